Background: an optimization exercise with open tools, aiming at small area and a short achievable clock period. Do not read the settings as production practice. Where RTL was checked, it was by simulation tests only, not by an equivalence proof against the original. The runs stand in the order in which they began. Some may have run side by side, so a run need not build on the results above it, and the first need not be the original design. The series may have gaps, and a smaller design here may also do less where the tests do not look. Only the layout flow was run in runs 2 to 7, 10, 11, 17, 22, 23, 26 and 27; the RTL was not checked for function there. No activity file was given, so power comes from the tool's default toggle rates.

<file path="design/flow/run.sh">
#!/bin/bash
# synth_recipe.tcl (not shown) runs the flow's synth.tcl, then flattens the netlist and writes it again
# the make line also repeats each setting of config.mk as NAME=value (left out here)
make -C /OpenROAD-flow-scripts/flow DESIGN_CONFIG=/design/flow/config.mk WORK_HOME=/design/flow/orfs CLKGATE_MAP_FILE= SYNTH_SCRIPT=/design/flow/synth_recipe.tcl finish
</file>
<file path="design/flow/config.mk">
export PLATFORM = sky130hd
export DESIGN_NAME = fp32_mul
export DESIGN_NICKNAME = fp32_mul
export VERILOG_FILES = /design/flow/design.v
export SDC_FILE = /design/flow/constraint.sdc
export NUM_CORES = 4
export LEC_CHECK = 0
export CAP_MARGIN = 20
export CORE_MARGIN = 2
export CORE_UTILIZATION = 40
export SLEW_MARGIN = 20
</file>
<file path="design/flow/constraint.sdc">
create_clock -name core_clock -period 8.5 [get_ports {clk}]
set_input_delay 1.7000 -clock core_clock [delete_from_list [all_inputs] [get_ports {clk}]]
set_output_delay 1.7000 -clock core_clock [all_outputs]
set_load 0.01 [all_outputs]
</file>
<file path="design/flow/design.v">
package fp32_pkg;
    localparam int EXP_BITS = 8;                     
    localparam int MAN_BITS = 23;                    
    localparam int FP_BIAS  = 127;
    localparam int EXP_MAX  = 255;                   
    localparam int SGN_BIT  = EXP_BITS + MAN_BITS;
    typedef logic [SGN_BIT:0]          fp_word_t;    
    typedef logic [EXP_BITS-1:0]       exp_t;        
    typedef logic [MAN_BITS:0]         sig_t;        
    typedef logic [MAN_BITS-1:0]       frac_t;       
    typedef logic signed [EXP_BITS+1:0] wide_exp_t;  
    typedef logic [2*MAN_BITS+1:0]     prod_t;       
    localparam fp_word_t QNAN_WORD = 32'h7FC0_0000;  
    typedef enum logic [2:0] {
        FP_ZERO,
        FP_SUB,
        FP_NORM,
        FP_INF,
        FP_NAN
    } fp_class_e;
    typedef struct packed {
        logic      sign;
        fp_class_e cls;
        exp_t      exp;                              
        sig_t      sig;
    } dec_operand_t;
    typedef struct packed {
        dec_operand_t a;
        dec_operand_t b;
    } dec_pair_t;
    typedef struct packed {
        logic      sign;
        wide_exp_t exp;                              
        prod_t     prod;
        logic      is_special;                       
        fp_word_t  special;
    } mul_res_t;
endpackage
module fp_decode_stage
(
    input  logic      clk,
    input  logic      rst_n,
    input  logic      in_valid,
    input  fp32_pkg::fp_word_t  a,
    input  fp32_pkg::fp_word_t  b,
    output logic      valid,
    output fp32_pkg::dec_pair_t dec
);
    fp32_pkg::dec_operand_t a_dec;
    fp32_pkg::dec_operand_t b_dec;
    function automatic fp32_pkg::dec_operand_t decode(input fp32_pkg::fp_word_t w);
        fp32_pkg::exp_t         e;
        fp32_pkg::frac_t        f;
        fp32_pkg::dec_operand_t d;
        e      = w[fp32_pkg::MAN_BITS +: fp32_pkg::EXP_BITS];
        f      = w[fp32_pkg::MAN_BITS-1:0];
        d.sign = w[fp32_pkg::SGN_BIT];
        if (e == '0) begin
            d.cls = (f == '0) ? fp32_pkg::FP_ZERO : fp32_pkg::FP_SUB;
        end else if (e == fp32_pkg::EXP_MAX) begin
            d.cls = (f == '0) ? fp32_pkg::FP_INF : fp32_pkg::FP_NAN;
        end else begin
            d.cls = fp32_pkg::FP_NORM;
        end
        d.exp = (d.cls == fp32_pkg::FP_SUB) ? 8'(1) : e;
        d.sig = {(e != '0), f};                      
        decode = d;
    endfunction
    always_comb begin
        a_dec = decode(a);
        b_dec = decode(b);
    end
    always_ff @(posedge clk or negedge rst_n) begin
        if (!rst_n) begin
            valid <= 1'b0;
        end else begin
            valid <= in_valid;
        end
    end
    always_ff @(posedge clk) begin
        if (in_valid) begin
            dec.a <= a_dec;
            dec.b <= b_dec;
        end
    end
endmodule
module fp_mul_stage
(
    input  logic      clk,
    input  logic      rst_n,
    input  logic      valid_in,
    input  fp32_pkg::dec_pair_t dec,
    output logic      valid,
    output fp32_pkg::mul_res_t  res
);
    logic      prod_sign;
    fp32_pkg::wide_exp_t prov_exp;
    fp32_pkg::prod_t     prod;
    logic      a_zero;
    logic      b_zero;
    logic      a_inf;
    logic      b_inf;
    logic      res_nan;
    logic      res_inf;
    logic      res_zero;
    fp32_pkg::fp_word_t  special_word;
    assign prod_sign = dec.a.sign ^ dec.b.sign;
    assign prov_exp = $signed(10'({2'b00, dec.a.exp}))
                    + $signed(10'({2'b00, dec.b.exp}))
                    - $signed(10'(fp32_pkg::FP_BIAS));
    assign prod = dec.a.sig * dec.b.sig;             
    assign a_zero = (dec.a.cls == fp32_pkg::FP_ZERO);
    assign b_zero = (dec.b.cls == fp32_pkg::FP_ZERO);
    assign a_inf  = (dec.a.cls == fp32_pkg::FP_INF);
    assign b_inf  = (dec.b.cls == fp32_pkg::FP_INF);
    assign res_nan  = (dec.a.cls == fp32_pkg::FP_NAN) || (dec.b.cls == fp32_pkg::FP_NAN)
                   || (a_inf && b_zero) || (b_inf && a_zero);
    assign res_inf  = !res_nan && (a_inf || b_inf);
    assign res_zero = !res_nan && !res_inf && (a_zero || b_zero);
    always_comb begin
        if (res_nan) begin
            special_word = fp32_pkg::QNAN_WORD;
        end else if (res_inf) begin
            special_word = {prod_sign, 8'(fp32_pkg::EXP_MAX), 23'(0)};
        end else if (res_zero) begin
            special_word = {prod_sign, 8'(0), 23'(0)};
        end else begin
            special_word = '0;                       
        end
    end
    always_ff @(posedge clk or negedge rst_n) begin
        if (!rst_n) begin
            valid <= 1'b0;
        end else begin
            valid <= valid_in;
        end
    end
    always_ff @(posedge clk) begin
        if (valid_in) begin
            res.sign       <= prod_sign;
            res.exp        <= prov_exp;
            res.prod       <= prod;
            res.is_special <= res_nan || res_inf || res_zero;
            res.special    <= special_word;
        end
    end
endmodule
module fp_normalizer
(
    input  fp32_pkg::prod_t     prod,
    input  fp32_pkg::wide_exp_t exp_in,
    output fp32_pkg::prod_t     norm,
    output fp32_pkg::wide_exp_t exp_out
);
    localparam int TOP_BIT = 2 * fp32_pkg::MAN_BITS;           
    logic [5:0] lead_zeros;
    logic       carry_bit;
    assign carry_bit = prod[TOP_BIT+1];              
    always_comb begin
        lead_zeros = '0;
        for (int i = 0; i <= TOP_BIT; i++) begin
            if (prod[i]) begin
                lead_zeros = 6'(TOP_BIT - i);
            end
        end
    end
    always_comb begin
        if (carry_bit) begin
            norm    = (prod >> 1) | 48'(prod[0]);    
            exp_out = exp_in + $signed(10'(1));
        end else begin
            norm    = prod << lead_zeros;            
            exp_out = exp_in - $signed(10'({4'b0000, lead_zeros}));
        end
    end
endmodule
module fp_round_stage
(
    input  logic     clk,
    input  logic     rst_n,
    input  logic     valid_in,
    input  fp32_pkg::mul_res_t res,
    output logic     out_valid,
    output fp32_pkg::fp_word_t result
);
    fp32_pkg::prod_t                norm_prod;
    fp32_pkg::wide_exp_t            norm_exp;
    fp32_pkg::frac_t                frac_raw;
    logic                 guard_bit;
    logic                 round_bit;
    logic                 sticky_bit;
    logic                 round_up;
    logic [fp32_pkg::MAN_BITS:0]    frac_sum;                  
    fp32_pkg::wide_exp_t            final_exp;
    fp32_pkg::fp_word_t             word_next;
    fp_normalizer u_norm (
        .prod    (res.prod),
        .exp_in  (res.exp),
        .norm    (norm_prod),
        .exp_out (norm_exp)
    );
    assign frac_raw   = norm_prod[2*fp32_pkg::MAN_BITS-1 -: fp32_pkg::MAN_BITS];
    assign guard_bit  = norm_prod[fp32_pkg::MAN_BITS-1];
    assign round_bit  = norm_prod[fp32_pkg::MAN_BITS-2];
    assign sticky_bit = |norm_prod[fp32_pkg::MAN_BITS-3:0];
    assign round_up = guard_bit && (round_bit || sticky_bit || frac_raw[0]);
    assign frac_sum = {1'b0, frac_raw} + 24'(round_up);
    assign final_exp = norm_exp + $signed(10'({9'd0, frac_sum[fp32_pkg::MAN_BITS]}));
    always_comb begin
        if (res.is_special) begin
            word_next = res.special;
        end else if (final_exp >= fp32_pkg::EXP_MAX) begin
            word_next = {res.sign, 8'(fp32_pkg::EXP_MAX), 23'(0)};   
        end else if (final_exp <= 0) begin
            word_next = {res.sign, 8'(0), 23'(0)};         
        end else begin
            word_next = {res.sign, 8'(final_exp), frac_sum[fp32_pkg::MAN_BITS-1:0]};
        end
    end
    always_ff @(posedge clk or negedge rst_n) begin
        if (!rst_n) begin
            out_valid <= 1'b0;
            result    <= '0;
        end else begin
            out_valid <= valid_in;
            if (valid_in) begin
                result <= word_next;
            end
        end
    end
endmodule
module fp32_mul
(
    input  logic     clk,
    input  logic     rst_n,
    input  fp32_pkg::fp_word_t a,
    input  fp32_pkg::fp_word_t b,
    input  logic     in_valid,
    output logic     out_valid,
    output fp32_pkg::fp_word_t result
);
    logic      s1_valid;                             
    fp32_pkg::dec_pair_t s1_dec;
    logic      s2_valid;                             
    fp32_pkg::mul_res_t  s2_res;
    fp_decode_stage u_decode (
        .clk      (clk),
        .rst_n    (rst_n),
        .in_valid (in_valid),
        .a        (a),
        .b        (b),
        .valid    (s1_valid),
        .dec      (s1_dec)
    );
    fp_mul_stage u_mul (
        .clk      (clk),
        .rst_n    (rst_n),
        .valid_in (s1_valid),
        .dec      (s1_dec),
        .valid    (s2_valid),
        .res      (s2_res)
    );
    fp_round_stage u_round (
        .clk       (clk),
        .rst_n     (rst_n),
        .valid_in  (s2_valid),
        .res       (s2_res),
        .out_valid (out_valid),
        .result    (result)
    );
endmodule
</file>
==> summary.txt, run 1 <==
- Post-synth ARST share: 0.2059
- Commonest non-fill, non-tap cell in the layout: inv_1
- Final-report hold violation count: 0
- Remaining antenna violation count after routing: 0
- Vias per cell: between 5 and 6
- Max-slew violation count: 0
- Critical path data arrival time: just over 8000 ps
- Synth Flop Type: edfxtp_1
- Critical Path Sink Type: register
- I/O Buffers: 99
- Status: no timing/DRC/antenna violations
- DIE WIDTH: 278.9 microns
- CTS Buf Count: 17
- IO Count: 100
- TNS Setup: 0 ps
- Die Footprint: ~0.078 sq mm
- Clk_skew: roughly 20 ps
- Chip Height: 278.9 microns
- Crit path launch: u_decode.dec[47]$_DFFE_PP_
- Nets: ~4k
- Maxcap violations: 0
- TritonCTS clock tree: done
- Worst Hold Launch: u_round.result[15]$_DFFE_PN0P_
- Initial DRC Count: 2,140
- Antenna Cells: 0
- Worst hold path endpoint: u_round.result[15]$_DFFE_PN0P_
- Post-synthesis cell type count: 102
- CP required: 8750 ps
- Worst hold path cell count: 1
- Ys Warns: 4
- Tcrit/Tclk final: 0.9340
- Skew-Pair Late Insertion Delay: a little over 500 ps
- Core box area: around 0.075 sq mm
- Worst-margin pin slew: 972.3 ps
- Total grt overflow: 0
- RSZ-0062 raised after global routing: false
- Maximum clock insertion buffer count: 2
- Sequential-to-total area share from yosys stat: 0.1631
- Drt first pass iters: 6
- CTS resizes: 0
- Setup CP Type: reg -> reg
- Most frequent cells in the layout: inv_1, nand2_1, fa_1
- Slowest CP cell: edfxtp_1
- Total wire length: 89.56 mm
- Synth Register Bits: 170
- Final HPWL DP: slightly above 70 mm
- Final number of setup-violating endpoints: 0
- Hold-fix buffers, CTS: 0
- Post-synthesis cell count: 3,321
- Crit Path Max Fanout: 21
- First-pass GRT wire length: about 140 mm
- Fraction of layout cells with a size suffix above 1: 0.05731
- Crit path top cell by count: fa_1
- Initial antenna violation count: 1
- DRC: 0
- FILL cells: roughly 7.3k
- Clock transition at path regs: roughly 80 ps
- Slowest Stage Delay on Critical Path: between 900 and 1000 ps
- Post-CTS Setup Repair Bufs: 0
- Avg Inst Size Synth: slightly above 9 sq um
- Slew HR: 0.3518
- Largest net degree at the start of global routing: 65
- Starting density of the core: 0.4053
- Root Buffer Master: clkbuf_16
- Number of global-route vias before repair: ~25k
- Post-synth EDFFs: between 100 and 150
- Clock Sinks: 170
- Hold Crit Class: reg -> reg
- H-Tree Depth: 4
- Reg2reg end: u_mul.res[79]$_DFFE_PP_
- Synth-to-layout area growth: 8.880%
- GP Congestion: between 0.9 and 1
- Reg2reg start: u_decode.dec[47]$_DFFE_PP_
- Achievable Freq: between 100 and 150 MHz
- Rows: 100
- WL/cell: between 20 and 25 microns
- CP Launch Type: register
- Routed vias: roughly 24k
- GRT Overall Usage: 0.2346
- Flop2flop setup slack: about 560 ps
- Worst R2R Path Depth: 28
- Tmin final: approximately 8000 ps
- Netlist Area Pre-Place: 0.03023 sq mm
flip-flops by register name, indices dropped and copies added (netlist names):
| name | flops |
|---|---|
| u_mul.res | 63 |
| u_round.result | 32 |
| u_mul.valid | 1 |
| u_round.out_valid | 1 |
| u_decode.valid | 1 |
| u_decode.dec | 72 |
area by class of cell:
cell class | count | area (sq um) | area share
flip-flops and latches | 170 | 4931 | 0.1498
multi-input cells | 2432 | 22450 | 0.6821
clock inverters | 14 | 183.9 | 0.005589
clock buffers | 18 | 429.2 | 0.01304
well taps | 969 | 1212 | 0.03684
inverters | 513 | 1926 | 0.05851
repair buffers | 203 | 1779 | 0.05406
synthesized netlist by cell type (11+ instances only):
| master | n | area (sq um) |
|---|---|---|
| nor3_1 | 55 | 275.3 |
| ha_1 | 196 | 2452 |
| nand2b_1 | 15 | 93.84 |
| and2_1 | 221 | 1383 |
| nand4_1 | 20 | 125.1 |
| nand2_1 | 505 | 1896 |
| nor2_1 | 122 | 457.9 |
| edfxtp_1 | 135 | 4054 |
| buf_4 | 19 | 142.6 |
| inv_1 | 512 | 1922 |
| buf_2 | 30 | 150.1 |
| o21ai_0 | 70 | 350.3 |
| o22ai_1 | 16 | 100.1 |
| a21oi_1 | 116 | 580.6 |
| o21a_1 | 18 | 135.1 |
| fa_1 | 484 | 9689 |
| xnor2_1 | 65 | 569.3 |
| clkbuf_1 | 143 | 536.8 |
| a211oi_1 | 41 | 307.8 |
| nand3_1 | 36 | 180.2 |
| o31ai_1 | 13 | 97.59 |
| dfrtp_1 | 35 | 875.8 |
| and3_1 | 19 | 118.9 |
| o211ai_1 | 39 | 292.8 |
| or4_1 | 11 | 82.58 |
| o2bb2ai_1 | 21 | 183.9 |
| a21o_1 | 22 | 165.2 |
| xor2_1 | 32 | 280.3 |
| nor4_1 | 30 | 187.7 |
| a31oi_1 | 18 | 112.6 |
| o21bai_1 | 12 | 90.09 |
| nor2b_1 | 11 | 68.82 |
| mux2i_1 | 53 | 530.5 |
stage by stage:
step,hold slack (ps),setup WS (ps),cell area (sq um),cells,utilization
after floorplan,448.9,1446,30230,3321,-
after global placement,471.3,574.9,32290,4286,0.4330
after detailed placement,473.0,596.1,32290,4286,0.4330
after CTS,493.2,556.1,32900,4318,0.4412
after global routing,501.4,145.1,32910,4319,0.4413
final,490.2,561.3,32910,4319,0.4413
per-layer routing:
metal	vias up	track usage	routed length [microns]
li1	10850	-	-
met1	12180	0.3224	38670
met2	893	0.3810	42170
met3	134	0.03464	6068
met4	0	0.07706	2648
met5	-	0	0
critical path, delay by kind of cell (launching register included):
kind	cells	cell delay [ps]
buffers and inverters	5	260
AO/OA/AOI/OAI	10	1970
adder cells (fa/ha/maj)	8	3800
AND/OR/NAND/NOR	4	490
XOR/XNOR	1	130
flip-flops	1	990
cell families (layout without fill, tap and decap cells):
| group | Yosys count | after routing | synth area share |
|---|---|---|---|
| adder cells (fa/ha/maj) | 680 | 680 | 0.4017 |
| AND/OR/NAND/NOR | 1091 | 1091 | 0.1751 |
| XOR/XNOR | 97 | 97 | 0.02811 |
| flip-flops | 170 | 170 | 0.1631 |
| AO/OA/AOI/OAI | 499 | 499 | 0.1144 |
| buffers and inverters | 719 | 748 | 0.09484 |
| multiplexers | 65 | 65 | 0.02277 |
how the worst max path moves through the flow:
stage | to | slack [ps] | depth (start not counted)
floorplan | u_mul.res[79]$_DFFE_PP_ | 1450 | 29
global placement | u_round.result[22]$_DFFE_PN0P_ | 570 | 24
detailed placement | u_mul.res[79]$_DFFE_PP_ | 600 | 25
CTS | u_mul.res[79]$_DFFE_PP_ | 560 | 25
global route | u_mul.res[79]$_DFFE_PP_ | 150 | 25
finish | u_mul.res[79]$_DFFE_PP_ | 560 | 28
Power of run 1 is not shown: default switching activity piles up to over one toggle a cycle in this logic, so the estimate is an artifact.
==> run 2, diff against run 1 <==
==> design/flow/design.v (replaced) <==
module fa_cell (input logic a, input logic b, input logic ci, output logic s, output logic co);
  assign s  = a ^ b ^ ci;
  assign co = (a & b) | (a & ci) | (b & ci);
endmodule
module ha_cell (input logic a, input logic b, output logic s, output logic co);
  assign s  = a ^ b;
  assign co = a & b;
endmodule
module booth_sel (input logic one, input logic two, input logic neg, input logic x0, input logic x1, output logic pp);
  assign pp = ((one & x0) | (two & x1)) ^ neg;
endmodule
module fp_mul_tree (
  input  logic [23:0] x,
  input  logic [12:0] one,
  input  logic [11:0] two,
  input  logic [11:0] neg,
  output logic [47:0] r0,
  output logic [47:0] r1
);
  wire b0_n = neg[0];
  wire b0_one = one[0];
  wire b0_two = two[0];
  wire pp0_0 = (b0_one & x[0]) ^ b0_n;
  wire pp0_1;
  booth_sel upp0_1 (.one(b0_one), .two(b0_two), .neg(b0_n), .x0(x[1]), .x1(x[0]), .pp(pp0_1));
  wire pp0_2;
  booth_sel upp0_2 (.one(b0_one), .two(b0_two), .neg(b0_n), .x0(x[2]), .x1(x[1]), .pp(pp0_2));
  wire pp0_3;
  booth_sel upp0_3 (.one(b0_one), .two(b0_two), .neg(b0_n), .x0(x[3]), .x1(x[2]), .pp(pp0_3));
  wire pp0_4;
  booth_sel upp0_4 (.one(b0_one), .two(b0_two), .neg(b0_n), .x0(x[4]), .x1(x[3]), .pp(pp0_4));
  wire pp0_5;
  booth_sel upp0_5 (.one(b0_one), .two(b0_two), .neg(b0_n), .x0(x[5]), .x1(x[4]), .pp(pp0_5));
  wire pp0_6;
  booth_sel upp0_6 (.one(b0_one), .two(b0_two), .neg(b0_n), .x0(x[6]), .x1(x[5]), .pp(pp0_6));
  wire pp0_7;
  booth_sel upp0_7 (.one(b0_one), .two(b0_two), .neg(b0_n), .x0(x[7]), .x1(x[6]), .pp(pp0_7));
  wire pp0_8;
  booth_sel upp0_8 (.one(b0_one), .two(b0_two), .neg(b0_n), .x0(x[8]), .x1(x[7]), .pp(pp0_8));
  wire pp0_9;
  booth_sel upp0_9 (.one(b0_one), .two(b0_two), .neg(b0_n), .x0(x[9]), .x1(x[8]), .pp(pp0_9));
  wire pp0_10;
  booth_sel upp0_10 (.one(b0_one), .two(b0_two), .neg(b0_n), .x0(x[10]), .x1(x[9]), .pp(pp0_10));
  wire pp0_11;
  booth_sel upp0_11 (.one(b0_one), .two(b0_two), .neg(b0_n), .x0(x[11]), .x1(x[10]), .pp(pp0_11));
  wire pp0_12;
  booth_sel upp0_12 (.one(b0_one), .two(b0_two), .neg(b0_n), .x0(x[12]), .x1(x[11]), .pp(pp0_12));
  wire pp0_13;
  booth_sel upp0_13 (.one(b0_one), .two(b0_two), .neg(b0_n), .x0(x[13]), .x1(x[12]), .pp(pp0_13));
  wire pp0_14;
  booth_sel upp0_14 (.one(b0_one), .two(b0_two), .neg(b0_n), .x0(x[14]), .x1(x[13]), .pp(pp0_14));
  wire pp0_15;
  booth_sel upp0_15 (.one(b0_one), .two(b0_two), .neg(b0_n), .x0(x[15]), .x1(x[14]), .pp(pp0_15));
  wire pp0_16;
  booth_sel upp0_16 (.one(b0_one), .two(b0_two), .neg(b0_n), .x0(x[16]), .x1(x[15]), .pp(pp0_16));
  wire pp0_17;
  booth_sel upp0_17 (.one(b0_one), .two(b0_two), .neg(b0_n), .x0(x[17]), .x1(x[16]), .pp(pp0_17));
  wire pp0_18;
  booth_sel upp0_18 (.one(b0_one), .two(b0_two), .neg(b0_n), .x0(x[18]), .x1(x[17]), .pp(pp0_18));
  wire pp0_19;
  booth_sel upp0_19 (.one(b0_one), .two(b0_two), .neg(b0_n), .x0(x[19]), .x1(x[18]), .pp(pp0_19));
  wire pp0_20;
  booth_sel upp0_20 (.one(b0_one), .two(b0_two), .neg(b0_n), .x0(x[20]), .x1(x[19]), .pp(pp0_20));
  wire pp0_21;
  booth_sel upp0_21 (.one(b0_one), .two(b0_two), .neg(b0_n), .x0(x[21]), .x1(x[20]), .pp(pp0_21));
  wire pp0_22;
  booth_sel upp0_22 (.one(b0_one), .two(b0_two), .neg(b0_n), .x0(x[22]), .x1(x[21]), .pp(pp0_22));
  wire pp0_23;
  booth_sel upp0_23 (.one(b0_one), .two(b0_two), .neg(b0_n), .x0(x[23]), .x1(x[22]), .pp(pp0_23));
  wire pp0_24 = (b0_two & x[23]) ^ b0_n;
  wire b1_n = neg[1];
  wire b1_one = one[1];
  wire b1_two = two[1];
  wire pp1_0 = (b1_one & x[0]) ^ b1_n;
  wire pp1_1;
  booth_sel upp1_1 (.one(b1_one), .two(b1_two), .neg(b1_n), .x0(x[1]), .x1(x[0]), .pp(pp1_1));
  wire pp1_2;
  booth_sel upp1_2 (.one(b1_one), .two(b1_two), .neg(b1_n), .x0(x[2]), .x1(x[1]), .pp(pp1_2));
  wire pp1_3;
  booth_sel upp1_3 (.one(b1_one), .two(b1_two), .neg(b1_n), .x0(x[3]), .x1(x[2]), .pp(pp1_3));
  wire pp1_4;
  booth_sel upp1_4 (.one(b1_one), .two(b1_two), .neg(b1_n), .x0(x[4]), .x1(x[3]), .pp(pp1_4));
  wire pp1_5;
  booth_sel upp1_5 (.one(b1_one), .two(b1_two), .neg(b1_n), .x0(x[5]), .x1(x[4]), .pp(pp1_5));
  wire pp1_6;
  booth_sel upp1_6 (.one(b1_one), .two(b1_two), .neg(b1_n), .x0(x[6]), .x1(x[5]), .pp(pp1_6));
  wire pp1_7;
  booth_sel upp1_7 (.one(b1_one), .two(b1_two), .neg(b1_n), .x0(x[7]), .x1(x[6]), .pp(pp1_7));
  wire pp1_8;
  booth_sel upp1_8 (.one(b1_one), .two(b1_two), .neg(b1_n), .x0(x[8]), .x1(x[7]), .pp(pp1_8));
  wire pp1_9;
  booth_sel upp1_9 (.one(b1_one), .two(b1_two), .neg(b1_n), .x0(x[9]), .x1(x[8]), .pp(pp1_9));
  wire pp1_10;
  booth_sel upp1_10 (.one(b1_one), .two(b1_two), .neg(b1_n), .x0(x[10]), .x1(x[9]), .pp(pp1_10));
  wire pp1_11;
  booth_sel upp1_11 (.one(b1_one), .two(b1_two), .neg(b1_n), .x0(x[11]), .x1(x[10]), .pp(pp1_11));
  wire pp1_12;
  booth_sel upp1_12 (.one(b1_one), .two(b1_two), .neg(b1_n), .x0(x[12]), .x1(x[11]), .pp(pp1_12));
  wire pp1_13;
  booth_sel upp1_13 (.one(b1_one), .two(b1_two), .neg(b1_n), .x0(x[13]), .x1(x[12]), .pp(pp1_13));
  wire pp1_14;
  booth_sel upp1_14 (.one(b1_one), .two(b1_two), .neg(b1_n), .x0(x[14]), .x1(x[13]), .pp(pp1_14));
  wire pp1_15;
  booth_sel upp1_15 (.one(b1_one), .two(b1_two), .neg(b1_n), .x0(x[15]), .x1(x[14]), .pp(pp1_15));
  wire pp1_16;
  booth_sel upp1_16 (.one(b1_one), .two(b1_two), .neg(b1_n), .x0(x[16]), .x1(x[15]), .pp(pp1_16));
  wire pp1_17;
  booth_sel upp1_17 (.one(b1_one), .two(b1_two), .neg(b1_n), .x0(x[17]), .x1(x[16]), .pp(pp1_17));
  wire pp1_18;
  booth_sel upp1_18 (.one(b1_one), .two(b1_two), .neg(b1_n), .x0(x[18]), .x1(x[17]), .pp(pp1_18));
  wire pp1_19;
  booth_sel upp1_19 (.one(b1_one), .two(b1_two), .neg(b1_n), .x0(x[19]), .x1(x[18]), .pp(pp1_19));
  wire pp1_20;
  booth_sel upp1_20 (.one(b1_one), .two(b1_two), .neg(b1_n), .x0(x[20]), .x1(x[19]), .pp(pp1_20));
  wire pp1_21;
  booth_sel upp1_21 (.one(b1_one), .two(b1_two), .neg(b1_n), .x0(x[21]), .x1(x[20]), .pp(pp1_21));
  wire pp1_22;
  booth_sel upp1_22 (.one(b1_one), .two(b1_two), .neg(b1_n), .x0(x[22]), .x1(x[21]), .pp(pp1_22));
  wire pp1_23;
  booth_sel upp1_23 (.one(b1_one), .two(b1_two), .neg(b1_n), .x0(x[23]), .x1(x[22]), .pp(pp1_23));
  wire pp1_24 = (b1_two & x[23]) ^ b1_n;
  wire b2_n = neg[2];
  wire b2_one = one[2];
  wire b2_two = two[2];
  wire pp2_0 = (b2_one & x[0]) ^ b2_n;
  wire pp2_1;
  booth_sel upp2_1 (.one(b2_one), .two(b2_two), .neg(b2_n), .x0(x[1]), .x1(x[0]), .pp(pp2_1));
  wire pp2_2;
  booth_sel upp2_2 (.one(b2_one), .two(b2_two), .neg(b2_n), .x0(x[2]), .x1(x[1]), .pp(pp2_2));
  wire pp2_3;
  booth_sel upp2_3 (.one(b2_one), .two(b2_two), .neg(b2_n), .x0(x[3]), .x1(x[2]), .pp(pp2_3));
  wire pp2_4;
  booth_sel upp2_4 (.one(b2_one), .two(b2_two), .neg(b2_n), .x0(x[4]), .x1(x[3]), .pp(pp2_4));
  wire pp2_5;
  booth_sel upp2_5 (.one(b2_one), .two(b2_two), .neg(b2_n), .x0(x[5]), .x1(x[4]), .pp(pp2_5));
  wire pp2_6;
  booth_sel upp2_6 (.one(b2_one), .two(b2_two), .neg(b2_n), .x0(x[6]), .x1(x[5]), .pp(pp2_6));
  wire pp2_7;
  booth_sel upp2_7 (.one(b2_one), .two(b2_two), .neg(b2_n), .x0(x[7]), .x1(x[6]), .pp(pp2_7));
  wire pp2_8;
  booth_sel upp2_8 (.one(b2_one), .two(b2_two), .neg(b2_n), .x0(x[8]), .x1(x[7]), .pp(pp2_8));
  wire pp2_9;
  booth_sel upp2_9 (.one(b2_one), .two(b2_two), .neg(b2_n), .x0(x[9]), .x1(x[8]), .pp(pp2_9));
  wire pp2_10;
  booth_sel upp2_10 (.one(b2_one), .two(b2_two), .neg(b2_n), .x0(x[10]), .x1(x[9]), .pp(pp2_10));
  wire pp2_11;
  booth_sel upp2_11 (.one(b2_one), .two(b2_two), .neg(b2_n), .x0(x[11]), .x1(x[10]), .pp(pp2_11));
  wire pp2_12;
  booth_sel upp2_12 (.one(b2_one), .two(b2_two), .neg(b2_n), .x0(x[12]), .x1(x[11]), .pp(pp2_12));
  wire pp2_13;
  booth_sel upp2_13 (.one(b2_one), .two(b2_two), .neg(b2_n), .x0(x[13]), .x1(x[12]), .pp(pp2_13));
  wire pp2_14;
  booth_sel upp2_14 (.one(b2_one), .two(b2_two), .neg(b2_n), .x0(x[14]), .x1(x[13]), .pp(pp2_14));
  wire pp2_15;
  booth_sel upp2_15 (.one(b2_one), .two(b2_two), .neg(b2_n), .x0(x[15]), .x1(x[14]), .pp(pp2_15));
  wire pp2_16;
  booth_sel upp2_16 (.one(b2_one), .two(b2_two), .neg(b2_n), .x0(x[16]), .x1(x[15]), .pp(pp2_16));
  wire pp2_17;
  booth_sel upp2_17 (.one(b2_one), .two(b2_two), .neg(b2_n), .x0(x[17]), .x1(x[16]), .pp(pp2_17));
  wire pp2_18;
  booth_sel upp2_18 (.one(b2_one), .two(b2_two), .neg(b2_n), .x0(x[18]), .x1(x[17]), .pp(pp2_18));
  wire pp2_19;
  booth_sel upp2_19 (.one(b2_one), .two(b2_two), .neg(b2_n), .x0(x[19]), .x1(x[18]), .pp(pp2_19));
  wire pp2_20;
  booth_sel upp2_20 (.one(b2_one), .two(b2_two), .neg(b2_n), .x0(x[20]), .x1(x[19]), .pp(pp2_20));
  wire pp2_21;
  booth_sel upp2_21 (.one(b2_one), .two(b2_two), .neg(b2_n), .x0(x[21]), .x1(x[20]), .pp(pp2_21));
  wire pp2_22;
  booth_sel upp2_22 (.one(b2_one), .two(b2_two), .neg(b2_n), .x0(x[22]), .x1(x[21]), .pp(pp2_22));
  wire pp2_23;
  booth_sel upp2_23 (.one(b2_one), .two(b2_two), .neg(b2_n), .x0(x[23]), .x1(x[22]), .pp(pp2_23));
  wire pp2_24 = (b2_two & x[23]) ^ b2_n;
  wire b3_n = neg[3];
  wire b3_one = one[3];
  wire b3_two = two[3];
  wire pp3_0 = (b3_one & x[0]) ^ b3_n;
  wire pp3_1;
  booth_sel upp3_1 (.one(b3_one), .two(b3_two), .neg(b3_n), .x0(x[1]), .x1(x[0]), .pp(pp3_1));
  wire pp3_2;
  booth_sel upp3_2 (.one(b3_one), .two(b3_two), .neg(b3_n), .x0(x[2]), .x1(x[1]), .pp(pp3_2));
  wire pp3_3;
  booth_sel upp3_3 (.one(b3_one), .two(b3_two), .neg(b3_n), .x0(x[3]), .x1(x[2]), .pp(pp3_3));
  wire pp3_4;
  booth_sel upp3_4 (.one(b3_one), .two(b3_two), .neg(b3_n), .x0(x[4]), .x1(x[3]), .pp(pp3_4));
  wire pp3_5;
  booth_sel upp3_5 (.one(b3_one), .two(b3_two), .neg(b3_n), .x0(x[5]), .x1(x[4]), .pp(pp3_5));
  wire pp3_6;
  booth_sel upp3_6 (.one(b3_one), .two(b3_two), .neg(b3_n), .x0(x[6]), .x1(x[5]), .pp(pp3_6));
  wire pp3_7;
  booth_sel upp3_7 (.one(b3_one), .two(b3_two), .neg(b3_n), .x0(x[7]), .x1(x[6]), .pp(pp3_7));
  wire pp3_8;
  booth_sel upp3_8 (.one(b3_one), .two(b3_two), .neg(b3_n), .x0(x[8]), .x1(x[7]), .pp(pp3_8));
  wire pp3_9;
  booth_sel upp3_9 (.one(b3_one), .two(b3_two), .neg(b3_n), .x0(x[9]), .x1(x[8]), .pp(pp3_9));
  wire pp3_10;
  booth_sel upp3_10 (.one(b3_one), .two(b3_two), .neg(b3_n), .x0(x[10]), .x1(x[9]), .pp(pp3_10));
  wire pp3_11;
  booth_sel upp3_11 (.one(b3_one), .two(b3_two), .neg(b3_n), .x0(x[11]), .x1(x[10]), .pp(pp3_11));
  wire pp3_12;
  booth_sel upp3_12 (.one(b3_one), .two(b3_two), .neg(b3_n), .x0(x[12]), .x1(x[11]), .pp(pp3_12));
  wire pp3_13;
  booth_sel upp3_13 (.one(b3_one), .two(b3_two), .neg(b3_n), .x0(x[13]), .x1(x[12]), .pp(pp3_13));
  wire pp3_14;
  booth_sel upp3_14 (.one(b3_one), .two(b3_two), .neg(b3_n), .x0(x[14]), .x1(x[13]), .pp(pp3_14));
  wire pp3_15;
  booth_sel upp3_15 (.one(b3_one), .two(b3_two), .neg(b3_n), .x0(x[15]), .x1(x[14]), .pp(pp3_15));
  wire pp3_16;
  booth_sel upp3_16 (.one(b3_one), .two(b3_two), .neg(b3_n), .x0(x[16]), .x1(x[15]), .pp(pp3_16));
  wire pp3_17;
  booth_sel upp3_17 (.one(b3_one), .two(b3_two), .neg(b3_n), .x0(x[17]), .x1(x[16]), .pp(pp3_17));
  wire pp3_18;
  booth_sel upp3_18 (.one(b3_one), .two(b3_two), .neg(b3_n), .x0(x[18]), .x1(x[17]), .pp(pp3_18));
  wire pp3_19;
  booth_sel upp3_19 (.one(b3_one), .two(b3_two), .neg(b3_n), .x0(x[19]), .x1(x[18]), .pp(pp3_19));
  wire pp3_20;
  booth_sel upp3_20 (.one(b3_one), .two(b3_two), .neg(b3_n), .x0(x[20]), .x1(x[19]), .pp(pp3_20));
  wire pp3_21;
  booth_sel upp3_21 (.one(b3_one), .two(b3_two), .neg(b3_n), .x0(x[21]), .x1(x[20]), .pp(pp3_21));
  wire pp3_22;
  booth_sel upp3_22 (.one(b3_one), .two(b3_two), .neg(b3_n), .x0(x[22]), .x1(x[21]), .pp(pp3_22));
  wire pp3_23;
  booth_sel upp3_23 (.one(b3_one), .two(b3_two), .neg(b3_n), .x0(x[23]), .x1(x[22]), .pp(pp3_23));
  wire pp3_24 = (b3_two & x[23]) ^ b3_n;
  wire b4_n = neg[4];
  wire b4_one = one[4];
  wire b4_two = two[4];
  wire pp4_0 = (b4_one & x[0]) ^ b4_n;
  wire pp4_1;
  booth_sel upp4_1 (.one(b4_one), .two(b4_two), .neg(b4_n), .x0(x[1]), .x1(x[0]), .pp(pp4_1));
  wire pp4_2;
  booth_sel upp4_2 (.one(b4_one), .two(b4_two), .neg(b4_n), .x0(x[2]), .x1(x[1]), .pp(pp4_2));
  wire pp4_3;
  booth_sel upp4_3 (.one(b4_one), .two(b4_two), .neg(b4_n), .x0(x[3]), .x1(x[2]), .pp(pp4_3));
  wire pp4_4;
  booth_sel upp4_4 (.one(b4_one), .two(b4_two), .neg(b4_n), .x0(x[4]), .x1(x[3]), .pp(pp4_4));
  wire pp4_5;
  booth_sel upp4_5 (.one(b4_one), .two(b4_two), .neg(b4_n), .x0(x[5]), .x1(x[4]), .pp(pp4_5));
  wire pp4_6;
  booth_sel upp4_6 (.one(b4_one), .two(b4_two), .neg(b4_n), .x0(x[6]), .x1(x[5]), .pp(pp4_6));
  wire pp4_7;
  booth_sel upp4_7 (.one(b4_one), .two(b4_two), .neg(b4_n), .x0(x[7]), .x1(x[6]), .pp(pp4_7));
  wire pp4_8;
  booth_sel upp4_8 (.one(b4_one), .two(b4_two), .neg(b4_n), .x0(x[8]), .x1(x[7]), .pp(pp4_8));
  wire pp4_9;
  booth_sel upp4_9 (.one(b4_one), .two(b4_two), .neg(b4_n), .x0(x[9]), .x1(x[8]), .pp(pp4_9));
  wire pp4_10;
  booth_sel upp4_10 (.one(b4_one), .two(b4_two), .neg(b4_n), .x0(x[10]), .x1(x[9]), .pp(pp4_10));
  wire pp4_11;
  booth_sel upp4_11 (.one(b4_one), .two(b4_two), .neg(b4_n), .x0(x[11]), .x1(x[10]), .pp(pp4_11));
  wire pp4_12;
  booth_sel upp4_12 (.one(b4_one), .two(b4_two), .neg(b4_n), .x0(x[12]), .x1(x[11]), .pp(pp4_12));
  wire pp4_13;
  booth_sel upp4_13 (.one(b4_one), .two(b4_two), .neg(b4_n), .x0(x[13]), .x1(x[12]), .pp(pp4_13));
  wire pp4_14;
  booth_sel upp4_14 (.one(b4_one), .two(b4_two), .neg(b4_n), .x0(x[14]), .x1(x[13]), .pp(pp4_14));
  wire pp4_15;
  booth_sel upp4_15 (.one(b4_one), .two(b4_two), .neg(b4_n), .x0(x[15]), .x1(x[14]), .pp(pp4_15));
  wire pp4_16;
  booth_sel upp4_16 (.one(b4_one), .two(b4_two), .neg(b4_n), .x0(x[16]), .x1(x[15]), .pp(pp4_16));
  wire pp4_17;
  booth_sel upp4_17 (.one(b4_one), .two(b4_two), .neg(b4_n), .x0(x[17]), .x1(x[16]), .pp(pp4_17));
  wire pp4_18;
  booth_sel upp4_18 (.one(b4_one), .two(b4_two), .neg(b4_n), .x0(x[18]), .x1(x[17]), .pp(pp4_18));
  wire pp4_19;
  booth_sel upp4_19 (.one(b4_one), .two(b4_two), .neg(b4_n), .x0(x[19]), .x1(x[18]), .pp(pp4_19));
  wire pp4_20;
  booth_sel upp4_20 (.one(b4_one), .two(b4_two), .neg(b4_n), .x0(x[20]), .x1(x[19]), .pp(pp4_20));
  wire pp4_21;
  booth_sel upp4_21 (.one(b4_one), .two(b4_two), .neg(b4_n), .x0(x[21]), .x1(x[20]), .pp(pp4_21));
  wire pp4_22;
  booth_sel upp4_22 (.one(b4_one), .two(b4_two), .neg(b4_n), .x0(x[22]), .x1(x[21]), .pp(pp4_22));
  wire pp4_23;
  booth_sel upp4_23 (.one(b4_one), .two(b4_two), .neg(b4_n), .x0(x[23]), .x1(x[22]), .pp(pp4_23));
  wire pp4_24 = (b4_two & x[23]) ^ b4_n;
  wire b5_n = neg[5];
  wire b5_one = one[5];
  wire b5_two = two[5];
  wire pp5_0 = (b5_one & x[0]) ^ b5_n;
  wire pp5_1;
  booth_sel upp5_1 (.one(b5_one), .two(b5_two), .neg(b5_n), .x0(x[1]), .x1(x[0]), .pp(pp5_1));
  wire pp5_2;
  booth_sel upp5_2 (.one(b5_one), .two(b5_two), .neg(b5_n), .x0(x[2]), .x1(x[1]), .pp(pp5_2));
  wire pp5_3;
  booth_sel upp5_3 (.one(b5_one), .two(b5_two), .neg(b5_n), .x0(x[3]), .x1(x[2]), .pp(pp5_3));
  wire pp5_4;
  booth_sel upp5_4 (.one(b5_one), .two(b5_two), .neg(b5_n), .x0(x[4]), .x1(x[3]), .pp(pp5_4));
  wire pp5_5;
  booth_sel upp5_5 (.one(b5_one), .two(b5_two), .neg(b5_n), .x0(x[5]), .x1(x[4]), .pp(pp5_5));
  wire pp5_6;
  booth_sel upp5_6 (.one(b5_one), .two(b5_two), .neg(b5_n), .x0(x[6]), .x1(x[5]), .pp(pp5_6));
  wire pp5_7;
  booth_sel upp5_7 (.one(b5_one), .two(b5_two), .neg(b5_n), .x0(x[7]), .x1(x[6]), .pp(pp5_7));
  wire pp5_8;
  booth_sel upp5_8 (.one(b5_one), .two(b5_two), .neg(b5_n), .x0(x[8]), .x1(x[7]), .pp(pp5_8));
  wire pp5_9;
  booth_sel upp5_9 (.one(b5_one), .two(b5_two), .neg(b5_n), .x0(x[9]), .x1(x[8]), .pp(pp5_9));
  wire pp5_10;
  booth_sel upp5_10 (.one(b5_one), .two(b5_two), .neg(b5_n), .x0(x[10]), .x1(x[9]), .pp(pp5_10));
  wire pp5_11;
  booth_sel upp5_11 (.one(b5_one), .two(b5_two), .neg(b5_n), .x0(x[11]), .x1(x[10]), .pp(pp5_11));
  wire pp5_12;
  booth_sel upp5_12 (.one(b5_one), .two(b5_two), .neg(b5_n), .x0(x[12]), .x1(x[11]), .pp(pp5_12));
  wire pp5_13;
  booth_sel upp5_13 (.one(b5_one), .two(b5_two), .neg(b5_n), .x0(x[13]), .x1(x[12]), .pp(pp5_13));
  wire pp5_14;
  booth_sel upp5_14 (.one(b5_one), .two(b5_two), .neg(b5_n), .x0(x[14]), .x1(x[13]), .pp(pp5_14));
  wire pp5_15;
  booth_sel upp5_15 (.one(b5_one), .two(b5_two), .neg(b5_n), .x0(x[15]), .x1(x[14]), .pp(pp5_15));
  wire pp5_16;
  booth_sel upp5_16 (.one(b5_one), .two(b5_two), .neg(b5_n), .x0(x[16]), .x1(x[15]), .pp(pp5_16));
  wire pp5_17;
  booth_sel upp5_17 (.one(b5_one), .two(b5_two), .neg(b5_n), .x0(x[17]), .x1(x[16]), .pp(pp5_17));
  wire pp5_18;
  booth_sel upp5_18 (.one(b5_one), .two(b5_two), .neg(b5_n), .x0(x[18]), .x1(x[17]), .pp(pp5_18));
  wire pp5_19;
  booth_sel upp5_19 (.one(b5_one), .two(b5_two), .neg(b5_n), .x0(x[19]), .x1(x[18]), .pp(pp5_19));
  wire pp5_20;
  booth_sel upp5_20 (.one(b5_one), .two(b5_two), .neg(b5_n), .x0(x[20]), .x1(x[19]), .pp(pp5_20));
  wire pp5_21;
  booth_sel upp5_21 (.one(b5_one), .two(b5_two), .neg(b5_n), .x0(x[21]), .x1(x[20]), .pp(pp5_21));
  wire pp5_22;
  booth_sel upp5_22 (.one(b5_one), .two(b5_two), .neg(b5_n), .x0(x[22]), .x1(x[21]), .pp(pp5_22));
  wire pp5_23;
  booth_sel upp5_23 (.one(b5_one), .two(b5_two), .neg(b5_n), .x0(x[23]), .x1(x[22]), .pp(pp5_23));
  wire pp5_24 = (b5_two & x[23]) ^ b5_n;
  wire b6_n = neg[6];
  wire b6_one = one[6];
  wire b6_two = two[6];
  wire pp6_0 = (b6_one & x[0]) ^ b6_n;
  wire pp6_1;
  booth_sel upp6_1 (.one(b6_one), .two(b6_two), .neg(b6_n), .x0(x[1]), .x1(x[0]), .pp(pp6_1));
  wire pp6_2;
  booth_sel upp6_2 (.one(b6_one), .two(b6_two), .neg(b6_n), .x0(x[2]), .x1(x[1]), .pp(pp6_2));
  wire pp6_3;
  booth_sel upp6_3 (.one(b6_one), .two(b6_two), .neg(b6_n), .x0(x[3]), .x1(x[2]), .pp(pp6_3));
  wire pp6_4;
  booth_sel upp6_4 (.one(b6_one), .two(b6_two), .neg(b6_n), .x0(x[4]), .x1(x[3]), .pp(pp6_4));
  wire pp6_5;
  booth_sel upp6_5 (.one(b6_one), .two(b6_two), .neg(b6_n), .x0(x[5]), .x1(x[4]), .pp(pp6_5));
  wire pp6_6;
  booth_sel upp6_6 (.one(b6_one), .two(b6_two), .neg(b6_n), .x0(x[6]), .x1(x[5]), .pp(pp6_6));
  wire pp6_7;
  booth_sel upp6_7 (.one(b6_one), .two(b6_two), .neg(b6_n), .x0(x[7]), .x1(x[6]), .pp(pp6_7));
  wire pp6_8;
  booth_sel upp6_8 (.one(b6_one), .two(b6_two), .neg(b6_n), .x0(x[8]), .x1(x[7]), .pp(pp6_8));
  wire pp6_9;
  booth_sel upp6_9 (.one(b6_one), .two(b6_two), .neg(b6_n), .x0(x[9]), .x1(x[8]), .pp(pp6_9));
  wire pp6_10;
  booth_sel upp6_10 (.one(b6_one), .two(b6_two), .neg(b6_n), .x0(x[10]), .x1(x[9]), .pp(pp6_10));
  wire pp6_11;
  booth_sel upp6_11 (.one(b6_one), .two(b6_two), .neg(b6_n), .x0(x[11]), .x1(x[10]), .pp(pp6_11));
  wire pp6_12;
  booth_sel upp6_12 (.one(b6_one), .two(b6_two), .neg(b6_n), .x0(x[12]), .x1(x[11]), .pp(pp6_12));
  wire pp6_13;
  booth_sel upp6_13 (.one(b6_one), .two(b6_two), .neg(b6_n), .x0(x[13]), .x1(x[12]), .pp(pp6_13));
  wire pp6_14;
  booth_sel upp6_14 (.one(b6_one), .two(b6_two), .neg(b6_n), .x0(x[14]), .x1(x[13]), .pp(pp6_14));
  wire pp6_15;
  booth_sel upp6_15 (.one(b6_one), .two(b6_two), .neg(b6_n), .x0(x[15]), .x1(x[14]), .pp(pp6_15));
  wire pp6_16;
  booth_sel upp6_16 (.one(b6_one), .two(b6_two), .neg(b6_n), .x0(x[16]), .x1(x[15]), .pp(pp6_16));
  wire pp6_17;
  booth_sel upp6_17 (.one(b6_one), .two(b6_two), .neg(b6_n), .x0(x[17]), .x1(x[16]), .pp(pp6_17));
  wire pp6_18;
  booth_sel upp6_18 (.one(b6_one), .two(b6_two), .neg(b6_n), .x0(x[18]), .x1(x[17]), .pp(pp6_18));
  wire pp6_19;
  booth_sel upp6_19 (.one(b6_one), .two(b6_two), .neg(b6_n), .x0(x[19]), .x1(x[18]), .pp(pp6_19));
  wire pp6_20;
  booth_sel upp6_20 (.one(b6_one), .two(b6_two), .neg(b6_n), .x0(x[20]), .x1(x[19]), .pp(pp6_20));
  wire pp6_21;
  booth_sel upp6_21 (.one(b6_one), .two(b6_two), .neg(b6_n), .x0(x[21]), .x1(x[20]), .pp(pp6_21));
  wire pp6_22;
  booth_sel upp6_22 (.one(b6_one), .two(b6_two), .neg(b6_n), .x0(x[22]), .x1(x[21]), .pp(pp6_22));
  wire pp6_23;
  booth_sel upp6_23 (.one(b6_one), .two(b6_two), .neg(b6_n), .x0(x[23]), .x1(x[22]), .pp(pp6_23));
  wire pp6_24 = (b6_two & x[23]) ^ b6_n;
  wire b7_n = neg[7];
  wire b7_one = one[7];
  wire b7_two = two[7];
  wire pp7_0 = (b7_one & x[0]) ^ b7_n;
  wire pp7_1;
  booth_sel upp7_1 (.one(b7_one), .two(b7_two), .neg(b7_n), .x0(x[1]), .x1(x[0]), .pp(pp7_1));
  wire pp7_2;
  booth_sel upp7_2 (.one(b7_one), .two(b7_two), .neg(b7_n), .x0(x[2]), .x1(x[1]), .pp(pp7_2));
  wire pp7_3;
  booth_sel upp7_3 (.one(b7_one), .two(b7_two), .neg(b7_n), .x0(x[3]), .x1(x[2]), .pp(pp7_3));
  wire pp7_4;
  booth_sel upp7_4 (.one(b7_one), .two(b7_two), .neg(b7_n), .x0(x[4]), .x1(x[3]), .pp(pp7_4));
  wire pp7_5;
  booth_sel upp7_5 (.one(b7_one), .two(b7_two), .neg(b7_n), .x0(x[5]), .x1(x[4]), .pp(pp7_5));
  wire pp7_6;
  booth_sel upp7_6 (.one(b7_one), .two(b7_two), .neg(b7_n), .x0(x[6]), .x1(x[5]), .pp(pp7_6));
  wire pp7_7;
  booth_sel upp7_7 (.one(b7_one), .two(b7_two), .neg(b7_n), .x0(x[7]), .x1(x[6]), .pp(pp7_7));
  wire pp7_8;
  booth_sel upp7_8 (.one(b7_one), .two(b7_two), .neg(b7_n), .x0(x[8]), .x1(x[7]), .pp(pp7_8));
  wire pp7_9;
  booth_sel upp7_9 (.one(b7_one), .two(b7_two), .neg(b7_n), .x0(x[9]), .x1(x[8]), .pp(pp7_9));
  wire pp7_10;
  booth_sel upp7_10 (.one(b7_one), .two(b7_two), .neg(b7_n), .x0(x[10]), .x1(x[9]), .pp(pp7_10));
  wire pp7_11;
  booth_sel upp7_11 (.one(b7_one), .two(b7_two), .neg(b7_n), .x0(x[11]), .x1(x[10]), .pp(pp7_11));
  wire pp7_12;
  booth_sel upp7_12 (.one(b7_one), .two(b7_two), .neg(b7_n), .x0(x[12]), .x1(x[11]), .pp(pp7_12));
  wire pp7_13;
  booth_sel upp7_13 (.one(b7_one), .two(b7_two), .neg(b7_n), .x0(x[13]), .x1(x[12]), .pp(pp7_13));
  wire pp7_14;
  booth_sel upp7_14 (.one(b7_one), .two(b7_two), .neg(b7_n), .x0(x[14]), .x1(x[13]), .pp(pp7_14));
  wire pp7_15;
  booth_sel upp7_15 (.one(b7_one), .two(b7_two), .neg(b7_n), .x0(x[15]), .x1(x[14]), .pp(pp7_15));
  wire pp7_16;
  booth_sel upp7_16 (.one(b7_one), .two(b7_two), .neg(b7_n), .x0(x[16]), .x1(x[15]), .pp(pp7_16));
  wire pp7_17;
  booth_sel upp7_17 (.one(b7_one), .two(b7_two), .neg(b7_n), .x0(x[17]), .x1(x[16]), .pp(pp7_17));
  wire pp7_18;
  booth_sel upp7_18 (.one(b7_one), .two(b7_two), .neg(b7_n), .x0(x[18]), .x1(x[17]), .pp(pp7_18));
  wire pp7_19;
  booth_sel upp7_19 (.one(b7_one), .two(b7_two), .neg(b7_n), .x0(x[19]), .x1(x[18]), .pp(pp7_19));
  wire pp7_20;
  booth_sel upp7_20 (.one(b7_one), .two(b7_two), .neg(b7_n), .x0(x[20]), .x1(x[19]), .pp(pp7_20));
  wire pp7_21;
  booth_sel upp7_21 (.one(b7_one), .two(b7_two), .neg(b7_n), .x0(x[21]), .x1(x[20]), .pp(pp7_21));
  wire pp7_22;
  booth_sel upp7_22 (.one(b7_one), .two(b7_two), .neg(b7_n), .x0(x[22]), .x1(x[21]), .pp(pp7_22));
  wire pp7_23;
  booth_sel upp7_23 (.one(b7_one), .two(b7_two), .neg(b7_n), .x0(x[23]), .x1(x[22]), .pp(pp7_23));
  wire pp7_24 = (b7_two & x[23]) ^ b7_n;
  wire b8_n = neg[8];
  wire b8_one = one[8];
  wire b8_two = two[8];
  wire pp8_0 = (b8_one & x[0]) ^ b8_n;
  wire pp8_1;
  booth_sel upp8_1 (.one(b8_one), .two(b8_two), .neg(b8_n), .x0(x[1]), .x1(x[0]), .pp(pp8_1));
  wire pp8_2;
  booth_sel upp8_2 (.one(b8_one), .two(b8_two), .neg(b8_n), .x0(x[2]), .x1(x[1]), .pp(pp8_2));
  wire pp8_3;
  booth_sel upp8_3 (.one(b8_one), .two(b8_two), .neg(b8_n), .x0(x[3]), .x1(x[2]), .pp(pp8_3));
  wire pp8_4;
  booth_sel upp8_4 (.one(b8_one), .two(b8_two), .neg(b8_n), .x0(x[4]), .x1(x[3]), .pp(pp8_4));
  wire pp8_5;
  booth_sel upp8_5 (.one(b8_one), .two(b8_two), .neg(b8_n), .x0(x[5]), .x1(x[4]), .pp(pp8_5));
  wire pp8_6;
  booth_sel upp8_6 (.one(b8_one), .two(b8_two), .neg(b8_n), .x0(x[6]), .x1(x[5]), .pp(pp8_6));
  wire pp8_7;
  booth_sel upp8_7 (.one(b8_one), .two(b8_two), .neg(b8_n), .x0(x[7]), .x1(x[6]), .pp(pp8_7));
  wire pp8_8;
  booth_sel upp8_8 (.one(b8_one), .two(b8_two), .neg(b8_n), .x0(x[8]), .x1(x[7]), .pp(pp8_8));
  wire pp8_9;
  booth_sel upp8_9 (.one(b8_one), .two(b8_two), .neg(b8_n), .x0(x[9]), .x1(x[8]), .pp(pp8_9));
  wire pp8_10;
  booth_sel upp8_10 (.one(b8_one), .two(b8_two), .neg(b8_n), .x0(x[10]), .x1(x[9]), .pp(pp8_10));
  wire pp8_11;
  booth_sel upp8_11 (.one(b8_one), .two(b8_two), .neg(b8_n), .x0(x[11]), .x1(x[10]), .pp(pp8_11));
  wire pp8_12;
  booth_sel upp8_12 (.one(b8_one), .two(b8_two), .neg(b8_n), .x0(x[12]), .x1(x[11]), .pp(pp8_12));
  wire pp8_13;
  booth_sel upp8_13 (.one(b8_one), .two(b8_two), .neg(b8_n), .x0(x[13]), .x1(x[12]), .pp(pp8_13));
  wire pp8_14;
  booth_sel upp8_14 (.one(b8_one), .two(b8_two), .neg(b8_n), .x0(x[14]), .x1(x[13]), .pp(pp8_14));
  wire pp8_15;
  booth_sel upp8_15 (.one(b8_one), .two(b8_two), .neg(b8_n), .x0(x[15]), .x1(x[14]), .pp(pp8_15));
  wire pp8_16;
  booth_sel upp8_16 (.one(b8_one), .two(b8_two), .neg(b8_n), .x0(x[16]), .x1(x[15]), .pp(pp8_16));
  wire pp8_17;
  booth_sel upp8_17 (.one(b8_one), .two(b8_two), .neg(b8_n), .x0(x[17]), .x1(x[16]), .pp(pp8_17));
  wire pp8_18;
  booth_sel upp8_18 (.one(b8_one), .two(b8_two), .neg(b8_n), .x0(x[18]), .x1(x[17]), .pp(pp8_18));
  wire pp8_19;
  booth_sel upp8_19 (.one(b8_one), .two(b8_two), .neg(b8_n), .x0(x[19]), .x1(x[18]), .pp(pp8_19));
  wire pp8_20;
  booth_sel upp8_20 (.one(b8_one), .two(b8_two), .neg(b8_n), .x0(x[20]), .x1(x[19]), .pp(pp8_20));
  wire pp8_21;
  booth_sel upp8_21 (.one(b8_one), .two(b8_two), .neg(b8_n), .x0(x[21]), .x1(x[20]), .pp(pp8_21));
  wire pp8_22;
  booth_sel upp8_22 (.one(b8_one), .two(b8_two), .neg(b8_n), .x0(x[22]), .x1(x[21]), .pp(pp8_22));
  wire pp8_23;
  booth_sel upp8_23 (.one(b8_one), .two(b8_two), .neg(b8_n), .x0(x[23]), .x1(x[22]), .pp(pp8_23));
  wire pp8_24 = (b8_two & x[23]) ^ b8_n;
  wire b9_n = neg[9];
  wire b9_one = one[9];
  wire b9_two = two[9];
  wire pp9_0 = (b9_one & x[0]) ^ b9_n;
  wire pp9_1;
  booth_sel upp9_1 (.one(b9_one), .two(b9_two), .neg(b9_n), .x0(x[1]), .x1(x[0]), .pp(pp9_1));
  wire pp9_2;
  booth_sel upp9_2 (.one(b9_one), .two(b9_two), .neg(b9_n), .x0(x[2]), .x1(x[1]), .pp(pp9_2));
  wire pp9_3;
  booth_sel upp9_3 (.one(b9_one), .two(b9_two), .neg(b9_n), .x0(x[3]), .x1(x[2]), .pp(pp9_3));
  wire pp9_4;
  booth_sel upp9_4 (.one(b9_one), .two(b9_two), .neg(b9_n), .x0(x[4]), .x1(x[3]), .pp(pp9_4));
  wire pp9_5;
  booth_sel upp9_5 (.one(b9_one), .two(b9_two), .neg(b9_n), .x0(x[5]), .x1(x[4]), .pp(pp9_5));
  wire pp9_6;
  booth_sel upp9_6 (.one(b9_one), .two(b9_two), .neg(b9_n), .x0(x[6]), .x1(x[5]), .pp(pp9_6));
  wire pp9_7;
  booth_sel upp9_7 (.one(b9_one), .two(b9_two), .neg(b9_n), .x0(x[7]), .x1(x[6]), .pp(pp9_7));
  wire pp9_8;
  booth_sel upp9_8 (.one(b9_one), .two(b9_two), .neg(b9_n), .x0(x[8]), .x1(x[7]), .pp(pp9_8));
  wire pp9_9;
  booth_sel upp9_9 (.one(b9_one), .two(b9_two), .neg(b9_n), .x0(x[9]), .x1(x[8]), .pp(pp9_9));
  wire pp9_10;
  booth_sel upp9_10 (.one(b9_one), .two(b9_two), .neg(b9_n), .x0(x[10]), .x1(x[9]), .pp(pp9_10));
  wire pp9_11;
  booth_sel upp9_11 (.one(b9_one), .two(b9_two), .neg(b9_n), .x0(x[11]), .x1(x[10]), .pp(pp9_11));
  wire pp9_12;
  booth_sel upp9_12 (.one(b9_one), .two(b9_two), .neg(b9_n), .x0(x[12]), .x1(x[11]), .pp(pp9_12));
  wire pp9_13;
  booth_sel upp9_13 (.one(b9_one), .two(b9_two), .neg(b9_n), .x0(x[13]), .x1(x[12]), .pp(pp9_13));
  wire pp9_14;
  booth_sel upp9_14 (.one(b9_one), .two(b9_two), .neg(b9_n), .x0(x[14]), .x1(x[13]), .pp(pp9_14));
  wire pp9_15;
  booth_sel upp9_15 (.one(b9_one), .two(b9_two), .neg(b9_n), .x0(x[15]), .x1(x[14]), .pp(pp9_15));
  wire pp9_16;
  booth_sel upp9_16 (.one(b9_one), .two(b9_two), .neg(b9_n), .x0(x[16]), .x1(x[15]), .pp(pp9_16));
  wire pp9_17;
  booth_sel upp9_17 (.one(b9_one), .two(b9_two), .neg(b9_n), .x0(x[17]), .x1(x[16]), .pp(pp9_17));
  wire pp9_18;
  booth_sel upp9_18 (.one(b9_one), .two(b9_two), .neg(b9_n), .x0(x[18]), .x1(x[17]), .pp(pp9_18));
  wire pp9_19;
  booth_sel upp9_19 (.one(b9_one), .two(b9_two), .neg(b9_n), .x0(x[19]), .x1(x[18]), .pp(pp9_19));
  wire pp9_20;
  booth_sel upp9_20 (.one(b9_one), .two(b9_two), .neg(b9_n), .x0(x[20]), .x1(x[19]), .pp(pp9_20));
  wire pp9_21;
  booth_sel upp9_21 (.one(b9_one), .two(b9_two), .neg(b9_n), .x0(x[21]), .x1(x[20]), .pp(pp9_21));
  wire pp9_22;
  booth_sel upp9_22 (.one(b9_one), .two(b9_two), .neg(b9_n), .x0(x[22]), .x1(x[21]), .pp(pp9_22));
  wire pp9_23;
  booth_sel upp9_23 (.one(b9_one), .two(b9_two), .neg(b9_n), .x0(x[23]), .x1(x[22]), .pp(pp9_23));
  wire pp9_24 = (b9_two & x[23]) ^ b9_n;
  wire b10_n = neg[10];
  wire b10_one = one[10];
  wire b10_two = two[10];
  wire pp10_0 = (b10_one & x[0]) ^ b10_n;
  wire pp10_1;
  booth_sel upp10_1 (.one(b10_one), .two(b10_two), .neg(b10_n), .x0(x[1]), .x1(x[0]), .pp(pp10_1));
  wire pp10_2;
  booth_sel upp10_2 (.one(b10_one), .two(b10_two), .neg(b10_n), .x0(x[2]), .x1(x[1]), .pp(pp10_2));
  wire pp10_3;
  booth_sel upp10_3 (.one(b10_one), .two(b10_two), .neg(b10_n), .x0(x[3]), .x1(x[2]), .pp(pp10_3));
  wire pp10_4;
  booth_sel upp10_4 (.one(b10_one), .two(b10_two), .neg(b10_n), .x0(x[4]), .x1(x[3]), .pp(pp10_4));
  wire pp10_5;
  booth_sel upp10_5 (.one(b10_one), .two(b10_two), .neg(b10_n), .x0(x[5]), .x1(x[4]), .pp(pp10_5));
  wire pp10_6;
  booth_sel upp10_6 (.one(b10_one), .two(b10_two), .neg(b10_n), .x0(x[6]), .x1(x[5]), .pp(pp10_6));
  wire pp10_7;
  booth_sel upp10_7 (.one(b10_one), .two(b10_two), .neg(b10_n), .x0(x[7]), .x1(x[6]), .pp(pp10_7));
  wire pp10_8;
  booth_sel upp10_8 (.one(b10_one), .two(b10_two), .neg(b10_n), .x0(x[8]), .x1(x[7]), .pp(pp10_8));
  wire pp10_9;
  booth_sel upp10_9 (.one(b10_one), .two(b10_two), .neg(b10_n), .x0(x[9]), .x1(x[8]), .pp(pp10_9));
  wire pp10_10;
  booth_sel upp10_10 (.one(b10_one), .two(b10_two), .neg(b10_n), .x0(x[10]), .x1(x[9]), .pp(pp10_10));
  wire pp10_11;
  booth_sel upp10_11 (.one(b10_one), .two(b10_two), .neg(b10_n), .x0(x[11]), .x1(x[10]), .pp(pp10_11));
  wire pp10_12;
  booth_sel upp10_12 (.one(b10_one), .two(b10_two), .neg(b10_n), .x0(x[12]), .x1(x[11]), .pp(pp10_12));
  wire pp10_13;
  booth_sel upp10_13 (.one(b10_one), .two(b10_two), .neg(b10_n), .x0(x[13]), .x1(x[12]), .pp(pp10_13));
  wire pp10_14;
  booth_sel upp10_14 (.one(b10_one), .two(b10_two), .neg(b10_n), .x0(x[14]), .x1(x[13]), .pp(pp10_14));
  wire pp10_15;
  booth_sel upp10_15 (.one(b10_one), .two(b10_two), .neg(b10_n), .x0(x[15]), .x1(x[14]), .pp(pp10_15));
  wire pp10_16;
  booth_sel upp10_16 (.one(b10_one), .two(b10_two), .neg(b10_n), .x0(x[16]), .x1(x[15]), .pp(pp10_16));
  wire pp10_17;
  booth_sel upp10_17 (.one(b10_one), .two(b10_two), .neg(b10_n), .x0(x[17]), .x1(x[16]), .pp(pp10_17));
  wire pp10_18;
  booth_sel upp10_18 (.one(b10_one), .two(b10_two), .neg(b10_n), .x0(x[18]), .x1(x[17]), .pp(pp10_18));
  wire pp10_19;
  booth_sel upp10_19 (.one(b10_one), .two(b10_two), .neg(b10_n), .x0(x[19]), .x1(x[18]), .pp(pp10_19));
  wire pp10_20;
  booth_sel upp10_20 (.one(b10_one), .two(b10_two), .neg(b10_n), .x0(x[20]), .x1(x[19]), .pp(pp10_20));
  wire pp10_21;
  booth_sel upp10_21 (.one(b10_one), .two(b10_two), .neg(b10_n), .x0(x[21]), .x1(x[20]), .pp(pp10_21));
  wire pp10_22;
  booth_sel upp10_22 (.one(b10_one), .two(b10_two), .neg(b10_n), .x0(x[22]), .x1(x[21]), .pp(pp10_22));
  wire pp10_23;
  booth_sel upp10_23 (.one(b10_one), .two(b10_two), .neg(b10_n), .x0(x[23]), .x1(x[22]), .pp(pp10_23));
  wire pp10_24 = (b10_two & x[23]) ^ b10_n;
  wire b11_n = neg[11];
  wire b11_one = one[11];
  wire b11_two = two[11];
  wire pp11_0 = (b11_one & x[0]) ^ b11_n;
  wire pp11_1;
  booth_sel upp11_1 (.one(b11_one), .two(b11_two), .neg(b11_n), .x0(x[1]), .x1(x[0]), .pp(pp11_1));
  wire pp11_2;
  booth_sel upp11_2 (.one(b11_one), .two(b11_two), .neg(b11_n), .x0(x[2]), .x1(x[1]), .pp(pp11_2));
  wire pp11_3;
  booth_sel upp11_3 (.one(b11_one), .two(b11_two), .neg(b11_n), .x0(x[3]), .x1(x[2]), .pp(pp11_3));
  wire pp11_4;
  booth_sel upp11_4 (.one(b11_one), .two(b11_two), .neg(b11_n), .x0(x[4]), .x1(x[3]), .pp(pp11_4));
  wire pp11_5;
  booth_sel upp11_5 (.one(b11_one), .two(b11_two), .neg(b11_n), .x0(x[5]), .x1(x[4]), .pp(pp11_5));
  wire pp11_6;
  booth_sel upp11_6 (.one(b11_one), .two(b11_two), .neg(b11_n), .x0(x[6]), .x1(x[5]), .pp(pp11_6));
  wire pp11_7;
  booth_sel upp11_7 (.one(b11_one), .two(b11_two), .neg(b11_n), .x0(x[7]), .x1(x[6]), .pp(pp11_7));
  wire pp11_8;
  booth_sel upp11_8 (.one(b11_one), .two(b11_two), .neg(b11_n), .x0(x[8]), .x1(x[7]), .pp(pp11_8));
  wire pp11_9;
  booth_sel upp11_9 (.one(b11_one), .two(b11_two), .neg(b11_n), .x0(x[9]), .x1(x[8]), .pp(pp11_9));
  wire pp11_10;
  booth_sel upp11_10 (.one(b11_one), .two(b11_two), .neg(b11_n), .x0(x[10]), .x1(x[9]), .pp(pp11_10));
  wire pp11_11;
  booth_sel upp11_11 (.one(b11_one), .two(b11_two), .neg(b11_n), .x0(x[11]), .x1(x[10]), .pp(pp11_11));
  wire pp11_12;
  booth_sel upp11_12 (.one(b11_one), .two(b11_two), .neg(b11_n), .x0(x[12]), .x1(x[11]), .pp(pp11_12));
  wire pp11_13;
  booth_sel upp11_13 (.one(b11_one), .two(b11_two), .neg(b11_n), .x0(x[13]), .x1(x[12]), .pp(pp11_13));
  wire pp11_14;
  booth_sel upp11_14 (.one(b11_one), .two(b11_two), .neg(b11_n), .x0(x[14]), .x1(x[13]), .pp(pp11_14));
  wire pp11_15;
  booth_sel upp11_15 (.one(b11_one), .two(b11_two), .neg(b11_n), .x0(x[15]), .x1(x[14]), .pp(pp11_15));
  wire pp11_16;
  booth_sel upp11_16 (.one(b11_one), .two(b11_two), .neg(b11_n), .x0(x[16]), .x1(x[15]), .pp(pp11_16));
  wire pp11_17;
  booth_sel upp11_17 (.one(b11_one), .two(b11_two), .neg(b11_n), .x0(x[17]), .x1(x[16]), .pp(pp11_17));
  wire pp11_18;
  booth_sel upp11_18 (.one(b11_one), .two(b11_two), .neg(b11_n), .x0(x[18]), .x1(x[17]), .pp(pp11_18));
  wire pp11_19;
  booth_sel upp11_19 (.one(b11_one), .two(b11_two), .neg(b11_n), .x0(x[19]), .x1(x[18]), .pp(pp11_19));
  wire pp11_20;
  booth_sel upp11_20 (.one(b11_one), .two(b11_two), .neg(b11_n), .x0(x[20]), .x1(x[19]), .pp(pp11_20));
  wire pp11_21;
  booth_sel upp11_21 (.one(b11_one), .two(b11_two), .neg(b11_n), .x0(x[21]), .x1(x[20]), .pp(pp11_21));
  wire pp11_22;
  booth_sel upp11_22 (.one(b11_one), .two(b11_two), .neg(b11_n), .x0(x[22]), .x1(x[21]), .pp(pp11_22));
  wire pp11_23;
  booth_sel upp11_23 (.one(b11_one), .two(b11_two), .neg(b11_n), .x0(x[23]), .x1(x[22]), .pp(pp11_23));
  wire pp11_24 = (b11_two & x[23]) ^ b11_n;
  wire b12_one = one[12];
  wire pp12_0 = b12_one & x[0];
  wire pp12_1 = b12_one & x[1];
  wire pp12_2 = b12_one & x[2];
  wire pp12_3 = b12_one & x[3];
  wire pp12_4 = b12_one & x[4];
  wire pp12_5 = b12_one & x[5];
  wire pp12_6 = b12_one & x[6];
  wire pp12_7 = b12_one & x[7];
  wire pp12_8 = b12_one & x[8];
  wire pp12_9 = b12_one & x[9];
  wire pp12_10 = b12_one & x[10];
  wire pp12_11 = b12_one & x[11];
  wire pp12_12 = b12_one & x[12];
  wire pp12_13 = b12_one & x[13];
  wire pp12_14 = b12_one & x[14];
  wire pp12_15 = b12_one & x[15];
  wire pp12_16 = b12_one & x[16];
  wire pp12_17 = b12_one & x[17];
  wire pp12_18 = b12_one & x[18];
  wire pp12_19 = b12_one & x[19];
  wire pp12_20 = b12_one & x[20];
  wire pp12_21 = b12_one & x[21];
  wire pp12_22 = b12_one & x[22];
  wire pp12_23 = b12_one & x[23];
  wire s1, c2;
  ha_cell us1 (.a(b1_n), .b(pp0_2), .s(s1), .co(c2));
  wire s3, c4;
  ha_cell us3 (.a(pp0_3), .b(pp1_1), .s(s3), .co(c4));
  wire s5, c6;
  fa_cell us5 (.a(b2_n), .b(pp0_4), .ci(pp1_2), .s(s5), .co(c6));
  wire s7, c8;
  ha_cell us7 (.a(pp2_0), .b(c4), .s(s7), .co(c8));
  wire s9, c10;
  fa_cell us9 (.a(pp0_5), .b(pp1_3), .ci(pp2_1), .s(s9), .co(c10));
  wire s11, c12;
  ha_cell us11 (.a(c6), .b(s9), .s(s11), .co(c12));
  wire s13, c14;
  fa_cell us13 (.a(b3_n), .b(pp0_6), .ci(pp1_4), .s(s13), .co(c14));
  wire s15, c16;
  fa_cell us15 (.a(pp2_2), .b(pp3_0), .ci(c10), .s(s15), .co(c16));
  wire s17, c18;
  ha_cell us17 (.a(s13), .b(c12), .s(s17), .co(c18));
  wire s19, c20;
  fa_cell us19 (.a(pp0_7), .b(pp1_5), .ci(pp2_3), .s(s19), .co(c20));
  wire s21, c22;
  fa_cell us21 (.a(pp3_1), .b(c14), .ci(s19), .s(s21), .co(c22));
  wire s23, c24;
  ha_cell us23 (.a(c16), .b(s21), .s(s23), .co(c24));
  wire s25, c26;
  fa_cell us25 (.a(b4_n), .b(pp0_8), .ci(pp1_6), .s(s25), .co(c26));
  wire s27, c28;
  fa_cell us27 (.a(pp2_4), .b(pp3_2), .ci(pp4_0), .s(s27), .co(c28));
  wire s29, c30;
  fa_cell us29 (.a(c20), .b(s25), .ci(s27), .s(s29), .co(c30));
  wire s31, c32;
  ha_cell us31 (.a(c22), .b(s29), .s(s31), .co(c32));
  wire s33, c34;
  fa_cell us33 (.a(pp0_9), .b(pp1_7), .ci(pp2_5), .s(s33), .co(c34));
  wire s35, c36;
  fa_cell us35 (.a(pp3_3), .b(pp4_1), .ci(c26), .s(s35), .co(c36));
  wire s37, c38;
  fa_cell us37 (.a(c28), .b(s33), .ci(c30), .s(s37), .co(c38));
  wire s39, c40;
  ha_cell us39 (.a(s35), .b(c32), .s(s39), .co(c40));
  wire s41, c42;
  fa_cell us41 (.a(b5_n), .b(pp0_10), .ci(pp1_8), .s(s41), .co(c42));
  wire s43, c44;
  fa_cell us43 (.a(pp2_6), .b(pp3_4), .ci(pp4_2), .s(s43), .co(c44));
  wire s45, c46;
  fa_cell us45 (.a(pp5_0), .b(c34), .ci(s41), .s(s45), .co(c46));
  wire s47, c48;
  fa_cell us47 (.a(s43), .b(c36), .ci(s45), .s(s47), .co(c48));
  wire s49, c50;
  ha_cell us49 (.a(c38), .b(s47), .s(s49), .co(c50));
  wire s51, c52;
  fa_cell us51 (.a(pp0_11), .b(pp1_9), .ci(pp2_7), .s(s51), .co(c52));
  wire s53, c54;
  fa_cell us53 (.a(pp3_5), .b(pp4_3), .ci(pp5_1), .s(s53), .co(c54));
  wire s55, c56;
  fa_cell us55 (.a(c42), .b(c44), .ci(s51), .s(s55), .co(c56));
  wire s57, c58;
  fa_cell us57 (.a(s53), .b(c46), .ci(s55), .s(s57), .co(c58));
  wire s59, c60;
  ha_cell us59 (.a(c48), .b(s57), .s(s59), .co(c60));
  wire s61, c62;
  fa_cell us61 (.a(b6_n), .b(pp0_12), .ci(pp1_10), .s(s61), .co(c62));
  wire s63, c64;
  fa_cell us63 (.a(pp2_8), .b(pp3_6), .ci(pp4_4), .s(s63), .co(c64));
  wire s65, c66;
  fa_cell us65 (.a(pp5_2), .b(pp6_0), .ci(c52), .s(s65), .co(c66));
  wire s67, c68;
  fa_cell us67 (.a(c54), .b(s61), .ci(s63), .s(s67), .co(c68));
  wire s69, c70;
  fa_cell us69 (.a(c56), .b(s65), .ci(s67), .s(s69), .co(c70));
  wire s71, c72;
  ha_cell us71 (.a(c58), .b(s69), .s(s71), .co(c72));
  wire s73, c74;
  fa_cell us73 (.a(pp0_13), .b(pp1_11), .ci(pp2_9), .s(s73), .co(c74));
  wire s75, c76;
  fa_cell us75 (.a(pp3_7), .b(pp4_5), .ci(pp5_3), .s(s75), .co(c76));
  wire s77, c78;
  fa_cell us77 (.a(pp6_1), .b(c62), .ci(c64), .s(s77), .co(c78));
  wire s79, c80;
  fa_cell us79 (.a(s73), .b(s75), .ci(c66), .s(s79), .co(c80));
  wire s81, c82;
  fa_cell us81 (.a(c68), .b(s77), .ci(s79), .s(s81), .co(c82));
  wire s83, c84;
  ha_cell us83 (.a(c70), .b(s81), .s(s83), .co(c84));
  wire s85, c86;
  fa_cell us85 (.a(b7_n), .b(pp0_14), .ci(pp1_12), .s(s85), .co(c86));
  wire s87, c88;
  fa_cell us87 (.a(pp2_10), .b(pp3_8), .ci(pp4_6), .s(s87), .co(c88));
  wire s89, c90;
  fa_cell us89 (.a(pp5_4), .b(pp6_2), .ci(pp7_0), .s(s89), .co(c90));
  wire s91, c92;
  fa_cell us91 (.a(c74), .b(c76), .ci(s85), .s(s91), .co(c92));
  wire s93, c94;
  fa_cell us93 (.a(s87), .b(s89), .ci(c78), .s(s93), .co(c94));
  wire s95, c96;
  fa_cell us95 (.a(s91), .b(c80), .ci(s93), .s(s95), .co(c96));
  wire s97, c98;
  ha_cell us97 (.a(c82), .b(s95), .s(s97), .co(c98));
  wire s99, c100;
  fa_cell us99 (.a(pp0_15), .b(pp1_13), .ci(pp2_11), .s(s99), .co(c100));
  wire s101, c102;
  fa_cell us101 (.a(pp3_9), .b(pp4_7), .ci(pp5_5), .s(s101), .co(c102));
  wire s103, c104;
  fa_cell us103 (.a(pp6_3), .b(pp7_1), .ci(c86), .s(s103), .co(c104));
  wire s105, c106;
  fa_cell us105 (.a(c88), .b(c90), .ci(s101), .s(s105), .co(c106));
  wire s107, c108;
  fa_cell us107 (.a(s99), .b(c92), .ci(s103), .s(s107), .co(c108));
  wire s109, c110;
  fa_cell us109 (.a(s105), .b(c94), .ci(s107), .s(s109), .co(c110));
  wire s111, c112;
  ha_cell us111 (.a(c96), .b(s109), .s(s111), .co(c112));
  wire s113, c114;
  fa_cell us113 (.a(b8_n), .b(pp0_16), .ci(pp1_14), .s(s113), .co(c114));
  wire s115, c116;
  fa_cell us115 (.a(pp2_12), .b(pp3_10), .ci(pp4_8), .s(s115), .co(c116));
  wire s117, c118;
  fa_cell us117 (.a(pp5_6), .b(pp6_4), .ci(pp7_2), .s(s117), .co(c118));
  wire s119, c120;
  fa_cell us119 (.a(pp8_0), .b(c100), .ci(c102), .s(s119), .co(c120));
  wire s121, c122;
  fa_cell us121 (.a(s113), .b(s115), .ci(s117), .s(s121), .co(c122));
  wire s123, c124;
  fa_cell us123 (.a(c104), .b(c106), .ci(s119), .s(s123), .co(c124));
  wire s125, c126;
  fa_cell us125 (.a(s121), .b(c108), .ci(s123), .s(s125), .co(c126));
  wire s127, c128;
  ha_cell us127 (.a(c110), .b(s125), .s(s127), .co(c128));
  wire s129, c130;
  fa_cell us129 (.a(pp0_17), .b(pp1_15), .ci(pp2_13), .s(s129), .co(c130));
  wire s131, c132;
  fa_cell us131 (.a(pp3_11), .b(pp4_9), .ci(pp5_7), .s(s131), .co(c132));
  wire s133, c134;
  fa_cell us133 (.a(pp6_5), .b(pp7_3), .ci(pp8_1), .s(s133), .co(c134));
  wire s135, c136;
  fa_cell us135 (.a(c114), .b(c116), .ci(c118), .s(s135), .co(c136));
  wire s137, c138;
  fa_cell us137 (.a(s129), .b(s131), .ci(s133), .s(s137), .co(c138));
  wire s139, c140;
  fa_cell us139 (.a(c120), .b(c122), .ci(s135), .s(s139), .co(c140));
  wire s141, c142;
  fa_cell us141 (.a(s137), .b(c124), .ci(s139), .s(s141), .co(c142));
  wire s143, c144;
  ha_cell us143 (.a(c126), .b(s141), .s(s143), .co(c144));
  wire s145, c146;
  fa_cell us145 (.a(b9_n), .b(pp0_18), .ci(pp1_16), .s(s145), .co(c146));
  wire s147, c148;
  fa_cell us147 (.a(pp2_14), .b(pp3_12), .ci(pp4_10), .s(s147), .co(c148));
  wire s149, c150;
  fa_cell us149 (.a(pp5_8), .b(pp6_6), .ci(pp7_4), .s(s149), .co(c150));
  wire s151, c152;
  fa_cell us151 (.a(pp8_2), .b(pp9_0), .ci(c130), .s(s151), .co(c152));
  wire s153, c154;
  fa_cell us153 (.a(c132), .b(c134), .ci(s145), .s(s153), .co(c154));
  wire s155, c156;
  fa_cell us155 (.a(s147), .b(s149), .ci(c136), .s(s155), .co(c156));
  wire s157, c158;
  fa_cell us157 (.a(c138), .b(s151), .ci(s153), .s(s157), .co(c158));
  wire s159, c160;
  fa_cell us159 (.a(c140), .b(s155), .ci(s157), .s(s159), .co(c160));
  wire s161, c162;
  ha_cell us161 (.a(c142), .b(s159), .s(s161), .co(c162));
  wire s163, c164;
  fa_cell us163 (.a(pp0_19), .b(pp1_17), .ci(pp2_15), .s(s163), .co(c164));
  wire s165, c166;
  fa_cell us165 (.a(pp3_13), .b(pp4_11), .ci(pp5_9), .s(s165), .co(c166));
  wire s167, c168;
  fa_cell us167 (.a(pp6_7), .b(pp7_5), .ci(pp8_3), .s(s167), .co(c168));
  wire s169, c170;
  fa_cell us169 (.a(pp9_1), .b(c146), .ci(c148), .s(s169), .co(c170));
  wire s171, c172;
  fa_cell us171 (.a(c150), .b(s163), .ci(s165), .s(s171), .co(c172));
  wire s173, c174;
  fa_cell us173 (.a(s167), .b(c152), .ci(c154), .s(s173), .co(c174));
  wire s175, c176;
  fa_cell us175 (.a(s169), .b(s171), .ci(c156), .s(s175), .co(c176));
  wire s177, c178;
  fa_cell us177 (.a(s173), .b(c158), .ci(s175), .s(s177), .co(c178));
  wire s179, c180;
  ha_cell us179 (.a(c160), .b(s177), .s(s179), .co(c180));
  wire s181, c182;
  fa_cell us181 (.a(b10_n), .b(pp0_20), .ci(pp10_0), .s(s181), .co(c182));
  wire s183, c184;
  fa_cell us183 (.a(pp1_18), .b(pp2_16), .ci(pp3_14), .s(s183), .co(c184));
  wire s185, c186;
  fa_cell us185 (.a(pp4_12), .b(pp5_10), .ci(pp6_8), .s(s185), .co(c186));
  wire s187, c188;
  fa_cell us187 (.a(pp7_6), .b(pp8_4), .ci(pp9_2), .s(s187), .co(c188));
  wire s189, c190;
  fa_cell us189 (.a(c164), .b(c166), .ci(c168), .s(s189), .co(c190));
  wire s191, c192;
  fa_cell us191 (.a(s181), .b(s183), .ci(s185), .s(s191), .co(c192));
  wire s193, c194;
  fa_cell us193 (.a(s187), .b(c170), .ci(c172), .s(s193), .co(c194));
  wire s195, c196;
  fa_cell us195 (.a(s189), .b(s191), .ci(c174), .s(s195), .co(c196));
  wire s197, c198;
  fa_cell us197 (.a(s193), .b(c176), .ci(s195), .s(s197), .co(c198));
  wire s199, c200;
  ha_cell us199 (.a(c178), .b(s197), .s(s199), .co(c200));
  wire s201, c202;
  fa_cell us201 (.a(pp0_21), .b(pp10_1), .ci(pp1_19), .s(s201), .co(c202));
  wire s203, c204;
  fa_cell us203 (.a(pp2_17), .b(pp3_15), .ci(pp4_13), .s(s203), .co(c204));
  wire s205, c206;
  fa_cell us205 (.a(pp5_11), .b(pp6_9), .ci(pp7_7), .s(s205), .co(c206));
  wire s207, c208;
  fa_cell us207 (.a(pp8_5), .b(pp9_3), .ci(c182), .s(s207), .co(c208));
  wire s209, c210;
  fa_cell us209 (.a(c184), .b(c186), .ci(c188), .s(s209), .co(c210));
  wire s211, c212;
  fa_cell us211 (.a(s201), .b(s203), .ci(s205), .s(s211), .co(c212));
  wire s213, c214;
  fa_cell us213 (.a(c190), .b(c192), .ci(s207), .s(s213), .co(c214));
  wire s215, c216;
  fa_cell us215 (.a(s209), .b(s211), .ci(c194), .s(s215), .co(c216));
  wire s217, c218;
  fa_cell us217 (.a(s213), .b(c196), .ci(s215), .s(s217), .co(c218));
  wire s219, c220;
  ha_cell us219 (.a(c198), .b(s217), .s(s219), .co(c220));
  wire s221, c222;
  fa_cell us221 (.a(b11_n), .b(pp0_22), .ci(pp10_2), .s(s221), .co(c222));
  wire s223, c224;
  fa_cell us223 (.a(pp11_0), .b(pp1_20), .ci(pp2_18), .s(s223), .co(c224));
  wire s225, c226;
  fa_cell us225 (.a(pp3_16), .b(pp4_14), .ci(pp5_12), .s(s225), .co(c226));
  wire s227, c228;
  fa_cell us227 (.a(pp6_10), .b(pp7_8), .ci(pp8_6), .s(s227), .co(c228));
  wire s229, c230;
  fa_cell us229 (.a(pp9_4), .b(c202), .ci(c204), .s(s229), .co(c230));
  wire s231, c232;
  fa_cell us231 (.a(c206), .b(s221), .ci(s223), .s(s231), .co(c232));
  wire s233, c234;
  fa_cell us233 (.a(s225), .b(s227), .ci(c208), .s(s233), .co(c234));
  wire s235, c236;
  fa_cell us235 (.a(c210), .b(c212), .ci(s229), .s(s235), .co(c236));
  wire s237, c238;
  fa_cell us237 (.a(s231), .b(c214), .ci(s233), .s(s237), .co(c238));
  wire s239, c240;
  fa_cell us239 (.a(s235), .b(c216), .ci(s237), .s(s239), .co(c240));
  wire s241, c242;
  ha_cell us241 (.a(c218), .b(s239), .s(s241), .co(c242));
  wire s243, c244;
  fa_cell us243 (.a(pp0_23), .b(pp10_3), .ci(pp11_1), .s(s243), .co(c244));
  wire s245, c246;
  fa_cell us245 (.a(pp1_21), .b(pp2_19), .ci(pp3_17), .s(s245), .co(c246));
  wire s247, c248;
  fa_cell us247 (.a(pp4_15), .b(pp5_13), .ci(pp6_11), .s(s247), .co(c248));
  wire s249, c250;
  fa_cell us249 (.a(pp7_9), .b(pp8_7), .ci(pp9_5), .s(s249), .co(c250));
  wire s251, c252;
  fa_cell us251 (.a(c222), .b(c224), .ci(c226), .s(s251), .co(c252));
  wire s253, c254;
  fa_cell us253 (.a(c228), .b(s243), .ci(s245), .s(s253), .co(c254));
  wire s255, c256;
  fa_cell us255 (.a(s247), .b(s249), .ci(c230), .s(s255), .co(c256));
  wire s257, c258;
  fa_cell us257 (.a(c232), .b(s251), .ci(s253), .s(s257), .co(c258));
  wire s259, c260;
  fa_cell us259 (.a(c234), .b(c236), .ci(s255), .s(s259), .co(c260));
  wire s261, c262;
  fa_cell us261 (.a(s257), .b(c238), .ci(s259), .s(s261), .co(c262));
  wire s263, c264;
  ha_cell us263 (.a(c240), .b(s261), .s(s263), .co(c264));
  wire s265, c266;
  fa_cell us265 (.a(pp0_24), .b(pp10_4), .ci(pp11_2), .s(s265), .co(c266));
  wire s267, c268;
  fa_cell us267 (.a(pp12_0), .b(pp1_22), .ci(pp2_20), .s(s267), .co(c268));
  wire s269, c270;
  fa_cell us269 (.a(pp3_18), .b(pp4_16), .ci(pp5_14), .s(s269), .co(c270));
  wire s271, c272;
  fa_cell us271 (.a(pp6_12), .b(pp7_10), .ci(pp8_8), .s(s271), .co(c272));
  wire s273, c274;
  fa_cell us273 (.a(pp9_6), .b(c244), .ci(c246), .s(s273), .co(c274));
  wire s275, c276;
  fa_cell us275 (.a(c248), .b(c250), .ci(s265), .s(s275), .co(c276));
  wire s277, c278;
  fa_cell us277 (.a(s267), .b(s269), .ci(s271), .s(s277), .co(c278));
  wire s279, c280;
  fa_cell us279 (.a(c252), .b(c254), .ci(s273), .s(s279), .co(c280));
  wire s281, c282;
  fa_cell us281 (.a(s275), .b(s277), .ci(c256), .s(s281), .co(c282));
  wire s283, c284;
  fa_cell us283 (.a(s279), .b(c258), .ci(s281), .s(s283), .co(c284));
  wire s285, c286;
  fa_cell us285 (.a(c260), .b(s283), .ci(c262), .s(s285), .co(c286));
  wire s287, c288;
  fa_cell us287 (.a(b0_n), .b(pp10_5), .ci(pp11_3), .s(s287), .co(c288));
  wire s289, c290;
  fa_cell us289 (.a(pp12_1), .b(pp1_23), .ci(pp2_21), .s(s289), .co(c290));
  wire s291, c292;
  fa_cell us291 (.a(pp3_19), .b(pp4_17), .ci(pp5_15), .s(s291), .co(c292));
  wire s293, c294;
  fa_cell us293 (.a(pp6_13), .b(pp7_11), .ci(pp8_9), .s(s293), .co(c294));
  wire s295, c296;
  fa_cell us295 (.a(pp9_7), .b(c266), .ci(c268), .s(s295), .co(c296));
  wire s297, c298;
  fa_cell us297 (.a(c270), .b(c272), .ci(s287), .s(s297), .co(c298));
  wire s299, c300;
  fa_cell us299 (.a(s289), .b(s291), .ci(s293), .s(s299), .co(c300));
  wire s301, c302;
  fa_cell us301 (.a(c274), .b(c276), .ci(c278), .s(s301), .co(c302));
  wire s303, c304;
  fa_cell us303 (.a(s295), .b(s297), .ci(s299), .s(s303), .co(c304));
  wire s305, c306;
  fa_cell us305 (.a(c280), .b(s301), .ci(s303), .s(s305), .co(c306));
  wire s307, c308;
  fa_cell us307 (.a(c282), .b(s305), .ci(c284), .s(s307), .co(c308));
  wire s309, c310;
  fa_cell us309 (.a(b0_n), .b(pp10_6), .ci(pp11_4), .s(s309), .co(c310));
  wire s311, c312;
  fa_cell us311 (.a(pp12_2), .b(pp1_24), .ci(pp2_22), .s(s311), .co(c312));
  wire s313, c314;
  fa_cell us313 (.a(pp3_20), .b(pp4_18), .ci(pp5_16), .s(s313), .co(c314));
  wire s315, c316;
  fa_cell us315 (.a(pp6_14), .b(pp7_12), .ci(pp8_10), .s(s315), .co(c316));
  wire s317, c318;
  fa_cell us317 (.a(pp9_8), .b(c288), .ci(c290), .s(s317), .co(c318));
  wire s319, c320;
  fa_cell us319 (.a(c292), .b(c294), .ci(s309), .s(s319), .co(c320));
  wire s321, c322;
  fa_cell us321 (.a(s311), .b(s313), .ci(s315), .s(s321), .co(c322));
  wire s323, c324;
  fa_cell us323 (.a(c296), .b(c298), .ci(c300), .s(s323), .co(c324));
  wire s325, c326;
  fa_cell us325 (.a(s317), .b(s319), .ci(s321), .s(s325), .co(c326));
  wire s327, c328;
  fa_cell us327 (.a(c302), .b(s323), .ci(c304), .s(s327), .co(c328));
  wire s329, c330;
  fa_cell us329 (.a(s325), .b(c306), .ci(s327), .s(s329), .co(c330));
  wire s331, c332;
  fa_cell us331 (.a(pp10_7), .b(pp11_5), .ci(pp12_3), .s(s331), .co(c332));
  wire s333, c334;
  fa_cell us333 (.a(pp2_23), .b(pp3_21), .ci(pp4_19), .s(s333), .co(c334));
  wire s335, c336;
  fa_cell us335 (.a(pp5_17), .b(pp6_15), .ci(pp7_13), .s(s335), .co(c336));
  wire s337, c338;
  fa_cell us337 (.a(pp8_11), .b(pp9_9), .ci(~b0_n), .s(s337), .co(c338));
  wire s339, c340;
  fa_cell us339 (.a(~b1_n), .b(c310), .ci(c312), .s(s339), .co(c340));
  wire s341, c342;
  fa_cell us341 (.a(c314), .b(c316), .ci(s331), .s(s341), .co(c342));
  wire s343, c344;
  fa_cell us343 (.a(s333), .b(s335), .ci(s337), .s(s343), .co(c344));
  wire s345, c346;
  fa_cell us345 (.a(c318), .b(c320), .ci(c322), .s(s345), .co(c346));
  wire s347, c348;
  fa_cell us347 (.a(s339), .b(s341), .ci(s343), .s(s347), .co(c348));
  wire s349, c350;
  fa_cell us349 (.a(c324), .b(s345), .ci(c326), .s(s349), .co(c350));
  wire s351, c352;
  fa_cell us351 (.a(s347), .b(c328), .ci(s349), .s(s351), .co(c352));
  wire s353, c354;
  fa_cell us353 (.a(pp10_8), .b(pp11_6), .ci(pp12_4), .s(s353), .co(c354));
  wire s355, c356;
  fa_cell us355 (.a(pp2_24), .b(pp3_22), .ci(pp4_20), .s(s355), .co(c356));
  wire s357, c358;
  fa_cell us357 (.a(pp5_18), .b(pp6_16), .ci(pp7_14), .s(s357), .co(c358));
  wire s359, c360;
  fa_cell us359 (.a(pp8_12), .b(~pp9_10), .ci(c332), .s(s359), .co(c360));
  wire s361, c362;
  fa_cell us361 (.a(c334), .b(c336), .ci(c338), .s(s361), .co(c362));
  wire s363, c364;
  fa_cell us363 (.a(s353), .b(s355), .ci(s357), .s(s363), .co(c364));
  wire s365, c366;
  fa_cell us365 (.a(c340), .b(c342), .ci(c344), .s(s365), .co(c366));
  wire s367, c368;
  fa_cell us367 (.a(s359), .b(s361), .ci(s363), .s(s367), .co(c368));
  wire s369, c370;
  fa_cell us369 (.a(c346), .b(s365), .ci(c348), .s(s369), .co(c370));
  wire s371, c372;
  fa_cell us371 (.a(s367), .b(c350), .ci(s369), .s(s371), .co(c372));
  wire s373, c374;
  fa_cell us373 (.a(pp10_9), .b(pp11_7), .ci(pp12_5), .s(s373), .co(c374));
  wire s375, c376;
  fa_cell us375 (.a(pp3_23), .b(pp4_21), .ci(pp5_19), .s(s375), .co(c376));
  wire s377, c378;
  fa_cell us377 (.a(pp6_17), .b(pp7_15), .ci(pp8_13), .s(s377), .co(c378));
  wire s379, c380;
  fa_cell us379 (.a(pp9_10), .b(pp9_11), .ci(~b2_n), .s(s379), .co(c380));
  wire s381, c382;
  fa_cell us381 (.a(c354), .b(c356), .ci(c358), .s(s381), .co(c382));
  wire s383, c384;
  fa_cell us383 (.a(s373), .b(s375), .ci(s377), .s(s383), .co(c384));
  wire s385, c386;
  fa_cell us385 (.a(s379), .b(c360), .ci(c362), .s(s385), .co(c386));
  wire s387, c388;
  fa_cell us387 (.a(c364), .b(s381), .ci(s383), .s(s387), .co(c388));
  wire s389, c390;
  fa_cell us389 (.a(c366), .b(s385), .ci(c368), .s(s389), .co(c390));
  wire s391, c392;
  fa_cell us391 (.a(s387), .b(c370), .ci(s389), .s(s391), .co(c392));
  wire s393, c394;
  fa_cell us393 (.a(pp10_10), .b(pp11_8), .ci(pp12_6), .s(s393), .co(c394));
  wire s395, c396;
  fa_cell us395 (.a(pp3_24), .b(pp4_22), .ci(pp5_20), .s(s395), .co(c396));
  wire s397, c398;
  fa_cell us397 (.a(pp6_18), .b(pp7_16), .ci(pp8_14), .s(s397), .co(c398));
  wire s399, c400;
  fa_cell us399 (.a(~pp9_12), .b(c374), .ci(c376), .s(s399), .co(c400));
  wire s401, c402;
  fa_cell us401 (.a(c378), .b(c380), .ci(s393), .s(s401), .co(c402));
  wire s403, c404;
  fa_cell us403 (.a(s395), .b(s397), .ci(c382), .s(s403), .co(c404));
  wire s405, c406;
  fa_cell us405 (.a(c384), .b(s399), .ci(s401), .s(s405), .co(c406));
  wire s407, c408;
  fa_cell us407 (.a(c386), .b(s403), .ci(c388), .s(s407), .co(c408));
  wire s409, c410;
  fa_cell us409 (.a(s405), .b(c390), .ci(s407), .s(s409), .co(c410));
  wire s411, c412;
  fa_cell us411 (.a(pp10_11), .b(pp11_9), .ci(pp12_7), .s(s411), .co(c412));
  wire s413, c414;
  fa_cell us413 (.a(pp4_23), .b(pp5_21), .ci(pp6_19), .s(s413), .co(c414));
  wire s415, c416;
  fa_cell us415 (.a(pp7_17), .b(pp8_15), .ci(pp9_12), .s(s415), .co(c416));
  wire s417, c418;
  fa_cell us417 (.a(pp9_13), .b(~b3_n), .ci(c394), .s(s417), .co(c418));
  wire s419, c420;
  fa_cell us419 (.a(c396), .b(c398), .ci(s411), .s(s419), .co(c420));
  wire s421, c422;
  fa_cell us421 (.a(s413), .b(s415), .ci(c400), .s(s421), .co(c422));
  wire s423, c424;
  fa_cell us423 (.a(c402), .b(s417), .ci(s419), .s(s423), .co(c424));
  wire s425, c426;
  fa_cell us425 (.a(c404), .b(s421), .ci(c406), .s(s425), .co(c426));
  wire s427, c428;
  fa_cell us427 (.a(s423), .b(c408), .ci(s425), .s(s427), .co(c428));
  wire s429, c430;
  fa_cell us429 (.a(pp10_12), .b(pp11_10), .ci(pp12_8), .s(s429), .co(c430));
  wire s431, c432;
  fa_cell us431 (.a(pp4_24), .b(pp5_22), .ci(pp6_20), .s(s431), .co(c432));
  wire s433, c434;
  fa_cell us433 (.a(pp7_18), .b(pp8_16), .ci(~pp9_14), .s(s433), .co(c434));
  wire s435, c436;
  fa_cell us435 (.a(c412), .b(c414), .ci(c416), .s(s435), .co(c436));
  wire s437, c438;
  fa_cell us437 (.a(s429), .b(s431), .ci(s433), .s(s437), .co(c438));
  wire s439, c440;
  fa_cell us439 (.a(c418), .b(c420), .ci(s435), .s(s439), .co(c440));
  wire s441, c442;
  fa_cell us441 (.a(s437), .b(c422), .ci(s439), .s(s441), .co(c442));
  wire s443, c444;
  fa_cell us443 (.a(c424), .b(c426), .ci(s441), .s(s443), .co(c444));
  wire s445, c446;
  fa_cell us445 (.a(pp10_13), .b(pp11_11), .ci(pp12_9), .s(s445), .co(c446));
  wire s447, c448;
  fa_cell us447 (.a(pp5_23), .b(pp6_21), .ci(pp7_19), .s(s447), .co(c448));
  wire s449, c450;
  fa_cell us449 (.a(pp8_17), .b(pp9_14), .ci(pp9_15), .s(s449), .co(c450));
  wire s451, c452;
  fa_cell us451 (.a(~b4_n), .b(c430), .ci(c432), .s(s451), .co(c452));
  wire s453, c454;
  fa_cell us453 (.a(c434), .b(s445), .ci(s447), .s(s453), .co(c454));
  wire s455, c456;
  fa_cell us455 (.a(s449), .b(c436), .ci(c438), .s(s455), .co(c456));
  wire s457, c458;
  fa_cell us457 (.a(s451), .b(s453), .ci(c440), .s(s457), .co(c458));
  wire s459, c460;
  fa_cell us459 (.a(s455), .b(c442), .ci(s457), .s(s459), .co(c460));
  wire s461, c462;
  fa_cell us461 (.a(pp10_14), .b(pp11_12), .ci(pp12_10), .s(s461), .co(c462));
  wire s463, c464;
  fa_cell us463 (.a(pp5_24), .b(pp6_22), .ci(pp7_20), .s(s463), .co(c464));
  wire s465, c466;
  fa_cell us465 (.a(pp8_18), .b(~pp9_16), .ci(c446), .s(s465), .co(c466));
  wire s467, c468;
  fa_cell us467 (.a(c448), .b(c450), .ci(s461), .s(s467), .co(c468));
  wire s469, c470;
  fa_cell us469 (.a(s463), .b(c452), .ci(c454), .s(s469), .co(c470));
  wire s471, c472;
  fa_cell us471 (.a(s465), .b(s467), .ci(c456), .s(s471), .co(c472));
  wire s473, c474;
  fa_cell us473 (.a(s469), .b(c458), .ci(s471), .s(s473), .co(c474));
  wire s475, c476;
  fa_cell us475 (.a(pp10_15), .b(pp11_13), .ci(pp12_11), .s(s475), .co(c476));
  wire s477, c478;
  fa_cell us477 (.a(pp6_23), .b(pp7_21), .ci(pp8_19), .s(s477), .co(c478));
  wire s479, c480;
  fa_cell us479 (.a(pp9_16), .b(pp9_17), .ci(~b5_n), .s(s479), .co(c480));
  wire s481, c482;
  fa_cell us481 (.a(c462), .b(c464), .ci(s475), .s(s481), .co(c482));
  wire s483, c484;
  fa_cell us483 (.a(s477), .b(s479), .ci(c466), .s(s483), .co(c484));
  wire s485, c486;
  fa_cell us485 (.a(c468), .b(s481), .ci(c470), .s(s485), .co(c486));
  wire s487, c488;
  fa_cell us487 (.a(s483), .b(c472), .ci(s485), .s(s487), .co(c488));
  wire s489, c490;
  fa_cell us489 (.a(pp10_16), .b(pp11_14), .ci(pp12_12), .s(s489), .co(c490));
  wire s491, c492;
  fa_cell us491 (.a(pp6_24), .b(pp7_22), .ci(pp8_20), .s(s491), .co(c492));
  wire s493, c494;
  fa_cell us493 (.a(~pp9_18), .b(c476), .ci(c478), .s(s493), .co(c494));
  wire s495, c496;
  fa_cell us495 (.a(c480), .b(s489), .ci(s491), .s(s495), .co(c496));
  wire s497, c498;
  fa_cell us497 (.a(c482), .b(s493), .ci(s495), .s(s497), .co(c498));
  wire s499, c500;
  fa_cell us499 (.a(c484), .b(s497), .ci(c486), .s(s499), .co(c500));
  wire s501, c502;
  fa_cell us501 (.a(pp10_17), .b(pp11_15), .ci(pp12_13), .s(s501), .co(c502));
  wire s503, c504;
  fa_cell us503 (.a(pp7_23), .b(pp8_21), .ci(pp9_18), .s(s503), .co(c504));
  wire s505, c506;
  fa_cell us505 (.a(pp9_19), .b(~b6_n), .ci(c490), .s(s505), .co(c506));
  wire s507, c508;
  fa_cell us507 (.a(c492), .b(s501), .ci(s503), .s(s507), .co(c508));
  wire s509, c510;
  fa_cell us509 (.a(c494), .b(c496), .ci(s505), .s(s509), .co(c510));
  wire s511, c512;
  fa_cell us511 (.a(s507), .b(s509), .ci(c498), .s(s511), .co(c512));
  wire s513, c514;
  fa_cell us513 (.a(pp10_18), .b(pp11_16), .ci(pp12_14), .s(s513), .co(c514));
  wire s515, c516;
  fa_cell us515 (.a(pp7_24), .b(pp8_22), .ci(~pp9_20), .s(s515), .co(c516));
  wire s517, c518;
  fa_cell us517 (.a(c502), .b(c504), .ci(s513), .s(s517), .co(c518));
  wire s519, c520;
  fa_cell us519 (.a(s515), .b(c506), .ci(c508), .s(s519), .co(c520));
  wire s521, c522;
  fa_cell us521 (.a(s517), .b(c510), .ci(s519), .s(s521), .co(c522));
  wire s523, c524;
  fa_cell us523 (.a(pp10_19), .b(pp11_17), .ci(pp12_15), .s(s523), .co(c524));
  wire s525, c526;
  fa_cell us525 (.a(pp8_23), .b(pp9_20), .ci(pp9_21), .s(s525), .co(c526));
  wire s527, c528;
  fa_cell us527 (.a(~b7_n), .b(c514), .ci(c516), .s(s527), .co(c528));
  wire s529, c530;
  fa_cell us529 (.a(s523), .b(s525), .ci(c518), .s(s529), .co(c530));
  wire s531, c532;
  fa_cell us531 (.a(s527), .b(c520), .ci(s529), .s(s531), .co(c532));
  wire s533, c534;
  fa_cell us533 (.a(pp10_20), .b(pp11_18), .ci(pp12_16), .s(s533), .co(c534));
  wire s535, c536;
  fa_cell us535 (.a(pp8_24), .b(~pp9_22), .ci(c524), .s(s535), .co(c536));
  wire s537, c538;
  fa_cell us537 (.a(c526), .b(s533), .ci(c528), .s(s537), .co(c538));
  wire s539, c540;
  fa_cell us539 (.a(s535), .b(c530), .ci(s537), .s(s539), .co(c540));
  wire s541, c542;
  fa_cell us541 (.a(pp10_21), .b(pp11_19), .ci(pp12_17), .s(s541), .co(c542));
  wire s543, c544;
  fa_cell us543 (.a(pp9_22), .b(pp9_23), .ci(~b8_n), .s(s543), .co(c544));
  wire s545, c546;
  fa_cell us545 (.a(c534), .b(s541), .ci(s543), .s(s545), .co(c546));
  wire s547, c548;
  fa_cell us547 (.a(c536), .b(s545), .ci(c538), .s(s547), .co(c548));
  wire s549, c550;
  fa_cell us549 (.a(pp10_22), .b(pp11_20), .ci(pp12_18), .s(s549), .co(c550));
  wire s551, c552;
  fa_cell us551 (.a(~pp9_24), .b(c542), .ci(c544), .s(s551), .co(c552));
  wire s553, c554;
  fa_cell us553 (.a(s549), .b(c546), .ci(s551), .s(s553), .co(c554));
  wire s555, c556;
  fa_cell us555 (.a(pp10_23), .b(pp11_21), .ci(pp12_19), .s(s555), .co(c556));
  wire s557, c558;
  fa_cell us557 (.a(pp9_24), .b(~b9_n), .ci(c550), .s(s557), .co(c558));
  wire s559, c560;
  fa_cell us559 (.a(s555), .b(c552), .ci(s557), .s(s559), .co(c560));
  wire s561, c562;
  fa_cell us561 (.a(pp10_24), .b(pp11_22), .ci(~pp12_20), .s(s561), .co(c562));
  wire s563, c564;
  fa_cell us563 (.a(c556), .b(s561), .ci(c558), .s(s563), .co(c564));
  wire s565, c566;
  fa_cell us565 (.a(pp11_23), .b(pp12_20), .ci(pp12_21), .s(s565), .co(c566));
  wire s567, c568;
  fa_cell us567 (.a(~b10_n), .b(c562), .ci(s565), .s(s567), .co(c568));
  wire s569, c570;
  fa_cell us569 (.a(pp11_24), .b(~pp12_22), .ci(c566), .s(s569), .co(c570));
  wire s571, c572;
  fa_cell us571 (.a(pp12_22), .b(pp12_23), .ci(~b11_n), .s(s571), .co(c572));
  assign r0 = {s571, c568, s567, c560, c554, s553, s547, c532, c522, c512, s511, s499, c474, c460, c444, c428, c410, c392, c372, c352, c330, s329, s307, c264, c242, c220, c200, c180, c162, c144, c128, c112, c98, c84, c72, c60, c50, c40, s37, c24, c18, s15, c8, s5, c2, pp1_0, pp0_1, b0_n};
  assign r1 = {c570, s569, c564, s563, s559, c548, c540, s539, s531, s521, c500, c488, s487, s473, s459, s443, s427, s409, s391, s371, s351, c308, c286, s285, s263, s241, s219, s199, s179, s161, s143, s127, s111, s97, s83, s71, s59, s49, s39, s31, s23, s17, s11, s7, s3, s1, 1'b0, pp0_0};
endmodule
module fp_norm_shift (
    input  logic [47:0] p,
    input  logic [4:0]  sh,
    output logic [25:0] win,
    output logic        st21
);
    logic [47:0] t16, t8, t4, t2, t1;
    logic [21:0] por;
    assign t16 = sh[4] ? {p[31:0],   16'd0} : p;
    assign t8  = sh[3] ? {t16[39:0], 8'd0}  : t16;
    assign t4  = sh[2] ? {t8[43:0],  4'd0}  : t8;
    assign t2  = sh[1] ? {t4[45:0],  2'd0}  : t4;
    assign t1  = sh[0] ? {t2[46:0],  1'd0}  : t2;
    assign win = t1[47:22];
    always_comb begin
        por[0] = p[0];
        for (int k = 1; k < 22; k++) por[k] = por[k-1] | p[k];
    end
    assign st21 = (sh > 5'd21) ? 1'b0 : por[5'd21 - sh];
endmodule
module fp_round_inc (
    input  logic [22:0] f,
    input  logic        up,
    output logic [22:0] y,
    output logic        cy
);
    logic [23:0] c;                   
    fp_prefix_and u_pa (.f(f), .up(up), .c(c));
    assign y  = f ^ c[22:0];
    assign cy = c[23];
endmodule
module fp_prefix_and (
    input  logic [22:0] f,
    input  logic        up,
    output logic [23:0] c
);
    always_comb begin
        c[0] = up;
        for (int i = 1; i < 24; i++) c[i] = c[i-1] & f[i-1];
    end
endmodule
module fp_add48 (
    input  logic [47:0] a,
    input  logic [47:0] b,
    output logic [47:0] s
);
    assign s = a + b;
endmodule
module fp_lzc24 (
    input  logic [23:0] v,
    output logic [4:0]  n
);
    always_comb begin
        n = 5'd0;
        for (int i = 0; i < 24; i++) begin
            if (v[i]) n = 5'(23 - i);
        end
    end
endmodule
module fp32_mul
(
    input  logic        clk,
    input  logic        rst_n,
    input  logic [31:0] a,
    input  logic [31:0] b,
    input  logic        in_valid,
    output logic        out_valid,
    output logic [31:0] result
);
    logic [7:0]  ea, eb;
    logic        ha, hb, fza, fzb, ea_max, eb_max;
    logic        a_zero, b_zero, a_inf, b_inf, a_nan, b_nan;
    logic        r_nan, r_inf, r_zero;
    logic [23:0] sa, sb;
    logic [12:0] bd_one, bd_two, bd_neg;
    logic [8:0]  esum;
    assign ea     = a[30:23];
    assign eb     = b[30:23];
    assign ha     = |ea;
    assign hb     = |eb;
    assign ea_max = &ea;
    assign eb_max = &eb;
    assign fza    = ~|a[22:0];
    assign fzb    = ~|b[22:0];
    assign a_zero = ~ha & fza;
    assign b_zero = ~hb & fzb;
    assign a_inf  = ea_max & fza;
    assign b_inf  = eb_max & fzb;
    assign a_nan  = ea_max & ~fza;
    assign b_nan  = eb_max & ~fzb;
    assign sa     = {ha, a[22:0]};
    assign sb     = {hb, b[22:0]};
    assign r_nan  = a_nan | b_nan | (a_inf & b_zero) | (b_inf & a_zero);
    assign r_inf  = ~r_nan & (a_inf | b_inf);
    assign r_zero = ~r_nan & ~r_inf & (a_zero | b_zero);
    always_comb begin
        for (int k = 0; k < 13; k++) begin
            logic y2, y1, y0;
            y2 = (2*k+1 < 24) ? sb[2*k+1] : 1'b0;
            y1 = (2*k   < 24) ? sb[2*k]   : 1'b0;
            y0 = (k > 0)      ? sb[2*k-1] : 1'b0;
            bd_neg[k] = y2;
            bd_one[k] = y1 ^ y0;
            bd_two[k] = (y2 & ~y1 & ~y0) | (~y2 & y1 & y0);
        end
    end
    logic [4:0]  lz_a, lz_b;
    fp_lzc24 u_lza (.v(sa), .n(lz_a));
    fp_lzc24 u_lzb (.v(sb), .n(lz_b));
    assign esum = {1'b0, ea[7:1], ea[0] | ~ha} + {1'b0, eb[7:1], eb[0] | ~hb};
    logic        v1, s1;
    logic [1:0]  sp1;                 
    logic [23:0] sa1;
    logic [12:0] one1;
    logic [11:0] two1, neg1;
    logic [8:0]  esum1;
    logic [4:0]  lz1;
    always_ff @(posedge clk or negedge rst_n) begin
        if (!rst_n) v1 <= 1'b0;
        else        v1 <= in_valid;
    end
    always_ff @(posedge clk) begin
        s1    <= a[31] ^ b[31];
        sp1   <= r_nan ? 2'd3 : r_inf ? 2'd2 : r_zero ? 2'd1 : 2'd0;
        sa1   <= sa;
        one1  <= bd_one;
        two1  <= bd_two[11:0];
        neg1  <= bd_neg[11:0];
        esum1 <= esum;
        lz1   <= lz_a | lz_b;
    end
    logic [47:0] row0, row1;
    logic signed [9:0] e0;
    fp_mul_tree u_tree (
        .x   (sa1),
        .one (one1),
        .two (two1),
        .neg (neg1),
        .r0  (row0),
        .r1  (row1)
    );
    assign e0 = $signed({1'b0, esum1}) - $signed(10'd127) - $signed({5'd0, lz1});
    logic        v2, s2;
    logic [1:0]  sp2;
    logic [47:0] row0_2, row1_2;
    logic signed [9:0] e0_2;
    logic [4:0]  lz2;
    always_ff @(posedge clk or negedge rst_n) begin
        if (!rst_n) v2 <= 1'b0;
        else        v2 <= v1;
    end
    always_ff @(posedge clk) begin
        s2     <= s1;
        sp2    <= sp1;
        row0_2 <= row0;
        row1_2 <= row1;
        e0_2   <= e0;
        lz2    <= lz1;
    end
    logic [47:0] prod;
    logic [25:0] win;                 
    logic        st21;                
    logic        top, g, st, rup;
    logic [22:0] frac;
    logic signed [9:0] e1;
    fp_add48 u_add (.a(row0_2), .b(row1_2), .s(prod));
    fp_norm_shift u_shift (
        .p    (prod),
        .sh   (lz2),
        .win  (win),
        .st21 (st21)
    );
    assign top  = win[25];
    assign frac = top ? win[24:2] : win[23:1];
    assign g    = top ? win[1] : win[0];
    assign st   = top ? (win[0] | st21) : st21;
    assign rup  = g & (st | frac[0]);
    assign e1   = e0_2 + $signed({9'd0, top});
    logic        v3, s3, rup3;
    logic [1:0]  sp3;
    logic [22:0] frac3;
    logic signed [9:0] e1_3;
    always_ff @(posedge clk or negedge rst_n) begin
        if (!rst_n) v3 <= 1'b0;
        else        v3 <= v2;
    end
    always_ff @(posedge clk) begin
        s3    <= s2;
        sp3   <= sp2;
        frac3 <= frac;
        rup3  <= rup;
        e1_3  <= e1;
    end
    logic        cy;
    logic [22:0] frac_r;
    logic signed [9:0] e1p, ef;
    logic        ovf, unf;
    fp_round_inc u_inc (
        .f   (frac3),
        .up  (rup3),
        .y   (frac_r),
        .cy  (cy)
    );
    assign e1p = e1_3 + $signed(10'd1);
    assign ef  = cy ? e1p : e1_3;
    assign ovf = (ef >= $signed(10'd255));
    assign unf = (ef <= $signed(10'd0));
    always_comb begin
        if (sp3 == 2'd3)                              result = 32'h7FC0_0000;
        else if (sp3 == 2'd2 || (sp3 == 2'd0 && ovf)) result = {s3, 8'hFF, 23'd0};
        else if (sp3 == 2'd1 || unf)                  result = {s3, 31'd0};
        else                                          result = {s3, ef[7:0], frac_r};
    end
    assign out_valid = v3;
endmodule
--- a/design/flow/config.mk
+++ b/design/flow/config.mk
@@ -11 +11,3 @@
 export SLEW_MARGIN = 20
+export SYNTH_HIERARCHICAL = 1
+export SYNTH_MINIMUM_KEEP_SIZE = 0
==> run 2 against run 1 <==
  * Register-to-register slack improved by 2600 ps
  * Critical path depth fell by 16
  * Synthesized cell count fell by 29%
  * Via count fell by 20%
  * Cell count fell by 25%
  * Fmax rose by 29%
  * Sequential share of layout area rose by 1.7 points
  * Die area fell by 16%
  * Wire length fell by 16%
  * Critical endpoint is now result[22]
  * Largest cell class unchanged
  * Highest routed layer is now met5
==> summary.txt, run 2 <==
- Tcrit/Tclk final: 0.7258 (was 0.9340)
- GP Congestion: 0.9024 (was 0.9888)
- Reg2reg start: row0_2[0]$_DFF_P_ (was u_decode.dec[47]$_DFFE_PP_)
- PnR Total Power: approximately 12,000 uW
- Worst-margin pin slew: 875.3 ps (was 972.3 ps)
- Post-synthesis cell count: 2,353 (was 3,321)
- Synth top cells by count: xnor2_1, a22oi_2, fa_1 (was inv_1, nand2_1, fa_1)
- CP Launch Type: register (unchanged)
- Final setup margin: 2331 ps (was 561.3 ps)
- Status: no timing/DRC/antenna violations (unchanged)
- Netlist Area Pre-Place: 0.02544 sq mm (was 0.03023 sq mm)
- Rows: 92 (was 100)
- Number of global-route vias before repair: 20.07k (was 24.63k)
- Worst hold path endpoint: s2$_DFF_P_ (was u_round.result[15]$_DFFE_PN0P_)
- Tmin final: 6169 ps (was 7939 ps)
- Chip Height: 256.2 microns (was 278.9 microns)
- Avg Inst Size Synth: 10.81 sq um (was 9.101 sq um)
- Slew HR: 0.4040 (was 0.3518)
- I/O Buffers: 99 (unchanged)
- CP required: 6800 ps (was 8750 ps)
- Hold Crit Class: reg -> reg (unchanged)
- CP top delay family: simple AND/OR/NAND/NOR gates (was adder cells)
- Clk_skew: 22.88 ps (was 19.72 ps)
- Placed Area: 0.02695 sq mm (was 0.03229 sq mm)
- Core box area: 0.06297 sq mm (was 0.07457 sq mm)
- DRC: 0 (unchanged)
- Commonest non-fill, non-tap cell in the layout: xnor2_1 (was inv_1)
- TNS Setup: 0 ps (unchanged)
- Vias per cell: 5.893 (was 5.569)
- First-pass GRT wire length: 116.7 mm (was 141.4 mm)
- Post-CTS Setup Repair Bufs: 0 (unchanged)
- Sequential-to-total area share from yosys stat: 0.1824 (was 0.1631)
- Largest net degree at the start of global routing: 52 (was 65)
- TritonCTS clock tree: done (unchanged)
- PD cells: roughly 410 mW/mm^2
- Synth top area cells: fa_1, dfxtp_1, a22oi_2, xnor2_1, ha_1 (was fa_1, edfxtp_1, ha_1, inv_1, nand2_1)
- DIE WIDTH: 256.2 microns (was 278.9 microns)
- H-Tree Depth: 1 (was 4)
- Leakage power: 0.009894 uW
- Synth Flop Type: dfxtp_1 (was edfxtp_1)
- Hold-fix buffers, CTS: 0 (unchanged)
- Max-slew violation count: 0 (unchanged)
- Synth-to-layout area growth: 9.494% (was 8.880%)
- Fraction of layout cells with a size suffix above 1: 0.2135 (was 0.05731)
- RSZ-0062 raised after global routing: false (unchanged)
- Slowest CP cell: or4b_1 (was edfxtp_1)
- Post-synthesis cell type count: 90 (was 102)
- Initial DRC Count: 1,513 (was 2,140)
- Top-count cell post-synth: xnor2_1 (was inv_1)
- Biggest regs: row0_2 x48, row1_2 x48, sa1 x24 (was u_decode.dec x72, u_mul.res x63, u_round.result x32)
- Worst hold path cell count: 0 (was 1)
- Maximum clock insertion buffer count: 3 (was 2)
- GRT Overall Usage: 0.2237 (was 0.2346)
- Critical path data arrival time: 4470 ps (was 8190 ps)
- Starting density of the core: 0.4040 (was 0.4053)
- Cell count along the critical path: 12 (was 28)
- Total grt overflow: 0 (unchanged)
- Nets: 2,820 (was 4,084)
- Die Footprint: 0.06562 sq mm (was 0.07778 sq mm)
- Clock Sinks: 231 (was 170)
- Skew-Pair Late Insertion Delay: 560 ps (was 510 ps)
- Worst VDD drop: about 0.00023 V
- Ys Warns: 10 (was 4)
- Initial antenna violation count: 2 (was 1)
- Final-report hold violation count: 0 (unchanged)
- Post-synth EDFFs: 0 (was 135)
- Final HPWL DP: 50.86 mm (was 72.66 mm)
- Maxcap violations: 0 (unchanged)
- Placement Setup Slack: 2882 ps (was 596.1 ps)
- CTS Buf Count: 27 (was 17)
- Critical Path Sink Type: output pin (was register)
- Root Buffer Master: clkbuf_16 (unchanged)
- Drt first pass iters: 5 (was 6)
- Reg2reg end: e1_3[4]$_DFF_P_ (was u_mul.res[79]$_DFFE_PP_)
- Worst R2R Path Depth: 20 (was 28)
- CTS resizes: 0 (unchanged)
- Slowest Stage Delay on Critical Path: 540 ps (was 990 ps)
- IO Count: 100 (unchanged)
- Critical-path cell list: and4_1, nand4_1, nor4_2, buf_4, nand4_4, or4b_1, a21oi_1, o2111a_2, a211oi_2, buf_4, a22o_2, clkdlybuf4s50_1
- Antenna Cells: 0 (unchanged)
- Remaining antenna violation count after routing: 0 (unchanged)
- Post-synth ARST share: 0.01299 (was 0.2059)
- Crit path top cell by count: buf_4 (was fa_1)
- Routed vias: 19.20k (was 24.05k)
- Achievable Freq: 162.1 MHz (was 126.0 MHz)
- Setup CP Type: reg -> out (was reg -> reg)
- Worst Hold Launch: s1$_DFF_P_ (was u_round.result[15]$_DFFE_PN0P_)
- Min Hold Slack: 325.3 ps (was 490.2 ps)
- Top-area cell type share of the netlist area: 0.2101 (was 0.3206)
- Total wire length: 75.05 mm (was 89.56 mm)
- Crit Path Max Fanout: 23 (was 21)
- Flop2flop setup slack: 3150 ps (was 560 ps)
- Most frequent cells in the layout: xnor2_1, a22oi_2, fa_1 (was inv_1, nand2_1, fa_1)
- WL/cell: 23.03 microns (was 20.74 microns)
- Synth Register Bits: 231 (was 170)
- Largest area contributor in the netlist: fa_1 (unchanged)
- Cell area after layout: 0.02785 sq mm (was 0.03291 sq mm)
- Final number of setup-violating endpoints: 0 (unchanged)
- Worst Path Buf+Inv: 3 (was 5)
- Clock transition at path regs: 50 ps (was 80 ps)
## run 2: changes by cell type in the layout (fill, tap and decap cells not counted), moves of 103 or more
| cell | previous run | this run |
|---|---|---|
| nand2_1 | 505 | 94 |
| and2_1 | 221 | 25 |
| fa_1 | 484 | 267 |
| ha_1 | 196 | 93 |
| xnor2_1 | 65 | 353 |
| inv_1 | 511 | 65 |
| edfxtp_1 | 135 | 0 |
| a22oi_2 | 0 | 276 |
| dfxtp_1 | 0 | 223 |
## run 2: metrics by stage
step / util / std cells
final: 0.4423 / 3258
after global placement: 0.4280 / 3209
after detailed placement: 0.4280 / 3209
after floorplan: - / 2353
after CTS: 0.4419 / 3257
after global routing: 0.4423 / 3258
## run 2: cell families after synthesis
kind of cell               count (synthesis)  share of synthesized area
and+or+nand+nor                          433                    0.09317
adders and majority gates                360                     0.2559
DFF                                      231                     0.1824
other                                      1                  0.0001474
muxes                                    126                    0.06400
AOI/OAI and AO/OA                        573                     0.2129
buffers and inverters                    221                    0.05101
xor gates and xnor gates                 408                     0.1405
## run 2: per-layer routing
layer  vias up  share of wire  track usage
li1       8448              -            -
met1      9601           0.42       0.2946
met2       940           0.46       0.3616
met3       210          0.086      0.05150
met4         2          0.035      0.07505
met5         -        0.00017            0
## run 2: how the worst max path moves through the flow
stage / endpoint / startpoint / slack, ps
finish: result[22] / rup3$_DFF_P_ / 2330
detailed placement: result[22] / rup3$_DFF_P_ / 2880
global placement: result[22] / rup3$_DFF_P_ / 2890
floorplan: result[10] / frac3[9]$_DFF_P_ / 3720
global route: result[22] / rup3$_DFF_P_ / 1890
CTS: result[22] / rup3$_DFF_P_ / 2260
## run 2: power by group
part           switching, uW  leakage [uW]  internal [uW]
sequential               230       0.00195           1570
clock                    465      0.000435            658
combinational           4700       0.00751           3920
total                   5400       0.00989           6140
## run 2: worst register-to-register path, cell delays in order (launching register included)
cell and delay, ps:
dfxtp_1 300, ha_1 210, fa_1 400, a21oi_1 200
o21ai_1 110, o21ai_1 220, o21ai_1 210, a21oi_1 340
o21a_1 270, a211oi_1 130, nand2b_1 210, a311oi_1 290
mux2i_1 120, mux2_2 300, o21ai_0 190, a21oi_1 140
mux2i_4 700, ha_1 390, ha_1 270, nand3_1 120
xnor2_1 140
## run 2: Yosys stat by module, one instance, submodules excluded, a selection
module	area (sq um)	flip-flops and latches	cells
ha_cell	12.51	0	1
fp_prefix_and	240.2	0	45
fp32_mul	7038	231	555
fp_norm_shift	2003	0	220
fp_round_inc	201.4	0	23
fp_add48	2689	0	381
## run 2: area by class of cell
cell class	instances	area, sq um
clock inverter	15	126.4
sequential	231	4646
timing repair buffer	164	1499
inverter	68	255.2
fill	5898	35110
multi-input combinational	1901	19520
clock buffer	33	748.2
tap	846	1059
==> run 3, diff against run 2 <==
--- a/design/flow/design.v
+++ b/design/flow/design.v
@@ -656,20 +656,17 @@
   wire pp12_23 = b12_one & x[23];
-  wire s1, c2;
-  ha_cell us1 (.a(b1_n), .b(pp0_2), .s(s1), .co(c2));
-  wire s3, c4;
-  ha_cell us3 (.a(pp0_3), .b(pp1_1), .s(s3), .co(c4));
-  wire s5, c6;
-  fa_cell us5 (.a(b2_n), .b(pp0_4), .ci(pp1_2), .s(s5), .co(c6));
-  wire s7, c8;
-  ha_cell us7 (.a(pp2_0), .b(c4), .s(s7), .co(c8));
+  ha_cell us1 (.a(b1_n), .b(pp0_2), .s(r1[2]), .co(r0[3]));
+  wire c4;
+  ha_cell us3 (.a(pp0_3), .b(pp1_1), .s(r1[3]), .co(c4));
+  wire c6;
+  fa_cell us5 (.a(b2_n), .b(pp0_4), .ci(pp1_2), .s(r0[4]), .co(c6));
+  ha_cell us7 (.a(pp2_0), .b(c4), .s(r1[4]), .co(r0[5]));
   wire s9, c10;
   fa_cell us9 (.a(pp0_5), .b(pp1_3), .ci(pp2_1), .s(s9), .co(c10));
-  wire s11, c12;
-  ha_cell us11 (.a(c6), .b(s9), .s(s11), .co(c12));
+  wire c12;
+  ha_cell us11 (.a(c6), .b(s9), .s(r1[5]), .co(c12));
   wire s13, c14;
   fa_cell us13 (.a(b3_n), .b(pp0_6), .ci(pp1_4), .s(s13), .co(c14));
-  wire s15, c16;
-  fa_cell us15 (.a(pp2_2), .b(pp3_0), .ci(c10), .s(s15), .co(c16));
-  wire s17, c18;
-  ha_cell us17 (.a(s13), .b(c12), .s(s17), .co(c18));
+  wire c16;
+  fa_cell us15 (.a(pp2_2), .b(pp3_0), .ci(c10), .s(r0[6]), .co(c16));
+  ha_cell us17 (.a(s13), .b(c12), .s(r1[6]), .co(r0[7]));
   wire s19, c20;
@@ -678,4 +675,3 @@
   fa_cell us21 (.a(pp3_1), .b(c14), .ci(s19), .s(s21), .co(c22));
-  wire s23, c24;
-  ha_cell us23 (.a(c16), .b(s21), .s(s23), .co(c24));
+  ha_cell us23 (.a(c16), .b(s21), .s(r1[7]), .co(r0[8]));
   wire s25, c26;
@@ -686,4 +682,4 @@
   fa_cell us29 (.a(c20), .b(s25), .ci(s27), .s(s29), .co(c30));
-  wire s31, c32;
-  ha_cell us31 (.a(c22), .b(s29), .s(s31), .co(c32));
+  wire c32;
+  ha_cell us31 (.a(c22), .b(s29), .s(r1[8]), .co(c32));
   wire s33, c34;
@@ -692,6 +688,5 @@
   fa_cell us35 (.a(pp3_3), .b(pp4_1), .ci(c26), .s(s35), .co(c36));
-  wire s37, c38;
-  fa_cell us37 (.a(c28), .b(s33), .ci(c30), .s(s37), .co(c38));
-  wire s39, c40;
-  ha_cell us39 (.a(s35), .b(c32), .s(s39), .co(c40));
+  wire c38;
+  fa_cell us37 (.a(c28), .b(s33), .ci(c30), .s(r0[9]), .co(c38));
+  ha_cell us39 (.a(s35), .b(c32), .s(r1[9]), .co(r0[10]));
   wire s41, c42;
@@ -704,4 +699,3 @@
   fa_cell us47 (.a(s43), .b(c36), .ci(s45), .s(s47), .co(c48));
-  wire s49, c50;
-  ha_cell us49 (.a(c38), .b(s47), .s(s49), .co(c50));
+  ha_cell us49 (.a(c38), .b(s47), .s(r1[10]), .co(r0[11]));
   wire s51, c52;
@@ -714,4 +708,3 @@
   fa_cell us57 (.a(s53), .b(c46), .ci(s55), .s(s57), .co(c58));
-  wire s59, c60;
-  ha_cell us59 (.a(c48), .b(s57), .s(s59), .co(c60));
+  ha_cell us59 (.a(c48), .b(s57), .s(r1[11]), .co(r0[12]));
   wire s61, c62;
@@ -726,4 +719,3 @@
   fa_cell us69 (.a(c56), .b(s65), .ci(s67), .s(s69), .co(c70));
-  wire s71, c72;
-  ha_cell us71 (.a(c58), .b(s69), .s(s71), .co(c72));
+  ha_cell us71 (.a(c58), .b(s69), .s(r1[12]), .co(r0[13]));
   wire s73, c74;
@@ -738,4 +730,3 @@
   fa_cell us81 (.a(c68), .b(s77), .ci(s79), .s(s81), .co(c82));
-  wire s83, c84;
-  ha_cell us83 (.a(c70), .b(s81), .s(s83), .co(c84));
+  ha_cell us83 (.a(c70), .b(s81), .s(r1[13]), .co(r0[14]));
   wire s85, c86;
@@ -752,4 +743,3 @@
   fa_cell us95 (.a(s91), .b(c80), .ci(s93), .s(s95), .co(c96));
-  wire s97, c98;
-  ha_cell us97 (.a(c82), .b(s95), .s(s97), .co(c98));
+  ha_cell us97 (.a(c82), .b(s95), .s(r1[14]), .co(r0[15]));
   wire s99, c100;
@@ -766,4 +756,3 @@
   fa_cell us109 (.a(s105), .b(c94), .ci(s107), .s(s109), .co(c110));
-  wire s111, c112;
-  ha_cell us111 (.a(c96), .b(s109), .s(s111), .co(c112));
+  ha_cell us111 (.a(c96), .b(s109), .s(r1[15]), .co(r0[16]));
   wire s113, c114;
@@ -782,4 +771,3 @@
   fa_cell us125 (.a(s121), .b(c108), .ci(s123), .s(s125), .co(c126));
-  wire s127, c128;
-  ha_cell us127 (.a(c110), .b(s125), .s(s127), .co(c128));
+  ha_cell us127 (.a(c110), .b(s125), .s(r1[16]), .co(r0[17]));
   wire s129, c130;
@@ -798,4 +786,3 @@
   fa_cell us141 (.a(s137), .b(c124), .ci(s139), .s(s141), .co(c142));
-  wire s143, c144;
-  ha_cell us143 (.a(c126), .b(s141), .s(s143), .co(c144));
+  ha_cell us143 (.a(c126), .b(s141), .s(r1[17]), .co(r0[18]));
   wire s145, c146;
@@ -816,4 +803,3 @@
   fa_cell us159 (.a(c140), .b(s155), .ci(s157), .s(s159), .co(c160));
-  wire s161, c162;
-  ha_cell us161 (.a(c142), .b(s159), .s(s161), .co(c162));
+  ha_cell us161 (.a(c142), .b(s159), .s(r1[18]), .co(r0[19]));
   wire s163, c164;
@@ -834,4 +820,3 @@
   fa_cell us177 (.a(s173), .b(c158), .ci(s175), .s(s177), .co(c178));
-  wire s179, c180;
-  ha_cell us179 (.a(c160), .b(s177), .s(s179), .co(c180));
+  ha_cell us179 (.a(c160), .b(s177), .s(r1[19]), .co(r0[20]));
   wire s181, c182;
@@ -854,4 +839,3 @@
   fa_cell us197 (.a(s193), .b(c176), .ci(s195), .s(s197), .co(c198));
-  wire s199, c200;
-  ha_cell us199 (.a(c178), .b(s197), .s(s199), .co(c200));
+  ha_cell us199 (.a(c178), .b(s197), .s(r1[20]), .co(r0[21]));
   wire s201, c202;
@@ -874,4 +858,3 @@
   fa_cell us217 (.a(s213), .b(c196), .ci(s215), .s(s217), .co(c218));
-  wire s219, c220;
-  ha_cell us219 (.a(c198), .b(s217), .s(s219), .co(c220));
+  ha_cell us219 (.a(c198), .b(s217), .s(r1[21]), .co(r0[22]));
   wire s221, c222;
@@ -896,4 +879,3 @@
   fa_cell us239 (.a(s235), .b(c216), .ci(s237), .s(s239), .co(c240));
-  wire s241, c242;
-  ha_cell us241 (.a(c218), .b(s239), .s(s241), .co(c242));
+  ha_cell us241 (.a(c218), .b(s239), .s(r1[22]), .co(r0[23]));
   wire s243, c244;
@@ -918,4 +900,3 @@
   fa_cell us261 (.a(s257), .b(c238), .ci(s259), .s(s261), .co(c262));
-  wire s263, c264;
-  ha_cell us263 (.a(c240), .b(s261), .s(s263), .co(c264));
+  ha_cell us263 (.a(c240), .b(s261), .s(r1[23]), .co(r0[24]));
   wire s265, c266;
@@ -940,4 +921,3 @@
   fa_cell us283 (.a(s279), .b(c258), .ci(s281), .s(s283), .co(c284));
-  wire s285, c286;
-  fa_cell us285 (.a(c260), .b(s283), .ci(c262), .s(s285), .co(c286));
+  fa_cell us285 (.a(c260), .b(s283), .ci(c262), .s(r1[24]), .co(r1[25]));
   wire s287, c288;
@@ -962,4 +942,3 @@
   fa_cell us305 (.a(c280), .b(s301), .ci(s303), .s(s305), .co(c306));
-  wire s307, c308;
-  fa_cell us307 (.a(c282), .b(s305), .ci(c284), .s(s307), .co(c308));
+  fa_cell us307 (.a(c282), .b(s305), .ci(c284), .s(r0[25]), .co(r1[26]));
   wire s309, c310;
@@ -984,4 +963,3 @@
   fa_cell us327 (.a(c302), .b(s323), .ci(c304), .s(s327), .co(c328));
-  wire s329, c330;
-  fa_cell us329 (.a(s325), .b(c306), .ci(s327), .s(s329), .co(c330));
+  fa_cell us329 (.a(s325), .b(c306), .ci(s327), .s(r0[26]), .co(r0[27]));
   wire s331, c332;
@@ -1006,4 +984,3 @@
   fa_cell us349 (.a(c324), .b(s345), .ci(c326), .s(s349), .co(c350));
-  wire s351, c352;
-  fa_cell us351 (.a(s347), .b(c328), .ci(s349), .s(s351), .co(c352));
+  fa_cell us351 (.a(s347), .b(c328), .ci(s349), .s(r1[27]), .co(r0[28]));
   wire s353, c354;
@@ -1026,4 +1003,3 @@
   fa_cell us369 (.a(c346), .b(s365), .ci(c348), .s(s369), .co(c370));
-  wire s371, c372;
-  fa_cell us371 (.a(s367), .b(c350), .ci(s369), .s(s371), .co(c372));
+  fa_cell us371 (.a(s367), .b(c350), .ci(s369), .s(r1[28]), .co(r0[29]));
   wire s373, c374;
@@ -1046,4 +1022,3 @@
   fa_cell us389 (.a(c366), .b(s385), .ci(c368), .s(s389), .co(c390));
-  wire s391, c392;
-  fa_cell us391 (.a(s387), .b(c370), .ci(s389), .s(s391), .co(c392));
+  fa_cell us391 (.a(s387), .b(c370), .ci(s389), .s(r1[29]), .co(r0[30]));
   wire s393, c394;
@@ -1064,4 +1039,3 @@
   fa_cell us407 (.a(c386), .b(s403), .ci(c388), .s(s407), .co(c408));
-  wire s409, c410;
-  fa_cell us409 (.a(s405), .b(c390), .ci(s407), .s(s409), .co(c410));
+  fa_cell us409 (.a(s405), .b(c390), .ci(s407), .s(r1[30]), .co(r0[31]));
   wire s411, c412;
@@ -1082,4 +1056,3 @@
   fa_cell us425 (.a(c404), .b(s421), .ci(c406), .s(s425), .co(c426));
-  wire s427, c428;
-  fa_cell us427 (.a(s423), .b(c408), .ci(s425), .s(s427), .co(c428));
+  fa_cell us427 (.a(s423), .b(c408), .ci(s425), .s(r1[31]), .co(r0[32]));
   wire s429, c430;
@@ -1098,4 +1071,3 @@
   fa_cell us441 (.a(s437), .b(c422), .ci(s439), .s(s441), .co(c442));
-  wire s443, c444;
-  fa_cell us443 (.a(c424), .b(c426), .ci(s441), .s(s443), .co(c444));
+  fa_cell us443 (.a(c424), .b(c426), .ci(s441), .s(r1[32]), .co(r0[33]));
   wire s445, c446;
@@ -1114,4 +1086,3 @@
   fa_cell us457 (.a(s451), .b(s453), .ci(c440), .s(s457), .co(c458));
-  wire s459, c460;
-  fa_cell us459 (.a(s455), .b(c442), .ci(s457), .s(s459), .co(c460));
+  fa_cell us459 (.a(s455), .b(c442), .ci(s457), .s(r1[33]), .co(r0[34]));
   wire s461, c462;
@@ -1128,4 +1099,3 @@
   fa_cell us471 (.a(s465), .b(s467), .ci(c456), .s(s471), .co(c472));
-  wire s473, c474;
-  fa_cell us473 (.a(s469), .b(c458), .ci(s471), .s(s473), .co(c474));
+  fa_cell us473 (.a(s469), .b(c458), .ci(s471), .s(r1[34]), .co(r0[35]));
   wire s475, c476;
@@ -1142,4 +1112,3 @@
   fa_cell us485 (.a(c468), .b(s481), .ci(c470), .s(s485), .co(c486));
-  wire s487, c488;
-  fa_cell us487 (.a(s483), .b(c472), .ci(s485), .s(s487), .co(c488));
+  fa_cell us487 (.a(s483), .b(c472), .ci(s485), .s(r1[35]), .co(r1[36]));
   wire s489, c490;
@@ -1154,4 +1123,3 @@
   fa_cell us497 (.a(c482), .b(s493), .ci(s495), .s(s497), .co(c498));
-  wire s499, c500;
-  fa_cell us499 (.a(c484), .b(s497), .ci(c486), .s(s499), .co(c500));
+  fa_cell us499 (.a(c484), .b(s497), .ci(c486), .s(r0[36]), .co(r1[37]));
   wire s501, c502;
@@ -1166,4 +1134,3 @@
   fa_cell us509 (.a(c494), .b(c496), .ci(s505), .s(s509), .co(c510));
-  wire s511, c512;
-  fa_cell us511 (.a(s507), .b(s509), .ci(c498), .s(s511), .co(c512));
+  fa_cell us511 (.a(s507), .b(s509), .ci(c498), .s(r0[37]), .co(r0[38]));
   wire s513, c514;
@@ -1176,4 +1143,3 @@
   fa_cell us519 (.a(s515), .b(c506), .ci(c508), .s(s519), .co(c520));
-  wire s521, c522;
-  fa_cell us521 (.a(s517), .b(c510), .ci(s519), .s(s521), .co(c522));
+  fa_cell us521 (.a(s517), .b(c510), .ci(s519), .s(r1[38]), .co(r0[39]));
   wire s523, c524;
@@ -1186,4 +1152,3 @@
   fa_cell us529 (.a(s523), .b(s525), .ci(c518), .s(s529), .co(c530));
-  wire s531, c532;
-  fa_cell us531 (.a(s527), .b(c520), .ci(s529), .s(s531), .co(c532));
+  fa_cell us531 (.a(s527), .b(c520), .ci(s529), .s(r1[39]), .co(r0[40]));
   wire s533, c534;
@@ -1194,4 +1159,3 @@
   fa_cell us537 (.a(c526), .b(s533), .ci(c528), .s(s537), .co(c538));
-  wire s539, c540;
-  fa_cell us539 (.a(s535), .b(c530), .ci(s537), .s(s539), .co(c540));
+  fa_cell us539 (.a(s535), .b(c530), .ci(s537), .s(r1[40]), .co(r1[41]));
   wire s541, c542;
@@ -1202,4 +1166,3 @@
   fa_cell us545 (.a(c534), .b(s541), .ci(s543), .s(s545), .co(c546));
-  wire s547, c548;
-  fa_cell us547 (.a(c536), .b(s545), .ci(c538), .s(s547), .co(c548));
+  fa_cell us547 (.a(c536), .b(s545), .ci(c538), .s(r0[41]), .co(r1[42]));
   wire s549, c550;
@@ -1208,4 +1171,3 @@
   fa_cell us551 (.a(~pp9_24), .b(c542), .ci(c544), .s(s551), .co(c552));
-  wire s553, c554;
-  fa_cell us553 (.a(s549), .b(c546), .ci(s551), .s(s553), .co(c554));
+  fa_cell us553 (.a(s549), .b(c546), .ci(s551), .s(r0[42]), .co(r0[43]));
   wire s555, c556;
@@ -1214,18 +1176,304 @@
   fa_cell us557 (.a(pp9_24), .b(~b9_n), .ci(c550), .s(s557), .co(c558));
-  wire s559, c560;
-  fa_cell us559 (.a(s555), .b(c552), .ci(s557), .s(s559), .co(c560));
+  fa_cell us559 (.a(s555), .b(c552), .ci(s557), .s(r1[43]), .co(r0[44]));
   wire s561, c562;
   fa_cell us561 (.a(pp10_24), .b(pp11_22), .ci(~pp12_20), .s(s561), .co(c562));
-  wire s563, c564;
-  fa_cell us563 (.a(c556), .b(s561), .ci(c558), .s(s563), .co(c564));
+  fa_cell us563 (.a(c556), .b(s561), .ci(c558), .s(r1[44]), .co(r1[45]));
   wire s565, c566;
   fa_cell us565 (.a(pp11_23), .b(pp12_20), .ci(pp12_21), .s(s565), .co(c566));
-  wire s567, c568;
-  fa_cell us567 (.a(~b10_n), .b(c562), .ci(s565), .s(s567), .co(c568));
-  wire s569, c570;
-  fa_cell us569 (.a(pp11_24), .b(~pp12_22), .ci(c566), .s(s569), .co(c570));
-  wire s571, c572;
-  fa_cell us571 (.a(pp12_22), .b(pp12_23), .ci(~b11_n), .s(s571), .co(c572));
-  assign r0 = {s571, c568, s567, c560, c554, s553, s547, c532, c522, c512, s511, s499, c474, c460, c444, c428, c410, c392, c372, c352, c330, s329, s307, c264, c242, c220, c200, c180, c162, c144, c128, c112, c98, c84, c72, c60, c50, c40, s37, c24, c18, s15, c8, s5, c2, pp1_0, pp0_1, b0_n};
-  assign r1 = {c570, s569, c564, s563, s559, c548, c540, s539, s531, s521, c500, c488, s487, s473, s459, s443, s427, s409, s391, s371, s351, c308, c286, s285, s263, s241, s219, s199, s179, s161, s143, s127, s111, s97, s83, s71, s59, s49, s39, s31, s23, s17, s11, s7, s3, s1, 1'b0, pp0_0};
+  fa_cell us567 (.a(~b10_n), .b(c562), .ci(s565), .s(r0[45]), .co(r0[46]));
+  fa_cell us569 (.a(pp11_24), .b(~pp12_22), .ci(c566), .s(r1[46]), .co(r1[47]));
+  wire c572;
+  fa_cell us571 (.a(pp12_22), .b(pp12_23), .ci(~b11_n), .s(r0[47]), .co(c572));
+  assign r0[0] = b0_n;
+  assign r0[1] = pp0_1;
+  assign r0[2] = pp1_0;
+  assign r1[0] = pp0_0;
+  assign r1[1] = 1'b0;
+endmodule
+module fp_add_lo (
+    input  logic [11:0] a,
+    input  logic [11:0] b,
+    output logic [11:0] s,
+    output logic co
+);
+  logic [11:0] p, g;
+  assign p = a ^ b;
+  assign g = a & b;
+  wire gg1 = g[1] | (p[1] & g[0]);
+  wire pp1 = p[1] & p[0];
+  wire gg2 = g[3] | (p[3] & g[2]);
+  wire pp2 = p[3] & p[2];
+  wire gg3 = g[5] | (p[5] & g[4]);
+  wire pp3 = p[5] & p[4];
+  wire gg4 = g[7] | (p[7] & g[6]);
+  wire pp4 = p[7] & p[6];
+  wire gg5 = g[9] | (p[9] & g[8]);
+  wire pp5 = p[9] & p[8];
+  wire gg6 = g[11] | (p[11] & g[10]);
+  wire pp6 = p[11] & p[10];
+  wire gg7 = g[2] | (p[2] & gg1);
+  wire pp7 = p[2] & pp1;
+  wire gg8 = gg2 | (pp2 & gg1);
+  wire pp8 = pp2 & pp1;
+  wire gg9 = g[6] | (p[6] & gg3);
+  wire pp9 = p[6] & pp3;
+  wire gg10 = gg4 | (pp4 & gg3);
+  wire pp10 = pp4 & pp3;
+  wire gg11 = g[10] | (p[10] & gg5);
+  wire pp11 = p[10] & pp5;
+  wire gg12 = gg6 | (pp6 & gg5);
+  wire pp12 = pp6 & pp5;
+  wire gg13 = g[4] | (p[4] & gg8);
+  wire pp13 = p[4] & pp8;
+  wire gg14 = gg3 | (pp3 & gg8);
+  wire pp14 = pp3 & pp8;
+  wire gg15 = gg9 | (pp9 & gg8);
+  wire pp15 = pp9 & pp8;
+  wire gg16 = gg10 | (pp10 & gg8);
+  wire pp16 = pp10 & pp8;
+  wire gg17 = g[8] | (p[8] & gg16);
+  wire pp17 = p[8] & pp16;
+  wire gg18 = gg5 | (pp5 & gg16);
+  wire pp18 = pp5 & pp16;
+  wire gg19 = gg11 | (pp11 & gg16);
+  wire pp19 = pp11 & pp16;
+  wire gg20 = gg12 | (pp12 & gg16);
+  wire pp20 = pp12 & pp16;
+  assign s[0] = p[0] ^ 1'b0;
+  assign s[1] = p[1] ^ g[0];
+  assign s[2] = p[2] ^ gg1;
+  assign s[3] = p[3] ^ gg7;
+  assign s[4] = p[4] ^ gg8;
+  assign s[5] = p[5] ^ gg13;
+  assign s[6] = p[6] ^ gg14;
+  assign s[7] = p[7] ^ gg15;
+  assign s[8] = p[8] ^ gg16;
+  assign s[9] = p[9] ^ gg17;
+  assign s[10] = p[10] ^ gg18;
+  assign s[11] = p[11] ^ gg19;
+  assign co = gg20;
+endmodule
+module fp_add_hi (
+    input  logic [35:0] a,
+    input  logic [35:0] b,
+    input  logic ci,
+    output logic [35:0] s
+);
+  logic [35:0] p, g;
+  assign p = a ^ b;
+  assign g = a & b;
+  logic g0c;
+  assign g0c = g[0] | (p[0] & ci);
+  wire gg1 = g[1] | (p[1] & g0c);
+  wire pp1 = p[1] & p[0];
+  wire gg2 = g[3] | (p[3] & g[2]);
+  wire pp2 = p[3] & p[2];
+  wire gg3 = g[5] | (p[5] & g[4]);
+  wire pp3 = p[5] & p[4];
+  wire gg4 = g[7] | (p[7] & g[6]);
+  wire pp4 = p[7] & p[6];
+  wire gg5 = g[9] | (p[9] & g[8]);
+  wire pp5 = p[9] & p[8];
+  wire gg6 = g[11] | (p[11] & g[10]);
+  wire pp6 = p[11] & p[10];
+  wire gg7 = g[13] | (p[13] & g[12]);
+  wire pp7 = p[13] & p[12];
+  wire gg8 = g[15] | (p[15] & g[14]);
+  wire pp8 = p[15] & p[14];
+  wire gg9 = g[17] | (p[17] & g[16]);
+  wire pp9 = p[17] & p[16];
+  wire gg10 = g[19] | (p[19] & g[18]);
+  wire pp10 = p[19] & p[18];
+  wire gg11 = g[21] | (p[21] & g[20]);
+  wire pp11 = p[21] & p[20];
+  wire gg12 = g[23] | (p[23] & g[22]);
+  wire pp12 = p[23] & p[22];
+  wire gg13 = g[25] | (p[25] & g[24]);
+  wire pp13 = p[25] & p[24];
+  wire gg14 = g[27] | (p[27] & g[26]);
+  wire pp14 = p[27] & p[26];
+  wire gg15 = g[29] | (p[29] & g[28]);
+  wire pp15 = p[29] & p[28];
+  wire gg16 = g[31] | (p[31] & g[30]);
+  wire pp16 = p[31] & p[30];
+  wire gg17 = g[33] | (p[33] & g[32]);
+  wire pp17 = p[33] & p[32];
+  wire gg18 = g[35] | (p[35] & g[34]);
+  wire pp18 = p[35] & p[34];
+  wire gg19 = g[2] | (p[2] & gg1);
+  wire pp19 = p[2] & pp1;
+  wire gg20 = gg2 | (pp2 & gg1);
+  wire pp20 = pp2 & pp1;
+  wire gg21 = g[6] | (p[6] & gg3);
+  wire pp21 = p[6] & pp3;
+  wire gg22 = gg4 | (pp4 & gg3);
+  wire pp22 = pp4 & pp3;
+  wire gg23 = g[10] | (p[10] & gg5);
+  wire pp23 = p[10] & pp5;
+  wire gg24 = gg6 | (pp6 & gg5);
+  wire pp24 = pp6 & pp5;
+  wire gg25 = g[14] | (p[14] & gg7);
+  wire pp25 = p[14] & pp7;
+  wire gg26 = gg8 | (pp8 & gg7);
+  wire pp26 = pp8 & pp7;
+  wire gg27 = g[18] | (p[18] & gg9);
+  wire pp27 = p[18] & pp9;
+  wire gg28 = gg10 | (pp10 & gg9);
+  wire pp28 = pp10 & pp9;
+  wire gg29 = g[22] | (p[22] & gg11);
+  wire pp29 = p[22] & pp11;
+  wire gg30 = gg12 | (pp12 & gg11);
+  wire pp30 = pp12 & pp11;
+  wire gg31 = g[26] | (p[26] & gg13);
+  wire pp31 = p[26] & pp13;
+  wire gg32 = gg14 | (pp14 & gg13);
+  wire pp32 = pp14 & pp13;
+  wire gg33 = g[30] | (p[30] & gg15);
+  wire pp33 = p[30] & pp15;
+  wire gg34 = gg16 | (pp16 & gg15);
+  wire pp34 = pp16 & pp15;
+  wire gg35 = g[34] | (p[34] & gg17);
+  wire pp35 = p[34] & pp17;
+  wire gg36 = gg18 | (pp18 & gg17);
+  wire pp36 = pp18 & pp17;
+  wire gg37 = g[4] | (p[4] & gg20);
+  wire pp37 = p[4] & pp20;
+  wire gg38 = gg3 | (pp3 & gg20);
+  wire pp38 = pp3 & pp20;
+  wire gg39 = gg21 | (pp21 & gg20);
+  wire pp39 = pp21 & pp20;
+  wire gg40 = gg22 | (pp22 & gg20);
+  wire pp40 = pp22 & pp20;
+  wire gg41 = g[12] | (p[12] & gg24);
+  wire pp41 = p[12] & pp24;
+  wire gg42 = gg7 | (pp7 & gg24);
+  wire pp42 = pp7 & pp24;
+  wire gg43 = gg25 | (pp25 & gg24);
+  wire pp43 = pp25 & pp24;
+  wire gg44 = gg26 | (pp26 & gg24);
+  wire pp44 = pp26 & pp24;
+  wire gg45 = g[20] | (p[20] & gg28);
+  wire pp45 = p[20] & pp28;
+  wire gg46 = gg11 | (pp11 & gg28);
+  wire pp46 = pp11 & pp28;
+  wire gg47 = gg29 | (pp29 & gg28);
+  wire pp47 = pp29 & pp28;
+  wire gg48 = gg30 | (pp30 & gg28);
+  wire pp48 = pp30 & pp28;
+  wire gg49 = g[28] | (p[28] & gg32);
+  wire pp49 = p[28] & pp32;
+  wire gg50 = gg15 | (pp15 & gg32);
+  wire pp50 = pp15 & pp32;
+  wire gg51 = gg33 | (pp33 & gg32);
+  wire pp51 = pp33 & pp32;
+  wire gg52 = gg34 | (pp34 & gg32);
+  wire pp52 = pp34 & pp32;
+  wire gg53 = g[8] | (p[8] & gg40);
+  wire pp53 = p[8] & pp40;
+  wire gg54 = gg5 | (pp5 & gg40);
+  wire pp54 = pp5 & pp40;
+  wire gg55 = gg23 | (pp23 & gg40);
+  wire pp55 = pp23 & pp40;
+  wire gg56 = gg24 | (pp24 & gg40);
+  wire pp56 = pp24 & pp40;
+  wire gg57 = gg41 | (pp41 & gg40);
+  wire pp57 = pp41 & pp40;
+  wire gg58 = gg42 | (pp42 & gg40);
+  wire pp58 = pp42 & pp40;
+  wire gg59 = gg43 | (pp43 & gg40);
+  wire pp59 = pp43 & pp40;
+  wire gg60 = gg44 | (pp44 & gg40);
+  wire pp60 = pp44 & pp40;
+  wire gg61 = g[24] | (p[24] & gg48);
+  wire pp61 = p[24] & pp48;
+  wire gg62 = gg13 | (pp13 & gg48);
+  wire pp62 = pp13 & pp48;
+  wire gg63 = gg31 | (pp31 & gg48);
+  wire pp63 = pp31 & pp48;
+  wire gg64 = gg32 | (pp32 & gg48);
+  wire pp64 = pp32 & pp48;
+  wire gg65 = gg49 | (pp49 & gg48);
+  wire pp65 = pp49 & pp48;
+  wire gg66 = gg50 | (pp50 & gg48);
+  wire pp66 = pp50 & pp48;
+  wire gg67 = gg51 | (pp51 & gg48);
+  wire pp67 = pp51 & pp48;
+  wire gg68 = gg52 | (pp52 & gg48);
+  wire pp68 = pp52 & pp48;
+  wire gg69 = g[16] | (p[16] & gg60);
+  wire pp69 = p[16] & pp60;
+  wire gg70 = gg9 | (pp9 & gg60);
+  wire pp70 = pp9 & pp60;
+  wire gg71 = gg27 | (pp27 & gg60);
+  wire pp71 = pp27 & pp60;
+  wire gg72 = gg28 | (pp28 & gg60);
+  wire pp72 = pp28 & pp60;
+  wire gg73 = gg45 | (pp45 & gg60);
+  wire pp73 = pp45 & pp60;
+  wire gg74 = gg46 | (pp46 & gg60);
+  wire pp74 = pp46 & pp60;
+  wire gg75 = gg47 | (pp47 & gg60);
+  wire pp75 = pp47 & pp60;
+  wire gg76 = gg48 | (pp48 & gg60);
+  wire pp76 = pp48 & pp60;
+  wire gg77 = gg61 | (pp61 & gg60);
+  wire pp77 = pp61 & pp60;
+  wire gg78 = gg62 | (pp62 & gg60);
+  wire pp78 = pp62 & pp60;
+  wire gg79 = gg63 | (pp63 & gg60);
+  wire pp79 = pp63 & pp60;
+  wire gg80 = gg64 | (pp64 & gg60);
+  wire pp80 = pp64 & pp60;
+  wire gg81 = gg65 | (pp65 & gg60);
+  wire pp81 = pp65 & pp60;
+  wire gg82 = gg66 | (pp66 & gg60);
+  wire pp82 = pp66 & pp60;
+  wire gg83 = gg67 | (pp67 & gg60);
+  wire pp83 = pp67 & pp60;
+  wire gg84 = gg68 | (pp68 & gg60);
+  wire pp84 = pp68 & pp60;
+  wire gg85 = g[32] | (p[32] & gg84);
+  wire pp85 = p[32] & pp84;
+  wire gg86 = gg17 | (pp17 & gg84);
+  wire pp86 = pp17 & pp84;
+  wire gg87 = gg35 | (pp35 & gg84);
+  wire pp87 = pp35 & pp84;
+  wire gg88 = gg36 | (pp36 & gg84);
+  wire pp88 = pp36 & pp84;
+  assign s[0] = p[0] ^ ci;
+  assign s[1] = p[1] ^ g0c;
+  assign s[2] = p[2] ^ gg1;
+  assign s[3] = p[3] ^ gg19;
+  assign s[4] = p[4] ^ gg20;
+  assign s[5] = p[5] ^ gg37;
+  assign s[6] = p[6] ^ gg38;
+  assign s[7] = p[7] ^ gg39;
+  assign s[8] = p[8] ^ gg40;
+  assign s[9] = p[9] ^ gg53;
+  assign s[10] = p[10] ^ gg54;
+  assign s[11] = p[11] ^ gg55;
+  assign s[12] = p[12] ^ gg56;
+  assign s[13] = p[13] ^ gg57;
+  assign s[14] = p[14] ^ gg58;
+  assign s[15] = p[15] ^ gg59;
+  assign s[16] = p[16] ^ gg60;
+  assign s[17] = p[17] ^ gg69;
+  assign s[18] = p[18] ^ gg70;
+  assign s[19] = p[19] ^ gg71;
+  assign s[20] = p[20] ^ gg72;
+  assign s[21] = p[21] ^ gg73;
+  assign s[22] = p[22] ^ gg74;
+  assign s[23] = p[23] ^ gg75;
+  assign s[24] = p[24] ^ gg76;
+  assign s[25] = p[25] ^ gg77;
+  assign s[26] = p[26] ^ gg78;
+  assign s[27] = p[27] ^ gg79;
+  assign s[28] = p[28] ^ gg80;
+  assign s[29] = p[29] ^ gg81;
+  assign s[30] = p[30] ^ gg82;
+  assign s[31] = p[31] ^ gg83;
+  assign s[32] = p[32] ^ gg84;
+  assign s[33] = p[33] ^ gg85;
+  assign s[34] = p[34] ^ gg86;
+  assign s[35] = p[35] ^ gg87;
 endmodule
@@ -1373,5 +1621,9 @@
     assign e0 = $signed({1'b0, esum1}) - $signed(10'd127) - $signed({5'd0, lz1});
-    logic        v2, s2;
+    logic [12-1:0] plo;
+    logic           clo;
+    fp_add_lo u_lo (.a(row0[12-1:0]), .b(row1[12-1:0]), .s(plo), .co(clo));
+    logic        v2, s2, clo2;
     logic [1:0]  sp2;
-    logic [47:0] row0_2, row1_2;
+    logic [47:12] hi0_2, hi1_2;
+    logic [12-1:0] plo2;
     logic signed [9:0] e0_2;
@@ -1383,9 +1635,12 @@
     always_ff @(posedge clk) begin
-        s2     <= s1;
-        sp2    <= sp1;
-        row0_2 <= row0;
-        row1_2 <= row1;
-        e0_2   <= e0;
-        lz2    <= lz1;
+        s2    <= s1;
+        sp2   <= sp1;
+        hi0_2 <= row0[47:12];
+        hi1_2 <= row1[47:12];
+        plo2  <= plo;
+        clo2  <= clo;
+        e0_2  <= e0;
+        lz2   <= lz1;
     end
+    logic [47:12] phi;
     logic [47:0] prod;
@@ -1393,6 +1648,4 @@
     logic        st21;                
-    logic        top, g, st, rup;
-    logic [22:0] frac;
-    logic signed [9:0] e1;
-    fp_add48 u_add (.a(row0_2), .b(row1_2), .s(prod));
+    fp_add_hi u_hi (.a(hi0_2), .b(hi1_2), .ci(clo2), .s(phi));
+    assign prod = {phi, plo2};
     fp_norm_shift u_shift (
@@ -1403,12 +1656,14 @@
     );
-    assign top  = win[25];
-    assign frac = top ? win[24:2] : win[23:1];
-    assign g    = top ? win[1] : win[0];
-    assign st   = top ? (win[0] | st21) : st21;
-    assign rup  = g & (st | frac[0]);
-    assign e1   = e0_2 + $signed({9'd0, top});
-    logic        v3, s3, rup3;
+    logic        ge253, ge254, ge255, le0, lem1, lem2;
+    assign ge253 = (e0_2 >= $signed(10'd253));
+    assign ge254 = (e0_2 >= $signed(10'd254));
+    assign ge255 = (e0_2 >= $signed(10'd255));
+    assign le0   = (e0_2 <= $signed(10'd0));
+    assign lem1  = (e0_2 <= $signed(-10'sd1));
+    assign lem2  = (e0_2 <= $signed(-10'sd2));
+    logic        v3, s3, st3;
     logic [1:0]  sp3;
-    logic [22:0] frac3;
-    logic signed [9:0] e1_3;
+    logic [25:0] win3;
+    logic [7:0]  e0_3;
+    logic        ge253_3, ge254_3, ge255_3, le0_3, lem1_3, lem2_3;
     always_ff @(posedge clk or negedge rst_n) begin
@@ -1418,29 +1673,53 @@
     always_ff @(posedge clk) begin
-        s3    <= s2;
-        sp3   <= sp2;
-        frac3 <= frac;
-        rup3  <= rup;
-        e1_3  <= e1;
-    end
-    logic        cy;
-    logic [22:0] frac_r;
-    logic signed [9:0] e1p, ef;
-    logic        ovf, unf;
+        s3      <= s2;
+        sp3     <= sp2;
+        win3    <= win;
+        st3     <= st21;
+        e0_3    <= e0_2[7:0];
+        ge253_3 <= ge253;
+        ge254_3 <= ge254;
+        ge255_3 <= ge255;
+        le0_3   <= le0;
+        lem1_3  <= lem1;
+        lem2_3  <= lem2;
+    end
+    logic        top, g, st, rup, ones, cy;
+    logic [22:0] frac, frac_r;
+    logic [7:0]  e0p1, e0p2, ef;
+    logic        fin, is_inf, is_zero, unused_cy;
+    logic [31:0] res_next;
+    assign top  = win3[25];
+    assign frac = top ? win3[24:2] : win3[23:1];
+    assign g    = top ? win3[1] : win3[0];
+    assign st   = top ? (win3[0] | st3) : st3;
+    assign rup  = g & (st | frac[0]);
+    assign ones = top ? (&win3[24:2]) : (&win3[23:1]);
+    assign cy   = rup & ones;         
     fp_round_inc u_inc (
-        .f   (frac3),
-        .up  (rup3),
+        .f   (frac),
+        .up  (rup),
         .y   (frac_r),
-        .cy  (cy)
+        .cy  (unused_cy)
     );
-    assign e1p = e1_3 + $signed(10'd1);
-    assign ef  = cy ? e1p : e1_3;
-    assign ovf = (ef >= $signed(10'd255));
-    assign unf = (ef <= $signed(10'd0));
+    assign e0p1 = e0_3 + 8'd1;
+    assign e0p2 = e0_3 + 8'd2;
+    assign ef   = (top & cy) ? e0p2 : (top | cy) ? e0p1 : e0_3;
+    assign fin     = (sp3 == 2'd0);
+    assign is_inf  = (sp3 == 2'd2) | (fin & ((top & cy) ? ge253_3 : (top | cy) ? ge254_3 : ge255_3));
+    assign is_zero = (sp3 == 2'd1) | (fin & ((top & cy) ? lem2_3  : (top | cy) ? lem1_3  : le0_3));
     always_comb begin
-        if (sp3 == 2'd3)                              result = 32'h7FC0_0000;
-        else if (sp3 == 2'd2 || (sp3 == 2'd0 && ovf)) result = {s3, 8'hFF, 23'd0};
-        else if (sp3 == 2'd1 || unf)                  result = {s3, 31'd0};
-        else                                          result = {s3, ef[7:0], frac_r};
+        if (sp3 == 2'd3)  res_next = 32'h7FC0_0000;
+        else if (is_inf)  res_next = {s3, 8'hFF, 23'd0};
+        else if (is_zero) res_next = {s3, 31'd0};
+        else              res_next = {s3, ef, frac_r};
+    end
+    logic        v4;
+    always_ff @(posedge clk or negedge rst_n) begin
+        if (!rst_n) v4 <= 1'b0;
+        else        v4 <= v3;
+    end
+    always_ff @(posedge clk) begin
+        result <= res_next;
     end
-    assign out_valid = v3;
+    assign out_valid = v4;
 endmodule
==> run 3 against run 2 <==
  * Worst setup slack better by 1900 ps
  * Sequential share of layout area up 2.2 points
  * Flip-flop and latch count up 29
  * Area after synthesis down 3.5%
  * Worst hold slack worse by 0.73 ps
  * Non-clock buffer count down 1
  * Highest routed layer unchanged
  * Largest power group unchanged
  * Final area down 0.34%
  * Global-route usage up 0.12 points
  * Fmax up 46%
==> summary.txt, run 3 <==
- Ys Warns: 10 (unchanged)
- Total grt overflow: 0 (unchanged)
- Most Crowded Layer GR: met2 (unchanged)
- Cell count along the critical path: 16 (was 12)
- Placed instance count: 3,062 (was 3,209)
- DIE WIDTH: 251.7 microns (was 256.2 microns)
- Worst R2R Path Depth: 16 (was 20)
- GRT Overall Usage: 0.2248 (was 0.2237)
- GR Layer Usage met1: 0.2845 (was 0.2946)
- Achievable Freq: 237.0 MHz (was 162.1 MHz)
- H-Tree Depth: 1 (unchanged)
- I/O Buffers: 99 (unchanged)
- PD cells: 398.5 mW/mm^2 (was 414.4 mW/mm^2)
- TritonCTS clock tree: done (unchanged)
- Critical Path Sink Type: register (was output pin)
- Initial antenna violation count: 2 (unchanged)
- Non-Filler Instances: 3,117 (was 3,258)
- Reg2reg end: win3[23]$_DFF_P_ (was e1_3[4]$_DFF_P_)
- Commonest non-fill, non-tap cell in the layout: xnor2_1 (unchanged)
- Post-synthesis cell count: 2,159 (was 2,353)
- Crit path top cell by count: fa_1 (was buf_4)
- Initial DRC Count: 1,110 (was 1,513)
- Rows: 90 (was 92)
- CTS Buf Count: 31 (was 27)
- Final HPWL DP: 48.23 mm (was 50.86 mm)
- Clock Sinks: 260 (was 231)
- Critical-path cell list: inv_1, fa_1, fa_1, nand2b_1, a211oi_2, o21ai_2, a211oi_2, nor2_1, o21ai_2, a21oi_1, fa_1, xnor2_1, mux4_2, mux2i_1, mux2_2, mux2i_1 (was and4_1, nand4_1, nor4_2, buf_4, nand4_4, or4b_1, a21oi_1, o2111a_2, a211oi_2, buf_4, a22o_2, clkdlybuf4s50_1)
- Netlist Area Pre-Place: 0.02454 sq mm (was 0.02544 sq mm)
- Clock group share of total power: 0.119 (was 0.097)
- Leakage power: 0.009889 uW (was 0.009894 uW)
- CP required: 8990 ps (was 6800 ps)
- Antenna Cells: 0 (unchanged)
- Status: no timing/DRC/antenna violations (unchanged)
- Slowest CP cell: mux4_2 (was or4b_1)
- Die Footprint: 0.06336 sq mm (was 0.06562 sq mm)
- Vias per cell: 5.796 (was 5.893)
- Remaining antenna violation count after routing: 0 (unchanged)
- Avg Inst Size Synth: 11.37 sq um (was 10.81 sq um)
- Cell area after layout: 0.02776 sq mm (was 0.02785 sq mm)
- Root Buffer Master: clkbuf_16 (unchanged)
- Maxcap violations: 0 (unchanged)
- Flop2flop setup slack: 4280 ps (was 3150 ps)
- Sw power: 4987 uW (was 5400 uW)
- CP Launch Type: register (unchanged)
- DRC: 0 (unchanged)
- Comb pwr share: 0.702 (was 0.747)
- Starting density of the core: 0.4059 (was 0.4040)
- Hold-fix buffers, CTS: 0 (unchanged)
- Nets: 2,746 (was 2,820)
- Met2 usage: 0.3724 (was 0.3616)
- Worst VDD drop: 0.0002158 V (was 0.0002285 V)
- Critical path endpoint: win3[23]$_DFF_P_ (was result[22])
- Fraction of layout cells with a size suffix above 1: 0.2137 (was 0.2135)
- Clk_skew: 17.70 ps (was 22.88 ps)
- Critical path data arrival time: 4710 ps (was 4470 ps)
- TNS Setup: 0 ps (unchanged)
- CP top delay family: adder cells (was simple AND/OR/NAND/NOR gates)
- Routed vias: 18.07k (was 19.20k)
- Slew HR: 0.3160 (was 0.4040)
- Int Pwr: 6073 uW (was 6142 uW)
- Placed Area: 0.02673 sq mm (was 0.02695 sq mm)
- FILL cells: 5,586 (was 5,898)
- GR Util met3: 0.04653 (was 0.05150)
- Core box area: 0.06047 sq mm (was 0.06297 sq mm)
- Largest net degree at the start of global routing: 52 (unchanged)
- GP Congestion: 0.8859 (was 0.9024)
- Crit Path Max Fanout: 3 (was 23)
- Biggest regs: hi0_2 x36, hi1_2 x36, result x32 (was row0_2 x48, row1_2 x48, sa1 x24)
- WL/cell: 22.97 microns (was 23.03 microns)
- Synth-to-layout area growth: 13.09% (was 9.494%)
- Chip Height: 251.7 microns (was 256.2 microns)
- Crit path launch: hi0_2[12]$_DFF_P_ (was rup3$_DFF_P_)
- Flop pwr share: 0.179 (was 0.156)
- Total wire length: 71.59 mm (was 75.05 mm)
- Number of global-route vias before repair: 19.40k (was 20.07k)
- Setup CP Type: reg -> reg (was reg -> out)
- Clock transition at path regs: 60 ps (was 50 ps)
- Hold Crit Class: reg -> reg (unchanged)
- Maximum clock insertion buffer count: 3 (unchanged)
- Max-slew violation count: 0 (unchanged)
- Drt first pass iters: 5 (unchanged)
- CTS resizes: 0 (unchanged)
- Worst-margin pin slew: 1026 ps (was 875.3 ps)
- Tcrit/Tclk final: 0.4964 (was 0.7258)
- Skew-Pair Late Insertion Delay: 600 ps (was 560 ps)
- IO Count: 100 (unchanged)
- RSZ-0062 raised after global routing: false (unchanged)
- Final number of setup-violating endpoints: 0 (unchanged)
- First-pass GRT wire length: 111.1 mm (was 116.7 mm)
- Most frequent cells in the layout: xnor2_1, fa_1, a22oi_2 (was xnor2_1, a22oi_2, fa_1)
- Slowest Stage Delay on Critical Path: 450 ps (was 540 ps)
- Tmin final: 4219 ps (was 6169 ps)
- Post-CTS Setup Repair Bufs: 0 (unchanged)
- Final-report hold violation count: 0 (unchanged)
- Worst Path Buf+Inv: 1 (was 3)
- Reg2reg start: hi0_2[12]$_DFF_P_ (was row0_2[0]$_DFF_P_)
- Sw frac: 0.4509 (was 0.4679)
run 3: changes by cell type in the layout (fill, tap and decap cells not counted), sizes merged, moves of 12 or more:
cell,change
dfxtp,+28
a21oi,-28
xnor2,-19
a21o,-23
nand3,-12
inv,+27
run 3: power groups by stage:
| stage | logic (uW) | clock network, uW | registers (uW) |
|---|---|---|---|
| final | 7760 | 1320 | 1980 |
| after global routing | 8600 | 1400 | 2020 |
| after CTS | 7730 | 1360 | 1980 |
| after detailed placement | 7680 | 0 | 2000 |
| after global placement | 7570 | 0 | 2000 |
| after floorplan | 5170 | 0 | 2110 |
run 3: metal layers:
metal / wire length, microns / vias up
li1: - / 8048
met1: 29830 / 9026
met2: 33460 / 795
met3: 5544 / 195
met4: 2740 / 2
met5: 8 / -
run 3: final cells by class:
type / count / area, sq um / area share
repair buffers: 163 / 1471 / 0.05301
well taps: 782 / 978.4 / 0.03525
inverters: 93 / 349.1 / 0.01258
multi-input cells: 1764 / 18710 / 0.6739
flip-flops and latches: 260 / 5230 / 0.1884
clock buffers: 40 / 859.6 / 0.03097
clock inverters: 15 / 162.7 / 0.005860
run 3: how the worst min path moves through the flow:
stage,start,endpoint,slack [ps],depth (start not counted)
2_1_floorplan,s1$_DFF_P_,s2$_DFF_P_,310,0
3_3_place_gp,s1$_DFF_P_,s2$_DFF_P_,320,0
3_5_place_dp,sp2[0]$_DFF_P_,sp3[0]$_DFF_P_,310,0
4_1_cts,sp2[0]$_DFF_P_,sp3[0]$_DFF_P_,330,0
5_1_grt,sp2[0]$_DFF_P_,sp3[0]$_DFF_P_,330,0
6_report,s1$_DFF_P_,s2$_DFF_P_,320,0
run 3: through the flow:
| stage | hold WS (ps) | setup WS [ps] | util | power (uW) |
|---|---|---|---|---|
| floorplan | 309.6 | 4313 | - | 7277 |
| global placement | 317.6 | 3912 | 0.4421 | 9568 |
| detailed placement | 312.1 | 3856 | 0.4421 | 9689 |
| CTS | 325.7 | 4249 | 0.4590 | 11070 |
| global route | 334.6 | 4044 | 0.4590 | 12020 |
| finish | 324.6 | 4281 | 0.4590 | 11060 |
run 3: worst reg2reg max path: stages (launching register included):
cell and delay, ps:
dfxtp_1 310, inv_1 50, fa_1 430, fa_1 400, nand2b_1 210, a211oi_2 370, o21ai_2 190, a211oi_2 310
nor2_1 120, o21ai_2 190, a21oi_1 110, fa_1 390, xnor2_1 140, mux4_2 450, mux2i_1 200, mux2_2 210
mux2i_1 70
==> run 4, diff against run 3 <==
--- a/design/flow/config.mk
+++ b/design/flow/config.mk
@@ -10,2 +10,3 @@
 export CORE_UTILIZATION = 40
+export SETUP_SLACK_MARGIN = 4.5
 export SLEW_MARGIN = 20
==> run 4 against run 3 <==
  * Critical path depth is the same
  * Sequential share of layout area is essentially flat
  * Non-clock buffer count grew 4
  * Critical path type unchanged
  * Power grew 2.2%
  * Clock-buffer cell count shrank 1
  * Worst setup slack gained 250 ps
  * Final area grew 2.8%
  * Still clean on timing, DRC and antenna
  * Die area is the same
  * Via count grew 2.0%
  * Core utilization grew 1.3 points
  * First-iteration DRC count grew 1.3%
==> summary.txt, run 4 <==
- Synth-to-layout area growth: 16.28% (was 13.09%)
- Chip Height: 251.7 microns (unchanged)
- Maxcap violations: 0 (unchanged)
- TNS Setup: 0 ps (unchanged)
- Post-synthesis cell count: 2,159 (unchanged)
- Largest net degree at the start of global routing: 52 (unchanged)
- Worst hold path cell count: 0 (unchanged)
- Crit Path Max Fanout: 3 (unchanged)
- Reg2reg end: win3[23]$_DFF_P_ (unchanged)
- I/O Buffers: 99 (unchanged)
- Sw frac: 0.4538 (was 0.4509)
- FILL cells: 5,424 (was 5,586)
- Avg Inst Size Synth: 11.37 sq um (unchanged)
- Commonest non-fill, non-tap cell in the layout: xnor2_1 (unchanged)
- Max-slew violation count: 0 (unchanged)
- DRC: 0 (unchanged)
- CP top delay family: adder cells (unchanged)
- Skew-Pair Late Insertion Delay: 590 ps (was 600 ps)
- GP Congestion: 0.8827 (was 0.8859)
- Flop2flop setup slack: 4530 ps (was 4280 ps)
- Clock group share of total power: 0.113 (was 0.119)
- Most frequent cells in the layout: xnor2_1, a22oi_2, fa_1 (was xnor2_1, fa_1, a22oi_2)
- Clock transition at path regs: 70 ps (was 60 ps)
- Final number of setup-violating endpoints: 0 (unchanged)
- Min Hold Slack: 328.6 ps (was 324.6 ps)
- Clk_skew: 39.50 ps (was 17.70 ps)
- Crit path top cell by count: fa_2 (was fa_1)
- RSZ-0062 raised after global routing: true (was false)
- WL/cell: 24.21 microns (was 22.97 microns)
- Routed vias: 18.42k (was 18.07k)
- Number of global-route vias before repair: 18.97k (was 19.40k)
- Worst Hold Launch: sp2[0]$_DFF_P_ (was s1$_DFF_P_)
- Hold-fix buffers, CTS: 0 (unchanged)
- Tcrit/Tclk final: 0.4673 (was 0.4964)
- Comb pwr share: 0.701 (was 0.702)
- Maximum clock insertion buffer count: 3 (unchanged)
- Setup CP Type: reg -> reg (unchanged)
- Netlist Area Pre-Place: 0.02454 sq mm (unchanged)
- Total grt overflow: 0 (unchanged)
- DIE WIDTH: 251.7 microns (unchanged)
- Achievable Freq: 251.7 MHz (was 237.0 MHz)
- GRT Overall Usage: 0.2199 (was 0.2248)
- Slowest Stage Delay on Critical Path: 540 ps (was 450 ps)
- Worst-margin pin slew: 994.9 ps (was 1026 ps)
- PD cells: 396.1 mW/mm^2 (was 398.5 mW/mm^2)
- Tmin final: 3972 ps (was 4219 ps)
- First-pass GRT wire length: 108.9 mm (was 111.1 mm)
- Fraction of layout cells with a size suffix above 1: 0.2412 (was 0.2137)
- Critical path data arrival time: 4410 ps (was 4710 ps)
- Remaining antenna violation count after routing: 0 (unchanged)
- CP required: 8940 ps (was 8990 ps)
- Reg2reg start: hi1_2[12]$_DFF_P_ (was hi0_2[12]$_DFF_P_)
- Worst Path Buf+Inv: 2 (was 1)
- Die Footprint: 0.06336 sq mm (unchanged)
- Hold Crit Class: reg -> reg (unchanged)
- Leakage power: 0.01012 uW (was 0.009889 uW)
- Critical-path cell list: inv_1, fa_2, fa_2, nand2b_4, a211oi_4, o21ai_4, a211oi_2, nor2_2, o21ai_2, a21oi_2, fa_2, inv_2, mux4_2, mux2i_2, mux2_4, mux2i_2 (was inv_1, fa_1, fa_1, nand2b_1, a211oi_2, o21ai_2, a211oi_2, nor2_1, o21ai_2, a21oi_1, fa_1, xnor2_1, mux4_2, mux2i_1, mux2_2, mux2i_1)
- TritonCTS clock tree: done (unchanged)
- CTS Buf Count: 30 (was 31)
- Sw power: 5131 uW (was 4987 uW)
- Slowest CP cell: fa_2 (was mux4_2)
- Slew HR: 0.3367 (was 0.3160)
- Vias per cell: 5.901 (was 5.796)
- Final HPWL DP: 47.84 mm (was 48.23 mm)
- IO Count: 100 (unchanged)
- Total wire length: 75.59 mm (was 71.59 mm)
- Status: no timing/DRC/antenna violations (unchanged)
- Critical Path Sink Type: register (unchanged)
- Nets: 2,749 (was 2,746)
- Initial antenna violation count: 2 (unchanged)
- Final-report hold violation count: 0 (unchanged)
- Ys Warns: 10 (unchanged)
- Worst VDD drop: 0.0002047 V (was 0.0002158 V)
- Drt first pass iters: 6 (was 5)
- Flop pwr share: 0.186 (was 0.179)
- Initial DRC Count: 1,124 (was 1,110)
- Worst R2R Path Depth: 16 (unchanged)
- Root Buffer Master: clkbuf_16 (unchanged)
- Core box area: 0.06047 sq mm (unchanged)
- Worst hold path endpoint: sp3[0]$_DFF_P_ (was s2$_DFF_P_)
- Rows: 90 (unchanged)
- Clock Sinks: 260 (unchanged)
- Int Pwr: 6175 uW (was 6073 uW)
- H-Tree Depth: 1 (unchanged)
- CP Launch Type: register (unchanged)
- Biggest regs: hi0_2 x36, hi1_2 x36, result x32 (unchanged)
- Starting density of the core: 0.4059 (unchanged)
run 4: worst max path at each step:
| stage | start | to | slack [ps] | cells past startpoint |
|---|---|---|---|---|
| 2_1_floorplan | two1[4]$_DFF_P_ | hi1_2[24]$_DFF_P_ | 4500 | 8 |
| 3_3_place_gp | a[24] | esum1[8]$_DFF_P_ | 3800 | 14 |
| 3_5_place_dp | a[28] | esum1[8]$_DFF_P_ | 3780 | 14 |
| 4_1_cts | neg1[0]$_DFF_P_ | hi1_2[24]$_DFF_P_ | 4500 | 8 |
| 5_1_grt | clo2$_DFF_P_ | win3[24]$_DFF_P_ | 4380 | 17 |
| 6_report | hi1_2[12]$_DFF_P_ | win3[23]$_DFF_P_ | 4530 | 16 |
run 4: what timing repair did:
action / CTS / global route
setup endpoints to repair: 44 / 28
pin swaps: 6 / 13
endpoints found under the hold margin: 0 / 0
resized for setup: 45 / 34
setup buffers: 3 / 36
run 4: layout make-up:
cell class | count | area (sq um) | share of cell area
inverter | 93 | 349.1 | 0.01223
clock inverter | 15 | 173.9 | 0.006094
clock buffer | 39 | 834.6 | 0.02924
multi-input combinational | 1764 | 18800 | 0.6586
tap | 782 | 978.4 | 0.03428
sequential | 260 | 5371 | 0.1882
timing repair buffer | 167 | 2031 | 0.07116
antenna | 2 | 5.005 | 0.0001754
run 4: worst register-to-register path, cell delays in order (launching register included):
cell,delay [ps]
dfxtp_2,320
inv_1,50
fa_2,360
fa_2,360
nand2b_4,170
a211oi_4,300
o21ai_4,140
a211oi_2,300
nor2_2,80
o21ai_2,180
a21oi_2,90
fa_2,540
inv_2,40
mux4_2,450
mux2i_2,180
mux2_4,190
mux2i_2,60
run 4: layer usage:
metal | vias up | GRT usage | share of wire
met2 | 935 | 0.3618 | 0.46
met1 | 9193 | 0.2859 | 0.41
met3 | 242 | 0.04281 | 0.086
li1 | 8053 | - | -
met5 | - | 0 | 0
met4 | 0 | 0.08418 | 0.048
run 4: power by group through the flow:
stage | combinational (uW) | clock (uW) | sequential, uW
3_5_place_dp | 7580 | 0 | 2160
2_1_floorplan | 5160 | 0 | 2110
3_3_place_gp | 7460 | 0 | 2160
6_report | 7920 | 1280 | 2100
5_1_grt | 8760 | 1370 | 2140
4_1_cts | 7670 | 1320 | 2140
run 4: stage by stage:
step | area (sq um) | std cells | total power [uW] | util | setup slack [ps]
6_report | 28540 | 3122 | 11310 | 0.4719 | 4528
3_5_place_dp | 26520 | 3027 | 9747 | 0.4386 | 3781
4_1_cts | 27680 | 3084 | 11120 | 0.4578 | 4504
3_3_place_gp | 26520 | 3027 | 9612 | 0.4386 | 3797
5_1_grt | 28530 | 3120 | 12260 | 0.4719 | 4383
2_1_floorplan | 24600 | 2159 | 7278 | - | 4503
==> run 5, diff against run 4 <==
--- a/design/flow/design.v
+++ b/design/flow/design.v
@@ -9,3 +9,11 @@
 module booth_sel (input logic one, input logic two, input logic neg, input logic x0, input logic x1, output logic pp);
-  assign pp = ((one & x0) | (two & x1)) ^ neg;
+  logic m;
+  ao22_cell u_m (.a(one), .b(x0), .c(two), .d(x1), .y(m));
+  xor2_cell u_x (.a(m), .b(neg), .y(pp));
+endmodule
+module ao22_cell (input logic a, input logic b, input logic c, input logic d, output logic y);
+  assign y = (a & b) | (c & d);
+endmodule
+module xor2_cell (input logic a, input logic b, output logic y);
+  assign y = a ^ b;
 endmodule
@@ -1302,142 +1310,94 @@
   wire pp18 = p[35] & p[34];
-  wire gg19 = g[2] | (p[2] & gg1);
-  wire pp19 = p[2] & pp1;
-  wire gg20 = gg2 | (pp2 & gg1);
-  wire pp20 = pp2 & pp1;
-  wire gg21 = g[6] | (p[6] & gg3);
-  wire pp21 = p[6] & pp3;
-  wire gg22 = gg4 | (pp4 & gg3);
-  wire pp22 = pp4 & pp3;
-  wire gg23 = g[10] | (p[10] & gg5);
-  wire pp23 = p[10] & pp5;
-  wire gg24 = gg6 | (pp6 & gg5);
-  wire pp24 = pp6 & pp5;
-  wire gg25 = g[14] | (p[14] & gg7);
-  wire pp25 = p[14] & pp7;
-  wire gg26 = gg8 | (pp8 & gg7);
-  wire pp26 = pp8 & pp7;
-  wire gg27 = g[18] | (p[18] & gg9);
-  wire pp27 = p[18] & pp9;
-  wire gg28 = gg10 | (pp10 & gg9);
-  wire pp28 = pp10 & pp9;
-  wire gg29 = g[22] | (p[22] & gg11);
-  wire pp29 = p[22] & pp11;
-  wire gg30 = gg12 | (pp12 & gg11);
-  wire pp30 = pp12 & pp11;
-  wire gg31 = g[26] | (p[26] & gg13);
-  wire pp31 = p[26] & pp13;
-  wire gg32 = gg14 | (pp14 & gg13);
-  wire pp32 = pp14 & pp13;
-  wire gg33 = g[30] | (p[30] & gg15);
-  wire pp33 = p[30] & pp15;
-  wire gg34 = gg16 | (pp16 & gg15);
-  wire pp34 = pp16 & pp15;
-  wire gg35 = g[34] | (p[34] & gg17);
-  wire pp35 = p[34] & pp17;
-  wire gg36 = gg18 | (pp18 & gg17);
-  wire pp36 = pp18 & pp17;
-  wire gg37 = g[4] | (p[4] & gg20);
-  wire pp37 = p[4] & pp20;
-  wire gg38 = gg3 | (pp3 & gg20);
-  wire pp38 = pp3 & pp20;
-  wire gg39 = gg21 | (pp21 & gg20);
-  wire pp39 = pp21 & pp20;
-  wire gg40 = gg22 | (pp22 & gg20);
-  wire pp40 = pp22 & pp20;
-  wire gg41 = g[12] | (p[12] & gg24);
-  wire pp41 = p[12] & pp24;
-  wire gg42 = gg7 | (pp7 & gg24);
-  wire pp42 = pp7 & pp24;
-  wire gg43 = gg25 | (pp25 & gg24);
-  wire pp43 = pp25 & pp24;
-  wire gg44 = gg26 | (pp26 & gg24);
-  wire pp44 = pp26 & pp24;
-  wire gg45 = g[20] | (p[20] & gg28);
-  wire pp45 = p[20] & pp28;
-  wire gg46 = gg11 | (pp11 & gg28);
-  wire pp46 = pp11 & pp28;
-  wire gg47 = gg29 | (pp29 & gg28);
-  wire pp47 = pp29 & pp28;
-  wire gg48 = gg30 | (pp30 & gg28);
-  wire pp48 = pp30 & pp28;
-  wire gg49 = g[28] | (p[28] & gg32);
-  wire pp49 = p[28] & pp32;
-  wire gg50 = gg15 | (pp15 & gg32);
-  wire pp50 = pp15 & pp32;
-  wire gg51 = gg33 | (pp33 & gg32);
-  wire pp51 = pp33 & pp32;
-  wire gg52 = gg34 | (pp34 & gg32);
-  wire pp52 = pp34 & pp32;
-  wire gg53 = g[8] | (p[8] & gg40);
-  wire pp53 = p[8] & pp40;
-  wire gg54 = gg5 | (pp5 & gg40);
-  wire pp54 = pp5 & pp40;
-  wire gg55 = gg23 | (pp23 & gg40);
-  wire pp55 = pp23 & pp40;
-  wire gg56 = gg24 | (pp24 & gg40);
-  wire pp56 = pp24 & pp40;
-  wire gg57 = gg41 | (pp41 & gg40);
-  wire pp57 = pp41 & pp40;
-  wire gg58 = gg42 | (pp42 & gg40);
-  wire pp58 = pp42 & pp40;
-  wire gg59 = gg43 | (pp43 & gg40);
-  wire pp59 = pp43 & pp40;
-  wire gg60 = gg44 | (pp44 & gg40);
-  wire pp60 = pp44 & pp40;
-  wire gg61 = g[24] | (p[24] & gg48);
-  wire pp61 = p[24] & pp48;
-  wire gg62 = gg13 | (pp13 & gg48);
-  wire pp62 = pp13 & pp48;
-  wire gg63 = gg31 | (pp31 & gg48);
-  wire pp63 = pp31 & pp48;
-  wire gg64 = gg32 | (pp32 & gg48);
-  wire pp64 = pp32 & pp48;
-  wire gg65 = gg49 | (pp49 & gg48);
-  wire pp65 = pp49 & pp48;
-  wire gg66 = gg50 | (pp50 & gg48);
-  wire pp66 = pp50 & pp48;
-  wire gg67 = gg51 | (pp51 & gg48);
-  wire pp67 = pp51 & pp48;
-  wire gg68 = gg52 | (pp52 & gg48);
-  wire pp68 = pp52 & pp48;
-  wire gg69 = g[16] | (p[16] & gg60);
-  wire pp69 = p[16] & pp60;
-  wire gg70 = gg9 | (pp9 & gg60);
-  wire pp70 = pp9 & pp60;
-  wire gg71 = gg27 | (pp27 & gg60);
-  wire pp71 = pp27 & pp60;
-  wire gg72 = gg28 | (pp28 & gg60);
-  wire pp72 = pp28 & pp60;
-  wire gg73 = gg45 | (pp45 & gg60);
-  wire pp73 = pp45 & pp60;
-  wire gg74 = gg46 | (pp46 & gg60);
-  wire pp74 = pp46 & pp60;
-  wire gg75 = gg47 | (pp47 & gg60);
-  wire pp75 = pp47 & pp60;
-  wire gg76 = gg48 | (pp48 & gg60);
-  wire pp76 = pp48 & pp60;
-  wire gg77 = gg61 | (pp61 & gg60);
-  wire pp77 = pp61 & pp60;
-  wire gg78 = gg62 | (pp62 & gg60);
-  wire pp78 = pp62 & pp60;
-  wire gg79 = gg63 | (pp63 & gg60);
-  wire pp79 = pp63 & pp60;
-  wire gg80 = gg64 | (pp64 & gg60);
-  wire pp80 = pp64 & pp60;
-  wire gg81 = gg65 | (pp65 & gg60);
-  wire pp81 = pp65 & pp60;
-  wire gg82 = gg66 | (pp66 & gg60);
-  wire pp82 = pp66 & pp60;
-  wire gg83 = gg67 | (pp67 & gg60);
-  wire pp83 = pp67 & pp60;
-  wire gg84 = gg68 | (pp68 & gg60);
-  wire pp84 = pp68 & pp60;
-  wire gg85 = g[32] | (p[32] & gg84);
-  wire pp85 = p[32] & pp84;
-  wire gg86 = gg17 | (pp17 & gg84);
-  wire pp86 = pp17 & pp84;
-  wire gg87 = gg35 | (pp35 & gg84);
-  wire pp87 = pp35 & pp84;
-  wire gg88 = gg36 | (pp36 & gg84);
-  wire pp88 = pp36 & pp84;
+  wire gg19 = gg2 | (pp2 & gg1);
+  wire pp19 = pp2 & pp1;
+  wire gg20 = gg4 | (pp4 & gg3);
+  wire pp20 = pp4 & pp3;
+  wire gg21 = gg6 | (pp6 & gg5);
+  wire pp21 = pp6 & pp5;
+  wire gg22 = gg8 | (pp8 & gg7);
+  wire pp22 = pp8 & pp7;
+  wire gg23 = gg10 | (pp10 & gg9);
+  wire pp23 = pp10 & pp9;
+  wire gg24 = gg12 | (pp12 & gg11);
+  wire pp24 = pp12 & pp11;
+  wire gg25 = gg14 | (pp14 & gg13);
+  wire pp25 = pp14 & pp13;
+  wire gg26 = gg16 | (pp16 & gg15);
+  wire pp26 = pp16 & pp15;
+  wire gg27 = gg18 | (pp18 & gg17);
+  wire pp27 = pp18 & pp17;
+  wire gg28 = gg20 | (pp20 & gg19);
+  wire pp28 = pp20 & pp19;
+  wire gg29 = gg22 | (pp22 & gg21);
+  wire pp29 = pp22 & pp21;
+  wire gg30 = gg24 | (pp24 & gg23);
+  wire pp30 = pp24 & pp23;
+  wire gg31 = gg26 | (pp26 & gg25);
+  wire pp31 = pp26 & pp25;
+  wire gg32 = gg29 | (pp29 & gg28);
+  wire pp32 = pp29 & pp28;
+  wire gg33 = gg31 | (pp31 & gg30);
+  wire pp33 = pp31 & pp30;
+  wire gg34 = gg33 | (pp33 & gg32);
+  wire pp34 = pp33 & pp32;
+  wire gg35 = gg30 | (pp30 & gg32);
+  wire pp35 = pp30 & pp32;
+  wire gg36 = gg21 | (pp21 & gg28);
+  wire pp36 = pp21 & pp28;
+  wire gg37 = gg23 | (pp23 & gg32);
+  wire pp37 = pp23 & pp32;
+  wire gg38 = gg25 | (pp25 & gg35);
+  wire pp38 = pp25 & pp35;
+  wire gg39 = gg27 | (pp27 & gg34);
+  wire pp39 = pp27 & pp34;
+  wire gg40 = gg3 | (pp3 & gg19);
+  wire pp40 = pp3 & pp19;
+  wire gg41 = gg5 | (pp5 & gg28);
+  wire pp41 = pp5 & pp28;
+  wire gg42 = gg7 | (pp7 & gg36);
+  wire pp42 = pp7 & pp36;
+  wire gg43 = gg9 | (pp9 & gg32);
+  wire pp43 = pp9 & pp32;
+  wire gg44 = gg11 | (pp11 & gg37);
+  wire pp44 = pp11 & pp37;
+  wire gg45 = gg13 | (pp13 & gg35);
+  wire pp45 = pp13 & pp35;
+  wire gg46 = gg15 | (pp15 & gg38);
+  wire pp46 = pp15 & pp38;
+  wire gg47 = gg17 | (pp17 & gg34);
+  wire pp47 = pp17 & pp34;
+  wire gg48 = g[2] | (p[2] & gg1);
+  wire pp48 = p[2] & pp1;
+  wire gg49 = g[4] | (p[4] & gg19);
+  wire pp49 = p[4] & pp19;
+  wire gg50 = g[6] | (p[6] & gg40);
+  wire pp50 = p[6] & pp40;
+  wire gg51 = g[8] | (p[8] & gg28);
+  wire pp51 = p[8] & pp28;
+  wire gg52 = g[10] | (p[10] & gg41);
+  wire pp52 = p[10] & pp41;
+  wire gg53 = g[12] | (p[12] & gg36);
+  wire pp53 = p[12] & pp36;
+  wire gg54 = g[14] | (p[14] & gg42);
+  wire pp54 = p[14] & pp42;
+  wire gg55 = g[16] | (p[16] & gg32);
+  wire pp55 = p[16] & pp32;
+  wire gg56 = g[18] | (p[18] & gg43);
+  wire pp56 = p[18] & pp43;
+  wire gg57 = g[20] | (p[20] & gg37);
+  wire pp57 = p[20] & pp37;
+  wire gg58 = g[22] | (p[22] & gg44);
+  wire pp58 = p[22] & pp44;
+  wire gg59 = g[24] | (p[24] & gg35);
+  wire pp59 = p[24] & pp35;
+  wire gg60 = g[26] | (p[26] & gg45);
+  wire pp60 = p[26] & pp45;
+  wire gg61 = g[28] | (p[28] & gg38);
+  wire pp61 = p[28] & pp38;
+  wire gg62 = g[30] | (p[30] & gg46);
+  wire pp62 = p[30] & pp46;
+  wire gg63 = g[32] | (p[32] & gg34);
+  wire pp63 = p[32] & pp34;
+  wire gg64 = g[34] | (p[34] & gg47);
+  wire pp64 = p[34] & pp47;
   assign s[0] = p[0] ^ ci;
@@ -1445,35 +1405,35 @@
   assign s[2] = p[2] ^ gg1;
-  assign s[3] = p[3] ^ gg19;
-  assign s[4] = p[4] ^ gg20;
-  assign s[5] = p[5] ^ gg37;
-  assign s[6] = p[6] ^ gg38;
-  assign s[7] = p[7] ^ gg39;
-  assign s[8] = p[8] ^ gg40;
-  assign s[9] = p[9] ^ gg53;
-  assign s[10] = p[10] ^ gg54;
-  assign s[11] = p[11] ^ gg55;
-  assign s[12] = p[12] ^ gg56;
-  assign s[13] = p[13] ^ gg57;
-  assign s[14] = p[14] ^ gg58;
-  assign s[15] = p[15] ^ gg59;
-  assign s[16] = p[16] ^ gg60;
-  assign s[17] = p[17] ^ gg69;
-  assign s[18] = p[18] ^ gg70;
-  assign s[19] = p[19] ^ gg71;
-  assign s[20] = p[20] ^ gg72;
-  assign s[21] = p[21] ^ gg73;
-  assign s[22] = p[22] ^ gg74;
-  assign s[23] = p[23] ^ gg75;
-  assign s[24] = p[24] ^ gg76;
-  assign s[25] = p[25] ^ gg77;
-  assign s[26] = p[26] ^ gg78;
-  assign s[27] = p[27] ^ gg79;
-  assign s[28] = p[28] ^ gg80;
-  assign s[29] = p[29] ^ gg81;
-  assign s[30] = p[30] ^ gg82;
-  assign s[31] = p[31] ^ gg83;
-  assign s[32] = p[32] ^ gg84;
-  assign s[33] = p[33] ^ gg85;
-  assign s[34] = p[34] ^ gg86;
-  assign s[35] = p[35] ^ gg87;
+  assign s[3] = p[3] ^ gg48;
+  assign s[4] = p[4] ^ gg19;
+  assign s[5] = p[5] ^ gg49;
+  assign s[6] = p[6] ^ gg40;
+  assign s[7] = p[7] ^ gg50;
+  assign s[8] = p[8] ^ gg28;
+  assign s[9] = p[9] ^ gg51;
+  assign s[10] = p[10] ^ gg41;
+  assign s[11] = p[11] ^ gg52;
+  assign s[12] = p[12] ^ gg36;
+  assign s[13] = p[13] ^ gg53;
+  assign s[14] = p[14] ^ gg42;
+  assign s[15] = p[15] ^ gg54;
+  assign s[16] = p[16] ^ gg32;
+  assign s[17] = p[17] ^ gg55;
+  assign s[18] = p[18] ^ gg43;
+  assign s[19] = p[19] ^ gg56;
+  assign s[20] = p[20] ^ gg37;
+  assign s[21] = p[21] ^ gg57;
+  assign s[22] = p[22] ^ gg44;
+  assign s[23] = p[23] ^ gg58;
+  assign s[24] = p[24] ^ gg35;
+  assign s[25] = p[25] ^ gg59;
+  assign s[26] = p[26] ^ gg45;
+  assign s[27] = p[27] ^ gg60;
+  assign s[28] = p[28] ^ gg38;
+  assign s[29] = p[29] ^ gg61;
+  assign s[30] = p[30] ^ gg46;
+  assign s[31] = p[31] ^ gg62;
+  assign s[32] = p[32] ^ gg34;
+  assign s[33] = p[33] ^ gg63;
+  assign s[34] = p[34] ^ gg47;
+  assign s[35] = p[35] ^ gg64;
 endmodule
==> run 5 against run 4 <==
  * Still clean on timing, DRC and antenna
  * Via count fell by 4.1%
  * Worst hold slack better by 1.4 ps
  * Non-clock buffer count down 4
  * Final area down 5.6%
  * Combinational power decreased by 6.7%
  * Critical path depth down 7
  * Wire length shrank 6.3%
  * Clock power up 9%
  * Power is 3.9% lower
  * Critical path type unchanged
==> summary.txt, run 5 <==
- Status: no timing/DRC/antenna violations (unchanged)
- WL/cell: 23.21 microns (was 24.21 microns)
- Crit path top cell by count: fa_1 (was fa_2)
- Die Footprint: 0.06034 sq mm (was 0.06336 sq mm)
- Clock Sinks: 260 (unchanged)
- CP required: 8980 ps (was 8940 ps)
- Routed vias: 17.67k (was 18.42k)
- Critical path data arrival time: 4410 ps (about the same)
- Setup CP Type: reg -> reg (unchanged)
- Initial antenna violation count: 4 (was 2)
- PD cells: 403.6 mW/mm^2 (was 396.1 mW/mm^2)
- First-pass GRT wire length: 110.1 mm (was 108.9 mm)
- Slew HR: 0.3407 (was 0.3367)
- Slowest CP cell: fa_1 (was fa_2)
- IO Count: 100 (unchanged)
- Min Hold Slack: 330.0 ps (was 328.6 ps)
- FILL cells: 5,340 (was 5,424)
- Final-report hold violation count: 0 (unchanged)
- Critical-path cell list: buf_4, a22o_1, xor2_1, fa_1, fa_1, fa_1, fa_1, fa_1, fa_1 (was inv_1, fa_2, fa_2, nand2b_4, a211oi_4, o21ai_4, a211oi_2, nor2_2, o21ai_2, a21oi_2, fa_2, inv_2, mux4_2, mux2i_2, mux2_4, mux2i_2)
- PnR Total Power: 10,870 uW (was 11,310 uW)
- Max-slew violation count: 0 (unchanged)
- I/O Buffers: 99 (unchanged)
- Crit Path Max Fanout: 25 (was 3)
- CP Launch Type: register (unchanged)
- Total grt overflow: 0 (unchanged)
- Netlist Area Pre-Place: 0.02336 sq mm (was 0.02454 sq mm)
- Synth-to-layout area growth: 15.30% (was 16.28%)
- Chip Height: 245.6 microns (was 251.7 microns)
- Remaining antenna violation count after routing: 0 (unchanged)
- Ys Warns: 10 (unchanged)
- RSZ-0062 raised after global routing: true (unchanged)
- Biggest regs: hi0_2 x36, hi1_2 x36, result x32 (unchanged)
- Drt first pass iters: 7 (was 6)
- Vias per cell: 5.792 (was 5.901)
- Total wire length: 70.82 mm (was 75.59 mm)
- Commonest non-fill, non-tap cell in the layout: xor2_1 (was xnor2_1)
- GP Congestion: 0.9047 (was 0.8827)
- Skew-Pair Late Insertion Delay: 590 ps (about the same)
- Fraction of layout cells with a size suffix above 1: 0.1098 (was 0.2412)
- Final number of setup-violating endpoints: 0 (unchanged)
- CTS Buf Count: 31 (was 30)
- Nets: 2,707 (was 2,749)
- Rows: 88 (was 90)
- Clock transition at path regs: 70 ps (about the same)
- Worst VDD drop: 0.0001968 V (was 0.0002047 V)
- DRC: 0 (unchanged)
- Antenna Cells: 0 (was 2)
- H-Tree Depth: 1 (unchanged)
- Largest net degree at the start of global routing: 52 (unchanged)
- Most frequent cells in the layout: xor2_1, fa_1, a22o_1 (was xnor2_1, a22oi_2, fa_1)
- Final HPWL DP: 47.46 mm (was 47.84 mm)
- Maxcap violations: 0 (unchanged)
- Maximum clock insertion buffer count: 3 (unchanged)
- Avg Inst Size Synth: 11.08 sq um (was 11.37 sq um)
- Fin util: 0.4668 (was 0.4719)
- Root Buffer Master: clkbuf_16 (unchanged)
- Initial DRC Count: 1,278 (was 1,124)
- Number of global-route vias before repair: 18.80k (was 18.97k)
- GRT Overall Usage: 0.2349 (was 0.2199)
- Slowest Stage Delay on Critical Path: 510 ps (was 540 ps)
- Worst R2R Path Depth: 9 (was 16)
- Hold-fix buffers, CTS: 0 (unchanged)
- Worst hold path cell count: 0 (unchanged)
- Post-synthesis cell count: 2,108 (was 2,159)
- Clk_skew: 16.45 ps (was 39.50 ps)
- Tmin final: 3934 ps (was 3972 ps)
- DIE WIDTH: 245.6 microns (was 251.7 microns)
- Starting density of the core: 0.4048 (was 0.4059)
- Worst-margin pin slew: 981.8 ps (was 994.9 ps)
- TritonCTS clock tree: done (unchanged)
- Critical Path Sink Type: register (unchanged)
- Core box area: 0.05770 sq mm (was 0.06047 sq mm)
- TNS Setup: 0 ps (unchanged)
- Achievable Freq: 254.2 MHz (was 251.7 MHz)
- Hold Crit Class: reg -> reg (unchanged)
- Leakage power: 0.01094 uW (was 0.01012 uW)
- Tcrit/Tclk final: 0.4628 (was 0.4673)
==> run 5: cell count changes in the layout (fill, tap and decap cells not counted), sizes merged, moves of 5 or more <==
cell / previous run / this run
xnor2: 334 / 49
a22oi: 278 / 2
xor2: 51 / 331
a21o: 16 / 21
nor3: 28 / 21
nand3: 21 / 15
nor2: 70 / 52
fa: 277 / 289
a21oi: 49 / 41
a22o: 0 / 276
==> run 5: path summary, 6_finish.rpt <==
path	end	slack, ps	start
setup / recovery	hi1_2[24]$_DFF_P_	4570	sa1[13]$_DFF_P_
hold / removal	s2$_DFF_P_	330	s1$_DFF_P_
setup reg to reg	hi1_2[24]$_DFF_P_	4570	sa1[13]$_DFF_P_
hold reg to reg	s2$_DFF_P_	330	s1$_DFF_P_
max in group asynchronous	v2$_DFF_PN0_	7030	rst_n
min in group asynchronous	v3$_DFF_PN0_	1310	rst_n
==> run 5: what timing repair did <==
| item | CTS | global route |
|---|---|---|
| cloned | 0 | 0 |
| pin swaps | 6 | 21 |
| setup buffers | 1 | 6 |
| endpoints found under the hold margin | 0 | 0 |
| endpoints found under the setup margin | 43 | 32 |
| resized for setup | 17 | 70 |
==> run 5: per-layer routing <==
layer | vias up | track usage | share of wire
li1 | 7832 | - | -
met1 | 8709 | 0.3090 | 0.41
met2 | 951 | 0.3763 | 0.46
met3 | 178 | 0.05522 | 0.093
met4 | 0 | 0.08538 | 0.037
met5 | - | 0 | 0
==> run 5: report_power, final <==
group | leakage [uW] | internal (uW) | switching [uW]
sequential | 0.00220 | 1770 | 308
clock | 0.000527 | 849 | 550
combinational | 0.00822 | 3450 | 3950
==> run 5: area by class of cell <==
class                   instances  area [sq um]  share of cell area
well taps                     765         957.2             0.03554
clock buffers                  38         832.0             0.03090
flip-flops and latches        260          5264              0.1955
inverters                      94         352.8             0.01310
multi-input cells            1713         17670              0.6562
repair buffers                163          1608             0.05970
clock inverters                18         245.2            0.009106
==> run 5: through the flow <==
step	area, sq um	cells	worst slack [ps]
CTS	26630	3045	4502
detailed placement	25490	2988	3969
floorplan	23370	2108	4517
global placement	25480	2988	3940
finish	26930	3051	4566
global route	26930	3051	4437
==> run 5: critical path: cells and delay by family (launching register included) <==
| family | cells | cell delay, ps |
|---|---|---|
| AO/OA/AOI/OAI | 1 | 240 |
| XOR/XNOR | 1 | 200 |
| adder cells (fa/ha/maj) | 6 | 2720 |
| buffers and inverters | 1 | 340 |
| flip-flops | 1 | 310 |
==> run 6, diff against run 5 <==
--- a/design/flow/config.mk
+++ b/design/flow/config.mk
@@ -10,2 +10,3 @@
 export CORE_UTILIZATION = 40
+export CTS_BUF_LIST = sky130_fd_sc_hd__clkbuf_4 sky130_fd_sc_hd__clkbuf_8
 export SETUP_SLACK_MARGIN = 4.5
==> run 6 against run 5 <==
  * Clock-buffer cell count grew 29
  * Still clean on timing, DRC and antenna
  * Largest cell class unchanged
  * Sequential power is essentially flat
  * Synthesized cell count is the same
  * Power shrank 1.4%
  * Critical path depth is the same
  * Core utilization is essentially flat
  * Die area is the same
  * First-iteration DRC count grew 13%
  * Global-route usage grew 0.084 points
  * Fmax shrank 0.46%
  * Worst hold slack lost 0.78 ps
  * Clock skew grew 31 ps
==> summary.txt, run 6 <==
- Status: no timing/DRC/antenna violations (unchanged)
- Rows: 88 (unchanged)
- Nets: 2,721 (was 2,707)
- Starting density of the core: 0.4048 (unchanged)
- Chip Height: 245.6 microns (unchanged)
- Hold-fix buffers, CTS: 0 (unchanged)
- CP Launch Type: register (unchanged)
- Synth-to-layout area growth: 15.19% (was 15.30%)
- PnR Total Power: 10,710 uW (was 10,870 uW)
- Largest net degree at the start of global routing: 52 (unchanged)
- Maxcap violations: 0 (unchanged)
- PD cells: 398.1 mW/mm^2 (was 403.6 mW/mm^2)
- Fin util: 0.4663 (was 0.4668)
- Avg Inst Size Synth: 11.08 sq um (unchanged)
- Critical Path Sink Type: register (unchanged)
- WL/cell: 23.01 microns (was 23.21 microns)
- H-Tree Depth: 2 (was 1)
- FILL cells: 5,384 (was 5,340)
- Worst VDD drop: 0.0001580 V (was 0.0001968 V)
- Fraction of layout cells with a size suffix above 1: 0.1216 (was 0.1098)
- I/O Buffers: 99 (unchanged)
- Clock Sinks: 260 (unchanged)
- CP top delay family: adder cells (unchanged)
- Number of global-route vias before repair: 18.95k (was 18.80k)
- Clk_skew: 47.37 ps (was 16.45 ps)
- Core box area: 0.05770 sq mm (unchanged)
- Crit path top cell by count: fa_1 (unchanged)
- Setup CP Type: reg -> reg (unchanged)
- Placement Setup Slack: 3969 ps (unchanged)
- RSZ-0062 raised after global routing: true (unchanged)
- First-pass GRT wire length: 110.0 mm (was 110.1 mm)
- Tcrit/Tclk final: 0.4650 (was 0.4628)
- TNS Setup: 0 ps (unchanged)
- Final-report hold violation count: 0 (unchanged)
- Skew-Pair Late Insertion Delay: 650 ps (was 590 ps)
- GP Congestion: 0.9047 (unchanged)
- Vias per cell: 5.751 (was 5.792)
- CTS Buf Count: 48 (was 31)
- Most frequent cells in the layout: xor2_1, fa_1, a22o_1 (unchanged)
- Hold Crit Class: reg -> reg (unchanged)
- Slowest CP cell: fa_1 (unchanged)
- DRC: 0 (unchanged)
- Initial DRC Count: 1,447 (was 1,278)
- Leakage power: 0.01096 uW (was 0.01094 uW)
- Worst-margin pin slew: 987.4 ps (was 981.8 ps)
- Drt first pass iters: 5 (was 7)
- Worst Path Buf+Inv: 1 (unchanged)
- Routed vias: 17.70k (was 17.67k)
- Post-synthesis cell count: 2,108 (unchanged)
- Total grt overflow: 0 (unchanged)
- Final number of setup-violating endpoints: 0 (unchanged)
- Critical path data arrival time: 4470 ps (was 4410 ps)
- Slew HR: 0.3370 (was 0.3407)
- Total wire length: 70.82 mm (about the same)
- GRT Overall Usage: 0.2357 (was 0.2349)
- Maximum clock insertion buffer count: 3 (unchanged)
- TritonCTS clock tree: done (unchanged)
- Netlist Area Pre-Place: 0.02336 sq mm (unchanged)
- DIE WIDTH: 245.6 microns (unchanged)
- Die Footprint: 0.06034 sq mm (unchanged)
- Initial antenna violation count: 4 (unchanged)
- IO Count: 100 (unchanged)
- Max-slew violation count: 0 (unchanged)
- Ys Warns: 10 (unchanged)
- Commonest non-fill, non-tap cell in the layout: xor2_1 (unchanged)
- CP required: 9020 ps (was 8980 ps)
- Slowest Stage Delay on Critical Path: 510 ps (about the same)
- Critical-path cell list: buf_6, a22o_1, xor2_1, fa_1, fa_1, fa_1, fa_1, fa_1, fa_1 (was buf_4, a22o_1, xor2_1, fa_1, fa_1, fa_1, fa_1, fa_1, fa_1)
- Final HPWL DP: 47.46 mm (unchanged)
- Placed instance count: 2,988 (unchanged)
- Remaining antenna violation count after routing: 0 (unchanged)
- Non-Filler Instances: 3,077 (was 3,051)
- Tmin final: 3952 ps (was 3934 ps)
- Achievable Freq: 253.0 MHz (was 254.2 MHz)
- Crit Path Max Fanout: 25 (unchanged)
- Root Buffer Master: clkbuf_8 (was clkbuf_16)
- Biggest regs: hi0_2 x36, hi1_2 x36, result x32 (unchanged)
- Final setup margin: 4548 ps (was 4566 ps)
- Clock transition at path regs: 60 ps (was 70 ps)
## run 6: cell types whose count changed in the layout (fill, tap and decap cells not counted), sizes merged
cell,change
bufinv,-3
clkbuf,+29
inv,-2
buf,-3
clkinv,+4
diode,+1
## run 6: path summary, 6_finish.rpt
kind                       slack, ps                 to  depth (start not counted)             from
min                              330         s2$_DFF_P_                          0       s1$_DFF_P_
max in group asynchronous       7060       v2$_DFF_PN0_                          1            rst_n
max reg2reg                     4550  hi1_2[24]$_DFF_P_                          9  sa1[19]$_DFF_P_
max                             4550  hi1_2[24]$_DFF_P_                          9  sa1[19]$_DFF_P_
min reg2reg                      330         s2$_DFF_P_                          0       s1$_DFF_P_
min in group asynchronous       1280       v3$_DFF_PN0_                          1            rst_n
## run 6: timing repair
item                                    in CTS  in global routing
setup buffers                                0                  4
pin swaps                                    6                 20
gates resized for setup                     18                 77
endpoints found under the setup margin      44                 31
## run 6: final cells by class
cell class	count	area, sq um	share of cell area
repair buffers	160	1633	0.06069
inverters	94	352.8	0.01311
flip-flops and latches	260	5264	0.1956
clock inverters	17	161.4	0.005999
diodes	1	2.502	0.00009301
clock buffers	67	859.6	0.03195
well taps	765	957.2	0.03558
multi-input cells	1713	17670	0.6569
## run 6: layer usage
| metal | global-route usage | vias up | share of wire |
|---|---|---|---|
| met5 | 0 | - | 0 |
| met4 | 0.09893 | 0 | 0.039 |
| met3 | 0.05828 | 189 | 0.088 |
| met2 | 0.3731 | 906 | 0.46 |
| met1 | 0.3070 | 8731 | 0.42 |
| li1 | - | 7869 | - |
## run 6: where the power goes
| part | leakage [uW] | internal, uW | total, uW | switching (uW) |
|---|---|---|---|---|
| Sequential | 0.00220 | 1770 | 2080 | 307 |
| Clock | 0.000541 | 720 | 1270 | 546 |
| Combinational | 0.00822 | 3430 | 7370 | 3940 |
## run 6: through the flow
step | hold slack [ps] | instance area (sq um)
2_1_floorplan | 309.6 | 23370
3_3_place_gp | 311.1 | 25480
3_5_place_dp | 322.9 | 25490
4_1_cts | 333.2 | 26570
5_1_grt | 336.3 | 26900
6_report | 329.2 | 26900
==> run 7, diff against run 6 <==
--- a/design/flow/config.mk
+++ b/design/flow/config.mk
@@ -10,4 +10,3 @@
 export CORE_UTILIZATION = 40
-export CTS_BUF_LIST = sky130_fd_sc_hd__clkbuf_4 sky130_fd_sc_hd__clkbuf_8
-export SETUP_SLACK_MARGIN = 4.5
+export SETUP_SLACK_MARGIN = 5
 export SLEW_MARGIN = 20
==> run 7 against run 6 <==
  * Worst hold slack got worse by 3.9 ps
  * Die area unchanged
  * Combinational power rose by 16%
  * Fmax is 0.79% higher
  * Sequential power up 2%
  * Still clean
  * Cell count increased by 4.6%
  * Highest routed layer is now met5
==> summary.txt, run 7 <==
- Rows: 88 (unchanged)
- Hold-fix buffers, CTS: 0 (unchanged)
- Commonest non-fill, non-tap cell in the layout: xor2_1 (unchanged)
- RSZ-0062 raised after global routing: true (unchanged)
- Min Hold Slack: 325.3 ps (was 329.2 ps)
- Skew-Pair Late Insertion Delay: 620 ps (was 650 ps)
- Largest net degree at the start of global routing: 42 (was 52)
- Slew HR: 0.3155 (was 0.3370)
- Crit path launch: hi0_2[12]$_DFF_P_ (was sa1[19]$_DFF_P_)
- Clock group share of total power: 0.115 (was 0.118)
- Remaining antenna violation count after routing: 0 (unchanged)
- Root Buffer Master: clkbuf_16 (was clkbuf_8)
- Placed instance count: 2,944 (was 2,988)
- TritonCTS clock tree: done (unchanged)
- Critical path endpoint: win3[2]$_DFF_P_ (was hi1_2[24]$_DFF_P_)
- Final number of setup-violating endpoints: 0 (unchanged)
- Starting density of the core: 0.4048 (unchanged)
- Achievable Freq: 255.0 MHz (was 253.0 MHz)
- Slowest Stage Delay on Critical Path: 510 ps (about the same)
- Avg Inst Size Synth: 11.08 sq um (unchanged)
- Netlist Area Pre-Place: 0.02336 sq mm (unchanged)
- Setup CP Type: reg -> reg (unchanged)
- Tcrit/Tclk final: 0.4613 (was 0.4650)
- Total wire length: 87.43 mm (was 70.82 mm)
- Routed vias: 19.68k (was 17.70k)
- GP Congestion: 0.8936 (was 0.9047)
- Maximum clock insertion buffer count: 3 (unchanged)
- Worst-margin pin slew: 1027 ps (was 987.4 ps)
- Hold Crit Class: reg -> reg (unchanged)
- Vias per cell: 6.112 (was 5.751)
- Status: no timing/DRC/antenna violations (unchanged)
- GRT Overall Usage: 0.2737 (was 0.2357)
- WL/cell: 27.15 microns (was 23.01 microns)
- Crit path top cell by count: fa_2 (was fa_1)
- Nets: 2,874 (was 2,721)
- Clk_skew: 28.98 ps (was 47.37 ps)
- Int Pwr: 6656 uW (was 5922 uW)
- IO Count: 100 (unchanged)
- Fraction of layout cells with a size suffix above 1: 0.2664 (was 0.1216)
- Worst R2R Path Depth: 16 (was 9)
- Core box area: 0.05770 sq mm (unchanged)
- Leakage power: 0.01220 uW (was 0.01096 uW)
- Most frequent cells in the layout: xor2_1, a22o_1, dfxtp_1 (was xor2_1, fa_1, a22o_1)
- Comb pwr share: 0.709 (was 0.688)
- Clock Sinks: 260 (unchanged)
- DRC: 0 (unchanged)
- Sw frac: 0.4460 (was 0.4472)
- First-pass GRT wire length: 124.0 mm (was 110.0 mm)
- Crit Path Max Fanout: 3 (was 25)
- PD cells: 398.2 mW/mm^2 (was 398.1 mW/mm^2)
- Critical path data arrival time: 4380 ps (was 4470 ps)
- Sw power: 5359 uW (was 4790 uW)
- Initial antenna violation count: 2 (was 4)
- Worst VDD drop: 0.0003081 V (was 0.0001580 V)
- Final HPWL DP: 47.02 mm (was 47.46 mm)
- TNS Setup: 0 ps (unchanged)
- Initial DRC Count: 2,537 (was 1,447)
- Number of global-route vias before repair: 19.91k (was 18.95k)
- Final-report hold violation count: 0 (unchanged)
- Antenna Cells: 0 (was 1)
- DIE WIDTH: 245.6 microns (unchanged)
- Synth-to-layout area growth: 29.19% (was 15.19%)
- Reg2reg end: win3[2]$_DFF_P_ (was hi1_2[24]$_DFF_P_)
- Critical Path Sink Type: register (unchanged)
- Flop2flop setup slack: 4580 ps (was 4550 ps)
- Non-Filler Instances: 3,220 (was 3,077)
- I/O Buffers: 99 (unchanged)
- CTS Buf Count: 31 (was 48)
- Max-slew violation count: 0 (unchanged)
- Biggest regs: hi0_2 x36, hi1_2 x36, result x32 (unchanged)
- Post-synthesis cell count: 2,108 (unchanged)
- Drt first pass iters: 7 (was 5)
- Clock transition at path regs: 60 ps (about the same)
- CP Launch Type: register (unchanged)
- Reg2reg start: hi0_2[12]$_DFF_P_ (was sa1[19]$_DFF_P_)
- CP required: 8960 ps (was 9020 ps)
- Total grt overflow: 0 (unchanged)
- Critical-path cell list: inv_2, fa_2, fa_2, nand2b_4, a21oi_4, o2111ai_4, buf_4, buf_6, a21oi_2, nor2b_2, fa_1, inv_1, mux4_2, mux2_2, mux2i_2, mux2i_1 (was buf_6, a22o_1, xor2_1, fa_1, fa_1, fa_1, fa_1, fa_1, fa_1)
- Chip Height: 245.6 microns (unchanged)
- Ys Warns: 10 (unchanged)
- Slowest CP cell: mux4_2 (was fa_1)
- Flop pwr share: 0.176 (was 0.194)
- H-Tree Depth: 1 (was 2)
- Maxcap violations: 0 (unchanged)
- FILL cells: 5,005 (was 5,384)
- Tmin final: 3921 ps (was 3952 ps)
- Die Footprint: 0.06034 sq mm (unchanged)
==> run 7: repair_timing <==
item                                    4_1_cts  5_1_grt
gates cloned                                  2        3
setup buffers                               154       59
pin swaps                                    63       89
endpoints found under the setup margin       77       70
resized for setup                           193      155
==> run 7: metal layers <==
metal	share of wire	global-route usage	wire length [microns]	up-vias
li1	-	-	-	8150
met1	0.37	0.3395	32710	9639
met2	0.43	0.4202	37910	1475
met3	0.12	0.08894	10590	416
met4	0.071	0.1517	6211	2
met5	0.00014	0	12	-
==> run 7: worst min path at each step <==
stage	start	to	slack [ps]	cells after the start
floorplan	s1$_DFF_P_	s2$_DFF_P_	310	0
global placement	s1$_DFF_P_	s2$_DFF_P_	310	0
detailed placement	sp2[1]$_DFF_P_	sp3[1]$_DFF_P_	310	0
CTS	sp2[1]$_DFF_P_	sp3[1]$_DFF_P_	330	0
global route	sp2[1]$_DFF_P_	sp3[1]$_DFF_P_	330	0
finish	sp2[1]$_DFF_P_	sp3[1]$_DFF_P_	330	0
==> run 7: critical path: cells and delay by family (launching register included) <==
kind | cells | cell delay, ps
adders and majority gates | 3 | 1210
muxes | 4 | 1110
AOI/OAI and AO/OA | 3 | 490
and+or+nand+nor | 2 | 230
buffers and inverters | 4 | 380
DFF | 1 | 320
==> run 7: cell type report <==
type / count / area, sq um / share of cell area
clock inverter: 21 / 254.0 / 0.008418
multi-input combinational: 1713 / 18550 / 0.6148
inverter: 94 / 352.8 / 0.01169
sequential: 260 / 5438 / 0.1802
clock buffer: 37 / 798.3 / 0.02646
tap: 765 / 957.2 / 0.03172
timing repair buffer: 330 / 3824 / 0.1267
==> run 7: through the flow <==
step                      utilization  area [sq um]  total power [uW]  setup slack (ps)
after floorplan                     -         23590              6991              4888
after global placement         0.4399         25380              9157              4139
after detailed placement       0.4399         25380              9336              4153
after CTS                      0.4994         28810             11400              4537
after global routing           0.5230         30170             12890              4426
final                          0.5230         30170             12020              4579
==> run 7: power by group through the flow <==
stage / registers (uW) / logic (uW) / clock network (uW)
floorplan: 2080 / 4910 / 0
global placement: 2220 / 6940 / 0
detailed placement: 2220 / 7110 / 0
CTS: 2110 / 7890 / 1390
global route: 2150 / 9290 / 1450
finish: 2120 / 8520 / 1380
## Run 8: large edit since run 7, in outline
design/flow/design.v: 1685 -> 2038 lines; modules unchanged: 9
  fp_mul_tree_a: new, 1095 lines, shown in part
  fp_mul_tree_b: new, 58 lines, not shown
  fp_add_lo: edited, 63 -> 43 lines
  fp_add_hi: edited, 176 -> 252 lines, not shown
  fp_add48: edited, 7 -> 313 lines, not shown
  fp32_mul: edited, 187 -> 206 lines, not shown
  removed: fp_mul_tree
==> module fp_mul_tree_a as of run 8, first 38 of 1095 lines <==
module fp_mul_tree_a (
  input  logic [23:0] x,
  input  logic [12:0] one,
  input  logic [11:0] two,
  input  logic [11:0] neg,
  output logic [139:0] m
);
  wire b0_n = neg[0];
  wire b0_one = one[0];
  wire b0_two = two[0];
  wire pp0_0 = (b0_one & x[0]) ^ b0_n;
  wire pp0_1;
  booth_sel upp0_1 (.one(b0_one), .two(b0_two), .neg(b0_n), .x0(x[1]), .x1(x[0]), .pp(pp0_1));
  wire pp0_2;
  booth_sel upp0_2 (.one(b0_one), .two(b0_two), .neg(b0_n), .x0(x[2]), .x1(x[1]), .pp(pp0_2));
  wire pp0_3;
  booth_sel upp0_3 (.one(b0_one), .two(b0_two), .neg(b0_n), .x0(x[3]), .x1(x[2]), .pp(pp0_3));
  wire pp0_4;
  booth_sel upp0_4 (.one(b0_one), .two(b0_two), .neg(b0_n), .x0(x[4]), .x1(x[3]), .pp(pp0_4));
  wire pp0_5;
  booth_sel upp0_5 (.one(b0_one), .two(b0_two), .neg(b0_n), .x0(x[5]), .x1(x[4]), .pp(pp0_5));
  wire pp0_6;
  booth_sel upp0_6 (.one(b0_one), .two(b0_two), .neg(b0_n), .x0(x[6]), .x1(x[5]), .pp(pp0_6));
  wire pp0_7;
  booth_sel upp0_7 (.one(b0_one), .two(b0_two), .neg(b0_n), .x0(x[7]), .x1(x[6]), .pp(pp0_7));
  wire pp0_8;
  booth_sel upp0_8 (.one(b0_one), .two(b0_two), .neg(b0_n), .x0(x[8]), .x1(x[7]), .pp(pp0_8));
  wire pp0_9;
  booth_sel upp0_9 (.one(b0_one), .two(b0_two), .neg(b0_n), .x0(x[9]), .x1(x[8]), .pp(pp0_9));
  wire pp0_10;
  booth_sel upp0_10 (.one(b0_one), .two(b0_two), .neg(b0_n), .x0(x[10]), .x1(x[9]), .pp(pp0_10));
  wire pp0_11;
  booth_sel upp0_11 (.one(b0_one), .two(b0_two), .neg(b0_n), .x0(x[11]), .x1(x[10]), .pp(pp0_11));
  wire pp0_12;
  booth_sel upp0_12 (.one(b0_one), .two(b0_two), .neg(b0_n), .x0(x[12]), .x1(x[11]), .pp(pp0_12));
  wire pp0_13;
  booth_sel upp0_13 (.one(b0_one), .two(b0_two), .neg(b0_n), .x0(x[13]), .x1(x[12]), .pp(pp0_13));
  wire pp0_14;
==> module fp_add_lo as of run 8 <==
module fp_add_lo (
    input  logic [7:0] a,
    input  logic [7:0] b,
    output logic [7:0] s,
    output logic co
);
  logic [7:0] p, g;
  assign p = a ^ b;
  assign g = a & b;
  wire gg1 = g[1] | (p[1] & g[0]);
  wire pp1 = p[1] & p[0];
  wire gg2 = g[3] | (p[3] & g[2]);
  wire pp2 = p[3] & p[2];
  wire gg3 = g[5] | (p[5] & g[4]);
  wire pp3 = p[5] & p[4];
  wire gg4 = g[7] | (p[7] & g[6]);
  wire pp4 = p[7] & p[6];
  wire gg5 = g[2] | (p[2] & gg1);
  wire pp5 = p[2] & pp1;
  wire gg6 = gg2 | (pp2 & gg1);
  wire pp6 = pp2 & pp1;
  wire gg7 = g[6] | (p[6] & gg3);
  wire pp7 = p[6] & pp3;
  wire gg8 = gg4 | (pp4 & gg3);
  wire pp8 = pp4 & pp3;
  wire gg9 = g[4] | (p[4] & gg6);
  wire pp9 = p[4] & pp6;
  wire gg10 = gg3 | (pp3 & gg6);
  wire pp10 = pp3 & pp6;
  wire gg11 = gg7 | (pp7 & gg6);
  wire pp11 = pp7 & pp6;
  wire gg12 = gg8 | (pp8 & gg6);
  wire pp12 = pp8 & pp6;
  assign s[0] = p[0] ^ 1'b0;
  assign s[1] = p[1] ^ g[0];
  assign s[2] = p[2] ^ gg1;
  assign s[3] = p[3] ^ gg5;
  assign s[4] = p[4] ^ gg6;
  assign s[5] = p[5] ^ gg9;
  assign s[6] = p[6] ^ gg10;
  assign s[7] = p[7] ^ gg11;
  assign co = gg12;
endmodule
==> run 8 against run 7 <==
  * Clock skew rose by 5.4 ps
  * Synthesized cell count rose by 8.7%
  * Critical path depth fell by 9
  * Via count fell by 4.2%
  * Final area fell by 1.1%
  * Worst setup slack improved by 500 ps
  * Critical path type unchanged
  * Highest routed layer is now met4
  * Still clean
  * Fmax rose by 14%
  * Wire length fell by 16%
  * Clock-buffer cell count rose by 21
  * Cell count rose by 3.2%
  * Global-route usage fell by 5.5 points
  * Power fell by 5.0%
==> summary.txt, run 8 <==
- Status: no timing/DRC/antenna violations (unchanged)
- GR Layer Usage met1: 0.2943 (was 0.3395)
- Sw frac: 0.4127 (was 0.4460)
- Setup CP Type: reg -> reg (unchanged)
- Max FFs per register: 140
- Max-slew violation count: 0 (unchanged)
- Top-count cell post-synth: dfxtp_1
- Clock Sinks: 391 (was 260)
- TritonCTS clock tree: done (unchanged)
- First-pass GRT wire length: 114.9 mm (was 124.0 mm)
- Rows: 93 (was 88)
- CTS Buf Count: 46 (was 31)
- DIE WIDTH: 259.4 microns (was 245.6 microns)
- XOR/XNOR Fraction of Synth Area: 0.1259
- Vias per cell: 5.673 (was 6.112)
- Routed vias: 18.86k (was 19.68k)
- Clock transition at path regs: 70 ps (was 60 ps)
- Chip Height: 259.4 microns (was 245.6 microns)
- Synth Flop Type: dfxtp_1
- Maxcap violations: 0 (unchanged)
- Comb pwr share: 0.551 (was 0.709)
- Drt first pass iters: 6 (was 7)
- GP Congestion: 0.9275 (was 0.8936)
- Post-synthesis mux area share: 0.06357
- Most Crowded Layer GR: met2 (unchanged)
- FILL cells: 5,920 (was 5,005)
- I/O Buffers: 99 (unchanged)
- Maximum clock insertion buffer count: 3 (unchanged)
- Post-synthesis cell type count: 88
- Remaining antenna violation count after routing: 0 (unchanged)
- Netlist Area Pre-Place: 0.02610 sq mm (was 0.02336 sq mm)
- Leakage power: 0.01203 uW (was 0.01220 uW)
- Post-synthesis simple-gate area fraction: 0.07872
- H-Tree Depth: 2 (was 1)
- Root Buffer Master: clkbuf_16 (unchanged)
- GRT Overall Usage: 0.2190 (was 0.2737)
- Post-synth ARST share: 0.01279
- Synth Register Bits: around 390
- Avg Inst Size Synth: 11.39 sq um (was 11.08 sq um)
- Ys Warns: 10 (unchanged)
- TNS Setup: 0 ps (unchanged)
- RSZ-0062 raised after global routing: false (was true)
- Final HPWL DP: 49.76 mm (was 47.02 mm)
- Largest net degree at the start of global routing: 52 (was 42)
- Starting density of the core: 0.4048 (about the same)
- Initial antenna violation count: 4 (was 2)
- Largest family of logic cells by synthesized area: adder cells
- Total wire length: 73.57 mm (was 87.43 mm)
- Sequential-to-total area share from yosys stat: 0.3009
- Crit Path Max Fanout: 24 (was 3)
- Fraction of layout cells with a size suffix above 1: 0.1009 (was 0.2664)
- Biggest regs: m2 x140, prod3 x48, result x32 (was hi0_2 x36, hi1_2 x36, result x32)
- Compound-gate portion of the synthesized area: 0.1491
- Placed Area: 0.02818 sq mm (was 0.02538 sq mm)
- Clk_skew: 34.34 ps (was 28.98 ps)
- Reg2reg start: one1[2]$_DFF_P_ (was hi0_2[12]$_DFF_P_)
- Int Pwr: 6703 uW (was 6656 uW)
- Skew-Pair Late Insertion Delay: 600 ps (was 620 ps)
- Synth top area cells: dfxtp_1, fa_1, xor2_1, a22o_1, ha_1
- Most frequent cells in the layout: dfxtp_1, xor2_1, a22o_1 (was xor2_1, a22o_1, dfxtp_1)
- Final number of setup-violating endpoints: 0 (unchanged)
- Die Footprint: 0.06730 sq mm (was 0.06034 sq mm)
- Hold Crit Class: reg -> reg (unchanged)
- CP Launch Type: register (unchanged)
- Commonest non-fill, non-tap cell in the layout: dfxtp_1 (was xor2_1)
- Final-report hold violation count: 0 (unchanged)
- Slew HR: 0.3571 (was 0.3155)
- Antenna Cells: 0 (unchanged)
- Multi-input gate area: 0.01754 sq mm (was 0.01855 sq mm)
- Cell area after layout: 0.02983 sq mm (was 0.03017 sq mm)
- Largest area contributor in the netlist: dfxtp_1
- Top-area cell type share of the netlist area: 0.2961
- Clock group share of total power: 0.180 (was 0.115)
- Number of global-route vias before repair: 19.55k (was 19.91k)
- PD cells: 382.6 mW/mm^2 (was 398.2 mW/mm^2)
- GR Util met3: 0.05009 (was 0.08894)
- Core box area: 0.06446 sq mm (was 0.05770 sq mm)
- Initial DRC Count: 1,681 (was 2,537)
- Worst hold path cell count: 0 (unchanged)
- Synth-to-layout area growth: 14.31% (was 29.19%)
- Critical path data arrival time: 3890 ps (was 4380 ps)
- Worst-margin pin slew: 964.3 ps (was 1027 ps)
- Sw power: 4710 uW (was 5359 uW)
- Worst Hold Launch: e0_3[3]$_DFF_P_ (was sp2[1]$_DFF_P_)
- Post-synthesis cell count: 2,292 (was 2,108)
- Worst R2R Path Depth: 7 (was 16)
- Hold-fix buffers, CTS: 0 (unchanged)
- Min Hold Slack: 323.3 ps (was 325.3 ps)
- CP required: 8970 ps (was 8960 ps)
- Worst VDD drop: 0.0002199 V (was 0.0003081 V)
- Area share of fa/ha/maj cells after synthesis: 0.2536
- IO Count: 100 (unchanged)
- WL/cell: 22.13 microns (was 27.15 microns)
- Tmin final: 3426 ps (was 3921 ps)
- Total grt overflow: 0 (unchanged)
- PnR Total Power: 11,410 uW (was 12,020 uW)
- Achievable Freq: 291.9 MHz (was 255.0 MHz)
- Tcrit/Tclk final: 0.4030 (was 0.4613)
- Met2 usage: 0.3492 (was 0.4202)
- Critical Path Sink Type: register (unchanged)
- Register area: 0.007885 sq mm (was 0.005438 sq mm)
- Flop pwr share: 0.269 (was 0.176)
- Top reg by flops: m2
- Nets: 2,863 (was 2,874)
- Synth top cells by count: dfxtp_1, xor2_1, a22o_1
- Crit path launch: one1[2]$_DFF_P_ (was hi0_2[12]$_DFF_P_)
- Post-synth EDFFs: 0
- DRC: 0 (unchanged)
run 8: final cells by class:
type | instances | share of cell area
Clock buffer | 58 | 0.04244
Clock inverter | 25 | 0.01145
Inverter | 92 | 0.01158
Multi-Input combinational cell | 1752 | 0.5878
Sequential cell | 391 | 0.2643
Tap cell | 855 | 0.03586
Timing Repair Buffer | 151 | 0.04655
run 8: kinds of logic (layout without fill, tap and decap cells):
group,Yosys count,after routing
compound gates,487,487
simple gates,397,397
flops,391,391
xor+xnor,375,375
fa+ha+maj,363,363
buf+inv,149,326
mux,129,129
other cells,1,1
run 8: what timing repair did:
action                     in CTS  in global routing
setup buffers                   0                  0
gates resized for setup        12                  7
setup endpoints to repair      22                 31
run 8: modules after synthesis (local to each module, per instance), a selection:
module / copies in the design / flip-flops and latches
fp32_mul: 1 / 391
fp_add48: 1 / 0
fp_norm_shift: 1 / 0
fp_mul_tree_a: 1 / 0
fp_lzc24: 2 / 0
fp_prefix_and: 1 / 0
fp_round_inc: 1 / 0
fp_mul_tree_b: 1 / 0
fa_cell: 264 / 0
ha_cell: 22 / 0
ao22_cell: 276 / 0
xor2_cell: 276 / 0
run 8: final timing paths:
check	endpoint	slack [ps]
worst max register to register	m2[70]$_DFF_P_	5070
min in group asynchronous	v3$_DFF_PN0_	1310
worst min-delay path	e0_4[3]$_DFF_P_	320
worst min register to register	e0_4[3]$_DFF_P_	320
max in group asynchronous	v5$_DFF_PN0_	7000
worst max-delay path	m2[70]$_DFF_P_	5070
run 8: layer usage:
layer  vias to the layer above  part of all wire
met3                       169             0.084
met1                      9334              0.43
met5                         -                 0
met4                         0             0.028
met2                       944              0.46
li1                       8410                 -
run 8: power groups by stage:
stage / Combinational [uW] / Clock, uW / Sequential [uW]
finish: 6280 / 2050 / 3080
global route: 7060 / 2170 / 3150
CTS: 6260 / 2100 / 3080
detailed placement: 6220 / 0 / 3120
global placement: 6090 / 0 / 3100
floorplan: 4440 / 0 / 3020
run 8: metrics by stage:
step,instances,worst slack (ps),utilization
3_3_place_gp,3241,4820,0.4371
4_1_cts,3324,5077,0.4623
6_report,3324,5074,0.4628
3_5_place_dp,3241,4765,0.4371
5_1_grt,3324,5012,0.4628
2_1_floorplan,2292,5010,-
run 8: critical path: stages (launching register included):
cell and delay [ps]:
dfxtp_2 680, a22o_1 270, xor2_1 100, fa_1 470
fa_1 430, fa_1 430, fa_1 510, fa_1 410
==> run 9, diff against run 8 <==
==> design/flow/flow/run.sh (new file) <==
#!/bin/bash
set -e
cat standard.sh > standard_copy.log
export SETUP_SLACK_MARGIN=5.3
bash standard.sh > standard.log 2>&1
==> design/flow/standard.sh (new file) <==
#!/bin/bash
# synth_recipe.tcl (not shown) runs the flow's synth.tcl, then flattens the netlist and writes it again
# the make line also repeats each setting of config.mk as NAME=value (left out here)
make -C /OpenROAD-flow-scripts/flow DESIGN_CONFIG=/design/flow/config.mk WORK_HOME=/design/flow/orfs CLKGATE_MAP_FILE= SYNTH_SCRIPT=/design/flow/synth_recipe.tcl "${@:-finish}"
--- a/design/flow/config.mk
+++ b/design/flow/config.mk
@@ -10,3 +10,2 @@
 export CORE_UTILIZATION = 40
-export SETUP_SLACK_MARGIN = 5
 export SLEW_MARGIN = 20
removed: design/flow/run.sh
==> run 9 against run 8 <==
  * Sequential share of layout area is 0.25 points lower
  * Register-to-register slack better by 270 ps
  * Wire length is 4.2% higher
  * Power is 1.5% higher
  * Fmax is 8.4% higher
  * Highest routed layer unchanged
  * Still clean
  * Flip-flop and latch count stayed put
==> summary.txt, run 9 <==
- Total wire length: 76.62 mm (was 73.57 mm)
- Worst Path Buf+Inv: 0 (unchanged)
- RSZ-0062 raised after global routing: true (was false)
- Routed vias: 19.18k (was 18.86k)
- Comb pwr share: 0.561 (was 0.551)
- Maxcap violations: 0 (unchanged)
- Int Pwr: 6743 uW (was 6703 uW)
- Largest net degree at the start of global routing: 52 (unchanged)
- Largest area contributor in the netlist: dfxtp_1 (unchanged)
- Worst hold path cell count: 0 (unchanged)
- TritonCTS clock tree: done (unchanged)
- Placed Area: 0.02810 sq mm (was 0.02818 sq mm)
- Flop pwr share: 0.268 (was 0.269)
- Most frequent cells in the layout: dfxtp_1, xor2_1, a22o_1 (unchanged)
- Worst VDD drop: 0.0002369 V (was 0.0002199 V)
- Worst Hold Launch: e0_3[4]$_DFF_P_ (was e0_3[3]$_DFF_P_)
- Crit Path Max Fanout: 24 (unchanged)
- Slowest CP cell: dfxtp_4 (was dfxtp_2)
- Synth Flop Type: dfxtp_1 (unchanged)
- Reg2reg end: m2[67]$_DFF_P_ (was m2[70]$_DFF_P_)
- Clock Sinks: 391 (unchanged)
- Top reg by flops: m2 (unchanged)
- Top-count cell post-synth: dfxtp_1 (unchanged)
- Drt first pass iters: 5 (was 6)
- Achievable Freq: 316.5 MHz (was 291.9 MHz)
- Worst-margin pin slew: 975.0 ps (was 964.3 ps)
- Chip Height: 259.4 microns (unchanged)
- Setup CP Type: reg -> reg (unchanged)
- Core box area: 0.06446 sq mm (unchanged)
- Total grt overflow: 0 (unchanged)
- WL/cell: 22.97 microns (was 22.13 microns)
- Status: no timing/DRC/antenna violations (unchanged)
- Die Footprint: 0.06730 sq mm (unchanged)
- Hold Crit Class: reg -> reg (unchanged)
- GRT Overall Usage: 0.2215 (was 0.2190)
- Clk_skew: 21.86 ps (was 34.34 ps)
- Post-synth ARST share: 0.01279 (unchanged)
- Synth-to-layout area growth: 16.44% (was 14.31%)
- Rows: 93 (unchanged)
- Post-synthesis cell count: 2,292 (unchanged)
- H-Tree Depth: 2 (unchanged)
- Max FFs per register: 140 (unchanged)
- Flop2flop setup slack: 5340 ps (was 5070 ps)
- Worst R2R Path Depth: 7 (unchanged)
- IO Count: 100 (unchanged)
- Final number of setup-violating endpoints: 0 (unchanged)
- Sequential-to-total area share from yosys stat: 0.3009 (unchanged)
- Initial antenna violation count: 0 (was 4)
- Min Hold Slack: 325.6 ps (was 323.3 ps)
- Leakage power: 0.01220 uW (was 0.01203 uW)
- Remaining antenna violation count after routing: 0 (unchanged)
- Placement Setup Slack: 4706 ps (was 4765 ps)
- Reg2reg start: two1[1]$_DFF_P_ (was one1[2]$_DFF_P_)
- Number of global-route vias before repair: 19.76k (was 19.55k)
- Tmin final: 3159 ps (was 3426 ps)
- Post-synthesis cell type count: 88 (unchanged)
- Biggest regs: m2 x140, prod3 x48, result x32 (unchanged)
- Tcrit/Tclk final: 0.3717 (was 0.4030)
- Max-slew violation count: 0 (unchanged)
- DRC: 0 (unchanged)
- Nets: 2,876 (was 2,863)
- CP required: 8970 ps (about the same)
- Vias per cell: 5.749 (was 5.673)
- Antenna Cells: 0 (unchanged)
- Critical path data arrival time: 3630 ps (was 3890 ps)
- Commonest non-fill, non-tap cell in the layout: dfxtp_1 (unchanged)
- Crit path top cell by count: fa_1 (unchanged)
- Maximum clock insertion buffer count: 3 (unchanged)
- DIE WIDTH: 259.4 microns (unchanged)
- Root Buffer Master: clkbuf_16 (unchanged)
- Slew HR: 0.3500 (was 0.3571)
- Worst hold path endpoint: e0_4[4]$_DFF_P_ (was e0_4[3]$_DFF_P_)
- Final setup margin: 5341 ps (was 5074 ps)
- First-pass GRT wire length: 116.0 mm (was 114.9 mm)
- Clock transition at path regs: 60 ps (was 70 ps)
- Final HPWL DP: 49.57 mm (was 49.76 mm)
- Clock group share of total power: 0.171 (was 0.180)
- Ys Warns: 10 (unchanged)
- GP Congestion: 0.8752 (was 0.9275)
- Post-synth EDFFs: 0 (unchanged)
- Skew-Pair Late Insertion Delay: 590 ps (was 600 ps)
- Final-report hold violation count: 0 (unchanged)
- I/O Buffers: 99 (unchanged)
- Starting density of the core: 0.4048 (unchanged)
- Slowest Stage Delay on Critical Path: 590 ps (was 680 ps)
- Top-area cell type share of the netlist area: 0.2961 (unchanged)
- Sw power: 4843 uW (was 4710 uW)
- CTS Buf Count: 45 (was 46)
- Critical Path Sink Type: register (unchanged)
- Avg Inst Size Synth: 11.39 sq um (unchanged)
- Synth top cells by count: dfxtp_1, xor2_1, a22o_1 (unchanged)
- Cell area after layout: 0.03039 sq mm (was 0.02983 sq mm)
- Sw frac: 0.4180 (was 0.4127)
- Critical-path cell list: a22o_1, xor2_1, fa_1, fa_1, fa_2, fa_1, ha_1 (was a22o_1, xor2_1, fa_1, fa_1, fa_1, fa_1, fa_1)
- Netlist Area Pre-Place: 0.02610 sq mm (unchanged)
- TNS Setup: 0 ps (unchanged)
- Fraction of layout cells with a size suffix above 1: 0.1197 (was 0.1009)
- Initial DRC Count: 1,680 (was 1,681)
- CP Launch Type: register (unchanged)
- PD cells: 381.3 mW/mm^2 (was 382.6 mW/mm^2)
- Cell count along the critical path: 7 (unchanged)
- Synth top area cells: dfxtp_1, fa_1, xor2_1, a22o_1, ha_1 (unchanged)
- CP top delay family: adder cells (unchanged)
- Synth Register Bits: 391 (unchanged)
[run 9: cell counts after synthesis]
No cell type changed its count.
[run 9: worst max path at each step]
stage	to	slack, ps	start
floorplan	m2[70]$_DFF_P_	5300	neg1[0]$_DFF_P_
CTS	m2[67]$_DFF_P_	5220	two1[6]$_DFF_P_
global route	m2[67]$_DFF_P_	5270	sa1[19]$_DFF_P_
global placement	m2[67]$_DFF_P_	4820	one1[1]$_DFF_P_
finish	m2[67]$_DFF_P_	5340	two1[1]$_DFF_P_
detailed placement	lz1[4]$_DFF_P_	4710	a[28]
[run 9: through the flow]
step / instances / total power [uW] / util
after floorplan: 2292 / 7462 / -
after CTS: 3318 / 11480 / 0.4640
after detailed placement: 3228 / 9377 / 0.4359
final: 3336 / 11590 / 0.4714
after global placement: 3228 / 9223 / 0.4359
after global routing: 3336 / 12560 / 0.4714
[run 9: power groups by stage]
stage | combinational (uW) | sequential [uW] | clock [uW]
final | 6500 | 3110 | 1980
after global routing | 7290 | 3170 | 2100
after CTS | 6340 | 3110 | 2030
after detailed placement | 6210 | 3160 | 0
after global placement | 6080 | 3140 | 0
after floorplan | 4440 | 3020 | 0
[run 9: final cells by class]
cell class | count | area (sq um)
Multi-Input combinational cell | 1753 | 17670
Clock buffer | 57 | 1241
Sequential cell | 391 | 7958
Clock inverter | 24 | 290.3
Fill cell | 5824 | 34080
Timing Repair Buffer | 164 | 1815
Inverter | 92 | 345.3
Tap cell | 855 | 1070
[run 9: per-layer routing]
metal  GRT usage  wire length (microns)  share of wire
met1      0.2926                  31980           0.42
met2      0.3499                  34730           0.45
met3     0.05194                   7124          0.093
met4     0.09004                   2788          0.036
met5           0                      0              0
[run 9: logic make-up after synthesis]
kind of cell               after synthesis  share of synthesized area
xor gates and xnor gates               375                     0.1259
other                                    1                  0.0001437
AOI/OAI and AO/OA                      487                     0.1491
muxes                                  129                    0.06357
adders and majority gates              363                     0.2536
and+or+nand+nor                        397                    0.07872
buffers and inverters                  149                    0.02809
DFF                                    391                     0.3009
[run 9: worst reg2reg max path: stages, from the launching register on]
cell and delay [ps]:
dfxtp_4 590, a22o_1 230, xor2_1 220, fa_1 460
fa_1 440, fa_2 420, fa_1 400, ha_1 270
[run 9: modules after synthesis (local to each module, per instance), excerpt]
| module | area (sq um) | flops+latches |
|---|---|---|
| ao22_cell | 8.758 | 0 |
| fp32_mul | 9938 | 391 |
| fp_mul_tree_b | 41.29 | 0 |
| fp_norm_shift | 2003 | 0 |
| fp_prefix_and | 240.2 | 0 |
| fp_round_inc | 201.4 | 0 |
| ha_cell | 12.51 | 0 |
[run 9: what timing repair did]
| item | 4_1_cts | 5_1_grt |
|---|---|---|
| endpoints found under the setup margin | 79 | 94 |
| hold buffers | 0 | 0 |
| cloned | 0 | 2 |
| gates resized for setup | 53 | 62 |
| setup buffers | 9 | 16 |
| pin swaps | 2 | 10 |
==> run 10, diff against run 9 <==
--- a/design/flow/design.v
+++ b/design/flow/design.v
@@ -1832,2 +1832,22 @@
 endmodule
+module fp_norm_shift15 (
+    input  logic [40:0] p,            
+    input  logic        sq,
+    input  logic [3:0]  sh,
+    output logic [25:0] win,
+    output logic        st21
+);
+    logic [40:0] t8, t4, t2, t1;
+    logic [14:0] por;                 
+    assign t8  = sh[3] ? {p[32:0],  8'd0} : p;
+    assign t4  = sh[2] ? {t8[36:0], 4'd0} : t8;
+    assign t2  = sh[1] ? {t4[38:0], 2'd0} : t4;
+    assign t1  = sh[0] ? {t2[39:0], 1'd0} : t2;
+    assign win = t1[40:15];
+    always_comb begin
+        por[0] = p[0];
+        for (int k = 1; k < 15; k++) por[k] = por[k-1] | p[k];
+    end
+    assign st21 = sq | ((sh == 4'd15) ? 1'b0 : por[4'd14 - sh]);
+endmodule
 module fp32_mul
@@ -1937,2 +1957,8 @@
     fp_add48 u_add (.a(row0), .b(row1), .s(prod));
+    logic [47:0] t16;
+    logic [40:0] p16;                 
+    logic        sq16;                
+    assign t16  = lz2[4] ? {prod[31:0], 16'd0} : prod;
+    assign p16  = t16[47:7];
+    assign sq16 = |t16[6:0];
     logic        ge253, ge254, ge255, le0, lem1, lem2;
@@ -1946,5 +1972,6 @@
     logic [1:0]  sp3;
-    logic [47:0] prod3;
+    logic [40:0] p16_3;
+    logic        sq16_3;
     logic [7:0]  e0_3;
-    logic [4:0]  lz3;
+    logic [3:0]  lz3;
     logic        ge253_3, ge254_3, ge255_3, le0_3, lem1_3, lem2_3;
@@ -1957,5 +1984,6 @@
         sp3     <= sp2;
-        prod3   <= prod;
+        p16_3   <= p16;
+        sq16_3  <= sq16;
         e0_3    <= e0_2[7:0];
-        lz3     <= lz2;
+        lz3     <= lz2[3:0];
         ge253_3 <= ge253;
@@ -1971,4 +1999,5 @@
     logic [22:0] frac;
-    fp_norm_shift u_shift (
-        .p    (prod3),
+    fp_norm_shift15 u_shift (
+        .p    (p16_3),
+        .sq   (sq16_3),
         .sh   (lz3),
==> design/flow/run.sh (new file) <==
#!/bin/bash
# synth_recipe.tcl (not shown) runs the flow's synth.tcl, then flattens the netlist and writes it again
# the make line also repeats each setting of config.mk as NAME=value (left out here)
make -C /OpenROAD-flow-scripts/flow DESIGN_CONFIG=/design/flow/config.mk WORK_HOME=/design/flow/orfs CLKGATE_MAP_FILE= SYNTH_SCRIPT=/design/flow/synth_recipe.tcl finish
--- a/design/flow/config.mk
+++ b/design/flow/config.mk
@@ -10,2 +10,5 @@
 export CORE_UTILIZATION = 40
+export CTS_CLUSTER_DIAMETER = 100
+export CTS_CLUSTER_SIZE = 25
+export SETUP_SLACK_MARGIN = 5
 export SLEW_MARGIN = 20
removed: design/flow/flow/run.sh
removed: design/flow/standard.sh
==> run 10 against run 9 <==
  * Critical path type unchanged
  * Via count fell by 2.6%
  * Sequential power is 6.4% lower
  * Sequential share of layout area increased by 0.41 points
  * Cell count down 2.1%
  * Area after synthesis is 0.97% lower
  * Worst hold slack worse by 9.5 ps
==> summary.txt, run 10 <==
- Synth top area cells: dfxtp_1, fa_1, xor2_1, a22o_1, ha_1 (unchanged)
- Critical path data arrival time: 4020 ps (was 3630 ps)
- Reg2reg start: m2[81]$_DFF_P_ (was two1[1]$_DFF_P_)
- Remaining antenna violation count after routing: 0 (unchanged)
- PD cells: 412.6 mW/mm^2 (was 381.3 mW/mm^2)
- Skew-Pair Late Insertion Delay: 560 ps (was 590 ps)
- CTS Buf Count: 21 (was 45)
- Maximum clock insertion buffer count: 3 (unchanged)
- Post-synthesis cell type count: 76 (was 88)
- Crit path launch: m2[81]$_DFF_P_ (was two1[1]$_DFF_P_)
- GRT Overall Usage: 0.2226 (was 0.2215)
- Biggest regs: m2 x140, p16_3 x41, result x32 (was m2 x140, prod3 x48, result x32)
- TritonCTS clock tree: done (unchanged)
- Largest net degree at the start of global routing: 52 (unchanged)
- TNS Setup: 0 ps (unchanged)
- Status: no timing/DRC/antenna violations (unchanged)
- Antenna Cells: 0 (unchanged)
- Clk_skew: 28.07 ps (was 21.86 ps)
- Worst R2R Path Depth: 12 (was 7)
- I/O Buffers: 99 (unchanged)
- Root Buffer Master: clkbuf_16 (unchanged)
- Fraction of layout cells with a size suffix above 1: 0.1103 (was 0.1197)
- Synth top cells by count: dfxtp_1, xor2_1, a22o_1, fa_1, inv_1 (was dfxtp_1, xor2_1, a22o_1)
- Placed instance count: 3,215 (was 3,228)
- Netlist Area Pre-Place: 0.02584 sq mm (was 0.02610 sq mm)
- Synth Register Bits: 384 (was 391)
- Largest area contributor in the netlist: dfxtp_1 (unchanged)
- Final-report hold violation count: 0 (unchanged)
- Avg Inst Size Synth: 11.47 sq um (was 11.39 sq um)
- Slowest CP cell: fa_1 (was dfxtp_4)
- Achievable Freq: 279.8 MHz (was 316.5 MHz)
- Flop2flop setup slack: 4930 ps (was 5340 ps)
- H-Tree Depth: 1 (was 2)
- Post-synthesis cell count: 2,253 (was 2,292)
- PnR Total Power: 11,990 uW (was 11,590 uW)
- Synth-to-layout area growth: 12.42% (was 16.44%)
- Initial DRC Count: 1,490 (was 1,680)
- DIE WIDTH: 258.2 microns (was 259.4 microns)
- Most frequent cells in the layout: dfxtp_1, xor2_1, a22o_1 (unchanged)
- Top-area cell type share of the netlist area: 0.2936 (was 0.2961)
- Starting density of the core: 0.4031 (was 0.4048)
- Max-slew violation count: 0 (unchanged)
- Vias per cell: 5.719 (was 5.749)
- Synth Flop Type: dfxtp_1 (unchanged)
- Slowest Stage Delay on Critical Path: 580 ps (was 590 ps)
- Cell area after layout: 0.02906 sq mm (was 0.03039 sq mm)
- WL/cell: 22.91 microns (was 22.97 microns)
- Setup CP Type: reg -> reg (unchanged)
- Tmin final: 3574 ps (was 3159 ps)
- Slew HR: 0.3756 (was 0.3500)
- Post-synth EDFFs: 0 (unchanged)
- Leakage power: 0.01169 uW (was 0.01220 uW)
- GP Congestion: 0.8893 (was 0.8752)
- Maxcap violations: 0 (unchanged)
- Hold Crit Class: reg -> reg (unchanged)
- Worst-margin pin slew: 936.6 ps (was 975.0 ps)
- Number of global-route vias before repair: 19.83k (was 19.76k)
- Total grt overflow: 0 (unchanged)
- Drt first pass iters: 5 (unchanged)
- Placed Area: 0.02803 sq mm (was 0.02810 sq mm)
- Sequential-to-total area share from yosys stat: 0.2984 (was 0.3009)
- Worst hold path cell count: 0 (unchanged)
- First-pass GRT wire length: 115.9 mm (was 116.0 mm)
- Tcrit/Tclk final: 0.4205 (was 0.3717)
- Cell count along the critical path: 12 (was 7)
- Crit path top cell by count: o41ai_4 (was fa_1)
- IO Count: 100 (unchanged)
- Rows: 93 (unchanged)
- Worst VDD drop: 0.0002974 V (was 0.0002369 V)
- CP required: 8940 ps (was 8970 ps)
- Clock transition at path regs: 100 ps (was 60 ps)
- Nets: 2,831 (was 2,876)
- Critical-path cell list: fa_1, ha_4, a21o_1, a211o_1, a221oi_2, o221ai_2, o41ai_4, a21boi_2, o41ai_4, buf_4, a211oi_2, mux2_4 (was a22o_1, xor2_1, fa_1, fa_1, fa_2, fa_1, ha_1)
- DRC: 0 (unchanged)
- Total wire length: 74.82 mm (was 76.62 mm)
- Post-synth ARST share: 0.01302 (was 0.01279)
- Commonest non-fill, non-tap cell in the layout: dfxtp_1 (unchanged)
- Critical Path Sink Type: register (unchanged)
- Final number of setup-violating endpoints: 0 (unchanged)
- Crit Path Max Fanout: 3 (was 24)
- Routed vias: 18.68k (was 19.18k)
- Ys Warns: 10 (unchanged)
- RSZ-0062 raised after global routing: true (unchanged)
- CP Launch Type: register (unchanged)
- Chip Height: 258.2 microns (was 259.4 microns)
- Max FFs per register: 140 (unchanged)
- CP top delay family: compound AO/OA/AOI/OAI gates (was adder cells)
- Die Footprint: 0.06666 sq mm (was 0.06730 sq mm)
- Reg2reg end: p16_3[40]$_DFF_P_ (was m2[67]$_DFF_P_)
- Final HPWL DP: 49.88 mm (was 49.57 mm)
- Top-count cell post-synth: dfxtp_1 (unchanged)
- Worst Hold Launch: lz2[2]$_DFF_P_ (was e0_3[4]$_DFF_P_)
- Core box area: 0.06412 sq mm (was 0.06446 sq mm)
- Worst hold path endpoint: lz3[2]$_DFF_P_ (was e0_4[4]$_DFF_P_)
- Clock Sinks: 384 (was 391)
- Non-Filler Instances: 3,266 (was 3,336)
- Worst Path Buf+Inv: 1 (was 0)
- Top reg by flops: m2 (unchanged)
- Initial antenna violation count: 2 (was 0)
[run 10: cell types whose count changed after synthesis, sizes merged, moves of 11 or more]
| cell | previous run | this run |
|---|---|---|
| nand2 | 87 | 64 |
| mux4 | 24 | 35 |
| mux2 | 45 | 63 |
| mux2i | 60 | 27 |
| nor2b | 12 | 23 |
[run 10: power breakdown]
part | switching [uW] | internal (uW)
Clock | 628 | 517
Sequential | 378 | 2540
Combinational | 4230 | 3700
[run 10: final cells by class]
| class | count | area [sq um] |
|---|---|---|
| clock inverter | 8 | 118.9 |
| tap | 855 | 1070 |
| sequential | 384 | 7727 |
| clock buffer | 24 | 556.8 |
| multi-input combinational | 1715 | 17590 |
| timing repair buffer | 181 | 1622 |
| fill | 5810 | 35060 |
| inverter | 99 | 371.6 |
[run 10: cells by family after synthesis]
kind of cell	after synthesis	synth area share
AOI/OAI and AO/OA	461	0.1415
and+or+nand+nor	389	0.07920
DFF	384	0.2984
xor gates and xnor gates	375	0.1271
adders and majority gates	364	0.2565
buffers and inverters	154	0.02866
muxes	125	0.06855
other	1	0.0001451
[run 10: per-module statistics from Yosys (local to each module, per instance), excerpt]
module / flops+latches / cells / times used
fp_mul_tree_a: 0 / 112 / 1
fp32_mul: 384 / 720 / 1
xor2_cell: 0 / 1 / 276
fp_lzc24: 0 / 48 / 2
fa_cell: 0 / 1 / 264
fp_round_inc: 0 / 23 / 1
[run 10: metrics by stage]
step / hold slack (ps) / util / setup slack [ps]
2_1_floorplan: 309.6 / - / 5010
3_3_place_gp: 310.3 / 0.4371 / 4780
3_5_place_dp: 312.8 / 0.4371 / 4705
4_1_cts: 320.0 / 0.4504 / 4946
5_1_grt: 329.6 / 0.4532 / 4815
6_report: 316.1 / 0.4532 / 4926
[run 10: routing by layer]
layer	routed length, microns	track usage
met3	6170	0.04319
met5	0	0
met4	2533	0.08012
met1	31730	0.2971
met2	34380	0.3601
[run 10: repair_timing]
item                       in CTS  in global routing
setup buffers                   9                 10
resized for setup              20                 22
pin swaps                      15                 13
setup endpoints to repair      15                 25
hold buffers                    0                  0
[run 10: worst max-delay path by stage]
stage	endpoint	slack, ps
2_1_floorplan	m2[70]$_DFF_P_	5010
3_5_place_dp	p16_3[39]$_DFF_P_	4710
6_report	p16_3[40]$_DFF_P_	4930
5_1_grt	p16_3[40]$_DFF_P_	4810
3_3_place_gp	p16_3[40]$_DFF_P_	4780
4_1_cts	p16_3[40]$_DFF_P_	4950
==> run 11: too many edits to list; what changed since run 10 <==
design/flow/design.v: 2067 -> 2068 lines; modules unchanged: 15
  fp_mul_tree_a: edited, 1095 -> 1096 lines, shown in part
==> module fp_mul_tree_a, changes in run 11, first 39 of 774 lines <==
@@ -644,435 +644,436 @@
   wire pp12_23 = b12_one & x[23];
-  ha_cell us1 (.a(b2_n), .b(pp0_4), .s(m[10]), .co(m[12]));
-  ha_cell us3 (.a(pp0_5), .b(pp1_3), .s(m[13]), .co(m[14]));
-  fa_cell us5 (.a(b3_n), .b(pp0_6), .ci(pp1_4), .s(m[15]), .co(m[17]));
-  wire c8;
-  ha_cell us7 (.a(pp2_2), .b(pp3_0), .s(m[16]), .co(c8));
-  wire c10;
-  fa_cell us9 (.a(pp0_7), .b(pp1_5), .ci(pp2_3), .s(m[18]), .co(c10));
-  ha_cell us11 (.a(pp3_1), .b(c8), .s(m[19]), .co(m[21]));
+  wire s1, c2;
+  ha_cell us1 (.a(b8_n), .b(pp0_16), .s(s1), .co(c2));
+  wire s3, c4;
+  ha_cell us3 (.a(pp0_17), .b(pp1_15), .s(s3), .co(c4));
+  wire s5, c6;
+  fa_cell us5 (.a(b9_n), .b(pp0_18), .ci(pp1_16), .s(s5), .co(c6));
+  wire s7, c8;
+  ha_cell us7 (.a(pp2_14), .b(pp3_12), .s(s7), .co(c8));
+  wire s9, c10;
+  fa_cell us9 (.a(pp0_19), .b(pp1_17), .ci(pp2_15), .s(s9), .co(c10));
+  wire s11, c12;
+  ha_cell us11 (.a(pp3_13), .b(pp4_11), .s(s11), .co(c12));
   wire s13, c14;
-  fa_cell us13 (.a(b4_n), .b(pp0_8), .ci(pp1_6), .s(s13), .co(c14));
-  wire c16;
-  fa_cell us15 (.a(pp2_4), .b(pp3_2), .ci(pp4_0), .s(m[20]), .co(c16));
-  ha_cell us17 (.a(c10), .b(s13), .s(m[22]), .co(m[23]));
+  fa_cell us13 (.a(b10_n), .b(pp0_20), .ci(pp10_0), .s(s13), .co(c14));
+  wire s15, c16;
+  fa_cell us15 (.a(pp1_18), .b(pp2_16), .ci(pp3_14), .s(s15), .co(c16));
+  wire s17, c18;
+  ha_cell us17 (.a(pp4_12), .b(pp5_10), .s(s17), .co(c18));
   wire s19, c20;
-  fa_cell us19 (.a(pp0_9), .b(pp1_7), .ci(pp2_5), .s(s19), .co(c20));
-  wire c22;
-  fa_cell us21 (.a(pp3_3), .b(pp4_1), .ci(c14), .s(m[24]), .co(c22));
-  ha_cell us23 (.a(c16), .b(s19), .s(m[25]), .co(m[26]));
+  fa_cell us19 (.a(pp0_21), .b(pp10_1), .ci(pp1_19), .s(s19), .co(c20));
+  wire s21, c22;
removed: design/flow/run.sh
==> design/flow/flow/run.sh (new file) <==
#!/bin/bash
# Own layout flow: the standard layout (standard.sh, ORFS from synthesis
# to finish, synthesis unchanged) with two changes to how the layout is made:
#  - repair_timing aims below the clock period: a path with less than
#    SETUP_SLACK_MARGIN ns of setup slack is treated as one to fix;
#  - the port buffers that buffer_ports inserts on every input and output
#    are sky130_fd_sc_hd__buf_2 rather than the cell it picks by default.
# Each tool's full output stays in orfs/logs; make's output in standard.log.
set -euo pipefail
export SETUP_SLACK_MARGIN=5.4
export BUFFER_PORTS_ARGS="-buffer_cell sky130_fd_sc_hd__buf_2"
bash standard.sh > standard.log 2>&1
==> design/flow/standard.sh (new file) <==
#!/bin/bash
# synth_recipe.tcl (not shown) runs the flow's synth.tcl, then flattens the netlist and writes it again
# the make line also repeats each setting of config.mk as NAME=value (left out here)
make -C /OpenROAD-flow-scripts/flow DESIGN_CONFIG=/design/flow/config.mk WORK_HOME=/design/flow/orfs CLKGATE_MAP_FILE= SYNTH_SCRIPT=/design/flow/synth_recipe.tcl "${@:-finish}"
--- a/design/flow/config.mk
+++ b/design/flow/config.mk
@@ -10,5 +10,2 @@
 export CORE_UTILIZATION = 40
-export CTS_CLUSTER_DIAMETER = 100
-export CTS_CLUSTER_SIZE = 25
-export SETUP_SLACK_MARGIN = 5
 export SLEW_MARGIN = 20
==> run 11 against run 10 <==
  * Worst setup slack worse by 14 ps
  * Synthesized cell count unchanged
  * Critical path depth is the same
  * Core utilization grew 2.7 points
  * Die area stayed put
  * Global-route usage up 0.10 points
  * First-iteration DRC count rose by 15%
  * Clock-buffer cell count increased by 37
  * Clock skew is 1.4 ps lower
  * Cell count is 2.2% higher
  * Fmax down 0.38%
  * Largest cell class unchanged
==> summary.txt, run 11 <==
- Tmin final: 3588 ps (was 3574 ps)
- Tcrit/Tclk final: 0.4221 (was 0.4205)
- Final number of setup-violating endpoints: 0 (unchanged)
- RSZ-0062 raised after global routing: true (unchanged)
- TNS Setup: 0 ps (unchanged)
- FILL cells: 5,715 (was 5,810)
- Worst-margin pin slew: 1012 ps (was 936.6 ps)
- XOR/XNOR Fraction of Synth Area: 0.1271 (unchanged)
- Post-synthesis simple-gate area fraction: 0.07920 (unchanged)
- Core box area: 0.06412 sq mm (unchanged)
- Largest family of logic cells by synthesized area: adder cells (unchanged)
- Clock Sinks: 384 (unchanged)
- Final-report hold violation count: 0 (unchanged)
- Reg2reg start: m2[80]$_DFF_P_ (was m2[81]$_DFF_P_)
- CP top delay family: compound AO/OA/AOI/OAI gates (unchanged)
- Synth Flop Type: dfxtp_1 (unchanged)
- Total wire length: 76.84 mm (was 74.82 mm)
- DIE WIDTH: 258.2 microns (unchanged)
- I/O Buffers: 99 (unchanged)
- Fraction of layout cells with a size suffix above 1: 0.2044 (was 0.1103)
- Root Buffer Master: clkbuf_16 (unchanged)
- Ys Warns: 10 (unchanged)
- Critical-path cell list: fa_1, ha_4, a21o_1, a211o_1, a221oi_2, o221ai_2, o41ai_4, a21boi_2, o41ai_4, o21bai_1, xor2_1, mux2_2 (was fa_1, ha_4, a21o_1, a211o_1, a221oi_2, o221ai_2, o41ai_4, a21boi_2, o41ai_4, buf_4, a211oi_2, mux2_4)
- Worst R2R Path Depth: 12 (unchanged)
- GRT Overall Usage: 0.2236 (was 0.2226)
- Compound-gate portion of the synthesized area: 0.1415 (unchanged)
- Largest net degree at the start of global routing: 52 (unchanged)
- Final HPWL DP: 48.65 mm (was 49.88 mm)
- Netlist Area Pre-Place: 0.02584 sq mm (unchanged)
- Reg2reg end: p16_3[39]$_DFF_P_ (was p16_3[40]$_DFF_P_)
- Slowest Stage Delay on Critical Path: 590 ps (was 580 ps)
- Vias per cell: 5.749 (was 5.719)
- Maximum clock insertion buffer count: 3 (unchanged)
- CP Launch Type: register (unchanged)
- Worst hold path endpoint: e0_4[0]$_DFF_P_ (was lz3[2]$_DFF_P_)
- Initial antenna violation count: 4 (was 2)
- Crit path top cell by count: o41ai_4 (unchanged)
- Flop2flop setup slack: 4910 ps (was 4930 ps)
- Post-synthesis cell type count: 76 (unchanged)
- Biggest regs: m2 x140, p16_3 x41, result x32 (unchanged)
- Most frequent cells in the layout: dfxtp_1, xor2_1, a22o_1 (unchanged)
- First-pass GRT wire length: 115.5 mm (was 115.9 mm)
- Slowest CP cell: fa_1 (unchanged)
- Avg Inst Size Synth: 11.47 sq um (unchanged)
- Maxcap violations: 0 (unchanged)
- Clock transition at path regs: 70 ps (was 100 ps)
- Synth top cells by count: dfxtp_1, xor2_1, a22o_1, fa_1, inv_1 (unchanged)
- Top reg by flops: m2 (unchanged)
- Sequential-to-total area share from yosys stat: 0.2984 (unchanged)
- Post-synthesis mux area share: 0.06855 (unchanged)
- Drt first pass iters: 5 (unchanged)
- Nets: 2,878 (was 2,831)
- H-Tree Depth: 2 (was 1)
- Area share of fa/ha/maj cells after synthesis: 0.2565 (unchanged)
- Initial DRC Count: 1,717 (was 1,490)
- Die Footprint: 0.06666 sq mm (unchanged)
- WL/cell: 23.03 microns (was 22.91 microns)
- Synth-to-layout area growth: 19.05% (was 12.42%)
- IO Count: 100 (unchanged)
- GP Congestion: 0.9351 (was 0.8893)
- Worst Hold Launch: e0_3[0]$_DFF_P_ (was lz2[2]$_DFF_P_)
- Chip Height: 258.2 microns (unchanged)
- Status: no timing/DRC/antenna violations (unchanged)
- TritonCTS clock tree: done (unchanged)
- Synth Register Bits: 384 (unchanged)
- Total grt overflow: 0 (unchanged)
- Max FFs per register: 140 (unchanged)
- Hold Crit Class: reg -> reg (unchanged)
- Post-synthesis cell count: 2,253 (unchanged)
- Post-synth ARST share: 0.01302 (unchanged)
- Critical Path Sink Type: register (unchanged)
- Routed vias: 19.18k (was 18.68k)
- Top-area cell type share of the netlist area: 0.2936 (unchanged)
- Critical path data arrival time: 4050 ps (was 4020 ps)
- Skew-Pair Late Insertion Delay: 590 ps (was 560 ps)
- Number of global-route vias before repair: 20.05k (was 19.83k)
- DRC: 0 (unchanged)
- Clk_skew: 26.68 ps (was 28.07 ps)
- Synth top area cells: dfxtp_1, fa_1, xor2_1, a22o_1, ha_1 (unchanged)
- Setup CP Type: reg -> reg (unchanged)
- Largest area contributor in the netlist: dfxtp_1 (unchanged)
- Worst hold path cell count: 0 (unchanged)
- Slew HR: 0.3256 (was 0.3756)
- Crit Path Max Fanout: 4 (was 3)
- Rows: 93 (unchanged)
- Worst Path Buf+Inv: 0 (was 1)
- Post-synth EDFFs: 0 (unchanged)
- CTS Buf Count: 44 (was 21)
- Achievable Freq: 278.7 MHz (was 279.8 MHz)
- Top-count cell post-synth: dfxtp_1 (unchanged)
- Commonest non-fill, non-tap cell in the layout: dfxtp_1 (unchanged)
- CP required: 8970 ps (was 8940 ps)
- Max-slew violation count: 0 (unchanged)
- Starting density of the core: 0.4031 (unchanged)
- Remaining antenna violation count after routing: 0 (unchanged)
## run 11: cell counts after synthesis
Identical to the previous run, type by type.
## run 11: worst reg2reg max path: cells and delay by family (launching register included)
family | cells | cell delay [ps]
adder cells (fa/ha/maj) | 2 | 810
XOR/XNOR | 1 | 150
flip-flops | 1 | 330
AO/OA/AOI/OAI | 8 | 1920
multiplexers | 1 | 260
## run 11: worst max-delay path by stage
stage / from / end / slack (ps) / cells after the start
2_1_floorplan: m2[80]$_DFF_P_ / p16_3[39]$_DFF_P_ / 5060 / 12
3_3_place_gp: m2[11]$_DFF_P_ / p16_3[39]$_DFF_P_ / 4750 / 12
3_5_place_dp: m2[41]$_DFF_P_ / p16_3[39]$_DFF_P_ / 4700 / 12
4_1_cts: m2[80]$_DFF_P_ / p16_3[39]$_DFF_P_ / 4970 / 12
5_1_grt: m2[80]$_DFF_P_ / p16_3[39]$_DFF_P_ / 4700 / 12
6_report: m2[80]$_DFF_P_ / p16_3[39]$_DFF_P_ / 4910 / 12
## run 11: area by class of cell
cell class                      count  area, sq um  area share
Timing Repair Buffer              205         1933     0.06283
Antenna cell                        1        2.502  0.00008133
Multi-Input combinational cell   1715        18110      0.5887
Inverter                           99        374.1     0.01216
Sequential cell                   384         7770      0.2525
Clock buffer                       61         1256     0.04083
Tap cell                          855         1070     0.03477
Clock inverter                     17        250.2    0.008133
## run 11: what timing repair did
action                     4_1_cts  5_1_grt
setup buffers                   25       24
gates resized for setup        105      154
hold buffers                     0        0
cloned                           0        2
pin swaps                       23       36
setup endpoints to repair       97       86
## run 11: through the flow
stage / cell area, sq um / hold WS [ps] / instances / util / setup WS (ps)
after global placement: 27530 / 310.8 / 3207 / 0.4294 / 4749
after detailed placement: 27530 / 312.1 / 3207 / 0.4294 / 4700
after global routing: 30770 / 318.7 / 3337 / 0.4799 / 4704
after floorplan: 25910 / 309.6 / 2253 / - / 5057
final: 30770 / 319.0 / 3337 / 0.4799 / 4912
after CTS: 29740 / 313.8 / 3310 / 0.4638 / 4967
## run 11: logic make-up (layout without fill, tap and decap cells)
family,after synthesis,in the layout
other,1,2
buffers and inverters,154,382
AOI/OAI and AO/OA,461,461
muxes,125,125
DFF,384,384
adders and majority gates,364,364
xor gates and xnor gates,375,375
and+or+nand+nor,389,389
## run 11: layer usage
metal | track usage | part of all wire | vias up
met2 | 0.3518 | 0.45 | 1061
met5 | 0 | 0.00035 | -
li1 | - | - | 8387
met1 | 0.2948 | 0.42 | 9510
met3 | 0.05359 | 0.094 | 221
met4 | 0.09489 | 0.039 | 4
## run 11: modules after synthesis (local to each module, per instance), a selection
module | copies in the design | flip-flops and latches
fp32_mul | 1 | 384
fp_norm_shift15 | 1 | 0
fp_prefix_and | 1 | 0
fp_round_inc | 1 | 0
ao22_cell | 276 | 0
xor2_cell | 276 | 0
Power of run 11 is not shown: the default activity estimate is doubtful for this run.
## Run 12: large edit since run 11, in outline
design/flow/design.v: 2068 -> 2039 lines; modules unchanged: 11
  booth_sel: edited, 5 -> 5 lines
  oai22_cell: new, 3 lines
  fp_mul_tree_a: edited, 1096 -> 1095 lines, shown in part
  fp32_mul: edited, 215 -> 207 lines
  removed: ao22_cell, fp_norm_shift15
==> module booth_sel as of run 12 <==
module booth_sel (input logic onen, input logic twon, input logic neg, input logic x0n, input logic x1n, output logic pp);
  logic m;
  oai22_cell u_m (.a(onen), .b(x0n), .c(twon), .d(x1n), .y(m));
  xor2_cell u_x (.a(m), .b(neg), .y(pp));
endmodule
==> module oai22_cell as of run 12 <==
module oai22_cell (input logic a, input logic b, input logic c, input logic d, output logic y);
  assign y = ~((a | b) & (c | d));
endmodule
==> module fp_mul_tree_a, changes in run 12, first 36 of 996 lines <==
@@ -1,5 +1,5 @@
 module fp_mul_tree_a (
-  input  logic [23:0] x,
-  input  logic [12:0] one,
-  input  logic [11:0] two,
+  input  logic [23:0] xn,
+  input  logic [12:0] onen,
+  input  logic [11:0] twon,
   input  logic [11:0] neg,
@@ -8,638 +8,637 @@
   wire b0_n = neg[0];
-  wire b0_one = one[0];
-  wire b0_two = two[0];
-  wire pp0_0 = (b0_one & x[0]) ^ b0_n;
+  wire b0_onen = onen[0];
+  wire b0_twon = twon[0];
+  wire pp0_0 = ~(b0_onen | xn[0]) ^ b0_n;
   wire pp0_1;
-  booth_sel upp0_1 (.one(b0_one), .two(b0_two), .neg(b0_n), .x0(x[1]), .x1(x[0]), .pp(pp0_1));
+  booth_sel upp0_1 (.onen(b0_onen), .twon(b0_twon), .neg(b0_n), .x0n(xn[1]), .x1n(xn[0]), .pp(pp0_1));
   wire pp0_2;
-  booth_sel upp0_2 (.one(b0_one), .two(b0_two), .neg(b0_n), .x0(x[2]), .x1(x[1]), .pp(pp0_2));
+  booth_sel upp0_2 (.onen(b0_onen), .twon(b0_twon), .neg(b0_n), .x0n(xn[2]), .x1n(xn[1]), .pp(pp0_2));
   wire pp0_3;
-  booth_sel upp0_3 (.one(b0_one), .two(b0_two), .neg(b0_n), .x0(x[3]), .x1(x[2]), .pp(pp0_3));
+  booth_sel upp0_3 (.onen(b0_onen), .twon(b0_twon), .neg(b0_n), .x0n(xn[3]), .x1n(xn[2]), .pp(pp0_3));
   wire pp0_4;
-  booth_sel upp0_4 (.one(b0_one), .two(b0_two), .neg(b0_n), .x0(x[4]), .x1(x[3]), .pp(pp0_4));
+  booth_sel upp0_4 (.onen(b0_onen), .twon(b0_twon), .neg(b0_n), .x0n(xn[4]), .x1n(xn[3]), .pp(pp0_4));
   wire pp0_5;
-  booth_sel upp0_5 (.one(b0_one), .two(b0_two), .neg(b0_n), .x0(x[5]), .x1(x[4]), .pp(pp0_5));
+  booth_sel upp0_5 (.onen(b0_onen), .twon(b0_twon), .neg(b0_n), .x0n(xn[5]), .x1n(xn[4]), .pp(pp0_5));
   wire pp0_6;
-  booth_sel upp0_6 (.one(b0_one), .two(b0_two), .neg(b0_n), .x0(x[6]), .x1(x[5]), .pp(pp0_6));
+  booth_sel upp0_6 (.onen(b0_onen), .twon(b0_twon), .neg(b0_n), .x0n(xn[6]), .x1n(xn[5]), .pp(pp0_6));
   wire pp0_7;
==> module fp32_mul, changes in run 12 <==
@@ -51,5 +51,6 @@
     logic [1:0]  sp1;                 
-    logic [23:0] sa1;
-    logic [12:0] one1;
-    logic [11:0] two1, neg1;
+    logic [23:0] sa1_n;               
+    logic [12:0] one1_n;              
+    logic [11:0] two1_n;              
+    logic [11:0] neg1;
     logic [7:0]  ea1, eb1;            
@@ -63,6 +64,6 @@
         sp1  <= r_nan ? 2'd3 : r_inf ? 2'd2 : r_zero ? 2'd1 : 2'd0;
-        sa1  <= sa;
-        one1 <= bd_one;
-        two1 <= bd_two[11:0];
-        neg1 <= bd_neg[11:0];
+        sa1_n  <= ~sa;
+        one1_n <= ~bd_one;
+        two1_n <= ~bd_two[11:0];
+        neg1   <= bd_neg[11:0];
         ea1  <= {ea[7:1], ea[0] | ~ha};
@@ -74,7 +75,7 @@
     fp_mul_tree_a u_tree_a (
-        .x   (sa1),
-        .one (one1),
-        .two (two1),
-        .neg (neg1),
-        .m   (m)
+        .xn   (sa1_n),
+        .onen (one1_n),
+        .twon (two1_n),
+        .neg  (neg1),
+        .m    (m)
     );
@@ -105,8 +106,2 @@
     fp_add48 u_add (.a(row0), .b(row1), .s(prod));
-    logic [47:0] t16;
-    logic [40:0] p16;                 
-    logic        sq16;                
-    assign t16  = lz2[4] ? {prod[31:0], 16'd0} : prod;
-    assign p16  = t16[47:7];
-    assign sq16 = |t16[6:0];
     logic        ge253, ge254, ge255, le0, lem1, lem2;
@@ -120,6 +115,5 @@
     logic [1:0]  sp3;
-    logic [40:0] p16_3;
-    logic        sq16_3;
+    logic [47:0] prod3;
     logic [7:0]  e0_3;
-    logic [3:0]  lz3;
+    logic [4:0]  lz3;
     logic        ge253_3, ge254_3, ge255_3, le0_3, lem1_3, lem2_3;
@@ -132,6 +126,5 @@
         sp3     <= sp2;
-        p16_3   <= p16;
-        sq16_3  <= sq16;
+        prod3   <= prod;
         e0_3    <= e0_2[7:0];
-        lz3     <= lz2[3:0];
+        lz3     <= lz2;
         ge253_3 <= ge253;
@@ -147,5 +140,4 @@
     logic [22:0] frac;
-    fp_norm_shift15 u_shift (
-        .p    (p16_3),
-        .sq   (sq16_3),
+    fp_norm_shift u_shift (
+        .p    (prod3),
         .sh   (lz3),
--- a/design/flow/flow/run.sh
+++ b/design/flow/flow/run.sh
@@ -9,3 +9,3 @@
 set -euo pipefail
-export SETUP_SLACK_MARGIN=5.4
+export SETUP_SLACK_MARGIN=5.5
 export BUFFER_PORTS_ARGS="-buffer_cell sky130_fd_sc_hd__buf_2"
--- a/design/flow/config.mk
+++ b/design/flow/config.mk
@@ -10,2 +10,4 @@
 export CORE_UTILIZATION = 40
+export CTS_CLUSTER_DIAMETER = 100
+export CTS_CLUSTER_SIZE = 25
 export SLEW_MARGIN = 20
==> run 12 against run 11 <==
  * Area after synthesis fell by 1.7%
  * Worst setup slack improved by 400 ps
  * Clock skew fell by 5.6 ps
  * Fmax rose by 13%
  * First-iteration DRC count rose by 35%
  * Final area fell by 1.9%
  * Flip-flop and latch count rose by 8
  * Register-to-register slack improved by 400 ps
  * Worst hold slack improved by 8.5 ps
  * Global-route usage rose by 0.25 points
  * Sequential share of layout area rose by 1.4 points
  * Cell count rose by 1.0%
==> summary.txt, run 12 <==
- Status: no timing/DRC/antenna violations (unchanged)
- Crit path top cell by count: o2bb2ai_4 (was o41ai_4)
- Tmin final: 3185 ps (was 3588 ps)
- Worst-margin pin slew: 829.6 ps (was 1012 ps)
- TNS Setup: 0 ps (unchanged)
- Ys Warns: 10 (unchanged)
- Routed vias: 19.99k (was 19.18k)
- Synth top cells by count: dfxtp_1, xor2_1, fa_1, o22ai_1, nor2_1 (was dfxtp_1, xor2_1, a22o_1, fa_1, inv_1)
- Critical-path cell list: fa_2, ha_4, and2_4, a221o_1, o2bb2ai_4, o2bb2ai_4, or2_4, buf_4, a22oi_2, o21bai_1, xor2_1 (was fa_1, ha_4, a21o_1, a211o_1, a221oi_2, o221ai_2, o41ai_4, a21boi_2, o41ai_4, o21bai_1, xor2_1, mux2_2)
- Avg Inst Size Synth: 10.97 sq um (was 11.47 sq um)
- Hold-fix buffers, CTS: 0 (unchanged)
- Die Footprint: 0.06555 sq mm (was 0.06666 sq mm)
- GRT Overall Usage: 0.2262 (was 0.2236)
- Setup CP Type: reg -> reg (unchanged)
- DRC: 0 (unchanged)
- Fraction of layout cells with a size suffix above 1: 0.2151 (was 0.2044)
- Post-synthesis cell type count: 82 (was 76)
- Synth Register Bits: 392 (was 384)
- CTS Buf Count: 22 (was 44)
- Chip Height: 256.0 microns (was 258.2 microns)
- Largest area contributor in the netlist: dfxtp_1 (unchanged)
- Slowest CP cell: fa_2 (was fa_1)
- Final-report hold violation count: 0 (unchanged)
- Core box area: 0.06297 sq mm (was 0.06412 sq mm)
- Clk_skew: 21.13 ps (was 26.68 ps)
- CP top delay family: compound AO/OA/AOI/OAI gates (unchanged)
- Top-count cell post-synth: dfxtp_1 (unchanged)
- Initial antenna violation count: 2 (was 4)
- Sequential-to-total area share from yosys stat: 0.3099 (was 0.2984)
- Crit Path Max Fanout: 5 (was 4)
- Post-synthesis cell count: 2,315 (was 2,253)
- DIE WIDTH: 256.0 microns (was 258.2 microns)
- Final HPWL DP: 50.55 mm (was 48.65 mm)
- Number of global-route vias before repair: 19.64k (was 20.05k)
- Hold Crit Class: reg -> reg (unchanged)
- Critical path data arrival time: 3660 ps (was 4050 ps)
- Synth Flop Type: dfxtp_1 (unchanged)
- Synth top area cells: dfxtp_1, fa_1, xor2_1, o22ai_1, ha_1 (was dfxtp_1, fa_1, xor2_1, a22o_1, ha_1)
- PnR Total Power: about 12,000 uW
- Most frequent cells in the layout: dfxtp_1, xor2_1, fa_1 (was dfxtp_1, xor2_1, a22o_1)
- PD cells: about 390 mW/mm^2
- Final number of setup-violating endpoints: 0 (unchanged)
- CP required: 8970 ps (about the same)
- CP Launch Type: register (unchanged)
- Post-synth ARST share: 0.01276 (was 0.01302)
- Total wire length: 82.23 mm (was 76.84 mm)
- WL/cell: 24.39 microns (was 23.03 microns)
- Starting density of the core: 0.4035 (was 0.4031)
- I/O Buffers: 99 (unchanged)
- Nets: 2,945 (was 2,878)
- Slowest Stage Delay on Critical Path: 670 ps (was 590 ps)
- Critical Path Sink Type: register (unchanged)
- Worst VDD drop: between 0.0002 and 0.00025 V
- Top reg by flops: m2 (unchanged)
- Tcrit/Tclk final: 0.3747 (was 0.4221)
- Vias per cell: 5.931 (was 5.749)
- Worst Path Buf+Inv: 1 (was 0)
- Maximum clock insertion buffer count: 3 (unchanged)
- GP Congestion: 0.9501 (was 0.9351)
- TritonCTS clock tree: done (unchanged)
- Max-slew violation count: 0 (unchanged)
- Commonest non-fill, non-tap cell in the layout: dfxtp_1 (unchanged)
- Initial DRC Count: 2,319 (was 1,717)
- Achievable Freq: 314.0 MHz (was 278.7 MHz)
- Top-area cell type share of the netlist area: 0.3049 (was 0.2936)
- Biggest regs: m2 x140, prod3 x48, result x32 (was m2 x140, p16_3 x41, result x32)
- H-Tree Depth: 1 (was 2)
- Drt first pass iters: 9 (was 5)
- Slew HR: 0.4469 (was 0.3256)
- Max FFs per register: 140 (unchanged)
- Remaining antenna violation count after routing: 0 (unchanged)
- Leakage power: 0.01203 uW
- RSZ-0062 raised after global routing: true (unchanged)
- Rows: 92 (was 93)
- Clock transition at path regs: 90 ps (was 70 ps)
- IO Count: 100 (unchanged)
- Synth-to-layout area growth: 18.78% (was 19.05%)
- Root Buffer Master: clkbuf_16 (unchanged)
- Total grt overflow: 0 (unchanged)
- Largest net degree at the start of global routing: 42 (was 52)
- Post-synth EDFFs: 0 (unchanged)
- Maxcap violations: 0 (unchanged)
- Skew-Pair Late Insertion Delay: 590 ps (about the same)
- First-pass GRT wire length: 115.8 mm (was 115.5 mm)
- Netlist Area Pre-Place: 0.02541 sq mm (was 0.02584 sq mm)
- Clock Sinks: 392 (was 384)
-- run 12: kinds of logic (layout without fill, tap and decap cells) --
family                     count (synthesis)  count (layout)  synth area share
other                                      1               2         0.0001476
adders and majority gates                363             363            0.2605
and+or+nand+nor                          393             393           0.07614
buffers and inverters                    168             377           0.03108
xor gates and xnor gates                 378             378            0.1303
DFF                                      392             392            0.3099
muxes                                    132             132           0.06639
AOI/OAI and AO/OA                        488             488            0.1255
-- run 12: timing repair --
action,4_1_cts,5_1_grt
setup endpoints to repair,106,85
gates resized for setup,114,193
cloned,0,15
pin swaps,23,70
setup buffers,26,58
-- run 12: worst paths after layout --
| kind | cells after the start | to | slack (ps) | start |
|---|---|---|---|---|
| max in group asynchronous | 1 | v2$_DFF_PN0_ | 7470 | rst_n |
| min in group asynchronous | 1 | v5$_DFF_PN0_ | 900 | rst_n |
| worst max register to register | 11 | prod3[39]$_DFF_P_ | 5320 | m2[53]$_DFF_P_ |
| worst min register to register | 0 | e0_4[0]$_DFF_P_ | 330 | e0_3[0]$_DFF_P_ |
| worst min-delay path | 0 | e0_4[0]$_DFF_P_ | 330 | e0_3[0]$_DFF_P_ |
| worst max-delay path | 11 | prod3[39]$_DFF_P_ | 5320 | m2[53]$_DFF_P_ |
-- run 12: metrics by stage --
step / instance area [sq um] / utilization / std cells / worst slack, ps / hold slack (ps)
6_report: 30180 / 0.4793 / 3371 / 5315 / 327.5
4_1_cts: 28320 / 0.4498 / 3297 / 5366 / 325.8
3_5_place_dp: 26910 / 0.4274 / 3239 / 4952 / 312.1
5_1_grt: 30180 / 0.4792 / 3370 / 5299 / 327.8
3_3_place_gp: 26910 / 0.4274 / 3239 / 4994 / 310.0
2_1_floorplan: 25440 / - / 2315 / 5503 / 309.6
-- run 12: where the power goes --
group          internal, uW  switching (uW)  leakage (uW)  total (uW)
registers              2600             540       0.00332        3140
logic                  3540            3900       0.00838        7440
clock network           496             662      0.000323        1160
total                  6630            5100        0.0120       11700
-- run 12: metal layers --
metal / part of all wire / up-vias / GRT usage / routed length [microns]
met5: 0 / - / 0 / 0
met4: 0.064 / 0 / 0.09600 / 5230
met3: 0.11 / 314 / 0.05199 / 9064
met2: 0.44 / 1329 / 0.3596 / 36160
met1: 0.39 / 9749 / 0.2962 / 31780
li1: - / 8601 / - / -
-- run 12: worst reg2reg max path, cell delays in order, from the launching register on --
cell	delay (ps)
dfxtp_2	340
fa_2	670
ha_4	240
and2_4	160
a221o_1	390
o2bb2ai_4	170
o2bb2ai_4	160
or2_4	300
buf_4	150
a22oi_2	130
o21bai_1	90
xor2_1	270
-- run 12: layout make-up --
cell class / instances / area, sq um
clock buffers: 23 / 554.3
multi-input cells: 1755 / 17600
flip-flops and latches: 392 / 8056
inverters: 111 / 424.2
well taps: 846 / 1059
diodes: 1 / 2.502
repair buffers: 234 / 2366
clock inverters: 9 / 115.1
fillers: 5670 / 32790
-- run 12: modules after synthesis (local to each module, per instance), a selection --
module,cells inside,times used
fp_mul_tree_b,6,1
fp_mul_tree_a,112,1
fa_cell,1,264
fp_prefix_and,45,1
fp_round_inc,23,1
xor2_cell,1,276
ha_cell,1,22
==> run 13, diff against run 12 <==
--- a/design/flow/flow/run.sh
+++ b/design/flow/flow/run.sh
@@ -9,3 +9,3 @@
 set -euo pipefail
-export SETUP_SLACK_MARGIN=5.5
+export SETUP_SLACK_MARGIN=5.1
 export BUFFER_PORTS_ARGS="-buffer_cell sky130_fd_sc_hd__buf_2"
==> run 13 against run 12 <==
  * Still clean
  * Register-to-register slack worse by 130 ps
  * Final area fell by 8.4%
  * Clock skew up 12 ps
  * Area after synthesis is the same
  * Critical path type unchanged
  * Largest power group unchanged
==> summary.txt, run 13 <==
- Status: no timing/DRC/antenna violations (unchanged)
- Top reg by flops: m2 (unchanged)
- Placed instance count: 3,253 (was 3,239)
- Post-synthesis cell count: 2,315 (unchanged)
- Synth top area cells: dfxtp_1, fa_1, xor2_1, o22ai_1, ha_1 (unchanged)
- Final number of setup-violating endpoints: 0 (unchanged)
- Top-area cell type share of the netlist area: 0.3049 (unchanged)
- Largest net degree at the start of global routing: 42 (unchanged)
- Largest area contributor in the netlist: dfxtp_1 (unchanged)
- Synth Flop Type: dfxtp_1 (unchanged)
- Clock Sinks: 392 (unchanged)
- Post-synth EDFFs: 0 (unchanged)
- Sw power: 4556 uW (was 5102 uW)
- Critical Path Sink Type: register (unchanged)
- Root Buffer Master: clkbuf_16 (unchanged)
- Post-synth ARST share: 0.01276 (unchanged)
- Clock group share of total power: 0.103 (was 0.099)
- Nets: 2,859 (was 2,945)
- Sw frac: 0.4346 (was 0.4349)
- Non-Filler Instances: 3,283 (was 3,371)
- Maxcap violations: 0 (unchanged)
- First-pass GRT wire length: 113.9 mm (was 115.8 mm)
- Biggest regs: m2 x140, prod3 x48, result x32 (unchanged)
- Cell area after layout: 0.02763 sq mm (was 0.03018 sq mm)
- Tcrit/Tclk final: 0.3895 (was 0.3747)
- Slowest CP cell: dfxtp_2 (was fa_2)
- Placement Setup Slack: 4839 ps (was 4952 ps)
- Hold Crit Class: reg -> reg (unchanged)
- Initial DRC Count: 2,137 (was 2,319)
- PD cells: 379.4 mW/mm^2 (was 388.7 mW/mm^2)
- Achievable Freq: 302.0 MHz (was 314.0 MHz)
- Sequential-to-total area share from yosys stat: 0.3099 (unchanged)
- Avg Inst Size Synth: 10.97 sq um (unchanged)
- Clock transition at path regs: 90 ps (about the same)
- Ys Warns: 10 (unchanged)
- Netlist Area Pre-Place: 0.02541 sq mm (unchanged)
- FILL cells: 5,936 (was 5,670)
- WL/cell: 22.57 microns (was 24.39 microns)
- CTS Buf Count: 20 (was 22)
- Worst-margin pin slew: 956.3 ps (was 829.6 ps)
- Final-report hold violation count: 0 (unchanged)
- Final HPWL DP: 50.83 mm (was 50.55 mm)
- Critical path data arrival time: 3730 ps (was 3660 ps)
- Clk_skew: 32.76 ps (was 21.13 ps)
- Comb pwr share: 0.600 (was 0.634)
- Synth-to-layout area growth: 8.767% (was 18.78%)
- Commonest non-fill, non-tap cell in the layout: dfxtp_1 (unchanged)
- IO Count: 100 (unchanged)
- GP Congestion: 0.9308 (was 0.9501)
- Number of global-route vias before repair: 19.62k (was 19.64k)
- Setup CP Type: reg -> reg (unchanged)
- DRC: 0 (unchanged)
- Multi-input gate area: 0.01677 sq mm (was 0.01760 sq mm)
- Most frequent cells in the layout: dfxtp_1, xor2_1, o22ai_1 (was dfxtp_1, xor2_1, fa_1)
- Routed vias: 19.02k (was 19.99k)
- Flop pwr share: 0.296 (was 0.267)
- Top-count cell post-synth: dfxtp_1 (unchanged)
- Int Pwr: 5927 uW (was 6629 uW)
- Fraction of layout cells with a size suffix above 1: 0.1194 (was 0.2151)
- RSZ-0062 raised after global routing: false (was true)
- Skew-Pair Late Insertion Delay: 570 ps (was 590 ps)
- Die Footprint: 0.06555 sq mm (unchanged)
- Total wire length: 74.08 mm (was 82.23 mm)
- Core box area: 0.06297 sq mm (unchanged)
- Crit Path Max Fanout: 25 (was 5)
- Slew HR: 0.3625 (was 0.4469)
- Placed Area: 0.02698 sq mm (was 0.02691 sq mm)
- Antenna Cells: 0 (was 1)
- Total grt overflow: 0 (unchanged)
- CP Launch Type: register (unchanged)
- TNS Setup: 0 ps (unchanged)
- Initial antenna violation count: 1 (was 2)
- H-Tree Depth: 1 (unchanged)
- Chip Height: 256.0 microns (unchanged)
- Register area: 0.007905 sq mm (was 0.008056 sq mm)
- Vias per cell: 5.795 (was 5.931)
- Hold-fix buffers, CTS: 0 (unchanged)
- CP required: 8920 ps (was 8970 ps)
- I/O Buffers: 99 (unchanged)
- Tmin final: 3311 ps (was 3185 ps)
- Max FFs per register: 140 (unchanged)
- Critical-path cell list: o22ai_1, xor2_1, fa_1, fa_1, fa_1, fa_1 (was fa_2, ha_4, and2_4, a221o_1, o2bb2ai_4, o2bb2ai_4, or2_4, buf_4, a22oi_2, o21bai_1, xor2_1)
- Slowest Stage Delay on Critical Path: 790 ps (was 670 ps)
- TritonCTS clock tree: done (unchanged)
- Max-slew violation count: 0 (unchanged)
- DIE WIDTH: 256.0 microns (unchanged)
- Post-synthesis cell type count: 82 (unchanged)
- Leakage power: 0.01112 uW (was 0.01203 uW)
- CP top delay family: adder cells (was compound AO/OA/AOI/OAI gates)
- Crit path top cell by count: fa_1 (was o2bb2ai_4)
- Starting density of the core: 0.4035 (unchanged)
- Maximum clock insertion buffer count: 3 (unchanged)
- Rows: 92 (unchanged)
- Remaining antenna violation count after routing: 0 (unchanged)
- GRT Overall Usage: 0.2208 (was 0.2262)
- Final setup margin: 5189 ps (was 5315 ps)
- Drt first pass iters: 5 (was 9)
- Worst Path Buf+Inv: 0 (was 1)
- Worst VDD drop: 0.0001942 V (was 0.0002494 V)
- Synth top cells by count: dfxtp_1, xor2_1, fa_1, o22ai_1, nor2_1 (unchanged)
- Synth Register Bits: 392 (unchanged)
==> run 13: cell counts after synthesis <==
No cell type changed its count.
==> run 13: cell families (layout without fill, tap and decap cells) <==
group | Yosys count | in the layout | synth area share
other cells | 1 | 1 | 0.0001476
flops | 392 | 392 | 0.3099
xor+xnor | 378 | 378 | 0.1303
simple gates | 393 | 393 | 0.07614
buf+inv | 168 | 290 | 0.03108
mux | 132 | 132 | 0.06639
fa+ha+maj | 363 | 363 | 0.2605
compound gates | 488 | 488 | 0.1255
==> run 13: routing by layer <==
metal	GRT usage	wire, microns
met5	0	0
met4	0.09519	3360
met3	0.05565	7164
met2	0.3526	33360
met1	0.2840	30200
==> run 13: path summary, 6_finish.rpt <==
path | start | end | slack [ps] | cells past startpoint
worst max-delay path | sa1_n[20]$_DFF_P_ | m2[84]$_DFF_P_ | 5190 | 6
worst min-delay path | lz2[3]$_DFF_P_ | lz3[3]$_DFF_P_ | 330 | 0
worst max register to register | sa1_n[20]$_DFF_P_ | m2[84]$_DFF_P_ | 5190 | 6
worst min register to register | lz2[3]$_DFF_P_ | lz3[3]$_DFF_P_ | 330 | 0
max in group asynchronous | rst_n | v1$_DFF_PN0_ | 7430 | 1
min in group asynchronous | rst_n | v5$_DFF_PN0_ | 940 | 1
==> run 13: what timing repair did <==
| action | 4_1_cts | 5_1_grt |
|---|---|---|
| gates resized for setup | 16 | 6 |
| endpoints found under the setup margin | 31 | 32 |
| setup buffers | 0 | 1 |
| endpoints found under the hold margin | 0 | 0 |
==> run 13: per-module statistics from Yosys, one instance, submodules excluded, a selection <==
module | cells | flip-flops and latches
fp32_mul | 703 | 392
fp_add48 | 272 | 0
fp_norm_shift | 220 | 0
fp_mul_tree_a | 112 | 0
fp_lzc24 | 48 | 0
fp_prefix_and | 45 | 0
fp_round_inc | 23 | 0
fp_mul_tree_b | 6 | 0
fa_cell | 1 | 0
ha_cell | 1 | 0
xor2_cell | 1 | 0
oai22_cell | 1 | 0
==> run 13: final cells by class <==
class	instances	area share
multi-input combinational	1755	0.6067
sequential	392	0.2861
tap	846	0.03831
timing repair buffer	150	0.03251
clock buffer	26	0.02006
inverter	111	0.01508
clock inverter	3	0.001223
==> run 13: per-stage QoR <==
step	power (uW)	utilization	hold slack, ps
floorplan	7464	-	309.6
global placement	9090	0.4285	310.5
detailed placement	9332	0.4285	312.1
CTS	10440	0.4382	332.6
global route	11390	0.4389	336.0
finish	10480	0.4389	330.0
==> run 13: power by group through the flow <==
stage	registers (uW)	logic, uW	clock network, uW
finish	3110	6290	1080
CTS	3110	6210	1120
global route	3170	7030	1190
global placement	3130	5960	0
floorplan	3040	4420	0
detailed placement	3150	6180	0
==> run 14, diff against run 13 <==
--- a/design/flow/flow/run.sh
+++ b/design/flow/flow/run.sh
@@ -9,3 +9,3 @@
 set -euo pipefail
-export SETUP_SLACK_MARGIN=5.1
+export SETUP_SLACK_MARGIN=5.3
 export BUFFER_PORTS_ARGS="-buffer_cell sky130_fd_sc_hd__buf_2"
--- a/design/flow/config.mk
+++ b/design/flow/config.mk
@@ -9,5 +9,3 @@
 export CORE_MARGIN = 2
-export CORE_UTILIZATION = 40
-export CTS_CLUSTER_DIAMETER = 100
-export CTS_CLUSTER_SIZE = 25
+export CORE_UTILIZATION = 55
 export SLEW_MARGIN = 20
==> run 14 against run 13 <==
  * Final area is 2.9% higher
  * Still clean
  * Core utilization up 19 points
  * Critical endpoint is now m2[81]$_DFF_P_
  * Flip-flop and latch count is the same
  * Power up 10%
==> summary.txt, run 14 <==
- Status: no timing/DRC/antenna violations (unchanged)
- IO Count: 100 (unchanged)
- TritonCTS clock tree: done (unchanged)
- Clk_skew: 25.41 ps (was 32.76 ps)
- Final HPWL DP: 51.20 mm (was 50.83 mm)
- Synth Register Bits: 392 (unchanged)
- Initial antenna violation count: 1 (unchanged)
- Core box area: 0.04548 sq mm (was 0.06297 sq mm)
- I/O Buffers: 99 (unchanged)
- Max-slew violation count: 0 (unchanged)
- Avg Inst Size Synth: 10.97 sq um (unchanged)
- Vias per cell: 6.193 (was 5.795)
- First-pass GRT wire length: 115.1 mm (was 113.9 mm)
- Biggest regs: m2 x140, prod3 x48, result x32 (unchanged)
- Clock transition at path regs: 60 ps (was 90 ps)
- TNS Setup: 0 ps (unchanged)
- Leakage power: 0.01159 uW (was 0.01112 uW)
- Hold-fix buffers, CTS: 0 (unchanged)
- Initial DRC Count: 1,929 (was 2,137)
- DIE WIDTH: 218.9 microns (was 256.0 microns)
- Antenna Cells: 0 (unchanged)
- Starting density of the core: 0.5586 (was 0.4035)
- CP required: 8940 ps (was 8920 ps)
- Synth Flop Type: dfxtp_1 (unchanged)
- Tmin final: 3160 ps (was 3311 ps)
- DRC: 0 (unchanged)
- Achievable Freq: 316.4 MHz (was 302.0 MHz)
- Post-synthesis cell type count: 82 (unchanged)
- Post-synth EDFFs: 0 (unchanged)
- Post-synthesis cell count: 2,315 (unchanged)
- Nets: 2,887 (was 2,859)
- Max FFs per register: 140 (unchanged)
- Fraction of layout cells with a size suffix above 1: 0.1457 (was 0.1194)
- Worst-margin pin slew: 980.4 ps (was 956.3 ps)
- Crit Path Max Fanout: 13 (was 25)
- Total wire length: 75.70 mm (was 74.08 mm)
- Most frequent cells in the layout: dfxtp_1, xor2_1, o22ai_1 (unchanged)
- GRT Overall Usage: 0.3185 (was 0.2208)
- Critical Path Sink Type: register (unchanged)
- CP Launch Type: register (unchanged)
- Root Buffer Master: clkbuf_16 (unchanged)
- Commonest non-fill, non-tap cell in the layout: dfxtp_1 (unchanged)
- Drt first pass iters: 5 (unchanged)
- Top reg by flops: m2 (unchanged)
- Rows: 78 (was 92)
- Largest area contributor in the netlist: dfxtp_1 (unchanged)
- Sequential-to-total area share from yosys stat: 0.3099 (unchanged)
- Synth top area cells: dfxtp_1, fa_1, xor2_1, o22ai_1, ha_1 (unchanged)
- Remaining antenna violation count after routing: 0 (unchanged)
- Final-report hold violation count: 0 (unchanged)
- Post-synth ARST share: 0.01276 (unchanged)
- Top-count cell post-synth: dfxtp_1 (unchanged)
- Maxcap violations: 0 (unchanged)
- Maximum clock insertion buffer count: 3 (unchanged)
- Netlist Area Pre-Place: 0.02541 sq mm (unchanged)
- Synth top cells by count: dfxtp_1, xor2_1, fa_1, o22ai_1, nor2_1 (unchanged)
- Clock Sinks: 392 (unchanged)
- Skew-Pair Late Insertion Delay: 590 ps (was 570 ps)
- GP Congestion: 0.8759 (was 0.9308)
- Hold Crit Class: reg -> reg (unchanged)
- Routed vias: 19.14k (was 19.02k)
- Slew HR: 0.3464 (was 0.3625)
- Worst VDD drop: 0.0002630 V (was 0.0001942 V)
- Chip Height: 218.9 microns (was 256.0 microns)
- PD cells: 407.0 mW/mm^2 (was 379.4 mW/mm^2)
- CTS Buf Count: 44 (was 20)
- Setup CP Type: reg -> reg (unchanged)
- Placement Setup Slack: 4851 ps (was 4839 ps)
- Total grt overflow: 0 (unchanged)
- Final number of setup-violating endpoints: 0 (unchanged)
- Number of global-route vias before repair: 19.57k (was 19.62k)
- H-Tree Depth: 2 (was 1)
- Final setup margin: 5340 ps (was 5189 ps)
- Tcrit/Tclk final: 0.3718 (was 0.3895)
- Die Footprint: 0.04793 sq mm (was 0.06555 sq mm)
- Ys Warns: 10 (unchanged)
- Min Hold Slack: 324.3 ps (was 330.0 ps)
- Largest net degree at the start of global routing: 42 (unchanged)
- Synth-to-layout area growth: 11.94% (was 8.767%)
- RSZ-0062 raised after global routing: false (unchanged)
- WL/cell: 24.49 microns (was 22.57 microns)
- Top-area cell type share of the netlist area: 0.3049 (unchanged)
- Critical path data arrival time: 3600 ps (was 3730 ps)
==> run 14: layout make-up <==
cell class | instances | area [sq um]
clock inverters | 21 | 216.5
clock buffers | 58 | 1214
multi-input cells | 1755 | 16900
well taps | 600 | 750.7
flip-flops and latches | 392 | 7945
inverters | 111 | 416.7
fillers | 3795 | 17040
repair buffers | 154 | 999.7
==> run 14: where the power goes <==
group          internal, uW  leakage (uW)  switching (uW)
logic                  2970       0.00757            3620
clock network          1080      0.000708             794
registers              2600       0.00331             511
==> run 14: metal layers <==
layer / track usage / part of all wire / wire length, microns / vias to the layer above
li1: - / - / - / 8501
met1: 0.4307 / 0.41 / 31300 / 9407
met2: 0.4871 / 0.44 / 33460 / 1027
met3: 0.07789 / 0.099 / 7509 / 208
met4: 0.1399 / 0.045 / 3426 / 0
met5: 0 / 0 / 0 / -
==> run 14: Yosys stat by module, one instance, submodules excluded, excerpt <==
module,cells,flip-flops and latches,copies in the design
fp_round_inc,23,0,1
fp_add48,272,0,1
fp_prefix_and,45,0,1
fp_mul_tree_b,6,0,1
ha_cell,1,0,22
oai22_cell,1,0,276
fp_lzc24,48,0,2
fp_mul_tree_a,112,0,1
fa_cell,1,0,264
==> run 14: worst max-delay path: stages (launching register included) <==
cell and delay (ps):
dfxtp_2 520, buf_4 300, o22ai_1 120, xor2_1 190, fa_1 450, fa_1 450, fa_1 550, fa_1 430
==> run 14: cells by family (layout without fill, tap and decap cells) <==
kind of cell / after synthesis / after routing / share of synthesized area
AO/OA/AOI/OAI: 488 / 488 / 0.1255
AND/OR/NAND/NOR: 393 / 393 / 0.07614
flip-flops: 392 / 392 / 0.3099
XOR/XNOR: 378 / 378 / 0.1303
adder cells (fa/ha/maj): 363 / 363 / 0.2605
buffers and inverters: 168 / 344 / 0.03108
multiplexers: 132 / 132 / 0.06639
other: 1 / 1 / 0.0001476
==> run 14: path summary, 6_finish.rpt <==
check	start	end	slack, ps	depth (start not counted)
max in group asynchronous	rst_n	v4$_DFF_PN0_	7430	1
min in group asynchronous	rst_n	v5$_DFF_PN0_	930	1
hold reg to reg	ge253_3$_DFF_P_	ge253_4$_DFF_P_	320	0
setup reg to reg	one1_n[7]$_DFF_P_	m2[81]$_DFF_P_	5340	7
hold / removal	ge253_3$_DFF_P_	ge253_4$_DFF_P_	320	0
setup / recovery	one1_n[7]$_DFF_P_	m2[81]$_DFF_P_	5340	7
==> run 14: through the flow <==
step	area, sq um	utilization	std cells	power, uW
6_report	28440	0.6253	3091	11570
5_1_grt	28440	0.6253	3091	12530
2_1_floorplan	25410	-	2315	7464
3_3_place_gp	26700	0.5870	3010	9286
4_1_cts	28230	0.6207	3090	11460
3_5_place_dp	26700	0.5870	3010	9448
==> run 14: repair_timing <==
item,4_1_cts,5_1_grt
setup buffers,1,1
setup endpoints to repair,76,35
pin swaps,2,7
endpoints found under the hold margin,0,0
resized for setup,31,45
==> run 15, diff against run 14 <==
--- a/design/flow/config.mk
+++ b/design/flow/config.mk
@@ -9,3 +9,3 @@
 export CORE_MARGIN = 2
-export CORE_UTILIZATION = 55
+export CORE_UTILIZATION = 40
 export SLEW_MARGIN = 20
==> run 15 against run 14 <==
  * Still clean
  * Sequential share of layout area decreased by 0.20 points
  * Critical path depth decreased by 1
  * Sequential power hardly changed
  * Power down 1.1%
  * Largest cell class unchanged
  * Highest routed layer unchanged
==> summary.txt, run 15 <==
- Drt first pass iters: 6 (was 5)
- Remaining antenna violation count after routing: 0 (unchanged)
- Tmin final: 3174 ps (was 3160 ps)
- Post-synthesis simple-gate area fraction: 0.07614 (unchanged)
- Post-synthesis cell count: 2,315 (unchanged)
- Most frequent cells in the layout: dfxtp_1, xor2_1, o22ai_1 (unchanged)
- Critical Path Sink Type: register (unchanged)
- Max FFs per register: 140 (unchanged)
- Sequential-to-total area share from yosys stat: 0.3099 (unchanged)
- First-pass GRT wire length: 114.1 mm (was 115.1 mm)
- Largest family of logic cells by synthesized area: adder cells (unchanged)
- Final-report hold violation count: 0 (unchanged)
- Area share of fa/ha/maj cells after synthesis: 0.2605 (unchanged)
- Crit Path Max Fanout: 24 (was 13)
- Flop pwr share: 0.273 (was 0.269)
- Skew-Pair Late Insertion Delay: 600 ps (was 590 ps)
- DIE WIDTH: 256.0 microns (was 218.9 microns)
- FILL cells: 5,866 (was 3,795)
- Top-area cell type share of the netlist area: 0.3049 (unchanged)
- Achievable Freq: 315.1 MHz (was 316.4 MHz)
- Slowest CP cell: dfxtp_2 (was fa_1)
- Routed vias: 19.30k (was 19.14k)
- CP required: 8940 ps (about the same)
- Synth Flop Type: dfxtp_1 (unchanged)
- Top reg by flops: m2 (unchanged)
- Nets: 2,881 (was 2,887)
- Rows: 92 (was 78)
- PD cells: 399.3 mW/mm^2 (was 407.0 mW/mm^2)
- Maxcap violations: 0 (unchanged)
- TNS Setup: 0 ps (unchanged)
- Register area: 0.007955 sq mm (was 0.007945 sq mm)
- Worst hold path cell count: 0 (unchanged)
- Hold-fix buffers, CTS: 0 (unchanged)
- Largest area contributor in the netlist: dfxtp_1 (unchanged)
- RSZ-0062 raised after global routing: true (was false)
- Synth top cells by count: dfxtp_1, xor2_1, fa_1, o22ai_1, nor2_1 (unchanged)
- Critical path data arrival time: 3620 ps (was 3600 ps)
- GRT Overall Usage: 0.2235 (was 0.3185)
- Initial DRC Count: 1,844 (was 1,929)
- Post-synth ARST share: 0.01276 (unchanged)
- TritonCTS clock tree: done (unchanged)
- Multi-input gate area: 0.01685 sq mm (was 0.01690 sq mm)
- Maximum clock insertion buffer count: 3 (unchanged)
- CTS Buf Count: 43 (was 44)
- Post-synthesis cell type count: 82 (unchanged)
- Worst-margin pin slew: 978.1 ps (was 980.4 ps)
- H-Tree Depth: 2 (unchanged)
- Post-synthesis mux area share: 0.06639 (unchanged)
- Post-synth EDFFs: 0 (unchanged)
- Synth Register Bits: 392 (unchanged)
- XOR/XNOR Fraction of Synth Area: 0.1303 (unchanged)
- Tcrit/Tclk final: 0.3734 (was 0.3718)
- DRC: 0 (unchanged)
- Sw power: 4745 uW (was 4926 uW)
- Placement Setup Slack: 4863 ps (was 4851 ps)
- Starting density of the core: 0.4035 (was 0.5586)
- Netlist Area Pre-Place: 0.02541 sq mm (unchanged)
- Slowest Stage Delay on Critical Path: 720 ps (was 550 ps)
- Avg Inst Size Synth: 10.97 sq um (unchanged)
- Final HPWL DP: 50.78 mm (was 51.20 mm)
- Final setup margin: 5326 ps (was 5340 ps)
- Total grt overflow: 0 (unchanged)
- Synth-to-layout area growth: 12.88% (was 11.94%)
- Clock Sinks: 392 (unchanged)
- Placed Area: 0.02694 sq mm (was 0.02670 sq mm)
- Slew HR: 0.3479 (was 0.3464)
- WL/cell: 22.47 microns (was 24.49 microns)
- Flop2flop setup slack: 5330 ps (was 5340 ps)
- Largest net degree at the start of global routing: 42 (unchanged)
- Initial antenna violation count: 1 (unchanged)
- Max-slew violation count: 0 (unchanged)
- GP Congestion: 0.9434 (was 0.8759)
- Commonest non-fill, non-tap cell in the layout: dfxtp_1 (unchanged)
- Hold Crit Class: reg -> reg (unchanged)
- Root Buffer Master: clkbuf_16 (unchanged)
- Worst VDD drop: 0.0002327 V (was 0.0002630 V)
- Int Pwr: 6707 uW (was 6649 uW)
- I/O Buffers: 99 (unchanged)
- CP Launch Type: register (unchanged)
- Fraction of layout cells with a size suffix above 1: 0.1424 (was 0.1457)
- IO Count: 100 (unchanged)
- Sw frac: 0.4144 (was 0.4256)
- Vias per cell: 5.788 (was 6.193)
- Comb pwr share: 0.557 (was 0.569)
- Compound-gate portion of the synthesized area: 0.1255 (unchanged)
- Worst R2R Path Depth: 6 (was 7)
- Top-count cell post-synth: dfxtp_1 (unchanged)
- Final number of setup-violating endpoints: 0 (unchanged)
- Die Footprint: 0.06555 sq mm (was 0.04793 sq mm)
- Critical-path cell list: o22ai_1, xor2_1, fa_1, fa_1, fa_1, fa_1 (was buf_4, o22ai_1, xor2_1, fa_1, fa_1, fa_1, fa_1)
- Leakage power: 0.01157 uW (was 0.01159 uW)
- Cell area after layout: 0.02868 sq mm (was 0.02844 sq mm)
- Status: no timing/DRC/antenna violations (unchanged)
- Total wire length: 74.92 mm (was 75.70 mm)
- Biggest regs: m2 x140, prod3 x48, result x32 (unchanged)
- Setup CP Type: reg -> reg (unchanged)
- Ys Warns: 10 (unchanged)
- Chip Height: 256.0 microns (was 218.9 microns)
- Clk_skew: 35.43 ps (was 25.41 ps)
- Number of global-route vias before repair: 19.69k (was 19.57k)
- Clock transition at path regs: 60 ps (about the same)
- Crit path top cell by count: fa_1 (unchanged)
- Synth top area cells: dfxtp_1, fa_1, xor2_1, o22ai_1, ha_1 (unchanged)
- Clock group share of total power: 0.170 (was 0.162)
- Core box area: 0.06297 sq mm (was 0.04548 sq mm)
run 15: cell counts after synthesis:
No cell type changed its count.
run 15: cell families (layout without fill, tap and decap cells):
logic type / count (synthesis) / count (layout)
AOI/OAI and AO/OA: 488 / 488
other: 1 / 4
DFF: 392 / 392
xor gates and xnor gates: 378 / 378
buffers and inverters: 168 / 339
and+or+nand+nor: 393 / 393
muxes: 132 / 132
adders and majority gates: 363 / 363
run 15: layout make-up:
type                       count  area share
multi-input combinational   1755      0.5876
sequential                   392      0.2774
clock buffer                  55     0.04084
tap                          846     0.03691
timing repair buffer         149     0.03141
inverter                     111     0.01453
clock inverter                24     0.01104
antenna                        3   0.0002618
run 15: path summary, 6_finish.rpt:
path	from	to
worst min register to register	e0_3[2]$_DFF_P_	e0_4[2]$_DFF_P_
worst max register to register	two1_n[6]$_DFF_P_	m2[75]$_DFF_P_
worst min-delay path	e0_3[2]$_DFF_P_	e0_4[2]$_DFF_P_
min in group asynchronous	rst_n	v2$_DFF_PN0_
worst max-delay path	two1_n[6]$_DFF_P_	m2[75]$_DFF_P_
max in group asynchronous	rst_n	v4$_DFF_PN0_
run 15: routing by layer:
metal / track usage / part of all wire / up-vias
li1: - / - / 8489
met1: 0.2841 / 0.40 / 9371
met2: 0.3493 / 0.44 / 1178
met3: 0.06278 / 0.10 / 264
met4: 0.1113 / 0.050 / 0
met5: 0 / 0 / -
run 15: worst max-delay path, delay by kind of cell (launching register included):
family / cells / cell delay, ps
DFF: 1 / 720
adders and majority gates: 4 / 1910
xor gates and xnor gates: 1 / 210
AOI/OAI and AO/OA: 1 / 190
run 15: power groups by stage:
| stage | clock [uW] | sequential [uW] | combinational [uW] |
|---|---|---|---|
| after CTS | 1990 | 3130 | 6200 |
| after detailed placement | 0 | 3170 | 6100 |
| after floorplan | 0 | 3040 | 4420 |
| after global routing | 2070 | 3190 | 7140 |
| final | 1950 | 3130 | 6380 |
| after global placement | 0 | 3140 | 5960 |
run 15: modules after synthesis, one instance, submodules excluded, a selection:
module	area (sq um)	flops+latches	times used
fa_cell	20.02	0	264
fp32_mul	9965	392	1
fp_mul_tree_a	615.6	0	1
fp_norm_shift	2003	0	1
fp_prefix_and	240.2	0	1
fp_round_inc	201.4	0	1
ha_cell	12.51	0	22
oai22_cell	6.256	0	276
xor2_cell	8.758	0	276
run 15: what timing repair did:
item / CTS / global route
setup buffers: 2 / 4
endpoints found under the setup margin: 55 / 53
pin swaps: 1 / 6
gates cloned: 0 / 0
resized for setup: 32 / 25
run 15: through the flow:
step	power, uW	hold WS, ps	utilization	std cells
2_1_floorplan	7464	309.6	-	2315
3_3_place_gp	9101	310.2	0.4278	3247
3_5_place_dp	9265	312.1	0.4278	3247
4_1_cts	11330	312.3	0.4532	3328
5_1_grt	12400	320.1	0.4553	3332
6_report	11450	315.8	0.4555	3335
==> run 16, diff against run 15 <==
--- a/design/flow/config.mk
+++ b/design/flow/config.mk
@@ -10,2 +10,4 @@
 export CORE_UTILIZATION = 40
+export CTS_CLUSTER_DIAMETER = 100
+export CTS_CLUSTER_SIZE = 25
 export SLEW_MARGIN = 20
==> run 16 against run 15 <==
  * First-iteration DRC count grew 0.38%
  * Via count fell by 1.3%
  * Synthesized cell count did not move
  * Sequential share of layout area grew 0.79 points
  * Fmax shrank 0.34%
  * Combinational power down 0.6%
  * Critical path depth unchanged
  * Area after synthesis stayed put
  * Wire length shrank 1.1%
  * Worst setup slack worse by 11 ps
  * Critical path type unchanged
  * Largest cell class unchanged
==> summary.txt, run 16 <==
- Nets: 2,859 (was 2,881)
- Rows: 92 (unchanged)
- Initial antenna violation count: 1 (unchanged)
- CTS Buf Count: 22 (was 43)
- Post-synthesis cell count: 2,315 (unchanged)
- I/O Buffers: 99 (unchanged)
- Max-slew violation count: 0 (unchanged)
- Crit path top cell by count: fa_1 (unchanged)
- Biggest regs: m2 x140, prod3 x48, result x32 (unchanged)
- Top-area cell type share of the netlist area: 0.3049 (unchanged)
- Clock Sinks: 392 (unchanged)
- CP required: 8960 ps (was 8940 ps)
- Ys Warns: 10 (unchanged)
- Avg Inst Size Synth: 10.97 sq um (unchanged)
- Root Buffer Master: clkbuf_16 (unchanged)
- Chip Height: 256.0 microns (unchanged)
- Worst hold path cell count: 0 (unchanged)
- Final-report hold violation count: 0 (unchanged)
- Flop2flop setup slack: 5320 ps (was 5330 ps)
- Fin util: 0.4431 (was 0.4555)
- Sequential-to-total area share from yosys stat: 0.3099 (unchanged)
- Synth-to-layout area growth: 9.810% (was 12.88%)
- Largest area contributor in the netlist: dfxtp_1 (unchanged)
- Area share of fa/ha/maj cells after synthesis: 0.2605 (unchanged)
- Tcrit/Tclk final: 0.3747 (was 0.3734)
- Largest family of logic cells by synthesized area: adder cells (unchanged)
- Worst-margin pin slew: 830.1 ps (was 978.1 ps)
- WL met3: 7.610 mm (was 7.737 mm)
- Core box area: 0.06297 sq mm (unchanged)
- Vias per cell: 5.795 (was 5.788)
- Max FFs per register: 140 (unchanged)
- DRC: 0 (unchanged)
- Met2 WL: 32.98 mm (was 33.13 mm)
- Compound-gate portion of the synthesized area: 0.1255 (unchanged)
- Post-synthesis simple-gate area fraction: 0.07614 (unchanged)
- Commonest non-fill, non-tap cell in the layout: dfxtp_1 (unchanged)
- Synth top area cells: dfxtp_1, fa_1, xor2_1, o22ai_1, ha_1 (unchanged)
- Critical Path Sink Type: register (unchanged)
- Worst R2R Path Depth: 6 (unchanged)
- Number of global-route vias before repair: 19.55k (was 19.69k)
- TNS Setup: 0 ps (unchanged)
- CP Launch Type: register (unchanged)
- Initial DRC Count: 1,851 (was 1,844)
- H-Tree Depth: 1 (was 2)
- Critical-path cell list: buf_4, inv_1, xnor2_1, fa_1, fa_1, fa_1 (was o22ai_1, xor2_1, fa_1, fa_1, fa_1, fa_1)
- Drt first pass iters: 5 (was 6)
- Post-synthesis mux area share: 0.06639 (unchanged)
- Starting density of the core: 0.4035 (unchanged)
- Tmin final: 3185 ps (was 3174 ps)
- Achievable Freq: 314.0 MHz (was 315.1 MHz)
- Skew-Pair Late Insertion Delay: 580 ps (was 600 ps)
- Die Footprint: 0.06555 sq mm (unchanged)
- Maximum clock insertion buffer count: 3 (unchanged)
- Most frequent cells in the layout: dfxtp_1, xor2_1, o22ai_1 (unchanged)
- Final HPWL DP: 50.78 mm (unchanged)
- Worst VDD drop: 0.0002201 V (was 0.0002327 V)
- FILL cells: 5,935 (was 5,866)
- Non-Filler Instances: 3,286 (was 3,335)
- CP top delay family: adder cells (unchanged)
- First-pass GRT wire length: 113.2 mm (was 114.1 mm)
- PD cells: 381.5 mW/mm^2 (was 399.3 mW/mm^2)
- Slew HR: 0.4466 (was 0.3479)
- Critical path data arrival time: 3650 ps (was 3620 ps)
- Maxcap violations: 0 (unchanged)
- Largest net degree at the start of global routing: 42 (unchanged)
- Register area: 0.007958 sq mm (was 0.007955 sq mm)
- PnR Total Power: 10,640 uW (was 11,450 uW)
- M1 WL: 29.98 mm (was 30.30 mm)
- Top sig layer: met4 (unchanged)
- Hold Crit Class: reg -> reg (unchanged)
- Total wire length: 74.09 mm (was 74.92 mm)
- Fraction of layout cells with a size suffix above 1: 0.1287 (was 0.1424)
- Netlist Area Pre-Place: 0.02541 sq mm (unchanged)
- Crit Path Max Fanout: 26 (was 24)
- Post-synthesis cell type count: 82 (unchanged)
- Clock transition at path regs: 100 ps (was 60 ps)
- XOR/XNOR Fraction of Synth Area: 0.1303 (unchanged)
- DIE WIDTH: 256.0 microns (unchanged)
- TritonCTS clock tree: done (unchanged)
- WL/cell: 22.55 microns (was 22.47 microns)
- GRT Overall Usage: 0.2211 (was 0.2235)
- Cell area after layout: 0.02790 sq mm (was 0.02868 sq mm)
- Synth top cells by count: dfxtp_1, xor2_1, fa_1, o22ai_1, nor2_1 (unchanged)
- RSZ-0062 raised after global routing: true (unchanged)
- Placed Area: 0.02694 sq mm (unchanged)
- Remaining antenna violation count after routing: 0 (unchanged)
- Top-count cell post-synth: dfxtp_1 (unchanged)
- Top reg by flops: m2 (unchanged)
- Setup CP Type: reg -> reg (unchanged)
- GP Congestion: 0.9434 (unchanged)
- Multi-input gate area: 0.01684 sq mm (was 0.01685 sq mm)
- IO Count: 100 (unchanged)
- Synth Flop Type: dfxtp_1 (unchanged)
- Final number of setup-violating endpoints: 0 (unchanged)
- Leakage power: 0.01118 uW (was 0.01157 uW)
- Cell count along the critical path: 6 (unchanged)
- Total grt overflow: 0 (unchanged)
- Status: no timing/DRC/antenna violations (unchanged)
- Placed instance count: 3,247 (unchanged)
- Routed vias: 19.04k (was 19.30k)
- Clk_skew: 30.31 ps (was 35.43 ps)
- Post-synth ARST share: 0.01276 (unchanged)
- Post-synth EDFFs: 0 (unchanged)
- Slowest Stage Delay on Critical Path: 530 ps (was 720 ps)
- Worst Path Buf+Inv: 2 (was 0)
- Synth Register Bits: 392 (unchanged)
- Slowest CP cell: fa_1 (was dfxtp_2)
run 16: cell counts after synthesis:
No cell type changed its count.
run 16: layer usage:
metal	track usage	vias to the layer above
li1	-	8411
met1	0.2832	9209
met2	0.3502	1185
met3	0.05843	237
met4	0.1010	0
met5	0	-
run 16: final timing paths:
check / from / end
worst max-delay path: neg1[9]$_DFF_P_ / m2[54]$_DFF_P_
worst max register to register: neg1[9]$_DFF_P_ / m2[54]$_DFF_P_
worst min-delay path: lz2[4]$_DFF_P_ / lz3[4]$_DFF_P_
max in group asynchronous: rst_n / v4$_DFF_PN0_
worst min register to register: lz2[4]$_DFF_P_ / lz3[4]$_DFF_P_
min in group asynchronous: rst_n / v2$_DFF_PN0_
run 16: cells by family after synthesis:
family,Yosys count
xor gates and xnor gates,378
buffers and inverters,168
other,1
adders and majority gates,363
and+or+nand+nor,393
AOI/OAI and AO/OA,488
muxes,132
DFF,392
run 16: Yosys stat by module, one instance, submodules excluded, a selection:
module	cells inside	area, sq um	flops+latches	copies in the design
fp_prefix_and	45	240.2	0	1
xor2_cell	1	8.758	0	276
fp_mul_tree_b	6	41.29	0	1
ha_cell	1	12.51	0	22
fa_cell	1	20.02	0	264
fp_round_inc	23	201.4	0	1
run 16: area by class of cell:
cell class | count | share of cell area
Antenna cell | 1 | 0.00008970
Clock buffer | 23 | 0.01987
Clock inverter | 10 | 0.004978
Inverter | 111 | 0.01493
Multi-Input combinational cell | 1755 | 0.6037
Sequential cell | 392 | 0.2852
Tap cell | 846 | 0.03794
Timing Repair Buffer | 148 | 0.03323
run 16: power breakdown:
part           switching, uW  total (uW)  internal (uW)  leakage, uW
Sequential               531        3120           2590      0.00332
Combinational           3430        6340           2910      0.00753
Clock                    650        1180            526     0.000341
run 16: timing repair:
action	in CTS	in global routing
hold buffers	0	0
setup endpoints to repair	57	55
setup buffers	2	3
pin swaps	0	7
hold endpoints to repair	0	0
resized for setup	28	43
run 16: stage by stage:
| stage | hold slack (ps) | setup WS (ps) |
|---|---|---|
| floorplan | 309.6 | 5332 |
| detailed placement | 312.1 | 4863 |
| global placement | 310.2 | 4871 |
| global route | 323.4 | 5260 |
| finish | 323.7 | 5315 |
| CTS | 325.7 | 5268 |
==> run 17, diff against run 16 <==
--- a/design/flow/design.v
+++ b/design/flow/design.v
@@ -24,3 +24,3 @@
   input  logic [11:0] neg,
-  output logic [139:0] m
+  output logic [179:0] m
 );
@@ -914,184 +914,74 @@
   fa_cell us251 (.a(pp10_19), .b(pp11_17), .ci(pp12_15), .s(s251), .co(c252));
-  wire c254;
-  ha_cell us253 (.a(b3_n), .b(pp0_6), .s(m[16]), .co(c254));
-  wire c256;
-  ha_cell us255 (.a(pp0_7), .b(pp1_5), .s(m[19]), .co(c256));
-  wire c258;
-  fa_cell us257 (.a(b4_n), .b(pp0_8), .ci(pp1_6), .s(m[22]), .co(c258));
-  wire s259, c260;
-  ha_cell us259 (.a(pp2_4), .b(pp3_2), .s(s259), .co(c260));
-  wire c262;
-  fa_cell us261 (.a(pp0_9), .b(pp1_7), .ci(pp2_5), .s(m[25]), .co(c262));
-  wire s263, c264;
-  ha_cell us263 (.a(pp3_3), .b(pp4_1), .s(s263), .co(c264));
-  wire s265, c266;
-  fa_cell us265 (.a(pp1_8), .b(pp2_6), .ci(pp3_4), .s(s265), .co(c266));
-  wire c268;
-  fa_cell us267 (.a(pp4_2), .b(pp5_0), .ci(s97), .s(m[28]), .co(c268));
-  wire s269, c270;
-  fa_cell us269 (.a(pp2_7), .b(pp3_5), .ci(pp4_3), .s(s269), .co(c270));
-  wire c272;
-  fa_cell us271 (.a(pp5_1), .b(c98), .ci(s99), .s(m[31]), .co(c272));
-  wire s273, c274;
-  fa_cell us273 (.a(pp4_4), .b(pp5_2), .ci(pp6_0), .s(s273), .co(c274));
-  wire c276;
-  fa_cell us275 (.a(c100), .b(s103), .ci(s101), .s(m[34]), .co(c276));
-  wire s277, c278;
-  fa_cell us277 (.a(pp5_3), .b(pp6_1), .ci(c104), .s(s277), .co(c278));
-  wire c280;
-  fa_cell us279 (.a(s107), .b(c102), .ci(s105), .s(m[37]), .co(c280));
-  wire s281, c282;
-  fa_cell us281 (.a(pp7_0), .b(c108), .ci(s113), .s(s281), .co(c282));
-  wire c284;
-  fa_cell us283 (.a(c106), .b(s109), .ci(s111), .s(m[40]), .co(c284));
-  wire s285, c286;
-  fa_cell us285 (.a(c114), .b(s119), .ci(c110), .s(s285), .co(c286));
-  wire c288;
-  fa_cell us287 (.a(c112), .b(s115), .ci(s117), .s(m[43]), .co(c288));
-  wire s289, c290;
-  fa_cell us289 (.a(c120), .b(c116), .ci(c118), .s(s289), .co(c290));
-  wire c292;
-  fa_cell us291 (.a(s121), .b(s123), .ci(s125), .s(m[46]), .co(c292));
-  wire s293, c294;
-  fa_cell us293 (.a(c122), .b(c124), .ci(s127), .s(s293), .co(c294));
-  wire c296;
-  fa_cell us295 (.a(s129), .b(c126), .ci(s131), .s(m[49]), .co(c296));
-  wire s297, c298;
-  fa_cell us297 (.a(c128), .b(c130), .ci(s133), .s(s297), .co(c298));
-  wire c300;
-  fa_cell us299 (.a(s135), .b(c132), .ci(s137), .s(m[52]), .co(c300));
-  wire s301, c302;
-  fa_cell us301 (.a(c134), .b(c136), .ci(s139), .s(s301), .co(c302));
-  wire c304;
-  fa_cell us303 (.a(s141), .b(c138), .ci(s143), .s(m[55]), .co(c304));
-  wire s305, c306;
-  fa_cell us305 (.a(c140), .b(s145), .ci(c142), .s(s305), .co(c306));
-  wire c308;
-  fa_cell us307 (.a(s147), .b(c144), .ci(s149), .s(m[58]), .co(c308));
-  wire s309, c310;
-  fa_cell us309 (.a(c146), .b(s151), .ci(c148), .s(s309), .co(c310));
-  wire c312;
-  fa_cell us311 (.a(c150), .b(s153), .ci(s155), .s(m[61]), .co(c312));
-  wire s313, c314;
-  fa_cell us313 (.a(c152), .b(c154), .ci(s157), .s(s313), .co(c314));
-  wire c316;
-  fa_cell us315 (.a(c156), .b(s159), .ci(s161), .s(m[64]), .co(c316));
-  wire s317, c318;
-  fa_cell us317 (.a(c158), .b(c160), .ci(s163), .s(s317), .co(c318));
-  wire c320;
-  fa_cell us319 (.a(c162), .b(s165), .ci(s167), .s(m[67]), .co(c320));
-  wire s321, c322;
-  fa_cell us321 (.a(c164), .b(c166), .ci(c168), .s(s321), .co(c322));
-  wire c324;
-  fa_cell us323 (.a(s169), .b(s171), .ci(s173), .s(m[70]), .co(c324));
-  wire s325, c326;
-  fa_cell us325 (.a(c170), .b(c172), .ci(c174), .s(s325), .co(c326));
-  wire c328;
-  fa_cell us327 (.a(s175), .b(s177), .ci(s179), .s(m[73]), .co(c328));
-  wire s329, c330;
-  fa_cell us329 (.a(c176), .b(c178), .ci(c180), .s(s329), .co(c330));
-  wire c332;
-  fa_cell us331 (.a(s181), .b(s183), .ci(s185), .s(m[76]), .co(c332));
-  wire s333, c334;
-  fa_cell us333 (.a(c182), .b(c184), .ci(c186), .s(s333), .co(c334));
-  wire c336;
-  fa_cell us335 (.a(s187), .b(s189), .ci(s191), .s(m[79]), .co(c336));
-  wire s337, c338;
-  fa_cell us337 (.a(c188), .b(c190), .ci(c192), .s(s337), .co(c338));
-  wire c340;
-  fa_cell us339 (.a(s193), .b(s195), .ci(s197), .s(m[82]), .co(c340));
-  wire s341, c342;
-  fa_cell us341 (.a(s199), .b(c194), .ci(c196), .s(s341), .co(c342));
-  wire c344;
-  fa_cell us343 (.a(c198), .b(s201), .ci(s203), .s(m[85]), .co(c344));
-  wire s345, c346;
-  fa_cell us345 (.a(c200), .b(s205), .ci(c202), .s(s345), .co(c346));
-  wire c348;
-  fa_cell us347 (.a(c204), .b(s207), .ci(s209), .s(m[88]), .co(c348));
-  wire s349, c350;
-  fa_cell us349 (.a(c206), .b(s211), .ci(c208), .s(s349), .co(c350));
-  wire c352;
-  fa_cell us351 (.a(c210), .b(s213), .ci(s215), .s(m[91]), .co(c352));
-  wire s353, c354;
-  fa_cell us353 (.a(c212), .b(s217), .ci(s219), .s(s353), .co(c354));
-  wire c356;
-  fa_cell us355 (.a(c214), .b(c216), .ci(s221), .s(m[94]), .co(c356));
-  wire s357, c358;
-  fa_cell us357 (.a(c218), .b(c220), .ci(s223), .s(s357), .co(c358));
-  fa_cell us359 (.a(s225), .b(c222), .ci(s227), .s(m[97]), .co(m[100]));
-  wire s361, c362;
-  fa_cell us361 (.a(c224), .b(c226), .ci(s229), .s(s361), .co(c362));
-  wire s363, c364;
-  fa_cell us363 (.a(s231), .b(c228), .ci(s233), .s(s363), .co(c364));
-  wire s365, c366;
-  fa_cell us365 (.a(c230), .b(c232), .ci(s235), .s(s365), .co(c366));
-  fa_cell us367 (.a(s237), .b(s239), .ci(c234), .s(m[103]), .co(m[106]));
-  wire s369, c370;
-  fa_cell us369 (.a(~pp9_18), .b(c236), .ci(c238), .s(s369), .co(c370));
-  wire s371, c372;
-  fa_cell us371 (.a(c240), .b(s241), .ci(s243), .s(s371), .co(c372));
-  wire s373, c374;
-  fa_cell us373 (.a(pp9_19), .b(~b6_n), .ci(c242), .s(s373), .co(c374));
-  wire c376;
-  fa_cell us375 (.a(c244), .b(s245), .ci(s247), .s(m[109]), .co(c376));
-  wire s377, c378;
-  fa_cell us377 (.a(pp7_24), .b(pp8_22), .ci(~pp9_20), .s(s377), .co(c378));
-  wire c380;
-  fa_cell us379 (.a(c246), .b(c248), .ci(s249), .s(m[112]), .co(c380));
-  wire s381, c382;
-  fa_cell us381 (.a(pp8_23), .b(pp9_20), .ci(pp9_21), .s(s381), .co(c382));
-  wire c384;
-  fa_cell us383 (.a(~b7_n), .b(c250), .ci(s251), .s(m[115]), .co(c384));
-  wire s385, c386;
-  fa_cell us385 (.a(pp10_20), .b(pp11_18), .ci(pp12_16), .s(s385), .co(c386));
-  fa_cell us387 (.a(pp8_24), .b(~pp9_22), .ci(c252), .s(m[118]), .co(m[121]));
-  wire s389, c390;
-  fa_cell us389 (.a(pp10_21), .b(pp11_19), .ci(pp12_17), .s(s389), .co(c390));
-  wire s391, c392;
-  fa_cell us391 (.a(pp9_22), .b(pp9_23), .ci(~b8_n), .s(s391), .co(c392));
-  wire c394;
-  fa_cell us393 (.a(pp10_22), .b(pp11_20), .ci(pp12_18), .s(m[124]), .co(c394));
-  fa_cell us395 (.a(pp10_23), .b(pp11_21), .ci(pp12_19), .s(m[127]), .co(m[130]));
-  ha_cell us397 (.a(b2_n), .b(pp0_4), .s(m[8]), .co(m[11]));
-  ha_cell us399 (.a(pp0_5), .b(pp1_3), .s(m[12]), .co(m[14]));
-  fa_cell us401 (.a(pp1_4), .b(pp2_2), .ci(pp3_0), .s(m[15]), .co(m[17]));
-  fa_cell us403 (.a(pp2_3), .b(pp3_1), .ci(c254), .s(m[18]), .co(m[20]));
-  fa_cell us405 (.a(pp4_0), .b(c256), .ci(s259), .s(m[21]), .co(m[23]));
-  fa_cell us407 (.a(c260), .b(s263), .ci(c258), .s(m[24]), .co(m[26]));
-  fa_cell us409 (.a(c264), .b(c262), .ci(s265), .s(m[27]), .co(m[29]));
-  fa_cell us411 (.a(c266), .b(s269), .ci(c268), .s(m[30]), .co(m[32]));
-  fa_cell us413 (.a(c270), .b(s273), .ci(c272), .s(m[33]), .co(m[35]));
-  fa_cell us415 (.a(c274), .b(s277), .ci(c276), .s(m[36]), .co(m[38]));
-  fa_cell us417 (.a(c278), .b(s281), .ci(c280), .s(m[39]), .co(m[41]));
-  fa_cell us419 (.a(c282), .b(c284), .ci(s285), .s(m[42]), .co(m[44]));
-  fa_cell us421 (.a(c286), .b(c288), .ci(s289), .s(m[45]), .co(m[47]));
-  fa_cell us423 (.a(c290), .b(s293), .ci(c292), .s(m[48]), .co(m[50]));
-  fa_cell us425 (.a(c294), .b(s297), .ci(c296), .s(m[51]), .co(m[53]));
-  fa_cell us427 (.a(c298), .b(s301), .ci(c300), .s(m[54]), .co(m[56]));
-  fa_cell us429 (.a(c302), .b(s305), .ci(c304), .s(m[57]), .co(m[59]));
-  fa_cell us431 (.a(c306), .b(s309), .ci(c308), .s(m[60]), .co(m[62]));
-  fa_cell us433 (.a(c310), .b(s313), .ci(c312), .s(m[63]), .co(m[65]));
-  fa_cell us435 (.a(c314), .b(s317), .ci(c316), .s(m[66]), .co(m[68]));
-  fa_cell us437 (.a(c318), .b(s321), .ci(c320), .s(m[69]), .co(m[71]));
-  fa_cell us439 (.a(c322), .b(s325), .ci(c324), .s(m[72]), .co(m[74]));
-  fa_cell us441 (.a(c326), .b(s329), .ci(c328), .s(m[75]), .co(m[77]));
-  fa_cell us443 (.a(c330), .b(s333), .ci(c332), .s(m[78]), .co(m[80]));
-  fa_cell us445 (.a(c334), .b(s337), .ci(c336), .s(m[81]), .co(m[83]));
-  fa_cell us447 (.a(c338), .b(s341), .ci(c340), .s(m[84]), .co(m[86]));
-  fa_cell us449 (.a(c342), .b(s345), .ci(c344), .s(m[87]), .co(m[89]));
-  fa_cell us451 (.a(c346), .b(s349), .ci(c348), .s(m[90]), .co(m[92]));
-  fa_cell us453 (.a(s353), .b(c350), .ci(c352), .s(m[93]), .co(m[95]));
-  fa_cell us455 (.a(c354), .b(s357), .ci(c356), .s(m[96]), .co(m[98]));
-  fa_cell us457 (.a(c358), .b(s361), .ci(s363), .s(m[99]), .co(m[101]));
-  fa_cell us459 (.a(c362), .b(s365), .ci(c364), .s(m[102]), .co(m[104]));
-  fa_cell us461 (.a(c366), .b(s369), .ci(s371), .s(m[105]), .co(m[107]));
-  fa_cell us463 (.a(c370), .b(c372), .ci(s373), .s(m[108]), .co(m[110]));
-  fa_cell us465 (.a(s377), .b(c374), .ci(c376), .s(m[111]), .co(m[113]));
-  fa_cell us467 (.a(c378), .b(s381), .ci(c380), .s(m[114]), .co(m[116]));
-  fa_cell us469 (.a(c382), .b(s385), .ci(c384), .s(m[117]), .co(m[119]));
-  fa_cell us471 (.a(c386), .b(s389), .ci(s391), .s(m[120]), .co(m[122]));
-  fa_cell us473 (.a(~pp9_24), .b(c390), .ci(c392), .s(m[123]), .co(m[125]));
-  fa_cell us475 (.a(pp9_24), .b(~b9_n), .ci(c394), .s(m[126]), .co(m[128]));
-  fa_cell us477 (.a(pp10_24), .b(pp11_22), .ci(~pp12_20), .s(m[129]), .co(m[131]));
-  fa_cell us479 (.a(pp11_23), .b(pp12_20), .ci(pp12_21), .s(m[132]), .co(m[134]));
+  ha_cell us253 (.a(b3_n), .b(pp0_6), .s(m[15]), .co(m[19]));
+  ha_cell us255 (.a(pp0_7), .b(pp1_5), .s(m[20]), .co(m[23]));
+  fa_cell us257 (.a(b4_n), .b(pp0_8), .ci(pp1_6), .s(m[24]), .co(m[27]));
+  ha_cell us259 (.a(pp2_4), .b(pp3_2), .s(m[25]), .co(m[28]));
+  fa_cell us261 (.a(pp0_9), .b(pp1_7), .ci(pp2_5), .s(m[29]), .co(m[31]));
+  ha_cell us263 (.a(pp3_3), .b(pp4_1), .s(m[30]), .co(m[32]));
+  fa_cell us265 (.a(pp1_8), .b(pp2_6), .ci(pp3_4), .s(m[33]), .co(m[35]));
+  fa_cell us267 (.a(pp4_2), .b(pp5_0), .ci(s97), .s(m[34]), .co(m[36]));
+  fa_cell us269 (.a(pp2_7), .b(pp3_5), .ci(pp4_3), .s(m[37]), .co(m[39]));
+  fa_cell us271 (.a(pp5_1), .b(c98), .ci(s99), .s(m[38]), .co(m[40]));
+  fa_cell us273 (.a(pp4_4), .b(pp5_2), .ci(pp6_0), .s(m[41]), .co(m[43]));
+  fa_cell us275 (.a(c100), .b(s103), .ci(s101), .s(m[42]), .co(m[44]));
+  fa_cell us277 (.a(pp5_3), .b(pp6_1), .ci(c104), .s(m[45]), .co(m[47]));
+  fa_cell us279 (.a(s107), .b(c102), .ci(s105), .s(m[46]), .co(m[48]));
+  fa_cell us281 (.a(pp7_0), .b(c108), .ci(s113), .s(m[49]), .co(m[51]));
+  fa_cell us283 (.a(c106), .b(s109), .ci(s111), .s(m[50]), .co(m[52]));
+  fa_cell us285 (.a(c114), .b(s119), .ci(c110), .s(m[53]), .co(m[55]));
+  fa_cell us287 (.a(c112), .b(s115), .ci(s117), .s(m[54]), .co(m[56]));
+  fa_cell us289 (.a(c120), .b(c116), .ci(c118), .s(m[57]), .co(m[59]));
+  fa_cell us291 (.a(s121), .b(s123), .ci(s125), .s(m[58]), .co(m[60]));
+  fa_cell us293 (.a(c122), .b(c124), .ci(s127), .s(m[61]), .co(m[63]));
+  fa_cell us295 (.a(s129), .b(c126), .ci(s131), .s(m[62]), .co(m[64]));
+  fa_cell us297 (.a(c128), .b(c130), .ci(s133), .s(m[65]), .co(m[67]));
+  fa_cell us299 (.a(s135), .b(c132), .ci(s137), .s(m[66]), .co(m[68]));
+  fa_cell us301 (.a(c134), .b(c136), .ci(s139), .s(m[69]), .co(m[71]));
+  fa_cell us303 (.a(s141), .b(c138), .ci(s143), .s(m[70]), .co(m[72]));
+  fa_cell us305 (.a(c140), .b(s145), .ci(c142), .s(m[73]), .co(m[75]));
+  fa_cell us307 (.a(s147), .b(c144), .ci(s149), .s(m[74]), .co(m[76]));
+  fa_cell us309 (.a(c146), .b(s151), .ci(c148), .s(m[77]), .co(m[79]));
+  fa_cell us311 (.a(c150), .b(s153), .ci(s155), .s(m[78]), .co(m[80]));
+  fa_cell us313 (.a(c152), .b(c154), .ci(s157), .s(m[81]), .co(m[83]));
+  fa_cell us315 (.a(c156), .b(s159), .ci(s161), .s(m[82]), .co(m[84]));
+  fa_cell us317 (.a(c158), .b(c160), .ci(s163), .s(m[85]), .co(m[87]));
+  fa_cell us319 (.a(c162), .b(s165), .ci(s167), .s(m[86]), .co(m[88]));
+  fa_cell us321 (.a(c164), .b(c166), .ci(c168), .s(m[89]), .co(m[91]));
+  fa_cell us323 (.a(s169), .b(s171), .ci(s173), .s(m[90]), .co(m[92]));
+  fa_cell us325 (.a(c170), .b(c172), .ci(c174), .s(m[93]), .co(m[95]));
+  fa_cell us327 (.a(s175), .b(s177), .ci(s179), .s(m[94]), .co(m[96]));
+  fa_cell us329 (.a(c176), .b(c178), .ci(c180), .s(m[97]), .co(m[99]));
+  fa_cell us331 (.a(s181), .b(s183), .ci(s185), .s(m[98]), .co(m[100]));
+  fa_cell us333 (.a(c182), .b(c184), .ci(c186), .s(m[101]), .co(m[103]));
+  fa_cell us335 (.a(s187), .b(s189), .ci(s191), .s(m[102]), .co(m[104]));
+  fa_cell us337 (.a(c188), .b(c190), .ci(c192), .s(m[105]), .co(m[107]));
+  fa_cell us339 (.a(s193), .b(s195), .ci(s197), .s(m[106]), .co(m[108]));
+  fa_cell us341 (.a(s199), .b(c194), .ci(c196), .s(m[109]), .co(m[111]));
+  fa_cell us343 (.a(c198), .b(s201), .ci(s203), .s(m[110]), .co(m[112]));
+  fa_cell us345 (.a(c200), .b(s205), .ci(c202), .s(m[113]), .co(m[115]));
+  fa_cell us347 (.a(c204), .b(s207), .ci(s209), .s(m[114]), .co(m[116]));
+  fa_cell us349 (.a(c206), .b(s211), .ci(c208), .s(m[117]), .co(m[119]));
+  fa_cell us351 (.a(c210), .b(s213), .ci(s215), .s(m[118]), .co(m[120]));
+  fa_cell us353 (.a(c212), .b(s217), .ci(s219), .s(m[121]), .co(m[123]));
+  fa_cell us355 (.a(c214), .b(c216), .ci(s221), .s(m[122]), .co(m[124]));
+  fa_cell us357 (.a(c218), .b(c220), .ci(s223), .s(m[125]), .co(m[127]));
+  fa_cell us359 (.a(s225), .b(c222), .ci(s227), .s(m[126]), .co(m[128]));
+  fa_cell us361 (.a(c224), .b(c226), .ci(s229), .s(m[129]), .co(m[131]));
+  fa_cell us363 (.a(s231), .b(c228), .ci(s233), .s(m[130]), .co(m[132]));
+  fa_cell us365 (.a(c230), .b(c232), .ci(s235), .s(m[133]), .co(m[135]));
+  fa_cell us367 (.a(s237), .b(s239), .ci(c234), .s(m[134]), .co(m[136]));
+  fa_cell us369 (.a(~pp9_18), .b(c236), .ci(c238), .s(m[137]), .co(m[139]));
+  fa_cell us371 (.a(c240), .b(s241), .ci(s243), .s(m[138]), .co(m[140]));
+  fa_cell us373 (.a(pp9_19), .b(~b6_n), .ci(c242), .s(m[141]), .co(m[143]));
+  fa_cell us375 (.a(c244), .b(s245), .ci(s247), .s(m[142]), .co(m[144]));
+  fa_cell us377 (.a(pp7_24), .b(pp8_22), .ci(~pp9_20), .s(m[145]), .co(m[147]));
+  fa_cell us379 (.a(c246), .b(c248), .ci(s249), .s(m[146]), .co(m[148]));
+  fa_cell us381 (.a(pp8_23), .b(pp9_20), .ci(pp9_21), .s(m[149]), .co(m[151]));
+  fa_cell us383 (.a(~b7_n), .b(c250), .ci(s251), .s(m[150]), .co(m[152]));
+  fa_cell us385 (.a(pp10_20), .b(pp11_18), .ci(pp12_16), .s(m[153]), .co(m[155]));
+  fa_cell us387 (.a(pp8_24), .b(~pp9_22), .ci(c252), .s(m[154]), .co(m[156]));
+  fa_cell us389 (.a(pp10_21), .b(pp11_19), .ci(pp12_17), .s(m[157]), .co(m[159]));
+  fa_cell us391 (.a(pp9_22), .b(pp9_23), .ci(~b8_n), .s(m[158]), .co(m[160]));
+  fa_cell us393 (.a(pp10_22), .b(pp11_20), .ci(pp12_18), .s(m[161]), .co(m[163]));
+  fa_cell us395 (.a(pp10_23), .b(pp11_21), .ci(pp12_19), .s(m[164]), .co(m[167]));
   assign m[0] = b0_n;
@@ -1104,14 +994,33 @@
   assign m[7] = pp1_1;
-  assign m[9] = pp1_2;
-  assign m[10] = pp2_0;
-  assign m[13] = pp2_1;
-  assign m[133] = ~b10_n;
-  assign m[135] = pp11_24;
-  assign m[136] = ~pp12_22;
-  assign m[137] = pp12_22;
-  assign m[138] = pp12_23;
-  assign m[139] = ~b11_n;
+  assign m[8] = b2_n;
+  assign m[9] = pp0_4;
+  assign m[10] = pp1_2;
+  assign m[11] = pp2_0;
+  assign m[12] = pp0_5;
+  assign m[13] = pp1_3;
+  assign m[14] = pp2_1;
+  assign m[16] = pp1_4;
+  assign m[17] = pp2_2;
+  assign m[18] = pp3_0;
+  assign m[21] = pp2_3;
+  assign m[22] = pp3_1;
+  assign m[26] = pp4_0;
+  assign m[162] = ~pp9_24;
+  assign m[165] = pp9_24;
+  assign m[166] = ~b9_n;
+  assign m[168] = pp10_24;
+  assign m[169] = pp11_22;
+  assign m[170] = ~pp12_20;
+  assign m[171] = pp11_23;
+  assign m[172] = pp12_20;
+  assign m[173] = pp12_21;
+  assign m[174] = ~b10_n;
+  assign m[175] = pp11_24;
+  assign m[176] = ~pp12_22;
+  assign m[177] = pp12_22;
+  assign m[178] = pp12_23;
+  assign m[179] = ~b11_n;
 endmodule
 module fp_mul_tree_b (
-  input  logic [139:0] m,
+  input  logic [179:0] m,
   output logic [47:0] r0,
@@ -1119,49 +1028,133 @@
 );
+  wire s397, c398;
+  ha_cell us397 (.a(m[10]), .b(m[11]), .s(s397), .co(c398));
+  wire s399, c400;
+  ha_cell us399 (.a(m[12]), .b(m[13]), .s(s399), .co(c400));
+  wire s401, c402;
+  fa_cell us401 (.a(m[15]), .b(m[16]), .ci(m[17]), .s(s401), .co(c402));
+  wire s403, c404;
+  fa_cell us403 (.a(m[19]), .b(m[20]), .ci(m[21]), .s(s403), .co(c404));
+  wire s405, c406;
+  fa_cell us405 (.a(m[23]), .b(m[24]), .ci(m[25]), .s(s405), .co(c406));
+  wire s407, c408;
+  fa_cell us407 (.a(m[27]), .b(m[28]), .ci(m[29]), .s(s407), .co(c408));
+  wire s409, c410;
+  fa_cell us409 (.a(m[31]), .b(m[32]), .ci(m[33]), .s(s409), .co(c410));
+  wire s411, c412;
+  fa_cell us411 (.a(m[35]), .b(m[36]), .ci(m[37]), .s(s411), .co(c412));
+  wire s413, c414;
+  fa_cell us413 (.a(m[39]), .b(m[40]), .ci(m[41]), .s(s413), .co(c414));
+  wire s415, c416;
+  fa_cell us415 (.a(m[43]), .b(m[44]), .ci(m[45]), .s(s415), .co(c416));
+  wire s417, c418;
+  fa_cell us417 (.a(m[47]), .b(m[48]), .ci(m[49]), .s(s417), .co(c418));
+  wire s419, c420;
+  fa_cell us419 (.a(m[51]), .b(m[52]), .ci(m[53]), .s(s419), .co(c420));
+  wire s421, c422;
+  fa_cell us421 (.a(m[55]), .b(m[56]), .ci(m[57]), .s(s421), .co(c422));
+  wire s423, c424;
+  fa_cell us423 (.a(m[59]), .b(m[60]), .ci(m[61]), .s(s423), .co(c424));
+  wire s425, c426;
+  fa_cell us425 (.a(m[63]), .b(m[64]), .ci(m[65]), .s(s425), .co(c426));
+  wire s427, c428;
+  fa_cell us427 (.a(m[67]), .b(m[68]), .ci(m[69]), .s(s427), .co(c428));
+  wire s429, c430;
+  fa_cell us429 (.a(m[71]), .b(m[72]), .ci(m[73]), .s(s429), .co(c430));
+  wire s431, c432;
+  fa_cell us431 (.a(m[75]), .b(m[76]), .ci(m[77]), .s(s431), .co(c432));
+  wire s433, c434;
+  fa_cell us433 (.a(m[79]), .b(m[80]), .ci(m[81]), .s(s433), .co(c434));
+  wire s435, c436;
+  fa_cell us435 (.a(m[83]), .b(m[84]), .ci(m[85]), .s(s435), .co(c436));
+  wire s437, c438;
+  fa_cell us437 (.a(m[87]), .b(m[88]), .ci(m[89]), .s(s437), .co(c438));
+  wire s439, c440;
+  fa_cell us439 (.a(m[91]), .b(m[92]), .ci(m[93]), .s(s439), .co(c440));
+  wire s441, c442;
+  fa_cell us441 (.a(m[95]), .b(m[96]), .ci(m[97]), .s(s441), .co(c442));
+  wire s443, c444;
+  fa_cell us443 (.a(m[100]), .b(m[101]), .ci(m[102]), .s(s443), .co(c444));
+  wire s445, c446;
+  fa_cell us445 (.a(m[103]), .b(m[104]), .ci(m[105]), .s(s445), .co(c446));
+  wire s447, c448;
+  fa_cell us447 (.a(m[107]), .b(m[108]), .ci(m[109]), .s(s447), .co(c448));
+  wire s449, c450;
+  fa_cell us449 (.a(m[111]), .b(m[112]), .ci(m[113]), .s(s449), .co(c450));
+  wire s451, c452;
+  fa_cell us451 (.a(m[115]), .b(m[116]), .ci(m[117]), .s(s451), .co(c452));
+  wire s453, c454;
+  fa_cell us453 (.a(m[119]), .b(m[120]), .ci(m[121]), .s(s453), .co(c454));
+  wire s455, c456;
+  fa_cell us455 (.a(m[123]), .b(m[124]), .ci(m[125]), .s(s455), .co(c456));
+  wire s457, c458;
+  fa_cell us457 (.a(m[127]), .b(m[128]), .ci(m[129]), .s(s457), .co(c458));
+  wire s459, c460;
+  fa_cell us459 (.a(m[131]), .b(m[132]), .ci(m[133]), .s(s459), .co(c460));
+  wire s461, c462;
+  fa_cell us461 (.a(m[135]), .b(m[136]), .ci(m[137]), .s(s461), .co(c462));
+  wire s463, c464;
+  fa_cell us463 (.a(m[139]), .b(m[140]), .ci(m[141]), .s(s463), .co(c464));
+  wire s465, c466;
+  fa_cell us465 (.a(m[143]), .b(m[144]), .ci(m[145]), .s(s465), .co(c466));
+  wire s467, c468;
+  fa_cell us467 (.a(m[147]), .b(m[148]), .ci(m[149]), .s(s467), .co(c468));
+  wire s469, c470;
+  fa_cell us469 (.a(m[151]), .b(m[152]), .ci(m[153]), .s(s469), .co(c470));
+  wire s471, c472;
+  fa_cell us471 (.a(m[155]), .b(m[156]), .ci(m[157]), .s(s471), .co(c472));
+  wire s473, c474;
+  fa_cell us473 (.a(m[159]), .b(m[160]), .ci(m[161]), .s(s473), .co(c474));
+  wire s475, c476;
+  fa_cell us475 (.a(m[163]), .b(m[164]), .ci(m[165]), .s(s475), .co(c476));
+  wire s477, c478;
+  fa_cell us477 (.a(m[167]), .b(m[168]), .ci(m[169]), .s(s477), .co(c478));
+  wire s479, c480;
+  fa_cell us479 (.a(m[171]), .b(m[172]), .ci(m[173]), .s(s479), .co(c480));
   ha_cell us481 (.a(m[3]), .b(m[4]), .s(r1[2]), .co(r0[3]));
   ha_cell us483 (.a(m[6]), .b(m[7]), .s(r1[3]), .co(r0[4]));
-  fa_cell us485 (.a(m[10]), .b(m[8]), .ci(m[9]), .s(r1[4]), .co(r0[5]));
-  fa_cell us487 (.a(m[11]), .b(m[12]), .ci(m[13]), .s(r1[5]), .co(r0[6]));
-  fa_cell us489 (.a(m[14]), .b(m[15]), .ci(m[16]), .s(r1[6]), .co(r0[7]));
-  fa_cell us491 (.a(m[17]), .b(m[18]), .ci(m[19]), .s(r1[7]), .co(r0[8]));
-  fa_cell us493 (.a(m[20]), .b(m[21]), .ci(m[22]), .s(r1[8]), .co(r0[9]));
-  fa_cell us495 (.a(m[23]), .b(m[24]), .ci(m[25]), .s(r1[9]), .co(r0[10]));
-  fa_cell us497 (.a(m[26]), .b(m[27]), .ci(m[28]), .s(r1[10]), .co(r0[11]));
-  fa_cell us499 (.a(m[29]), .b(m[30]), .ci(m[31]), .s(r1[11]), .co(r0[12]));
-  fa_cell us501 (.a(m[32]), .b(m[33]), .ci(m[34]), .s(r1[12]), .co(r0[13]));
-  fa_cell us503 (.a(m[35]), .b(m[36]), .ci(m[37]), .s(r1[13]), .co(r0[14]));
-  fa_cell us505 (.a(m[38]), .b(m[39]), .ci(m[40]), .s(r1[14]), .co(r0[15]));
-  fa_cell us507 (.a(m[41]), .b(m[42]), .ci(m[43]), .s(r1[15]), .co(r0[16]));
-  fa_cell us509 (.a(m[44]), .b(m[45]), .ci(m[46]), .s(r1[16]), .co(r0[17]));
-  fa_cell us511 (.a(m[47]), .b(m[48]), .ci(m[49]), .s(r1[17]), .co(r0[18]));
-  fa_cell us513 (.a(m[50]), .b(m[51]), .ci(m[52]), .s(r1[18]), .co(r0[19]));
-  fa_cell us515 (.a(m[53]), .b(m[54]), .ci(m[55]), .s(r1[19]), .co(r0[20]));
-  fa_cell us517 (.a(m[56]), .b(m[57]), .ci(m[58]), .s(r1[20]), .co(r0[21]));
-  fa_cell us519 (.a(m[59]), .b(m[60]), .ci(m[61]), .s(r1[21]), .co(r0[22]));
-  fa_cell us521 (.a(m[62]), .b(m[63]), .ci(m[64]), .s(r1[22]), .co(r0[23]));
-  fa_cell us523 (.a(m[65]), .b(m[66]), .ci(m[67]), .s(r1[23]), .co(r0[24]));
-  fa_cell us525 (.a(m[68]), .b(m[69]), .ci(m[70]), .s(r1[24]), .co(r0[25]));
-  fa_cell us527 (.a(m[71]), .b(m[72]), .ci(m[73]), .s(r1[25]), .co(r0[26]));
-  fa_cell us529 (.a(m[74]), .b(m[75]), .ci(m[76]), .s(r1[26]), .co(r0[27]));
-  fa_cell us531 (.a(m[77]), .b(m[78]), .ci(m[79]), .s(r1[27]), .co(r0[28]));
-  fa_cell us533 (.a(m[80]), .b(m[81]), .ci(m[82]), .s(r1[28]), .co(r0[29]));
-  fa_cell us535 (.a(m[83]), .b(m[84]), .ci(m[85]), .s(r1[29]), .co(r0[30]));
-  fa_cell us537 (.a(m[86]), .b(m[87]), .ci(m[88]), .s(r1[30]), .co(r0[31]));
-  fa_cell us539 (.a(m[89]), .b(m[90]), .ci(m[91]), .s(r1[31]), .co(r0[32]));
-  fa_cell us541 (.a(m[92]), .b(m[93]), .ci(m[94]), .s(r1[32]), .co(r0[33]));
-  fa_cell us543 (.a(m[95]), .b(m[96]), .ci(m[97]), .s(r1[33]), .co(r0[34]));
-  fa_cell us545 (.a(m[100]), .b(m[98]), .ci(m[99]), .s(r1[34]), .co(r0[35]));
-  fa_cell us547 (.a(m[101]), .b(m[102]), .ci(m[103]), .s(r1[35]), .co(r0[36]));
-  fa_cell us549 (.a(m[104]), .b(m[105]), .ci(m[106]), .s(r1[36]), .co(r0[37]));
-  fa_cell us551 (.a(m[107]), .b(m[108]), .ci(m[109]), .s(r1[37]), .co(r0[38]));
-  fa_cell us553 (.a(m[110]), .b(m[111]), .ci(m[112]), .s(r1[38]), .co(r0[39]));
-  fa_cell us555 (.a(m[113]), .b(m[114]), .ci(m[115]), .s(r1[39]), .co(r0[40]));
-  fa_cell us557 (.a(m[116]), .b(m[117]), .ci(m[118]), .s(r1[40]), .co(r0[41]));
-  fa_cell us559 (.a(m[119]), .b(m[120]), .ci(m[121]), .s(r1[41]), .co(r0[42]));
-  fa_cell us561 (.a(m[122]), .b(m[123]), .ci(m[124]), .s(r1[42]), .co(r0[43]));
-  fa_cell us563 (.a(m[125]), .b(m[126]), .ci(m[127]), .s(r1[43]), .co(r0[44]));
-  fa_cell us565 (.a(m[128]), .b(m[129]), .ci(m[130]), .s(r1[44]), .co(r0[45]));
-  fa_cell us567 (.a(m[131]), .b(m[132]), .ci(m[133]), .s(r1[45]), .co(r0[46]));
-  fa_cell us569 (.a(m[134]), .b(m[135]), .ci(m[136]), .s(r1[46]), .co(r0[47]));
+  fa_cell us485 (.a(m[8]), .b(m[9]), .ci(s397), .s(r1[4]), .co(r0[5]));
+  fa_cell us487 (.a(m[14]), .b(c398), .ci(s399), .s(r1[5]), .co(r0[6]));
+  fa_cell us489 (.a(m[18]), .b(c400), .ci(s401), .s(r1[6]), .co(r0[7]));
+  fa_cell us491 (.a(m[22]), .b(c402), .ci(s403), .s(r1[7]), .co(r0[8]));
+  fa_cell us493 (.a(m[26]), .b(c404), .ci(s405), .s(r1[8]), .co(r0[9]));
+  fa_cell us495 (.a(m[30]), .b(c406), .ci(s407), .s(r1[9]), .co(r0[10]));
+  fa_cell us497 (.a(m[34]), .b(c408), .ci(s409), .s(r1[10]), .co(r0[11]));
+  fa_cell us499 (.a(m[38]), .b(c410), .ci(s411), .s(r1[11]), .co(r0[12]));
+  fa_cell us501 (.a(m[42]), .b(c412), .ci(s413), .s(r1[12]), .co(r0[13]));
+  fa_cell us503 (.a(m[46]), .b(c414), .ci(s415), .s(r1[13]), .co(r0[14]));
+  fa_cell us505 (.a(m[50]), .b(c416), .ci(s417), .s(r1[14]), .co(r0[15]));
+  fa_cell us507 (.a(m[54]), .b(c418), .ci(s419), .s(r1[15]), .co(r0[16]));
+  fa_cell us509 (.a(m[58]), .b(c420), .ci(s421), .s(r1[16]), .co(r0[17]));
+  fa_cell us511 (.a(m[62]), .b(c422), .ci(s423), .s(r1[17]), .co(r0[18]));
+  fa_cell us513 (.a(m[66]), .b(c424), .ci(s425), .s(r1[18]), .co(r0[19]));
+  fa_cell us515 (.a(m[70]), .b(c426), .ci(s427), .s(r1[19]), .co(r0[20]));
+  fa_cell us517 (.a(m[74]), .b(c428), .ci(s429), .s(r1[20]), .co(r0[21]));
+  fa_cell us519 (.a(m[78]), .b(c430), .ci(s431), .s(r1[21]), .co(r0[22]));
+  fa_cell us521 (.a(m[82]), .b(c432), .ci(s433), .s(r1[22]), .co(r0[23]));
+  fa_cell us523 (.a(m[86]), .b(c434), .ci(s435), .s(r1[23]), .co(r0[24]));
+  fa_cell us525 (.a(m[90]), .b(c436), .ci(s437), .s(r1[24]), .co(r0[25]));
+  fa_cell us527 (.a(m[94]), .b(c438), .ci(s439), .s(r1[25]), .co(r0[26]));
+  fa_cell us529 (.a(m[98]), .b(c440), .ci(s441), .s(r1[26]), .co(r0[27]));
+  fa_cell us531 (.a(m[99]), .b(c442), .ci(s443), .s(r1[27]), .co(r0[28]));
+  fa_cell us533 (.a(m[106]), .b(c444), .ci(s445), .s(r1[28]), .co(r0[29]));
+  fa_cell us535 (.a(m[110]), .b(c446), .ci(s447), .s(r1[29]), .co(r0[30]));
+  fa_cell us537 (.a(m[114]), .b(c448), .ci(s449), .s(r1[30]), .co(r0[31]));
+  fa_cell us539 (.a(m[118]), .b(c450), .ci(s451), .s(r1[31]), .co(r0[32]));
+  fa_cell us541 (.a(m[122]), .b(c452), .ci(s453), .s(r1[32]), .co(r0[33]));
+  fa_cell us543 (.a(m[126]), .b(c454), .ci(s455), .s(r1[33]), .co(r0[34]));
+  fa_cell us545 (.a(m[130]), .b(c456), .ci(s457), .s(r1[34]), .co(r0[35]));
+  fa_cell us547 (.a(m[134]), .b(c458), .ci(s459), .s(r1[35]), .co(r0[36]));
+  fa_cell us549 (.a(m[138]), .b(c460), .ci(s461), .s(r1[36]), .co(r0[37]));
+  fa_cell us551 (.a(m[142]), .b(c462), .ci(s463), .s(r1[37]), .co(r0[38]));
+  fa_cell us553 (.a(m[146]), .b(c464), .ci(s465), .s(r1[38]), .co(r0[39]));
+  fa_cell us555 (.a(m[150]), .b(c466), .ci(s467), .s(r1[39]), .co(r0[40]));
+  fa_cell us557 (.a(m[154]), .b(c468), .ci(s469), .s(r1[40]), .co(r0[41]));
+  fa_cell us559 (.a(m[158]), .b(c470), .ci(s471), .s(r1[41]), .co(r0[42]));
+  fa_cell us561 (.a(m[162]), .b(c472), .ci(s473), .s(r1[42]), .co(r0[43]));
+  fa_cell us563 (.a(m[166]), .b(c474), .ci(s475), .s(r1[43]), .co(r0[44]));
+  fa_cell us565 (.a(m[170]), .b(c476), .ci(s477), .s(r1[44]), .co(r0[45]));
+  fa_cell us567 (.a(m[174]), .b(c478), .ci(s479), .s(r1[45]), .co(r0[46]));
+  fa_cell us569 (.a(m[175]), .b(m[176]), .ci(c480), .s(r1[46]), .co(r1[47]));
   wire c572;
-  fa_cell us571 (.a(m[137]), .b(m[138]), .ci(m[139]), .s(r1[47]), .co(c572));
+  fa_cell us571 (.a(m[177]), .b(m[178]), .ci(m[179]), .s(r0[47]), .co(c572));
   assign r0[0] = m[0];
@@ -1904,3 +1897,3 @@
     end
-    logic [140-1:0] m;
+    logic [180-1:0] m;
     logic signed [9:0] e0;
@@ -1917,3 +1910,3 @@
     logic [1:0]  sp2;
-    logic [140-1:0] m2;
+    logic [180-1:0] m2;
     logic signed [9:0] e0_2;
--- a/design/flow/flow/run.sh
+++ b/design/flow/flow/run.sh
@@ -9,3 +9,3 @@
 set -euo pipefail
-export SETUP_SLACK_MARGIN=5.3
+export SETUP_SLACK_MARGIN=5.4
 export BUFFER_PORTS_ARGS="-buffer_cell sky130_fd_sc_hd__buf_2"
==> run 17 against run 16 <==
  * Via count rose by 3.2%
  * Worst setup slack got worse by 230 ps
  * Critical path depth rose by 5
  * Register-to-register slack got worse by 230 ps
  * Critical path type unchanged
==> summary.txt, run 17 <==
- Routed vias: 19.65k (was 19.04k)
- CTS Buf Count: 23 (was 22)
- Starting density of the core: 0.4019 (was 0.4035)
- Final-report hold violation count: 0 (unchanged)
- Non-Filler Instances: 3,387 (was 3,286)
- Largest area contributor in the netlist: dfxtp_1 (unchanged)
- Clock transition at path regs: 100 ps (about the same)
- Fraction of layout cells with a size suffix above 1: 0.1585 (was 0.1287)
- Placed instance count: 3,322 (was 3,247)
- Rows: 94 (was 92)
- Post-synth EDFFs: 0 (unchanged)
- Final number of setup-violating endpoints: 0 (unchanged)
- Clk_skew: 49.07 ps (was 30.31 ps)
- Clock Sinks: 432 (was 392)
- Critical path data arrival time: 3890 ps (was 3650 ps)
- Remaining antenna violation count after routing: 0 (unchanged)
- Maximum clock insertion buffer count: 3 (unchanged)
- FILL cells: 5,991 (was 5,935)
- Total wire length: 77.34 mm (was 74.09 mm)
- Worst-margin pin slew: 987.9 ps (was 830.1 ps)
- Sequential-to-total area share from yosys stat: 0.3294 (was 0.3099)
- Skew-Pair Late Insertion Delay: 600 ps (was 580 ps)
- Critical Path Sink Type: register (unchanged)
- Total grt overflow: 0 (unchanged)
- Synth Register Bits: 432 (was 392)
- H-Tree Depth: 1 (unchanged)
- Synth top area cells: dfxtp_1, fa_1, xor2_1, o22ai_1, ha_1 (unchanged)
- Post-synthesis cell count: 2,372 (was 2,315)
- Tmin final: 3414 ps (was 3185 ps)
- Max FFs per register: 180 (was 140)
- CP Launch Type: register (unchanged)
- Synth-to-layout area growth: 11.83% (was 9.810%)
- Maxcap violations: 0 (unchanged)
- Final HPWL DP: 51.99 mm (was 50.78 mm)
- Chip Height: 260.6 microns (was 256.0 microns)
- I/O Buffers: 99 (unchanged)
- DIE WIDTH: 260.6 microns (was 256.0 microns)
- Post-synth ARST share: 0.01157 (was 0.01276)
- Die Footprint: 0.06789 sq mm (was 0.06555 sq mm)
- Crit Path Max Fanout: 3 (was 26)
- Biggest regs: m2 x180, prod3 x48, result x32 (was m2 x140, prod3 x48, result x32)
- Initial antenna violation count: 2 (was 1)
- CP required: 8970 ps (was 8960 ps)
- Largest net degree at the start of global routing: 42 (unchanged)
- Commonest non-fill, non-tap cell in the layout: dfxtp_1 (unchanged)
- Synth top cells by count: dfxtp_1, xor2_1, fa_1, o22ai_1, nor2_1 (unchanged)
- Nets: 2,944 (was 2,859)
- Top reg by flops: m2 (unchanged)
- Post-synthesis cell type count: 83 (was 82)
- Top-count cell post-synth: dfxtp_1 (unchanged)
- Initial DRC Count: 1,917 (was 1,851)
- Antenna Cells: 0 (was 1)
- WL/cell: 22.84 microns (was 22.55 microns)
- RSZ-0062 raised after global routing: true (unchanged)
- GRT Overall Usage: 0.2240 (was 0.2211)
- DRC: 0 (unchanged)
- TNS Setup: 0 ps (unchanged)
- Avg Inst Size Synth: 11.10 sq um (was 10.97 sq um)
- Root Buffer Master: clkbuf_16 (unchanged)
- Setup CP Type: reg -> reg (unchanged)
- Vias per cell: 5.801 (was 5.795)
- Most frequent cells in the layout: dfxtp_1, xor2_1, fa_1, o22ai_1, nor2_1 (was dfxtp_1, xor2_1, o22ai_1)
- Tcrit/Tclk final: 0.4017 (was 0.3747)
- Achievable Freq: 292.9 MHz (was 314.0 MHz)
- Slew HR: 0.3414 (was 0.4466)
- Top-area cell type share of the netlist area: 0.3247 (was 0.3049)
- Ys Warns: 10 (unchanged)
- TritonCTS clock tree: done (unchanged)
- Number of global-route vias before repair: 20.03k (was 19.55k)
- First-pass GRT wire length: 117.7 mm (was 113.2 mm)
- GP Congestion: 0.9108 (was 0.9434)
- Synth Flop Type: dfxtp_1 (unchanged)
- Netlist Area Pre-Place: 0.02633 sq mm (was 0.02541 sq mm)
- Max-slew violation count: 0 (unchanged)
- Hold Crit Class: reg -> reg (unchanged)
- Drt first pass iters: 6 (was 5)
- IO Count: 100 (unchanged)
- Core box area: 0.06551 sq mm (was 0.06297 sq mm)
- Status: no timing/DRC/antenna violations (unchanged)
run 17: cell count changes in the layout (fill, tap and decap cells not counted), sizes merged, moves of 2 or more:
cell    delta
clkbuf     +3
nand2      +2
buf       +42
dfxtp     +40
clkinv     -2
run 17: routing by layer:
metal | up-vias | share of wire | global-route usage
met4 | 0 | 0.035 | 0.07730
met3 | 198 | 0.088 | 0.04371
li1 | 8613 | - | -
met1 | 9737 | 0.42 | 0.2989
met2 | 1101 | 0.46 | 0.3636
met5 | - | 0 | 0
run 17: area by class of cell:
| class | instances | area, sq um | area share |
|---|---|---|---|
| multi-input cells | 1756 | 17300 | 0.5876 |
| inverters | 112 | 420.4 | 0.01428 |
| well taps | 864 | 1081 | 0.03672 |
| clock inverters | 7 | 126.4 | 0.004292 |
| clock buffers | 26 | 606.8 | 0.02061 |
| repair buffers | 190 | 1212 | 0.04118 |
| flip-flops and latches | 432 | 8695 | 0.2953 |
run 17: kinds of logic (layout without fill, tap and decap cells):
kind of cell	Yosys count	after routing	synth area share
XOR/XNOR	378	378	0.1257
adder cells (fa/ha/maj)	363	363	0.2514
flip-flops	432	432	0.3294
AO/OA/AOI/OAI	488	488	0.1215
multiplexers	132	132	0.06406
buffers and inverters	184	335	0.03426
other	1	1	0.0001424
AND/OR/NAND/NOR	394	394	0.07347
run 17: worst paths after layout:
kind | start | slack [ps] | depth (start not counted) | endpoint
worst max-delay path | m2[51]$_DFF_P_ | 5090 | 11 | prod3[23]$_DFF_P_
worst min-delay path | lem2_3$_DFF_P_ | 330 | 0 | lem2_4$_DFF_P_
worst max register to register | m2[51]$_DFF_P_ | 5090 | 11 | prod3[23]$_DFF_P_
worst min register to register | lem2_3$_DFF_P_ | 330 | 0 | lem2_4$_DFF_P_
max in group asynchronous | rst_n | 7480 | 1 | v2$_DFF_PN0_
min in group asynchronous | rst_n | 890 | 1 | v3$_DFF_PN0_
run 17: repair_timing:
action                     in CTS  in global routing
hold buffers                    0                  0
resized for setup              62                 33
pin swaps                      30                 23
setup buffers                  21                 11
setup endpoints to repair      88                 91
hold endpoints to repair        0                  0
run 17: per-module statistics from Yosys (local to each module, per instance), a selection:
module	cells	cell area [sq um]
fa_cell	1	20.02
fp32_mul	743	10770
fp_add48	273	2096
fp_lzc24	48	270.3
fp_mul_tree_a	128	735.7
fp_mul_tree_b	6	41.29
fp_norm_shift	220	2003
fp_prefix_and	45	240.2
fp_round_inc	23	201.4
ha_cell	1	12.51
oai22_cell	1	6.256
xor2_cell	1	8.758
run 17: stage by stage:
step	cell area, sq um	util	hold slack [ps]	setup WS [ps]
after floorplan	26450	-	309.6	5325
final	29440	0.4494	326.5	5086
after detailed placement	28010	0.4275	312.1	4918
after global placement	28000	0.4275	311.6	4936
after CTS	29190	0.4456	327.8	5132
after global routing	29440	0.4494	329.1	4989
run 17: worst max-delay path, cell delays in order, from the launching register on:
cell and delay (ps):
dfxtp_2 330, fa_1 550, fa_1 470, ha_4 280, and4_4 200, and3_4 170, a32o_2 250, o21ai_2 200
a21boi_2 90, o21a_2 240, or4_4 430, o311ai_4 110
Power of run 17 is not shown: the default activity estimate is doubtful for this run.
==> run 18, diff against run 17 <==
==> design/flow/design.v: back to that of run 12 <==
--- a/design/flow/flow/run.sh
+++ b/design/flow/flow/run.sh
@@ -9,3 +9,3 @@
 set -euo pipefail
-export SETUP_SLACK_MARGIN=5.4
+export SETUP_SLACK_MARGIN=5.3
 export BUFFER_PORTS_ARGS="-buffer_cell sky130_fd_sc_hd__buf_2"
--- a/design/flow/config.mk
+++ b/design/flow/config.mk
@@ -7,3 +7,3 @@
 export LEC_CHECK = 0
-export CAP_MARGIN = 20
+export CAP_MARGIN = 10
 export CORE_MARGIN = 2
@@ -12,3 +12,3 @@
 export CTS_CLUSTER_SIZE = 25
-export SLEW_MARGIN = 20
+export SLEW_MARGIN = 10
 export SYNTH_HIERARCHICAL = 1
==> run 18 against run 17 <==
  * Via count fell by 3.1%
  * Die area decreased by 3.4%
  * Cell count decreased by 3.0%
  * Worst setup slack improved by 230 ps
  * Sequential share of layout area is 1.0 points lower
  * Critical path depth decreased by 5
  * Worst hold slack got worse by 2.8 ps
  * Register-to-register slack gained 230 ps
  * Global-route usage fell by 0.28 points
  * Area after synthesis shrank 3.5%
  * Synthesized cell count fell by 2.4%
  * Critical path type unchanged
==> summary.txt, run 18 <==
- Top reg by flops: m2 (unchanged)
- CP required: 8960 ps (was 8970 ps)
- Root Buffer Master: clkbuf_16 (unchanged)
- IO Count: 100 (unchanged)
- Slew HR: 0.4466 (was 0.3414)
- First-pass GRT wire length: 113.2 mm (was 117.7 mm)
- Total grt overflow: 0 (unchanged)
- Tcrit/Tclk final: 0.3747 (was 0.4017)
- Reg2reg start: neg1[9]$_DFF_P_ (was m2[51]$_DFF_P_)
- Synth Register Bits: 392 (was 432)
- Post-synthesis cell type count: 82 (was 83)
- Initial DRC Count: 1,851 (was 1,917)
- PD cells: roughly 380 mW/mm^2
- CP top delay family: adder cells (unchanged)
- Worst-margin pin slew: 830.1 ps (was 987.9 ps)
- Top-count cell post-synth: dfxtp_1 (unchanged)
- Critical-path cell list: buf_4, inv_1, xnor2_1, fa_1, fa_1, fa_1 (was fa_1, fa_1, ha_4, and4_4, and3_4, a32o_2, o21ai_2, a21boi_2, o21a_2, or4_4, o311ai_4)
- Die Footprint: 0.06555 sq mm (was 0.06789 sq mm)
- Core box area: 0.06297 sq mm (was 0.06551 sq mm)
- Hold-fix buffers, CTS: 0 (unchanged)
- GP Congestion: 0.9434 (was 0.9108)
- Skew-Pair Late Insertion Delay: 580 ps (was 600 ps)
- Top-area cell type share of the netlist area: 0.3049 (was 0.3247)
- Rows: 92 (was 94)
- Crit path top cell by count: fa_1 (unchanged)
- Number of global-route vias before repair: 19.55k (was 20.03k)
- Largest area contributor in the netlist: dfxtp_1 (unchanged)
- Setup CP Type: reg -> reg (unchanged)
- Tmin final: 3185 ps (was 3414 ps)
- Synth top cells by count: dfxtp_1, xor2_1, fa_1, o22ai_1, nor2_1 (unchanged)
- Maxcap violations: 0 (unchanged)
- Final number of setup-violating endpoints: 0 (unchanged)
- Cell area after layout: 0.02790 sq mm (was 0.02944 sq mm)
- Biggest regs: m2 x140, prod3 x48, result x32 (was m2 x180, prod3 x48, result x32)
- Post-synthesis cell count: 2,315 (was 2,372)
- GRT Overall Usage: 0.2211 (was 0.2240)
- Netlist Area Pre-Place: 0.02541 sq mm (was 0.02633 sq mm)
- Max-slew violation count: 0 (unchanged)
- Status: no timing/DRC/antenna violations (unchanged)
- Drt first pass iters: 5 (was 6)
- Final HPWL DP: 50.78 mm (was 51.99 mm)
- Critical path data arrival time: 3650 ps (was 3890 ps)
- Total wire length: 74.09 mm (was 77.34 mm)
- Fraction of layout cells with a size suffix above 1: 0.1287 (was 0.1585)
- Clock transition at path regs: 100 ps (about the same)
- Critical Path Sink Type: register (unchanged)
- Post-synth ARST share: 0.01276 (was 0.01157)
- Clock Sinks: 392 (was 432)
- Slowest Stage Delay on Critical Path: 530 ps (was 550 ps)
- WL/cell: 22.55 microns (was 22.84 microns)
- Synth-to-layout area growth: 9.810% (was 11.83%)
- Final-report hold violation count: 0 (unchanged)
- Chip Height: 256.0 microns (was 260.6 microns)
- Most frequent cells in the layout: dfxtp_1, xor2_1, o22ai_1 (was dfxtp_1, xor2_1, fa_1, o22ai_1, nor2_1)
- DIE WIDTH: 256.0 microns (was 260.6 microns)
- Worst Hold Launch: lz2[4]$_DFF_P_ (was lem2_3$_DFF_P_)
- I/O Buffers: 99 (unchanged)
- Max FFs per register: 140 (was 180)
- Crit Path Max Fanout: 26 (was 3)
- Routed vias: 19.04k (was 19.65k)
- CTS Buf Count: 22 (was 23)
- Nets: 2,859 (was 2,944)
- CP Launch Type: register (unchanged)
- Worst VDD drop: about 0.00022 V
- H-Tree Depth: 1 (unchanged)
- Largest net degree at the start of global routing: 42 (unchanged)
- TNS Setup: 0 ps (unchanged)
- Ys Warns: 10 (unchanged)
- Synth Flop Type: dfxtp_1 (unchanged)
- Starting density of the core: 0.4035 (was 0.4019)
- Avg Inst Size Synth: 10.97 sq um (was 11.10 sq um)
- Vias per cell: 5.795 (was 5.801)
- Maximum clock insertion buffer count: 3 (unchanged)
- Synth top area cells: dfxtp_1, fa_1, xor2_1, o22ai_1, ha_1 (unchanged)
- Hold Crit Class: reg -> reg (unchanged)
- Sequential-to-total area share from yosys stat: 0.3099 (was 0.3294)
- Worst Path Buf+Inv: 2 (was 0)
- Leakage power: ~0.011 uW
- Commonest non-fill, non-tap cell in the layout: dfxtp_1 (unchanged)
- Initial antenna violation count: 1 (was 2)
- RSZ-0062 raised after global routing: true (unchanged)
- TritonCTS clock tree: done (unchanged)
- Clk_skew: 30.31 ps (was 49.07 ps)
- Slowest CP cell: fa_1 (unchanged)
- Crit path launch: neg1[9]$_DFF_P_ (was m2[51]$_DFF_P_)
- Achievable Freq: 314.0 MHz (was 292.9 MHz)
- Remaining antenna violation count after routing: 0 (unchanged)
- Post-synth EDFFs: 0 (unchanged)
- DRC: 0 (unchanged)
- Placed Area: 0.02694 sq mm (was 0.02801 sq mm)
run 18: cell types whose count changed after synthesis, sizes merged:
cell / change
dfxtp: -40
buf: -15
nand2: -2
a211o: +1
a21oi: -1
a22oi: +1
and3: +1
inv: -1
o21ai: -1
o21bai: +1
o221ai: -1
run 18: cell families (layout without fill, tap and decap cells):
group	after synthesis	after routing	share of synthesized area
AOI/OAI and AO/OA	488	488	0.1255
DFF	392	392	0.3099
adders and majority gates	363	363	0.2605
muxes	132	132	0.06639
other	1	2	0.0001476
and+or+nand+nor	393	393	0.07614
xor gates and xnor gates	378	378	0.1303
buffers and inverters	168	292	0.03108
run 18: timing repair:
item,in CTS,in global routing
gates resized for setup,28,43
endpoints found under the setup margin,57,55
gates cloned,0,0
setup buffers,2,3
pin swaps,0,7
run 18: path summary, 6_finish.rpt:
path	slack, ps	cells after the start	to
max	5320	6	m2[54]$_DFF_P_
min	320	0	lz3[4]$_DFF_P_
max reg2reg	5320	6	m2[54]$_DFF_P_
min reg2reg	320	0	lz3[4]$_DFF_P_
max in group asynchronous	7470	1	v4$_DFF_PN0_
min in group asynchronous	900	1	v2$_DFF_PN0_
run 18: routing by layer:
metal,global-route usage,vias to the layer above,wire (microns)
li1,-,8411,-
met1,0.2832,9209,29980
met2,0.3502,1185,32980
met3,0.05843,237,7610
met4,0.1010,0,3520
met5,0,-,0
run 18: final cells by class:
type	instances	area (sq um)
Timing Repair Buffer	148	927.1
Sequential cell	392	7958
Tap cell	846	1059
Antenna cell	1	2.502
Clock inverter	10	138.9
Clock buffer	23	554.3
Fill cell	5935	35070
Multi-Input combinational cell	1755	16840
Inverter	111	416.7
run 18: stage by stage:
| step | total power, uW | util | setup slack [ps] | instances | hold WS, ps |
|---|---|---|---|---|---|
| 5_1_grt | 11560 | 0.4430 | 5260 | 3285 | 323.4 |
| 3_5_place_dp | 9265 | 0.4278 | 4863 | 3247 | 312.1 |
| 4_1_cts | 10500 | 0.4402 | 5268 | 3282 | 325.7 |
| 6_report | 10640 | 0.4431 | 5315 | 3286 | 323.7 |
| 3_3_place_gp | 9101 | 0.4278 | 4871 | 3247 | 310.2 |
| 2_1_floorplan | 7464 | - | 5332 | 2315 | 309.6 |
run 18: power breakdown:
| part | internal (uW) | switching (uW) |
|---|---|---|
| Combinational | 2910 | 3430 |
| Clock | 526 | 650 |
| Sequential | 2590 | 531 |
run 18: Yosys stat by module, one instance, submodules excluded, excerpt:
| module | cells | cell area [sq um] |
|---|---|---|
| fa_cell | 1 | 20.02 |
| fp32_mul | 703 | 9965 |
| fp_add48 | 272 | 2095 |
| fp_lzc24 | 48 | 270.3 |
| fp_mul_tree_a | 112 | 615.6 |
| fp_mul_tree_b | 6 | 41.29 |
| fp_norm_shift | 220 | 2003 |
| fp_prefix_and | 45 | 240.2 |
| fp_round_inc | 23 | 201.4 |
| ha_cell | 1 | 12.51 |
| oai22_cell | 1 | 6.256 |
| xor2_cell | 1 | 8.758 |
==> run 19, diff against run 18 <==
--- a/design/flow/config.mk
+++ b/design/flow/config.mk
@@ -7,3 +7,3 @@
 export LEC_CHECK = 0
-export CAP_MARGIN = 10
+export CAP_MARGIN = 20
 export CORE_MARGIN = 2
@@ -11,4 +11,4 @@
 export CTS_CLUSTER_DIAMETER = 100
-export CTS_CLUSTER_SIZE = 25
-export SLEW_MARGIN = 10
+export CTS_CLUSTER_SIZE = 32
+export SLEW_MARGIN = 20
 export SYNTH_HIERARCHICAL = 1
==> run 19 against run 18 <==
  * Critical path depth up 1
  * Power is 0.20% higher
  * Still clean on timing, DRC and antenna
  * Core utilization up 0.091 points
  * First-iteration DRC count grew 7.6%
  * Flip-flop and latch count stayed put
  * Combinational power about the same
  * Largest power group unchanged
  * Worst hold slack better by 5.7 ps
  * Clock power is essentially flat
  * Clock-buffer cell count did not move
  * Register-to-register slack is essentially flat
==> summary.txt, run 19 <==
- Synth top cells by count: dfxtp_1, xor2_1, fa_1, o22ai_1, nor2_1 (unchanged)
- Total wire length: 74.06 mm (was 74.09 mm)
- Drt first pass iters: 6 (was 5)
- Clock transition at path regs: 110 ps (was 100 ps)
- FILL cells: 5,913 (was 5,935)
- Synth-to-layout area growth: 10.04% (was 9.810%)
- Vias per cell: 5.771 (was 5.795)
- DIE WIDTH: 256.0 microns (unchanged)
- Non-Filler Instances: 3,286 (unchanged)
- Post-synth EDFFs: 0 (unchanged)
- Final-report hold violation count: 0 (unchanged)
- Tmin final: 3177 ps (was 3185 ps)
- Final number of setup-violating endpoints: 0 (unchanged)
- Initial antenna violation count: 0 (was 1)
- TNS Setup: 0 ps (unchanged)
- Chip Height: 256.0 microns (unchanged)
- Core box area: 0.06297 sq mm (unchanged)
- Synth Register Bits: 392 (unchanged)
- Netlist Area Pre-Place: 0.02541 sq mm (unchanged)
- Initial DRC Count: 1,991 (was 1,851)
- Critical path data arrival time: 3630 ps (was 3650 ps)
- Nets: 2,857 (was 2,859)
- Clk_skew: 50.33 ps (was 30.31 ps)
- Sequential-to-total area share from yosys stat: 0.3099 (unchanged)
- Starting density of the core: 0.4035 (unchanged)
- GP Congestion: 0.9434 (unchanged)
- PD cells: 381.4 mW/mm^2 (was 381.5 mW/mm^2)
- GRT Overall Usage: 0.2206 (was 0.2211)
- Remaining antenna violation count after routing: 0 (unchanged)
- Register area: 0.007960 sq mm (was 0.007958 sq mm)
- Maxcap violations: 0 (unchanged)
- TritonCTS clock tree: done (unchanged)
- Worst VDD drop: 0.0002224 V (was 0.0002201 V)
- Critical Path Sink Type: register (unchanged)
- Largest net degree at the start of global routing: 42 (unchanged)
- Post-synthesis cell type count: 82 (unchanged)
- Fin util: 0.4440 (was 0.4431)
- Tcrit/Tclk final: 0.3737 (was 0.3747)
- Top-area cell type share of the netlist area: 0.3049 (unchanged)
- Top reg by flops: m2 (unchanged)
- Rows: 92 (unchanged)
- WL/cell: 22.54 microns (was 22.55 microns)
- Final HPWL DP: 50.78 mm (unchanged)
- CP Launch Type: register (unchanged)
- Clock Sinks: 392 (unchanged)
- Slew HR: 0.4471 (was 0.4466)
- Max-slew violation count: 0 (unchanged)
- Top-count cell post-synth: dfxtp_1 (unchanged)
- I/O Buffers: 99 (unchanged)
- Fraction of layout cells with a size suffix above 1: 0.1283 (was 0.1287)
- Die Footprint: 0.06555 sq mm (unchanged)
- Number of global-route vias before repair: 19.41k (was 19.55k)
- Achievable Freq: 314.8 MHz (was 314.0 MHz)
- Total grt overflow: 0 (unchanged)
- Hold Crit Class: reg -> reg (unchanged)
- First-pass GRT wire length: 113.1 mm (was 113.2 mm)
- Min Hold Slack: 329.4 ps (was 323.7 ps)
- Biggest regs: m2 x140, prod3 x48, result x32 (unchanged)
- Multi-input gate area: 0.01684 sq mm (about the same)
- Post-synth ARST share: 0.01276 (unchanged)
- CP required: 8950 ps (was 8960 ps)
- Synth top area cells: dfxtp_1, fa_1, xor2_1, o22ai_1, ha_1 (unchanged)
- Ys Warns: 10 (unchanged)
- DRC: 0 (unchanged)
- RSZ-0062 raised after global routing: true (unchanged)
- Post-synthesis cell count: 2,315 (unchanged)
- PnR Total Power: 10,660 uW (was 10,640 uW)
- IO Count: 100 (unchanged)
- Avg Inst Size Synth: 10.97 sq um (unchanged)
- Crit Path Max Fanout: 25 (was 26)
- Synth Flop Type: dfxtp_1 (unchanged)
- Leakage power: 0.01119 uW (was 0.01118 uW)
- Most frequent cells in the layout: dfxtp_1, xor2_1, o22ai_1 (unchanged)
- Maximum clock insertion buffer count: 3 (unchanged)
- Status: no timing/DRC/antenna violations (unchanged)
- Commonest non-fill, non-tap cell in the layout: dfxtp_1 (unchanged)
- Largest area contributor in the netlist: dfxtp_1 (unchanged)
- Antenna Cells: 0 (was 1)
- Root Buffer Master: clkbuf_16 (unchanged)
- Worst-margin pin slew: 829.4 ps (was 830.1 ps)
- Setup CP Type: reg -> reg (unchanged)
- Max FFs per register: 140 (unchanged)
- H-Tree Depth: 1 (unchanged)
- Skew-Pair Late Insertion Delay: 590 ps (was 580 ps)
- Routed vias: 18.96k (was 19.04k)
- Placed instance count: 3,247 (unchanged)
- CTS Buf Count: 20 (was 22)
==> run 19: cell types whose count changed in the layout (fill, tap and decap cells not counted), moves of 2 or more <==
cell | previous run | this run
clkinv_2 | 3 | 0
buf_4 | 36 | 34
clkinv_16 | 0 | 4
clkbuf_16 | 22 | 20
buf_6 | 9 | 11
==> run 19: layer usage <==
layer,vias up,wire (microns),global-route usage
met5,-,0,0
met3,217,7311,0.05605
met4,0,3322,0.09828
met1,9216,30510,0.2858
li1,8402,-,-
met2,1128,32920,0.3484
==> run 19: cell families (layout without fill, tap and decap cells) <==
logic type	Yosys count	in the layout	synth area share
AO/OA/AOI/OAI	488	488	0.1255
AND/OR/NAND/NOR	393	393	0.07614
flip-flops	392	392	0.3099
XOR/XNOR	378	378	0.1303
adder cells (fa/ha/maj)	363	363	0.2605
buffers and inverters	168	293	0.03108
multiplexers	132	132	0.06639
other	1	1	0.0001476
==> run 19: timing repair <==
action / CTS / global route
pin swaps: 0 / 8
hold buffers: 0 / 0
setup endpoints to repair: 58 / 58
setup buffers: 2 / 3
cloned: 0 / 0
gates resized for setup: 29 / 43
==> run 19: report_power, final <==
part	internal, uW	switching (uW)	leakage (uW)
sequential	2590	532	0.00332
clock	519	682	0.000348
combinational	2900	3440	0.00753
==> run 19: final timing paths <==
check	startpoint	to	slack [ps]	depth (start not counted)
max	sa1_n[11]$_DFF_P_	m2[75]$_DFF_P_	5320	7
min	lz2[4]$_DFF_P_	lz3[4]$_DFF_P_	330	0
max reg2reg	sa1_n[11]$_DFF_P_	m2[75]$_DFF_P_	5320	7
min reg2reg	lz2[4]$_DFF_P_	lz3[4]$_DFF_P_	330	0
max in group asynchronous	rst_n	v4$_DFF_PN0_	7450	1
min in group asynchronous	rst_n	v3$_DFF_PN0_	900	1
==> run 19: Yosys stat by module, one instance, submodules excluded, a selection <==
module | cell area, sq um | times used | cells
oai22_cell | 6.256 | 276 | 1
fp_prefix_and | 240.2 | 1 | 45
fp_add48 | 2095 | 1 | 272
fa_cell | 20.02 | 264 | 1
fp_lzc24 | 270.3 | 2 | 48
fp_norm_shift | 2003 | 1 | 220
fp_mul_tree_a | 615.6 | 1 | 112
==> run 19: per-stage QoR <==
stage	setup WS, ps	cell area (sq um)
floorplan	5332	25410
global placement	4871	26940
detailed placement	4863	26940
CTS	5280	27770
global route	5267	27960
finish	5323	27960
==> run 19: final cells by class <==
class                           count  share of cell area
Multi-Input combinational cell   1755              0.6023
Tap cell                          846             0.03786
Clock buffer                       23             0.01866
Sequential cell                   392              0.2847
Clock inverter                     11            0.008101
Timing Repair Buffer              148             0.03343
Inverter                          111             0.01490
==> run 19: worst max-delay path, cell delays in order (launching register included) <==
cell	delay, ps
dfxtp_1	320
buf_4	370
o22ai_1	170
xor2_1	300
fa_1	500
fa_1	410
fa_1	530
fa_1	420
==> run 20, diff against run 19 <==
--- a/design/flow/config.mk
+++ b/design/flow/config.mk
@@ -11,3 +11,4 @@
 export CTS_CLUSTER_DIAMETER = 100
-export CTS_CLUSTER_SIZE = 32
+export CTS_CLUSTER_SIZE = 25
+export PLACE_DENSITY = 0.75
 export SLEW_MARGIN = 20
==> run 20 against run 19 <==
  * Die area did not move
  * Fmax down 1.2%
  * First-iteration DRC count increased by 7.2%
  * Clock-buffer cell count decreased by 1
  * Wire length down 7.1%
  * Final area fell by 0.38%
  * Flip-flop and latch count stayed put
  * Non-clock buffer count up 10
  * Sequential power about the same
  * Worst hold slack worse by 19 ps
==> summary.txt, run 20 <==
- Post-synthesis cell type count: 82 (unchanged)
- Flop2flop setup slack: 5280 ps (was 5320 ps)
- Top reg by flops: m2 (unchanged)
- Tcrit/Tclk final: 0.3782 (was 0.3737)
- Synth-to-layout area growth: 9.614% (was 10.04%)
- Critical Path Sink Type: register (unchanged)
- Hold-fix buffers, CTS: 0 (unchanged)
- Crit path top cell by count: fa_1 (unchanged)
- Netlist Area Pre-Place: 0.02541 sq mm (unchanged)
- Leakage power: 0.01117 uW (was 0.01119 uW)
- PD cells: 380.1 mW/mm^2 (was 381.4 mW/mm^2)
- Critical-path cell list: o22ai_1, xor2_1, fa_1, fa_1, fa_1, fa_1 (was buf_4, o22ai_1, xor2_1, fa_1, fa_1, fa_1, fa_1)
- Fin util: 0.4423 (was 0.4440)
- Top-area cell type share of the netlist area: 0.3049 (unchanged)
- Avg Inst Size Synth: 10.97 sq um (unchanged)
- Routed vias: 19.07k (was 18.96k)
- Final-report hold violation count: 0 (unchanged)
- First-pass GRT wire length: 107.3 mm (was 113.1 mm)
- Core box area: 0.06297 sq mm (unchanged)
- Post-synth ARST share: 0.01276 (unchanged)
- Tmin final: 3215 ps (was 3177 ps)
- Placed instance count: 3,253 (was 3,247)
- Max-slew violation count: 0 (unchanged)
- Largest area contributor in the netlist: dfxtp_1 (unchanged)
- Initial antenna violation count: 1 (was 0)
- Most frequent cells in the layout: dfxtp_1, xor2_1, o22ai_1 (unchanged)
- TritonCTS clock tree: done (unchanged)
- CP required: 8940 ps (was 8950 ps)
- Remaining antenna violation count after routing: 0 (unchanged)
- Reg2reg end: m2[57]$_DFF_P_ (was m2[75]$_DFF_P_)
- Sequential-to-total area share from yosys stat: 0.3099 (unchanged)
- Slew HR: 0.5822 (was 0.4471)
- Starting density of the core: 0.4035 (unchanged)
- Clock Sinks: 392 (unchanged)
- I/O Buffers: 99 (unchanged)
- FILL cells: 5,816 (was 5,913)
- GP Congestion: 0.9268 (was 0.9434)
- Worst hold path cell count: 0 (unchanged)
- Worst VDD drop: 0.0002588 V (was 0.0002224 V)
- Top-count cell post-synth: dfxtp_1 (unchanged)
- CP top delay family: adder cells (unchanged)
- Slowest Stage Delay on Critical Path: 750 ps (was 530 ps)
- Initial DRC Count: 2,135 (was 1,991)
- Critical path data arrival time: 3650 ps (was 3630 ps)
- H-Tree Depth: 1 (unchanged)
- Clk_skew: 43.53 ps (was 50.33 ps)
- CTS Buf Count: 20 (unchanged)
- Largest net degree at the start of global routing: 42 (unchanged)
- DIE WIDTH: 256.0 microns (unchanged)
- Synth Flop Type: dfxtp_1 (unchanged)
- Min Hold Slack: 310.0 ps (was 329.4 ps)
- Ys Warns: 10 (unchanged)
- Status: no timing/DRC/antenna violations (unchanged)
- Maxcap violations: 0 (unchanged)
- Worst Path Buf+Inv: 0 (was 1)
- RSZ-0062 raised after global routing: false (was true)
- Worst-margin pin slew: 626.7 ps (was 829.4 ps)
- Synth top area cells: dfxtp_1, fa_1, xor2_1, o22ai_1, ha_1 (unchanged)
- Nets: 2,867 (was 2,857)
- Slowest CP cell: dfxtp_2 (was fa_1)
- Biggest regs: m2 x140, prod3 x48, result x32 (unchanged)
- Total grt overflow: 0 (unchanged)
- Maximum clock insertion buffer count: 3 (unchanged)
- Non-Filler Instances: 3,286 (unchanged)
- Vias per cell: 5.803 (was 5.771)
- Crit Path Max Fanout: 24 (was 25)
- Post-synthesis cell count: 2,315 (unchanged)
- Fraction of layout cells with a size suffix above 1: 0.1279 (was 0.1283)
- Max FFs per register: 140 (unchanged)
- Rows: 92 (unchanged)
- GRT Overall Usage: 0.2052 (was 0.2206)
- IO Count: 100 (unchanged)
- DRC: 0 (unchanged)
- Reg2reg start: two1_n[0]$_DFF_P_ (was sa1_n[11]$_DFF_P_)
- PnR Total Power: 10,580 uW (was 10,660 uW)
- Worst R2R Path Depth: 6 (was 7)
- Commonest non-fill, non-tap cell in the layout: dfxtp_1 (unchanged)
- TNS Setup: 0 ps (unchanged)
- Synth top cells by count: dfxtp_1, xor2_1, fa_1, o22ai_1, nor2_1 (unchanged)
- WL/cell: 20.94 microns (was 22.54 microns)
- Setup CP Type: reg -> reg (unchanged)
- Hold Crit Class: reg -> reg (unchanged)
- Worst Hold Launch: lz2[2]$_DFF_P_ (was lz2[4]$_DFF_P_)
- CP Launch Type: register (unchanged)
- Post-synth EDFFs: 0 (unchanged)
- Worst hold path endpoint: lz3[2]$_DFF_P_ (was lz3[4]$_DFF_P_)
- Root Buffer Master: clkbuf_16 (unchanged)
- Chip Height: 256.0 microns (unchanged)
- Clock transition at path regs: 110 ps (about the same)
- Die Footprint: 0.06555 sq mm (unchanged)
- Antenna Cells: 0 (unchanged)
- Achievable Freq: 311.0 MHz (was 314.8 MHz)
- Skew-Pair Late Insertion Delay: 570 ps (was 590 ps)
- Final HPWL DP: 46.78 mm (was 50.78 mm)
- Final number of setup-violating endpoints: 0 (unchanged)
- Number of global-route vias before repair: 19.37k (was 19.41k)
- Drt first pass iters: 6 (unchanged)
- Synth Register Bits: 392 (unchanged)
- Total wire length: 68.81 mm (was 74.06 mm)
run 20: final cells by class:
type	instances	area, sq um	area share
clock inverter	2	36.28	0.001303
clock buffer	22	539.3	0.01936
inverter	111	416.7	0.01496
timing repair buffer	158	979.7	0.03518
multi-input combinational	1755	16880	0.6060
tap	846	1059	0.03801
sequential	392	7941	0.2852
run 20: routing by layer:
layer | wire (microns) | GRT usage
met5 | 13 | 0
met4 | 3175 | 0.08869
met3 | 8434 | 0.06189
met2 | 29550 | 0.3119
met1 | 27640 | 0.2709
run 20: Yosys stat by module (local to each module, per instance), a selection:
module | area, sq um | cells
oai22_cell | 6.256 | 1
fp_norm_shift | 2003 | 220
ha_cell | 12.51 | 1
fa_cell | 20.02 | 1
xor2_cell | 8.758 | 1
fp_lzc24 | 270.3 | 48
fp_mul_tree_a | 615.6 | 112
fp_mul_tree_b | 41.29 | 6
fp32_mul | 9965 | 703
fp_add48 | 2095 | 272
fp_prefix_and | 240.2 | 45
fp_round_inc | 201.4 | 23
run 20: worst register-to-register path: stages (launching register included):
cell     delay [ps]
dfxtp_2         750
o22ai_1         170
xor2_1          190
fa_1            590
fa_1            470
fa_1            410
fa_1            490
run 20: what timing repair did:
item,4_1_cts,5_1_grt
setup buffers,1,8
resized for setup,29,26
setup endpoints to repair,46,35
pin swaps,2,6
run 20: worst max-delay path by stage:
stage / startpoint / to / slack [ps] / depth (start not counted)
global placement: neg1[0]$_DFF_P_ / m2[78]$_DFF_P_ / 4960 / 6
detailed placement: neg1[0]$_DFF_P_ / m2[78]$_DFF_P_ / 4950 / 6
floorplan: neg1[4]$_DFF_P_ / m2[72]$_DFF_P_ / 5330 / 5
global route: m2[11]$_DFF_P_ / prod3[47]$_DFF_P_ / 5300 / 10
CTS: neg1[1]$_DFF_P_ / m2[78]$_DFF_P_ / 5300 / 6
finish: two1_n[0]$_DFF_P_ / m2[57]$_DFF_P_ / 5280 / 6
run 20: kinds of logic after synthesis:
| logic type | synth area share |
|---|---|
| simple gates | 0.07614 |
| flops | 0.3099 |
| compound gates | 0.1255 |
| buf+inv | 0.03108 |
| fa+ha+maj | 0.2605 |
| mux | 0.06639 |
| xor+xnor | 0.1303 |
| other cells | 0.0001476 |
run 20: power breakdown:
part           switching (uW)  internal [uW]
Combinational            3440           2980
Clock                     610            462
Sequential                494           2590
run 20: metrics by stage:
step	setup slack (ps)	instance area [sq um]
floorplan	5332	25410
global placement	4959	26980
detailed placement	4948	26980
CTS	5295	27640
global route	5297	27850
finish	5285	27850
==> run 21, diff against run 20 <==
--- a/design/flow/config.mk
+++ b/design/flow/config.mk
@@ -12,3 +12,3 @@
 export CTS_CLUSTER_SIZE = 25
-export PLACE_DENSITY = 0.75
+export PLACE_DENSITY = 0.45
 export SLEW_MARGIN = 20
==> run 21 against run 20 <==
  * Still clean on timing, DRC and antenna
  * Via count decreased by 1.2%
  * Power increased by 6.9%
  * Register-to-register slack improved by 80 ps
  * Sequential power about the same
  * Wire length increased by 20%
  * Global-route usage increased by 4.2 points
  * Cell count increased by 0.91%
  * Clock-buffer cell count increased by 4
  * Worst hold slack improved by 18 ps
  * Non-clock buffer count increased by 16
  * Combinational power increased by 8.1%
  * Clock skew decreased by 21 ps
  * Critical endpoint is now m2[75]$_DFF_P_
==> summary.txt, run 21 <==
- Status: no timing/DRC/antenna violations (unchanged)
- Skew-Pair Late Insertion Delay: 600 ps (was 570 ps)
- I/O Buffers: 99 (unchanged)
- Final number of setup-violating endpoints: 0 (unchanged)
- CP Launch Type: register (unchanged)
- Sw frac: 0.4447 (was 0.4296)
- Synth Register Bits: 392 (unchanged)
- Chip Height: 256.0 microns (unchanged)
- Tmin final: 3133 ps (was 3215 ps)
- H-Tree Depth: 1 (unchanged)
- Maxcap violations: 0 (unchanged)
- Biggest regs: m2 x140, prod3 x48, result x32 (unchanged)
- Die Footprint: 0.06555 sq mm (unchanged)
- Max-slew violation count: 0 (unchanged)
- Sequential-to-total area share from yosys stat: 0.3099 (unchanged)
- Post-synth EDFFs: 0 (unchanged)
- Top reg by flops: m2 (unchanged)
- DRC: 0 (unchanged)
- Slew HR: 0.5990 (was 0.5822)
- GRT Overall Usage: 0.2471 (was 0.2052)
- Clock transition at path regs: 100 ps (was 110 ps)
- GP Congestion: 0.8590 (was 0.9268)
- Top-count cell post-synth: dfxtp_1 (unchanged)
- Synth-to-layout area growth: 11.99% (was 9.614%)
- Number of global-route vias before repair: 19.65k (was 19.37k)
- Clock group share of total power: 0.113 (was 0.101)
- Maximum clock insertion buffer count: 3 (unchanged)
- Setup CP Type: reg -> reg (unchanged)
- Critical path data arrival time: 3600 ps (was 3650 ps)
- Avg Inst Size Synth: 10.97 sq um (unchanged)
- Ys Warns: 10 (unchanged)
- Comb pwr share: 0.614 (was 0.607)
- Core box area: 0.06297 sq mm (unchanged)
- Worst Hold Launch: e0_3[1]$_DFF_P_ (was lz2[2]$_DFF_P_)
- Remaining antenna violation count after routing: 0 (unchanged)
- Initial DRC Count: 1,288 (was 2,135)
- Post-synthesis cell type count: 82 (unchanged)
- PnR Total Power: 11,310 uW (was 10,580 uW)
- WL/cell: 24.89 microns (was 20.94 microns)
- Synth Flop Type: dfxtp_1 (unchanged)
- IO Count: 100 (unchanged)
- Top-area cell type share of the netlist area: 0.3049 (unchanged)
- Reg2reg start: one1_n[8]$_DFF_P_ (was two1_n[0]$_DFF_P_)
- Leakage power: 0.01141 uW (was 0.01117 uW)
- Drt first pass iters: 5 (was 6)
- Crit path launch: one1_n[8]$_DFF_P_ (was two1_n[0]$_DFF_P_)
- Initial antenna violation count: 0 (was 1)
- Nets: 2,887 (was 2,867)
- DIE WIDTH: 256.0 microns (unchanged)
- RSZ-0062 raised after global routing: true (was false)
- Post-synthesis cell count: 2,315 (unchanged)
- Post-synth ARST share: 0.01276 (unchanged)
- First-pass GRT wire length: 123.8 mm (was 107.3 mm)
- Final HPWL DP: 56.52 mm (was 46.78 mm)
- Critical Path Sink Type: register (unchanged)
- Root Buffer Master: clkbuf_16 (unchanged)
- Achievable Freq: 319.2 MHz (was 311.0 MHz)
- Total grt overflow: 0 (unchanged)
- Starting density of the core: 0.4035 (unchanged)
- Vias per cell: 5.679 (was 5.803)
- Largest area contributor in the netlist: dfxtp_1 (unchanged)
- CP required: 8970 ps (was 8940 ps)
- Synth top cells by count: dfxtp_1, xor2_1, fa_1, o22ai_1, nor2_1 (unchanged)
- Final-report hold violation count: 0 (unchanged)
- Rows: 92 (unchanged)
- Largest net degree at the start of global routing: 42 (unchanged)
- Most frequent cells in the layout: dfxtp_1, xor2_1, o22ai_1 (unchanged)
- TNS Setup: 0 ps (unchanged)
- Fraction of layout cells with a size suffix above 1: 0.1450 (was 0.1279)
- Clock Sinks: 392 (unchanged)
- Worst-margin pin slew: 597.2 ps (was 626.7 ps)
- Synth top area cells: dfxtp_1, fa_1, xor2_1, o22ai_1, ha_1 (unchanged)
- Total wire length: 82.55 mm (was 68.81 mm)
- PD cells: 397.5 mW/mm^2 (was 380.1 mW/mm^2)
- Commonest non-fill, non-tap cell in the layout: dfxtp_1 (unchanged)
- Clk_skew: 22.71 ps (was 43.53 ps)
- Sw power: 5029 uW (was 4547 uW)
- Tcrit/Tclk final: 0.3686 (was 0.3782)
- Hold Crit Class: reg -> reg (unchanged)
- Crit Path Max Fanout: 16 (was 24)
- Netlist Area Pre-Place: 0.02541 sq mm (unchanged)
- Int Pwr: 6281 uW (was 6038 uW)
- Flop pwr share: 0.273 (was 0.292)
- TritonCTS clock tree: done (unchanged)
- Max FFs per register: 140 (unchanged)
- Worst VDD drop: 0.0002672 V (was 0.0002588 V)
- Routed vias: 18.83k (was 19.07k)
- Hold-fix buffers, CTS: 0 (unchanged)
- CTS Buf Count: 23 (was 20)
run 21: cell count changes in the layout (fill, tap and decap cells not counted), sizes merged, moves of 2 or more:
cell,change
clkbuf,+5
buf,+15
inv,+3
clkinvlp,+2
clkinv,+2
run 21: through the flow:
step | util | cell area, sq um | hold slack, ps | worst slack, ps | std cells
finish | 0.4519 | 28450 | 327.6 | 5367 | 3316
global route | 0.4518 | 28450 | 345.5 | 5260 | 3315
CTS | 0.4442 | 27970 | 334.8 | 5287 | 3303
detailed placement | 0.4301 | 27080 | 313.5 | 4900 | 3265
global placement | 0.4301 | 27080 | 314.2 | 4890 | 3265
floorplan | - | 25410 | 309.6 | 5332 | 2315
run 21: per-module statistics from Yosys, one instance, submodules excluded, a selection:
| module | cell area (sq um) | flops+latches |
|---|---|---|
| fp32_mul | 9965 | 392 |
| fp_add48 | 2095 | 0 |
| fp_lzc24 | 270.3 | 0 |
| fp_prefix_and | 240.2 | 0 |
| fp_round_inc | 201.4 | 0 |
| oai22_cell | 6.256 | 0 |
| xor2_cell | 8.758 | 0 |
run 21: cells by family (layout without fill, tap and decap cells):
group / count (synthesis) / in the layout / synth area share
and+or+nand+nor: 393 / 393 / 0.07614
buffers and inverters: 168 / 321 / 0.03108
other: 1 / 2 / 0.0001476
xor gates and xnor gates: 378 / 378 / 0.1303
adders and majority gates: 363 / 363 / 0.2605
DFF: 392 / 392 / 0.3099
muxes: 132 / 133 / 0.06639
AOI/OAI and AO/OA: 488 / 488 / 0.1255
run 21: path summary, 6_finish.rpt:
kind / to / slack, ps / cells past startpoint
max: m2[75]$_DFF_P_ / 5370 / 7
max reg2reg: m2[75]$_DFF_P_ / 5370 / 7
min: e0_4[1]$_DFF_P_ / 330 / 0
min in group asynchronous: v3$_DFF_PN0_ / 890 / 1
min reg2reg: e0_4[1]$_DFF_P_ / 330 / 0
max in group asynchronous: v1$_DFF_PN0_ / 7490 / 1
run 21: final cells by class:
| class | instances | area [sq um] |
|---|---|---|
| clock inverter | 10 | 176.4 |
| tap | 846 | 1059 |
| sequential | 392 | 7929 |
| antenna | 1 | 2.502 |
| timing repair buffer | 174 | 1272 |
| inverter | 111 | 420.4 |
| multi-input combinational | 1756 | 17000 |
| clock buffer | 26 | 596.8 |
| fill | 5990 | 34510 |
run 21: power groups by stage:
| stage | clock network, uW | registers [uW] | logic [uW] |
|---|---|---|---|
| after CTS | 1330 | 3100 | 6650 |
| after global routing | 1390 | 3160 | 7740 |
| final | 1280 | 3090 | 6940 |
| after floorplan | 0 | 3040 | 4420 |
| after detailed placement | 0 | 3140 | 6550 |
| after global placement | 0 | 3130 | 6450 |
run 21: per-layer routing:
metal	GRT usage	vias up	wire [microns]
met5	0	-	0
met4	0.06725	0	2383
met3	0.04446	151	6184
met2	0.3991	803	37330
met1	0.3408	9411	36650
li1	-	8467	-
run 21: worst max-delay path, stage by stage (launching register included):
cell	delay [ps]
dfxtp_2	450
buf_4	320
o22ai_1	140
xor2_1	280
fa_1	480
fa_1	400
fa_1	520
fa_1	420
run 21: timing repair:
action,in CTS,in global routing
gates cloned,0,1
endpoints found under the setup margin,71,61
hold endpoints to repair,0,0
pin swaps,1,10
setup buffers,2,11
gates resized for setup,35,73
==> run 22: too many edits to list; what changed since run 21 <==
design/flow/design.v: 2039 -> 2063 lines; modules unchanged: 13
  booth_seln: new, 5 lines
  xnor2_cell: new, 3 lines
  fp_mul_tree_a: edited, 1095 -> 1108 lines, shown in part
  fp32_mul: edited, 207 -> 210 lines
==> module booth_seln as of run 22 <==
module booth_seln (input logic onen, input logic twon, input logic negn, input logic x0n, input logic x1n, output logic pp);
  logic m;
  oai22_cell u_m (.a(onen), .b(x0n), .c(twon), .d(x1n), .y(m));
  xnor2_cell u_x (.a(m), .b(negn), .y(pp));
endmodule
==> module xnor2_cell as of run 22 <==
module xnor2_cell (input logic a, input logic b, output logic y);
  assign y = ~(a ^ b);
endmodule
==> module fp_mul_tree_a, changes in run 22, first 29 of 674 lines <==
@@ -5,2 +5,3 @@
   input  logic [11:0] neg,
+  input  logic [11:0] negnh,
   output logic [139:0] m
@@ -8,2 +9,3 @@
   wire b0_n = neg[0];
+  wire b0_nnh = negnh[0];
   wire b0_onen = onen[0];
@@ -34,27 +36,28 @@
   wire pp0_12;
-  booth_sel upp0_12 (.onen(b0_onen), .twon(b0_twon), .neg(b0_n), .x0n(xn[12]), .x1n(xn[11]), .pp(pp0_12));
+  booth_seln upp0_12 (.onen(b0_onen), .twon(b0_twon), .negn(b0_nnh), .x0n(xn[12]), .x1n(xn[11]), .pp(pp0_12));
   wire pp0_13;
-  booth_sel upp0_13 (.onen(b0_onen), .twon(b0_twon), .neg(b0_n), .x0n(xn[13]), .x1n(xn[12]), .pp(pp0_13));
+  booth_seln upp0_13 (.onen(b0_onen), .twon(b0_twon), .negn(b0_nnh), .x0n(xn[13]), .x1n(xn[12]), .pp(pp0_13));
   wire pp0_14;
-  booth_sel upp0_14 (.onen(b0_onen), .twon(b0_twon), .neg(b0_n), .x0n(xn[14]), .x1n(xn[13]), .pp(pp0_14));
+  booth_seln upp0_14 (.onen(b0_onen), .twon(b0_twon), .negn(b0_nnh), .x0n(xn[14]), .x1n(xn[13]), .pp(pp0_14));
   wire pp0_15;
-  booth_sel upp0_15 (.onen(b0_onen), .twon(b0_twon), .neg(b0_n), .x0n(xn[15]), .x1n(xn[14]), .pp(pp0_15));
+  booth_seln upp0_15 (.onen(b0_onen), .twon(b0_twon), .negn(b0_nnh), .x0n(xn[15]), .x1n(xn[14]), .pp(pp0_15));
   wire pp0_16;
-  booth_sel upp0_16 (.onen(b0_onen), .twon(b0_twon), .neg(b0_n), .x0n(xn[16]), .x1n(xn[15]), .pp(pp0_16));
+  booth_seln upp0_16 (.onen(b0_onen), .twon(b0_twon), .negn(b0_nnh), .x0n(xn[16]), .x1n(xn[15]), .pp(pp0_16));
   wire pp0_17;
-  booth_sel upp0_17 (.onen(b0_onen), .twon(b0_twon), .neg(b0_n), .x0n(xn[17]), .x1n(xn[16]), .pp(pp0_17));
+  booth_seln upp0_17 (.onen(b0_onen), .twon(b0_twon), .negn(b0_nnh), .x0n(xn[17]), .x1n(xn[16]), .pp(pp0_17));
   wire pp0_18;
-  booth_sel upp0_18 (.onen(b0_onen), .twon(b0_twon), .neg(b0_n), .x0n(xn[18]), .x1n(xn[17]), .pp(pp0_18));
==> module fp32_mul, changes in run 22 <==
@@ -55,2 +55,3 @@
     logic [11:0] neg1;
+    logic [11:0] neg1h_n;             
     logic [7:0]  ea1, eb1;            
@@ -67,3 +68,4 @@
         two1_n <= ~bd_two[11:0];
-        neg1   <= bd_neg[11:0];
+        neg1    <= bd_neg[11:0];
+        neg1h_n <= ~bd_neg[11:0];
         ea1  <= {ea[7:1], ea[0] | ~ha};
@@ -79,2 +81,3 @@
         .neg  (neg1),
+        .negnh(neg1h_n),
         .m    (m)
--- a/design/flow/flow/run.sh
+++ b/design/flow/flow/run.sh
@@ -9,3 +9,3 @@
 set -euo pipefail
-export SETUP_SLACK_MARGIN=5.3
+export SETUP_SLACK_MARGIN=5.35
 export BUFFER_PORTS_ARGS="-buffer_cell sky130_fd_sc_hd__buf_2"
--- a/design/flow/config.mk
+++ b/design/flow/config.mk
@@ -12,3 +12,2 @@
 export CTS_CLUSTER_SIZE = 25
-export PLACE_DENSITY = 0.45
 export SLEW_MARGIN = 20
==> run 22 against run 21 <==
  * Sequential power rose by 5%
  * Clock-buffer cell count is 1 lower
  * Flip-flop and latch count increased by 11
  * Global-route usage fell by 3.4 points
  * Critical path depth grew 3
  * Core utilization shrank 0.35 points
  * Combinational power is 2% lower
  * Via count is 1.0% higher
  * Register-to-register slack got worse by 170 ps
  * Sequential share of layout area grew 1.0 points
==> summary.txt, run 22 <==
- Status: no timing/DRC/antenna violations (unchanged)
- Starting density of the core: 0.4059 (was 0.4035)
- Synth top area cells: dfxtp_1, fa_1, o22ai_1, xnor2_1, xor2_1 (was dfxtp_1, fa_1, xor2_1, o22ai_1, ha_1)
- Synth Flop Type: dfxtp_1 (unchanged)
- Sequential-to-total area share from yosys stat: 0.3149 (was 0.3099)
- GP Congestion: 0.9355 (was 0.8590)
- Synth top cells by count: dfxtp_1, fa_1, o22ai_1 (was dfxtp_1, xor2_1, fa_1, o22ai_1, nor2_1)
- Hold Crit Class: reg -> reg (unchanged)
- Number of global-route vias before repair: 19.45k (was 19.65k)
- Top-area cell type share of the netlist area: 0.3101 (was 0.3049)
- Most Crowded Layer GR: met2 (unchanged)
- Hold-fix buffers, CTS: 0 (unchanged)
- Rows: 92 (unchanged)
- XOR/XNOR Fraction of Synth Area: 0.1299 (was 0.1303)
- Final number of setup-violating endpoints: 0 (unchanged)
- Vias per cell: 5.781 (was 5.679)
- Synth-to-layout area growth: 10.47% (was 11.99%)
- Chip Height: 257.5 microns (was 256.0 microns)
- Tmin final: 3303 ps (was 3133 ps)
- Fraction of layout cells with a size suffix above 1: 0.1457 (was 0.1450)
- Post-synth EDFFs: 0 (unchanged)
- DIE WIDTH: 257.5 microns (was 256.0 microns)
- Core box area: 0.06331 sq mm (was 0.06297 sq mm)
- Initial DRC Count: 2,022 (was 1,288)
- Post-synthesis simple-gate area fraction: 0.07353 (was 0.07614)
- I/O Buffers: 99 (unchanged)
- Netlist Area Pre-Place: 0.02570 sq mm (was 0.02541 sq mm)
- Root Buffer Master: clkbuf_16 (unchanged)
- H-Tree Depth: 1 (unchanged)
- Tcrit/Tclk final: 0.3886 (was 0.3686)
- PD cells: 394.9 mW/mm^2 (was 397.5 mW/mm^2)
- CP Launch Type: register (unchanged)
- Leakage power: 0.01100 uW (was 0.01141 uW)
- TritonCTS clock tree: done (unchanged)
- Placed instance count: 3,240 (was 3,265)
- Antenna Cells: 0 (was 1)
- Slew HR: 0.3088 (was 0.5990)
- GR Util met3: 0.04245 (was 0.04446)
- Non-Filler Instances: 3,290 (was 3,316)
- GR Layer Usage met1: 0.2911 (was 0.3408)
- Met2 usage: 0.3343 (was 0.3991)
- Remaining antenna violation count after routing: 0 (unchanged)
- Routed vias: 19.02k (was 18.83k)
- Critical path data arrival time: 3780 ps (was 3600 ps)
- Reg2reg end: prod3[47]$_DFF_P_ (was m2[75]$_DFF_P_)
- TNS Setup: 0 ps (unchanged)
- First-pass GRT wire length: 111.8 mm (was 123.8 mm)
- Largest family of logic cells by synthesized area: adder cells (unchanged)
- Reg2reg start: m2[37]$_DFF_P_ (was one1_n[8]$_DFF_P_)
- Initial antenna violation count: 2 (was 0)
- Setup CP Type: reg -> reg (unchanged)
- Worst-margin pin slew: 1035 ps (was 597.2 ps)
- IO Count: 100 (unchanged)
- Total wire length: 72.43 mm (was 82.55 mm)
- Area share of fa/ha/maj cells after synthesis: 0.2576 (was 0.2605)
- DRC: 0 (unchanged)
- Clk_skew: 37.62 ps (was 22.71 ps)
- Post-synth ARST share: 0.01241 (was 0.01276)
- Die Footprint: 0.06628 sq mm (was 0.06555 sq mm)
- Clock transition at path regs: 100 ps (about the same)
- Crit path launch: m2[37]$_DFF_P_ (was one1_n[8]$_DFF_P_)
- Post-synthesis cell count: 2,321 (was 2,315)
- Post-synthesis mux area share: 0.06574 (was 0.06639)
- FILL cells: 6,046 (was 5,990)
- Synth Register Bits: 403 (was 392)
- Most frequent cells in the layout: dfxtp_1, o22ai_1, fa_1 (was dfxtp_1, xor2_1, o22ai_1)
- Critical Path Sink Type: register (unchanged)
- Drt first pass iters: 5 (unchanged)
- WL/cell: 22.01 microns (was 24.89 microns)
- Max-slew violation count: 0 (unchanged)
- Achievable Freq: 302.8 MHz (was 319.2 MHz)
- Commonest non-fill, non-tap cell in the layout: dfxtp_1 (unchanged)
- Maxcap violations: 0 (unchanged)
- Top-count cell post-synth: dfxtp_1 (unchanged)
- CTS Buf Count: 23 (unchanged)
- Post-synthesis cell type count: 80 (was 82)
- Crit Path Max Fanout: 3 (was 16)
- RSZ-0062 raised after global routing: true (unchanged)
- Maximum clock insertion buffer count: 3 (unchanged)
- Skew-Pair Late Insertion Delay: 590 ps (was 600 ps)
- Compound-gate portion of the synthesized area: 0.1254 (was 0.1255)
- Avg Inst Size Synth: 11.07 sq um (was 10.97 sq um)
- Worst VDD drop: 0.0002098 V (was 0.0002672 V)
- Clock Sinks: 403 (was 392)
- Placed Area: 0.02712 sq mm (was 0.02708 sq mm)
- Nets: 2,864 (was 2,887)
- CP required: 8980 ps (was 8970 ps)
- Flop2flop setup slack: 5200 ps (was 5370 ps)
- Ys Warns: 10 (unchanged)
- Cell area after layout: 0.02839 sq mm (was 0.02845 sq mm)
- Top reg by flops: m2 (unchanged)
- Biggest regs: m2 x140, prod3 x48, result x32 (unchanged)
- Worst R2R Path Depth: 10 (was 7)
- Final HPWL DP: 50.17 mm (was 56.52 mm)
- Max FFs per register: 140 (unchanged)
- GRT Overall Usage: 0.2129 (was 0.2471)
- Final-report hold violation count: 0 (unchanged)
- Total grt overflow: 0 (unchanged)
- Critical path endpoint: prod3[47]$_DFF_P_ (was m2[75]$_DFF_P_)
- Largest area contributor in the netlist: dfxtp_1 (unchanged)
- Largest net degree at the start of global routing: 42 (unchanged)
[run 22: Yosys stat by module, one instance, submodules excluded, a selection]
module | flops+latches | cell area, sq um | cells | copies in the design
fp_lzc24 | 0 | 270.3 | 48 | 2
fp_add48 | 0 | 2103 | 271 | 1
fp_mul_tree_b | 0 | 41.29 | 6 | 1
fp_round_inc | 0 | 201.4 | 23 | 1
xor2_cell | 0 | 8.758 | 1 | 132
fa_cell | 0 | 20.02 | 1 | 264
oai22_cell | 0 | 6.256 | 1 | 276
[run 22: worst max-delay path, cell delays in order (launching register included)]
cell	delay, ps
dfxtp_2	330
fa_1	540
ha_4	320
and4_4	230
and4_4	250
o2111ai_4	180
a2111oi_4	450
o311ai_4	170
a211o_1	360
and2_4	180
a211oi_2	190
[run 22: what timing repair did]
item                                    in CTS  in global routing
pin swaps                                   22                 19
cloned                                       1                  0
gates resized for setup                     66                 56
endpoints found under the setup margin      86                 73
setup buffers                               10                  5
[run 22: worst min-delay path by stage]
stage,from,endpoint,slack [ps],cells past startpoint
final,lz2[4]$_DFF_P_,lz3[4]$_DFF_P_,330,0
after global routing,e0_3[4]$_DFF_P_,e0_4[4]$_DFF_P_,340,0
after CTS,le0_3$_DFF_P_,le0_4$_DFF_P_,330,0
after detailed placement,e0_3[5]$_DFF_P_,e0_4[5]$_DFF_P_,310,0
after global placement,sp3[0]$_DFF_P_,sp4[0]$_DFF_P_,310,0
after floorplan,e0_3[0]$_DFF_P_,e0_4[0]$_DFF_P_,310,0
[run 22: routing by layer]
layer,vias to the layer above,part of all wire
met4,0,0.038
met1,9297,0.42
met2,1094,0.45
met5,-,0
li1,8423,-
met3,207,0.092
[run 22: final cells by class]
class                   instances  area (sq um)  area share
clock buffers                  25         583.1     0.02054
clock inverters                 9         126.4    0.004452
inverters                     116         435.4     0.01534
multi-input cells            1744         17030      0.5999
flip-flops and latches        403          8203      0.2890
well taps                     846          1059     0.03729
repair buffers                147         952.2     0.03354
[run 22: power by group]
group / internal [uW] / switching (uW)
clock: 522 / 672
sequential: 2660 / 573
combinational: 3150 / 3630
[run 22: per-stage QoR]
step | utilization | power, uW | hold WS, ps | setup WS [ps]
floorplan | - | 7550 | 309.6 | 5350
global placement | 0.4284 | 9256 | 312.0 | 4772
detailed placement | 0.4284 | 9450 | 312.1 | 4743
CTS | 0.4449 | 11040 | 332.2 | 5227
global route | 0.4484 | 12130 | 338.5 | 5086
finish | 0.4484 | 11210 | 330.9 | 5197
[run 22: cell families after synthesis]
family                   Yosys count
XOR/XNOR                         381
flip-flops                       403
AND/OR/NAND/NOR                  378
adder cells (fa/ha/maj)          363
other                              1
buffers and inverters            175
AO/OA/AOI/OAI                    488
multiplexers                     132
==> run 23, diff against run 22 <==
--- a/design/flow/design.v
+++ b/design/flow/design.v
@@ -1900,4 +1900,7 @@
     end
-    fp_lzc24 u_lza (.v(sa), .n(lz_a));
-    fp_lzc24 u_lzb (.v(sb), .n(lz_b));
+    logic [4:0]  lzf_a, lzf_b;
+    fp_lzc24 u_lza (.v({1'b0, a[22:0]}), .n(lzf_a));
+    fp_lzc24 u_lzb (.v({1'b0, b[22:0]}), .n(lzf_b));
+    assign lz_a = ha ? 5'd0 : lzf_a;
+    assign lz_b = hb ? 5'd0 : lzf_b;
     logic        v1, s1;
==> run 23 against run 22 <==
  * Still clean on timing, DRC and antenna
  * Fmax rose by 4.1%
  * Critical path depth increased by 2
  * Worst setup slack better by 130 ps
  * Clock power is 4% higher
  * Critical path type unchanged
  * Critical endpoint is now prod3[43]$_DFF_P_
  * Largest cell class unchanged
  * Largest power group unchanged
==> summary.txt, run 23 <==
- Placed Area: 0.02709 sq mm (was 0.02712 sq mm)
- Rows: 92 (unchanged)
- Fraction of layout cells with a size suffix above 1: 0.1412 (was 0.1457)
- Ys Warns: 10 (unchanged)
- Hold-fix buffers, CTS: 0 (unchanged)
- Initial DRC Count: 2,211 (was 2,022)
- Placed instance count: 3,239 (was 3,240)
- Avg Inst Size Synth: 11.07 sq um (about the same)
- Post-synthesis cell count: 2,320 (was 2,321)
- Hold Crit Class: reg -> reg (unchanged)
- H-Tree Depth: 1 (unchanged)
- Setup CP Type: reg -> reg (unchanged)
- Max FFs per register: 140 (unchanged)
- Critical Path Sink Type: register (unchanged)
- CP Launch Type: register (unchanged)
- Maximum clock insertion buffer count: 3 (unchanged)
- Top-area cell type share of the netlist area: 0.3102 (was 0.3101)
- CP required: 9020 ps (was 8980 ps)
- Vias per cell: 5.803 (was 5.781)
- Final setup margin: 5328 ps (was 5197 ps)
- Leakage power: 0.01096 uW (was 0.01100 uW)
- Tmin final: 3172 ps (was 3303 ps)
- Root Buffer Master: clkbuf_16 (unchanged)
- Post-synth EDFFs: 0 (unchanged)
- Final HPWL DP: 50.18 mm (was 50.17 mm)
- Synth-to-layout area growth: 10.35% (was 10.47%)
- Synth top area cells: dfxtp_1, fa_1, o22ai_1, xnor2_1, xor2_1 (unchanged)
- Biggest regs: m2 x140, prod3 x48, result x32 (unchanged)
- Register area: 0.008218 sq mm (was 0.008203 sq mm)
- Skew-Pair Late Insertion Delay: 600 ps (was 590 ps)
- Starting density of the core: 0.4058 (was 0.4059)
- Commonest non-fill, non-tap cell in the layout: dfxtp_1 (unchanged)
- Worst hold path cell count: 0 (unchanged)
- DIE WIDTH: 257.4 microns (was 257.5 microns)
- Cell area after layout: 0.02835 sq mm (was 0.02839 sq mm)
- Core box area: 0.06331 sq mm (unchanged)
- Top reg by flops: m2 (unchanged)
- Drt first pass iters: 6 (was 5)
- DRC: 0 (unchanged)
- TNS Setup: 0 ps (unchanged)
- Synth Flop Type: dfxtp_1 (unchanged)
- Multi-input gate area: 0.01697 sq mm (was 0.01703 sq mm)
- Chip Height: 257.4 microns (was 257.5 microns)
- Tcrit/Tclk final: 0.3732 (was 0.3886)
- Clock Sinks: 403 (unchanged)
- Synth top cells by count: dfxtp_1, o22ai_1, fa_1 (was dfxtp_1, fa_1, o22ai_1)
- IO Count: 100 (unchanged)
- GP Congestion: 0.9224 (was 0.9355)
- Slew HR: 0.2867 (was 0.3088)
- Fin util: 0.4478 (was 0.4484)
- Netlist Area Pre-Place: 0.02569 sq mm (was 0.02570 sq mm)
- Worst VDD drop: 0.0002245 V (was 0.0002098 V)
- Worst-margin pin slew: 1069 ps (was 1035 ps)
- Post-synthesis cell type count: 83 (was 80)
- Most frequent cells in the layout: dfxtp_1, o22ai_1, fa_1 (unchanged)
- Achievable Freq: 315.2 MHz (was 302.8 MHz)
- Synth Register Bits: 403 (unchanged)
- FILL cells: 5,918 (was 6,046)
- PD cells: 389.9 mW/mm^2 (was 394.9 mW/mm^2)
- Remaining antenna violation count after routing: 0 (unchanged)
- TritonCTS clock tree: done (unchanged)
- Initial antenna violation count: 1 (was 2)
- WL/cell: 22.15 microns (was 22.01 microns)
- CTS Buf Count: 23 (unchanged)
- Final-report hold violation count: 0 (unchanged)
- Nets: 2,864 (unchanged)
- Sequential-to-total area share from yosys stat: 0.3150 (was 0.3149)
- GRT Overall Usage: 0.2152 (was 0.2129)
- Worst R2R Path Depth: 12 (was 10)
- Routed vias: 19.10k (was 19.02k)
- Placement Setup Slack: 4863 ps (was 4743 ps)
- Top-count cell post-synth: dfxtp_1 (unchanged)
- Maxcap violations: 0 (unchanged)
- Critical path data arrival time: 3700 ps (was 3780 ps)
- Clk_skew: 27.81 ps (was 37.62 ps)
- RSZ-0062 raised after global routing: true (unchanged)
- First-pass GRT wire length: 112.4 mm (was 111.8 mm)
- Number of global-route vias before repair: 19.49k (was 19.45k)
- Largest net degree at the start of global routing: 42 (unchanged)
- Status: no timing/DRC/antenna violations (unchanged)
- Clock transition at path regs: 100 ps (about the same)
- Largest area contributor in the netlist: dfxtp_1 (unchanged)
- I/O Buffers: 99 (unchanged)
- Final number of setup-violating endpoints: 0 (unchanged)
- Non-Filler Instances: 3,291 (was 3,290)
- Crit Path Max Fanout: 6 (was 3)
- Max-slew violation count: 0 (unchanged)
- Total wire length: 72.88 mm (was 72.43 mm)
- Total grt overflow: 0 (unchanged)
- Post-synth ARST share: 0.01241 (unchanged)
- Die Footprint: 0.06627 sq mm (was 0.06628 sq mm)
==> run 23: cell types whose count changed in the layout (fill, tap and decap cells not counted), moves of 5 or more <==
cell and change:
buf_4 -9, conb_1 +8, nor2_1 -8, dfxtp_2 -6, dfxtp_4 +6, a21o_1 -5
a22o_1 +5, ha_1 +5, ha_4 -5, o21bai_1 +5
==> run 23: path summary, 6_finish.rpt <==
check,end,slack (ps),from
worst max register to register,prod3[43]$_DFF_P_,5330,m2[49]$_DFF_P_
worst min-delay path,ge253_4$_DFF_P_,330,ge253_3$_DFF_P_
min in group asynchronous,v5$_DFF_PN0_,900,rst_n
worst max-delay path,prod3[43]$_DFF_P_,5330,m2[49]$_DFF_P_
worst min register to register,ge253_4$_DFF_P_,330,ge253_3$_DFF_P_
max in group asynchronous,v2$_DFF_PN0_,7480,rst_n
==> run 23: metal layers <==
metal,GRT usage,share of wire
met4,0.07177,0.035
met2,0.3413,0.45
met1,0.2894,0.42
met5,0,0
met3,0.05063,0.093
==> run 23: cell families after synthesis <==
logic type	Yosys count	share of synthesized area
muxes	133	0.06604
xor gates and xnor gates	381	0.1299
AOI/OAI and AO/OA	492	0.1262
DFF	403	0.3150
and+or+nand+nor	370	0.07228
adders and majority gates	363	0.2576
buffers and inverters	176	0.03258
other	2	0.0002923
==> run 23: where the power goes <==
group          switching (uW)  internal [uW]
clock                     696            542
sequential                596           2650
combinational            3530           3040
==> run 23: what timing repair did <==
action	4_1_cts	5_1_grt
pin swaps	10	19
setup buffers	4	12
resized for setup	59	65
endpoints found under the setup margin	86	95
gates cloned	1	0
==> run 23: per-module statistics from Yosys, one instance, submodules excluded, excerpt <==
module / area (sq um) / cells / flip-flops and latches / copies in the design
fp_add48: 2088 / 269 / 0 / 1
fp_prefix_and: 240.2 / 45 / 0 / 1
fp_mul_tree_a: 589.3 / 104 / 0 / 1
fp_lzc24: 270.3 / 48 / 0 / 2
oai22_cell: 6.256 / 1 / 0 / 276
fp_norm_shift: 2003 / 220 / 0 / 1
fp_round_inc: 201.4 / 23 / 0 / 1
fp32_mul: 10280 / 719 / 403 / 1
fp_mul_tree_b: 41.29 / 6 / 0 / 1
==> run 23: layout make-up <==
type / count / share of cell area
multi-input combinational: 1749 / 0.5984
sequential: 403 / 0.2899
tap: 846 / 0.03734
timing repair buffer: 143 / 0.03323
clock buffer: 24 / 0.02119
inverter: 115 / 0.01523
clock inverter: 10 / 0.004590
antenna: 1 / 0.00008827
==> run 23: worst max-delay path: stages, from the launching register on <==
cell      delay, ps
dfxtp_2         340
fa_2            670
ha_4            230
a21o_1          180
a221o_1         380
a221oi_2        300
nor3_2          100
buf_4           150
nor3_4          260
buf_6           150
o22ai_4          70
a21oi_2         170
xnor2_1         120
==> run 23: metrics by stage <==
step / total power [uW] / hold WS (ps)
final: 11050 / 326.8
after global routing: 12000 / 339.7
after CTS: 10780 / 332.4
after detailed placement: 9414 / 312.0
after global placement: 9271 / 312.2
after floorplan: 7556 / 309.6
==> run 24, diff against run 23 <==
==> design/flow/design.v: back to that of run 12 <==
--- a/design/flow/flow/run.sh
+++ b/design/flow/flow/run.sh
@@ -9,3 +9,3 @@
 set -euo pipefail
-export SETUP_SLACK_MARGIN=5.35
+export SETUP_SLACK_MARGIN=5.3
 export BUFFER_PORTS_ARGS="-buffer_cell sky130_fd_sc_hd__buf_2"
--- a/design/flow/config.mk
+++ b/design/flow/config.mk
@@ -15 +15,2 @@
 export SYNTH_MINIMUM_KEEP_SIZE = 0
+export TNS_END_PERCENT = 5
==> run 24 against run 23 <==
  * Global-route usage rose by 0.75 points
  * Cell count is 0.27% lower
  * Sequential power is 4% lower
  * Via count rose by 0.43%
  * Fmax is 3.0% lower
  * Core utilization is 0.69 points lower
  * Largest power group unchanged
  * Highest routed layer unchanged
==> summary.txt, run 24 <==
- Non-Filler Instances: 3,282 (was 3,291)
- Top-count cell post-synth: dfxtp_1 (unchanged)
- Crit Path Max Fanout: 24 (was 6)
- IO Count: 100 (unchanged)
- Post-synthesis cell count: 2,315 (was 2,320)
- Critical-path cell list: o22ai_1, xor2_1, fa_1, fa_1, fa_1, fa_1 (was fa_2, ha_4, a21o_1, a221o_1, a221oi_2, nor3_2, buf_4, nor3_4, buf_6, o22ai_4, a21oi_2, xnor2_1)
- Worst Hold Launch: e0_3[5]$_DFF_P_ (was ge253_3$_DFF_P_)
- Largest area contributor in the netlist: dfxtp_1 (unchanged)
- Reg2reg start: one1_n[2]$_DFF_P_ (was m2[49]$_DFF_P_)
- Final HPWL DP: 50.54 mm (was 50.18 mm)
- Critical path data arrival time: 3710 ps (was 3700 ps)
- PD cells: 382.6 mW/mm^2 (was 389.9 mW/mm^2)
- Netlist Area Pre-Place: 0.02541 sq mm (was 0.02569 sq mm)
- Synth-to-layout area growth: 9.269% (was 10.35%)
- Clock transition at path regs: 100 ps (about the same)
- Maxcap violations: 0 (unchanged)
- Worst VDD drop: 0.0002024 V (was 0.0002245 V)
- Achievable Freq: 305.7 MHz (was 315.2 MHz)
- Fraction of layout cells with a size suffix above 1: 0.1257 (was 0.1412)
- Vias per cell: 5.844 (was 5.803)
- GRT Overall Usage: 0.2227 (was 0.2152)
- Slew HR: 0.3429 (was 0.2867)
- Final-report hold violation count: 0 (unchanged)
- FILL cells: 5,926 (was 5,918)
- Chip Height: 256.0 microns (was 257.4 microns)
- Cell count along the critical path: 6 (was 12)
- First-pass GRT wire length: 114.8 mm (was 112.4 mm)
- Multi-input gate area: 0.01685 sq mm (was 0.01697 sq mm)
- Biggest regs: m2 x140, prod3 x48, result x32 (unchanged)
- Post-synth ARST share: 0.01276 (was 0.01241)
- Sequential-to-total area share from yosys stat: 0.3099 (was 0.3150)
- DIE WIDTH: 256.0 microns (was 257.4 microns)
- Tmin final: 3271 ps (was 3172 ps)
- Synth Flop Type: dfxtp_1 (unchanged)
- I/O Buffers: 99 (unchanged)
- WL/cell: 22.65 microns (was 22.15 microns)
- CP Launch Type: register (unchanged)
- Number of global-route vias before repair: 19.85k (was 19.49k)
- Synth top area cells: dfxtp_1, fa_1, xor2_1, o22ai_1, ha_1 (was dfxtp_1, fa_1, o22ai_1, xnor2_1, xor2_1)
- Remaining antenna violation count after routing: 0 (unchanged)
- Nets: 2,858 (was 2,864)
- Tcrit/Tclk final: 0.3848 (was 0.3732)
- Post-synth EDFFs: 0 (unchanged)
- Leakage power: 0.01112 uW (was 0.01096 uW)
- Max-slew violation count: 0 (unchanged)
- Status: no timing/DRC/antenna violations (unchanged)
- Avg Inst Size Synth: 10.97 sq um (was 11.07 sq um)
- TNS Setup: 0 ps (unchanged)
- Post-synthesis cell type count: 82 (was 83)
- Slowest Stage Delay on Critical Path: 780 ps (was 670 ps)
- Top reg by flops: m2 (unchanged)
- CP required: 8930 ps (was 9020 ps)
- GP Congestion: 0.9194 (was 0.9224)
- Most frequent cells in the layout: dfxtp_1, xor2_1, o22ai_1 (was dfxtp_1, o22ai_1, fa_1)
- Ys Warns: 10 (unchanged)
- Worst hold path cell count: 0 (unchanged)
- Total wire length: 74.32 mm (was 72.88 mm)
- Initial DRC Count: 2,197 (was 2,211)
- Clk_skew: 27.93 ps (was 27.81 ps)
- Starting density of the core: 0.4035 (was 0.4058)
- DRC: 0 (unchanged)
- RSZ-0062 raised after global routing: true (unchanged)
- Top-area cell type share of the netlist area: 0.3049 (was 0.3102)
- Worst hold path endpoint: e0_4[5]$_DFF_P_ (was ge253_4$_DFF_P_)
- Clock Sinks: 392 (was 403)
- Skew-Pair Late Insertion Delay: 570 ps (was 600 ps)
- Flop2flop setup slack: 5230 ps (was 5330 ps)
- Drt first pass iters: 5 (was 6)
- Root Buffer Master: clkbuf_16 (unchanged)
- Register area: 0.007909 sq mm (was 0.008218 sq mm)
- H-Tree Depth: 1 (unchanged)
- Initial antenna violation count: 0 (was 1)
- Total grt overflow: 0 (unchanged)
- Worst R2R Path Depth: 6 (was 12)
- CP top delay family: adder cells (was compound AO/OA/AOI/OAI gates)
- Placed instance count: 3,251 (was 3,239)
- Worst Path Buf+Inv: 0 (was 2)
- Worst-margin pin slew: 985.7 ps (was 1069 ps)
- Maximum clock insertion buffer count: 3 (unchanged)
- Setup CP Type: reg -> reg (unchanged)
- CTS Buf Count: 21 (was 23)
- Commonest non-fill, non-tap cell in the layout: dfxtp_1 (unchanged)
- Final number of setup-violating endpoints: 0 (unchanged)
- Die Footprint: 0.06555 sq mm (was 0.06627 sq mm)
- Core box area: 0.06297 sq mm (was 0.06331 sq mm)
- Critical Path Sink Type: register (unchanged)
- TritonCTS clock tree: done (unchanged)
- Max FFs per register: 140 (unchanged)
- Largest net degree at the start of global routing: 42 (unchanged)
- Slowest CP cell: dfxtp_2 (was fa_2)
- Routed vias: 19.18k (was 19.10k)
- Crit path top cell by count: fa_1
- Rows: 92 (unchanged)
- Synth Register Bits: 392 (was 403)
- Synth top cells by count: dfxtp_1, xor2_1, fa_1, o22ai_1, nor2_1 (was dfxtp_1, o22ai_1, fa_1)
- Reg2reg end: m2[78]$_DFF_P_ (was prod3[43]$_DFF_P_)
- Hold Crit Class: reg -> reg (unchanged)
- Hold-fix buffers, CTS: 0 (unchanged)
run 24: changes by cell type in the layout (fill, tap and decap cells not counted), sizes merged, moves of 7 or more:
cell,previous run,this run
conb,9,1
a21oi,59,52
nor2,125,145
xor2,186,312
xnor2,195,66
nand2,50,57
dfxtp,398,387
and3,21,12
inv,121,111
run 24: cell type report:
type | instances | area share
diodes | 1 | 0.00009014
clock buffers | 24 | 0.01970
clock inverters | 5 | 0.003425
inverters | 111 | 0.01501
multi-input cells | 1755 | 0.6071
flip-flops and latches | 392 | 0.2849
well taps | 846 | 0.03813
repair buffers | 148 | 0.03164
run 24: repair_timing:
action                     in CTS  in global routing
setup endpoints to repair      52                 76
resized for setup              20                 23
setup buffers                   0                  1
pin swaps                       0                  4
run 24: per-layer routing:
layer	GRT usage	vias to the layer above	wire, microns
met5	0	-	0
met4	0.1006	0	3607
met3	0.05130	273	7105
met2	0.3532	1174	33260
met1	0.2898	9340	30350
li1	-	8394	-
run 24: worst max-delay path by stage:
stage | from | to | slack (ps)
after floorplan | neg1[1]$_DFF_P_ | m2[78]$_DFF_P_ | 5060
after global placement | b[28] | lz1[4]$_DFF_P_ | 4880
after detailed placement | sa1_n[2]$_DFF_P_ | m2[69]$_DFF_P_ | 4850
after CTS | m2[53]$_DFF_P_ | prod3[33]$_DFF_P_ | 5210
after global routing | neg1[10]$_DFF_P_ | m2[63]$_DFF_P_ | 5180
final | one1_n[2]$_DFF_P_ | m2[78]$_DFF_P_ | 5230
run 24: through the flow:
step,cell area [sq um],hold WS [ps],setup slack [ps],utilization,total power [uW]
floorplan,25410,309.6,5057,-,7464
global placement,26960,310.1,4876,0.4282,9087
detailed placement,26960,312.1,4846,0.4282,9308
CTS,27640,333.9,5213,0.4390,10480
global route,27760,339.5,5181,0.4408,11540
finish,27760,330.8,5229,0.4409,10620
run 24: worst register-to-register path: stages (launching register included):
cell and delay (ps):
dfxtp_2 780, o22ai_1 200, xor2_1 250, fa_1 510
fa_1 450, fa_1 450, fa_1 490
run 24: kinds of logic after synthesis:
group	Yosys count	synth area share
AO/OA/AOI/OAI	488	0.1255
XOR/XNOR	378	0.1303
adder cells (fa/ha/maj)	363	0.2605
buffers and inverters	168	0.03108
flip-flops	392	0.3099
multiplexers	132	0.06639
other	1	0.0001476
AND/OR/NAND/NOR	393	0.07614
run 24: power by group:
part	switching (uW)	internal (uW)	leakage (uW)
Sequential	515	2600	0.00331
Clock	632	505	0.000307
Combinational	3440	2930	0.00751
run 24: per-module statistics from Yosys, one instance, submodules excluded, excerpt:
module         flip-flops and latches  cells
ha_cell                             0      1
oai22_cell                          0      1
fp_prefix_and                       0     45
fp_lzc24                            0     48
fp_round_inc                        0     23
fp_norm_shift                       0    220
==> run 25, diff against run 24 <==
--- a/design/flow/config.mk
+++ b/design/flow/config.mk
@@ -15,2 +15,2 @@
 export SYNTH_MINIMUM_KEEP_SIZE = 0
-export TNS_END_PERCENT = 5
+export TNS_END_PERCENT = 30
==> run 25 against run 24 <==
  * Register-to-register slack about the same
  * Critical endpoint unchanged
  * Via count decreased by 0.44%
  * Critical path depth unchanged
  * Area after synthesis unchanged
  * First-iteration DRC count increased by 1.3%
  * Die area unchanged
  * Cell count increased by 0.37%
  * Global-route usage decreased by 0.26 points
  * Power increased by 2.1%
  * Combinational power increased by 2%
  * Wire length decreased by 0.29%
==> summary.txt, run 25 <==
- Status: no timing/DRC/antenna violations (unchanged)
- IO Count: 100 (unchanged)
- CTS Buf Count: 23 (was 21)
- Ys Warns: 10 (unchanged)
- Top reg by flops: m2 (unchanged)
- Register area: 0.007911 sq mm (was 0.007909 sq mm)
- Synth Register Bits: 392 (unchanged)
- Worst hold path cell count: 0 (unchanged)
- Final HPWL DP: 50.54 mm (about the same)
- Max FFs per register: 140 (unchanged)
- Largest net degree at the start of global routing: 42 (unchanged)
- Critical-path cell list: o22ai_1, xor2_1, fa_1, fa_1, fa_1, fa_1 (unchanged)
- Root Buffer Master: clkbuf_16 (unchanged)
- Final-report hold violation count: 0 (unchanged)
- Cell count along the critical path: 6 (unchanged)
- Number of global-route vias before repair: 19.38k (was 19.85k)
- Total wire length: 74.10 mm (was 74.32 mm)
- Achievable Freq: 306.1 MHz (was 305.7 MHz)
- Hold-fix buffers, CTS: 0 (unchanged)
- Vias per cell: 5.797 (was 5.844)
- Die Footprint: 0.06555 sq mm (unchanged)
- Worst Path Buf+Inv: 0 (unchanged)
- CP required: 8960 ps (was 8930 ps)
- Slowest CP cell: dfxtp_2 (unchanged)
- Post-synth ARST share: 0.01276 (unchanged)
- CP Launch Type: register (unchanged)
- TritonCTS clock tree: done (unchanged)
- Post-synthesis cell count: 2,315 (unchanged)
- Slowest Stage Delay on Critical Path: 760 ps (was 780 ps)
- Biggest regs: m2 x140, prod3 x48, result x32 (unchanged)
- Min Hold Slack: 332.3 ps (was 330.8 ps)
- Maximum clock insertion buffer count: 3 (unchanged)
- Most frequent cells in the layout: dfxtp_1, xor2_1, o22ai_1 (unchanged)
- Multi-input gate area: 0.01689 sq mm (was 0.01685 sq mm)
- Fraction of layout cells with a size suffix above 1: 0.1315 (was 0.1257)
- Netlist Area Pre-Place: 0.02541 sq mm (unchanged)
- Top-count cell post-synth: dfxtp_1 (unchanged)
- Routed vias: 19.10k (was 19.18k)
- FILL cells: 5,820 (was 5,926)
- Nets: 2,868 (was 2,858)
- First-pass GRT wire length: 113.1 mm (was 114.8 mm)
- WL/cell: 22.50 microns (was 22.65 microns)
- Crit Path Max Fanout: 24 (unchanged)
- Synth Flop Type: dfxtp_1 (unchanged)
- Antenna Cells: 0 (was 1)
- RSZ-0062 raised after global routing: true (unchanged)
- Synth top area cells: dfxtp_1, fa_1, xor2_1, o22ai_1, ha_1 (unchanged)
- Synth top cells by count: dfxtp_1, xor2_1, fa_1, o22ai_1, nor2_1 (unchanged)
- Total grt overflow: 0 (unchanged)
- Chip Height: 256.0 microns (unchanged)
- PnR Total Power: 10,850 uW (was 10,620 uW)
- CP top delay family: adder cells (unchanged)
- Slew HR: 0.4029 (was 0.3429)
- Final setup margin: 5233 ps (was 5229 ps)
- Sequential-to-total area share from yosys stat: 0.3099 (unchanged)
- Largest area contributor in the netlist: dfxtp_1 (unchanged)
- Synth-to-layout area growth: 10.33% (was 9.269%)
- Clock Sinks: 392 (unchanged)
- Rows: 92 (unchanged)
- Starting density of the core: 0.4035 (unchanged)
- PD cells: 387.0 mW/mm^2 (was 382.6 mW/mm^2)
- Core box area: 0.06297 sq mm (unchanged)
- Tmin final: 3267 ps (was 3271 ps)
- Worst-margin pin slew: 895.7 ps (was 985.7 ps)
- Remaining antenna violation count after routing: 0 (unchanged)
- Maxcap violations: 0 (unchanged)
- DRC: 0 (unchanged)
- Clk_skew: 41.35 ps (was 27.93 ps)
- Clock transition at path regs: 100 ps (about the same)
- Drt first pass iters: 6 (was 5)
- Post-synthesis cell type count: 82 (unchanged)
- Avg Inst Size Synth: 10.97 sq um (unchanged)
- Top-area cell type share of the netlist area: 0.3049 (unchanged)
- H-Tree Depth: 1 (unchanged)
- Leakage power: 0.01125 uW (was 0.01112 uW)
- Max-slew violation count: 0 (unchanged)
- GRT Overall Usage: 0.2201 (was 0.2227)
- Final number of setup-violating endpoints: 0 (unchanged)
- Tcrit/Tclk final: 0.3843 (was 0.3848)
- TNS Setup: 0 ps (unchanged)
- Initial antenna violation count: 1 (was 0)
- GP Congestion: 0.9609 (was 0.9194)
- I/O Buffers: 99 (unchanged)
- Post-synth EDFFs: 0 (unchanged)
- Placement Setup Slack: 4852 ps (was 4846 ps)
- Worst VDD drop: 0.0002292 V (was 0.0002024 V)
- Skew-Pair Late Insertion Delay: 600 ps (was 570 ps)
- Crit path top cell by count: fa_1 (unchanged)
- Setup CP Type: reg -> reg (unchanged)
- Critical Path Sink Type: register (unchanged)
- Worst R2R Path Depth: 6 (unchanged)
- Initial DRC Count: 2,226 (was 2,197)
- Critical path data arrival time: 3730 ps (was 3710 ps)
- Commonest non-fill, non-tap cell in the layout: dfxtp_1 (unchanged)
- Hold Crit Class: reg -> reg (unchanged)
- DIE WIDTH: 256.0 microns (unchanged)
run 25: cell types whose count changed in the layout (fill, tap and decap cells not counted), moves of 2 or more:
cell,before,now
clkbuf_16,21,23
buf_4,45,51
clkinv_8,0,2
inv_6,0,2
clkbuf_1,2,0
buf_16,0,2
ha_4,4,6
run 25: per-layer routing:
layer	vias up	wire length (microns)	global-route usage
li1	8430	-	-
met1	9297	30350	0.2896
met2	1138	33150	0.3486
met3	231	7115	0.04803
met4	0	3492	0.09682
met5	-	0	0
run 25: kinds of logic (layout without fill, tap and decap cells):
group                    count (synthesis)  after routing  share of synthesized area
AND/OR/NAND/NOR                        393            393                    0.07614
flip-flops                             392            392                     0.3099
multiplexers                           132            132                    0.06639
AO/OA/AOI/OAI                          488            488                     0.1255
other                                    1              1                  0.0001476
buffers and inverters                  168            301                    0.03108
XOR/XNOR                               378            378                     0.1303
adder cells (fa/ha/maj)                363            363                     0.2605
run 25: path summary, 6_finish.rpt:
path | start | endpoint | slack, ps
worst min register to register | e0_3[6]$_DFF_P_ | e0_4[6]$_DFF_P_ | 330
worst max-delay path | one1_n[10]$_DFF_P_ | m2[78]$_DFF_P_ | 5230
worst min-delay path | e0_3[6]$_DFF_P_ | e0_4[6]$_DFF_P_ | 330
min in group asynchronous | rst_n | v4$_DFF_PN0_ | 930
worst max register to register | one1_n[10]$_DFF_P_ | m2[78]$_DFF_P_ | 5230
max in group asynchronous | rst_n | v1$_DFF_PN0_ | 7450
run 25: area by class of cell:
type                       instances  area share
clock inverter                    10    0.006115
multi-input combinational       1755      0.6026
clock buffer                      24     0.02102
timing repair buffer             156     0.03522
tap                              846     0.03776
inverter                         111     0.01500
sequential                       392      0.2822
run 25: worst reg2reg max path: cells and delay by family (launching register included):
kind	cells	cell delay, ps
AO/OA/AOI/OAI	1	210
adder cells (fa/ha/maj)	4	1920
XOR/XNOR	1	260
flip-flops	1	760
run 25: modules after synthesis (local to each module, per instance), a selection:
module | cells inside | area, sq um | flops+latches
xor2_cell | 1 | 8.758 | 0
fa_cell | 1 | 20.02 | 0
fp32_mul | 703 | 9965 | 392
fp_add48 | 272 | 2095 | 0
fp_norm_shift | 220 | 2003 | 0
oai22_cell | 1 | 6.256 | 0
fp_lzc24 | 48 | 270.3 | 0
fp_mul_tree_a | 112 | 615.6 | 0
ha_cell | 1 | 12.51 | 0
fp_round_inc | 23 | 201.4 | 0
fp_prefix_and | 45 | 240.2 | 0
fp_mul_tree_b | 6 | 41.29 | 0
run 25: report_power, final:
| group | switching (uW) | internal, uW | leakage, uW |
|---|---|---|---|
| registers | 503 | 2600 | 0.00331 |
| clock network | 682 | 561 | 0.000369 |
| logic | 3500 | 3000 | 0.00757 |
| total | 4690 | 6160 | 0.0112 |
run 25: stage by stage:
step	cells	util	instance area (sq um)
2_1_floorplan	2315	-	25410
3_3_place_gp	3255	0.4287	27000
3_5_place_dp	3255	0.4287	27000
4_1_cts	3289	0.4414	27790
5_1_grt	3294	0.4452	28030
6_report	3294	0.4452	28030
run 25: repair_timing:
| item | in CTS | in global routing |
|---|---|---|
| pin swaps | 0 | 11 |
| setup buffers | 0 | 5 |
| resized for setup | 18 | 33 |
| setup endpoints to repair | 48 | 66 |
## Run 26: large edit since run 25, in outline
design/flow/design.v: 2039 -> 2075 lines; modules unchanged: 12
  csa_cell: new, 6 lines
  maj3_cell: new, 3 lines
  booth_seln: new, 5 lines
  xnor2_cell: new, 3 lines
  fp_mul_tree_a: edited, 1095 -> 1108 lines, shown in part
  fp_mul_tree_b: edited, 58 -> 58 lines, not shown
  fp32_mul: edited, 207 -> 213 lines
==> module csa_cell as of run 26 <==
module csa_cell (input logic a, input logic b, input logic ci, output logic s, output logic co);
  logic t;
  xor2_cell u_x0 (.a(a), .b(b), .y(t));
  xor2_cell u_x1 (.a(t), .b(ci), .y(s));
  maj3_cell u_m (.a(a), .b(b), .c(ci), .y(co));
endmodule
==> module maj3_cell as of run 26 <==
module maj3_cell (input logic a, input logic b, input logic c, output logic y);
  assign y = (a & b) | (a & c) | (b & c);
endmodule
==> module booth_seln as of run 26 <==
module booth_seln (input logic onen, input logic twon, input logic negn, input logic x0n, input logic x1n, output logic pp);
  logic m;
  oai22_cell u_m (.a(onen), .b(x0n), .c(twon), .d(x1n), .y(m));
  xnor2_cell u_x (.a(m), .b(negn), .y(pp));
endmodule
==> module xnor2_cell as of run 26 <==
module xnor2_cell (input logic a, input logic b, output logic y);
  assign y = ~(a ^ b);
endmodule
==> module fp_mul_tree_a, changes in run 26, first 29 of 674 lines <==
@@ -5,2 +5,3 @@
   input  logic [11:0] neg,
+  input  logic [11:0] negnh,
   output logic [139:0] m
@@ -8,2 +9,3 @@
   wire b0_n = neg[0];
+  wire b0_nnh = negnh[0];
   wire b0_onen = onen[0];
@@ -34,27 +36,28 @@
   wire pp0_12;
-  booth_sel upp0_12 (.onen(b0_onen), .twon(b0_twon), .neg(b0_n), .x0n(xn[12]), .x1n(xn[11]), .pp(pp0_12));
+  booth_seln upp0_12 (.onen(b0_onen), .twon(b0_twon), .negn(b0_nnh), .x0n(xn[12]), .x1n(xn[11]), .pp(pp0_12));
   wire pp0_13;
-  booth_sel upp0_13 (.onen(b0_onen), .twon(b0_twon), .neg(b0_n), .x0n(xn[13]), .x1n(xn[12]), .pp(pp0_13));
+  booth_seln upp0_13 (.onen(b0_onen), .twon(b0_twon), .negn(b0_nnh), .x0n(xn[13]), .x1n(xn[12]), .pp(pp0_13));
   wire pp0_14;
-  booth_sel upp0_14 (.onen(b0_onen), .twon(b0_twon), .neg(b0_n), .x0n(xn[14]), .x1n(xn[13]), .pp(pp0_14));
+  booth_seln upp0_14 (.onen(b0_onen), .twon(b0_twon), .negn(b0_nnh), .x0n(xn[14]), .x1n(xn[13]), .pp(pp0_14));
   wire pp0_15;
-  booth_sel upp0_15 (.onen(b0_onen), .twon(b0_twon), .neg(b0_n), .x0n(xn[15]), .x1n(xn[14]), .pp(pp0_15));
+  booth_seln upp0_15 (.onen(b0_onen), .twon(b0_twon), .negn(b0_nnh), .x0n(xn[15]), .x1n(xn[14]), .pp(pp0_15));
   wire pp0_16;
-  booth_sel upp0_16 (.onen(b0_onen), .twon(b0_twon), .neg(b0_n), .x0n(xn[16]), .x1n(xn[15]), .pp(pp0_16));
+  booth_seln upp0_16 (.onen(b0_onen), .twon(b0_twon), .negn(b0_nnh), .x0n(xn[16]), .x1n(xn[15]), .pp(pp0_16));
   wire pp0_17;
-  booth_sel upp0_17 (.onen(b0_onen), .twon(b0_twon), .neg(b0_n), .x0n(xn[17]), .x1n(xn[16]), .pp(pp0_17));
+  booth_seln upp0_17 (.onen(b0_onen), .twon(b0_twon), .negn(b0_nnh), .x0n(xn[17]), .x1n(xn[16]), .pp(pp0_17));
   wire pp0_18;
-  booth_sel upp0_18 (.onen(b0_onen), .twon(b0_twon), .neg(b0_n), .x0n(xn[18]), .x1n(xn[17]), .pp(pp0_18));
==> module fp32_mul, changes in run 26 <==
@@ -47,4 +47,7 @@
     end
-    fp_lzc24 u_lza (.v(sa), .n(lz_a));
-    fp_lzc24 u_lzb (.v(sb), .n(lz_b));
+    logic [4:0]  lzf_a, lzf_b;
+    fp_lzc24 u_lza (.v({1'b0, a[22:0]}), .n(lzf_a));
+    fp_lzc24 u_lzb (.v({1'b0, b[22:0]}), .n(lzf_b));
+    assign lz_a = ha ? 5'd0 : lzf_a;
+    assign lz_b = hb ? 5'd0 : lzf_b;
     logic        v1, s1;
@@ -55,2 +58,3 @@
     logic [11:0] neg1;
+    logic [11:0] neg1h_n;             
     logic [7:0]  ea1, eb1;            
@@ -67,3 +71,4 @@
         two1_n <= ~bd_two[11:0];
-        neg1   <= bd_neg[11:0];
+        neg1    <= bd_neg[11:0];
+        neg1h_n <= ~bd_neg[11:0];
         ea1  <= {ea[7:1], ea[0] | ~ha};
@@ -79,2 +84,3 @@
         .neg  (neg1),
+        .negnh(neg1h_n),
         .m    (m)
--- a/design/flow/flow/run.sh
+++ b/design/flow/flow/run.sh
@@ -9,3 +9,3 @@
 set -euo pipefail
-export SETUP_SLACK_MARGIN=5.3
+export SETUP_SLACK_MARGIN=5.4
 export BUFFER_PORTS_ARGS="-buffer_cell sky130_fd_sc_hd__buf_2"
--- a/design/flow/config.mk
+++ b/design/flow/config.mk
@@ -15,2 +15 @@
 export SYNTH_MINIMUM_KEEP_SIZE = 0
-export TNS_END_PERCENT = 30
==> run 26 against run 25 <==
  * Worst hold slack is essentially flat
  * Power increased by 5.1%
  * Sequential power rose by 6%
  * Sequential share of layout area about the same
  * Critical endpoint is now prod3[47]$_DFF_P_
  * Die area increased by 2.6%
==> summary.txt, run 26 <==
- TritonCTS clock tree: done (unchanged)
- Worst Path Buf+Inv: 0 (unchanged)
- Non-Filler Instances: 3,411 (was 3,294)
- Fraction of layout cells with a size suffix above 1: 0.1573 (was 0.1315)
- Worst hold path cell count: 0 (unchanged)
- Clock group share of total power: 0.103 (was 0.115)
- Slowest Stage Delay on Critical Path: 550 ps (was 760 ps)
- Fin util: 0.4500 (was 0.4452)
- PD cells: 392.9 mW/mm^2 (was 387.0 mW/mm^2)
- CTS Buf Count: 22 (was 23)
- Worst R2R Path Depth: 11 (was 6)
- Biggest regs: m2 x140, prod3 x48, result x32 (unchanged)
- Starting density of the core: 0.4045 (was 0.4035)
- Achievable Freq: 312.5 MHz (was 306.1 MHz)
- First-pass GRT wire length: 113.8 mm (was 113.1 mm)
- Met2 usage: 0.3407 (was 0.3486)
- PnR Total Power: 11,400 uW (was 10,850 uW)
- Antenna Cells: 0 (unchanged)
- Int Pwr: 6418 uW (was 6161 uW)
- Skew-Pair Late Insertion Delay: 590 ps (was 600 ps)
- GRT Overall Usage: 0.2163 (was 0.2201)
- Post-synthesis cell count: 2,409 (was 2,315)
- Worst VDD drop: 0.0002519 V (was 0.0002292 V)
- WL/cell: 21.95 microns (was 22.50 microns)
- Flop pwr share: 0.288 (was 0.286)
- Critical-path cell list: xor2_2, xor2_1, ha_1, and4_4, and4_4, o2111ai_4, a2111oi_4, o311ai_4, a211o_1, and2_4, a211oi_2 (was o22ai_1, xor2_1, fa_1, fa_1, fa_1, fa_1)
- Rows: 93 (was 92)
- Routed vias: 19.51k (was 19.10k)
- Critical path data arrival time: 3680 ps (was 3730 ps)
- Hold Crit Class: reg -> reg (unchanged)
- H-Tree Depth: 1 (unchanged)
- Netlist Area Pre-Place: 0.02608 sq mm (was 0.02541 sq mm)
- CP Launch Type: register (unchanged)
- Most frequent cells in the layout: dfxtp_1, o22ai_1, xor2_1 (was dfxtp_1, xor2_1, o22ai_1)
- Chip Height: 259.3 microns (was 256.0 microns)
- GR Layer Usage met1: 0.2876 (was 0.2896)
- Top reg by flops: m2 (unchanged)
- Comb pwr share: 0.609 (was 0.600)
- Leakage power: 0.01131 uW (was 0.01125 uW)
- Number of global-route vias before repair: 19.79k (was 19.38k)
- IO Count: 100 (unchanged)
- Cell count along the critical path: 11 (was 6)
- Die Footprint: 0.06725 sq mm (was 0.06555 sq mm)
- Maxcap violations: 0 (unchanged)
- Hold-fix buffers, CTS: 0 (unchanged)
- Root Buffer Master: clkbuf_16 (unchanged)
- Commonest non-fill, non-tap cell in the layout: dfxtp_1 (unchanged)
- Status: no timing/DRC/antenna violations (unchanged)
- Ys Warns: 10 (unchanged)
- Vias per cell: 5.721 (was 5.797)
- Synth-to-layout area growth: 11.23% (was 10.33%)
- Final-report hold violation count: 0 (unchanged)
- Initial antenna violation count: 2 (was 1)
- DIE WIDTH: 259.3 microns (was 256.0 microns)
- Remaining antenna violation count after routing: 0 (unchanged)
- Core box area: 0.06446 sq mm (was 0.06297 sq mm)
- Register area: 0.008192 sq mm (was 0.007911 sq mm)
- Placed instance count: 3,352 (was 3,255)
- Sw frac: 0.4368 (was 0.4320)
- Final HPWL DP: 51.04 mm (was 50.54 mm)
- Initial DRC Count: 2,005 (was 2,226)
- Tcrit/Tclk final: 0.3765 (was 0.3843)
- Total wire length: 74.87 mm (was 74.10 mm)
- I/O Buffers: 99 (unchanged)
- Setup CP Type: reg -> reg (unchanged)
- Clock Sinks: 403 (was 392)
- Min Hold Slack: 332.4 ps (was 332.3 ps)
- Critical Path Sink Type: register (unchanged)
- Nets: 2,932 (was 2,868)
- DRC: 0 (unchanged)
- Slowest CP cell: a2111oi_4 (was dfxtp_2)
- Max-slew violation count: 0 (unchanged)
- Total grt overflow: 0 (unchanged)
- Crit path top cell by count: and4_4 (was fa_1)
- Avg Inst Size Synth: 10.83 sq um (was 10.97 sq um)
- Worst-margin pin slew: 1031 ps (was 895.7 ps)
- Clk_skew: 46.13 ps (was 41.35 ps)
- CP top delay family: compound AO/OA/AOI/OAI gates (was adder cells)
- GP Congestion: 0.9203 (was 0.9609)
- CP required: 8980 ps (was 8960 ps)
- Most Crowded Layer GR: met2 (unchanged)
- Tmin final: 3200 ps (was 3267 ps)
- Clock transition at path regs: 100 ps (about the same)
- Drt first pass iters: 6 (unchanged)
- TNS Setup: 0 ps (unchanged)
- Final number of setup-violating endpoints: 0 (unchanged)
- GR Util met3: 0.05331 (was 0.04803)
- Multi-input gate area: 0.01746 sq mm (was 0.01689 sq mm)
- Maximum clock insertion buffer count: 3 (unchanged)
- Sw power: 4978 uW (was 4686 uW)
- Crit Path Max Fanout: 3 (was 24)
- RSZ-0062 raised after global routing: true (unchanged)
- Largest net degree at the start of global routing: 42 (unchanged)
- Max FFs per register: 140 (unchanged)
- Slew HR: 0.3119 (was 0.4029)
- FILL cells: 6,065 (was 5,820)
==> run 26: cell types whose count changed in the layout (fill, tap and decap cells not counted), moves of 13 or more <==
cell / change
buf_4: -18
buf_6: +20
dfxtp_4: +13
fa_1: -42
maj3_2: +43
nor2_1: -13
xnor2_1: +131
xor2_1: -51
==> run 26: power groups by stage <==
stage / Sequential [uW] / Clock (uW) / Combinational [uW]
3_3_place_gp: 3270 / 0 / 6150
5_1_grt: 3350 / 1270 / 7740
4_1_cts: 3250 / 1210 / 6520
3_5_place_dp: 3290 / 0 / 6300
2_1_floorplan: 3140 / 0 / 4670
6_report: 3280 / 1170 / 6950
==> run 26: timing repair <==
| item | in CTS | in global routing |
|---|---|---|
| endpoints found under the hold margin | 0 | 0 |
| gates cloned | 1 | 0 |
| pin swaps | 18 | 30 |
| setup endpoints to repair | 95 | 88 |
| gates resized for setup | 56 | 86 |
| setup buffers | 4 | 21 |
==> run 26: metrics by stage <==
step / setup slack, ps / cell area [sq um]
final: 5300 / 29010
after global routing: 5170 / 29010
after CTS: 5333 / 28510
after detailed placement: 4889 / 27600
after global placement: 4972 / 27600
after floorplan: 5461 / 26110
==> run 26: path summary, 6_finish.rpt <==
check	startpoint	endpoint	slack (ps)
max in group asynchronous	rst_n	v1$_DFF_PN0_	7440
min in group asynchronous	rst_n	v5$_DFF_PN0_	930
setup reg to reg	m2[39]$_DFF_P_	prod3[47]$_DFF_P_	5300
hold / removal	sp3[0]$_DFF_P_	sp4[0]$_DFF_P_	330
setup / recovery	m2[39]$_DFF_P_	prod3[47]$_DFF_P_	5300
hold reg to reg	sp3[0]$_DFF_P_	sp4[0]$_DFF_P_	330
==> run 26: layout make-up <==
type	instances	area share
Multi-Input combinational cell	1839	0.6018
Sequential cell	403	0.2824
Timing Repair Buffer	166	0.04059
Tap cell	855	0.03688
Clock buffer	28	0.02049
Inverter	115	0.01488
Clock inverter	5	0.002933
==> run 26: routing by layer <==
metal | wire [microns] | part of all wire | up-vias
li1 | - | - | 8781
met1 | 31590 | 0.42 | 9473
met2 | 33060 | 0.44 | 1056
met3 | 7119 | 0.095 | 200
met4 | 3014 | 0.040 | 4
met5 | 81 | 0.0011 | -
--- run 27: outline of the changes from run 26 ---
design/flow/design.v: 2075 -> 2048 lines; modules unchanged: 15
  fp_mul_tree_a: edited, 1108 -> 1095 lines, shown in part
  fp32_mul: edited, 213 -> 207 lines
  removed: booth_seln, xnor2_cell
==> module fp_mul_tree_a, changes in run 27, first 29 of 674 lines <==
@@ -5,3 +5,2 @@
   input  logic [11:0] neg,
-  input  logic [11:0] negnh,
   output logic [139:0] m
@@ -9,3 +8,2 @@
   wire b0_n = neg[0];
-  wire b0_nnh = negnh[0];
   wire b0_onen = onen[0];
@@ -36,28 +34,27 @@
   wire pp0_12;
-  booth_seln upp0_12 (.onen(b0_onen), .twon(b0_twon), .negn(b0_nnh), .x0n(xn[12]), .x1n(xn[11]), .pp(pp0_12));
+  booth_sel upp0_12 (.onen(b0_onen), .twon(b0_twon), .neg(b0_n), .x0n(xn[12]), .x1n(xn[11]), .pp(pp0_12));
   wire pp0_13;
-  booth_seln upp0_13 (.onen(b0_onen), .twon(b0_twon), .negn(b0_nnh), .x0n(xn[13]), .x1n(xn[12]), .pp(pp0_13));
+  booth_sel upp0_13 (.onen(b0_onen), .twon(b0_twon), .neg(b0_n), .x0n(xn[13]), .x1n(xn[12]), .pp(pp0_13));
   wire pp0_14;
-  booth_seln upp0_14 (.onen(b0_onen), .twon(b0_twon), .negn(b0_nnh), .x0n(xn[14]), .x1n(xn[13]), .pp(pp0_14));
+  booth_sel upp0_14 (.onen(b0_onen), .twon(b0_twon), .neg(b0_n), .x0n(xn[14]), .x1n(xn[13]), .pp(pp0_14));
   wire pp0_15;
-  booth_seln upp0_15 (.onen(b0_onen), .twon(b0_twon), .negn(b0_nnh), .x0n(xn[15]), .x1n(xn[14]), .pp(pp0_15));
+  booth_sel upp0_15 (.onen(b0_onen), .twon(b0_twon), .neg(b0_n), .x0n(xn[15]), .x1n(xn[14]), .pp(pp0_15));
   wire pp0_16;
-  booth_seln upp0_16 (.onen(b0_onen), .twon(b0_twon), .negn(b0_nnh), .x0n(xn[16]), .x1n(xn[15]), .pp(pp0_16));
+  booth_sel upp0_16 (.onen(b0_onen), .twon(b0_twon), .neg(b0_n), .x0n(xn[16]), .x1n(xn[15]), .pp(pp0_16));
   wire pp0_17;
-  booth_seln upp0_17 (.onen(b0_onen), .twon(b0_twon), .negn(b0_nnh), .x0n(xn[17]), .x1n(xn[16]), .pp(pp0_17));
+  booth_sel upp0_17 (.onen(b0_onen), .twon(b0_twon), .neg(b0_n), .x0n(xn[17]), .x1n(xn[16]), .pp(pp0_17));
   wire pp0_18;
-  booth_seln upp0_18 (.onen(b0_onen), .twon(b0_twon), .negn(b0_nnh), .x0n(xn[18]), .x1n(xn[17]), .pp(pp0_18));
==> module fp32_mul, changes in run 27 <==
@@ -47,7 +47,4 @@
     end
-    logic [4:0]  lzf_a, lzf_b;
-    fp_lzc24 u_lza (.v({1'b0, a[22:0]}), .n(lzf_a));
-    fp_lzc24 u_lzb (.v({1'b0, b[22:0]}), .n(lzf_b));
-    assign lz_a = ha ? 5'd0 : lzf_a;
-    assign lz_b = hb ? 5'd0 : lzf_b;
+    fp_lzc24 u_lza (.v(sa), .n(lz_a));
+    fp_lzc24 u_lzb (.v(sb), .n(lz_b));
     logic        v1, s1;
@@ -58,3 +55,2 @@
     logic [11:0] neg1;
-    logic [11:0] neg1h_n;             
     logic [7:0]  ea1, eb1;            
@@ -71,4 +67,3 @@
         two1_n <= ~bd_two[11:0];
-        neg1    <= bd_neg[11:0];
-        neg1h_n <= ~bd_neg[11:0];
+        neg1   <= bd_neg[11:0];
         ea1  <= {ea[7:1], ea[0] | ~ha};
@@ -84,3 +79,2 @@
         .neg  (neg1),
-        .negnh(neg1h_n),
         .m    (m)
--- a/design/flow/flow/run.sh
+++ b/design/flow/flow/run.sh
@@ -9,3 +9,3 @@
 set -euo pipefail
-export SETUP_SLACK_MARGIN=5.4
+export SETUP_SLACK_MARGIN=5.3
 export BUFFER_PORTS_ARGS="-buffer_cell sky130_fd_sc_hd__buf_2"
==> run 27 against run 26 <==
  * Sequential power down 3%
  * Highest routed layer unchanged
  * Clock power barely moved
  * Core utilization decreased by 0.55 points
  * Largest cell class unchanged
  * Cell count decreased by 0.32%
  * Register-to-register slack gained 50 ps
  * Synthesized cell count decreased by 0.29%
  * Wire length increased by 0.99%
  * Critical endpoint is now m2[75]$_DFF_P_
==> summary.txt, run 27 <==
- Status: no timing/DRC/antenna violations (unchanged)
- Chip Height: 257.9 microns (was 259.3 microns)
- DRC: 0 (unchanged)
- Top reg by flops: m2 (unchanged)
- Post-synthesis cell count: 2,402 (was 2,409)
- Max FFs per register: 140 (unchanged)
- Hold Crit Class: reg -> reg (unchanged)
- Die Footprint: 0.06650 sq mm (was 0.06725 sq mm)
- Crit Path Max Fanout: 25 (was 3)
- IO Count: 100 (unchanged)
- CP required: 8960 ps (was 8980 ps)
- Final setup margin: 5348 ps (was 5300 ps)
- WL met3: 7.391 mm (was 7.119 mm)
- Vias per cell: 5.770 (was 5.721)
- PD cells: 382.0 mW/mm^2 (was 392.9 mW/mm^2)
- Setup CP Type: reg -> reg (unchanged)
- Placement Setup Slack: 4816 ps (was 4889 ps)
- M1 WL: 30.81 mm (was 31.59 mm)
- Met2 WL: 34.00 mm (was 33.06 mm)
- Tmin final: 3152 ps (was 3200 ps)
- H-Tree Depth: 1 (unchanged)
- Remaining antenna violation count after routing: 0 (unchanged)
- Worst-margin pin slew: 820.5 ps (was 1031 ps)
- Hold-fix buffers, CTS: 0 (unchanged)
- Maxcap violations: 0 (unchanged)
- Core box area: 0.06412 sq mm (was 0.06446 sq mm)
- Comb pwr share: 0.598 (was 0.609)
- Worst R2R Path Depth: 7 (was 11)
- Clock Sinks: 392 (was 403)
- Clk_skew: 23.68 ps (was 46.13 ps)
- Fin util: 0.4445 (was 0.4500)
- FILL cells: 5,928 (was 6,065)
- Worst VDD drop: 0.0001871 V (was 0.0002519 V)
- First-pass GRT wire length: 116.0 mm (was 113.8 mm)
- Ys Warns: 10 (unchanged)
- Routed vias: 19.62k (was 19.51k)
- Number of global-route vias before repair: 20.21k (was 19.79k)
- Root Buffer Master: clkbuf_16 (unchanged)
- Maximum clock insertion buffer count: 3 (unchanged)
- Final HPWL DP: 51.35 mm (was 51.04 mm)
- I/O Buffers: 99 (unchanged)
- Total grt overflow: 0 (unchanged)
- Top sig layer: met5 (unchanged)
- Antenna Cells: 0 (unchanged)
- Commonest non-fill, non-tap cell in the layout: xor2_1 (was dfxtp_1)
- Flop pwr share: 0.292 (was 0.288)
- Total wire length: 75.61 mm (was 74.87 mm)
- Synth-to-layout area growth: 10.54% (was 11.23%)
- Initial DRC Count: 1,931 (was 2,005)
- Nets: 2,921 (was 2,932)
- Critical Path Sink Type: register (unchanged)
- TritonCTS clock tree: done (unchanged)
- Sw frac: 0.4374 (was 0.4368)
- Min Hold Slack: 328.8 ps (was 332.4 ps)
- DIE WIDTH: 257.9 microns (was 259.3 microns)
- Reg2reg end: m2[75]$_DFF_P_ (was prod3[47]$_DFF_P_)
- Leakage power: 0.01150 uW (was 0.01131 uW)
- WL/cell: 22.24 microns (was 21.95 microns)
- Clock group share of total power: 0.110 (was 0.103)
- Critical path data arrival time: 3610 ps (was 3680 ps)
- Clock transition at path regs: 90 ps (was 100 ps)
- Sw power: 4761 uW (was 4978 uW)
- Initial antenna violation count: 2 (unchanged)
- Rows: 93 (unchanged)
- Worst Hold Launch: lz2[3]$_DFF_P_ (was sp3[0]$_DFF_P_)
- Cell area after layout: 0.02850 sq mm (was 0.02901 sq mm)
- Reg2reg start: sa1_n[4]$_DFF_P_ (was m2[39]$_DFF_P_)
- Achievable Freq: 317.3 MHz (was 312.5 MHz)
- Fraction of layout cells with a size suffix above 1: 0.1477 (was 0.1573)
- Max-slew violation count: 0 (unchanged)
- Avg Inst Size Synth: 10.73 sq um (was 10.83 sq um)
- TNS Setup: 0 ps (unchanged)
- CTS Buf Count: 22 (unchanged)
- Final-report hold violation count: 0 (unchanged)
- Slew HR: 0.4530 (was 0.3119)
- Worst hold path cell count: 0 (unchanged)
- RSZ-0062 raised after global routing: false (was true)
- Int Pwr: 6123 uW (was 6418 uW)
- Biggest regs: m2 x140, prod3 x48, result x32 (unchanged)
- Largest net degree at the start of global routing: 42 (unchanged)
- Tcrit/Tclk final: 0.3708 (was 0.3765)
- Skew-Pair Late Insertion Delay: 590 ps (about the same)
- Final number of setup-violating endpoints: 0 (unchanged)
- Flop2flop setup slack: 5350 ps (was 5300 ps)
- Worst hold path endpoint: lz3[3]$_DFF_P_ (was sp4[0]$_DFF_P_)
- Most frequent cells in the layout: xor2_1, dfxtp_1, o22ai_1 (was dfxtp_1, o22ai_1, xor2_1)
- Placed Area: 0.02735 sq mm (was 0.02760 sq mm)
- Drt first pass iters: 7 (was 6)
- CP Launch Type: register (unchanged)
- Starting density of the core: 0.4021 (was 0.4045)
- GRT Overall Usage: 0.2229 (was 0.2163)
- GP Congestion: 0.9222 (was 0.9203)
- Multi-input gate area: 0.01725 sq mm (was 0.01746 sq mm)
- Register area: 0.007956 sq mm (was 0.008192 sq mm)
- Netlist Area Pre-Place: 0.02578 sq mm (was 0.02608 sq mm)
-- run 27: power by group through the flow --
stage | combinational, uW | clock, uW | sequential [uW]
floorplan | 4650 | 0 | 3090
global placement | 6100 | 0 | 3190
detailed placement | 6270 | 0 | 3210
CTS | 6350 | 1240 | 3170
global route | 7260 | 1300 | 3250
finish | 6510 | 1190 | 3180
-- run 27: per-layer routing --
layer	vias to the layer above	track usage
li1	8768	-
met1	9481	0.2870
met2	1109	0.3515
met3	257	0.05713
met4	2	0.1032
met5	-	0
-- run 27: area by class of cell --
class / count / area share
flip-flops and latches: 392 / 0.2792
clock inverters: 10 / 0.004874
clock buffers: 23 / 0.01980
repair buffers: 167 / 0.03846
multi-input cells: 1842 / 0.6055
well taps: 855 / 0.03754
inverters: 111 / 0.01462
-- run 27: critical path, cell delays in order (launching register included) --
cell,delay [ps]
dfxtp_1,310
buf_4,390
o22ai_1,180
xor2_1,180
fa_1,530
fa_1,430
fa_1,470
fa_1,520
-- run 27: how the worst max path moves through the flow --
stage	startpoint	to	slack (ps)
after floorplan	neg1[4]$_DFF_P_	m2[72]$_DFF_P_	5330
after global placement	b[28]	lz1[4]$_DFF_P_	4910
after detailed placement	neg1[0]$_DFF_P_	m2[75]$_DFF_P_	4820
after CTS	m2[50]$_DFF_P_	prod3[37]$_DFF_P_	5310
after global routing	m2[53]$_DFF_P_	prod3[37]$_DFF_P_	5290
final	sa1_n[4]$_DFF_P_	m2[75]$_DFF_P_	5350
-- run 27: what timing repair did --
| action | 4_1_cts | 5_1_grt |
|---|---|---|
| resized for setup | 28 | 42 |
| pin swaps | 3 | 9 |
| setup buffers | 2 | 19 |
| endpoints found under the setup margin | 48 | 53 |
-- run 27: stage by stage --
stage / total power (uW) / cells
finish: 10880 / 3400
global route: 11810 / 3400
CTS: 10760 / 3381
detailed placement: 9483 / 3346
global placement: 9285 / 3346
floorplan: 7733 / 2402
==> run 28, diff against run 27 <==
==> design/flow/design.v: back to that of run 12 <==
--- a/design/flow/flow/run.sh
+++ b/design/flow/flow/run.sh
@@ -6,3 +6,3 @@
 #  - the port buffers that buffer_ports inserts on every input and output
-#    are sky130_fd_sc_hd__buf_2 rather than the cell it picks by default.
+#    are sky130_fd_sc_hd__buf_1 rather than the cell it picks by default.
 # Each tool's full output stays in orfs/logs; make's output in standard.log.
@@ -10,3 +10,3 @@
 export SETUP_SLACK_MARGIN=5.3
-export BUFFER_PORTS_ARGS="-buffer_cell sky130_fd_sc_hd__buf_2"
+export BUFFER_PORTS_ARGS="-buffer_cell sky130_fd_sc_hd__buf_1"
 bash standard.sh > standard.log 2>&1
==> run 28 against run 27 <==
  * Fmax is 1.3% lower
  * Global-route usage shrank 0.26 points
  * Sequential share of layout area grew 0.49 points
  * Flip-flop and latch count did not move
  * Clock-buffer cell count is 1 higher
  * Cell count shrank 3.3%
  * Wire length fell by 1.9%
  * Clock skew grew 8.1 ps
  * Sequential power decreased by 2%
  * Worst hold slack improved by 3.5 ps
  * First-iteration DRC count shrank 5.5%
  * Critical path type unchanged
  * Critical endpoint is now m2[60]$_DFF_P_
  * Largest cell class unchanged
  * Largest power group unchanged
==> summary.txt, run 28 <==
- CP top delay family: adder cells (unchanged)
- CP Launch Type: register (unchanged)
- Achievable Freq: 313.1 MHz (was 317.3 MHz)
- Final-report hold violation count: 0 (unchanged)
- Sequential-to-total area share from yosys stat: 0.3099
- Synth-to-layout area growth: 9.924% (was 10.54%)
- Netlist Area Pre-Place: 0.02541 sq mm (was 0.02578 sq mm)
- TNS Setup: 0 ps (unchanged)
- IO Count: 100 (unchanged)
- Post-synth EDFFs: 0
- DIE WIDTH: 256.0 microns (was 257.9 microns)
- Starting density of the core: 0.4035 (was 0.4021)
- Biggest regs: m2 x140, prod3 x48, result x32 (unchanged)
- Worst VDD drop: 0.0002369 V (was 0.0001871 V)
- Placement Setup Slack: 4915 ps (was 4816 ps)
- Top-count cell post-synth: dfxtp_1
- Total grt overflow: 0 (unchanged)
- Die Footprint: 0.06555 sq mm (was 0.06650 sq mm)
- Maxcap violations: 0 (unchanged)
- Nets: 2,862 (was 2,921)
- Drt first pass iters: 6 (was 7)
- Synth top cells by count: dfxtp_1, xor2_1, fa_1, o22ai_1, nor2_1
- I/O Buffers: 99 (unchanged)
- Status: no timing/DRC/antenna violations (unchanged)
- Slowest CP cell: dfxtp_2 (was fa_1)
- First-pass GRT wire length: 113.3 mm (was 116.0 mm)
- Fraction of layout cells with a size suffix above 1: 0.09259 (was 0.1477)
- Number of global-route vias before repair: 19.76k (was 20.21k)
- GP Congestion: 0.9695 (was 0.9222)
- Root Buffer Master: clkbuf_16 (unchanged)
- Avg Inst Size Synth: 10.97 sq um (was 10.73 sq um)
- RSZ-0062 raised after global routing: true (was false)
- Placed Area: 0.02685 sq mm (was 0.02735 sq mm)
- WL/cell: 22.56 microns (was 22.24 microns)
- Post-synthesis cell count: 2,315 (was 2,402)
- Vias per cell: 5.813 (was 5.770)
- Most frequent cells in the layout: dfxtp_1, xor2_1, o22ai_1 (was xor2_1, dfxtp_1, o22ai_1)
- GRT Overall Usage: 0.2203 (was 0.2229)
- Ys Warns: 10 (unchanged)
- Worst Path Buf+Inv: 0 (was 1)
- Final setup margin: 5307 ps (was 5348 ps)
- Cell area after layout: 0.02793 sq mm (was 0.02850 sq mm)
- Rows: 92 (was 93)
- Synth top area cells: dfxtp_1, fa_1, xor2_1, o22ai_1, ha_1
- DRC: 0 (unchanged)
- Critical Path Sink Type: register (unchanged)
- Final HPWL DP: 50.33 mm (was 51.35 mm)
- Chip Height: 256.0 microns (was 257.9 microns)
- Crit Path Max Fanout: 24 (was 25)
- Synth Register Bits: a little under 400
- CP required: 8970 ps (was 8960 ps)
- Hold Crit Class: reg -> reg (unchanged)
- Max-slew violation count: 0 (unchanged)
- Worst-margin pin slew: 971.4 ps (was 820.5 ps)
- Routed vias: 19.11k (was 19.62k)
- Largest net degree at the start of global routing: 42 (unchanged)
- Initial DRC Count: 1,824 (was 1,931)
- Clk_skew: 31.82 ps (was 23.68 ps)
- Synth Flop Type: dfxtp_1
- Tmin final: 3193 ps (was 3152 ps)
- Critical-path cell list: o22ai_1, xor2_1, fa_1, fa_1, fa_1, fa_1 (was buf_4, o22ai_1, xor2_1, fa_1, fa_1, fa_1, fa_1)
- Post-synthesis cell type count: 82
- Final number of setup-violating endpoints: 0 (unchanged)
- Antenna Cells: 0 (unchanged)
- Largest area contributor in the netlist: dfxtp_1
- Initial antenna violation count: 1 (was 2)
- Commonest non-fill, non-tap cell in the layout: dfxtp_1 (was xor2_1)
- Core box area: 0.06297 sq mm (was 0.06412 sq mm)
- Setup CP Type: reg -> reg (unchanged)
- Critical path data arrival time: 3660 ps (was 3610 ps)
- CTS Buf Count: 22 (unchanged)
- Min Hold Slack: 332.2 ps (was 328.8 ps)
- Skew-Pair Late Insertion Delay: 580 ps (was 590 ps)
- Tcrit/Tclk final: 0.3757 (was 0.3708)
- Leakage power: 0.01092 uW (was 0.01150 uW)
- Clock Sinks: 392 (unchanged)
- Maximum clock insertion buffer count: 3 (unchanged)
- Remaining antenna violation count after routing: 0 (unchanged)
- TritonCTS clock tree: done (unchanged)
- Total wire length: 74.16 mm (was 75.61 mm)
- Crit path top cell by count: fa_1 (unchanged)
- Post-synth ARST share: 0.01276
- Top-area cell type share of the netlist area: 0.3049
- Slowest Stage Delay on Critical Path: 730 ps (was 530 ps)
- H-Tree Depth: 1 (unchanged)
- Slew HR: 0.3524 (was 0.4530)
- PD cells: 387.1 mW/mm^2 (was 382.0 mW/mm^2)
- Top reg by flops: m2 (unchanged)
- Max FFs per register: 140 (unchanged)
- Clock transition at path regs: 100 ps (was 90 ps)
## run 28: cell types whose count changed in the layout (fill, tap and decap cells not counted), moves of 6 or more
| cell | before | now |
|---|---|---|
| buf_1 | 0 | 99 |
| buf_2 | 99 | 0 |
| buf_4 | 51 | 41 |
| buf_6 | 13 | 7 |
| dfxtp_4 | 20 | 13 |
| fa_1 | 233 | 274 |
| ha_1 | 82 | 75 |
| maj3_2 | 43 | 0 |
| xor2_1 | 394 | 312 |
## run 28: power by group
part           switching (uW)  leakage [uW]  internal, uW
Combinational            3480       0.00725          2980
Sequential                512       0.00331          2590
Clock                     658      0.000355           579
## run 28: repair_timing
item	in CTS	in global routing
setup buffers	0	3
pin swaps	2	11
hold buffers	0	0
resized for setup	28	40
endpoints found under the hold margin	0	0
endpoints found under the setup margin	50	55
## run 28: modules after synthesis, one instance, submodules excluded, a selection
module         flops+latches  copies in the design
fp_add48                   0                     1
fp_lzc24                   0                     2
fp_mul_tree_b              0                     1
fp_norm_shift              0                     1
fp_prefix_and              0                     1
fp_round_inc               0                     1
oai22_cell                 0                   276
xor2_cell                  0                   276
## run 28: final timing paths
kind	start	end	slack [ps]	cells after the start
worst max-delay path	two1_n[1]$_DFF_P_	m2[60]$_DFF_P_	5310	6
worst min-delay path	e0_3[6]$_DFF_P_	e0_4[6]$_DFF_P_	330	0
worst max register to register	two1_n[1]$_DFF_P_	m2[60]$_DFF_P_	5310	6
worst min register to register	e0_3[6]$_DFF_P_	e0_4[6]$_DFF_P_	330	0
max in group asynchronous	rst_n	v5$_DFF_PN0_	7320	1
min in group asynchronous	rst_n	v4$_DFF_PN0_	980	1
## run 28: cells by family (layout without fill, tap and decap cells)
group           count (synthesis)  after routing  share of synthesized area
xor+xnor                      378            378                     0.1303
other cells                     1              1                  0.0001476
mux                           132            132                    0.06639
buf+inv                       168            294                    0.03108
simple gates                  393            393                    0.07614
fa+ha+maj                     363            363                     0.2605
compound gates                488            488                     0.1255
flops                         392            392                     0.3099
## run 28: layout make-up
type | instances | area [sq um]
clock buffer | 24 | 589.3
clock inverter | 8 | 150.1
fill | 5948 | 35040
inverter | 111 | 416.7
multi-input combinational | 1755 | 16950
sequential | 392 | 7934
tap | 846 | 1059
timing repair buffer | 151 | 828.3
## run 28: routing by layer
layer  vias up  global-route usage  part of all wire
met5         -                   0                 0
met4         0             0.09389             0.043
met3       213             0.05565              0.10
met2      1089              0.3525              0.45
met1      9397              0.2832              0.41
li1       8407                   -                 -
## run 28: through the flow
| stage | total power [uW] | std cells | utilization |
|---|---|---|---|
| 2_1_floorplan | 7464 | 2315 | - |
| 3_3_place_gp | 9085 | 3252 | 0.4265 |
| 3_5_place_dp | 9248 | 3252 | 0.4265 |
| 4_1_cts | 10600 | 3284 | 0.4396 |
| 5_1_grt | 11720 | 3287 | 0.4435 |
| 6_report | 10810 | 3287 | 0.4435 |
==> run 29: too many edits to list; what changed since run 28 <==
design/flow/design.v: 2039 -> 2234 lines; modules unchanged: 12
  booth_seln: new, 5 lines
  xnor2_cell: new, 3 lines
  fp_mul_tree_a: edited, 1095 -> 1108 lines, shown in part
  fp_add48: edited, 313 -> 475 lines, not shown
  ao21_cell: new, 3 lines
  and2_cell: new, 3 lines
  fp32_mul: edited, 207 -> 213 lines
==> module booth_seln as of run 29 <==
module booth_seln (input logic onen, input logic twon, input logic negn, input logic x0n, input logic x1n, output logic pp);
  logic m;
  oai22_cell u_m (.a(onen), .b(x0n), .c(twon), .d(x1n), .y(m));
  xnor2_cell u_x (.a(m), .b(negn), .y(pp));
endmodule
==> module xnor2_cell as of run 29 <==
module xnor2_cell (input logic a, input logic b, output logic y);
  assign y = ~(a ^ b);
endmodule
==> module fp_mul_tree_a, changes in run 29, first 29 of 674 lines <==
@@ -5,2 +5,3 @@
   input  logic [11:0] neg,
+  input  logic [11:0] negnh,
   output logic [139:0] m
@@ -8,2 +9,3 @@
   wire b0_n = neg[0];
+  wire b0_nnh = negnh[0];
   wire b0_onen = onen[0];
@@ -34,27 +36,28 @@
   wire pp0_12;
-  booth_sel upp0_12 (.onen(b0_onen), .twon(b0_twon), .neg(b0_n), .x0n(xn[12]), .x1n(xn[11]), .pp(pp0_12));
+  booth_seln upp0_12 (.onen(b0_onen), .twon(b0_twon), .negn(b0_nnh), .x0n(xn[12]), .x1n(xn[11]), .pp(pp0_12));
   wire pp0_13;
-  booth_sel upp0_13 (.onen(b0_onen), .twon(b0_twon), .neg(b0_n), .x0n(xn[13]), .x1n(xn[12]), .pp(pp0_13));
+  booth_seln upp0_13 (.onen(b0_onen), .twon(b0_twon), .negn(b0_nnh), .x0n(xn[13]), .x1n(xn[12]), .pp(pp0_13));
   wire pp0_14;
-  booth_sel upp0_14 (.onen(b0_onen), .twon(b0_twon), .neg(b0_n), .x0n(xn[14]), .x1n(xn[13]), .pp(pp0_14));
+  booth_seln upp0_14 (.onen(b0_onen), .twon(b0_twon), .negn(b0_nnh), .x0n(xn[14]), .x1n(xn[13]), .pp(pp0_14));
   wire pp0_15;
-  booth_sel upp0_15 (.onen(b0_onen), .twon(b0_twon), .neg(b0_n), .x0n(xn[15]), .x1n(xn[14]), .pp(pp0_15));
+  booth_seln upp0_15 (.onen(b0_onen), .twon(b0_twon), .negn(b0_nnh), .x0n(xn[15]), .x1n(xn[14]), .pp(pp0_15));
   wire pp0_16;
-  booth_sel upp0_16 (.onen(b0_onen), .twon(b0_twon), .neg(b0_n), .x0n(xn[16]), .x1n(xn[15]), .pp(pp0_16));
+  booth_seln upp0_16 (.onen(b0_onen), .twon(b0_twon), .negn(b0_nnh), .x0n(xn[16]), .x1n(xn[15]), .pp(pp0_16));
   wire pp0_17;
-  booth_sel upp0_17 (.onen(b0_onen), .twon(b0_twon), .neg(b0_n), .x0n(xn[17]), .x1n(xn[16]), .pp(pp0_17));
+  booth_seln upp0_17 (.onen(b0_onen), .twon(b0_twon), .negn(b0_nnh), .x0n(xn[17]), .x1n(xn[16]), .pp(pp0_17));
   wire pp0_18;
-  booth_sel upp0_18 (.onen(b0_onen), .twon(b0_twon), .neg(b0_n), .x0n(xn[18]), .x1n(xn[17]), .pp(pp0_18));
==> module ao21_cell as of run 29 <==
module ao21_cell (input logic a, input logic b, input logic c, output logic y);
  assign y = a | (b & c);
endmodule
==> module and2_cell as of run 29 <==
module and2_cell (input logic a, input logic b, output logic y);
  assign y = a & b;
endmodule
==> module fp32_mul, changes in run 29 <==
@@ -47,4 +47,7 @@
     end
-    fp_lzc24 u_lza (.v(sa), .n(lz_a));
-    fp_lzc24 u_lzb (.v(sb), .n(lz_b));
+    logic [4:0]  lzf_a, lzf_b;
+    fp_lzc24 u_lza (.v({1'b0, a[22:0]}), .n(lzf_a));
+    fp_lzc24 u_lzb (.v({1'b0, b[22:0]}), .n(lzf_b));
+    assign lz_a = ha ? 5'd0 : lzf_a;
+    assign lz_b = hb ? 5'd0 : lzf_b;
     logic        v1, s1;
@@ -55,2 +58,3 @@
     logic [11:0] neg1;
+    logic [11:0] neg1h_n;             
     logic [7:0]  ea1, eb1;            
@@ -67,3 +71,4 @@
         two1_n <= ~bd_two[11:0];
-        neg1   <= bd_neg[11:0];
+        neg1    <= bd_neg[11:0];
+        neg1h_n <= ~bd_neg[11:0];
         ea1  <= {ea[7:1], ea[0] | ~ha};
@@ -79,2 +84,3 @@
         .neg  (neg1),
+        .negnh(neg1h_n),
         .m    (m)
--- a/design/flow/flow/run.sh
+++ b/design/flow/flow/run.sh
@@ -6,7 +6,7 @@
 #  - the port buffers that buffer_ports inserts on every input and output
-#    are sky130_fd_sc_hd__buf_1 rather than the cell it picks by default.
+#    are sky130_fd_sc_hd__buf_2 rather than the cell it picks by default.
 # Each tool's full output stays in orfs/logs; make's output in standard.log.
 set -euo pipefail
-export SETUP_SLACK_MARGIN=5.3
-export BUFFER_PORTS_ARGS="-buffer_cell sky130_fd_sc_hd__buf_1"
+export SETUP_SLACK_MARGIN=5.4
+export BUFFER_PORTS_ARGS="-buffer_cell sky130_fd_sc_hd__buf_2"
 bash standard.sh > standard.log 2>&1
==> run 29 against run 28 <==
  * Sequential share of layout area is 0.35 points higher
  * Core utilization fell by 0.064 points
  * Largest cell class unchanged
  * Clock-buffer cell count up 1
  * Worst setup slack better by 100 ps
  * Power increased by 2.1%
  * Synthesized cell count grew 1.3%
  * Cell count is 1.2% higher
  * Register-to-register slack better by 100 ps
  * First-iteration DRC count is 2.7% lower
  * Flip-flop and latch count increased by 11
==> summary.txt, run 29 <==
- Setup CP Type: reg -> reg (unchanged)
- Synth top cells by count: dfxtp_1, o22ai_1, fa_1 (was dfxtp_1, xor2_1, fa_1, o22ai_1, nor2_1)
- DIE WIDTH: 258.9 microns (was 256.0 microns)
- Die Footprint: 0.06704 sq mm (was 0.06555 sq mm)
- Synth-to-layout area growth: 9.637% (was 9.924%)
- Worst Path Buf+Inv: 1 (was 0)
- Largest area contributor in the netlist: dfxtp_1 (unchanged)
- Critical path data arrival time: 3550 ps (was 3660 ps)
- Final HPWL DP: 51.49 mm (was 50.33 mm)
- H-Tree Depth: 1 (unchanged)
- Netlist Area Pre-Place: 0.02599 sq mm (was 0.02541 sq mm)
- Met2 usage: 0.3462 (was 0.3525)
- PnR Total Power: 11,040 uW (was 10,810 uW)
- Crit path top cell by count: fa_1 (unchanged)
- Top-count cell post-synth: dfxtp_1 (unchanged)
- WL/cell: 22.01 microns (was 22.56 microns)
- Hold-fix buffers, CTS: 0 (unchanged)
- Routed vias: 18.86k (was 19.11k)
- Commonest non-fill, non-tap cell in the layout: dfxtp_1 (unchanged)
- I/O Buffers: 99 (unchanged)
- Slowest Stage Delay on Critical Path: 680 ps (was 730 ps)
- Skew-Pair Late Insertion Delay: 570 ps (was 580 ps)
- Leakage power: 0.01176 uW (was 0.01092 uW)
- Vias per cell: 5.672 (was 5.813)
- IO Count: 100 (unchanged)
- Maximum clock insertion buffer count: 3 (unchanged)
- Most Crowded Layer GR: met2 (unchanged)
- Crit path launch: sa1_n[16]$_DFF_P_ (was two1_n[1]$_DFF_P_)
- Chip Height: 258.9 microns (was 256.0 microns)
- Core box area: 0.06435 sq mm (was 0.06297 sq mm)
- Initial DRC Count: 1,774 (was 1,824)
- Slowest CP cell: fa_1 (was dfxtp_2)
- TNS Setup: 0 ps (unchanged)
- Biggest regs: m2 x140, prod3 x48, result x32 (unchanged)
- Post-synth ARST share: 0.01241 (was 0.01276)
- Sequential-to-total area share from yosys stat: 0.3113 (was 0.3099)
- Reg2reg start: sa1_n[16]$_DFF_P_ (was two1_n[1]$_DFF_P_)
- CP required: 8960 ps (was 8970 ps)
- CTS Buf Count: 22 (unchanged)
- Tcrit/Tclk final: 0.3640 (was 0.3757)
- Most frequent cells in the layout: dfxtp_1, o22ai_1, fa_1 (was dfxtp_1, xor2_1, o22ai_1)
- Fraction of layout cells with a size suffix above 1: 0.1183 (was 0.09259)
- Final number of setup-violating endpoints: 0 (unchanged)
- Critical Path Sink Type: register (unchanged)
- Tmin final: 3094 ps (was 3193 ps)
- Fin util: 0.4429 (was 0.4435)
- Root Buffer Master: clkbuf_16 (unchanged)
- TritonCTS clock tree: done (unchanged)
- Total wire length: 73.20 mm (was 74.16 mm)
- Nets: 2,884 (was 2,862)
- Largest net degree at the start of global routing: 42 (unchanged)
- GRT Overall Usage: 0.2158 (was 0.2203)
- PD cells: 387.4 mW/mm^2 (was 387.1 mW/mm^2)
- Max FFs per register: 140 (unchanged)
- Achievable Freq: 323.2 MHz (was 313.1 MHz)
- GP Congestion: 0.8901 (was 0.9695)
- Placed Area: 0.02746 sq mm (was 0.02685 sq mm)
- Hold Crit Class: reg -> reg (unchanged)
- Starting density of the core: 0.4040 (was 0.4035)
- Cell area after layout: 0.02850 sq mm (was 0.02793 sq mm)
- Synth top area cells: dfxtp_1, fa_1, xor2_1, o22ai_1, xnor2_1 (was dfxtp_1, fa_1, xor2_1, o22ai_1, ha_1)
- Clock Sinks: 403 (was 392)
- Synth Flop Type: dfxtp_1 (unchanged)
- Top reg by flops: m2 (unchanged)
- Total grt overflow: 0 (unchanged)
- Post-synthesis cell type count: 68 (was 82)
- GR Layer Usage met1: 0.2905 (was 0.2832)
- Rows: 93 (was 92)
- Slew HR: 0.2542 (was 0.3524)
- Clk_skew: 35.18 ps (was 31.82 ps)
- Remaining antenna violation count after routing: 0 (unchanged)
- Flop2flop setup slack: 5410 ps (was 5310 ps)
- DRC: 0 (unchanged)
- Drt first pass iters: 6 (unchanged)
- Top-area cell type share of the netlist area: 0.3065 (was 0.3049)
- Ys Warns: 10 (unchanged)
- Worst Hold Launch: e0_3[1]$_DFF_P_ (was e0_3[6]$_DFF_P_)
- Initial antenna violation count: 1 (unchanged)
- CP Launch Type: register (unchanged)
- First-pass GRT wire length: 114.5 mm (was 113.3 mm)
- Number of global-route vias before repair: 19.87k (was 19.76k)
- Post-synth EDFFs: 0 (unchanged)
- Worst VDD drop: 0.0002278 V (was 0.0002369 V)
- RSZ-0062 raised after global routing: false (was true)
- Worst-margin pin slew: 1115 ps (was 971.4 ps)
- Critical-path cell list: buf_6, o22ai_1, xnor2_1, fa_1, fa_1, fa_1, fa_1 (was o22ai_1, xor2_1, fa_1, fa_1, fa_1, fa_1)
- GR Util met3: 0.04013 (was 0.05565)
- Final-report hold violation count: 0 (unchanged)
- Maxcap violations: 0 (unchanged)
- CP top delay family: adder cells (unchanged)
- Post-synthesis cell count: 2,346 (was 2,315)
- Status: no timing/DRC/antenna violations (unchanged)
- Crit Path Max Fanout: 25 (was 24)
- Clock transition at path regs: 100 ps (about the same)
- Max-slew violation count: 0 (unchanged)
- Synth Register Bits: 403 (was 392)
- Avg Inst Size Synth: 11.08 sq um (was 10.97 sq um)
==> run 29: cell type report <==
type	count	area, sq um
well taps	855	1070
repair buffers	144	998.5
diodes	2	5.005
inverters	88	330.3
flip-flops and latches	403	8197
clock inverters	7	85.08
clock buffers	25	583.1
fillers	6006	35850
multi-input cells	1801	17230
==> run 29: logic make-up after synthesis <==
logic type	synth area share
AO/OA/AOI/OAI	0.1356
XOR/XNOR	0.1337
adder cells (fa/ha/maj)	0.2505
buffers and inverters	0.02840
flip-flops	0.3113
multiplexers	0.06368
other	0.0002889
AND/OR/NAND/NOR	0.07649
==> run 29: modules after synthesis, one instance, submodules excluded, a selection <==
module	copies in the design	cells inside	area, sq um	flops+latches
fp_add48	1	95	1022	0
fp_mul_tree_b	1	6	41.29	0
fp_mul_tree_a	1	104	589.3	0
fp_lzc24	2	48	270.3	0
fa_cell	264	1	20.02	0
fp_norm_shift	1	220	2003	0
and2_cell	77	1	6.256	0
xnor2_cell	144	1	8.758	0
==> run 29: final timing paths <==
kind,to,cells past startpoint
max,m2[66]$_DFF_P_,7
min,e0_4[1]$_DFF_P_,0
max reg2reg,m2[66]$_DFF_P_,7
min reg2reg,e0_4[1]$_DFF_P_,0
max in group asynchronous,v5$_DFF_PN0_,1
min in group asynchronous,v3$_DFF_PN0_,1
==> run 29: worst register-to-register path: cells and delay by family (launching register included) <==
kind	cells	cell delay, ps
buf+inv	1	260
flops	1	340
fa+ha+maj	4	2010
compound gates	1	180
xor+xnor	1	180
==> run 29: report_power, final <==
group	switching (uW)	internal (uW)	total, uW
logic	3530	3130	6660
clock network	647	510	1160
registers	567	2660	3220
==> run 29: repair_timing <==
item	CTS	global route
pin swaps	1	2
setup buffers	2	8
cloned	0	0
endpoints found under the setup margin	119	94
resized for setup	53	51
==> run 29: routing by layer <==
layer / part of all wire / wire, microns / vias up
met5: 0.00018 / 13 / -
met4: 0.036 / 2671 / 2
met3: 0.080 / 5846 / 176
met2: 0.45 / 33250 / 903
met1: 0.43 / 31420 / 9297
li1: - / - / 8482
==> run 29: per-stage QoR <==
step	setup WS (ps)	std cells	hold WS, ps
3_5_place_dp	4545	3281	312.1
2_1_floorplan	5461	2353	309.6
6_report	5406	3325	327.0
5_1_grt	5396	3323	333.1
3_3_place_gp	4721	3281	313.3
4_1_cts	5399	3315	324.2
==> run 30, diff against run 29 <==
--- a/design/flow/flow/run.sh
+++ b/design/flow/flow/run.sh
@@ -9,3 +9,3 @@
 set -euo pipefail
-export SETUP_SLACK_MARGIN=5.4
+export SETUP_SLACK_MARGIN=5.3
 export BUFFER_PORTS_ARGS="-buffer_cell sky130_fd_sc_hd__buf_2"
==> run 30 against run 29 <==
  * Clock skew is 8.5 ps lower
  * Register-to-register slack worse by 50 ps
  * Non-clock buffer count is 1 lower
  * Fmax is 1.7% lower
  * First-iteration DRC count is 0.90% higher
  * Flip-flop and latch count stayed put
  * Combinational power hardly changed
  * Clock-buffer cell count is 2 lower
  * Power is 0.28% lower
  * Via count is 0.19% higher
  * Clock power hardly changed
  * Synthesized cell count stayed put
==> summary.txt, run 30 <==
- Fraction of layout cells with a size suffix above 1: 0.1164 (was 0.1183)
- Int Pwr: 6265 uW (was 6295 uW)
- Min Hold Slack: 330.9 ps (was 327.0 ps)
- TNS Setup: 0 ps (unchanged)
- Initial antenna violation count: 1 (unchanged)
- Synth top area cells: dfxtp_1, fa_1, xor2_1, o22ai_1, xnor2_1 (unchanged)
- Sw frac: 0.4309 (was 0.4297)
- Worst-margin pin slew: 1113 ps (was 1115 ps)
- Status: no timing/DRC/antenna violations (unchanged)
- PD cells: 388.1 mW/mm^2 (was 387.4 mW/mm^2)
- Chip Height: 258.9 microns (unchanged)
- Nets: 2,883 (was 2,884)
- Worst VDD drop: 0.0002340 V (was 0.0002278 V)
- Synth Register Bits: 403 (unchanged)
- Final-report hold violation count: 0 (unchanged)
- Total grt overflow: 0 (unchanged)
- Starting density of the core: 0.4040 (unchanged)
- Flop pwr share: 0.292 (about the same)
- Rows: 93 (unchanged)
- Final number of setup-violating endpoints: 0 (unchanged)
- Synth-to-layout area growth: 9.131% (was 9.637%)
- Tcrit/Tclk final: 0.3701 (was 0.3640)
- Critical Path Sink Type: register (unchanged)
- Slew HR: 0.2556 (was 0.2542)
- Core box area: 0.06435 sq mm (unchanged)
- Max-slew violation count: 0 (unchanged)
- Largest net degree at the start of global routing: 42 (unchanged)
- RSZ-0062 raised after global routing: false (unchanged)
- Most frequent cells in the layout: dfxtp_1, o22ai_1, fa_1 (unchanged)
- Die Footprint: 0.06704 sq mm (unchanged)
- Crit Path Max Fanout: 13 (was 25)
- Initial DRC Count: 1,790 (was 1,774)
- Clk_skew: 26.67 ps (was 35.18 ps)
- GRT Overall Usage: 0.2153 (was 0.2158)
- Top-count cell post-synth: dfxtp_1 (unchanged)
- TritonCTS clock tree: done (unchanged)
- Clock Sinks: 403 (unchanged)
- Setup CP Type: reg -> reg (unchanged)
- Total wire length: 72.83 mm (was 73.20 mm)
- DRC: 0 (unchanged)
- Routed vias: 18.90k (was 18.86k)
- DIE WIDTH: 258.9 microns (unchanged)
- Maxcap violations: 0 (unchanged)
- First-pass GRT wire length: 113.7 mm (was 114.5 mm)
- Top-area cell type share of the netlist area: 0.3065 (unchanged)
- Achievable Freq: 317.9 MHz (was 323.2 MHz)
- Remaining antenna violation count after routing: 0 (unchanged)
- Comb pwr share: 0.603 (about the same)
- Post-synth EDFFs: 0 (unchanged)
- H-Tree Depth: 1 (unchanged)
- Largest area contributor in the netlist: dfxtp_1 (unchanged)
- Maximum clock insertion buffer count: 3 (unchanged)
- Placement Setup Slack: 4507 ps (was 4545 ps)
- Synth top cells by count: dfxtp_1, o22ai_1, fa_1 (unchanged)
- Post-synthesis cell type count: 68 (unchanged)
- Number of global-route vias before repair: 19.54k (was 19.87k)
- Final setup margin: 5354 ps (was 5406 ps)
- Final HPWL DP: 51.45 mm (was 51.49 mm)
- Commonest non-fill, non-tap cell in the layout: dfxtp_1 (unchanged)
- Drt first pass iters: 6 (unchanged)
- Synth Flop Type: dfxtp_1 (unchanged)
- Max FFs per register: 140 (unchanged)
- CP Launch Type: register (unchanged)
- Biggest regs: m2 x140, prod3 x48, result x32 (unchanged)
- Hold-fix buffers, CTS: 0 (unchanged)
- GP Congestion: 0.9003 (was 0.8901)
- Vias per cell: 5.688 (was 5.672)
- Top reg by flops: m2 (unchanged)
- WL/cell: 21.92 microns (was 22.01 microns)
- Clock group share of total power: 0.105 (about the same)
- Hold Crit Class: reg -> reg (unchanged)
- CTS Buf Count: 22 (unchanged)
- IO Count: 100 (unchanged)
- Tmin final: 3146 ps (was 3094 ps)
- Post-synthesis cell count: 2,346 (unchanged)
- Avg Inst Size Synth: 11.08 sq um (unchanged)
- Critical path data arrival time: 3600 ps (was 3550 ps)
- FILL cells: 5,990 (was 6,006)
- CP required: 8950 ps (was 8960 ps)
- Post-synth ARST share: 0.01241 (unchanged)
- Sw power: 4743 uW (was 4744 uW)
- Fin util: 0.4408 (was 0.4429)
- Netlist Area Pre-Place: 0.02599 sq mm (unchanged)
- Skew-Pair Late Insertion Delay: 580 ps (was 570 ps)
- Ys Warns: 10 (unchanged)
- Sequential-to-total area share from yosys stat: 0.3113 (unchanged)
- Clock transition at path regs: 100 ps (about the same)
- I/O Buffers: 99 (unchanged)
- Leakage power: 0.01171 uW (was 0.01176 uW)
- Root Buffer Master: clkbuf_16 (unchanged)
run 30: final timing paths:
kind / from / endpoint / slack [ps] / depth (start not counted)
worst max register to register: neg1[7]$_DFF_P_ / m2[78]$_DFF_P_ / 5350 / 5
worst min register to register: ge255_3$_DFF_P_ / ge255_4$_DFF_P_ / 330 / 0
max in group asynchronous: rst_n / v5$_DFF_PN0_ / 7470 / 1
min in group asynchronous: rst_n / v2$_DFF_PN0_ / 910 / 1
worst max-delay path: neg1[7]$_DFF_P_ / m2[78]$_DFF_P_ / 5350 / 5
worst min-delay path: ge255_3$_DFF_P_ / ge255_4$_DFF_P_ / 330 / 0
run 30: modules after synthesis, one instance, submodules excluded, a selection:
| module | cells inside | area (sq um) | times used | flops+latches |
|---|---|---|---|---|
| oai22_cell | 1 | 6.256 | 276 | 0 |
| xnor2_cell | 1 | 8.758 | 144 | 0 |
| fa_cell | 1 | 20.02 | 264 | 0 |
| fp_add48 | 95 | 1022 | 1 | 0 |
| fp_prefix_and | 45 | 240.2 | 1 | 0 |
| ao21_cell | 1 | 7.507 | 123 | 0 |
| fp32_mul | 719 | 10250 | 1 | 403 |
| and2_cell | 1 | 6.256 | 77 | 0 |
| fp_mul_tree_b | 6 | 41.29 | 1 | 0 |
| fp_norm_shift | 220 | 2003 | 1 | 0 |
run 30: logic make-up (layout without fill, tap and decap cells):
logic type	Yosys count	in the layout	share of synthesized area
flip-flops	403	403	0.3113
XOR/XNOR	395	395	0.1337
buffers and inverters	149	261	0.02840
adder cells (fa/ha/maj)	358	358	0.2505
other	2	11	0.0002889
AO/OA/AOI/OAI	530	530	0.1356
AND/OR/NAND/NOR	380	380	0.07649
multiplexers	129	129	0.06368
run 30: layer usage:
metal	vias up	routed length [microns]	track usage
li1	8483	-	-
met1	9312	31780	0.2964
met2	941	32980	0.3448
met3	158	5840	0.03456
met4	2	2211	0.07306
met5	-	13	0
run 30: power by group through the flow:
stage          Sequential (uW)  Clock [uW]  Combinational (uW)
4_1_cts                   3220        1200                6610
3_5_place_dp              3260           0                6560
5_1_grt                   3290        1260                7420
3_3_place_gp              3250           0                6420
6_report                  3210        1160                6640
2_1_floorplan             3100           0                4750
run 30: timing repair:
item | CTS | global route
setup endpoints to repair | 99 | 98
gates resized for setup | 34 | 36
pin swaps | 1 | 2
setup buffers | 2 | 5
run 30: worst max-delay path: stages, from the launching register on:
cell and delay, ps:
dfxtp_1 900, xor2_1 220, fa_1 500, fa_1 440, fa_1 450, fa_1 520
run 30: cell type report:
cell class	instances	area, sq um	share of cell area
inverter	88	330.3	0.01164
sequential	403	8178	0.2883
multi-input combinational	1801	17220	0.6072
clock inverter	7	106.4	0.003749
timing repair buffer	143	889.6	0.03136
tap	855	1070	0.03771
antenna	2	5.005	0.0001764
clock buffer	23	564.3	0.01989
run 30: metrics by stage:
step	cells	total power [uW]	cell area (sq um)
2_1_floorplan	2353	7856	26020
6_report	3322	11010	28370
5_1_grt	3320	11960	28360
3_3_place_gp	3283	9664	27470
3_5_place_dp	3283	9821	27470
4_1_cts	3315	11030	28220
==> run 31, diff against run 30 <==
--- a/design/flow/flow/run.sh
+++ b/design/flow/flow/run.sh
@@ -9,3 +9,3 @@
 set -euo pipefail
-export SETUP_SLACK_MARGIN=5.3
+export SETUP_SLACK_MARGIN=5.5
 export BUFFER_PORTS_ARGS="-buffer_cell sky130_fd_sc_hd__buf_2"
==> run 31 against run 30 <==
  * Core utilization grew 1.9 points
  * Final area is 4.2% higher
  * Non-clock buffer count rose by 53
  * Synthesized cell count is the same
  * Area after synthesis is the same
  * Largest cell class unchanged
  * Largest power group unchanged
==> summary.txt, run 31 <==
- Rows: 93 (unchanged)
- Sequential-to-total area share from yosys stat: 0.3113 (unchanged)
- Commonest non-fill, non-tap cell in the layout: dfxtp_1 (unchanged)
- Initial DRC Count: 2,226 (was 1,790)
- Sw frac: 0.4317 (was 0.4309)
- Min Hold Slack: 328.9 ps (was 330.9 ps)
- Ys Warns: 10 (unchanged)
- Skew-Pair Late Insertion Delay: 580 ps (about the same)
- Die Footprint: 0.06704 sq mm (unchanged)
- Placement Setup Slack: 4647 ps (was 4507 ps)
- Worst hold path endpoint: e0_4[3]$_DFF_P_ (was ge255_4$_DFF_P_)
- Placed Area: 0.02742 sq mm (was 0.02747 sq mm)
- First-pass GRT wire length: 118.3 mm (was 113.7 mm)
- Reg2reg start: sa1_n[11]$_DFF_P_ (was neg1[7]$_DFF_P_)
- Reg2reg end: m2[93]$_DFF_P_ (was m2[78]$_DFF_P_)
- DRC: 0 (unchanged)
- Hold-fix buffers, CTS: 0 (unchanged)
- Final number of setup-violating endpoints: 0 (unchanged)
- GP Congestion: 0.8972 (was 0.9003)
- Max FFs per register: 140 (unchanged)
- Clock Sinks: 403 (unchanged)
- IO Count: 100 (unchanged)
- TNS Setup: 0 ps (unchanged)
- Post-synthesis cell count: 2,346 (unchanged)
- Root Buffer Master: clkbuf_16 (unchanged)
- Most frequent cells in the layout: dfxtp_1, o22ai_1, fa_1 (unchanged)
- Worst Hold Launch: e0_3[3]$_DFF_P_ (was ge255_3$_DFF_P_)
- WL/cell: 23.71 microns (was 21.92 microns)
- Sw power: 4988 uW (was 4743 uW)
- Core box area: 0.06435 sq mm (unchanged)
- Drt first pass iters: 6 (unchanged)
- Tcrit/Tclk final: 0.3496 (was 0.3701)
- Flop pwr share: 0.279 (was 0.292)
- Status: no timing/DRC/antenna violations (unchanged)
- Largest net degree at the start of global routing: 42 (unchanged)
- Post-synth EDFFs: 0 (unchanged)
- Worst hold path cell count: 0 (unchanged)
- Synth-to-layout area growth: 13.75% (was 9.131%)
- Crit Path Max Fanout: 13 (unchanged)
- Synth top area cells: dfxtp_1, fa_1, xor2_1, o22ai_1, xnor2_1 (unchanged)
- CP required: 8940 ps (was 8950 ps)
- Avg Inst Size Synth: 11.08 sq um (unchanged)
- Remaining antenna violation count after routing: 0 (unchanged)
- I/O Buffers: 99 (unchanged)
- CP Launch Type: register (unchanged)
- Cell area after layout: 0.02957 sq mm (was 0.02837 sq mm)
- Post-synth ARST share: 0.01241 (unchanged)
- Routed vias: 19.63k (was 18.90k)
- Total grt overflow: 0 (unchanged)
- Number of global-route vias before repair: 19.78k (was 19.54k)
- CTS Buf Count: 22 (unchanged)
- RSZ-0062 raised after global routing: true (was false)
- Maximum clock insertion buffer count: 3 (unchanged)
- Leakage power: 0.01222 uW (was 0.01171 uW)
- DIE WIDTH: 258.9 microns (unchanged)
- Synth Register Bits: 403 (unchanged)
- H-Tree Depth: 1 (unchanged)
- Starting density of the core: 0.4040 (unchanged)
- Initial antenna violation count: 1 (unchanged)
- Comb pwr share: 0.617 (was 0.603)
- Biggest regs: m2 x140, prod3 x48, result x32 (unchanged)
- Setup CP Type: reg -> reg (unchanged)
- Worst-margin pin slew: 903.3 ps (was 1113 ps)
- Final setup margin: 5528 ps (was 5354 ps)
- Max-slew violation count: 0 (unchanged)
- Achievable Freq: 336.5 MHz (was 317.9 MHz)
- Largest area contributor in the netlist: dfxtp_1 (unchanged)
- Netlist Area Pre-Place: 0.02599 sq mm (unchanged)
- Flop2flop setup slack: 5530 ps (was 5350 ps)
- Chip Height: 258.9 microns (unchanged)
- Final HPWL DP: 52.05 mm (was 51.45 mm)
- Synth Flop Type: dfxtp_1 (unchanged)
- Maxcap violations: 0 (unchanged)
- Fraction of layout cells with a size suffix above 1: 0.1577 (was 0.1164)
- Critical Path Sink Type: register (unchanged)
- GRT Overall Usage: 0.2259 (was 0.2153)
- Worst VDD drop: 0.0002095 V (was 0.0002340 V)
- TritonCTS clock tree: done (unchanged)
- Final-report hold violation count: 0 (unchanged)
- Synth top cells by count: dfxtp_1, o22ai_1, fa_1 (unchanged)
- Clk_skew: 28.68 ps (was 26.67 ps)
- Int Pwr: 6567 uW (was 6265 uW)
- Post-synthesis cell type count: 68 (unchanged)
- Critical path data arrival time: 3410 ps (was 3600 ps)
- Clock group share of total power: 0.104 (was 0.105)
- Worst R2R Path Depth: 7 (was 5)
- Slew HR: 0.3970 (was 0.2556)
- Vias per cell: 5.809 (was 5.688)
- Top reg by flops: m2 (unchanged)
- Total wire length: 80.12 mm (was 72.83 mm)
- Nets: 2,938 (was 2,883)
- Top-area cell type share of the netlist area: 0.3065 (unchanged)
- Hold Crit Class: reg -> reg (unchanged)
- PD cells: 390.8 mW/mm^2 (was 388.1 mW/mm^2)
- Tmin final: 2972 ps (was 3146 ps)
- Top-count cell post-synth: dfxtp_1 (unchanged)
- Clock transition at path regs: 100 ps (about the same)
## run 31: cell type report
cell class	count	area (sq um)
fill	5928	34780
timing repair buffer	196	1763
clock buffer	24	568.0
multi-input combinational	1803	17440
tap	855	1070
inverter	88	330.3
clock inverter	9	123.9
antenna	1	2.502
sequential	403	8272
## run 31: worst max path at each step
stage                            from                   end  slack, ps  depth (start not counted)
global route        sa1_n[18]$_DFF_P_        m2[84]$_DFF_P_       5440                          7
detailed placement   frac4[1]$_DFF_P_  result[0]$_SDFF_PP0_       4650                          7
global placement         rup4$_DFF_P_  result[5]$_SDFF_PP0_       4740                          7
CTS                 one1_n[0]$_DFF_P_        m2[63]$_DFF_P_       5500                          6
finish              sa1_n[11]$_DFF_P_        m2[93]$_DFF_P_       5530                          7
floorplan           one1_n[0]$_DFF_P_        m2[69]$_DFF_P_       5500                          6
## run 31: cell families after synthesis
group / after synthesis / share of synthesized area
buffers and inverters: 149 / 0.02840
other: 2 / 0.0002889
adders and majority gates: 358 / 0.2505
muxes: 129 / 0.06368
xor gates and xnor gates: 395 / 0.1337
DFF: 403 / 0.3113
AOI/OAI and AO/OA: 530 / 0.1356
and+or+nand+nor: 380 / 0.07649
## run 31: Yosys stat by module, one instance, submodules excluded, a selection
module         copies in the design  cells
fp_lzc24                          2     48
fp_prefix_and                     1     45
oai22_cell                      276      1
fp_round_inc                      1     23
fp_mul_tree_b                     1      6
ao21_cell                       123      1
fp_mul_tree_a                     1    104
fp32_mul                          1    719
## run 31: metal layers
metal	track usage	up-vias	part of all wire
met5	0	-	0.00011
met4	0.08735	2	0.046
li1	-	8602	-
met3	0.03847	280	0.092
met2	0.3663	1185	0.46
met1	0.3017	9559	0.40
## run 31: timing repair
action | CTS | global route
gates resized for setup | 92 | 94
gates cloned | 0 | 12
setup endpoints to repair | 141 | 81
pin swaps | 3 | 24
setup buffers | 16 | 43
## run 31: per-stage QoR
step / utilization / cells / total power, uW
final: 0.4595 / 3379 / 11560
after global placement: 0.4261 / 3274 / 9666
after CTS: 0.4431 / 3323 / 11170
after detailed placement: 0.4261 / 3274 / 9838
after floorplan: - / 2353 / 7857
after global routing: 0.4594 / 3378 / 12480
## run 31: power by group through the flow
stage | sequential, uW | clock, uW | combinational [uW]
3_5_place_dp | 3290 | 0 | 6550
5_1_grt | 3280 | 1310 | 7890
3_3_place_gp | 3270 | 0 | 6390
2_1_floorplan | 3100 | 0 | 4750
4_1_cts | 3230 | 1240 | 6700
6_report | 3220 | 1200 | 7130
## run 31: critical path: stages, from the launching register on
cell     delay, ps
dfxtp_4        390
buf_12         160
o22ai_1        230
xor2_1         200
fa_1           490
fa_1           510
fa_1           410
fa_1           430

## static timing again, ports no longer ideal
Ports are ideal in the flow. The routed layouts listed here were re-timed in OpenROAD.
Step 1 sets driving cells, clkbuf_16 on the clock port and buf_2 on the other inputs (assumed; they add their load-dependent delay and slew).
Step 2 moves the port delays by t, midway between the first and last clock arrival at a register: inputs arrive t later, outputs are due t later. That takes back most of the time a late clock gives input paths.
Slacks: ideal ports / drivers / drivers and shift; pairs: ideal ports / drivers.
| run | t (ns) | slack for setup (ns) | worst hold slack (ns) | clock arrival spread, ns |
|---|---|---|---|---|
| run 1 | 0.546 | 0.561 / 0.561 / 0.561 | 0.490 / 0.490 / 0.490 | 0.020 / 0.020 |
| run 2 | 0.606 | 2.331 / 2.276 / 2.882 | 0.325 / 0.325 / 0.325 | 0.023 / 0.024 |
| run 3 | 0.650 | 4.281 / 4.281 / 3.800 | 0.325 / 0.325 / 0.325 | 0.018 / 0.018 |
| run 4 | 0.629 | 4.528 / 4.528 / 4.114 | 0.329 / 0.329 / 0.329 | 0.040 / 0.039 |
| run 5 | 0.639 | 4.566 / 4.566 / 4.087 | 0.330 / 0.330 / 0.330 | 0.017 / 0.017 |
| run 6 | 0.677 | 4.548 / 4.548 / 4.087 | 0.329 / 0.329 / 0.329 | 0.048 / 0.049 |
| run 7 | 0.661 | 4.579 / 4.579 / 4.487 | 0.325 / 0.325 / 0.325 | 0.029 / 0.029 |
| run 8 | 0.643 | 5.074 / 5.074 / 4.802 | 0.323 / 0.323 / 0.323 | 0.035 / 0.035 |
| run 9 | 0.641 | 5.341 / 5.294 / 4.825 | 0.326 / 0.326 / 0.326 | 0.022 / 0.022 |
| run 10 | 0.609 | 4.926 / 4.926 / 4.750 | 0.316 / 0.316 / 0.316 | 0.037 / 0.037 |
| run 11 | 0.641 | 4.912 / 4.912 / 4.912 | 0.319 / 0.319 / 0.319 | 0.027 / 0.027 |
| run 12 | 0.637 | 5.315 / 5.315 / 5.098 | 0.328 / 0.328 / 0.328 | 0.023 / 0.024 |
| run 13 | 0.616 | 5.189 / 5.189 / 4.811 | 0.330 / 0.330 / 0.330 | 0.038 / 0.038 |
| run 14 | 0.631 | 5.340 / 5.340 / 4.913 | 0.324 / 0.324 / 0.324 | 0.027 / 0.027 |
| run 15 | 0.644 | 5.326 / 5.326 / 4.872 | 0.316 / 0.316 / 0.316 | 0.036 / 0.036 |
| run 16 | 0.627 | 5.315 / 5.315 / 4.869 | 0.324 / 0.324 / 0.324 | 0.035 / 0.035 |
| run 17 | 0.641 | 5.086 / 5.086 / 5.083 | 0.327 / 0.327 / 0.327 | 0.049 / 0.049 |
| run 18 | 0.627 | 5.315 / 5.315 / 4.869 | 0.324 / 0.324 / 0.324 | 0.035 / 0.035 |
| run 19 | 0.620 | 5.323 / 5.323 / 4.949 | 0.329 / 0.329 / 0.329 | 0.051 / 0.050 |
| run 20 | 0.613 | 5.285 / 5.285 / 5.128 | 0.310 / 0.310 / 0.310 | 0.054 / 0.055 |
| run 21 | 0.651 | 5.367 / 5.367 / 4.936 | 0.328 / 0.328 / 0.328 | 0.023 / 0.023 |
| run 22 | 0.625 | 5.197 / 5.197 / 4.883 | 0.331 / 0.331 / 0.331 | 0.053 / 0.053 |
| run 23 | 0.640 | 5.328 / 5.328 / 5.061 | 0.327 / 0.327 / 0.327 | 0.028 / 0.028 |
| run 24 | 0.611 | 5.229 / 5.229 / 4.712 | 0.331 / 0.331 / 0.331 | 0.033 / 0.032 |
| run 25 | 0.625 | 5.233 / 5.233 / 4.917 | 0.332 / 0.332 / 0.332 | 0.055 / 0.055 |
| run 26 | 0.625 | 5.300 / 5.300 / 5.182 | 0.332 / 0.332 / 0.332 | 0.061 / 0.061 |
| run 27 | 0.627 | 5.348 / 5.348 / 4.902 | 0.329 / 0.329 / 0.329 | 0.034 / 0.035 |
| run 28 | 0.623 | 5.307 / 5.307 / 4.875 | 0.332 / 0.332 / 0.332 | 0.035 / 0.035 |
| run 29 | 0.621 | 5.406 / 5.406 / 4.881 | 0.327 / 0.327 / 0.327 | 0.040 / 0.041 |
| run 30 | 0.631 | 5.354 / 5.354 / 4.863 | 0.331 / 0.331 / 0.331 | 0.027 / 0.027 |
| run 31 | 0.625 | 5.528 / 5.528 / 5.151 | 0.329 / 0.329 / 0.329 | 0.029 / 0.029 |
After both steps setup and hold are still met in every run listed. The setup slack of run 29, which loses most, moves by 0.000 ns with the drivers and by -0.525 ns with both steps.
